Background: an optimization exercise with open tools, aiming at small area, a short achievable clock period and few clock cycles per item. Do not read the settings as production practice. At most, simulation tests tie the RTL to the original design; equivalence was not proved. The runs stand in the order in which they began. Some may have run side by side, so a run need not build on the results above it, and the first need not be the original design. Not every run is shown, and edits may drop behaviour that the tests do not exercise. Only the layout flow was run in runs 5, 12, 17, 19, 21 and 30 to 33; the RTL was not checked for function there.

[flow/config.mk]
export PLATFORM = sky130hd
export DESIGN_NAME = page_table_leaf_ager
export DESIGN_NICKNAME = page_table_leaf_ager
export VERILOG_FILES = /design/flow/design.v
export SDC_FILE = /design/flow/constraint.sdc
export NUM_CORES = 4
export LEC_CHECK = 0
export CAP_MARGIN = 20
export CORE_MARGIN = 2
export CORE_UTILIZATION = 40
export SLEW_MARGIN = 20
[flow/constraint.sdc]
create_clock -name core_clock -period 5.0 [get_ports {clk}]
set_input_delay 1.0000 -clock core_clock [delete_from_list [all_inputs] [get_ports {clk}]]
set_output_delay 1.0000 -clock core_clock [all_outputs]
set_load 0.01 [all_outputs]
[flow/design.v]
module pta_front (
    input  logic          clk,
    input  logic          rst_n,
    input  logic          push,
    output logic          full,
    input  logic          entry_valid,
    input  logic          entry_accessed,
    input  logic [3:0]    entry_age,
    input  logic          last_entry,
    output logic          cmd_valid,
    input  logic          cmd_ready,
    output logic [10:0]   cmd
);
    localparam int         MAX_AGE_VALUE = 15;
    localparam int         AGE_TOP_INT   = (MAX_AGE_VALUE > 15) ? 15 : MAX_AGE_VALUE;
    localparam logic [3:0] AGE_TOP       = AGE_TOP_INT;
    localparam int         CMD_DEPTH     = 2;
    localparam int         CMD_PTR_W     = (CMD_DEPTH > 1) ? $clog2(CMD_DEPTH) : 1;
    localparam int         CMD_CNT_W     = $clog2(CMD_DEPTH + 1);
    logic [10:0]          q_reg [0:CMD_DEPTH-1];
    logic [CMD_PTR_W-1:0] wr_ptr_reg;
    logic [CMD_PTR_W-1:0] wr_ptr_next;
    logic [CMD_PTR_W-1:0] rd_ptr_reg;
    logic [CMD_PTR_W-1:0] rd_ptr_next;
    logic [CMD_CNT_W-1:0] count_reg;
    logic [CMD_CNT_W-1:0] count_next;
    logic                 push_fire;
    logic                 pop_fire;
    logic [10:0]          cls;
    logic [3:0]           cls_nage;
    logic                 cls_adv;
    always_comb
    begin
        if (!entry_valid)
        begin
            cls_nage = entry_age;
        end
        else if (entry_accessed)
        begin
            cls_nage = 4'd0;
        end
        else if (entry_age < AGE_TOP)
        begin
            cls_nage = entry_age + 4'd1;
        end
        else
        begin
            cls_nage = AGE_TOP;
        end
        cls_adv = entry_valid && (entry_accessed || (cls_nage > entry_age));
        cls     = {entry_valid, cls_adv, last_entry, entry_age, cls_nage};
    end
    assign full      = (count_reg == CMD_DEPTH);
    assign cmd_valid = (count_reg != '0);
    assign cmd       = q_reg[rd_ptr_reg];
    assign push_fire = push && !full;
    assign pop_fire  = cmd_valid && cmd_ready;
    always_comb
    begin
        wr_ptr_next = wr_ptr_reg;
        rd_ptr_next = rd_ptr_reg;
        count_next  = count_reg;
        if (push_fire)
        begin
            wr_ptr_next = (wr_ptr_reg == CMD_DEPTH - 1) ? '0 : wr_ptr_reg + 1'b1;
        end
        if (pop_fire)
        begin
            rd_ptr_next = (rd_ptr_reg == CMD_DEPTH - 1) ? '0 : rd_ptr_reg + 1'b1;
        end
        case ({push_fire, pop_fire})
            2'b10:   count_next = count_reg + 1'b1;
            2'b01:   count_next = count_reg - 1'b1;
            default: count_next = count_reg;
        endcase
    end
    always_ff @(posedge clk or negedge rst_n)
    begin
        if (!rst_n)
        begin
            wr_ptr_reg <= '0;
            rd_ptr_reg <= '0;
            count_reg  <= '0;
        end
        else
        begin
            wr_ptr_reg <= wr_ptr_next;
            rd_ptr_reg <= rd_ptr_next;
            count_reg  <= count_next;
        end
    end
    always_ff @(posedge clk)
    begin
        if (push_fire)
        begin
            q_reg[wr_ptr_reg] <= cls;
        end
    end
endmodule
module pta_back (
    input  logic          clk,
    input  logic          rst_n,
    input  logic          cmd_valid,
    output logic          cmd_ready,
    input  logic [10:0]   cmd,
    output logic          empty,
    input  logic          pop,
    output logic [58:0]   res
);
    localparam int                    ENTRIES_PER_TABLE = 512;
    localparam int                    COUNT_BITS        = 16;
    localparam int                    NUM_BUCKETS       = 16;
    localparam int                    ADV_CAP_INT       = (ENTRIES_PER_TABLE > 1023) ? 1023 : ENTRIES_PER_TABLE;
    localparam logic [9:0]            ADV_CAP           = ADV_CAP_INT;
    localparam logic [COUNT_BITS-1:0] COUNT_MAX         = '1;
    localparam logic signed [4:0]     NO_AGE            = -5'sd1;
    localparam int                    RES_DEPTH         = 2;
    localparam int                    RES_PTR_W         = (RES_DEPTH > 1) ? $clog2(RES_DEPTH) : 1;
    localparam int                    RES_CNT_W         = $clog2(RES_DEPTH + 1);
    logic                 cmd_v;
    logic                 cmd_adv;
    logic                 cmd_last;
    logic [3:0]           cmd_age;
    logic [3:0]           cmd_nage;
    logic [NUM_BUCKETS-1:0][COUNT_BITS-1:0] hist_reg;
    logic [NUM_BUCKETS-1:0][COUNT_BITS-1:0] hist_next;
    logic signed [4:0]    old_max_reg;
    logic signed [4:0]    old_max_next;
    logic signed [4:0]    new_max_reg;
    logic signed [4:0]    new_max_next;
    logic [9:0]           adv_cnt_reg;
    logic [9:0]           adv_cnt_next;
    logic signed [4:0]    old_max_upd;
    logic signed [4:0]    new_max_upd;
    logic [9:0]           adv_cnt_upd;
    logic                 move;
    logic [63:0]          bucket_wide;
    logic                 fire;
    logic [58:0]          res_in;
    logic signed [4:0]    res_old_max;
    logic signed [4:0]    res_new_max;
    logic                 res_moves;
    logic [58:0]          q_reg [0:RES_DEPTH-1];
    logic [RES_PTR_W-1:0] wr_ptr_reg;
    logic [RES_PTR_W-1:0] wr_ptr_next;
    logic [RES_PTR_W-1:0] rd_ptr_reg;
    logic [RES_PTR_W-1:0] rd_ptr_next;
    logic [RES_CNT_W-1:0] count_reg;
    logic [RES_CNT_W-1:0] count_next;
    logic                 res_full;
    logic                 pop_fire;
    assign {cmd_v, cmd_adv, cmd_last, cmd_age, cmd_nage} = cmd;
    assign res_full  = (count_reg == RES_DEPTH);
    assign empty     = (count_reg == '0);
    assign pop_fire  = pop && !empty;
    assign cmd_ready = !res_full || pop_fire;
    assign fire      = cmd_valid && cmd_ready;
    assign move      = cmd_v && (cmd_nage != cmd_age);
    always_comb
    begin
        for (int i = 0; i < NUM_BUCKETS; i++)
        begin
            hist_next[i] = hist_reg[i];
            if (move && (cmd_age == i) && (hist_reg[i] != '0))
            begin
                hist_next[i] = hist_reg[i] - 1'b1;
            end
            else if (move && (cmd_nage == i) && (hist_reg[i] != COUNT_MAX))
            begin
                hist_next[i] = hist_reg[i] + 1'b1;
            end
        end
    end
    always_comb
    begin
        old_max_upd = old_max_reg;
        new_max_upd = new_max_reg;
        adv_cnt_upd = adv_cnt_reg;
        if (cmd_v && ($signed({1'b0, cmd_age}) > old_max_reg))
        begin
            old_max_upd = $signed({1'b0, cmd_age});
        end
        if (cmd_v && ($signed({1'b0, cmd_nage}) > new_max_reg))
        begin
            new_max_upd = $signed({1'b0, cmd_nage});
        end
        if (cmd_adv && (adv_cnt_reg < ADV_CAP))
        begin
            adv_cnt_upd = adv_cnt_reg + 1'b1;
        end
    end
    assign bucket_wide = {{(64 - COUNT_BITS){1'b0}}, hist_next[cmd_nage]};
    always_comb
    begin
        if (cmd_last)
        begin
            res_old_max = old_max_upd;
            res_new_max = new_max_upd;
            res_moves   = (old_max_upd != new_max_upd);
        end
        else
        begin
            res_old_max = '0;
            res_new_max = '0;
            res_moves   = 1'b0;
        end
        res_in = {cmd_nage, cmd_adv, bucket_wide[31:0], cmd_last,
                  res_old_max, res_new_max, res_moves, adv_cnt_upd};
    end
    always_comb
    begin
        if (cmd_last)
        begin
            old_max_next = NO_AGE;
            new_max_next = NO_AGE;
            adv_cnt_next = '0;
        end
        else
        begin
            old_max_next = old_max_upd;
            new_max_next = new_max_upd;
            adv_cnt_next = adv_cnt_upd;
        end
    end
    always_ff @(posedge clk or negedge rst_n)
    begin
        if (!rst_n)
        begin
            hist_reg    <= '0;
            old_max_reg <= NO_AGE;
            new_max_reg <= NO_AGE;
            adv_cnt_reg <= '0;
        end
        else if (fire)
        begin
            hist_reg    <= hist_next;
            old_max_reg <= old_max_next;
            new_max_reg <= new_max_next;
            adv_cnt_reg <= adv_cnt_next;
        end
    end
    always_comb
    begin
        wr_ptr_next = wr_ptr_reg;
        rd_ptr_next = rd_ptr_reg;
        if (fire)
        begin
            wr_ptr_next = (wr_ptr_reg == RES_DEPTH - 1) ? '0 : wr_ptr_reg + 1'b1;
        end
        if (pop_fire)
        begin
            rd_ptr_next = (rd_ptr_reg == RES_DEPTH - 1) ? '0 : rd_ptr_reg + 1'b1;
        end
        case ({fire, pop_fire})
            2'b10:   count_next = count_reg + 1'b1;
            2'b01:   count_next = count_reg - 1'b1;
            default: count_next = count_reg;
        endcase
    end
    always_ff @(posedge clk or negedge rst_n)
    begin
        if (!rst_n)
        begin
            wr_ptr_reg <= '0;
            rd_ptr_reg <= '0;
            count_reg  <= '0;
        end
        else
        begin
            wr_ptr_reg <= wr_ptr_next;
            rd_ptr_reg <= rd_ptr_next;
            count_reg  <= count_next;
        end
    end
    always_ff @(posedge clk)
    begin
        if (fire)
        begin
            q_reg[wr_ptr_reg] <= res_in;
        end
    end
    assign res = q_reg[rd_ptr_reg];
endmodule
module page_table_leaf_ager (
    input  logic              clk,
    input  logic              rst_n,
    input  logic              push,
    output logic              full,
    input  logic              entry_valid,
    input  logic              entry_accessed,
    input  logic [3:0]        entry_age,
    input  logic              last_entry,
    output logic              empty,
    input  logic              pop,
    output logic [3:0]        new_age,
    output logic              advanced,
    output logic [31:0]       bucket_count,
    output logic              region_done,
    output logic signed [4:0] region_old_max,
    output logic signed [4:0] region_new_max,
    output logic              region_moves,
    output logic [9:0]        aged_total
);
    logic [10:0] cmd;
    logic cmd_valid;
    logic cmd_ready;
    logic [58:0] res;
    pta_front u_front (
        .clk            (clk),
        .rst_n          (rst_n),
        .push           (push),
        .full           (full),
        .entry_valid    (entry_valid),
        .entry_accessed (entry_accessed),
        .entry_age      (entry_age),
        .last_entry     (last_entry),
        .cmd_valid      (cmd_valid),
        .cmd_ready      (cmd_ready),
        .cmd            (cmd)
    );
    pta_back u_back (
        .clk       (clk),
        .rst_n     (rst_n),
        .cmd_valid (cmd_valid),
        .cmd_ready (cmd_ready),
        .cmd       (cmd),
        .empty     (empty),
        .pop       (pop),
        .res       (res)
    );
    assign {new_age, advanced, bucket_count, region_done, region_old_max, region_new_max,
            region_moves, aged_total} = res;
endmodule
[flow/run.sh]
#!/bin/bash
# synth_recipe.tcl (not shown) runs the flow's synth.tcl, then flattens the netlist and writes it again
# the make line also repeats each setting of config.mk as NAME=value (left out here)
make -C /OpenROAD-flow-scripts/flow DESIGN_CONFIG=/design/flow/config.mk WORK_HOME=/design/flow/orfs CLKGATE_MAP_FILE= SYNTH_SCRIPT=/design/flow/synth_recipe.tcl finish
==> metrics.csv, run 1 <==
stage,metric,value,unit
setup_path,worst_setup_path_end_kind,flip-flop,
setup_path,critPathArrivalTime,4.89,ns
logic_synthesis,syn_inst,3409,
floorplan,rows,99,
timing,relSlewSlack,16.6,%
floorplan,start_util,40.4,%
cts,ctsHoldBuffers,0,
route,drtAntennaViolNets,0,
layout,syn_to_final_growth,10.5,%
global_route,grt_max_degree,84,
cts,clock_sink_count,392,
cts,cts-resized-gates,0,
route,vias_per_cell,6.13,
logic_synthesis,synth-edff-count,108,
setup_path,worstSetupStartpointType,flip-flop,
timing,rsz0062_at_grt,false,
cts,htree_num_levels,2,
layout,layout-drive-gt1-share,9.08,%
cts,cts_setup_buffers,0,
layout,final_nets,3421,
logic_synthesis,yosysTopAreaCellShare,23.3,%
timing,skew,0.0463,ns
layout,fin_util,44.6,%
floorplan,core-area,72800,µm²
logic_synthesis,avgSynthCellArea,8.62,µm²
route,drc,0,
floorplan,io_pins,72,
layout,fillers,7214,
layout,largest_reg_flops,256,
layout,layout_commonest_cell,nand2_1,
logic_synthesis,ys_seq_elements,392,
logic_synthesis,yosysTopAreaCell,dfrtp_1,
route,wirelength,104000,µm
logic_synthesis,async_flop_share,72.4,%
global_route,antenna_found_initial,2,
layout,design_area,32500,µm²
cts,clock-root-buffer,clkbuf_16,
flow_run,max-cap-violations,0,
floorplan,die_h,275,µm
run_status,status,timing/DRC/antenna clean,
place,port_buffers,55,
min_path,hold_path_class,in2async,
cts,clockBufferDepth,3,
logic_synthesis,ys_types,106,
timing,whs,0.413,ns
place,dp_hpwl,78400,µm
logic_synthesis,synthTopCellsByArea,"dfrtp_1, edfxtp_1, xnor2_1, xor2_1, nand2_1",
timing,period_share,90.4,%
setup_path,required,5.37,ns
setup_path,critPathKind,reg2reg,
timing,worst_slew_pin_slew,1.25,ns
setup_path,path_max_fanout,33,
logic_synthesis,synth_ff_type,dfrtp_1,
global_route,grt_pass1_wl,157000,µm
setup_path,reg2reg_depth,9,
place,postPlaceCellArea,30800,µm²
logic_synthesis,netlist_area,29400,µm²
global_route,grt_pass1_vias,24700,
cts,clk_latency,0.63,ns
floorplan,die_w,275,µm
cts,cts_buffers,49,
place,routabilityCongestion,1.04,
global_route,grt_usage,27.0,%
route,first_pass_iters,6,
floorplan,dieArea,75700,µm²
route,num_vias,26700,
layout,final_cell_mix,"nand2_1, nor2_1, xnor2_1",
timing,hold_viol,0,
cts,clkTransAtPathRegs,0.06,ns
global_route,grt-ovfl-total,0,
timing,fmax,221,MHz
route,drtIter0Drc,2924,
logic_synthesis,ys_warn_count,2,
logic_synthesis,seq_area_frac_synth,35.2,%
timing,fin_setup_tns,0,ns
timing,maxSlewViolCount,0,
route,wire_per_inst,23.8,µm
timing,finalSetupViolations,0,
timing,min_period,4.52,ns
cts,cts_tree,done,
==> critical path: stages, from the launching register on <==
cell and delay [ns]:
dfrtp_2 0.76, mux2i_4 0.59, o211ai_1 0.41, or4_1 0.63
nor4_1 0.42, a21oi_1 0.15, xnor2_1 0.16, a221o_1 0.30
or4_1 0.55, a211o_1 0.28
==> stage by stage <==
stage | std cells | setup slack [ns]
5_1_grt | 4350 | 0.350
4_1_cts | 4350 | 0.630
3_5_place_dp | 4261 | 0.646
6_report | 4351 | 0.479
3_3_place_gp | 4261 | 0.622
2_1_floorplan | 3424 | 1.04
==> cell type report <==
| cell class | instances | area (µm²) | area share [%] |
|---|---|---|---|
| clock buffers | 70 | 1400 | 4.30 |
| repair buffers | 152 | 1330 | 4.11 |
| flip-flops and latches | 392 | 10400 | 31.9 |
| inverters | 75 | 284 | 0.874 |
| multi-input cells | 2683 | 17700 | 54.4 |
| well taps | 959 | 1200 | 3.69 |
| clock inverters | 19 | 240 | 0.740 |
| diodes | 1 | 2.50 | 0.00770 |
==> Yosys cell counts, drive strengths merged (93+ instances only) <==
cell type,count
clkbuf,189
nor3,97
o22ai,102
xor2,204
nand3,127
xnor2,287
o21ai,123
nand4,93
nand2,335
nor2,320
dfrtp,274
edfxtp,108
==> per-layer routing <==
metal | up-vias | global-route usage (%) | share of wire, % | wire [µm]
li1 | 12300 | - | - | -
met3 | 237 | 5.05 | 8.0 | 8280
met4 | 4 | 11.0 | 4.6 | 4730
met2 | 1135 | 42.4 | 45 | 46300
met1 | 13000 | 36.6 | 43 | 44300
met5 | - | 0 | 0.026 | 27
==> cells by family after synthesis <==
group	after synthesis	synth area share, %
xor gates and xnor gates	491	14.6
and+or+nand+nor	1400	24.6
muxes	81	3.01
buffers and inverters	349	5.04
DFF	392	35.2
adders and majority gates	57	2.43
other	1	0.0128
AOI/OAI and AO/OA	638	15.0
==> worst paths after layout <==
kind	from	endpoint	slack [ns]
hold / removal	rst_n	u_back.hist_reg[184]$_DFFE_PN0P_	0.41
setup / recovery	u_front.rd_ptr_reg$_DFFE_PN0P_	u_back.q_reg[0][31]$_DFFE_PP_	0.48
setup reg to reg	u_front.rd_ptr_reg$_DFFE_PN0P_	u_back.q_reg[0][31]$_DFFE_PP_	0.48
min in group core_clock	u_front.wr_ptr_reg$_DFFE_PN0P_	u_front.wr_ptr_reg$_DFFE_PN0P_	0.50
hold reg to reg	u_front.wr_ptr_reg$_DFFE_PN0P_	u_front.wr_ptr_reg$_DFFE_PN0P_	0.50
max in group asynchronous	rst_n	u_back.hist_reg[16]$_DFFE_PN0P_	3.58
Testbench counts, summed over its fixed seeds: cycles 32,792, items 32,768.
Power of run 1 is not shown: the default activity estimate is doubtful for this run.
==> inputs of run 2 (changes only) <==
==> flow/design.v (replaced) <==
module page_table_leaf_ager (
    input  logic              clk,
    input  logic              rst_n,
    input  logic              push,
    output logic              full,
    input  logic              entry_valid,
    input  logic              entry_accessed,
    input  logic [3:0]        entry_age,
    input  logic              last_entry,
    output logic              empty,
    input  logic              pop,
    output logic [3:0]        new_age,
    output logic              advanced,
    output logic [31:0]       bucket_count,
    output logic              region_done,
    output logic signed [4:0] region_old_max,
    output logic signed [4:0] region_new_max,
    output logic              region_moves,
    output logic [9:0]        aged_total
);
    logic       full_reg;
    logic       i_v;
    logic       i_val, i_acc, i_last;
    logic [3:0] i_age;
    logic       accept;
    assign accept = push && !full_reg;
    always_ff @(posedge clk)
    begin
        if (accept)
        begin
            i_val  <= entry_valid;
            i_acc  <= entry_accessed;
            i_age  <= entry_age;
            i_last <= last_entry;
        end
    end
    logic [15:0] age_is;
    logic [3:0]  x_nage;
    logic        x_adv;
    logic [15:0] inc_sel;
    logic [15:0] dec_sel;
    always_comb
    begin
        for (int i = 0; i < 16; i++)
        begin
            age_is[i] = (i_age == i);
        end
        if (!i_val)
        begin
            x_nage = i_age;
        end
        else if (i_acc)
        begin
            x_nage = 4'd0;
        end
        else if (i_age != 4'd15)
        begin
            x_nage = i_age + 4'd1;
        end
        else
        begin
            x_nage = 4'd15;
        end
        x_adv = i_val && (i_acc || (i_age != 4'd15));
        inc_sel[0] = i_val && i_acc && !age_is[0];
        dec_sel[0] = i_val && !i_acc && age_is[0];
        for (int i = 1; i < 16; i++)
        begin
            inc_sel[i] = i_val && !i_acc && age_is[i-1];
        end
        for (int i = 1; i < 15; i++)
        begin
            dec_sel[i] = i_val && age_is[i];
        end
        dec_sel[15] = i_val && i_acc && age_is[15];
    end
    logic r1_v, o_v, s_v;
    logic exec;
    logic r1_move;
    logic pop_fire;
    assign pop_fire = pop && o_v;
    assign r1_move  = r1_v && !(s_v && o_v && !pop);
    assign exec     = i_v && !(r1_v && s_v && o_v);
    logic [15:0] hist [0:15];
    always_ff @(posedge clk or negedge rst_n)
    begin
        if (!rst_n)
        begin
            for (int i = 0; i < 16; i++)
            begin
                hist[i] <= '0;
            end
        end
        else
        begin
            for (int i = 0; i < 16; i++)
            begin
                logic        inc, dec;
                logic [15:0] p1, p0, t;
                p1[0] = 1'b1;
                p0[0] = 1'b1;
                for (int k = 1; k < 16; k++)
                begin
                    p1[k] = p1[k-1] && hist[i][k-1];
                    p0[k] = p0[k-1] && !hist[i][k-1];
                end
                inc = exec && inc_sel[i] && !(p1[15] && hist[i][15]);
                dec = exec && dec_sel[i] && !(p0[15] && !hist[i][15]);
                for (int k = 0; k < 16; k++)
                begin
                    t[k] = (inc && p1[k]) || (dec && p0[k]);
                end
                hist[i] <= hist[i] ^ t;
            end
        end
    end
    logic       closed;
    logic       any_v;
    logic [3:0] omax, nmax;
    logic [9:0] cnt;
    logic       b_any;
    logic [9:0] b_cnt;
    assign b_any = any_v && !closed;
    assign b_cnt = closed ? 10'd0 : cnt;
    always_ff @(posedge clk or negedge rst_n)
    begin
        if (!rst_n)
        begin
            closed <= 1'b1;
        end
        else if (exec)
        begin
            closed <= i_last;
        end
    end
    always_ff @(posedge clk)
    begin
        if (exec)
        begin
            any_v <= b_any || i_val;
            if (i_val && (!b_any || (i_age > omax)))
            begin
                omax <= i_age;
            end
            if (i_val && (!b_any || (x_nage > nmax)))
            begin
                nmax <= x_nage;
            end
            cnt <= b_cnt + {9'd0, (x_adv && !b_cnt[9])};
        end
    end
    logic [3:0] r1_nage;
    logic       r1_adv, r1_last;
    always_ff @(posedge clk)
    begin
        if (exec)
        begin
            r1_nage <= x_nage;
            r1_adv  <= x_adv;
            r1_last <= i_last;
        end
    end
    logic [42:0] r1_res;
    logic [15:0] r1_bucket;
    logic [4:0]  r1_om, r1_nm;
    assign r1_bucket = hist[r1_nage];
    assign r1_om = r1_last ? (any_v ? {1'b0, omax} : 5'h1f) : 5'h00;
    assign r1_nm = r1_last ? (any_v ? {1'b0, nmax} : 5'h1f) : 5'h00;
    assign r1_res = {r1_nage, r1_adv, r1_bucket, r1_last, r1_om, r1_nm,
                     r1_last && any_v && (omax != nmax), cnt};
    logic [42:0] o_res, s_res;
    logic        o_load, s_load;
    logic        empty_reg;
    assign o_load = !o_v || pop;
    assign s_load = r1_move && (s_v || !o_load);
    always_ff @(posedge clk)
    begin
        if (o_load)
        begin
            o_res <= s_v ? s_res : r1_res;
        end
        if (s_load)
        begin
            s_res <= r1_res;
        end
    end
    logic i_v_n, r1_v_n, o_v_n, s_v_n;
    always_comb
    begin
        i_v_n  = accept || (i_v && !exec);
        r1_v_n = exec || (r1_v && !r1_move);
        o_v_n  = (o_v && !pop) || s_v || r1_v;
        s_v_n  = s_load || (s_v && !o_load);
    end
    always_ff @(posedge clk or negedge rst_n)
    begin
        if (!rst_n)
        begin
            i_v       <= 1'b0;
            r1_v      <= 1'b0;
            o_v       <= 1'b0;
            s_v       <= 1'b0;
            full_reg  <= 1'b0;
            empty_reg <= 1'b1;
        end
        else
        begin
            i_v       <= i_v_n;
            r1_v      <= r1_v_n;
            o_v       <= o_v_n;
            s_v       <= s_v_n;
            full_reg  <= i_v_n && r1_v_n && s_v_n && o_v_n;
            empty_reg <= !o_v_n;
        end
    end
    assign full  = full_reg;
    assign empty = empty_reg;
    assign {new_age, advanced, bucket_count[15:0], region_done, region_old_max,
            region_new_max, region_moves, aged_total} = o_res;
    assign bucket_count[31:16] = 16'd0;
endmodule
==> run 2 against run 1 <==
Net effect:
- sequential share of layout area is 6.9 points higher
- area after synthesis shrank 21%
- via count shrank 25%
- cell count down 27%
- critical path type unchanged
- register-to-register slack better by 1.0 ns
==> metrics.csv, run 2 <==
stage,metric,value,unit,change
setup_path,required,5.37,ns,about the same
logic_synthesis,yosysTopAreaCellShare,28.1,%,+4.7 points
floorplan,dieArea,60100,µm²,-21%
layout,final_cell_mix,"dfrtp_1, nand2_1, nor2_1",,
cts,cts-resized-gates,0,,unchanged
floorplan,io_pins,72,,unchanged
route,drc,0,,unchanged
layout,layout_commonest_cell,dfrtp_1,,
global_route,grt_pass1_wl,117000,µm,-25%
setup_path,path_max_fanout,40,,+21%
setup_path,worst_setup_path_end_kind,flip-flop,,
logic_synthesis,synthTopCellsByArea,"dfrtp_1, edfxtp_1, xnor2_1, xor2_1, mux2_2",,
logic_synthesis,ys_warn_count,2,,unchanged
timing,min_period,3.50,ns,-1.02 ns
layout,final_nets,2393,,-30%
global_route,grt-ovfl-total,0,,unchanged
route,wire_per_inst,24.7,µm,+3.5%
run_status,status,timing/DRC/antenna clean,,
floorplan,die_h,245,µm,-11%
route,first_pass_iters,7,,+1
setup_path,critPathKind,reg2reg,,
timing,period_share,69.9,%,-20 points
route,wirelength,78200,µm,-25%
cts,clockBufferDepth,3,,unchanged
timing,finalSetupViolations,0,,unchanged
route,num_vias,20100,,-25%
layout,largest_reg_flops,256,,unchanged
route,drtIter0Drc,2264,,-23%
logic_synthesis,synth_ff_type,dfrtp_1,,
timing,worst_slew_pin_slew,1.10,ns,-0.148 ns
cts,clock_sink_count,379,,-3.3%
global_route,grt_pass1_vias,18600,,-25%
global_route,grt_max_degree,105,,+25%
logic_synthesis,ys_seq_elements,379,,-3.3%
global_route,antenna_found_initial,0,,-2
timing,relSlewSlack,26.7,%,+10 points
timing,fin_setup_tns,0,ns,unchanged
cts,htree_num_levels,2,,unchanged
layout,multiInputGateArea,12300,µm²,-31%
route,vias_per_cell,6.34,,+3.4%
floorplan,rows,88,,-11%
timing,fmax,286,MHz,+29%
cts,cts_setup_buffers,0,,unchanged
floorplan,start_util,40.4,%,+0.062 points
layout,layout-drive-gt1-share,8.94,%,-0.14 points
cts,cts_tree,done,,
floorplan,die_w,245,µm,-11%
layout,syn_to_final_growth,11.3,%,
cts,clock-root-buffer,clkbuf_16,,
layout,seq_area,10100,µm²,-2.9%
cts,cts_buffers,45,,-8.2%
logic_synthesis,ys_types,91,,-14%
timing,hold_viol,0,,unchanged
logic_synthesis,synth-edff-count,116,,+7.4%
route,drtAntennaViolNets,0,,unchanged
cts,ctsHoldBuffers,0,,unchanged
cts,clkTransAtPathRegs,0.06,ns,about the same
place,routabilityCongestion,1.03,,-0.67%
logic_synthesis,async_flop_share,69.4,%,-3.1 points
logic_synthesis,seq_area_frac_synth,43.2,%,+8.0 points
logic_synthesis,ys_top_cells_by_count,"dfrtp_1, nand2_1, nor2_1",,
place,dp_hpwl,58000,µm,-26%
logic_synthesis,avgSynthCellArea,9.72,µm²,+13%
floorplan,core-area,57600,µm²,-21%
min_path,hold_path_class,reg2reg,,
layout,fillers,5396,,-25%
flow_run,max-cap-violations,0,,unchanged
place,port_buffers,55,,unchanged
cts,clk_latency,0.62,ns,about the same
setup_path,critPathArrivalTime,3.87,ns,-1.02 ns
timing,rsz0062_at_grt,false,,
timing,skew,0.0266,ns,-0.0196 ns
logic_synthesis,yosysTopAreaCell,dfrtp_1,,
timing,maxSlewViolCount,0,,unchanged
logic_synthesis,syn_inst,2396,,-30%
setup_path,worstSetupStartpointType,flip-flop,,
logic_synthesis,synth.most_common_cell,dfrtp_1,,
logic_synthesis,netlist_area,23300,µm²,-21%
global_route,grt_usage,25.7,%,-1.3 points
[run 2: final cells by class]
type	count	area share, %
Timing Repair Buffer	72	2.87
Antenna cell	1	0.00966
Sequential cell	379	38.8
Clock buffer	67	5.17
Clock inverter	17	0.912
Multi-Input combinational cell	1786	47.3
Tap cell	765	3.69
Inverter	84	1.22
[run 2: path summary, 6_finish.rpt]
| kind | startpoint | to | slack, ns | cells after the start |
|---|---|---|---|---|
| max | r1_nage[1]$_DFFE_PP_ | o_res[30]$_DFFE_PN_ | 1.50 | 6 |
| min | r1_adv$_DFFE_PP_ | s_res[38]$_DFFE_PP_ | 0.45 | 0 |
| max reg2reg | r1_nage[1]$_DFFE_PP_ | o_res[30]$_DFFE_PN_ | 1.50 | 6 |
| min reg2reg | r1_adv$_DFFE_PP_ | s_res[38]$_DFFE_PP_ | 0.45 | 0 |
| max in group asynchronous | rst_n | hist[12][0]$_DFF_PN0_ | 3.48 | 2 |
| min in group asynchronous | rst_n | hist[2][10]$_DFF_PN0_ | 0.46 | 1 |
[run 2: metrics by stage]
stage / area, µm² / setup WS (ns) / hold WS (ns) / util, % / std cells
finish: 25900 / 1.50 / 0.454 / 45.0 / 3171
global route: 25900 / 1.36 / 0.478 / 45.0 / 3170
CTS: 25900 / 1.65 / 0.461 / 45.0 / 3169
detailed placement: 24300 / 1.71 / 0.447 / 42.3 / 3085
global placement: 24300 / 1.45 / 0.443 / 42.2 / 3085
floorplan: 23300 / 2.16 / 0.422 / - / 2411
[run 2: cells by family (layout without fill, tap and decap cells)]
family          count (synthesis)  count (layout)  synth area share, %
flops                         379             379                 43.2
fa+ha+maj                      15              15                0.795
simple gates                  899             899                 21.7
buf+inv                       246             240                 4.38
other cells                     1              17               0.0161
xor+xnor                      214             214                 8.05
compound gates                527             527                 16.2
mux                           115             115                 5.60
[run 2: worst max-delay path, cell delays in order, from the launching register on]
cell      delay, ns
edfxtp_1       0.82
buf_12         0.38
nor2_1         0.55
nand2_1        0.60
or2_2          0.47
o41a_1         0.13
mux2_2         0.27
[run 2: per-layer routing]
layer / global-route usage [%] / wire length [µm] / vias up
met1: 35.7 / 33500 / 9933
met4: 12.0 / 3980 / 0
met2: 39.0 / 34400 / 887
li1: - / - / 9074
met3: 4.30 / 6320 / 208
met5: 0 / 0 / -
Testbench counts for the RTL of run 2, summed over its fixed seeds: cycles 32,800, items 32,768.
Power of run 2 is not shown: the default activity estimate is doubtful for this run.
==> inputs of run 3 (changes only) <==
--- a/flow/config.mk
+++ b/flow/config.mk
@@ -5,7 +5,9 @@
 export SDC_FILE = /design/flow/constraint.sdc
 export NUM_CORES = 4
 export LEC_CHECK = 0
+export ABC_AREA = 1
 export CAP_MARGIN = 20
 export CORE_MARGIN = 2
 export CORE_UTILIZATION = 40
+export SETUP_SLACK_MARGIN = 2.5
 export SLEW_MARGIN = 20
==> run 3 against run 2 <==
Net effect:
- critical path depth up 4
- critical endpoint is now o_res[36]$_DFFE_PN_
- register-to-register slack better by 0.95 ns
- design area up 15%
- first-iteration DRC count down 18%
- still clean
==> metrics.csv, run 3 <==
stage,metric,value,unit,change
run_status,status,timing/DRC/antenna clean,,
global_route,antenna_found_initial,0,,unchanged
route,vias_per_cell,5.20,,-18%
place,routabilityCongestion,0.913,,-12%
logic_synthesis,avgSynthCellArea,7.27,µm²,-25%
floorplan,rows,92,,+4.5%
route,drtAntennaViolNets,0,,unchanged
logic_synthesis,async_flop_share,69.4,%,unchanged
logic_synthesis,seq_area_frac_synth,39.4,%,-3.9 points
global_route,grt-ovfl-total,0,,unchanged
setup_path,reg2reg_depth,10,,+4
setup_path,worstSetupStartpointType,flip-flop,,
cts,ctsHoldBuffers,0,,unchanged
setup_path,path_depth,10,,+4
global_route,grt_usage,21.3,%,-4.4 points
route,wirelength,71800,µm,-8.3%
setup_path,path_max_fanout,16,,-60%
route,first_pass_iters,6,,-1
timing,period_share,50.9,%,-19 points
layout,syn_to_final_growth,16.2,%,
logic_synthesis,syn_inst,3517,,+47%
layout,layout-drive-gt1-share,14.5,%,+5.6 points
layout,final_cell_mix,"nand2_1, nand3_1, inv_1",,
setup_path,critPathMaxStageDelay,0.45,ns,-0.37 ns
setup_path,required,5.36,ns,about the same
timing,hold_viol,0,,unchanged
layout,layout_commonest_cell,nand2_1,,
route,drc,0,,unchanged
timing,fin_setup_tns,0,ns,unchanged
logic_synthesis,ys_types,46,,-49%
cts,clkTransAtPathRegs,0.07,ns,about the same
setup_path,reg2reg_setup_slack,2.46,ns,+0.95 ns
floorplan,die_h,257,µm,+4.7%
setup_path,r2r-end,o_res[36]$_DFFE_PN_,,
logic_synthesis,yosysTopAreaCell,dfrtp_1,,
setup_path,crit_chain,"buf_4, nor2_1, inv_1, nor2_1, inv_2, o221ai_1, nor4_2, o211ai_1, nand2_1, nand2_1",,
cts,clockBufferDepth,3,,unchanged
timing,skew,0.0302,ns,+0.00360 ns
min_path,hold_path_class,in2async,,
setup_path,critical-path-top-delay-family,simple AND/OR/NAND/NOR gates,,
cts,cts_tree,done,,
logic_synthesis,ys_warn_count,2,,unchanged
setup_path,slowest_stage,edfxtp_1,,
cts,clk_latency,0.61,ns,about the same
setup_path,worst_setup_path_end_kind,flip-flop,,
logic_synthesis,yosysTopAreaCellShare,25.5,%,-2.5 points
place,port_buffers,55,,unchanged
global_route,grt_pass1_vias,21300,,+15%
logic_synthesis,synth_ff_type,dfrtp_1,,
logic_synthesis,ys_top_cells_by_count,"nand2_1, nand3_1, inv_1",,
setup_path,critPathArrivalTime,2.90,ns,-0.97 ns
setup_path,endpoint,o_res[36]$_DFFE_PN_,,
layout,final_nets,3623,,+51%
route,drtIter0Drc,1858,,-18%
timing,fmax,393,MHz,+37%
timing,rsz0062_at_grt,true,,
logic_synthesis,synthTopCellsByArea,"dfrtp_1, nand2_1, edfxtp_1, nand3_1, inv_1",,
global_route,grt_max_degree,84,,-20%
global_route,grt_pass1_wl,114000,µm,-2.5%
layout,largest_reg_flops,256,,unchanged
floorplan,die_w,257,µm,+4.7%
timing,worst_slew_pin_slew,0.686,ns,-0.412 ns
floorplan,start_util,40.5,%,+0.052 points
setup_path,crit_path_start,r1_nage[2]$_DFFE_PP_,,
timing,maxSlewViolCount,0,,unchanged
cts,htree_num_levels,2,,unchanged
logic_synthesis,synth.most_common_cell,nand2_1,,
setup_path,worst-path-buf-inv,3,,+2
route,num_vias,23300,,+16%
floorplan,io_pins,72,,unchanged
floorplan,core-area,63200,µm²,+9.7%
setup_path,rr_startpoint,r1_nage[2]$_DFFE_PP_,,
route,wire_per_inst,16.0,µm,-35%
cts,clock_sink_count,379,,unchanged
timing,min_period,2.54,ns,-0.953 ns
place,dp_hpwl,51300,µm,-12%
logic_synthesis,ys_seq_elements,379,,unchanged
logic_synthesis,synth-edff-count,116,,unchanged
timing,finalSetupViolations,0,,unchanged
floorplan,dieArea,66000,µm²,+9.7%
logic_synthesis,netlist_area,25600,µm²,+9.9%
timing,relSlewSlack,54.2,%,+27 points
cts,cts_buffers,47,,+4.4%
flow_run,max-cap-violations,0,,unchanged
cts,clock-root-buffer,clkbuf_16,,
setup_path,critPathKind,reg2reg,,
## run 3: cell types whose count changed in the layout (fill, tap and decap cells not counted), moves of 55 or more
| cell | before | now |
|---|---|---|
| mux2_2 | 62 | 0 |
| xor2_1 | 100 | 8 |
| nor4_1 | 65 | 10 |
| a21oi_1 | 79 | 13 |
| nor2_2 | 0 | 92 |
| nand3_1 | 109 | 583 |
| inv_1 | 83 | 550 |
| xnor2_1 | 114 | 0 |
| nand2_1 | 132 | 1099 |
| nand3_2 | 0 | 97 |
## run 3: what timing repair did
| item | 4_1_cts | 5_1_grt |
|---|---|---|
| pin swaps | 13 | 31 |
| setup endpoints to repair | 310 | 278 |
| resized for setup | 84 | 119 |
| cloned | 1 | 4 |
| setup buffers | 18 | 17 |
## run 3: layout make-up
class	count	area (µm²)
timing repair buffer	122	1210
multi-input combinational	2481	13600
clock buffer	64	1290
sequential	379	10100
inverter	567	2150
clock inverter	23	383
fill	6216	33500
tap	846	1060
antenna	1	2.50
## run 3: worst reg2reg max path, delay by kind of cell, from the launching register on
kind                   cells  cell delay [ns]
flip-flops                 1             0.45
buffers and inverters      3             0.63
AND/OR/NAND/NOR            5             0.72
AO/OA/AOI/OAI              2             0.49
## run 3: worst min path at each step
stage                      from                    end
3_5_place_dp   i_last$_DFFE_PP_      r1_last$_DFFE_PP_
2_1_floorplan  cnt[0]$_DFFE_PP_     s_res[0]$_DFFE_PP_
5_1_grt                   rst_n  hist[13][0]$_DFF_PN0_
4_1_cts                   rst_n  hist[13][0]$_DFF_PN0_
3_3_place_gp   i_last$_DFFE_PP_      r1_last$_DFFE_PP_
6_report                  rst_n  hist[13][0]$_DFF_PN0_
## run 3: routing by layer
layer | GRT usage, % | share of wire, %
met1 | 30.0 | 47
met2 | 33.9 | 45
met3 | 2.92 | 5.1
met4 | 6.77 | 2.8
met5 | 0 | 0
## run 3: cells by family (layout without fill, tap and decap cells)
group,after synthesis,after routing,synth area share (%)
flip-flops,379,379,39.4
AND/OR/NAND/NOR,2256,2261,43.5
AO/OA/AOI/OAI,182,182,4.83
adder cells (fa/ha/maj),14,14,0.685
other,1,17,0.0147
buffers and inverters,677,776,11.3
XOR/XNOR,8,8,0.274
## run 3: metrics by stage
step	setup WS (ns)	hold slack, ns	util [%]	cells	area [µm²]
4_1_cts	2.34	0.390	45.8	4461	28900
3_3_place_gp	1.55	0.436	42.5	4355	26800
6_report	2.46	0.401	47.1	4483	29700
3_5_place_dp	1.51	0.436	42.5	4355	26800
5_1_grt	2.35	0.435	47.1	4482	29700
2_1_floorplan	2.49	0.426	-	3532	25700
Power of run 3 is not shown: the default activity estimate is doubtful for this run.
==> inputs of run 4 (changes only) <==
--- a/flow/config.mk
+++ b/flow/config.mk
@@ -5,7 +5,6 @@
 export SDC_FILE = /design/flow/constraint.sdc
 export NUM_CORES = 4
 export LEC_CHECK = 0
-export ABC_AREA = 1
 export CAP_MARGIN = 20
 export CORE_MARGIN = 2
 export CORE_UTILIZATION = 40
==> run 4 against run 3 <==
Net effect:
- synthesized cell count fell by 32%
- still clean on timing, DRC and antenna
- maximum frequency fell by 1.1%
- hold slack improved by 0.054 ns
- critical path depth fell by 3
- routed wire length is 15% higher
==> metrics.csv, run 4 <==
stage,metric,value,unit,change
logic_synthesis,synth-edff-count,116,,unchanged
layout,largest_reg_flops,256,,unchanged
logic_synthesis,ys_types,91,,+98%
cts,cts_tree,done,,
cts,clock-root-buffer,clkbuf_16,,
route,first_pass_iters,6,,unchanged
floorplan,core-area,57600,µm²,-8.9%
global_route,grt_pass1_vias,19100,,-10%
route,vias_per_cell,6.39,,+23%
setup_path,rr_startpoint,r1_nage[1]$_DFFE_PP_,,
global_route,antenna_found_initial,2,,+2
timing,min_period,2.57,ns,+0.0273 ns
cts,clk_latency,0.60,ns,about the same
timing,fmax,389,MHz,-1.1%
flow_run,max-cap-violations,0,,unchanged
logic_synthesis,ys_warn_count,2,,unchanged
layout,fin_util,48.1,%,+1.0 points
place,dp.cells,3090,,-29%
cts,cts_buffers,45,,-4.3%
global_route,grt_usage,26.6,%,+5.3 points
logic_synthesis,syn_inst,2396,,-32%
timing,rsz0062_at_grt,true,,
logic_synthesis,seq_area_frac_synth,43.2,%,+3.9 points
layout,fillers,5308,,-15%
setup_path,critPathKind,reg2reg,,
layout,final_cell_mix,"dfrtp_1, nand2_1, nor2_1, edfxtp_1, xnor2_1",,
logic_synthesis,synth.most_common_cell,dfrtp_1,,
layout,layout-drive-gt1-share,17.9,%,+3.4 points
route,drc,0,,unchanged
route,wirelength,82700,µm,+15%
floorplan,die_w,245,µm,-4.5%
place,port_buffers,55,,unchanged
route,num_vias,20800,,-11%
place,routabilityCongestion,0.994,,+8.9%
setup_path,worstSetupStartpointType,flip-flop,,
floorplan,start_util,40.4,%,-0.052 points
setup_path,required,5.35,ns,about the same
layout,final_cell_count_no_fill,3248,,-28%
cts,clkTransAtPathRegs,0.07,ns,about the same
timing,skew,0.0237,ns,-0.00653 ns
floorplan,die_h,245,µm,-4.5%
setup_path,worst_setup_path_end_kind,flip-flop,,
timing,finalSetupViolations,0,,unchanged
floorplan,io_pins,72,,unchanged
cts,ctsHoldBuffers,0,,unchanged
cts,htree_num_levels,2,,unchanged
global_route,grt_use_met2,40.3,%,+6.5 points
cts,clock_sink_count,379,,unchanged
logic_synthesis,async_flop_share,69.4,%,unchanged
global_route,use_met3,5.05,%,+2.1 points
logic_synthesis,synth_ff_type,dfrtp_1,,
layout,syn_to_final_growth,19.0,%,
layout,final_nets,2474,,-32%
logic_synthesis,synthTopCellsByArea,"dfrtp_1, edfxtp_1, xnor2_1, xor2_1, mux2_2",,
timing,worst_slew_pin_slew,0.993,ns,+0.307 ns
global_route,grt-ovfl-total,0,,unchanged
layout,layout_commonest_cell,dfrtp_1,,
floorplan,rows,88,,-4.3%
logic_synthesis,ys_seq_elements,379,,unchanged
global_route,grt_use_met1,36.0,%,+6.0 points
cts,clockBufferDepth,3,,unchanged
global_route,grt_pass1_wl,121000,µm,+6.1%
timing,hold_viol,0,,unchanged
timing,relSlewSlack,33.6,%,-21 points
global_route,grt_max_degree,136,,+62%
floorplan,dieArea,60100,µm²,-8.9%
run_status,status,timing/DRC/antenna clean,,
logic_synthesis,avgSynthCellArea,9.72,µm²,+34%
logic_synthesis,yosysTopAreaCellShare,28.1,%,+2.5 points
logic_synthesis,netlist_area,23300,µm²,-9.0%
route,wire_per_inst,25.5,µm,+59%
timing,period_share,51.4,%,+0.55 points
timing,maxSlewViolCount,0,,unchanged
timing,fin_setup_tns,0,ns,unchanged
min_path,hold_path_class,in2async,,
setup_path,critPathArrivalTime,2.92,ns,+0.02 ns
logic_synthesis,ys_top_cells_by_count,"dfrtp_1, nand2_1, nor2_1",,
route,drtAntennaViolNets,0,,unchanged
setup_path,path_max_fanout,18,,+2
global_route,gr-max-usage-layer,met2,,
place,dp_hpwl,59300,µm,+16%
route,drtIter0Drc,2095,,+13%
logic_synthesis,yosysTopAreaCell,dfrtp_1,,
setup_path,crit_path_start,r1_nage[1]$_DFFE_PP_,,
[run 4: cell types whose count changed after synthesis, sizes merged, moves of 74 or more]
cell / change
clkbuf: +94
inv: -478
nand2: -995
nand3: -586
nand4: -74
nor2: -79
xnor2: +114
xor2: +92
[run 4: path summary, 6_finish.rpt]
kind                                          to  slack, ns  depth (start not counted)
min in group core_clock      s_res[38]$_DFFE_PP_       0.46                          0
hold reg to reg              s_res[38]$_DFFE_PP_       0.46                          0
max in group asynchronous          s_v$_DFF_PN0_       3.81                          2
setup reg to reg             o_res[37]$_DFFE_PN_       2.43                          7
setup / recovery             o_res[37]$_DFFE_PN_       2.43                          7
hold / removal             hist[2][12]$_DFF_PN0_       0.46                          2
[run 4: cell type report]
| cell class | count | area, µm² | share of cell area, % |
|---|---|---|---|
| multi-input combinational | 1786 | 13300 | 48.1 |
| sequential | 379 | 10100 | 36.4 |
| timing repair buffer | 153 | 1630 | 5.87 |
| clock buffer | 59 | 1210 | 4.36 |
| tap | 765 | 957 | 3.46 |
| inverter | 84 | 323 | 1.17 |
| clock inverter | 21 | 185 | 0.669 |
| antenna | 1 | 2.50 | 0.00904 |
[run 4: what timing repair did]
action / in CTS / in global routing
pin swaps: 7 / 28
setup buffers: 32 / 38
resized for setup: 131 / 155
setup endpoints to repair: 322 / 220
cloned: 2 / 5
[run 4: cell families after synthesis]
logic type	after synthesis	share of synthesized area [%]
flops	379	43.2
simple gates	899	21.7
mux	115	5.60
fa+ha+maj	15	0.795
buf+inv	246	4.38
other cells	1	0.0161
xor+xnor	214	8.05
compound gates	527	16.2
[run 4: worst max-delay path: stages (launching register included)]
cell,delay (ns)
edfxtp_1,0.57
buf_4,0.23
buf_6,0.21
and4b_1,0.23
a311oi_2,0.30
a21oi_1,0.15
o32a_1,0.35
mux2_2,0.26
[run 4: through the flow]
step	setup slack [ns]	cell area (µm²)	hold slack, ns
floorplan	2.54	23300	0.422
global placement	1.77	24300	0.440
detailed placement	1.76	24300	0.442
CTS	2.34	26500	0.452
global route	2.40	27700	0.471
finish	2.43	27700	0.455
[run 4: routing by layer]
| layer | wire length, µm | vias up |
|---|---|---|
| met5 | 0 | - |
| met4 | 4840 | 0 |
| met3 | 6750 | 224 |
| met2 | 36600 | 971 |
| met1 | 34600 | 10400 |
| li1 | - | 9219 |
Power of run 4 is not shown: the default activity estimate is doubtful for this run.
==> inputs of run 5 (changes only) <==
==> flow/design.v (replaced) <==
module page_table_leaf_ager (
    input  logic              clk,
    input  logic              rst_n,
    input  logic              push,
    output logic              full,
    input  logic              entry_valid,
    input  logic              entry_accessed,
    input  logic [3:0]        entry_age,
    input  logic              last_entry,
    output logic              empty,
    input  logic              pop,
    output logic [3:0]        new_age,
    output logic              advanced,
    output logic [31:0]       bucket_count,
    output logic              region_done,
    output logic signed [4:0] region_old_max,
    output logic signed [4:0] region_new_max,
    output logic              region_moves,
    output logic [9:0]        aged_total
);
    logic full_reg;
    logic q0_v, q1_v, x_v, o_v;
    logic accept, x_fire, q_adv;
    assign accept = push && !full_reg;
    assign x_fire = x_v && (!o_v || pop);
    assign q_adv  = q0_v && (!x_v || x_fire);
    logic       q0_val, q0_acc, q0_last;
    logic [3:0] q0_age;
    logic       q1_val, q1_acc, q1_last;
    logic [3:0] q1_age;
    always_ff @(posedge clk)
    begin
        if (q_adv)
        begin
            if (q1_v)
            begin
                q0_val  <= q1_val;
                q0_acc  <= q1_acc;
                q0_age  <= q1_age;
                q0_last <= q1_last;
            end
            else if (accept)
            begin
                q0_val  <= entry_valid;
                q0_acc  <= entry_accessed;
                q0_age  <= entry_age;
                q0_last <= last_entry;
            end
        end
        else if (accept && !q0_v)
        begin
            q0_val  <= entry_valid;
            q0_acc  <= entry_accessed;
            q0_age  <= entry_age;
            q0_last <= last_entry;
        end
        if (accept && (q_adv ? q1_v : q0_v))
        begin
            q1_val  <= entry_valid;
            q1_acc  <= entry_accessed;
            q1_age  <= entry_age;
            q1_last <= last_entry;
        end
    end
    logic        x_val, x_acc, x_last;
    logic [3:0]  x_age;
    logic [15:0] x_ra;     
    logic [15:0] x_rn;     
    logic [15:0] q_ra, q_rn;
    always_ff @(posedge clk)
    begin
        if (q_adv)
        begin
            x_val  <= q0_val;
            x_acc  <= q0_acc;
            x_age  <= q0_age;
            x_last <= q0_last;
            x_ra   <= q_ra;
            x_rn   <= q_rn;
        end
    end
    logic [15:0] x_age_is, x_inc_is;
    logic [3:0]  x_age_p1;
    logic [3:0]  x_nage;
    logic        x_adv, x_move;
    logic [15:0] dec_tog, inc_tog;
    logic [15:0] dec_val, inc_val;
    logic [15:0] x_bucket;
    logic [15:0] wr;
    logic [15:0] bus_even, bus_odd, bus_zero;
    always_comb
    begin
        for (int i = 0; i < 16; i++)
        begin
            x_age_is[i] = (x_age == i);
        end
        x_inc_is[0] = x_acc;
        for (int i = 1; i < 16; i++)
        begin
            x_inc_is[i] = !x_acc && x_age_is[i-1];
        end
        x_age_p1 = {x_age[3] ^ (&x_age[2:0]), x_age[2] ^ (&x_age[1:0]),
                    x_age[1] ^ x_age[0], !x_age[0]};
        if (!x_val)
        begin
            x_nage = x_age;
        end
        else if (x_acc)
        begin
            x_nage = 4'd0;
        end
        else if (x_age != 4'd15)
        begin
            x_nage = x_age_p1;
        end
        else
        begin
            x_nage = 4'd15;
        end
        x_adv  = x_val && (x_acc || (x_age != 4'd15));
        x_move = x_val && (x_acc ? (x_age != 4'd0) : (x_age != 4'd15));
        for (int k = 0; k < 16; k++)
        begin
            dec_tog[k] = !(|(x_ra & ~(16'hffff << k)));
            inc_tog[k] = &(x_rn | (16'hffff << k));
        end
        dec_val  = x_ra ^ (dec_tog & {16{|x_ra}});
        inc_val  = x_rn ^ (inc_tog & {16{!(&x_rn)}});
        x_bucket = x_move ? inc_val : x_ra;
        wr       = (x_age_is | x_inc_is) & {16{x_fire && x_move}};
        bus_zero = x_acc    ? inc_val : dec_val;
        bus_even = x_age[0] ? inc_val : dec_val;
        bus_odd  = x_age[0] ? dec_val : inc_val;
    end
    logic [15:0] hist [0:15];
    logic [15:0] hist_ok;
    always_ff @(posedge clk)
    begin
        if (wr[0])
        begin
            hist[0] <= bus_zero;
        end
        for (int i = 1; i < 16; i++)
        begin
            if (wr[i])
            begin
                hist[i] <= (i % 2 == 0) ? bus_even : bus_odd;
            end
        end
    end
    always_ff @(posedge clk or negedge rst_n)
    begin
        if (!rst_n)
        begin
            hist_ok <= '0;
        end
        else
        begin
            hist_ok <= hist_ok | wr;
        end
    end
    logic [15:0] q_age_is, q_inc_is;
    logic [15:0] rd_a, rd_n;
    logic        fa_dec, fa_inc, fn_dec, fn_inc;
    always_comb
    begin
        for (int i = 0; i < 16; i++)
        begin
            q_age_is[i] = (q0_age == i);
        end
        q_inc_is[0] = q0_acc;
        for (int i = 1; i < 16; i++)
        begin
            q_inc_is[i] = !q0_acc && q_age_is[i-1];
        end
        rd_a = '0;
        rd_n = '0;
        for (int i = 0; i < 16; i++)
        begin
            rd_a = rd_a | (hist[i] & {16{q_age_is[i] && hist_ok[i]}});
            rd_n = rd_n | (hist[i] & {16{q_inc_is[i] && hist_ok[i]}});
        end
        fa_dec = x_v && x_move && (|(q_age_is & x_age_is));
        fa_inc = x_v && x_move && (|(q_age_is & x_inc_is));
        fn_dec = x_v && x_move && (|(q_inc_is & x_age_is));
        fn_inc = x_v && x_move && (|(q_inc_is & x_inc_is));
        q_ra = fa_dec ? dec_val : (fa_inc ? inc_val : rd_a);
        q_rn = fn_dec ? dec_val : (fn_inc ? inc_val : rd_n);
    end
    logic       closed;
    logic       any_v;
    logic [3:0] omax, nmax;
    logic [9:0] cnt;
    logic       b_any;
    logic [9:0] b_cnt;
    logic       n_any;
    logic [3:0] n_omax, n_nmax;
    logic [9:0] n_cnt;
    logic [9:0] cnt_tog;
    always_comb
    begin
        b_any  = any_v && !closed;
        b_cnt  = closed ? 10'd0 : cnt;
        n_any  = b_any || x_val;
        n_omax = (x_val && (!b_any || (x_age > omax))) ? x_age : omax;
        n_nmax = (x_val && (!b_any || (x_nage > nmax))) ? x_nage : nmax;
        for (int k = 0; k < 10; k++)
        begin
            cnt_tog[k] = &(b_cnt | (10'h3ff << k));
        end
        n_cnt  = b_cnt ^ (cnt_tog & {10{x_adv && !b_cnt[9]}});
    end
    always_ff @(posedge clk or negedge rst_n)
    begin
        if (!rst_n)
        begin
            closed <= 1'b1;
        end
        else if (x_fire)
        begin
            closed <= x_last;
        end
    end
    always_ff @(posedge clk)
    begin
        if (x_fire)
        begin
            any_v <= n_any;
            omax  <= n_omax;
            nmax  <= n_nmax;
            cnt   <= n_cnt;
        end
    end
    logic [42:0] x_res;
    logic [4:0]  x_om, x_nm;
    logic [42:0] o_res;
    logic        empty_reg;
    assign x_om  = x_last ? (n_any ? {1'b0, n_omax} : 5'h1f) : 5'h00;
    assign x_nm  = x_last ? (n_any ? {1'b0, n_nmax} : 5'h1f) : 5'h00;
    assign x_res = {x_nage, x_adv, x_bucket, x_last, x_om, x_nm,
                    x_last && n_any && (n_omax != n_nmax), n_cnt};
    always_ff @(posedge clk)
    begin
        if (x_fire)
        begin
            o_res <= x_res;
        end
    end
    logic q0_v_n, q1_v_n, x_v_n, o_v_n;
    always_comb
    begin
        q0_v_n = q_adv ? (q1_v || accept) : (q0_v || accept);
        q1_v_n = q_adv ? (q1_v && accept) : (q1_v || (accept && q0_v));
        x_v_n  = q_adv || (x_v && !x_fire);
        o_v_n  = x_fire || (o_v && !pop);
    end
    always_ff @(posedge clk or negedge rst_n)
    begin
        if (!rst_n)
        begin
            q0_v      <= 1'b0;
            q1_v      <= 1'b0;
            x_v       <= 1'b0;
            o_v       <= 1'b0;
            full_reg  <= 1'b0;
            empty_reg <= 1'b1;
        end
        else
        begin
            q0_v      <= q0_v_n;
            q1_v      <= q1_v_n;
            x_v       <= x_v_n;
            o_v       <= o_v_n;
            full_reg  <= q1_v_n;
            empty_reg <= !o_v_n;
        end
    end
    assign full  = full_reg;
    assign empty = empty_reg;
    assign {new_age, advanced, bucket_count[15:0], region_done, region_old_max,
            region_new_max, region_moves, aged_total} = o_res;
    assign bucket_count[31:16] = 16'd0;
endmodule
--- a/flow/config.mk
+++ b/flow/config.mk
@@ -8,5 +8,5 @@
 export CAP_MARGIN = 20
 export CORE_MARGIN = 2
 export CORE_UTILIZATION = 40
-export SETUP_SLACK_MARGIN = 2.5
+export SETUP_SLACK_MARGIN = 3.0
 export SLEW_MARGIN = 20
==> run 5 against run 4 <==
Net effect:
- global-route usage increased by 3.8 points
- sequential cell count increased by 3
- hold slack worse by 0.029 ns
- via count shrank 24%
- synthesized cell count shrank 41%
- critical endpoint is now x_ra[2]$_DFFE_PP_
- highest routed layer unchanged
- area after synthesis down 22%
- routed wire length decreased by 7.4%
- still clean on timing, DRC and antenna
- first-iteration DRC count up 26%
- critical path depth grew 5
==> metrics.csv, run 5 <==
stage,metric,value,unit,change
run_status,status,timing/DRC/antenna clean,,
logic_synthesis,ys_top_cells_by_count,"edfxtp_1, a22oi_1, clkbuf_1",,
global_route,grt-ovfl-total,0,,unchanged
logic_synthesis,avgSynthCellArea,12.9,µm²,+32%
timing,skew,0.0251,ns,+0.00142 ns
global_route,antenna_found_initial,1,,-1
route,wirelength,76600,µm,-7.4%
logic_synthesis,synth_ff_type,edfxtp_1,,
route,vias_per_cell,6.77,,+5.9%
layout,layout-drive-gt1-share,41.8,%,+24 points
logic_synthesis,ys_types,83,,-8.8%
setup_path,critPathArrivalTime,3.40,ns,+0.48 ns
logic_synthesis,ys_seq_elements,382,,+0.79%
min_path,hold_path_class,reg2reg,,
timing,hold_viol,0,,unchanged
global_route,grt_pass1_wl,103000,µm,-15%
floorplan,dieArea,47100,µm²,-22%
layout,fin_util,57.1,%,+9.0 points
layout,largest_reg_flops,256,,unchanged
place,routabilityCongestion,0.942,,-5.3%
logic_synthesis,seq_area_frac_synth,62.6,%,+19 points
cts,cts_tree,done,,
layout,syn_to_final_growth,41.7,%,
logic_synthesis,ys_warn_count,2,,unchanged
route,num_vias,15800,,-24%
cts,ctsHoldBuffers,0,,unchanged
logic_synthesis,netlist_area,18200,µm²,-22%
floorplan,io_pins,72,,unchanged
logic_synthesis,async_flop_share,5.76,%,-64 points
logic_synthesis,synth.most_common_cell,edfxtp_1,,
layout,final_nets,1731,,-30%
setup_path,worstSetupStartpointType,flip-flop,,
logic_synthesis,synth-edff-count,360,,+210%
setup_path,critPathKind,reg2reg,,
layout,final_cell_count_no_fill,2335,,-28%
logic_synthesis,yosysTopAreaCell,edfxtp_1,,
timing,min_period,3.09,ns,+0.518 ns
global_route,grt_max_degree,33,,-76%
cts,clk_latency,0.60,ns,about the same
global_route,grt_pass1_vias,15100,,-21%
logic_synthesis,synthTopCellsByArea,"edfxtp_1, a22oi_1, a221oi_1, a22o_1, dfrtp_1",,
timing,finalSetupViolations,0,,unchanged
floorplan,start_util,40.3,%,-0.14 points
timing,maxSlewViolCount,0,,unchanged
timing,worst_slew_pin_slew,0.843,ns,-0.150 ns
layout,n_antenna_cell,0,,-1
cts,htree_num_levels,2,,unchanged
route,drtAntennaViolNets,0,,unchanged
layout,layout_commonest_cell,edfxtp_1,,
timing,relSlewSlack,43.2,%,+9.5 points
flow_run,max-cap-violations,0,,unchanged
floorplan,die_w,217,µm,-11%
logic_synthesis,yosysTopAreaCellShare,59.5,%,+31 points
cts,clock_sink_count,382,,+0.79%
timing,period_share,61.8,%,+10 points
place,port_buffers,55,,unchanged
route,drc,0,,unchanged
place,postPlaceCellArea,19900,µm²,-18%
cts,clkTransAtPathRegs,0.06,ns,about the same
cts,cts_buffers,42,,-6.7%
floorplan,core-area,45100,µm²,-22%
logic_synthesis,syn_inst,1412,,-41%
setup_path,required,5.31,ns,-0.04 ns
layout,design_area,25700,µm²,-7.0%
setup_path,worst_setup_path_end_kind,flip-flop,,
timing,fmax,324,MHz,-17%
place,dp_hpwl,39300,µm,-34%
timing,fin_setup_tns,0,ns,unchanged
cts,clock-root-buffer,clkbuf_16,,
setup_path,path_max_fanout,6,,-12
place,dp.cells,1997,,-35%
floorplan,rows,78,,-11%
route,drtIter0Drc,2638,,+26%
route,first_pass_iters,7,,+1
timing,rsz0062_at_grt,true,,
floorplan,die_h,217,µm,-11%
cts,clockBufferDepth,3,,unchanged
layout,final_cell_mix,"edfxtp_1, buf_4, a22oi_1",,
route,wire_per_inst,32.8,µm,+29%
global_route,grt_usage,30.4,%,+3.8 points
-- run 5: changes by cell type after synthesis, moves of 64 or more --
cell	previous run	this run
a22oi_1	30	113
dfrtp_1	261	20
edfxtp_1	116	360
nand3_1	109	43
nor3_1	96	18
nor4_1	65	1
xnor2_1	114	18
xor2_1	100	12
-- run 5: critical path: stages, from the launching register on --
cell and delay [ns]:
edfxtp_1 0.50, bufinv_16 0.22, buf_4 0.14, ha_4 0.17, and3_4 0.17, a31oi_4 0.18
o31a_1 0.20, a32oi_2 0.13, o31ai_4 0.46, buf_4 0.20, buf_8 0.15, nor3b_4 0.23
a221oi_2 0.06
-- run 5: final timing paths --
path	start	end	slack, ns	cells past startpoint
min in group asynchronous	rst_n	hist_ok[1]$_DFF_PN0_	0.79	2
worst min register to register	q0_last$_DFFE_PP_	x_last$_DFFE_PP_	0.43	0
worst min-delay path	q0_last$_DFFE_PP_	x_last$_DFFE_PP_	0.43	0
max in group asynchronous	rst_n	closed$_DFFE_PN1P_	3.88	2
worst max-delay path	x_age[0]$_DFFE_PP_	x_ra[2]$_DFFE_PP_	1.91	12
worst max register to register	x_age[0]$_DFFE_PP_	x_ra[2]$_DFFE_PP_	1.91	12
-- run 5: kinds of logic after synthesis --
family | count (synthesis) | synth area share, %
compound gates | 413 | 17.4
xor+xnor | 32 | 1.63
fa+ha+maj | 16 | 1.10
buf+inv | 144 | 3.55
flops | 382 | 62.6
mux | 41 | 2.31
other cells | 1 | 0.0206
simple gates | 383 | 11.4
-- run 5: repair_timing --
action                                 in CTS  in global routing
cloned                                     19                  6
setup buffers                             181                 57
endpoints found under the hold margin       0                  0
gates resized for setup                   464                161
pin swaps                                  70                 79
setup endpoints to repair                 753                645
-- run 5: layer usage --
layer,vias up,wire (µm),GRT usage (%)
met5,-,0,0
met1,7671,26700,38.3
met2,1467,32500,45.9
met3,418,11500,10.5
met4,0,5920,17.1
li1,6259,-,-
-- run 5: through the flow --
| stage | worst slack (ns) | hold WS (ns) |
|---|---|---|
| after global routing | 1.85 | 0.455 |
| final | 1.91 | 0.426 |
| after CTS | 2.03 | 0.428 |
| after detailed placement | 1.06 | 0.414 |
| after floorplan | 2.06 | 0.400 |
| after global placement | 1.22 | 0.401 |
-- run 5: layout make-up --
type                    count  area [µm²]
fillers                  3435       19300
repair buffers            342        3680
well taps                 600         751
multi-input cells         910        8490
repair inverters            2        16.3
inverters                  24         120
clock buffers              55        1140
clock inverters            20         188
flip-flops and latches    382       11400
Power of run 5 is not shown: the default activity estimate is doubtful for this run.
==> inputs of run 6 (changes only) <==
==> flow/design.v (replaced) <==
module page_table_leaf_ager (
    input  logic              clk,
    input  logic              rst_n,
    input  logic              push,
    output logic              full,
    input  logic              entry_valid,
    input  logic              entry_accessed,
    input  logic [3:0]        entry_age,
    input  logic              last_entry,
    output logic              empty,
    input  logic              pop,
    output logic [3:0]        new_age,
    output logic              advanced,
    output logic [31:0]       bucket_count,
    output logic              region_done,
    output logic signed [4:0] region_old_max,
    output logic signed [4:0] region_new_max,
    output logic              region_moves,
    output logic [9:0]        aged_total
);
    logic full_reg;
    logic q0_v, q1_v, x_v, o_v;
    logic accept, x_fire, q_adv;
    assign accept = push && !full_reg;
    assign x_fire = x_v && (!o_v || pop);
    assign q_adv  = q0_v && (!x_v || x_fire);
    logic       q0_val, q0_acc, q0_last;
    logic [3:0] q0_age;
    logic       q1_val, q1_acc, q1_last;
    logic [3:0] q1_age;
    logic       qn_val, qn_acc, qn_last;
    logic [3:0] qn_age;
    logic       q0_load;
    always_comb
    begin
        q0_load = q_adv || !q0_v;
        if (q0_v && !q_adv)
        begin
            {qn_val, qn_acc, qn_age, qn_last} = {q0_val, q0_acc, q0_age, q0_last};
        end
        else if (q0_v && q1_v)
        begin
            {qn_val, qn_acc, qn_age, qn_last} = {q1_val, q1_acc, q1_age, q1_last};
        end
        else
        begin
            {qn_val, qn_acc, qn_age, qn_last} = {entry_valid, entry_accessed, entry_age,
                                                 last_entry};
        end
    end
    always_ff @(posedge clk)
    begin
        if (q0_load)
        begin
            q0_val  <= qn_val;
            q0_acc  <= qn_acc;
            q0_age  <= qn_age;
            q0_last <= qn_last;
        end
        if (accept && (q_adv ? q1_v : q0_v))
        begin
            q1_val  <= entry_valid;
            q1_acc  <= entry_accessed;
            q1_age  <= entry_age;
            q1_last <= last_entry;
        end
    end
    logic [3:0]  q_age_p1;
    logic [3:0]  q_nage;
    logic        q_adv_flag, q_move;
    logic [15:0] q_age_is, q_inc_is;
    always_comb
    begin
        q_age_p1 = {q0_age[3] ^ (&q0_age[2:0]), q0_age[2] ^ (&q0_age[1:0]),
                    q0_age[1] ^ q0_age[0], !q0_age[0]};
        if (!q0_val)
        begin
            q_nage = q0_age;
        end
        else if (q0_acc)
        begin
            q_nage = 4'd0;
        end
        else if (q0_age != 4'd15)
        begin
            q_nage = q_age_p1;
        end
        else
        begin
            q_nage = 4'd15;
        end
        q_adv_flag = q0_val && (q0_acc || (q0_age != 4'd15));
        q_move = q0_val && (q0_acc ? (q0_age != 4'd0) : (q0_age != 4'd15));
        for (int i = 0; i < 16; i++)
        begin
            q_age_is[i] = (q0_age == i);
        end
        q_inc_is[0] = q0_acc;
        for (int i = 1; i < 16; i++)
        begin
            q_inc_is[i] = !q0_acc && q_age_is[i-1];
        end
    end
    logic        x_acc, x_last, x_adv, x_mv;
    logic [3:0]  x_age, x_nage;
    logic [15:0] x_ra;     
    logic [15:0] x_rn;     
    logic [15:0] q_ra, q_rn;
    always_ff @(posedge clk)
    begin
        if (q_adv)
        begin
            x_acc  <= q0_acc;
            x_age  <= q0_age;
            x_nage <= q_nage;
            x_last <= q0_last;
            x_adv  <= q_adv_flag;
            x_ra   <= q_ra;
            x_rn   <= q_rn;
        end
    end
    always_ff @(posedge clk or negedge rst_n)
    begin
        if (!rst_n)
        begin
            x_mv <= 1'b0;
        end
        else if (q_adv)
        begin
            x_mv <= q_move;
        end
        else if (x_fire)
        begin
            x_mv <= 1'b0;
        end
    end
    logic [15:0] x_age_is, x_inc_is;
    logic [15:0] dec_tog, inc_tog;
    logic [15:0] dec_val, inc_val;
    logic [15:0] x_bucket;
    logic [15:0] wr;
    logic [15:0] bus_even, bus_odd, bus_zero;
    always_comb
    begin
        for (int i = 0; i < 16; i++)
        begin
            x_age_is[i] = (x_age == i);
        end
        x_inc_is[0] = x_acc;
        for (int i = 1; i < 16; i++)
        begin
            x_inc_is[i] = !x_acc && x_age_is[i-1];
        end
        for (int k = 0; k < 16; k++)
        begin
            dec_tog[k] = !(|(x_ra & ~(16'hffff << k)));
            inc_tog[k] = &(x_rn | (16'hffff << k));
        end
        dec_val  = x_ra ^ (dec_tog & {16{|x_ra}});
        inc_val  = x_rn ^ (inc_tog & {16{!(&x_rn)}});
        x_bucket = x_mv ? inc_val : x_ra;
        wr       = (x_age_is | x_inc_is) & {16{x_fire && x_mv}};
        bus_zero = x_acc    ? inc_val : dec_val;
        bus_even = x_age[0] ? inc_val : dec_val;
        bus_odd  = x_age[0] ? dec_val : inc_val;
    end
    logic [15:0] hist [0:15];
    logic [15:0] hist_ok;
    always_ff @(posedge clk)
    begin
        if (wr[0])
        begin
            hist[0] <= bus_zero;
        end
        for (int i = 1; i < 16; i++)
        begin
            if (wr[i])
            begin
                hist[i] <= (i % 2 == 0) ? bus_even : bus_odd;
            end
        end
    end
    always_ff @(posedge clk or negedge rst_n)
    begin
        if (!rst_n)
        begin
            hist_ok <= '0;
        end
        else
        begin
            hist_ok <= hist_ok | wr;
        end
    end
    logic       xn_mv, xn_acc;
    logic [3:0] xn_age;
    logic [3:0] xn_incb, qn_incb;
    logic       f_aa, f_ai, f_na, f_ni;    
    always_comb
    begin
        xn_mv   = q_adv ? q_move : (x_mv && !x_fire);
        xn_acc  = q_adv ? q0_acc : x_acc;
        xn_age  = q_adv ? q0_age : x_age;
        xn_incb = xn_acc ? 4'd0 : (xn_age + 4'd1);
        qn_incb = qn_acc ? 4'd0 : (qn_age + 4'd1);
    end
    always_ff @(posedge clk)
    begin
        f_aa <= xn_mv && (qn_age  == xn_age);
        f_ai <= xn_mv && (qn_age  == xn_incb);
        f_na <= xn_mv && (qn_incb == xn_age);
        f_ni <= xn_mv && (qn_incb == xn_incb);
    end
    logic [15:0] rd_e, rd_o, rd_a, rd_a1, rd_n;
    always_comb
    begin
        rd_e = '0;
        rd_o = '0;
        for (int j = 0; j < 8; j++)
        begin
            rd_e = rd_e | (hist[2*j] & {16{(q_age_is[2*j] || ((j > 0) && q_age_is[(2*j+15)%16]))
                                           && hist_ok[2*j]}});
            rd_o = rd_o | (hist[2*j+1] & {16{(q_age_is[2*j] || q_age_is[2*j+1])
                                             && hist_ok[2*j+1]}});
        end
        rd_a  = q0_age[0] ? rd_o : rd_e;
        rd_a1 = q0_age[0] ? rd_e : rd_o;
        rd_n  = q0_acc ? (hist[0] & {16{hist_ok[0]}}) : rd_a1;
        q_ra  = f_aa ? dec_val : (f_ai ? inc_val : rd_a);
        q_rn  = f_na ? dec_val : (f_ni ? inc_val : rd_n);
    end
    logic       closed;
    logic       any_v;
    logic [3:0] omax, nmax;
    logic [9:0] cnt;
    logic       b_any;
    logic [9:0] b_cnt;
    logic [9:0] cnt_tog;
    always_comb
    begin
        b_any = any_v && !closed;
        b_cnt = closed ? 10'd0 : cnt;
        for (int k = 0; k < 10; k++)
        begin
            cnt_tog[k] = &(b_cnt | (10'h3ff << k));
        end
    end
    always_ff @(posedge clk or negedge rst_n)
    begin
        if (!rst_n)
        begin
            closed <= 1'b1;
        end
        else if (q_adv)
        begin
            closed <= q0_last;
        end
    end
    always_ff @(posedge clk)
    begin
        if (q_adv)
        begin
            any_v <= b_any || q0_val;
            if (q0_val && (!b_any || (q0_age > omax)))
            begin
                omax <= q0_age;
            end
            if (q0_val && (!b_any || (q_nage > nmax)))
            begin
                nmax <= q_nage;
            end
            cnt <= b_cnt ^ (cnt_tog & {10{q_adv_flag && !b_cnt[9]}});
        end
    end
    logic [42:0] x_res;
    logic [4:0]  x_om, x_nm;
    logic [42:0] o_res;
    logic        empty_reg;
    assign x_om  = x_last ? (any_v ? {1'b0, omax} : 5'h1f) : 5'h00;
    assign x_nm  = x_last ? (any_v ? {1'b0, nmax} : 5'h1f) : 5'h00;
    assign x_res = {x_nage, x_adv, x_bucket, x_last, x_om, x_nm,
                    x_last && any_v && (omax != nmax), cnt};
    always_ff @(posedge clk)
    begin
        if (x_fire)
        begin
            o_res <= x_res;
        end
    end
    logic q0_v_n, q1_v_n, x_v_n, o_v_n;
    always_comb
    begin
        q0_v_n = q_adv ? (q1_v || accept) : (q0_v || accept);
        q1_v_n = q_adv ? (q1_v && accept) : (q1_v || (accept && q0_v));
        x_v_n  = q_adv || (x_v && !x_fire);
        o_v_n  = x_fire || (o_v && !pop);
    end
    always_ff @(posedge clk or negedge rst_n)
    begin
        if (!rst_n)
        begin
            q0_v      <= 1'b0;
            q1_v      <= 1'b0;
            x_v       <= 1'b0;
            o_v       <= 1'b0;
            full_reg  <= 1'b0;
            empty_reg <= 1'b1;
        end
        else
        begin
            q0_v      <= q0_v_n;
            q1_v      <= q1_v_n;
            x_v       <= x_v_n;
            o_v       <= o_v_n;
            full_reg  <= q1_v_n;
            empty_reg <= !o_v_n;
        end
    end
    assign full  = full_reg;
    assign empty = empty_reg;
    assign {new_age, advanced, bucket_count[15:0], region_done, region_old_max,
            region_new_max, region_moves, aged_total} = o_res;
    assign bucket_count[31:16] = 16'd0;
endmodule
--- a/flow/config.mk
+++ b/flow/config.mk
@@ -5,8 +5,9 @@
 export SDC_FILE = /design/flow/constraint.sdc
 export NUM_CORES = 4
 export LEC_CHECK = 0
+export ABC_AREA = 1
 export CAP_MARGIN = 20
 export CORE_MARGIN = 2
 export CORE_UTILIZATION = 40
-export SETUP_SLACK_MARGIN = 3.0
+export SETUP_SLACK_MARGIN = 2.5
 export SLEW_MARGIN = 20
==> run 6 against run 5 <==
Net effect:
- still clean
- synthesized cell count up 32%
- global-route usage down 8.6 points
- design area down 12%
- utilization down 7.9 points
- via count down 12%
- area after synthesis up 2.6%
- critical path depth down 3
- highest routed layer unchanged
- sequential share of layout area up 7.9 points
- critical endpoint is now hist[11][12]$_DFFE_PP_
- cell count up 12%
- routed wire length down 31%
- die area up 2.6%
==> metrics.csv, run 6 <==
stage,metric,value,unit,change
cts,clock_sink_count,401,,+5.0%
logic_synthesis,ys_top_cells_by_count,"nand2_1, edfxtp_1, nand3_1",,
cts,clk_latency,0.59,ns,about the same
floorplan,die_h,220,µm,+1.3%
layout,final_cell_mix,"nand2_1, edfxtp_1, nand3_1",,
setup_path,critical-path-top-delay-family,simple AND/OR/NAND/NOR gates,,
timing,period_share,50.9,%,-11 points
logic_synthesis,ys_warn_count,2,,unchanged
global_route,grt_pass1_vias,13000,,-14%
route,first_pass_iters,6,,-1
layout,largest_reg_flops,256,,unchanged
cts,ctsHoldBuffers,0,,unchanged
route,drtIter0Drc,1408,,-47%
layout,syn_to_final_growth,22.0,%,
route,num_vias,13900,,-12%
logic_synthesis,netlist_area,18600,µm²,+2.6%
timing,maxSlewViolCount,0,,unchanged
logic_synthesis,ys_types,45,,-46%
flow_run,max-cap-violations,0,,unchanged
setup_path,slowest_stage,xor2_1,,
route,vias_per_cell,5.31,,-22%
setup_path,critPathMaxStageDelay,0.56,ns,+0.06 ns
route,drc,0,,unchanged
setup_path,worstSetupStartpointType,flip-flop,,
floorplan,io_pins,72,,unchanged
logic_synthesis,ys_seq_elements,401,,+5.0%
logic_synthesis,seq_area_frac_synth,63.5,%,+0.94 points
logic_synthesis,yosysTopAreaCell,edfxtp_1,,
timing,min_period,2.54,ns,-0.547 ns
setup_path,rr_startpoint,x_rn[1]$_DFFE_PN_,,
logic_synthesis,syn_inst,1865,,+32%
floorplan,rows,79,,+1.3%
setup_path,critPathArrivalTime,2.78,ns,-0.62 ns
place,dp_hpwl,36000,µm,-8.4%
floorplan,dieArea,48400,µm²,+2.6%
setup_path,path_depth,9,,-3
cts,clkTransAtPathRegs,0.06,ns,about the same
logic_synthesis,avgSynthCellArea,10.0,µm²,-22%
timing,finalSetupViolations,0,,unchanged
layout,final_nets,2009,,+16%
setup_path,worst_setup_path_end_kind,flip-flop,,
cts,htree_num_levels,2,,unchanged
timing,fin_setup_tns,0,ns,unchanged
timing,skew,0.0164,ns,-0.00874 ns
layout,layout_commonest_cell,nand2_1,,
setup_path,worst-path-buf-inv,2,,-2
layout,fillers,4176,,+22%
global_route,grt_usage,21.9,%,-8.6 points
route,wire_per_inst,20.3,µm,-38%
timing,fmax,393,MHz,+21%
layout,layout-drive-gt1-share,16.5,%,-25 points
floorplan,core-area,46300,µm²,+2.6%
floorplan,die_w,220,µm,+1.3%
global_route,grt-ovfl-total,0,,unchanged
place,port_buffers,55,,unchanged
place,routabilityCongestion,0.874,,-7.2%
setup_path,r2r-end,hist[11][12]$_DFFE_PP_,,
logic_synthesis,synth-edff-count,369,,+2.5%
setup_path,critPathKind,reg2reg,,
cts,cts_tree,done,,
logic_synthesis,yosysTopAreaCellShare,59.4,%,-0.084 points
global_route,grt_pass1_wl,79300,µm,-23%
cts,clockBufferDepth,3,,unchanged
min_path,hold_path_class,reg2reg,,
setup_path,endpoint,hist[11][12]$_DFFE_PP_,,
setup_path,required,5.23,ns,-0.08 ns
route,drtAntennaViolNets,0,,unchanged
timing,relSlewSlack,35.1,%,-8.0 points
timing,whs,0.419,ns,-0.00726 ns
logic_synthesis,synth_ff_type,edfxtp_1,,
setup_path,reg2reg_depth,9,,-3
setup_path,path_max_fanout,8,,+2
cts,clock-root-buffer,clkbuf_16,,
setup_path,crit_chain,"nand2_1, inv_1, nand3_1, inv_1, nand2_1, nor2_2, nand2_2, xor2_1, o21ai_2",,
logic_synthesis,synthTopCellsByArea,"edfxtp_1, nand2_1, nand3_1, dfrtp_1, o21ai_0",,
logic_synthesis,synth.most_common_cell,nand2_1,,
timing,rsz0062_at_grt,true,,
route,wirelength,53200,µm,-31%
timing,worst_slew_pin_slew,0.972,ns,+0.128 ns
place,pre_cts_ws,1.31,ns,+0.256 ns
global_route,grt_max_degree,36,,+9.1%
setup_path,reg2reg_setup_slack,2.46,ns,+0.55 ns
timing,timing.final.ws_setup,2.46,ns,+0.547 ns
global_route,antenna_found_initial,0,,-1
run_status,status,timing/DRC/antenna clean,,
timing,hold_viol,0,,unchanged
floorplan,start_util,40.3,%,about the same
logic_synthesis,async_flop_share,5.74,%,-0.024 points
layout,n_antenna_cell,0,,unchanged
setup_path,crit_path_start,x_rn[1]$_DFFE_PN_,,
cts,cts_buffers,44,,+4.8%
run 6: repair_timing:
item	CTS	global route
resized for setup	116	98
pin swaps	20	22
setup buffers	35	23
cloned	5	1
hold endpoints to repair	0	0
endpoints found under the setup margin	488	454
run 6: how the worst min path moves through the flow:
stage / cells past startpoint / startpoint / endpoint
after floorplan: 0 / x_adv$_DFFE_PN_ / o_res[38]$_DFFE_PP_
after global placement: 0 / x_nage[2]$_DFFE_PN_ / o_res[41]$_DFFE_PP_
after detailed placement: 0 / x_nage[1]$_DFFE_PN_ / o_res[40]$_DFFE_PP_
after CTS: 0 / x_nage[3]$_DFFE_PN_ / o_res[42]$_DFFE_PP_
after global routing: 0 / x_nage[3]$_DFFE_PN_ / o_res[42]$_DFFE_PP_
final: 0 / x_nage[1]$_DFFE_PN_ / o_res[40]$_DFFE_PP_
run 6: per-stage QoR:
| step | area (µm²) | cells | utilization, % |
|---|---|---|---|
| floorplan | 18800 | 1880 | - |
| global placement | 19800 | 2476 | 42.7 |
| detailed placement | 19800 | 2477 | 42.8 |
| CTS | 22100 | 2598 | 47.8 |
| global route | 22700 | 2622 | 49.2 |
| finish | 22700 | 2622 | 49.2 |
run 6: routing by layer:
layer  track usage, %  routed length [µm]
met1             30.1               22800
met2             34.2               24300
met3             4.10                3850
met4             8.81                2290
met5                0                   0
run 6: cell families (layout without fill, tap and decap cells):
| family | Yosys count | in the layout | synth area share, % |
|---|---|---|---|
| AOI/OAI and AO/OA | 163 | 163 | 4.94 |
| adders and majority gates | 18 | 18 | 1.21 |
| DFF | 401 | 401 | 63.5 |
| buffers and inverters | 199 | 333 | 4.76 |
| xor gates and xnor gates | 22 | 22 | 1.03 |
| other | 1 | 16 | 0.0201 |
| muxes | 2 | 2 | 0.121 |
| and+or+nand+nor | 1059 | 1060 | 24.4 |
run 6: final cells by class:
class / count / area (µm²) / area share [%]
repair inverters: 3 / 22.5 / 0.0990
flip-flops and latches: 401 / 11800 / 52.1
inverters: 113 / 473 / 2.08
well taps: 607 / 759 / 3.34
repair buffers: 136 / 1380 / 6.07
clock buffers: 59 / 1230 / 5.40
multi-input cells: 1281 / 6810 / 29.9
clock inverters: 22 / 223 / 0.979
Testbench counts for the RTL of run 6, summed over its fixed seeds: cycles 32,800, items 32,768.
Power of run 6 is not shown: the default activity estimate is doubtful for this run.
==> inputs of run 7 (changes only) <==
--- a/flow/config.mk
+++ b/flow/config.mk
@@ -5,9 +5,8 @@
 export SDC_FILE = /design/flow/constraint.sdc
 export NUM_CORES = 4
 export LEC_CHECK = 0
-export ABC_AREA = 1
 export CAP_MARGIN = 20
 export CORE_MARGIN = 2
 export CORE_UTILIZATION = 40
-export SETUP_SLACK_MARGIN = 2.5
+export SETUP_SLACK_MARGIN = 2.3
 export SLEW_MARGIN = 20
==> run 7 against run 6 <==
Net effect:
- sequential share of layout area increased by 2.1 points
- critical path depth unchanged
- largest cell class unchanged
- still clean on timing, DRC and antenna
- register-to-register slack got worse by 0.34 ns
- area after synthesis decreased by 4.8%
- maximum frequency decreased by 12%
==> metrics.csv, run 7 <==
stage,metric,value,unit,change
route,wire_per_inst,25.1,µm,+23%
setup_path,critPathArrivalTime,3.18,ns,+0.40 ns
layout,layout_commonest_cell,edfxtp_1,,
timing,relSlewSlack,32.7,%,-2.5 points
global_route,grt-ovfl-total,0,,unchanged
timing,hold_viol,0,,unchanged
setup_path,worstSetupStartpointType,flip-flop,,
floorplan,start_util,40.3,%,about the same
logic_synthesis,synthTopCellsByArea,"edfxtp_1, dfrtp_1, a21oi_1, mux2i_1, nor2_1",,
cts,clock-root-buffer,clkbuf_16,,
global_route,grt_max_degree,54,,+50%
layout,design_area,21800,µm²,-3.9%
logic_synthesis,avgSynthCellArea,13.6,µm²,+36%
setup_path,required,5.29,ns,+0.06 ns
setup_path,critPathKind,reg2reg,,
timing,rsz0062_at_grt,true,,
floorplan,die_h,215,µm,-2.4%
place,port_buffers,55,,unchanged
setup_path,worst_setup_path_end_kind,flip-flop,,
layout,final_cell_mix,"edfxtp_1, buf_4, nor2_1",,
logic_synthesis,synth.most_common_cell,edfxtp_1,,
logic_synthesis,seq_area_frac_synth,66.7,%,+3.2 points
cts,clk_latency,0.56,ns,-0.03 ns
run_status,status,timing/DRC/antenna clean,,
route,first_pass_iters,5,,-1
route,num_vias,12200,,-12%
cts,htree_num_levels,2,,unchanged
route,drc,0,,unchanged
layout,seq_area,11800,µm²,about the same
timing,fin_setup_tns,0,ns,unchanged
cts,clock_sink_count,401,,unchanged
timing,maxSlewViolCount,0,,unchanged
timing,period_share,57.7,%,+6.8 points
floorplan,core-area,44000,µm²,-4.8%
cts,cts_buffers,42,,-4.5%
logic_synthesis,yosysTopAreaCellShare,62.5,%,+3.0 points
layout,largest_reg_flops,256,,unchanged
logic_synthesis,netlist_area,17700,µm²,-4.8%
min_path,hold_path_class,reg2reg,,
logic_synthesis,synth-edff-count,369,,unchanged
place,dp_hpwl,31800,µm,-12%
layout,syn_to_final_growth,23.1,%,
layout,n_antenna_cell,0,,unchanged
logic_synthesis,ys_types,85,,+89%
route,wirelength,52100,µm,-2.1%
timing,min_period,2.89,ns,+0.342 ns
floorplan,die_w,215,µm,-2.4%
logic_synthesis,ys_warn_count,2,,unchanged
global_route,grt_usage,22.2,%,+0.29 points
global_route,antenna_found_initial,0,,unchanged
global_route,grt_pass1_wl,76200,µm,-3.8%
logic_synthesis,synth_ff_type,edfxtp_1,,
logic_synthesis,ys_seq_elements,401,,unchanged
timing,finalSetupViolations,0,,unchanged
route,drtAntennaViolNets,0,,unchanged
route,vias_per_cell,5.89,,+11%
timing,fmax,347,MHz,-12%
floorplan,rows,77,,-2.5%
logic_synthesis,ys_top_cells_by_count,"edfxtp_1, nor2_1, a21oi_1",,
layout,multiInputGateArea,6210,µm²,-8.9%
flow_run,max-cap-violations,0,,unchanged
layout,final_nets,1482,,-26%
timing,skew,0.0281,ns,+0.0117 ns
place,routabilityCongestion,0.936,,+7.2%
logic_synthesis,async_flop_share,5.74,%,unchanged
logic_synthesis,yosysTopAreaCell,edfxtp_1,,
cts,cts_tree,done,,
place,postPlaceCellArea,19100,µm²,-3.4%
setup_path,path_max_fanout,8,,unchanged
floorplan,dieArea,46100,µm²,-4.8%
cts,clkTransAtPathRegs,0.06,ns,about the same
cts,clockBufferDepth,3,,unchanged
route,drtIter0Drc,1583,,+12%
logic_synthesis,syn_inst,1304,,-30%
global_route,grt_pass1_vias,11700,,-9.8%
floorplan,io_pins,72,,unchanged
layout,fillers,3753,,-10%
layout,layout-drive-gt1-share,23.4,%,+6.9 points
timing,worst_slew_pin_slew,1.01,ns,+0.0361 ns
cts,ctsHoldBuffers,0,,unchanged
==> run 7: changes by cell type in the layout (fill, tap and decap cells not counted), moves of 22 or more <==
| cell | delta |
|---|---|
| buf_4 | +23 |
| inv_1 | -64 |
| a22oi_1 | +30 |
| o21ai_0 | -44 |
| a21oi_1 | +46 |
| and3_1 | +22 |
| nand2_1 | -507 |
| nand3_1 | -239 |
| mux2i_1 | +33 |
| a22o_1 | +34 |
==> run 7: final timing paths <==
path / start / to / slack [ns] / depth (start not counted)
worst max-delay path: q0_age[0]$_DFFE_PN_ / x_ra[1]$_DFFE_PN_ / 2.11 / 9
max in group asynchronous: rst_n / closed$_DFFE_PN1N_ / 3.79 / 2
min in group asynchronous: rst_n / hist_ok[7]$_DFF_PN0_ / 0.86 / 2
worst min-delay path: x_nage[2]$_DFFE_PN_ / o_res[41]$_DFFE_PP_ / 0.42 / 0
worst min register to register: x_nage[2]$_DFFE_PN_ / o_res[41]$_DFFE_PP_ / 0.42 / 0
worst max register to register: q0_age[0]$_DFFE_PN_ / x_ra[1]$_DFFE_PN_ / 2.11 / 9
==> run 7: metrics by stage <==
step                      util (%)  instances  hold WS [ns]  setup WS (ns)
final                         49.6       2078         0.417           2.11
after floorplan                  -       1319         0.400           1.87
after global routing          49.6       2078         0.417           2.09
after detailed placement      43.4       1922         0.405           1.11
after CTS                     48.4       2047         0.419           2.11
after global placement        43.4       1922         0.405           1.18
==> run 7: logic make-up after synthesis <==
group	share of synthesized area [%]
AO/OA/AOI/OAI	14.4
buffers and inverters	3.21
other	0.0211
flip-flops	66.7
XOR/XNOR	1.67
AND/OR/NAND/NOR	10.0
adder cells (fa/ha/maj)	1.27
multiplexers	2.71
==> run 7: critical path, stage by stage (launching register included) <==
cell and delay (ns):
edfxtp_1 0.44, buf_6 0.18, ha_4 0.17, buf_6 0.13, mux2_4 0.35, and3_4 0.27
a222oi_1 0.38, and3_1 0.27, mux2i_1 0.09, a221o_1 0.33
==> run 7: routing by layer <==
| layer | part of all wire [%] | global-route usage (%) |
|---|---|---|
| met5 | 0 | 0 |
| met4 | 5.2 | 11.1 |
| met3 | 9.0 | 3.67 |
| met2 | 46 | 34.9 |
| met1 | 40 | 29.9 |
==> run 7: area by class of cell <==
class                      count  share of cell area (%)
multi-input combinational    803                    28.4
timing repair buffer         167                    7.05
clock inverter                24                   0.905
clock buffer                  53                    5.19
sequential                   401                    54.2
tap                          592                    3.39
inverter                      38                   0.842
==> run 7: what timing repair did <==
| item | 4_1_cts | 5_1_grt |
|---|---|---|
| resized for setup | 127 | 62 |
| pin swaps | 48 | 44 |
| endpoints found under the setup margin | 200 | 225 |
| setup buffers | 43 | 31 |
| gates cloned | 5 | 0 |
Power of run 7 is not shown: the default activity estimate is doubtful for this run.
==> inputs of run 8 (changes only) <==
==> flow/flow/run.sh (new file) <==
#!/bin/bash
# Layout flow: the standard ORFS flow (standard.sh, standard synthesis unchanged) with two
# changes to how the layout is made:
#  - port buffers are sky130_fd_sc_hd__buf_2 cells (the default pick is a slow delay cell);
#  - timing and design repair may resize a cell into one with a different footprint.
# Each tool's full output goes to a log file in this folder; ORFS keeps its own step logs
# under orfs/logs.
set -euo pipefail
bash standard.sh MATCH_CELL_FOOTPRINT=0 "BUFFER_PORTS_ARGS=-buffer_cell sky130_fd_sc_hd__buf_2" finish > flow_make.log 2>&1
==> flow/standard.sh (new file) <==
#!/bin/bash
# synth_recipe.tcl (not shown) runs the flow's synth.tcl, then flattens the netlist and writes it again
# the make line also repeats each setting of config.mk as NAME=value (left out here)
make -C /OpenROAD-flow-scripts/flow DESIGN_CONFIG=/design/flow/config.mk WORK_HOME=/design/flow/orfs CLKGATE_MAP_FILE= SYNTH_SCRIPT=/design/flow/synth_recipe.tcl "${@:-finish}"
--- a/flow/config.mk
+++ b/flow/config.mk
@@ -5,8 +5,12 @@
 export SDC_FILE = /design/flow/constraint.sdc
 export NUM_CORES = 4
 export LEC_CHECK = 0
+export ABC_AREA = 1
 export CAP_MARGIN = 20
 export CORE_MARGIN = 2
 export CORE_UTILIZATION = 40
-export SETUP_SLACK_MARGIN = 2.3
+export CTS_BUF_LIST = sky130_fd_sc_hd__clkbuf_16
+export CTS_CLUSTER_DIAMETER = 80
+export CTS_CLUSTER_SIZE = 24
+export SETUP_SLACK_MARGIN = 2.5
 export SLEW_MARGIN = 20
removed: flow/run.sh
==> run 8 against run 7 <==
Net effect:
- critical endpoint is now hist[3][11]$_DFFE_PP_
- global-route usage rose by 0.36 points
- design area rose by 1.0%
- still clean on timing, DRC and antenna
- critical path depth fell by 2
- sequential cell count did not move
- via count rose by 16%
- setup slack improved by 0.39 ns
==> metrics.csv, run 8 <==
stage,metric,value,unit,change
layout,syn_to_final_growth,18.3,%,
floorplan,core-area,46300,µm²,+5.1%
route,drtIter0Drc,1588,,+0.32%
global_route,gr-max-usage-layer,met2,,
route,first_pass_iters,7,,+2
global_route,grt_pass1_vias,13200,,+13%
setup_path,worstSetupStartpointType,primary input,,
layout,largest_reg_flops,256,,unchanged
floorplan,dieArea,48400,µm²,+5.0%
cts,clock-root-buffer,clkbuf_16,,
logic_synthesis,ys_types,45,,-47%
global_route,grt_max_degree,53,,-1.9%
logic_synthesis,ys_warn_count,2,,unchanged
setup_path,critPathKind,in2reg,,
layout,layout-drive-gt1-share,19.8,%,-3.6 points
timing,period_share,50.0,%,-7.7 points
timing,maxSlewViolCount,0,,unchanged
run_status,status,timing/DRC/antenna clean,,
route,drc,0,,unchanged
cts,clock_sink_count,401,,unchanged
flow_run,max-cap-violations,0,,unchanged
route,drtAntennaViolNets,0,,unchanged
place,routabilityCongestion,0.889,,-5.1%
setup_path,required,5.19,ns,-0.10 ns
logic_synthesis,synthTopCellsByArea,"edfxtp_1, nand2_1, nand3_1, dfrtp_1, o21ai_0",,
global_route,antenna_found_initial,1,,+1
floorplan,die_h,220,µm,+2.5%
place,dp_hpwl,36300,µm,+14%
global_route,grt_usage,22.5,%,+0.36 points
cts,clkTransAtPathRegs,0.09,ns,+0.03 ns
timing,fmax,400,MHz,+15%
timing,rsz0062_at_grt,true,,
place,port_buffers,55,,unchanged
route,wire_per_inst,21.4,µm,-15%
route,num_vias,14200,,+16%
floorplan,die_w,220,µm,+2.5%
setup_path,path_max_fanout,16,,+8
logic_synthesis,ys_top_cells_by_count,"nand2_1, edfxtp_1, nand3_1",,
logic_synthesis,async_flop_share,5.74,%,unchanged
cts,cts_buffers,24,,-43%
cts,clockBufferDepth,3,,unchanged
global_route,grt_pass1_wl,82200,µm,+7.8%
cts,cts_tree,done,,
layout,final_nets,2006,,+35%
logic_synthesis,synth-edff-count,369,,unchanged
global_route,grt-ovfl-total,0,,unchanged
logic_synthesis,avgSynthCellArea,10.0,µm²,-27%
cts,htree_num_levels,1,,-1
timing,skew,0.0275,ns,-0.000563 ns
logic_synthesis,netlist_area,18600,µm²,+5.1%
layout,final_cell_mix,"nand2_1, edfxtp_1, nand3_1",,
logic_synthesis,syn_inst,1865,,+43%
floorplan,io_pins,72,,unchanged
floorplan,start_util,40.3,%,about the same
timing,finalSetupViolations,0,,unchanged
logic_synthesis,yosysTopAreaCell,edfxtp_1,,
floorplan,rows,79,,+2.6%
setup_path,worst_setup_path_end_kind,flip-flop,,
layout,layout_commonest_cell,nand2_1,,
logic_synthesis,yosysTopAreaCellShare,59.4,%,-3.0 points
route,wirelength,55800,µm,+7.0%
logic_synthesis,synth_ff_type,edfxtp_1,,
route,vias_per_cell,5.45,,-7.6%
logic_synthesis,synth.most_common_cell,nand2_1,,
timing,hold_viol,0,,unchanged
timing,relSlewSlack,32.1,%,-0.51 points
logic_synthesis,seq_area_frac_synth,63.5,%,-3.2 points
setup_path,critPathArrivalTime,2.69,ns,-0.49 ns
min_path,hold_path_class,reg2reg,,
layout,n_antenna_cell,0,,unchanged
timing,worst_slew_pin_slew,1.02,ns,+0.0102 ns
global_route,grt_use_met2,35.5,%,+0.57 points
timing,min_period,2.50,ns,-0.386 ns
cts,clk_latency,0.57,ns,about the same
logic_synthesis,ys_seq_elements,401,,unchanged
global_route,grt_use_met1,31.6,%,+1.7 points
global_route,use_met3,3.40,%,-0.28 points
timing,fin_setup_tns,0,ns,unchanged
run 8: worst paths after layout:
| kind | start | endpoint | slack [ns] | cells after the start |
|---|---|---|---|---|
| setup reg to reg | q0_age[0]$_DFFE_PN_ | nmax[0]$_DFFE_PP_ | 2.54 | 12 |
| hold reg to reg | x_nage[2]$_DFFE_PN_ | o_res[41]$_DFFE_PP_ | 0.42 | 0 |
| setup / recovery | pop | hist[3][11]$_DFFE_PP_ | 2.50 | 7 |
| max in group asynchronous | rst_n | x_mv$_DFFE_PN0P_ | 3.68 | 1 |
| min in group asynchronous | rst_n | hist_ok[14]$_DFF_PN0_ | 0.60 | 1 |
| hold / removal | x_nage[2]$_DFFE_PN_ | o_res[41]$_DFFE_PP_ | 0.42 | 0 |
run 8: final cells by class:
cell class	instances	area, µm²
fillers	4166	24200
flip-flops and latches	401	11800
multi-input cells	1285	6930
repair buffers	150	1230
well taps	607	759
clock buffers	25	626
inverters	113	465
clock inverters	19	206
repair inverters	2	10.0
run 8: kinds of logic (layout without fill, tap and decap cells):
logic type | after synthesis | after routing | synth area share [%]
buffers and inverters | 199 | 309 | 4.76
AND/OR/NAND/NOR | 1059 | 1064 | 24.4
adder cells (fa/ha/maj) | 18 | 18 | 1.21
AO/OA/AOI/OAI | 163 | 163 | 4.94
multiplexers | 2 | 2 | 0.121
flip-flops | 401 | 401 | 63.5
other | 1 | 16 | 0.0201
XOR/XNOR | 22 | 22 | 1.03
run 8: timing repair:
item | in CTS | in global routing
setup buffers | 38 | 31
resized for setup | 112 | 113
hold buffers | 0 | 0
cloned | 7 | 2
hold endpoints to repair | 0 | 0
pin swaps | 16 | 37
endpoints found under the setup margin | 445 | 273
run 8: through the flow:
stage                     instance area (µm²)  hold WS, ns  util (%)  cells  setup WS, ns
after floorplan                         18700        0.400         -   1880          2.32
after global placement                  19500        0.406      42.2   2479          1.66
after detailed placement                19500        0.411      42.2   2479          1.59
after CTS                               21300        0.429      46.0   2568          2.39
after global routing                    22100        0.435      47.7   2602          2.42
final                                   22100        0.423      47.7   2602          2.50
run 8: routing by layer:
metal	vias to the layer above	share of wire, %	wire length (µm)
li1	6581	-	-
met1	6805	42	23400
met2	669	46	25900
met3	122	7.8	4360
met4	0	3.8	2120
met5	-	0	0
run 8: critical path, cell delays in order:
cell     delay (ns)
buf_2          0.10
nor2_4         0.06
inv_1          0.05
nand2_1        0.15
nor2_1         0.31
nand2_1        0.40
nor2_4         0.61
Power of run 8 is not shown: the default activity estimate is doubtful for this run.
==> inputs of run 9 (changes only) <==
==> flow/run.sh (new file) <==
#!/bin/bash
# synth_recipe.tcl (not shown) runs the flow's synth.tcl, then flattens the netlist and writes it again
# the make line also repeats each setting of config.mk as NAME=value (left out here)
make -C /OpenROAD-flow-scripts/flow DESIGN_CONFIG=/design/flow/config.mk WORK_HOME=/design/flow/orfs CLKGATE_MAP_FILE= SYNTH_SCRIPT=/design/flow/synth_recipe.tcl finish
removed: flow/flow/run.sh
removed: flow/standard.sh
==> run 9 against run 8 <==
Net effect:
- first-iteration DRC count increased by 3.4%
- utilization about the same
- routed wire length decreased by 5.7%
- area after synthesis unchanged
- global-route usage decreased by 1.2 points
- cell count decreased by 0.96%
- via count decreased by 3.2%
- die area unchanged
- sequential share of layout area about the same
- synthesized cell count unchanged
- sequential cell count unchanged
==> metrics.csv, run 9 <==
stage,metric,value,unit,change
timing,rsz0062_at_grt,true,,
route,wirelength,52600,µm,-5.7%
timing,fin_setup_tns,0,ns,unchanged
layout,largest_reg_flops,256,,unchanged
place,port_buffers,55,,unchanged
logic_synthesis,yosysTopAreaCellShare,59.4,%,unchanged
timing,period_share,50.8,%,+0.81 points
cts,ctsHoldBuffers,0,,unchanged
cts,cts_buffers,23,,-4.2%
flow_run,max-cap-violations,0,,unchanged
logic_synthesis,async_flop_share,5.74,%,unchanged
floorplan,start_util,40.3,%,unchanged
setup_path,worstSetupStartpointType,flip-flop,,
route,num_vias,13700,,-3.2%
setup_path,slowest_stage,o21ai_2,,
logic_synthesis,netlist_area,18600,µm²,unchanged
cts,clk_latency,0.57,ns,about the same
logic_synthesis,synthTopCellsByArea,"edfxtp_1, nand2_1, nand3_1, dfrtp_1, o21ai_0",,
layout,n_antenna_cell,0,,unchanged
timing,worst_slew_pin_slew,0.968,ns,-0.0502 ns
cts,clock_sink_count,401,,unchanged
route,drtAntennaViolNets,0,,unchanged
floorplan,core-area,46300,µm²,unchanged
route,wire_per_inst,20.4,µm,-4.8%
timing,relSlewSlack,35.4,%,+3.3 points
logic_synthesis,avgSynthCellArea,10.0,µm²,unchanged
timing,finalSetupViolations,0,,unchanged
logic_synthesis,ys_warn_count,2,,unchanged
logic_synthesis,seq_area_frac_synth,63.5,%,unchanged
setup_path,path_max_fanout,8,,-8
route,vias_per_cell,5.32,,-2.3%
setup_path,required,5.26,ns,+0.07 ns
setup_path,worst-path-buf-inv,1,,-1
global_route,grt_max_degree,36,,-32%
place,routabilityCongestion,0.874,,-1.7%
floorplan,io_pins,72,,unchanged
timing,hold_viol,0,,unchanged
logic_synthesis,yosysTopAreaCell,edfxtp_1,,
timing,fmax,394,MHz,-1.6%
floorplan,rows,79,,unchanged
global_route,grt_usage,21.4,%,-1.2 points
setup_path,critPathKind,reg2reg,,
cts,htree_num_levels,1,,unchanged
run_status,status,timing/DRC/antenna clean,,
logic_synthesis,synth-edff-count,369,,unchanged
timing,skew,0.0440,ns,+0.0165 ns
min_path,hold_path_class,reg2reg,,
route,drc,0,,unchanged
setup_path,worst_setup_path_end_kind,flip-flop,,
place,dp_hpwl,36000,µm,-0.87%
logic_synthesis,synth_ff_type,edfxtp_1,,
layout,final_nets,1983,,-1.1%
logic_synthesis,ys_types,45,,unchanged
setup_path,crit_path_start,x_rn[12]$_DFFE_PN_,,
min_path,worstHoldStart,x_nage[3]$_DFFE_PN_,,
route,drtIter0Drc,1642,,+3.4%
layout,final_cell_mix,"nand2_1, edfxtp_1, nand3_1",,
cts,clockBufferDepth,3,,unchanged
logic_synthesis,syn_inst,1865,,unchanged
layout,layout-drive-gt1-share,15.6,%,-4.3 points
logic_synthesis,ys_top_cells_by_count,"nand2_1, edfxtp_1, nand3_1",,
setup_path,crit_chain,"nand2_1, inv_1, nand2_1, nor2_1, nor2_2, nand3_1, nand2_1, nand2_1, o21ai_2",,
setup_path,critical-path-top-delay-family,simple AND/OR/NAND/NOR gates,,
setup_path,rr_startpoint,x_rn[12]$_DFFE_PN_,,
layout,syn_to_final_growth,18.2,%,about the same
setup_path,critPathArrivalTime,2.80,ns,+0.11 ns
layout,fin_util,47.7,%,about the same
logic_synthesis,synth.most_common_cell,nand2_1,,
floorplan,dieArea,48400,µm²,unchanged
logic_synthesis,ys_seq_elements,401,,unchanged
global_route,antenna_found_initial,0,,-1
global_route,grt_pass1_vias,12600,,-4.7%
timing,min_period,2.54,ns,+0.0404 ns
setup_path,crit_top_cell,nand2_1,,
timing,maxSlewViolCount,0,,unchanged
layout,layout_commonest_cell,nand2_1,,
floorplan,die_w,220,µm,unchanged
cts,cts_tree,done,,
floorplan,die_h,220,µm,unchanged
cts,clkTransAtPathRegs,0.10,ns,about the same
cts,clock-root-buffer,clkbuf_16,,
global_route,grt_pass1_wl,77900,µm,-5.2%
setup_path,critPathMaxStageDelay,0.59,ns,-0.02 ns
route,first_pass_iters,6,,-1
global_route,grt-ovfl-total,0,,unchanged
run 9: changes by cell type in the layout (fill, tap and decap cells not counted), moves of 4 or more:
cell | before | now
nand3_1 | 256 | 261
nor2_2 | 22 | 17
o21ai_1 | 16 | 11
buf_4 | 75 | 58
inv_12 | 4 | 0
dlymetal6s2s_1 | 0 | 5
nand2_1 | 556 | 565
o21ai_0 | 66 | 70
buf_2 | 55 | 1
nand2_2 | 35 | 27
clkdlybuf4s50_1 | 0 | 47
run 9: final cells by class:
cell class                      instances  area, µm²
Timing Repair Buffer                  129       1290
Timing Repair inverter                  3       22.5
Sequential cell                       401      11800
Tap cell                              607        759
Clock buffer                           24        601
Clock inverter                         17        158
Fill cell                            4232      24200
Multi-Input combinational cell       1283       6900
Inverter                              113        475
run 9: repair_timing:
item                       CTS  global route
gates cloned                 5             3
setup buffers               35            16
setup endpoints to repair  489           480
resized for setup          113           115
pin swaps                   18            27
run 9: final timing paths:
check	endpoint	cells after the start	slack, ns
setup / recovery	hist[1][11]$_DFFE_PP_	9	2.46
setup reg to reg	hist[1][11]$_DFFE_PP_	9	2.46
hold / removal	o_res[42]$_DFFE_PP_	0	0.43
min in group asynchronous	hist_ok[10]$_DFF_PN0_	2	0.87
max in group asynchronous	q0_v$_DFF_PN0_	2	3.73
hold reg to reg	o_res[42]$_DFFE_PP_	0	0.43
run 9: per-layer routing:
layer	up-vias	routed length (µm)	global-route usage (%)
li1	6529	-	-
met1	6589	22700	30.2
met2	518	24400	34.0
met3	83	3800	2.93
met4	0	1690	7.18
met5	-	0	0
run 9: cell families (layout without fill, tap and decap cells):
family	count (synthesis)	count (layout)	synth area share [%]
buffers and inverters	199	286	4.76
muxes	2	2	0.121
DFF	401	401	63.5
xor gates and xnor gates	22	22	1.03
and+or+nand+nor	1059	1061	24.4
other	1	16	0.0201
AOI/OAI and AO/OA	163	164	4.94
adders and majority gates	18	18	1.21
run 9: stage by stage:
stage / instances / worst slack, ns / cell area, µm² / hold WS [ns]
after detailed placement: 2477 / 1.31 / 19800 / 0.407
after global routing: 2577 / 2.26 / 22000 / 0.436
after floorplan: 1880 / 2.33 / 18800 / 0.400
final: 2577 / 2.46 / 22000 / 0.426
after global placement: 2476 / 1.49 / 19800 / 0.409
after CTS: 2558 / 2.34 / 21400 / 0.423
Power of run 9 is not shown: the default activity estimate is doubtful for this run.
==> inputs of run 10 (changes only) <==
==> flow/flow/run.sh (new file) <==
#!/bin/bash
# Layout flow: the standard ORFS flow (standard.sh, standard synthesis unchanged) with two
# changes to how the layout is made:
#  - port buffers are sky130_fd_sc_hd__buf_2 cells (the default pick is a slow delay cell);
#  - timing and design repair may resize a cell into one with a different footprint.
# Each tool's full output goes to a log file in this folder; ORFS keeps its own step logs
# under orfs/logs.
set -euo pipefail
bash standard.sh MATCH_CELL_FOOTPRINT=0 "BUFFER_PORTS_ARGS=-buffer_cell sky130_fd_sc_hd__buf_2" finish > flow_make.log 2>&1
==> flow/standard.sh (new file) <==
#!/bin/bash
# synth_recipe.tcl (not shown) runs the flow's synth.tcl, then flattens the netlist and writes it again
# the make line also repeats each setting of config.mk as NAME=value (left out here)
make -C /OpenROAD-flow-scripts/flow DESIGN_CONFIG=/design/flow/config.mk WORK_HOME=/design/flow/orfs CLKGATE_MAP_FILE= SYNTH_SCRIPT=/design/flow/synth_recipe.tcl "${@:-finish}"
--- a/flow/config.mk
+++ b/flow/config.mk
@@ -8,7 +8,7 @@
 export ABC_AREA = 1
 export CAP_MARGIN = 20
 export CORE_MARGIN = 2
-export CORE_UTILIZATION = 40
+export CORE_UTILIZATION = 60
 export CTS_BUF_LIST = sky130_fd_sc_hd__clkbuf_16
 export CTS_CLUSTER_DIAMETER = 80
 export CTS_CLUSTER_SIZE = 24
removed: flow/run.sh
==> run 10 against run 9 <==
Net effect:
- first-iteration DRC count up 15%
- setup slack better by 0.0020 ns
- routed wire length grew 1.3%
- utilization up 22 points
- die area fell by 33%
- clock-buffer cell count unchanged
- sequential share of layout area increased by 1.9 points
- critical endpoint is now x_ra[7]$_DFFE_PN_
==> metrics.csv, run 10 <==
stage,metric,value,unit,change
logic_synthesis,syn_inst,1865,,unchanged
setup_path,rr_startpoint,q0_age[0]$_DFFE_PN_,,
logic_synthesis,synth-compound-area-share,4.94,%,unchanged
logic_synthesis,synthTopCellsByArea,"edfxtp_1, nand2_1, nand3_1, dfrtp_1, o21ai_0",,
layout,layout-drive-gt1-share,16.9,%,+1.3 points
route,drtIter0Drc,1883,,+15%
min_path,hold_path_class,reg2reg,,
setup_path,path_max_fanout,8,,unchanged
layout,final_cell_mix,"nand2_1, edfxtp_1, nand3_1",,
logic_synthesis,ys_warn_count,2,,unchanged
route,drtAntennaViolNets,0,,unchanged
cts,clkTransAtPathRegs,0.10,ns,about the same
global_route,gr-max-usage-layer,met2,,
place,routabilityCongestion,0.989,,+13%
setup_path,critPathKind,reg2reg,,
route,first_pass_iters,6,,unchanged
timing,relSlewSlack,38.4,%,+3.0 points
cts,htree_num_levels,1,,unchanged
route,drc,0,,unchanged
timing,fin_setup_tns,0,ns,unchanged
cts,cts_tree,done,,
timing,period_share,50.7,%,about the same
global_route,grt_pass1_vias,12900,,+2.1%
logic_synthesis,synth.most_common_cell,nand2_1,,
place,dp.cells,2268,,-8.4%
floorplan,dieArea,32500,µm²,-33%
logic_synthesis,async_flop_share,5.74,%,unchanged
floorplan,die_w,180,µm,-18%
layout,syn_to_final_growth,14.3,%,
logic_synthesis,avgSynthCellArea,10.0,µm²,unchanged
cts,ctsHoldBuffers,0,,unchanged
timing,skew,0.0205,ns,-0.0235 ns
layout,largest_reg_flops,256,,unchanged
global_route,use_met3,3.80,%,+0.87 points
layout,layout_commonest_cell,nand2_1,,
route,wirelength,53300,µm,+1.3%
timing,maxSlewViolCount,0,,unchanged
logic_synthesis,synth_ff_type,edfxtp_1,,
layout,final_nets,1981,,-0.10%
run_status,status,timing/DRC/antenna clean,,
flow_run,max-cap-violations,0,,unchanged
global_route,grt-ovfl-total,0,,unchanged
logic_synthesis,ys_types,45,,unchanged
floorplan,start_util,61.0,%,+21 points
timing,hold_viol,0,,unchanged
logic_synthesis,synthSimpleGateAreaFrac,24.4,%,unchanged
logic_synthesis,synth_comb_area_leader,simple AND/OR/NAND/NOR gates,,
floorplan,rows,64,,-19%
cts,cts_buffers,22,,-4.3%
floorplan,core-area,30600,µm²,-34%
logic_synthesis,netlist_area,18600,µm²,unchanged
timing,worst_slew_pin_slew,0.924,ns,-0.0432 ns
layout,fin_util,69.6,%,+22 points
place,postPlaceCellArea,19300,µm²,-2.6%
setup_path,critPathArrivalTime,2.84,ns,+0.04 ns
timing,rsz0062_at_grt,true,,
logic_synthesis,synth-edff-count,369,,unchanged
logic_synthesis,ys_top_cells_by_count,"nand2_1, edfxtp_1, nand3_1",,
route,wire_per_inst,22.5,µm,+10%
setup_path,crit_path_start,q0_age[0]$_DFFE_PN_,,
timing,finalSetupViolations,0,,unchanged
cts,clock-root-buffer,clkbuf_16,,
place,dp_hpwl,35100,µm,-2.6%
cts,clock_sink_count,401,,unchanged
global_route,antenna_found_initial,0,,unchanged
logic_synthesis,seq_area_frac_synth,63.5,%,unchanged
route,num_vias,14200,,+3.3%
global_route,grt_use_met1,47.0,%,+17 points
route,vias_per_cell,5.99,,+13%
timing,fmax,394,MHz,about the same
global_route,grt_max_degree,53,,+47%
logic_synthesis,ys_seq_elements,401,,unchanged
logic_synthesis,synthMuxAreaShare,0.121,%,unchanged
min_path,worstHoldStart,x_adv$_DFFE_PN_,,
setup_path,required,5.30,ns,+0.04 ns
floorplan,io_pins,72,,unchanged
logic_synthesis,yosysTopAreaCellShare,59.4,%,unchanged
setup_path,worstSetupStartpointType,flip-flop,,
global_route,grt_pass1_wl,78400,µm,+0.59%
layout,final_cell_count_no_fill,2364,,-8.3%
timing,min_period,2.54,ns,-0.00200 ns
cts,clockBufferDepth,3,,unchanged
floorplan,die_h,180,µm,-18%
global_route,grt_usage,31.5,%,+10 points
cts,clk_latency,0.56,ns,about the same
layout,n_antenna_cell,0,,unchanged
layout,design_area,21300,µm²,-3.4%
logic_synthesis,synthXorXnorAreaFrac,1.03,%,unchanged
logic_synthesis,synth_adder_area_share,1.21,%,unchanged
setup_path,worst_setup_path_end_kind,flip-flop,,
global_route,grt_use_met2,49.2,%,+15 points
logic_synthesis,yosysTopAreaCell,edfxtp_1,,
place,port_buffers,55,,unchanged
-- run 10: critical path, stage by stage, from the launching register on --
cell	delay, ns
edfxtp_1	0.41
buf_12	0.13
clkinvlp_4	0.12
buf_12	0.15
ha_4	0.20
nand3_4	0.20
nand2_4	0.16
nand3_1	0.11
nand2_1	0.08
nor2_1	0.13
nand2_1	0.16
nand2_1	0.10
nand3_1	0.12
o211ai_1	0.13
nand2_1	0.07
-- run 10: metal layers --
layer,vias up,routed length [µm]
met5,-,0
met4,0,1850
met3,110,5380
met2,794,24400
met1,6746,21600
li1,6518,-
-- run 10: kinds of logic (layout without fill, tap and decap cells) --
| group | after synthesis | after routing |
|---|---|---|
| simple gates | 1059 | 1063 |
| flops | 401 | 401 |
| buf+inv | 199 | 283 |
| compound gates | 163 | 163 |
| xor+xnor | 22 | 22 |
| fa+ha+maj | 18 | 18 |
| mux | 2 | 2 |
| other cells | 1 | 16 |
-- run 10: final timing paths --
path	to	slack [ns]	cells after the start
setup / recovery	x_ra[7]$_DFFE_PN_	2.46	14
hold reg to reg	o_res[38]$_DFFE_PP_	0.43	0
hold / removal	o_res[38]$_DFFE_PP_	0.43	0
setup reg to reg	x_ra[7]$_DFFE_PN_	2.46	14
min in group asynchronous	hist_ok[6]$_DFF_PN0_	0.53	1
max in group asynchronous	x_mv$_DFFE_PN0P_	3.87	1
-- run 10: timing repair --
item,CTS,global route
pin swaps,16,18
endpoints found under the setup margin,397,428
setup buffers,30,18
gates resized for setup,94,78
cloned,5,3
-- run 10: layout make-up --
type                            count  area (µm²)
Clock inverter                     16         100
Multi-Input combinational cell   1284        6740
Inverter                          113         459
Fill cell                        2301        9280
Sequential cell                   401       11800
Timing Repair Buffer              128        1060
Timing Repair inverter              2        10.0
Clock buffer                       24         601
Tap cell                          396         495
-- run 10: metrics by stage --
step | worst slack [ns] | hold slack (ns)
after floorplan | 2.32 | 0.400
after global placement | 1.75 | 0.404
after detailed placement | 1.60 | 0.406
after CTS | 2.28 | 0.427
after global routing | 2.40 | 0.434
final | 2.46 | 0.433
Power of run 10 is not shown: the default activity estimate is doubtful for this run.
==> inputs of run 11 (changes only) <==
--- a/flow/config.mk
+++ b/flow/config.mk
@@ -8,9 +8,9 @@
 export ABC_AREA = 1
 export CAP_MARGIN = 20
 export CORE_MARGIN = 2
-export CORE_UTILIZATION = 60
+export CORE_UTILIZATION = 40
 export CTS_BUF_LIST = sky130_fd_sc_hd__clkbuf_16
 export CTS_CLUSTER_DIAMETER = 80
 export CTS_CLUSTER_SIZE = 24
-export SETUP_SLACK_MARGIN = 2.5
+export SETUP_SLACK_MARGIN = 2.8
 export SLEW_MARGIN = 20
==> run 11 against run 10 <==
Net effect:
- still clean on timing, DRC and antenna
- utilization decreased by 18 points
- die area increased by 49%
- via count increased by 4.9%
- highest routed layer unchanged
==> metrics.csv, run 11 <==
stage,metric,value,unit,change
min_path,hold_path_class,reg2reg,,
setup_path,path_max_fanout,6,,-2
floorplan,core-area,46300,µm²,+51%
floorplan,dieArea,48400,µm²,+49%
route,first_pass_iters,6,,unchanged
layout,n_antenna_cell,0,,unchanged
cts,cts_buffers,25,,+14%
layout,layout_commonest_cell,nand2_1,,
global_route,grt_pass1_vias,13900,,+8.2%
timing,worst_slew_pin_slew,0.980,ns,+0.0554 ns
logic_synthesis,synth_ff_type,edfxtp_1,,
timing,timing.final.ws_setup,2.51,ns,+0.0442 ns
route,wirelength,59200,µm,+11%
timing,fin_setup_tns,0,ns,unchanged
timing,rsz0062_at_grt,true,,
cts,clk_latency,0.57,ns,about the same
logic_synthesis,ys_seq_elements,401,,unchanged
timing,relSlewSlack,34.7,%,-3.7 points
floorplan,rows,79,,+23%
cts,clkTransAtPathRegs,0.09,ns,about the same
cts,ctsHoldBuffers,0,,unchanged
setup_path,critPathKind,reg2reg,,
cts,cts_tree,done,,
layout,final_cell_count_no_fill,2676,,+13%
run_status,status,timing/DRC/antenna clean,,
route,num_vias,14900,,+4.9%
layout,final_nets,2080,,+5.0%
layout,seq_area,11800,µm²,about the same
setup_path,required,5.32,ns,+0.02 ns
cts,clock-root-buffer,clkbuf_16,,
global_route,antenna_found_initial,0,,unchanged
global_route,grt-ovfl-total,0,,unchanged
logic_synthesis,yosysTopAreaCell,edfxtp_1,,
global_route,grt_usage,24.0,%,-7.5 points
logic_synthesis,synth.most_common_cell,nand2_1,,
route,vias_per_cell,5.55,,-7.4%
logic_synthesis,synth-edff-count,369,,unchanged
place,routabilityCongestion,0.904,,-8.6%
floorplan,die_w,220,µm,+22%
timing,hold_viol,0,,unchanged
logic_synthesis,netlist_area,18600,µm²,unchanged
logic_synthesis,syn_inst,1865,,unchanged
cts,clockBufferDepth,3,,unchanged
layout,multiInputGateArea,8030,µm²,+19%
setup_path,critPathArrivalTime,2.81,ns,-0.03 ns
global_route,grt_max_degree,53,,unchanged
timing,period_share,49.9,%,-0.88 points
timing,skew,0.0285,ns,+0.00798 ns
timing,min_period,2.49,ns,-0.0442 ns
place,pre_cts_ws,1.30,ns,-0.295 ns
floorplan,io_pins,72,,unchanged
global_route,grt_pass1_wl,86500,µm,+10%
route,drtIter0Drc,1692,,-10%
layout,fillers,3963,,+72%
timing,maxSlewViolCount,0,,unchanged
place,port_buffers,55,,unchanged
logic_synthesis,ys_warn_count,2,,unchanged
flow_run,max-cap-violations,0,,unchanged
logic_synthesis,ys_types,45,,unchanged
route,drc,0,,unchanged
setup_path,worstSetupStartpointType,flip-flop,,
floorplan,die_h,220,µm,+22%
logic_synthesis,ys_top_cells_by_count,"nand2_1, edfxtp_1, nand3_1",,
logic_synthesis,avgSynthCellArea,10.0,µm²,unchanged
logic_synthesis,seq_area_frac_synth,63.5,%,unchanged
setup_path,worst_setup_path_end_kind,flip-flop,,
layout,syn_to_final_growth,28.8,%,
place,dp_hpwl,36400,µm,+3.7%
layout,layout-drive-gt1-share,32.4,%,+16 points
logic_synthesis,yosysTopAreaCellShare,59.4,%,unchanged
route,drtAntennaViolNets,0,,unchanged
logic_synthesis,synthTopCellsByArea,"edfxtp_1, nand2_1, nand3_1, dfrtp_1, o21ai_0",,
timing,fmax,401,MHz,+1.8%
floorplan,start_util,40.3,%,-21 points
layout,final_cell_mix,"nand2_1, edfxtp_1, nand3_1",,
logic_synthesis,async_flop_share,5.74,%,unchanged
place,dp.cells,2475,,+9.1%
layout,largest_reg_flops,256,,unchanged
cts,htree_num_levels,1,,unchanged
cts,clock_sink_count,401,,unchanged
timing,finalSetupViolations,0,,unchanged
route,wire_per_inst,22.1,µm,-1.9%
==> run 11: cell types whose count changed in the layout (fill, tap and decap cells not counted), sizes merged <==
cell,previous run,this run
nor3,9,10
clkinvlp,7,11
buf,126,220
clkinv,8,11
inv,115,111
bufinv,1,4
==> run 11: area by class of cell <==
class                   instances  share of cell area (%)
well taps                     607                    3.16
clock buffers                  25                    2.61
flip-flops and latches        401                    49.3
repair buffers                221                    8.24
repair inverters                4                   0.109
clock inverters                20                    1.06
multi-input cells            1285                    33.4
inverters                     113                    2.05
==> run 11: cell families after synthesis <==
logic type / after synthesis / synth area share (%)
mux: 2 / 0.121
xor+xnor: 22 / 1.03
compound gates: 163 / 4.94
simple gates: 1059 / 24.4
buf+inv: 199 / 4.76
fa+ha+maj: 18 / 1.21
other cells: 1 / 0.0201
flops: 401 / 63.5
==> run 11: path summary, 6_finish.rpt <==
| path | endpoint | slack, ns | start | cells past startpoint |
|---|---|---|---|---|
| worst min register to register | o_res[41]$_DFFE_PP_ | 0.43 | x_nage[2]$_DFFE_PN_ | 0 |
| worst max-delay path | x_ra[13]$_DFFE_PN_ | 2.51 | q0_age[1]$_DFFE_PN_ | 15 |
| max in group asynchronous | q0_v$_DFF_PN0_ | 3.75 | rst_n | 1 |
| min in group asynchronous | hist_ok[2]$_DFF_PN0_ | 0.59 | rst_n | 1 |
| worst max register to register | x_ra[13]$_DFFE_PN_ | 2.51 | q0_age[1]$_DFFE_PN_ | 15 |
| worst min-delay path | o_res[41]$_DFFE_PP_ | 0.43 | x_nage[2]$_DFFE_PN_ | 0 |
==> run 11: layer usage <==
metal | GRT usage, % | vias to the layer above | part of all wire (%)
met4 | 10.5 | 0 | 4.8
li1 | - | 6735 | -
met3 | 4.38 | 137 | 8.2
met2 | 37.9 | 715 | 46
met5 | 0 | - | 0
met1 | 32.4 | 7272 | 41
==> run 11: timing repair <==
| item | CTS | global route |
|---|---|---|
| setup buffers | 90 | 57 |
| endpoints found under the setup margin | 595 | 489 |
| cloned | 9 | 0 |
| gates resized for setup | 260 | 252 |
| pin swaps | 74 | 143 |
==> run 11: worst max-delay path, cell delays in order, from the launching register on <==
cell	delay (ns)
edfxtp_1	0.52
buf_6	0.18
ha_4	0.18
buf_12	0.15
nand3_4	0.12
buf_12	0.12
nand2_8	0.07
buf_6	0.13
nand3_1	0.07
nand2_1	0.09
nor2_1	0.12
nand2_2	0.14
nand2_2	0.10
nand3_2	0.08
nand3_2	0.09
nand2_1	0.08
==> run 11: per-stage QoR <==
| stage | util (%) | hold slack (ns) | cell area, µm² |
|---|---|---|---|
| final | 51.9 | 0.426 | 24000 |
| after global routing | 51.9 | 0.436 | 24000 |
| after CTS | 48.9 | 0.427 | 22600 |
| after detailed placement | 42.4 | 0.406 | 19600 |
| after global placement | 42.4 | 0.407 | 19600 |
| after floorplan | - | 0.400 | 18900 |
Power of run 11 is not shown: the default activity estimate is doubtful for this run.
==> inputs of run 12 (changes only) <==
==> flow/design.v (replaced) <==
module page_table_leaf_ager (
    input  logic              clk,
    input  logic              rst_n,
    input  logic              push,
    output logic              full,
    input  logic              entry_valid,
    input  logic              entry_accessed,
    input  logic [3:0]        entry_age,
    input  logic              last_entry,
    output logic              empty,
    input  logic              pop,
    output logic [3:0]        new_age,
    output logic              advanced,
    output logic [31:0]       bucket_count,
    output logic              region_done,
    output logic signed [4:0] region_old_max,
    output logic signed [4:0] region_new_max,
    output logic              region_moves,
    output logic [9:0]        aged_total
);
    logic full_reg;
    logic empty_reg;       
    logic q0_v, q1_v, x_v;
    logic qa0;             
    logic accept, fire_ok, x_fire, q_adv;
    assign accept  = push && !full_reg;
    assign fire_ok = empty_reg || pop;
    assign x_fire  = x_v && fire_ok;
    assign q_adv   = qa0 || (q0_v && pop);
    logic       q0_val, q0_acc, q0_last;
    logic [3:0] q0_age;
    logic       q1_val, q1_acc, q1_last;
    logic [3:0] q1_age;
    logic       qn_val, qn_acc, qn_last;
    logic [3:0] qn_age;
    logic       q0_load;
    logic [3:0] qn_nage;
    logic       qn_aflag, qn_move;
    logic [15:0] qn_age_is;
    logic [7:0] qn_esel, qn_osel;
    always_comb
    begin
        q0_load = q_adv || !q0_v;
        if (q0_v && q1_v)
        begin
            {qn_val, qn_acc, qn_age, qn_last} = {q1_val, q1_acc, q1_age, q1_last};
        end
        else
        begin
            {qn_val, qn_acc, qn_age, qn_last} = {entry_valid, entry_accessed, entry_age,
                                                 last_entry};
        end
        if (!qn_val)
        begin
            qn_nage = qn_age;
        end
        else if (qn_acc)
        begin
            qn_nage = 4'd0;
        end
        else if (qn_age != 4'd15)
        begin
            qn_nage = qn_age + 4'd1;
        end
        else
        begin
            qn_nage = 4'd15;
        end
        qn_aflag = qn_val && (qn_acc || (qn_age != 4'd15));
        qn_move  = qn_val && (qn_acc ? (qn_age != 4'd0) : (qn_age != 4'd15));
        for (int i = 0; i < 16; i++)
        begin
            qn_age_is[i] = (qn_age == i);
        end
        for (int j = 0; j < 8; j++)
        begin
            qn_esel[j] = qn_age_is[2*j] || ((j > 0) && qn_age_is[(2*j+15)%16]);
            qn_osel[j] = qn_age_is[2*j] || qn_age_is[2*j+1];
        end
    end
    logic [3:0] q0_nage;
    logic       q0_aflag, q0_move;
    logic [7:0] q0_esel, q0_osel;
    always_ff @(posedge clk)
    begin
        if (q0_load)
        begin
            q0_val   <= qn_val;
            q0_acc   <= qn_acc;
            q0_age   <= qn_age;
            q0_last  <= qn_last;
            q0_nage  <= qn_nage;
            q0_aflag <= qn_aflag;
            q0_move  <= qn_move;
            q0_esel  <= qn_esel;
            q0_osel  <= qn_osel;
        end
        if (accept && (q_adv ? q1_v : q0_v))
        begin
            q1_val  <= entry_valid;
            q1_acc  <= entry_accessed;
            q1_age  <= entry_age;
            q1_last <= last_entry;
        end
    end
    logic        x_acc, x_last, x_adv, x_mv;
    logic [3:0]  x_age, x_nage;
    logic [15:0] x_ra;     
    logic [15:0] x_rn;     
    logic [15:0] q_ra, q_rn;
    logic [15:0] x_wsel;   
    logic [15:0] q_wsel;
    logic [15:0] q_age_is;
    always_comb
    begin
        for (int i = 0; i < 16; i++)
        begin
            q_age_is[i] = (q0_age == i);
        end
        q_wsel = (q_age_is | (16'd1 << q0_nage)) & {16{q0_move}};
    end
    always_ff @(posedge clk)
    begin
        if (q_adv)
        begin
            x_acc  <= q0_acc;
            x_age  <= q0_age;
            x_nage <= q0_nage;
            x_last <= q0_last;
            x_adv  <= q0_aflag;
            x_mv   <= q0_move;
            x_ra   <= q_ra;
            x_rn   <= q_rn;
            x_wsel <= q_wsel;
        end
    end
    logic [15:0] dec_tog, inc_tog;
    logic [15:0] dec_val, inc_val;
    logic [15:0] x_bucket;
    logic [15:0] wr;
    logic [15:0] bus_even, bus_odd, bus_zero;
    always_comb
    begin
        for (int k = 0; k < 16; k++)
        begin
            dec_tog[k] = !(|(x_ra & ~(16'hffff << k)));
            inc_tog[k] = &(x_rn | (16'hffff << k));
        end
        dec_val  = x_ra ^ (dec_tog & {16{|x_ra}});
        inc_val  = x_rn ^ (inc_tog & {16{!(&x_rn)}});
        x_bucket = x_mv ? inc_val : x_ra;
        wr       = x_wsel & {16{x_fire}};
        bus_zero = x_acc    ? inc_val : dec_val;
        bus_even = x_age[0] ? inc_val : dec_val;
        bus_odd  = x_age[0] ? dec_val : inc_val;
    end
    logic [15:0] hist [0:15];
    logic [15:0] hist_ok;
    always_ff @(posedge clk)
    begin
        if (wr[0])
        begin
            hist[0] <= bus_zero;
        end
        for (int i = 1; i < 16; i++)
        begin
            if (wr[i])
            begin
                hist[i] <= (i % 2 == 0) ? bus_even : bus_odd;
            end
        end
    end
    always_ff @(posedge clk or negedge rst_n)
    begin
        if (!rst_n)
        begin
            hist_ok <= '0;
        end
        else
        begin
            hist_ok <= hist_ok | wr;
        end
    end
    logic       xn_mv, xn_acc;
    logic [3:0] xn_age, xn_incb;
    logic       qh_acc;
    logic [3:0] qh_age, qh_incb;
    logic       f_aa, f_ai, f_na, f_ni;    
    always_comb
    begin
        xn_mv   = q_adv ? q0_move : (x_v && x_mv && !x_fire);
        xn_acc  = q_adv ? q0_acc : x_acc;
        xn_age  = q_adv ? q0_age : x_age;
        xn_incb = xn_acc ? 4'd0 : (xn_age + 4'd1);
        qh_acc  = q0_load ? qn_acc : q0_acc;
        qh_age  = q0_load ? qn_age : q0_age;
        qh_incb = qh_acc ? 4'd0 : (qh_age + 4'd1);
    end
    always_ff @(posedge clk)
    begin
        f_aa <= xn_mv && (qh_age  == xn_age);
        f_ai <= xn_mv && (qh_age  == xn_incb);
        f_na <= xn_mv && (qh_incb == xn_age);
        f_ni <= xn_mv && (qh_incb == xn_incb);
    end
    logic [15:0] rd_e, rd_o, rd_a, rd_a1, rd_n;
    always_comb
    begin
        rd_e = '0;
        rd_o = '0;
        for (int j = 0; j < 8; j++)
        begin
            rd_e = rd_e | (hist[2*j]   & {16{q0_esel[j] && hist_ok[2*j]}});
            rd_o = rd_o | (hist[2*j+1] & {16{q0_osel[j] && hist_ok[2*j+1]}});
        end
        rd_a  = q0_age[0] ? rd_o : rd_e;
        rd_a1 = q0_age[0] ? rd_e : rd_o;
        rd_n  = q0_acc ? (hist[0] & {16{hist_ok[0]}}) : rd_a1;
        q_ra  = f_aa ? dec_val : (f_ai ? inc_val : rd_a);
        q_rn  = f_na ? dec_val : (f_ni ? inc_val : rd_n);
    end
    logic       closed;
    logic       any_v;
    logic [3:0] omax, nmax;
    logic [9:0] cnt;
    logic       b_any;
    logic [9:0] b_cnt;
    logic [9:0] cnt_tog;
    always_comb
    begin
        b_any = any_v && !closed;
        b_cnt = closed ? 10'd0 : cnt;
        for (int k = 0; k < 10; k++)
        begin
            cnt_tog[k] = &(b_cnt | (10'h3ff << k));
        end
    end
    always_ff @(posedge clk or negedge rst_n)
    begin
        if (!rst_n)
        begin
            closed <= 1'b1;
        end
        else if (q_adv)
        begin
            closed <= q0_last;
        end
    end
    always_ff @(posedge clk)
    begin
        if (q_adv)
        begin
            any_v <= b_any || q0_val;
            if (q0_val && (!b_any || (q0_age > omax)))
            begin
                omax <= q0_age;
            end
            if (q0_val && (!b_any || (q0_nage > nmax)))
            begin
                nmax <= q0_nage;
            end
            cnt <= b_cnt ^ (cnt_tog & {10{q0_aflag && !b_cnt[9]}});
        end
    end
    logic [42:0] x_res;
    logic [4:0]  x_om, x_nm;
    logic [42:0] o_res;
    assign x_om  = x_last ? (any_v ? {1'b0, omax} : 5'h1f) : 5'h00;
    assign x_nm  = x_last ? (any_v ? {1'b0, nmax} : 5'h1f) : 5'h00;
    assign x_res = {x_nage, x_adv, x_bucket, x_last, x_om, x_nm,
                    x_last && any_v && (omax != nmax), cnt};
    always_ff @(posedge clk)
    begin
        if (x_fire)
        begin
            o_res <= x_res;
        end
    end
    logic q0_v_n, q1_v_n, x_v_n, o_v_n;
    always_comb
    begin
        q0_v_n = q_adv ? (q1_v || accept) : (q0_v || accept);
        q1_v_n = q_adv ? (q1_v && accept) : (q1_v || (accept && q0_v));
        x_v_n  = q_adv || (x_v && !x_fire);
        o_v_n  = x_fire || (!empty_reg && !pop);
    end
    always_ff @(posedge clk or negedge rst_n)
    begin
        if (!rst_n)
        begin
            q0_v      <= 1'b0;
            q1_v      <= 1'b0;
            x_v       <= 1'b0;
            qa0       <= 1'b0;
            full_reg  <= 1'b0;
            empty_reg <= 1'b1;
        end
        else
        begin
            q0_v      <= q0_v_n;
            q1_v      <= q1_v_n;
            x_v       <= x_v_n;
            qa0       <= q0_v_n && (!x_v_n || !o_v_n);
            full_reg  <= q1_v_n;
            empty_reg <= !o_v_n;
        end
    end
    assign full  = full_reg;
    assign empty = empty_reg;
    assign {new_age, advanced, bucket_count[15:0], region_done, region_old_max,
            region_new_max, region_moves, aged_total} = o_res;
    assign bucket_count[31:16] = 16'd0;
endmodule
--- a/flow/config.mk
+++ b/flow/config.mk
@@ -8,9 +8,9 @@
 export ABC_AREA = 1
 export CAP_MARGIN = 20
 export CORE_MARGIN = 2
-export CORE_UTILIZATION = 40
+export CORE_UTILIZATION = 65
 export CTS_BUF_LIST = sky130_fd_sc_hd__clkbuf_16
 export CTS_CLUSTER_DIAMETER = 80
 export CTS_CLUSTER_SIZE = 24
-export SETUP_SLACK_MARGIN = 2.8
+export SETUP_SLACK_MARGIN = 2.5
 export SLEW_MARGIN = 20
==> run 12 against run 11 <==
Net effect:
- synthesized cell count increased by 5.8%
- critical path type unchanged
- via count decreased by 4.4%
- hold slack improved by 0.00057 ns
==> metrics.csv, run 12 <==
stage,metric,value,unit,change
run_status,status,timing/DRC/antenna clean,,
setup_path,critPathArrivalTime,2.72,ns,-0.09 ns
layout,final_cell_mix,"nand2_1, edfxtp_1, nand3_1",,
setup_path,worstSetupStartpointType,flip-flop,,
global_route,grt-ovfl-total,0,,unchanged
route,drtAntennaViolNets,0,,unchanged
route,vias_per_cell,5.84,,+5.2%
timing,period_share,49.9,%,about the same
route,drc,0,,unchanged
logic_synthesis,synthXorXnorAreaFrac,0.955,%,-0.078 points
logic_synthesis,yosysTopAreaCell,edfxtp_1,,
timing,skew,0.0276,ns,-0.000858 ns
timing,fin_setup_tns,0,ns,unchanged
route,wirelength,50100,µm,-15%
cts,clock_sink_count,439,,+9.5%
layout,largest_reg_flops,256,,unchanged
min_path,holdPathStages,0,,unchanged
cts,clkTransAtPathRegs,0.10,ns,about the same
min_path,hold_path_class,reg2reg,,
route,num_vias,14200,,-4.4%
layout,n_antenna_cell,0,,unchanged
cts,cts_tree,done,,
flow_run,max-cap-violations,0,,unchanged
logic_synthesis,synth_adder_area_share,1.07,%,-0.14 points
logic_synthesis,yosysTopAreaCellShare,60.8,%,+1.3 points
cts,cts_buffers,22,,-12%
logic_synthesis,seq_area_frac_synth,64.9,%,+1.5 points
setup_path,path_max_fanout,7,,+1
logic_synthesis,synthSimpleGateAreaFrac,23.7,%,-0.77 points
setup_path,critPathKind,reg2reg,,
floorplan,io_pins,72,,unchanged
route,drtIter0Drc,1812,,+7.1%
logic_synthesis,async_flop_share,5.01,%,-0.72 points
logic_synthesis,synth-compound-area-share,4.61,%,-0.33 points
global_route,grt_max_degree,72,,+36%
layout,layout_commonest_cell,nand2_1,,
route,wire_per_inst,20.6,µm,-6.8%
place,port_buffers,55,,unchanged
global_route,antenna_found_initial,0,,unchanged
setup_path,worst_setup_path_end_kind,flip-flop,,
timing,min_period,2.49,ns,+0.000970 ns
layout,final_nets,2047,,-1.6%
logic_synthesis,syn_inst,1973,,+5.8%
global_route,grt_usage,32.1,%,+8.1 points
floorplan,core-area,30300,µm²,-34%
timing,hold_viol,0,,unchanged
place,routabilityCongestion,0.969,,+7.2%
logic_synthesis,ys_top_cells_by_count,"nand2_1, edfxtp_1, nand3_1",,
timing,finalSetupViolations,0,,unchanged
logic_synthesis,synth_comb_area_leader,simple AND/OR/NAND/NOR gates,,
timing,maxSlewViolCount,0,,unchanged
layout,syn_to_final_growth,7.03,%,
setup_path,required,5.23,ns,-0.09 ns
timing,fmax,401,MHz,about the same
logic_synthesis,synth_ff_type,edfxtp_1,,
floorplan,start_util,65.6,%,+25 points
timing,relSlewSlack,29.8,%,-4.9 points
global_route,grt_pass1_vias,13200,,-5.5%
place,dp_hpwl,34100,µm,-6.2%
global_route,grt_pass1_wl,76100,µm,-12%
floorplan,die_w,179,µm,-19%
cts,clock-root-buffer,clkbuf_16,,
floorplan,die_h,179,µm,-19%
floorplan,rows,64,,-19%
logic_synthesis,ys_seq_elements,439,,+9.5%
timing,rsz0062_at_grt,true,,
cts,htree_num_levels,1,,unchanged
logic_synthesis,ys_types,48,,+6.7%
cts,clk_latency,0.55,ns,-0.02 ns
floorplan,dieArea,32100,µm²,-34%
timing,worst_slew_pin_slew,1.05,ns,+0.0693 ns
logic_synthesis,avgSynthCellArea,10.1,µm²,+0.96%
setup_path,reg2reg_depth,8,,-7
logic_synthesis,synth.most_common_cell,nand2_1,,
logic_synthesis,synthMuxAreaShare,0.0565,%,-0.064 points
logic_synthesis,synth-edff-count,403,,+9.2%
cts,clockBufferDepth,3,,unchanged
logic_synthesis,netlist_area,19900,µm²,+6.8%
logic_synthesis,ys_warn_count,2,,unchanged
cts,ctsHoldBuffers,0,,unchanged
route,first_pass_iters,7,,+1
layout,layout-drive-gt1-share,10.2,%,-22 points
logic_synthesis,synthTopCellsByArea,"edfxtp_1, nand2_1, nand3_1, dfrtp_1, nor2_1",,
## run 12: cell types whose count changed after synthesis, moves of 10 or more
cell and change:
edfxtp_1 +34, nand4_1 +11, buf_2 +11, clkbuf_1 -11, nand3_1 -98, nand2_1 +104
inv_1 +25, a21oi_1 +18, nor2_1 +10, nand2_2 +14
## run 12: metal layers
layer	global-route usage, %	share of wire [%]
met5	0	0
met2	49.6	45
met1	48.3	42
met3	4.33	11
met4	8.81	3.1
## run 12: area by class of cell
class / count / area [µm²]
clock buffer: 24 / 601
clock inverter: 16 / 72.6
fill: 2285 / 9030
inverter: 144 / 544
multi-input combinational: 1331 / 6200
sequential: 439 / 12900
tap: 396 / 495
timing repair buffer: 78 / 448
timing repair inverter: 3 / 20.0
## run 12: critical path, cell delays in order, from the launching register on
cell and delay [ns]:
edfxtp_1 0.47, nand2_2 0.11, nor2_2 0.17, inv_2 0.07
nor2_2 0.16, nand2_2 0.12, nand3_1 0.11, nand2_1 0.20
o21ai_0 0.76
## run 12: worst paths after layout
kind,start,endpoint,slack [ns]
hold reg to reg,x_nage[0]$_DFFE_PP_,o_res[39]$_DFFE_PP_,0.43
setup reg to reg,x_rn[12]$_DFFE_PP_,hist[8][4]$_DFFE_PP_,2.51
setup / recovery,x_rn[12]$_DFFE_PP_,hist[8][4]$_DFFE_PP_,2.51
max in group asynchronous,rst_n,q0_v$_DFF_PN0_,4.03
hold / removal,x_nage[0]$_DFFE_PP_,o_res[39]$_DFFE_PP_,0.43
min in group asynchronous,rst_n,hist_ok[0]$_DFF_PN0_,0.47
## run 12: timing repair
action                     in CTS  in global routing
setup buffers                   0                  1
setup endpoints to repair     144                236
resized for setup              17                 19
gates cloned                    2                  2
## run 12: metrics by stage
step / cell area [µm²] / std cells / utilization (%) / worst slack (ns) / hold slack, ns
after floorplan: 20000 / 1988 / - / 2.51 / 0.400
after global placement: 20500 / 2386 / 67.6 / 1.52 / 0.402
after detailed placement: 20500 / 2386 / 67.6 / 1.41 / 0.405
after CTS: 21200 / 2428 / 69.9 / 2.48 / 0.428
after global routing: 21300 / 2431 / 70.2 / 2.30 / 0.444
final: 21300 / 2431 / 70.2 / 2.51 / 0.427
## run 12: logic make-up (layout without fill, tap and decap cells)
group | after synthesis | count (layout)
AND/OR/NAND/NOR | 1105 | 1106
adder cells (fa/ha/maj) | 17 | 17
multiplexers | 1 | 1
buffers and inverters | 219 | 265
AO/OA/AOI/OAI | 171 | 171
other | 1 | 16
XOR/XNOR | 20 | 20
flip-flops | 439 | 439
Power of run 12 is not shown: the default activity estimate is doubtful for this run.
==> inputs of run 13 (changes only) <==
--- a/flow/design.v
+++ b/flow/design.v
@@ -108,17 +108,6 @@
     logic [15:0] x_ra;     
     logic [15:0] x_rn;     
     logic [15:0] q_ra, q_rn;
-    logic [15:0] x_wsel;   
-    logic [15:0] q_wsel;
-    logic [15:0] q_age_is;
-    always_comb
-    begin
-        for (int i = 0; i < 16; i++)
-        begin
-            q_age_is[i] = (q0_age == i);
-        end
-        q_wsel = (q_age_is | (16'd1 << q0_nage)) & {16{q0_move}};
-    end
     always_ff @(posedge clk)
     begin
         if (q_adv)
@@ -131,16 +120,25 @@
             x_mv   <= q0_move;
             x_ra   <= q_ra;
             x_rn   <= q_rn;
-            x_wsel <= q_wsel;
         end
     end
+    logic [15:0] x_age_is, x_inc_is;
     logic [15:0] dec_tog, inc_tog;
     logic [15:0] dec_val, inc_val;
     logic [15:0] x_bucket;
-    logic [15:0] wr;
+    logic [15:0] wr_pre, wr;
     logic [15:0] bus_even, bus_odd, bus_zero;
     always_comb
     begin
+        for (int i = 0; i < 16; i++)
+        begin
+            x_age_is[i] = (x_age == i);
+        end
+        x_inc_is[0] = x_acc;
+        for (int i = 1; i < 16; i++)
+        begin
+            x_inc_is[i] = !x_acc && x_age_is[i-1];
+        end
         for (int k = 0; k < 16; k++)
         begin
             dec_tog[k] = !(|(x_ra & ~(16'hffff << k)));
@@ -149,7 +147,8 @@
         dec_val  = x_ra ^ (dec_tog & {16{|x_ra}});
         inc_val  = x_rn ^ (inc_tog & {16{!(&x_rn)}});
         x_bucket = x_mv ? inc_val : x_ra;
-        wr       = x_wsel & {16{x_fire}};
+        wr_pre   = (x_age_is | x_inc_is) & {16{x_v && x_mv}};
+        wr       = wr_pre & {16{fire_ok}};
         bus_zero = x_acc    ? inc_val : dec_val;
         bus_even = x_age[0] ? inc_val : dec_val;
         bus_odd  = x_age[0] ? dec_val : inc_val;
==> run 13 against run 12 <==
Net effect:
- critical path depth unchanged
- design area decreased by 3.3%
- cell count decreased by 3.5%
- hold slack improved by 0.012 ns
- utilization increased by 1.6 points
- routed wire length decreased by 0.28%
- first-iteration DRC count increased by 4.6%
- critical endpoint is now hist[14][8]$_DFFE_PP_
==> metrics.csv, run 13 <==
stage,metric,value,unit,change
cts,cts_tree,done,,
layout,layout-drive-gt1-share,10.3,%,+0.074 points
timing,fmax,389,MHz,-3.0%
floorplan,die_w,175,µm,-2.3%
logic_synthesis,syn_inst,1899,,-3.8%
layout,multiInputGateArea,6090,µm²,-1.7%
logic_synthesis,seq_area_frac_synth,65.6,%,+0.65 points
global_route,grt_pass1_vias,12700,,-3.8%
route,vias_per_cell,5.91,,+1.1%
global_route,antenna_found_initial,0,,unchanged
floorplan,dieArea,30600,µm²,-4.6%
global_route,grt-ovfl-total,0,,unchanged
layout,syn_to_final_growth,8.54,%,
layout,fillers,2071,,-9.4%
run_status,status,timing/DRC/antenna clean,,
cts,cts_buffers,22,,unchanged
floorplan,rows,62,,-3.1%
logic_synthesis,netlist_area,19000,µm²,-4.7%
logic_synthesis,synth-edff-count,387,,-4.0%
timing,whs,0.439,ns,+0.0119 ns
logic_synthesis,async_flop_share,5.20,%,+0.19 points
timing,relSlewSlack,27.8,%,-2.0 points
cts,clock_sink_count,423,,-3.6%
setup_path,worst_setup_path_end_kind,flip-flop,,
route,first_pass_iters,8,,+1
layout,final_cell_mix,"nand2_1, edfxtp_1, nand3_1",,
place,dp_hpwl,35500,µm,+3.9%
route,drtAntennaViolNets,0,,unchanged
floorplan,io_pins,72,,unchanged
logic_synthesis,yosysTopAreaCell,edfxtp_1,,
setup_path,r2r-end,hist[14][8]$_DFFE_PP_,,
logic_synthesis,synthTopCellsByArea,"edfxtp_1, nand2_1, nand3_1, dfrtp_1, nor2_1",,
global_route,grt_max_degree,43,,-40%
floorplan,core-area,28700,µm²,-5.4%
route,drtIter0Drc,1896,,+4.6%
setup_path,critPathArrivalTime,2.83,ns,+0.11 ns
timing,maxSlewViolCount,0,,unchanged
logic_synthesis,avgSynthCellArea,10.0,µm²,-0.95%
cts,ctsHoldBuffers,0,,unchanged
setup_path,required,5.26,ns,+0.03 ns
cts,htree_num_levels,1,,unchanged
route,num_vias,13900,,-2.4%
route,drc,0,,unchanged
cts,clk_latency,0.56,ns,about the same
timing,hold_viol,0,,unchanged
setup_path,path_max_fanout,8,,+1
place,postPlaceCellArea,19700,µm²,-3.9%
place,port_buffers,55,,unchanged
layout,design_area,20600,µm²,-3.3%
min_path,hold_path_class,reg2reg,,
logic_synthesis,ys_types,44,,-8.3%
logic_synthesis,synth_ff_type,edfxtp_1,,
timing,rsz0062_at_grt,true,,
floorplan,die_h,175,µm,-2.3%
setup_path,reg2reg_setup_slack,2.43,ns,-0.08 ns
layout,largest_reg_flops,256,,unchanged
timing,period_share,51.4,%,+1.5 points
cts,clkTransAtPathRegs,0.10,ns,about the same
setup_path,crit_path_start,x_ra[1]$_DFFE_PP_,,
timing,skew,0.0308,ns,+0.00316 ns
logic_synthesis,yosysTopAreaCellShare,61.2,%,+0.44 points
route,wire_per_inst,21.3,µm,+3.3%
route,wirelength,49900,µm,-0.28%
timing,finalSetupViolations,0,,unchanged
setup_path,rr_startpoint,x_ra[1]$_DFFE_PP_,,
setup_path,endpoint,hist[14][8]$_DFFE_PP_,,
logic_synthesis,synth.most_common_cell,nand2_1,,
layout,layout_commonest_cell,nand2_1,,
timing,min_period,2.57,ns,+0.0772 ns
layout,n_antenna_cell,0,,unchanged
flow_run,max-cap-violations,0,,unchanged
timing,fin_setup_tns,0,ns,unchanged
cts,clock-root-buffer,clkbuf_16,,
place,routabilityCongestion,0.969,,about the same
global_route,grt_usage,32.7,%,+0.65 points
setup_path,critPathKind,reg2reg,,
cts,clockBufferDepth,3,,unchanged
timing,worst_slew_pin_slew,1.08,ns,+0.0332 ns
global_route,grt_pass1_wl,74800,µm,-1.7%
setup_path,worstSetupStartpointType,flip-flop,,
logic_synthesis,ys_seq_elements,423,,-3.6%
logic_synthesis,ys_warn_count,2,,unchanged
layout,seq_area,12500,µm²,-3.7%
floorplan,start_util,66.1,%,+0.53 points
layout,final_nets,1975,,-3.5%
setup_path,reg2reg_depth,8,,unchanged
logic_synthesis,ys_top_cells_by_count,"nand2_1, edfxtp_1, nand3_1",,
==> run 13: worst min-delay path by stage <==
stage | start | to | slack [ns] | depth (start not counted)
global placement | x_adv$_DFFE_PP_ | o_res[38]$_DFFE_PP_ | 0.41 | 0
global route | x_adv$_DFFE_PP_ | o_res[38]$_DFFE_PP_ | 0.44 | 0
CTS | x_adv$_DFFE_PP_ | o_res[38]$_DFFE_PP_ | 0.44 | 0
floorplan | x_adv$_DFFE_PP_ | o_res[38]$_DFFE_PP_ | 0.40 | 0
finish | x_adv$_DFFE_PP_ | o_res[38]$_DFFE_PP_ | 0.44 | 0
detailed placement | x_adv$_DFFE_PP_ | o_res[38]$_DFFE_PP_ | 0.42 | 0
==> run 13: through the flow <==
step / util, % / worst slack [ns] / std cells
after detailed placement: 68.7 / 1.68 / 2294
after global placement: 68.7 / 1.84 / 2294
after floorplan: - / 2.14 / 1914
after global routing: 71.8 / 2.35 / 2346
after CTS: 71.3 / 2.43 / 2338
final: 71.8 / 2.43 / 2346
==> run 13: layer usage <==
layer,part of all wire (%),wire (µm),GRT usage [%]
met4,3.0,1510,9.13
met1,41,20200,48.2
met3,11,5630,6.70
met5,0,0,0
met2,45,22600,50.3
==> run 13: what timing repair did <==
item	4_1_cts	5_1_grt
pin swaps	2	0
setup buffers	4	6
gates cloned	1	2
gates resized for setup	18	25
setup endpoints to repair	313	242
==> run 13: layout make-up <==
class / count / share of cell area (%)
flip-flops and latches: 423 / 60.4
multi-input cells: 1298 / 29.6
clock buffers: 23 / 2.79
inverters: 125 / 2.34
well taps: 384 / 2.33
repair buffers: 75 / 2.06
clock inverters: 16 / 0.425
repair inverters: 2 / 0.0486
==> run 13: kinds of logic after synthesis <==
kind of cell	Yosys count	synth area share (%)
buf+inv	194	4.21
simple gates	1089	23.7
flops	423	65.6
mux	1	0.0593
fa+ha+maj	17	1.12
other cells	1	0.0198
compound gates	157	4.45
xor+xnor	17	0.824
==> run 13: worst max-delay path: stages (launching register included) <==
cell and delay [ns]:
edfxtp_1 0.46, nor2_2 0.19, nand2_2 0.12, nor4_4 0.31, buf_4 0.22, nand2_2 0.08, xnor2_2 0.37, nand2_1 0.09
o21ai_1 0.42
Testbench counts for the RTL of run 13, summed over its fixed seeds: cycles 32,800, items 32,768.
Power of run 13 is not shown: the default activity estimate is doubtful for this run.
==> inputs of run 14 (changes only) <==
--- a/flow/config.mk
+++ b/flow/config.mk
@@ -14,3 +14,4 @@
 export CTS_CLUSTER_SIZE = 24
 export SETUP_SLACK_MARGIN = 2.5
 export SLEW_MARGIN = 20
+export TNS_END_PERCENT = 5
==> run 14 against run 13 <==
Net effect:
- maximum frequency shrank 0.24%
- sequential share of layout area grew 0.45 points
- setup slack lost 0.0061 ns
- sequential cell count is the same
- area after synthesis is the same
- hold slack gained 0.0077 ns
- cell count shrank 0.51%
- critical path depth shrank 5
- largest cell class unchanged
==> metrics.csv, run 14 <==
stage,metric,value,unit,change
timing,maxSlewViolCount,0,,unchanged
cts,clockBufferDepth,3,,unchanged
logic_synthesis,seq_area_frac_synth,65.6,%,unchanged
layout,layout_commonest_cell,nand2_1,,
setup_path,critPathKind,reg2reg,,
floorplan,start_util,66.1,%,unchanged
route,num_vias,13800,,-0.14%
floorplan,die_h,175,µm,unchanged
setup_path,worst_setup_path_end_kind,flip-flop,,
route,first_pass_iters,6,,-2
logic_synthesis,ys_types,44,,unchanged
logic_synthesis,netlist_area,19000,µm²,unchanged
logic_synthesis,synth.most_common_cell,nand2_1,,
route,wire_per_inst,21.5,µm,+0.80%
timing,min_period,2.58,ns,+0.00615 ns
route,drtAntennaViolNets,0,,unchanged
cts,clock_sink_count,423,,unchanged
cts,clk_latency,0.55,ns,about the same
place,dp_hpwl,35400,µm,-0.27%
global_route,grt_pass1_vias,12500,,-0.95%
layout,fillers,2076,,+0.24%
floorplan,core-area,28700,µm²,unchanged
floorplan,io_pins,72,,unchanged
timing,period_share,51.6,%,+0.12 points
flow_run,max-cap-violations,0,,unchanged
cts,cts_tree,done,,
timing,fmax,388,MHz,-0.24%
cts,ctsHoldBuffers,0,,unchanged
logic_synthesis,ys_seq_elements,423,,unchanged
timing,rsz0062_at_grt,true,,
layout,final_nets,1963,,-0.61%
global_route,grt_pass1_wl,75400,µm,+0.80%
logic_synthesis,synthTopCellsByArea,"edfxtp_1, nand2_1, nand3_1, dfrtp_1, nor2_1",,
timing,fin_setup_tns,0,ns,unchanged
setup_path,required,5.27,ns,about the same
layout,largest_reg_flops,256,,unchanged
logic_synthesis,synth_ff_type,edfxtp_1,,
cts,cts_buffers,21,,-4.5%
timing,worst_slew_pin_slew,1.23,ns,+0.148 ns
global_route,antenna_found_initial,0,,unchanged
setup_path,reg2reg_setup_slack,2.42,ns,about the same
route,wirelength,50100,µm,+0.29%
place,port_buffers,55,,unchanged
logic_synthesis,synth-edff-count,387,,unchanged
layout,syn_to_final_growth,7.74,%,
cts,clkTransAtPathRegs,0.10,ns,about the same
route,drtIter0Drc,1985,,+4.7%
place,routabilityCongestion,0.972,,+0.31%
logic_synthesis,ys_top_cells_by_count,"nand2_1, edfxtp_1, nand3_1",,
route,drc,0,,unchanged
logic_synthesis,avgSynthCellArea,10.0,µm²,unchanged
layout,n_antenna_cell,0,,unchanged
timing,relSlewSlack,17.9,%,-9.9 points
logic_synthesis,async_flop_share,5.20,%,unchanged
min_path,hold_path_class,reg2reg,,
timing,skew,0.0162,ns,-0.0146 ns
floorplan,die_w,175,µm,unchanged
setup_path,critPathArrivalTime,2.85,ns,+0.02 ns
route,vias_per_cell,5.93,,+0.37%
setup_path,worstSetupStartpointType,flip-flop,,
logic_synthesis,yosysTopAreaCellShare,61.2,%,unchanged
cts,htree_num_levels,1,,unchanged
layout,final_cell_mix,"nand2_1, edfxtp_1, nand3_1",,
run_status,status,timing/DRC/antenna clean,,
logic_synthesis,syn_inst,1899,,unchanged
timing,finalSetupViolations,0,,unchanged
floorplan,rows,62,,unchanged
global_route,grt_max_degree,43,,unchanged
global_route,grt_usage,33.0,%,+0.30 points
timing,hold_viol,0,,unchanged
logic_synthesis,ys_warn_count,2,,unchanged
cts,clock-root-buffer,clkbuf_16,,
logic_synthesis,yosysTopAreaCell,edfxtp_1,,
layout,layout-drive-gt1-share,9.38,%,-0.91 points
floorplan,dieArea,30600,µm²,unchanged
global_route,grt-ovfl-total,0,,unchanged
setup_path,path_max_fanout,33,,+25
==> run 14: cell count changes in the layout (fill, tap and decap cells not counted), moves of 4 or more <==
cell	previous run	this run
nand2_2	17	9
o21ai_2	10	17
nand2_1	720	728
buf_4	20	9
o21ai_1	15	11
inv_1	124	129
==> run 14: cell type report <==
class / instances / area, µm² / share of cell area, %
multi-input cells: 1298 / 6080 / 29.7
inverters: 125 / 478 / 2.34
clock buffers: 21 / 526 / 2.57
clock inverters: 17 / 73.8 / 0.361
well taps: 384 / 480 / 2.35
repair buffers: 66 / 365 / 1.79
flip-flops and latches: 423 / 12500 / 60.9
==> run 14: worst max-delay path, stage by stage (launching register included) <==
cell and delay [ns]:
dfxtp_1 0.52, buf_4 0.45, inv_1 0.64, o21ai_1 0.68
==> run 14: final timing paths <==
kind / to / start / cells after the start
min reg2reg: empty_reg$_DFF_PN1_ / x_v$_DFF_PN0_ / 1
max reg2reg: hist[5][0]$_DFFE_PP_ / x_age[0]$_DFF_P_ / 3
min in group asynchronous: hist_ok[15]$_DFF_PN0_ / rst_n / 1
max: hist[5][0]$_DFFE_PP_ / x_age[0]$_DFF_P_ / 3
max in group asynchronous: q0_v$_DFF_PN0_ / rst_n / 1
min: empty_reg$_DFF_PN1_ / x_v$_DFF_PN0_ / 1
==> run 14: through the flow <==
| step | area [µm²] | hold slack, ns | instances | utilization (%) | worst slack (ns) |
|---|---|---|---|---|---|
| final | 20500 | 0.447 | 2334 | 71.3 | 2.42 |
| after global routing | 20500 | 0.467 | 2334 | 71.3 | 2.28 |
| after CTS | 20300 | 0.450 | 2329 | 70.7 | 2.04 |
| after detailed placement | 19700 | 0.435 | 2290 | 68.6 | 1.57 |
| after global placement | 19700 | 0.403 | 2290 | 68.6 | 1.60 |
| after floorplan | 19200 | 0.400 | 1914 | - | 2.14 |
==> run 14: repair_timing <==
| item | in CTS | in global routing |
|---|---|---|
| endpoints found under the setup margin | 358 | 303 |
| gates resized for setup | 3 | 38 |
| pin swaps | 1 | 2 |
| setup buffers | 1 | 3 |
| cloned | 0 | 1 |
| hold endpoints to repair | 0 | 0 |
==> run 14: cells by family after synthesis <==
family,synth area share (%)
AND/OR/NAND/NOR,23.7
flip-flops,65.6
buffers and inverters,4.21
AO/OA/AOI/OAI,4.45
adder cells (fa/ha/maj),1.12
XOR/XNOR,0.824
other,0.0198
multiplexers,0.0593
==> run 14: routing by layer <==
layer / global-route usage (%) / routed length, µm / vias up
li1: - / - / 6412
met1: 51.0 / 20700 / 6470
met2: 49.9 / 22000 / 863
met3: 5.07 / 5910 / 99
met4: 8.51 / 1450 / 0
met5: 0 / 0 / -
Power of run 14 is not shown: the default activity estimate is doubtful for this run.
==> inputs of run 15 (changes only) <==
--- a/flow/config.mk
+++ b/flow/config.mk
@@ -8,10 +8,9 @@
 export ABC_AREA = 1
 export CAP_MARGIN = 20
 export CORE_MARGIN = 2
-export CORE_UTILIZATION = 65
+export CORE_UTILIZATION = 40
 export CTS_BUF_LIST = sky130_fd_sc_hd__clkbuf_16
 export CTS_CLUSTER_DIAMETER = 80
 export CTS_CLUSTER_SIZE = 24
 export SETUP_SLACK_MARGIN = 2.5
 export SLEW_MARGIN = 20
-export TNS_END_PERCENT = 5
==> run 15 against run 14 <==
Net effect:
- still clean
- first-iteration DRC count is 27% lower
- die area grew 61%
- sequential share of layout area is 2.4 points lower
- utilization shrank 26 points
- clock-buffer cell count is 5 higher
- critical path type unchanged
- largest cell class unchanged
==> metrics.csv, run 15 <==
stage,metric,value,unit,change
setup_path,worst_setup_path_end_kind,flip-flop,,
timing,relSlewSlack,45.9,%,+28 points
timing,finalSetupViolations,0,,unchanged
timing,timing.final.ws_setup,2.56,ns,+0.142 ns
timing,period_share,48.7,%,-2.8 points
route,num_vias,13600,,-2.1%
global_route,grt_pass1_wl,79300,µm,+5.2%
setup_path,path_max_fanout,8,,-76%
setup_path,crit_chain,"nor2_2, nand2_2, nor4_4, buf_4, nand4_1, nand2_1, nand2_1, o21ai_1",,
setup_path,reg2reg_setup_slack,2.56,ns,+0.14 ns
timing,worst_slew_pin_slew,0.811,ns,-0.419 ns
setup_path,worst-path-buf-inv,1,,-1
timing,rsz0062_at_grt,true,,
logic_synthesis,synthTopCellsByArea,"edfxtp_1, nand2_1, nand3_1, dfrtp_1, nor2_1",,
logic_synthesis,yosysTopAreaCellShare,61.2,%,unchanged
route,wire_per_inst,20.5,µm,-4.4%
floorplan,io_pins,72,,unchanged
timing,fin_setup_tns,0,ns,unchanged
setup_path,critPathMaxStageDelay,0.45,ns,-0.23 ns
setup_path,crit_top_cell,nand2_1,,
cts,clock_sink_count,423,,unchanged
floorplan,dieArea,49200,µm²,+61%
logic_synthesis,ys_warn_count,2,,unchanged
logic_synthesis,netlist_area,19000,µm²,unchanged
route,wirelength,53000,µm,+5.9%
route,drtIter0Drc,1442,,-27%
route,drc,0,,unchanged
setup_path,required,5.30,ns,+0.03 ns
global_route,antenna_found_initial,3,,+3
setup_path,critPathArrivalTime,2.73,ns,-0.12 ns
logic_synthesis,synth-edff-count,387,,unchanged
global_route,grt_usage,21.4,%,-12 points
logic_synthesis,seq_area_frac_synth,65.6,%,unchanged
global_route,grt-ovfl-total,0,,unchanged
timing,fmax,411,MHz,+5.8%
layout,n_antenna_cell,0,,unchanged
route,drtAntennaViolNets,0,,unchanged
setup_path,r2r-end,hist[6][13]$_DFFE_PP_,,
setup_path,rr_startpoint,x_ra[1]$_DFFE_PP_,,
floorplan,die_h,222,µm,+27%
layout,layout-drive-gt1-share,11.7,%,+2.3 points
global_route,grt_max_degree,44,,+2.3%
run_status,status,timing/DRC/antenna clean,,
cts,clkTransAtPathRegs,0.10,ns,about the same
place,routabilityCongestion,0.924,,-5.0%
layout,final_nets,1988,,+1.3%
place,port_buffers,55,,unchanged
layout,final_cell_mix,"nand2_1, edfxtp_1, nand3_1",,
cts,cts_buffers,24,,+14%
place,dp_hpwl,37300,µm,+5.4%
min_path,holdPathEnd,o_res[40]$_DFFE_PP_,,
cts,clockBufferDepth,3,,unchanged
logic_synthesis,ys_seq_elements,423,,unchanged
cts,cts_tree,done,,
global_route,grt_pass1_vias,12800,,+1.8%
timing,min_period,2.44,ns,-0.142 ns
logic_synthesis,async_flop_share,5.20,%,unchanged
setup_path,critPathKind,reg2reg,,
cts,clock-root-buffer,clkbuf_16,,
logic_synthesis,avgSynthCellArea,10.0,µm²,unchanged
layout,fillers,4262,,+110%
timing,skew,0.0227,ns,+0.00648 ns
place,pre_cts_ws,1.72,ns,+0.150 ns
min_path,worstHoldStart,x_nage[1]$_DFFE_PP_,,
setup_path,reg2reg_depth,8,,+5
route,vias_per_cell,5.24,,-12%
floorplan,die_w,222,µm,+27%
min_path,holdPathStages,0,,-1
route,first_pass_iters,5,,-1
logic_synthesis,syn_inst,1899,,unchanged
layout,layout_commonest_cell,nand2_1,,
logic_synthesis,synth.most_common_cell,nand2_1,,
setup_path,critical-path-top-delay-family,simple AND/OR/NAND/NOR gates,,
logic_synthesis,yosysTopAreaCell,edfxtp_1,,
setup_path,worstSetupStartpointType,flip-flop,,
timing,maxSlewViolCount,0,,unchanged
min_path,hold_path_class,reg2reg,,
cts,clk_latency,0.58,ns,+0.03 ns
logic_synthesis,ys_top_cells_by_count,"nand2_1, edfxtp_1, nand3_1",,
setup_path,slowest_stage,edfxtp_1,,
floorplan,core-area,46700,µm²,+63%
cts,htree_num_levels,1,,unchanged
cts,ctsHoldBuffers,0,,unchanged
layout,syn_to_final_growth,12.2,%,
floorplan,rows,79,,+27%
layout,largest_reg_flops,256,,unchanged
flow_run,max-cap-violations,0,,unchanged
floorplan,start_util,40.7,%,-25 points
timing,hold_viol,0,,unchanged
logic_synthesis,synth_ff_type,edfxtp_1,,
logic_synthesis,ys_types,44,,unchanged
-- run 15: changes by cell type in the layout (fill, tap and decap cells not counted), moves of 3 or more --
cell	previous run	this run
buf_12	0	12
buf_4	9	17
nand2_1	728	720
nand2_2	9	17
inv_1	129	122
clkbuf_16	21	26
clkinv_8	0	3
clkinvlp_4	2	5
nor2_2	8	5
nor2_4	15	18
o21ai_1	11	8
-- run 15: worst max-delay path by stage --
| stage | slack (ns) | end | depth (start not counted) | start |
|---|---|---|---|---|
| 2_1_floorplan | 2.14 | hist[15][0]$_DFFE_PP_ | 6 | pop |
| 3_3_place_gp | 1.76 | hist[4][0]$_DFFE_PP_ | 6 | pop |
| 3_5_place_dp | 1.72 | hist[4][0]$_DFFE_PP_ | 6 | pop |
| 4_1_cts | 2.33 | hist[2][13]$_DFFE_PP_ | 3 | x_age[0]$_DFF_P_ |
| 5_1_grt | 2.42 | hist[1][1]$_DFFE_PP_ | 10 | x_ra[8]$_DFFE_PP_ |
| 6_report | 2.56 | hist[6][13]$_DFFE_PP_ | 8 | x_ra[1]$_DFFE_PP_ |
-- run 15: layer usage --
| layer | wire length, µm | vias up | part of all wire, % | GRT usage [%] |
|---|---|---|---|---|
| met2 | 24100 | 570 | 45 | 33.4 |
| met3 | 4760 | 87 | 9.0 | 3.83 |
| met1 | 22400 | 6413 | 42 | 30.3 |
| li1 | - | 6481 | - | - |
| met4 | 1760 | 4 | 3.3 | 7.26 |
| met5 | 24 | - | 0.045 | 0 |
-- run 15: kinds of logic (layout without fill, tap and decap cells) --
logic type               count (synthesis)  count (layout)  share of synthesized area, %
flip-flops                             423             423                          65.6
adder cells (fa/ha/maj)                 17              17                          1.12
AND/OR/NAND/NOR                       1089            1090                          23.7
other                                    1              16                        0.0198
multiplexers                             1               1                        0.0593
XOR/XNOR                                17              17                         0.824
AO/OA/AOI/OAI                          157             157                          4.45
buffers and inverters                  194             257                          4.21
-- run 15: layout make-up --
| type | instances | area [µm²] | area share (%) |
|---|---|---|---|
| sequential | 423 | 12500 | 58.5 |
| multi-input combinational | 1298 | 6150 | 28.9 |
| tap | 607 | 759 | 3.56 |
| timing repair buffer | 85 | 654 | 3.07 |
| clock buffer | 26 | 651 | 3.05 |
| inverter | 125 | 485 | 2.28 |
| clock inverter | 18 | 136 | 0.640 |
| timing repair inverter | 3 | 17.5 | 0.0822 |
-- run 15: stage by stage --
stage	utilization [%]	hold WS [ns]	instance area (µm²)	cells
finish	45.7	0.429	21300	2585
global route	45.7	0.431	21300	2585
CTS	45.2	0.435	21100	2575
detailed placement	42.9	0.419	20000	2516
global placement	42.9	0.416	20000	2516
floorplan	-	0.400	19200	1914
-- run 15: what timing repair did --
action / in CTS / in global routing
endpoints found under the setup margin: 359 / 297
pin swaps: 11 / 3
resized for setup: 19 / 41
setup buffers: 14 / 7
cloned: 1 / 3
-- run 15: worst register-to-register path, delay by kind of cell, from the launching register on --
kind                   cells  cell delay [ns]
buffers and inverters      1             0.22
and+or+nand+nor            6             1.15
AOI/OAI and AO/OA          1             0.33
DFF                        1             0.45
Power of run 15 is not shown: the default activity estimate is doubtful for this run.
==> inputs of run 16 (changes only) <==
--- a/flow/config.mk
+++ b/flow/config.mk
@@ -9,8 +9,8 @@
 export CAP_MARGIN = 20
 export CORE_MARGIN = 2
 export CORE_UTILIZATION = 40
-export CTS_BUF_LIST = sky130_fd_sc_hd__clkbuf_16
-export CTS_CLUSTER_DIAMETER = 80
-export CTS_CLUSTER_SIZE = 24
+export CTS_BUF_LIST = sky130_fd_sc_hd__clkbuf_8
+export CTS_CLUSTER_DIAMETER = 60
+export CTS_CLUSTER_SIZE = 16
 export SETUP_SLACK_MARGIN = 2.5
 export SLEW_MARGIN = 20
==> run 16 against run 15 <==
Net effect:
- still clean on timing, DRC and antenna
- design area shrank 0.38%
- sequential cell count is the same
- synthesized cell count is the same
- die area is the same
- first-iteration DRC count grew 9.2%
- global-route usage grew 0.16 points
- utilization shrank 0.17 points
- area after synthesis is the same
- sequential share of layout area grew 0.22 points
- clock-buffer cell count grew 13
- setup slack lost 0.043 ns
- critical path type unchanged
==> metrics.csv, run 16 <==
stage,metric,value,unit,change
run_status,status,timing/DRC/antenna clean,,
layout,final_cell_mix,"nand2_1, edfxtp_1, nand3_1",,
floorplan,die_h,222,µm,unchanged
cts,ctsHoldBuffers,0,,unchanged
timing,fmax,403,MHz,-1.8%
logic_synthesis,ys_top_cells_by_count,"nand2_1, edfxtp_1, nand3_1",,
layout,layout_commonest_cell,nand2_1,,
place,dp_hpwl,37300,µm,unchanged
logic_synthesis,synth-edff-count,387,,unchanged
global_route,grt_pass1_vias,12800,,+0.67%
floorplan,dieArea,49200,µm²,unchanged
timing,hold_viol,0,,unchanged
timing,maxSlewViolCount,0,,unchanged
cts,clkTransAtPathRegs,0.09,ns,about the same
timing,worst_slew_pin_slew,0.921,ns,+0.110 ns
global_route,grt-ovfl-total,0,,unchanged
logic_synthesis,synthTopCellsByArea,"edfxtp_1, nand2_1, nand3_1, dfrtp_1, nor2_1",,
route,drtIter0Drc,1574,,+9.2%
floorplan,start_util,40.7,%,unchanged
route,vias_per_cell,5.23,,-0.30%
layout,final_nets,2001,,+0.65%
route,drc,0,,unchanged
route,num_vias,13600,,+0.47%
logic_synthesis,seq_area_frac_synth,65.6,%,unchanged
route,drtAntennaViolNets,0,,unchanged
logic_synthesis,synth.most_common_cell,nand2_1,,
timing,finalSetupViolations,0,,unchanged
logic_synthesis,ys_types,44,,unchanged
timing,rsz0062_at_grt,true,,
setup_path,crit_path_start,x_rn[1]$_DFFE_PP_,,
setup_path,worstSetupStartpointType,flip-flop,,
global_route,grt_pass1_wl,79500,µm,+0.26%
logic_synthesis,avgSynthCellArea,10.0,µm²,unchanged
cts,htree_num_levels,2,,+1
timing,period_share,49.6,%,+0.87 points
layout,layout-drive-gt1-share,12.1,%,+0.33 points
logic_synthesis,ys_seq_elements,423,,unchanged
logic_synthesis,syn_inst,1899,,unchanged
setup_path,worst_setup_path_end_kind,flip-flop,,
setup_path,critPathKind,reg2reg,,
floorplan,rows,79,,unchanged
timing,skew,0.0300,ns,+0.00734 ns
layout,n_antenna_cell,0,,unchanged
setup_path,endpoint,hist[3][10]$_DFFE_PP_,,
floorplan,die_w,222,µm,unchanged
cts,clk_latency,0.63,ns,+0.05 ns
route,wirelength,53300,µm,+0.43%
logic_synthesis,yosysTopAreaCellShare,61.2,%,unchanged
logic_synthesis,synthMuxAreaShare,0.0593,%,unchanged
global_route,grt_usage,21.6,%,+0.16 points
layout,largest_reg_flops,256,,unchanged
setup_path,reg2reg_setup_slack,2.52,ns,-0.04 ns
place,routabilityCongestion,0.924,,unchanged
logic_synthesis,netlist_area,19000,µm²,unchanged
logic_synthesis,synth_adder_area_share,1.12,%,unchanged
cts,clock-root-buffer,clkbuf_8,,
cts,cts_tree,done,,
route,first_pass_iters,6,,+1
setup_path,reg2reg_depth,10,,+2
min_path,hold_path_class,reg2reg,,
logic_synthesis,synth-compound-area-share,4.45,%,unchanged
logic_synthesis,async_flop_share,5.20,%,unchanged
global_route,antenna_found_initial,3,,unchanged
logic_synthesis,synth_comb_area_leader,simple AND/OR/NAND/NOR gates,,
setup_path,r2r-end,hist[3][10]$_DFFE_PP_,,
timing,min_period,2.48,ns,+0.0435 ns
layout,syn_to_final_growth,11.8,%,
setup_path,required,5.35,ns,+0.05 ns
logic_synthesis,ys_warn_count,2,,unchanged
setup_path,path_max_fanout,8,,unchanged
flow_run,max-cap-violations,0,,unchanged
route,wire_per_inst,20.4,µm,-0.34%
floorplan,io_pins,72,,unchanged
cts,cts_buffers,37,,+54%
floorplan,core-area,46700,µm²,unchanged
setup_path,rr_startpoint,x_rn[1]$_DFFE_PP_,,
place,port_buffers,55,,unchanged
timing,fin_setup_tns,0,ns,unchanged
global_route,grt_max_degree,44,,unchanged
logic_synthesis,synthSimpleGateAreaFrac,23.7,%,unchanged
setup_path,critPathArrivalTime,2.82,ns,+0.09 ns
logic_synthesis,synth_ff_type,edfxtp_1,,
logic_synthesis,yosysTopAreaCell,edfxtp_1,,
cts,clockBufferDepth,3,,unchanged
cts,clock_sink_count,423,,unchanged
timing,relSlewSlack,37.9,%,-7.9 points
logic_synthesis,synthXorXnorAreaFrac,0.824,%,unchanged
==> run 16: critical path: stages (launching register included) <==
cell and delay [ns]:
edfxtp_1 0.41, nand2_1 0.09, nor2_1 0.15, nand2_1 0.14, inv_1 0.11, nand2_1 0.08
nor2_2 0.20, nand2_1 0.10, nand2_1 0.07, nand2_1 0.27, o21ai_1 0.57
==> run 16: worst min-delay path by stage <==
stage | from | to | cells past startpoint
after global routing | rst_n | hist_ok[14]$_DFF_PN0_ | 1
after CTS | rst_n | hist_ok[0]$_DFF_PN0_ | 1
after global placement | x_nage[3]$_DFFE_PP_ | o_res[42]$_DFFE_PP_ | 0
final | x_nage[3]$_DFFE_PP_ | o_res[42]$_DFFE_PP_ | 0
after detailed placement | x_nage[2]$_DFFE_PP_ | o_res[41]$_DFFE_PP_ | 0
after floorplan | x_adv$_DFFE_PP_ | o_res[38]$_DFFE_PP_ | 0
==> run 16: cell type report <==
class	count	area, µm²
inverter	125	482
timing repair buffer	86	694
multi-input combinational	1298	6110
timing repair inverter	2	10.0
clock inverter	25	183
sequential	423	12500
tap	607	759
fill	4291	25400
clock buffer	39	537
==> run 16: logic make-up (layout without fill, tap and decap cells) <==
| logic type | count (synthesis) | in the layout |
|---|---|---|
| AO/OA/AOI/OAI | 157 | 157 |
| XOR/XNOR | 17 | 17 |
| adder cells (fa/ha/maj) | 17 | 17 |
| buffers and inverters | 194 | 277 |
| flip-flops | 423 | 423 |
| multiplexers | 1 | 1 |
| other | 1 | 16 |
| AND/OR/NAND/NOR | 1089 | 1090 |
==> run 16: routing by layer <==
layer / global-route usage (%) / routed length, µm / part of all wire (%) / up-vias
li1: - / - / - / 6490
met5: 0 / 19 / 0.036 / -
met1: 30.1 / 22800 / 43 / 6440
met4: 7.32 / 1740 / 3.3 / 2
met2: 33.2 / 24000 / 45 / 593
met3: 4.98 / 4740 / 8.9 / 94
==> run 16: what timing repair did <==
item                                    4_1_cts  5_1_grt
resized for setup                            20       26
setup buffers                                14        7
endpoints found under the setup margin      359      228
pin swaps                                    11        4
cloned                                        1        2
==> run 16: stage by stage <==
step	setup WS [ns]	instances	util (%)	area [µm²]	hold WS, ns
global route	2.35	2605	45.5	21200	0.436
finish	2.52	2605	45.5	21200	0.438
CTS	2.34	2595	45.1	21000	0.412
global placement	1.76	2516	42.9	20000	0.416
floorplan	2.14	1914	-	19200	0.400
detailed placement	1.72	2516	42.9	20000	0.419
Power of run 16 is not shown: the default activity estimate is doubtful for this run.
==> inputs of run 17 (changes only) <==
--- a/flow/design.v
+++ b/flow/design.v
@@ -108,6 +108,8 @@
     logic [15:0] x_ra;     
     logic [15:0] x_rn;     
     logic [15:0] q_ra, q_rn;
+    logic        x_ra_z8, x_ra_nz;    
+    logic        x_rn_o8, x_rn_ns;    
     always_ff @(posedge clk)
     begin
         if (q_adv)
@@ -120,6 +122,10 @@
             x_mv   <= q0_move;
             x_ra   <= q_ra;
             x_rn   <= q_rn;
+            x_ra_z8 <= !(|q_ra[7:0]);
+            x_ra_nz <= |q_ra;
+            x_rn_o8 <= &q_rn[7:0];
+            x_rn_ns <= !(&q_rn);
         end
     end
     logic [15:0] x_age_is, x_inc_is;
@@ -139,13 +145,15 @@
         begin
             x_inc_is[i] = !x_acc && x_age_is[i-1];
         end
-        for (int k = 0; k < 16; k++)
+        for (int k = 0; k < 8; k++)
         begin
-            dec_tog[k] = !(|(x_ra & ~(16'hffff << k)));
-            inc_tog[k] = &(x_rn | (16'hffff << k));
+            dec_tog[k]   = !(|(x_ra[7:0] & ~(8'hff << k)));
+            inc_tog[k]   = &(x_rn[7:0] | (8'hff << k));
+            dec_tog[k+8] = x_ra_z8 && !(|(x_ra[15:8] & ~(8'hff << k)));
+            inc_tog[k+8] = x_rn_o8 && (&(x_rn[15:8] | (8'hff << k)));
         end
-        dec_val  = x_ra ^ (dec_tog & {16{|x_ra}});
-        inc_val  = x_rn ^ (inc_tog & {16{!(&x_rn)}});
+        dec_val  = x_ra ^ (dec_tog & {16{x_ra_nz}});
+        inc_val  = x_rn ^ (inc_tog & {16{x_rn_ns}});
         x_bucket = x_mv ? inc_val : x_ra;
         wr_pre   = (x_age_is | x_inc_is) & {16{x_v && x_mv}};
         wr       = wr_pre & {16{fire_ok}};
--- a/flow/config.mk
+++ b/flow/config.mk
@@ -9,8 +9,8 @@
 export CAP_MARGIN = 20
 export CORE_MARGIN = 2
 export CORE_UTILIZATION = 40
-export CTS_BUF_LIST = sky130_fd_sc_hd__clkbuf_8
-export CTS_CLUSTER_DIAMETER = 60
-export CTS_CLUSTER_SIZE = 16
+export CTS_BUF_LIST = sky130_fd_sc_hd__clkbuf_16
+export CTS_CLUSTER_DIAMETER = 80
+export CTS_CLUSTER_SIZE = 24
 export SETUP_SLACK_MARGIN = 2.5
 export SLEW_MARGIN = 20
==> run 17 against run 16 <==
Net effect:
- clock-buffer cell count is 14 lower
- routed wire length is 0.66% higher
- clock skew is 0.012 ns lower
- cell count is 1.8% higher
- highest routed layer is now met4
==> metrics.csv, run 17 <==
stage,metric,value,unit,change
logic_synthesis,async_flop_share,5.15,%,-0.049 points
logic_synthesis,ys_seq_elements,427,,+0.95%
setup_path,slowest_stage,edfxtp_1,,
logic_synthesis,ys_warn_count,2,,unchanged
cts,cts_tree,done,,
layout,multiInputGateArea,6080,µm²,-0.47%
timing,whs,0.432,ns,-0.00520 ns
floorplan,dieArea,50500,µm²,+2.6%
setup_path,critical-path-top-delay-family,simple AND/OR/NAND/NOR gates,,
layout,fillers,4468,,+4.1%
timing,min_period,2.55,ns,+0.0751 ns
place,routabilityCongestion,0.961,,+4.1%
logic_synthesis,ys_types,50,,+14%
logic_synthesis,yosysTopAreaCell,edfxtp_1,,
logic_synthesis,synth_ff_type,edfxtp_1,,
cts,clk_latency,0.58,ns,-0.05 ns
layout,n_antenna_cell,0,,unchanged
global_route,grt_usage,21.0,%,-0.60 points
floorplan,die_h,225,µm,+1.3%
min_path,hold_path_class,reg2reg,,
logic_synthesis,avgSynthCellArea,10.1,µm²,+0.76%
global_route,antenna_found_initial,1,,-2
logic_synthesis,syn_inst,1934,,+1.8%
cts,clockBufferDepth,3,,unchanged
setup_path,crit_chain,"nand2_1, clkinvlp_4, buf_12, nand2_1, nand2_1, nor2_1, nand3_1, nand3_1, inv_1, o22ai_1, nand3_1, nor2_1, nand2_1",,
setup_path,path_max_fanout,7,,-1
logic_synthesis,yosysTopAreaCellShare,60.3,%,-0.94 points
setup_path,critPathArrivalTime,2.89,ns,+0.07 ns
floorplan,rows,80,,+1.3%
layout,layout_commonest_cell,nand2_1,,
setup_path,critPathMaxStageDelay,0.53,ns,-0.04 ns
floorplan,start_util,40.6,%,-0.060 points
layout,syn_to_final_growth,11.4,%,
run_status,status,timing/DRC/antenna clean,,
timing,period_share,51.1,%,+1.5 points
cts,clock-root-buffer,clkbuf_16,,
setup_path,crit_top_cell,nand2_1,,
place,dp_hpwl,38300,µm,+2.8%
logic_synthesis,netlist_area,19500,µm²,+2.6%
logic_synthesis,synth-edff-count,391,,+1.0%
route,num_vias,13900,,+2.0%
logic_synthesis,seq_area_frac_synth,64.5,%,-1.1 points
setup_path,worst_setup_path_end_kind,flip-flop,,
timing,skew,0.0178,ns,-0.0122 ns
logic_synthesis,ys_top_cells_by_count,"nand2_1, edfxtp_1, nand3_1",,
global_route,grt_pass1_wl,79700,µm,+0.15%
floorplan,die_w,225,µm,+1.3%
timing,rsz0062_at_grt,true,,
timing,fin_setup_tns,0,ns,unchanged
setup_path,worst-path-buf-inv,3,,+2
route,drtAntennaViolNets,0,,unchanged
timing,worst_slew_pin_slew,1.12,ns,+0.194 ns
flow_run,max-cap-violations,0,,unchanged
layout,final_cell_mix,"nand2_1, edfxtp_1, nand3_1",,
place,postPlaceCellArea,20400,µm²,+2.2%
floorplan,core-area,47900,µm²,+2.8%
global_route,grt-ovfl-total,0,,unchanged
logic_synthesis,synthTopCellsByArea,"edfxtp_1, nand2_1, nand3_1, inv_1, o21ai_0",,
route,first_pass_iters,6,,unchanged
cts,clock_sink_count,427,,+0.95%
timing,relSlewSlack,25.2,%,-13 points
timing,finalSetupViolations,0,,unchanged
cts,clkTransAtPathRegs,0.09,ns,about the same
timing,fmax,392,MHz,-2.9%
route,drc,0,,unchanged
logic_synthesis,synth.most_common_cell,nand2_1,,
layout,design_area,21700,µm²,+2.2%
layout,layout-drive-gt1-share,13.4,%,+1.3 points
route,drtIter0Drc,1653,,+5.0%
global_route,grt_max_degree,43,,-2.3%
setup_path,required,5.34,ns,about the same
global_route,grt_pass1_vias,13400,,+4.0%
place,port_buffers,55,,unchanged
route,vias_per_cell,5.24,,+0.23%
cts,cts_buffers,24,,-35%
timing,hold_viol,0,,unchanged
floorplan,io_pins,72,,unchanged
setup_path,critPathKind,reg2reg,,
setup_path,worstSetupStartpointType,flip-flop,,
timing,maxSlewViolCount,0,,unchanged
route,wirelength,53600,µm,+0.66%
cts,htree_num_levels,1,,-1
layout,largest_reg_flops,256,,unchanged
layout,final_nets,2047,,+2.3%
route,wire_per_inst,20.2,µm,-1.1%
layout,seq_area,12600,µm²,+0.98%
==> run 17: cell count changes in the layout (fill, tap and decap cells not counted), moves of 25 or more <==
cell / change
nand2_1: -128
clkbuf_8: -39
inv_1: +38
clkbuf_16: +25
buf_4: +39
o21ai_0: +30
nand3_1: +68
==> run 17: logic make-up after synthesis <==
logic type / count (synthesis) / share of synthesized area, %
AND/OR/NAND/NOR: 1034 / 22.7
flip-flops: 427 / 64.5
buffers and inverters: 253 / 5.57
AO/OA/AOI/OAI: 182 / 5.19
XOR/XNOR: 19 / 0.854
adder cells (fa/ha/maj): 17 / 1.09
other: 1 / 0.0192
multiplexers: 1 / 0.0578
==> run 17: final cells by class <==
cell class	count	share of cell area [%]
Sequential cell	427	58.0
Timing Repair inverter	4	0.115
Multi-Input combinational cell	1271	28.0
Tap cell	615	3.55
Inverter	174	3.18
Timing Repair Buffer	117	3.69
Clock inverter	19	0.588
Clock buffer	25	2.88
==> run 17: final timing paths <==
check	startpoint	end	slack (ns)	cells after the start
min in group asynchronous	rst_n	hist_ok[8]$_DFF_PN0_	0.48	1
max	q0_esel[2]$_DFFE_PN_	x_ra_nz$_DFFE_PN_	2.45	13
max reg2reg	q0_esel[2]$_DFFE_PN_	x_ra_nz$_DFFE_PN_	2.45	13
min	x_nage[2]$_DFFE_PN_	o_res[41]$_DFFE_PP_	0.43	0
min reg2reg	x_nage[2]$_DFFE_PN_	o_res[41]$_DFFE_PP_	0.43	0
max in group asynchronous	rst_n	q0_v$_DFF_PN0_	3.99	1
==> run 17: worst register-to-register path: stages (launching register included) <==
cell	delay, ns
edfxtp_1	0.53
nand2_1	0.17
clkinvlp_4	0.19
buf_12	0.19
nand2_1	0.05
nand2_1	0.05
nor2_1	0.21
nand3_1	0.17
nand3_1	0.13
inv_1	0.09
o22ai_1	0.24
nand3_1	0.12
nor2_1	0.14
nand2_1	0.06
==> run 17: metal layers <==
layer  vias up  GRT usage (%)  part of all wire (%)
li1       6653              -                     -
met1      6664           29.1                    43
met2       495           35.3                    48
met3        85           2.26                   6.2
met4         0           5.45                   2.6
met5         -              0                     0
==> run 17: metrics by stage <==
step	setup slack (ns)	std cells	utilization [%]
after floorplan	1.72	1949	-
after global placement	1.88	2562	42.6
after detailed placement	1.87	2562	42.6
after CTS	2.49	2616	44.4
after global routing	2.30	2652	45.3
final	2.45	2652	45.3
==> run 17: repair_timing <==
| action | CTS | global route |
|---|---|---|
| gates cloned | 3 | 3 |
| pin swaps | 1 | 5 |
| setup endpoints to repair | 103 | 141 |
| gates resized for setup | 14 | 23 |
| hold buffers | 0 | 0 |
| setup buffers | 7 | 32 |
Power of run 17 is not shown: the default activity estimate is doubtful for this run.
==> inputs of run 18 (changes only) <==
--- a/flow/design.v
+++ b/flow/design.v
@@ -108,8 +108,6 @@
     logic [15:0] x_ra;     
     logic [15:0] x_rn;     
     logic [15:0] q_ra, q_rn;
-    logic        x_ra_z8, x_ra_nz;    
-    logic        x_rn_o8, x_rn_ns;    
     always_ff @(posedge clk)
     begin
         if (q_adv)
@@ -122,10 +120,6 @@
             x_mv   <= q0_move;
             x_ra   <= q_ra;
             x_rn   <= q_rn;
-            x_ra_z8 <= !(|q_ra[7:0]);
-            x_ra_nz <= |q_ra;
-            x_rn_o8 <= &q_rn[7:0];
-            x_rn_ns <= !(&q_rn);
         end
     end
     logic [15:0] x_age_is, x_inc_is;
@@ -145,15 +139,13 @@
         begin
             x_inc_is[i] = !x_acc && x_age_is[i-1];
         end
-        for (int k = 0; k < 8; k++)
+        for (int k = 0; k < 16; k++)
         begin
-            dec_tog[k]   = !(|(x_ra[7:0] & ~(8'hff << k)));
-            inc_tog[k]   = &(x_rn[7:0] | (8'hff << k));
-            dec_tog[k+8] = x_ra_z8 && !(|(x_ra[15:8] & ~(8'hff << k)));
-            inc_tog[k+8] = x_rn_o8 && (&(x_rn[15:8] | (8'hff << k)));
+            dec_tog[k] = !(|(x_ra & ~(16'hffff << k)));
+            inc_tog[k] = &(x_rn | (16'hffff << k));
         end
-        dec_val  = x_ra ^ (dec_tog & {16{x_ra_nz}});
-        inc_val  = x_rn ^ (inc_tog & {16{x_rn_ns}});
+        dec_val  = x_ra ^ (dec_tog & {16{|x_ra}});
+        inc_val  = x_rn ^ (inc_tog & {16{!(&x_rn)}});
         x_bucket = x_mv ? inc_val : x_ra;
         wr_pre   = (x_age_is | x_inc_is) & {16{x_v && x_mv}};
         wr       = wr_pre & {16{fire_ok}};
--- a/flow/config.mk
+++ b/flow/config.mk
@@ -12,5 +12,5 @@
 export CTS_BUF_LIST = sky130_fd_sc_hd__clkbuf_16
 export CTS_CLUSTER_DIAMETER = 80
 export CTS_CLUSTER_SIZE = 24
-export SETUP_SLACK_MARGIN = 2.5
+export SETUP_SLACK_MARGIN = 2.3
 export SLEW_MARGIN = 20
==> run 18 against run 17 <==
Net effect:
- sequential cell count decreased by 4
- largest cell class unchanged
- setup slack got worse by 0.064 ns
- still clean
- highest routed layer is now met5
- clock skew increased by 0.0078 ns
==> metrics.csv, run 18 <==
stage,metric,value,unit,change
run_status,status,timing/DRC/antenna clean,,
route,drtIter0Drc,1327,,-20%
cts,clkTransAtPathRegs,0.09,ns,about the same
timing,rsz0062_at_grt,true,,
setup_path,critPathMaxStageDelay,0.80,ns,+0.27 ns
global_route,grt_max_degree,44,,+2.3%
layout,layout-drive-gt1-share,9.63,%,-3.7 points
setup_path,endpoint,hist[0][4]$_DFFE_PP_,,
route,first_pass_iters,6,,unchanged
floorplan,die_w,222,µm,-1.3%
logic_synthesis,netlist_area,19000,µm²,-2.5%
cts,clock_sink_count,423,,-0.94%
layout,multiInputGateArea,6010,µm²,-1.1%
global_route,grt_pass1_wl,79100,µm,-0.72%
global_route,grt_use_met1,29.8,%,+0.65 points
timing,period_share,52.4,%,+1.3 points
layout,seq_area,12500,µm²,-0.98%
setup_path,critPathArrivalTime,2.80,ns,-0.09 ns
layout,syn_to_final_growth,10.1,%,
logic_synthesis,ys_top_cells_by_count,"nand2_1, edfxtp_1, nand3_1",,
route,vias_per_cell,5.25,,+0.24%
timing,finalSetupViolations,0,,unchanged
layout,design_area,20900,µm²,-3.6%
route,num_vias,13500,,-2.8%
setup_path,r2r-end,hist[0][4]$_DFFE_PP_,,
setup_path,critPathKind,in2reg,,
logic_synthesis,synth-edff-count,387,,-1.0%
layout,fillers,4396,,-1.6%
global_route,grt_use_met2,33.6,%,-1.6 points
floorplan,rows,79,,-1.3%
logic_synthesis,synth.most_common_cell,nand2_1,,
setup_path,rr_startpoint,empty_reg$_DFF_PN1_,,
logic_synthesis,syn_inst,1899,,-1.8%
layout,final_cell_count_no_fill,2571,,-3.1%
timing,min_period,2.62,ns,+0.0642 ns
timing,maxSlewViolCount,0,,unchanged
cts,clk_latency,0.58,ns,about the same
setup_path,worst_setup_path_end_kind,flip-flop,,
global_route,grt_usage,21.5,%,+0.50 points
timing,hold_viol,0,,unchanged
logic_synthesis,yosysTopAreaCellShare,61.2,%,+0.94 points
layout,largest_reg_flops,256,,unchanged
global_route,use_met3,4.41,%,+2.2 points
cts,cts_buffers,24,,unchanged
place,routabilityCongestion,0.943,,-1.9%
setup_path,path_depth,6,,-7
setup_path,critical-path-top-delay-family,simple AND/OR/NAND/NOR gates,,
setup_path,crit_path_start,pop,,
timing,relSlewSlack,36.1,%,+11 points
global_route,gr-max-usage-layer,met2,,
setup_path,reg2reg_depth,5,,-8
setup_path,worst-path-buf-inv,2,,-1
setup_path,required,5.18,ns,-0.16 ns
cts,clock-root-buffer,clkbuf_16,,
route,drc,0,,unchanged
global_route,grt-ovfl-total,0,,unchanged
logic_synthesis,avgSynthCellArea,10.0,µm²,-0.75%
place,dp_hpwl,38700,µm,+0.88%
timing,fin_setup_tns,0,ns,unchanged
route,wirelength,54000,µm,+0.62%
setup_path,slowest_stage,nor2_2,,
logic_synthesis,ys_seq_elements,423,,-0.94%
cts,ctsHoldBuffers,0,,unchanged
route,wire_per_inst,21.0,µm,+3.8%
setup_path,worstSetupStartpointType,primary input,,
logic_synthesis,ys_types,44,,-12%
global_route,grt_pass1_vias,12800,,-4.6%
setup_path,crit_chain,"buf_2, nor2_4, nor2_4, buf_4, nand2_4, nor2_2",,
floorplan,die_h,222,µm,-1.3%
logic_synthesis,yosysTopAreaCell,edfxtp_1,,
layout,layout_commonest_cell,nand2_1,,
place,dp.cells,2522,,-1.6%
floorplan,io_pins,72,,unchanged
setup_path,crit_top_cell,nor2_4,,
place,port_buffers,55,,unchanged
layout,final_nets,1973,,-3.6%
floorplan,core-area,46700,µm²,-2.7%
min_path,hold_path_class,reg2reg,,
cts,cts_tree,done,,
layout,final_cell_mix,"nand2_1, edfxtp_1, nand3_1",,
timing,skew,0.0256,ns,+0.00783 ns
floorplan,dieArea,49200,µm²,-2.5%
logic_synthesis,async_flop_share,5.20,%,+0.049 points
route,drtAntennaViolNets,0,,unchanged
flow_run,max-cap-violations,0,,unchanged
timing,worst_slew_pin_slew,0.958,ns,-0.158 ns
cts,clockBufferDepth,3,,unchanged
timing,fmax,382,MHz,-2.5%
logic_synthesis,seq_area_frac_synth,65.6,%,+1.1 points
logic_synthesis,ys_warn_count,2,,unchanged
floorplan,start_util,40.7,%,+0.060 points
global_route,antenna_found_initial,1,,unchanged
setup_path,path_max_fanout,43,,+36
setup_path,reg2reg_setup_slack,2.40,ns,-0.05 ns
logic_synthesis,synth_ff_type,edfxtp_1,,
logic_synthesis,synthTopCellsByArea,"edfxtp_1, nand2_1, nand3_1, dfrtp_1, nor2_1",,
place,postPlaceCellArea,20000,µm²,-2.0%
cts,htree_num_levels,1,,unchanged
layout,fin_util,44.8,%,-0.44 points
## run 18: cell types whose count changed in the layout (fill, tap and decap cells not counted), sizes merged, moves of 11 or more
cell,before,now
nand2,610,744
nand3,241,172
buf,116,73
inv,174,133
o21ai,116,92
clkinvlp,14,3
## run 18: stage by stage
stage | setup slack [ns] | hold WS [ns]
final | 2.38 | 0.430
after detailed placement | 1.75 | 0.410
after global routing | 2.27 | 0.444
after global placement | 1.79 | 0.404
after floorplan | 2.14 | 0.400
after CTS | 2.33 | 0.432
## run 18: logic make-up (layout without fill, tap and decap cells)
family	count (synthesis)	after routing	synth area share (%)
AND/OR/NAND/NOR	1089	1090	23.7
flip-flops	423	423	65.6
buffers and inverters	194	242	4.21
AO/OA/AOI/OAI	157	157	4.45
adder cells (fa/ha/maj)	17	17	1.12
XOR/XNOR	17	17	0.824
other	1	17	0.0198
multiplexers	1	1	0.0593
## run 18: what timing repair did
item,4_1_cts,5_1_grt
endpoints found under the setup margin,167,128
setup buffers,1,2
resized for setup,8,12
hold endpoints to repair,0,0
pin swaps,1,2
gates cloned,0,1
## run 18: worst min-delay path by stage
stage,from,endpoint,slack (ns),cells past startpoint
6_report,x_adv$_DFFE_PP_,o_res[38]$_DFFE_PP_,0.43,0
2_1_floorplan,x_adv$_DFFE_PP_,o_res[38]$_DFFE_PP_,0.40,0
3_5_place_dp,x_adv$_DFFE_PP_,o_res[38]$_DFFE_PP_,0.41,0
3_3_place_gp,x_nage[0]$_DFFE_PP_,o_res[39]$_DFFE_PP_,0.40,0
5_1_grt,x_nage[2]$_DFFE_PP_,o_res[41]$_DFFE_PP_,0.44,0
4_1_cts,x_adv$_DFFE_PP_,o_res[38]$_DFFE_PP_,0.43,0
## run 18: layout make-up
cell class                      instances  share of cell area [%]
Multi-Input combinational cell       1298                    28.8
Clock buffer                           26                    3.11
Sequential cell                       423                    59.6
Timing Repair Buffer                   73                    2.01
Tap cell                              607                    3.63
Antenna cell                            1                  0.0120
Inverter                              125                    2.29
Clock inverter                         18                   0.622
## run 18: worst reg2reg max path, stage by stage, from the launching register on
cell,delay [ns]
dfstp_2,0.57
nor2_4,0.06
nor2_4,0.09
buf_4,0.49
nand2_4,0.22
nor2_2,0.80
## run 18: routing by layer
layer	routed length (µm)	up-vias
met2	24000	593
li1	-	6432
met4	2080	2
met1	23200	6381
met3	4570	97
met5	12	-
Testbench counts for the RTL of run 18, summed over its fixed seeds: cycles 32,800, items 32,768.
Power of run 18 is not shown: the default activity estimate is doubtful for this run.
==> inputs of run 19 (changes only) <==
--- a/flow/design.v
+++ b/flow/design.v
@@ -103,7 +103,7 @@
             q1_last <= last_entry;
         end
     end
-    logic        x_acc, x_last, x_adv, x_mv;
+    logic        x_val, x_acc, x_last, x_adv, x_mv;
     logic [3:0]  x_age, x_nage;
     logic [15:0] x_ra;     
     logic [15:0] x_rn;     
@@ -112,6 +112,7 @@
     begin
         if (q_adv)
         begin
+            x_val  <= q0_val;
             x_acc  <= q0_acc;
             x_age  <= q0_age;
             x_nage <= q0_nage;
@@ -221,18 +222,24 @@
     logic       closed;
     logic       any_v;
     logic [3:0] omax, nmax;
+    logic       ne;        
     logic [9:0] cnt;
     logic       b_any;
     logic [9:0] b_cnt;
     logic [9:0] cnt_tog;
+    logic       n_any;
+    logic [3:0] n_omax, n_nmax;
     always_comb
     begin
-        b_any = any_v && !closed;
-        b_cnt = closed ? 10'd0 : cnt;
+        b_any  = any_v && !closed;
+        b_cnt  = closed ? 10'd0 : cnt;
         for (int k = 0; k < 10; k++)
         begin
             cnt_tog[k] = &(b_cnt | (10'h3ff << k));
         end
+        n_any  = b_any || x_val;
+        n_omax = (x_val && (!b_any || (x_age > omax))) ? x_age : omax;
+        n_nmax = (x_val && (!b_any || (x_nage > nmax))) ? x_nage : nmax;
     end
     always_ff @(posedge clk or negedge rst_n)
     begin
@@ -240,39 +247,33 @@
         begin
             closed <= 1'b1;
         end
-        else if (q_adv)
+        else if (x_fire)
         begin
-            closed <= q0_last;
+            closed <= x_last;
         end
     end
     always_ff @(posedge clk)
     begin
-        if (q_adv)
+        if (x_fire)
         begin
-            any_v <= b_any || q0_val;
-            if (q0_val && (!b_any || (q0_age > omax)))
-            begin
-                omax <= q0_age;
-            end
-            if (q0_val && (!b_any || (q0_nage > nmax)))
-            begin
-                nmax <= q0_nage;
-            end
-            cnt <= b_cnt ^ (cnt_tog & {10{q0_aflag && !b_cnt[9]}});
+            any_v <= n_any;
+            omax  <= n_omax;
+            nmax  <= n_nmax;
+            ne    <= (n_omax != n_nmax);
+            cnt   <= b_cnt ^ (cnt_tog & {10{x_adv && !b_cnt[9]}});
         end
     end
-    logic [42:0] x_res;
-    logic [4:0]  x_om, x_nm;
-    logic [42:0] o_res;
-    assign x_om  = x_last ? (any_v ? {1'b0, omax} : 5'h1f) : 5'h00;
-    assign x_nm  = x_last ? (any_v ? {1'b0, nmax} : 5'h1f) : 5'h00;
-    assign x_res = {x_nage, x_adv, x_bucket, x_last, x_om, x_nm,
-                    x_last && any_v && (omax != nmax), cnt};
+    logic [3:0]  o_nage;
+    logic        o_adv, o_last;
+    logic [15:0] o_bucket;
     always_ff @(posedge clk)
     begin
         if (x_fire)
         begin
-            o_res <= x_res;
+            o_nage   <= x_nage;
+            o_adv    <= x_adv;
+            o_bucket <= x_bucket;
+            o_last   <= x_last;
         end
     end
     logic q0_v_n, q1_v_n, x_v_n, o_v_n;
@@ -306,7 +307,13 @@
     end
     assign full  = full_reg;
     assign empty = empty_reg;
-    assign {new_age, advanced, bucket_count[15:0], region_done, region_old_max,
-            region_new_max, region_moves, aged_total} = o_res;
+    assign new_age             = o_nage;
+    assign advanced            = o_adv;
+    assign bucket_count[15:0]  = o_bucket;
+    assign region_done         = o_last;
+    assign region_old_max      = o_last ? (any_v ? {1'b0, omax} : 5'h1f) : 5'h00;
+    assign region_new_max      = o_last ? (any_v ? {1'b0, nmax} : 5'h1f) : 5'h00;
+    assign region_moves        = o_last && any_v && ne;
+    assign aged_total          = cnt;
     assign bucket_count[31:16] = 16'd0;
 endmodule
--- a/flow/config.mk
+++ b/flow/config.mk
@@ -12,5 +12,5 @@
 export CTS_BUF_LIST = sky130_fd_sc_hd__clkbuf_16
 export CTS_CLUSTER_DIAMETER = 80
 export CTS_CLUSTER_SIZE = 24
-export SETUP_SLACK_MARGIN = 2.3
+export SETUP_SLACK_MARGIN = 2.5
 export SLEW_MARGIN = 20
==> run 19 against run 18 <==
Net effect:
- setup slack better by 0.13 ns
- maximum frequency rose by 5.3%
- global-route usage increased by 1.1 points
- critical path depth is 4 higher
- register-to-register slack better by 0.11 ns
- still clean
- area after synthesis is essentially flat
- design area grew 1.5%
- cell count increased by 0.47%
- sequential share of layout area shrank 3.4 points
- clock skew up 0.0038 ns
- highest routed layer is now met4
- first-iteration DRC count increased by 27%
- critical path type is now reg2reg
==> metrics.csv, run 19 <==
stage,metric,value,unit,change
setup_path,critPathMaxStageDelay,0.45,ns,-0.35 ns
layout,final_cell_count_no_fill,2583,,+0.47%
setup_path,worstSetupStartpointType,flip-flop,,
logic_synthesis,ys_top_cells_by_count,"nand2_1, edfxtp_1, nand3_1",,
logic_synthesis,avgSynthCellArea,9.98,µm²,-0.14%
setup_path,worst-path-buf-inv,3,,+1
timing,finalSetupViolations,0,,unchanged
cts,cts_tree,done,,
timing,rsz0062_at_grt,true,,
layout,largest_reg_flops,256,,unchanged
setup_path,required,5.40,ns,+0.22 ns
floorplan,die_w,222,µm,about the same
route,drc,0,,unchanged
route,vias_per_cell,5.42,,+3.1%
timing,worst_slew_pin_slew,1.10,ns,+0.143 ns
floorplan,die_h,222,µm,about the same
setup_path,critPathArrivalTime,2.89,ns,+0.09 ns
logic_synthesis,yosysTopAreaCellShare,58.3,%,-2.9 points
setup_path,critical-path-top-delay-family,simple AND/OR/NAND/NOR gates,,
floorplan,start_util,40.6,%,-0.059 points
global_route,grt_usage,22.5,%,+1.1 points
layout,layout-drive-gt1-share,13.9,%,+4.2 points
logic_synthesis,synthTopCellsByArea,"edfxtp_1, nand2_1, nand3_1, inv_1, o21ai_0",,
setup_path,crit_chain,"nor2_1, nand2_2, nor4_4, buf_4, buf_4, nand2_2, xnor2_2, nand2_1, o21ai_0, buf_4",,
run_status,status,timing/DRC/antenna clean,,
setup_path,slowest_stage,edfxtp_1,,
place,pre_cts_ws,1.94,ns,+0.188 ns
timing,timing.final.ws_setup,2.51,ns,+0.131 ns
timing,relSlewSlack,26.5,%,-9.6 points
layout,final_nets,1988,,+0.76%
floorplan,rows,79,,unchanged
min_path,hold_path_class,reg2reg,,
logic_synthesis,synth.most_common_cell,nand2_1,,
flow_run,max-cap-violations,0,,unchanged
place,dp.cells,2509,,-0.52%
global_route,grt_pass1_vias,13100,,+2.9%
layout,n_antenna_cell,0,,-1
cts,clk_latency,0.58,ns,about the same
setup_path,critPathKind,reg2reg,,
global_route,grt_max_degree,57,,+30%
cts,htree_num_levels,1,,unchanged
logic_synthesis,yosysTopAreaCell,edfxtp_1,,
route,wirelength,56800,µm,+5.3%
floorplan,core-area,46800,µm²,+0.21%
global_route,grt_pass1_wl,83300,µm,+5.3%
layout,syn_to_final_growth,11.7,%,
route,drtAntennaViolNets,0,,unchanged
layout,fin_util,45.4,%,+0.59 points
place,port_buffers,55,,unchanged
setup_path,worst_setup_path_end_kind,flip-flop,,
logic_synthesis,syn_inst,1903,,+0.21%
cts,clkTransAtPathRegs,0.09,ns,about the same
logic_synthesis,synth_ff_type,edfxtp_1,,
layout,layout_commonest_cell,nand2_1,,
global_route,grt-ovfl-total,0,,unchanged
route,drtIter0Drc,1689,,+27%
route,num_vias,14000,,+3.6%
logic_synthesis,synth-edff-count,369,,-4.7%
timing,min_period,2.49,ns,-0.131 ns
timing,maxSlewViolCount,0,,unchanged
cts,clock_sink_count,405,,-4.3%
place,dp_hpwl,39900,µm,+3.1%
cts,clock-root-buffer,clkbuf_16,,
cts,clockBufferDepth,3,,unchanged
cts,ctsHoldBuffers,0,,unchanged
cts,cts_buffers,22,,-8.3%
route,first_pass_iters,6,,unchanged
setup_path,path_max_fanout,7,,-84%
timing,fmax,402,MHz,+5.3%
logic_synthesis,ys_warn_count,2,,unchanged
floorplan,io_pins,72,,unchanged
logic_synthesis,async_flop_share,5.43,%,+0.23 points
logic_synthesis,seq_area_frac_synth,62.7,%,-2.9 points
logic_synthesis,netlist_area,19000,µm²,about the same
logic_synthesis,ys_seq_elements,405,,-4.3%
layout,final_cell_mix,"nand2_1, edfxtp_1, nand3_1",,
timing,period_share,49.7,%,-2.6 points
place,routabilityCongestion,0.943,,about the same
floorplan,dieArea,49300,µm²,about the same
timing,hold_viol,0,,unchanged
global_route,antenna_found_initial,0,,-1
logic_synthesis,ys_types,57,,+30%
route,wire_per_inst,22.0,µm,+4.8%
timing,fin_setup_tns,0,ns,unchanged
setup_path,crit_top_cell,buf_4,,
timing,skew,0.0294,ns,+0.00377 ns
==> run 19: cell count changes after synthesis, moves of 7 or more <==
cell      previous run  this run
edfxtp_1           387       369
clkbuf_1            40        57
nand2_2             10        17
nand3_1            170       299
a211oi_1             1        10
nand2_1            732       507
inv_1              116       147
o21ai_0             77       106
==> run 19: repair_timing <==
| action | 4_1_cts | 5_1_grt |
|---|---|---|
| pin swaps | 5 | 1 |
| setup endpoints to repair | 234 | 236 |
| setup buffers | 14 | 18 |
| resized for setup | 29 | 37 |
| gates cloned | 0 | 2 |
==> run 19: worst paths after layout <==
| check | from | to | slack [ns] | cells past startpoint |
|---|---|---|---|---|
| max | x_ra[2]$_DFFE_PP_ | hist[12][8]$_DFFE_PP_ | 2.51 | 10 |
| min | q0_nage[2]$_DFFE_PN_ | x_nage[2]$_DFFE_PP_ | 0.41 | 0 |
| max reg2reg | x_ra[2]$_DFFE_PP_ | hist[12][8]$_DFFE_PP_ | 2.51 | 10 |
| min reg2reg | q0_nage[2]$_DFFE_PN_ | x_nage[2]$_DFFE_PP_ | 0.41 | 0 |
| max in group asynchronous | rst_n | hist_ok[6]$_DFF_PN0_ | 3.82 | 1 |
| min in group asynchronous | rst_n | hist_ok[11]$_DFF_PN0_ | 0.57 | 1 |
==> run 19: layer usage <==
metal | track usage (%) | vias up | wire length [µm]
li1 | - | 6571 | -
met5 | 0 | - | 0
met4 | 7.59 | 0 | 2130
met2 | 37.3 | 573 | 27000
met1 | 30.4 | 6726 | 23300
met3 | 3.53 | 121 | 4390
==> run 19: metrics by stage <==
stage | hold slack (ns) | instance area, µm²
2_1_floorplan | 0.400 | 19200
3_5_place_dp | 0.405 | 19900
5_1_grt | 0.423 | 21200
6_report | 0.410 | 21200
4_1_cts | 0.413 | 20900
3_3_place_gp | 0.409 | 19900
==> run 19: cell type report <==
type,count,area (µm²)
timing repair buffer,103,741
tap,607,759
sequential,405,11900
inverter,157,617
clock inverter,17,105
clock buffer,23,576
fill,4353,25500
multi-input combinational,1271,6520
==> run 19: logic make-up (layout without fill, tap and decap cells) <==
group | after synthesis | in the layout | synth area share [%]
AOI/OAI and AO/OA | 200 | 200 | 6.15
xor gates and xnor gates | 20 | 20 | 1.00
adders and majority gates | 17 | 17 | 1.12
buffers and inverters | 243 | 300 | 5.28
DFF | 405 | 405 | 62.7
muxes | 1 | 1 | 0.0593
other | 1 | 16 | 0.0197
and+or+nand+nor | 1016 | 1017 | 23.7
Power of run 19 is not shown: the default activity estimate is doubtful for this run.
==> inputs of run 20 (changes only) <==
==> flow/design.v: back to that of run 13 <==
--- a/flow/config.mk
+++ b/flow/config.mk
@@ -12,5 +12,5 @@
 export CTS_BUF_LIST = sky130_fd_sc_hd__clkbuf_16
 export CTS_CLUSTER_DIAMETER = 80
 export CTS_CLUSTER_SIZE = 24
-export SETUP_SLACK_MARGIN = 2.5
+export SETUP_SLACK_MARGIN = 2.9
 export SLEW_MARGIN = 20
==> run 20 against run 19 <==
Net effect:
- still clean on timing, DRC and antenna
- first-iteration DRC count fell by 8.3%
- utilization is 5.9 points higher
- register-to-register slack better by 0.13 ns
- area after synthesis about the same
- cell count grew 5.1%
- die area barely moved
- non-clock buffer count rose by 103
- routed wire length increased by 5.1%
- setup slack better by 0.13 ns
- sequential share of layout area shrank 4.1 points
- critical path type unchanged
==> metrics.csv, run 20 <==
stage,metric,value,unit,change
floorplan,start_util,40.7,%,+0.059 points
floorplan,die_w,222,µm,about the same
layout,layout_commonest_cell,nand2_1,,
timing,worst_slew_pin_slew,0.902,ns,-0.199 ns
cts,htree_num_levels,1,,unchanged
timing,fmax,425,MHz,+5.7%
place,routabilityCongestion,0.980,,+3.9%
logic_synthesis,seq_area_frac_synth,65.6,%,+2.9 points
layout,syn_to_final_growth,26.2,%,
setup_path,path_max_fanout,8,,+1
route,first_pass_iters,7,,+1
floorplan,dieArea,49200,µm²,about the same
route,wirelength,59700,µm,+5.1%
logic_synthesis,ys_seq_elements,423,,+4.4%
layout,final_nets,2118,,+6.5%
floorplan,core-area,46700,µm²,-0.21%
timing,maxSlewViolCount,0,,unchanged
global_route,grt_pass1_vias,13500,,+3.0%
timing,period_share,47.0,%,-2.7 points
logic_synthesis,synthMuxAreaShare,0.0593,%,about the same
route,wire_per_inst,22.0,µm,about the same
logic_synthesis,synth-edff-count,387,,+4.9%
cts,clock_sink_count,423,,+4.4%
logic_synthesis,synthTopCellsByArea,"edfxtp_1, nand2_1, nand3_1, dfrtp_1, nor2_1",,
global_route,grt_pass1_wl,86100,µm,+3.4%
setup_path,critPathArrivalTime,2.69,ns,-0.20 ns
floorplan,die_h,222,µm,about the same
layout,n_antenna_cell,0,,unchanged
logic_synthesis,synthSimpleGateAreaFrac,23.7,%,+0.055 points
route,num_vias,14800,,+5.5%
layout,fin_util,51.3,%,+5.9 points
flow_run,max-cap-violations,0,,unchanged
route,vias_per_cell,5.44,,+0.38%
cts,clk_latency,0.60,ns,+0.02 ns
min_path,hold_path_class,reg2reg,,
cts,cts_buffers,27,,+23%
setup_path,critPathKind,reg2reg,,
logic_synthesis,syn_inst,1899,,-0.21%
logic_synthesis,ys_top_cells_by_count,"nand2_1, edfxtp_1, nand3_1",,
layout,layout-drive-gt1-share,27.1,%,+13 points
timing,skew,0.0307,ns,+0.00134 ns
logic_synthesis,synthXorXnorAreaFrac,0.824,%,-0.18 points
setup_path,worstSetupStartpointType,flip-flop,,
setup_path,required,5.34,ns,-0.06 ns
place,port_buffers,55,,unchanged
global_route,grt_usage,23.3,%,+0.73 points
logic_synthesis,yosysTopAreaCellShare,61.2,%,+2.9 points
logic_synthesis,yosysTopAreaCell,edfxtp_1,,
timing,hold_viol,0,,unchanged
cts,ctsHoldBuffers,0,,unchanged
layout,final_cell_mix,"nand2_1, edfxtp_1, nand3_1",,
cts,cts_tree,done,,
timing,min_period,2.35,ns,-0.135 ns
global_route,grt_max_degree,43,,-25%
global_route,antenna_found_initial,0,,unchanged
place,dp_hpwl,39100,µm,-2.0%
logic_synthesis,synth_comb_area_leader,simple AND/OR/NAND/NOR gates,,
logic_synthesis,synth-compound-area-share,4.45,%,-1.7 points
route,drtIter0Drc,1548,,-8.3%
cts,clock-root-buffer,clkbuf_16,,
place,pre_cts_ws,1.80,ns,-0.134 ns
setup_path,worst_setup_path_end_kind,flip-flop,,
logic_synthesis,avgSynthCellArea,10.0,µm²,+0.14%
cts,clockBufferDepth,3,,unchanged
timing,finalSetupViolations,0,,unchanged
cts,clkTransAtPathRegs,0.10,ns,about the same
run_status,status,timing/DRC/antenna clean,,
floorplan,io_pins,72,,unchanged
layout,largest_reg_flops,256,,unchanged
timing,rsz0062_at_grt,true,,
timing,timing.final.ws_setup,2.65,ns,+0.135 ns
logic_synthesis,ys_warn_count,2,,unchanged
logic_synthesis,synth.most_common_cell,nand2_1,,
route,drc,0,,unchanged
logic_synthesis,async_flop_share,5.20,%,-0.23 points
route,drtAntennaViolNets,0,,unchanged
global_route,grt-ovfl-total,0,,unchanged
logic_synthesis,netlist_area,19000,µm²,about the same
logic_synthesis,synth_ff_type,edfxtp_1,,
floorplan,rows,79,,unchanged
layout,fillers,4097,,-5.9%
timing,fin_setup_tns,0,ns,unchanged
logic_synthesis,ys_types,44,,-23%
timing,relSlewSlack,39.8,%,+13 points
logic_synthesis,synth_adder_area_share,1.12,%,about the same
-- run 20: cell types whose count changed in the layout (fill, tap and decap cells not counted), sizes merged, moves of 4 or more --
cell / before / now
clkbuf: 24 / 29
a211oi: 10 / 1
buf: 102 / 204
nand3: 305 / 172
o21ai: 123 / 92
nand2: 530 / 746
xor2: 15 / 9
a31oi: 5 / 1
clkinvlp: 6 / 27
inv: 162 / 118
edfxtp: 369 / 387
nor2: 138 / 131
-- run 20: path summary, 6_finish.rpt --
check | start | slack [ns] | to | cells past startpoint
max | x_ra[11]$_DFFE_PP_ | 2.65 | hist[11][1]$_DFFE_PP_ | 11
min | x_nage[1]$_DFFE_PP_ | 0.43 | o_res[40]$_DFFE_PP_ | 0
max reg2reg | x_ra[11]$_DFFE_PP_ | 2.65 | hist[11][1]$_DFFE_PP_ | 11
min reg2reg | x_nage[1]$_DFFE_PP_ | 0.43 | o_res[40]$_DFFE_PP_ | 0
max in group asynchronous | rst_n | 3.90 | q1_v$_DFF_PN0_ | 1
min in group asynchronous | rst_n | 0.50 | hist_ok[8]$_DFF_PN0_ | 1
-- run 20: cells by family after synthesis --
logic type               Yosys count
AO/OA/AOI/OAI                    157
adder cells (fa/ha/maj)           17
multiplexers                       1
flip-flops                       423
buffers and inverters            194
XOR/XNOR                          17
other                              1
AND/OR/NAND/NOR                 1089
-- run 20: per-stage QoR --
step	instance area, µm²	hold slack (ns)	instances
finish	24000	0.435	2716
global route	24000	0.454	2716
CTS	22400	0.434	2639
detailed placement	20100	0.411	2515
global placement	20100	0.411	2515
floorplan	19400	0.400	1914
-- run 20: metal layers --
| metal | GRT usage (%) | share of wire (%) | vias to the layer above |
|---|---|---|---|
| met3 | 2.69 | 8.1 | 127 |
| met1 | 34.6 | 44 | 7180 |
| met4 | 9.05 | 4.7 | 0 |
| li1 | - | - | 6751 |
| met5 | 0 | 0 | - |
| met2 | 35.0 | 43 | 709 |
-- run 20: critical path: stages, from the launching register on --
cell and delay (ns):
edfxtp_1 0.48, nor2_2 0.16, nand2_2 0.10, nor3_4 0.28, nand2_4 0.15, inv_2 0.10, nand2_4 0.13, ha_4 0.23
xor2_4 0.16, inv_4 0.09, o21ai_4 0.06, buf_12 0.15
-- run 20: area by class of cell --
class,count,area (µm²),share of cell area (%)
Clock inverter,21,233,0.972
Timing Repair inverter,5,32.5,0.136
Multi-Input combinational cell,1302,7280,30.4
Inverter,125,567,2.37
Sequential cell,423,12500,52.1
Timing Repair Buffer,206,1930,8.05
Tap cell,607,759,3.17
Clock buffer,27,676,2.82
-- run 20: timing repair --
item,in CTS,in global routing
pin swaps,33,68
gates resized for setup,148,217
setup buffers,69,73
cloned,7,4
hold endpoints to repair,0,0
endpoints found under the setup margin,626,513
Testbench counts for the RTL of run 20, summed over its fixed seeds: cycles 32,800, items 32,768.
Power of run 20 is not shown: the default activity estimate is doubtful for this run.
==> inputs of run 21 (changes only) <==
==> flow/design.v: back to that of run 19 <==
--- a/flow/config.mk
+++ b/flow/config.mk
@@ -12,5 +12,5 @@
 export CTS_BUF_LIST = sky130_fd_sc_hd__clkbuf_16
 export CTS_CLUSTER_DIAMETER = 80
 export CTS_CLUSTER_SIZE = 24
-export SETUP_SLACK_MARGIN = 2.9
+export SETUP_SLACK_MARGIN = 2.7
 export SLEW_MARGIN = 20
==> run 21 against run 20 <==
Net effect:
- still clean
- register-to-register slack improved by 0.09 ns
- utilization is 3.7 points lower
- critical path depth is 8 lower
- synthesized cell count increased by 0.21%
- hold slack worse by 0.019 ns
- die area about the same
- routed wire length fell by 0.65%
- non-clock buffer count fell by 49
- area after synthesis about the same
- via count is 0.85% lower
- design area fell by 7.0%
- clock-buffer cell count shrank 3
- critical path type is now reg2out
==> metrics.csv, run 21 <==
stage,metric,value,unit,change
global_route,grt_use_met1,31.8,%,-2.8 points
floorplan,start_util,40.6,%,-0.059 points
timing,min_period,2.49,ns,+0.133 ns
timing,worst_slew_pin_slew,1.04,ns,+0.134 ns
setup_path,worst_setup_path_end_kind,output pin,,
min_path,hold_path_class,reg2reg,,
global_route,grt_pass1_wl,87300,µm,+1.3%
logic_synthesis,seq_area_frac_synth,62.7,%,-2.9 points
setup_path,required,4.00,ns,-1.34 ns
setup_path,worstSetupStartpointType,flip-flop,,
logic_synthesis,yosysTopAreaCellShare,58.3,%,-2.9 points
cts,clock-root-buffer,clkbuf_16,,
floorplan,die_h,222,µm,about the same
setup_path,path_max_fanout,10,,+2
logic_synthesis,ys_seq_elements,405,,-4.3%
route,drtIter0Drc,1767,,+14%
route,num_vias,14600,,-0.85%
logic_synthesis,yosysTopAreaCell,edfxtp_1,,
layout,syn_to_final_growth,17.3,%,
timing,hold_viol,0,,unchanged
floorplan,io_pins,72,,unchanged
place,dp_hpwl,40500,µm,+3.8%
timing,fin_setup_tns,0,ns,unchanged
global_route,antenna_found_initial,0,,unchanged
global_route,gr-max-usage-layer,met2,,
logic_synthesis,synth.most_common_cell,nand2_1,,
setup_path,critPathKind,reg2out,,
run_status,status,timing/DRC/antenna clean,,
timing,maxSlewViolCount,0,,unchanged
floorplan,dieArea,49300,µm²,about the same
place,routabilityCongestion,0.918,,-6.4%
global_route,use_met3,3.27,%,+0.58 points
layout,layout-drive-gt1-share,19.5,%,-7.6 points
layout,final_nets,2048,,-3.3%
setup_path,critPathArrivalTime,1.49,ns,-1.20 ns
route,drtAntennaViolNets,0,,unchanged
logic_synthesis,ys_types,57,,+30%
logic_synthesis,synth-edff-count,369,,-4.7%
floorplan,die_w,222,µm,about the same
timing,rsz0062_at_grt,true,,
global_route,grt_usage,23.5,%,+0.22 points
flow_run,max-cap-violations,0,,unchanged
route,first_pass_iters,6,,-1
route,vias_per_cell,5.53,,+1.8%
cts,clockBufferDepth,3,,unchanged
layout,final_cell_mix,"nand2_1, edfxtp_1, nand3_1",,
timing,skew,0.0493,ns,+0.0186 ns
route,wirelength,59300,µm,-0.65%
logic_synthesis,synth_ff_type,edfxtp_1,,
floorplan,core-area,46800,µm²,+0.21%
route,wire_per_inst,22.4,µm,+2.0%
timing,relSlewSlack,30.9,%,-8.9 points
cts,clkTransAtPathRegs,0.10,ns,about the same
logic_synthesis,ys_top_cells_by_count,"nand2_1, edfxtp_1, nand3_1",,
global_route,grt_use_met2,39.8,%,+4.8 points
cts,cts_tree,done,,
place,port_buffers,55,,unchanged
timing,finalSetupViolations,0,,unchanged
global_route,grt_max_degree,45,,+4.7%
timing,fmax,402,MHz,-5.3%
cts,cts_buffers,24,,-11%
logic_synthesis,ys_warn_count,2,,unchanged
cts,htree_num_levels,1,,unchanged
logic_synthesis,async_flop_share,5.43,%,+0.23 points
logic_synthesis,syn_inst,1903,,+0.21%
global_route,grt_pass1_vias,13700,,+1.4%
layout,layout_commonest_cell,nand2_1,,
route,drc,0,,unchanged
timing,period_share,49.7,%,+2.7 points
logic_synthesis,synthTopCellsByArea,"edfxtp_1, nand2_1, nand3_1, inv_1, o21ai_0",,
cts,clock_sink_count,405,,-4.3%
logic_synthesis,avgSynthCellArea,9.98,µm²,-0.14%
logic_synthesis,netlist_area,19000,µm²,about the same
layout,largest_reg_flops,256,,unchanged
global_route,grt-ovfl-total,0,,unchanged
cts,clk_latency,0.59,ns,about the same
floorplan,rows,79,,unchanged
==> run 21: cell count changes after synthesis, moves of 7 or more <==
| cell | previous run | this run |
|---|---|---|
| nand3_1 | 170 | 299 |
| a211oi_1 | 1 | 10 |
| inv_1 | 116 | 147 |
| nand2_2 | 10 | 17 |
| clkbuf_1 | 40 | 57 |
| edfxtp_1 | 387 | 369 |
| o21ai_0 | 77 | 106 |
| nand2_1 | 732 | 507 |
==> run 21: cells by family after synthesis <==
family / Yosys count / share of synthesized area (%)
buffers and inverters: 243 / 5.28
xor gates and xnor gates: 20 / 1.00
DFF: 405 / 62.7
muxes: 1 / 0.0593
adders and majority gates: 17 / 1.12
AOI/OAI and AO/OA: 200 / 6.15
and+or+nand+nor: 1016 / 23.7
other: 1 / 0.0197
==> run 21: layer usage <==
metal,wire [µm],vias up,share of wire (%)
li1,-,6715,-
met1,24300,7162,41
met2,28600,666,48
met3,4830,98,8.1
met4,1610,0,2.7
met5,0,-,0
==> run 21: worst max-delay path, cell delays in order (launching register included) <==
cell	delay (ns)
edfxtp_1	0.41
clkinvlp_4	0.20
a21oi_1	0.17
buf_2	0.15
==> run 21: area by class of cell <==
type / instances / area, µm²
repair inverters: 2 / 10.0
clock inverters: 20 / 188
multi-input cells: 1273 / 6840
clock buffers: 24 / 601
well taps: 607 / 759
diodes: 1 / 2.50
repair buffers: 157 / 1300
flip-flops and latches: 405 / 11900
fillers: 4298 / 24500
inverters: 157 / 654
==> run 21: final timing paths <==
| path | from | end | slack, ns | depth (start not counted) |
|---|---|---|---|---|
| setup / recovery | o_last$_DFFE_PP_ | region_old_max[2] | 2.51 | 3 |
| hold / removal | q0_nage[2]$_DFFE_PN_ | x_nage[2]$_DFFE_PP_ | 0.42 | 0 |
| setup reg to reg | x_ra[1]$_DFFE_PP_ | hist[8][9]$_DFFE_PP_ | 2.74 | 11 |
| hold reg to reg | q0_nage[2]$_DFFE_PN_ | x_nage[2]$_DFFE_PP_ | 0.42 | 0 |
| max in group asynchronous | rst_n | hist_ok[12]$_DFF_PN0_ | 3.75 | 1 |
| min in group asynchronous | rst_n | q1_v$_DFF_PN0_ | 0.58 | 1 |
==> run 21: timing repair <==
action / CTS / global route
hold buffers: 0 / 0
gates cloned: 4 / 2
setup buffers: 28 / 49
setup endpoints to repair: 430 / 489
pin swaps: 10 / 22
hold endpoints to repair: 0 / 0
resized for setup: 58 / 92
==> run 21: per-stage QoR <==
stage / util (%) / instances / hold slack [ns] / area [µm²] / setup slack [ns]
detailed placement: 42.9 / 2518 / 0.406 / 20000 / 1.83
floorplan: - / 1918 / 0.400 / 19200 / 1.95
global route: 47.6 / 2645 / 0.427 / 22300 / 2.40
finish: 47.6 / 2646 / 0.416 / 22300 / 2.51
CTS: 45.8 / 2594 / 0.422 / 21400 / 2.49
global placement: 42.9 / 2518 / 0.404 / 20000 / 1.86
Power of run 21 is not shown: the default activity estimate is doubtful for this run.
==> inputs of run 22 (changes only) <==
==> flow/design.v: back to that of run 13 <==
==> run 22 against run 21 <==
Net effect:
- area after synthesis hardly changed
- highest routed layer unchanged
- sequential cell count is 18 higher
- sequential share of layout area is 4.0 points higher
- clock skew is 0.024 ns lower
==> metrics.csv, run 22 <==
stage,metric,value,unit,change
logic_synthesis,ys_seq_elements,423,,+4.4%
global_route,grt_max_degree,43,,-4.4%
cts,clkTransAtPathRegs,0.10,ns,about the same
global_route,grt_pass1_wl,80500,µm,-7.7%
setup_path,rr_startpoint,x_rn[1]$_DFFE_PP_,,
floorplan,start_util,40.7,%,+0.059 points
setup_path,crit_top_cell,nand2_1,,
logic_synthesis,yosysTopAreaCell,edfxtp_1,,
timing,relSlewSlack,32.9,%,+2.0 points
cts,htree_num_levels,1,,unchanged
layout,syn_to_final_growth,14.1,%,
logic_synthesis,synth_ff_type,edfxtp_1,,
route,vias_per_cell,5.29,,-4.5%
logic_synthesis,async_flop_share,5.20,%,-0.23 points
route,num_vias,13800,,-6.0%
setup_path,endpoint,hist[1][3]$_DFFE_PP_,,
layout,final_nets,2013,,-1.7%
timing,finalSetupViolations,0,,unchanged
timing,rsz0062_at_grt,true,,
route,drtAntennaViolNets,0,,unchanged
logic_synthesis,synth-edff-count,387,,+4.9%
setup_path,reg2reg_setup_slack,2.68,ns,-0.06 ns
cts,clock-root-buffer,clkbuf_16,,
setup_path,reg2reg_depth,8,,-3
logic_synthesis,ys_top_cells_by_count,"nand2_1, edfxtp_1, nand3_1",,
floorplan,die_w,222,µm,about the same
layout,layout-drive-gt1-share,15.2,%,-4.3 points
floorplan,io_pins,72,,unchanged
timing,skew,0.0251,ns,-0.0242 ns
place,routabilityCongestion,0.944,,+2.8%
route,wl_met1,24400,µm,+0.55%
logic_synthesis,synthTopCellsByArea,"edfxtp_1, nand2_1, nand3_1, dfrtp_1, nor2_1",,
floorplan,rows,79,,unchanged
timing,maxSlewViolCount,0,,unchanged
floorplan,core-area,46700,µm²,-0.21%
min_path,hold_path_class,reg2reg,,
setup_path,worstSetupStartpointType,flip-flop,,
cts,clk_latency,0.58,ns,about the same
logic_synthesis,seq_area_frac_synth,65.6,%,+2.9 points
timing,fin_setup_tns,0,ns,unchanged
timing,min_period,2.32,ns,-0.168 ns
place,port_buffers,55,,unchanged
logic_synthesis,ys_warn_count,2,,unchanged
layout,final_cell_mix,"nand2_1, edfxtp_1, nand3_1",,
global_route,grt-ovfl-total,0,,unchanged
setup_path,slowest_stage,edfxtp_1,,
setup_path,crit_path_start,x_rn[1]$_DFFE_PP_,,
route,drc,0,,unchanged
layout,largest_reg_flops,256,,unchanged
cts,clock_sink_count,423,,+4.4%
timing,fmax,432,MHz,+7.3%
logic_synthesis,netlist_area,19000,µm²,about the same
route,wire_per_inst,21.0,µm,-6.2%
setup_path,critPathKind,reg2reg,,
logic_synthesis,avgSynthCellArea,10.0,µm²,+0.14%
setup_path,critPathMaxStageDelay,0.48,ns,+0.07 ns
place,dp_hpwl,37900,µm,-6.4%
route,top_layer_used,met4,,
setup_path,critPathArrivalTime,2.65,ns,+1.16 ns
timing,hold_viol,0,,unchanged
run_status,status,timing/DRC/antenna clean,,
route,met2WireLength,24800,µm,-13%
setup_path,r2r-end,hist[1][3]$_DFFE_PP_,,
floorplan,die_h,222,µm,about the same
logic_synthesis,synth.most_common_cell,nand2_1,,
setup_path,path_max_fanout,8,,-2
route,wl_met3,4170,µm,-13%
floorplan,dieArea,49200,µm²,about the same
logic_synthesis,syn_inst,1899,,-0.21%
setup_path,crit_chain,"nand2_2, nor2_4, nand2_2, nor2_4, nand2_1, nand2_1, nand2_1, o21ai_2",,
global_route,antenna_found_initial,0,,unchanged
cts,cts_tree,done,,
cts,cts_buffers,24,,unchanged
setup_path,required,5.33,ns,+1.33 ns
min_path,worstHoldStart,x_nage[3]$_DFFE_PP_,,
setup_path,worst_setup_path_end_kind,flip-flop,,
timing,worst_slew_pin_slew,1.01,ns,-0.0297 ns
layout,n_antenna_cell,0,,-1
logic_synthesis,ys_types,44,,-23%
layout,layout_commonest_cell,nand2_1,,
flow_run,max-cap-violations,0,,unchanged
cts,clockBufferDepth,3,,unchanged
global_route,grt_pass1_vias,12600,,-7.8%
route,drtIter0Drc,1553,,-12%
route,first_pass_iters,8,,+2
timing,period_share,46.3,%,-3.4 points
route,wirelength,54800,µm,-7.6%
logic_synthesis,yosysTopAreaCellShare,61.2,%,+2.9 points
global_route,grt_usage,21.7,%,-1.8 points
run 22: cell type report:
cell class / instances / area, µm²
tap: 607 / 759
inverter: 125 / 528
clock buffer: 25 / 626
fill: 4321 / 25000
clock inverter: 14 / 118
multi-input combinational: 1299 / 6360
sequential: 423 / 12500
timing repair inverter: 4 / 22.5
timing repair buffer: 108 / 793
run 22: kinds of logic (layout without fill, tap and decap cells):
| kind of cell | count (synthesis) | after routing | synth area share, % |
|---|---|---|---|
| simple gates | 1089 | 1091 | 23.7 |
| xor+xnor | 17 | 17 | 0.824 |
| fa+ha+maj | 17 | 17 | 1.12 |
| compound gates | 157 | 157 | 4.45 |
| other cells | 1 | 16 | 0.0198 |
| mux | 1 | 1 | 0.0593 |
| flops | 423 | 423 | 65.6 |
| buf+inv | 194 | 276 | 4.21 |
run 22: critical path: cells and delay by family (launching register included):
family             cells  cell delay, ns
DFF                    1            0.48
and+or+nand+nor        7            1.13
AOI/OAI and AO/OA      1            0.46
run 22: what timing repair did:
item	4_1_cts	5_1_grt
setup buffers	6	40
hold buffers	0	0
endpoints found under the setup margin	486	279
gates cloned	4	2
hold endpoints to repair	0	0
resized for setup	46	72
pin swaps	5	11
run 22: how the worst min path moves through the flow:
stage	endpoint	cells past startpoint	slack, ns
5_1_grt	o_res[39]$_DFFE_PP_	0	0.44
3_3_place_gp	o_res[39]$_DFFE_PP_	0	0.41
3_5_place_dp	o_res[39]$_DFFE_PP_	0	0.42
6_report	o_res[42]$_DFFE_PP_	0	0.43
4_1_cts	o_res[42]$_DFFE_PP_	0	0.44
2_1_floorplan	o_res[38]$_DFFE_PP_	0	0.40
run 22: metrics by stage:
step	worst slack, ns	utilization, %	hold slack, ns	std cells	area (µm²)
floorplan	2.14	-	0.400	1914	19300
detailed placement	1.63	42.9	0.420	2514	20000
global route	2.63	46.4	0.445	2605	21700
finish	2.68	46.4	0.434	2605	21700
CTS	2.51	44.9	0.440	2563	21000
global placement	1.76	42.9	0.411	2514	20000
run 22: routing by layer:
layer  track usage [%]  up-vias
met2              34.1      548
met4              5.86        0
li1                  -     6522
met5                 0        -
met1              32.0     6619
met3              2.73       79
Testbench counts for the RTL of run 22, summed over its fixed seeds: cycles 32,800, items 32,768.
Power of run 22 is not shown: the default activity estimate is doubtful for this run.
==> inputs of run 23 (changes only) <==
--- a/flow/config.mk
+++ b/flow/config.mk
@@ -12,5 +12,5 @@
 export CTS_BUF_LIST = sky130_fd_sc_hd__clkbuf_16
 export CTS_CLUSTER_DIAMETER = 80
 export CTS_CLUSTER_SIZE = 24
-export SETUP_SLACK_MARGIN = 2.7
+export SETUP_SLACK_MARGIN = 2.8
 export SLEW_MARGIN = 20
==> run 23 against run 22 <==
Net effect:
- critical path type is now reg2out
- clock skew is 0.00083 ns lower
- design area is 3.5% higher
- still clean on timing, DRC and antenna
- register-to-register slack better by 0.11 ns
==> metrics.csv, run 23 <==
stage,metric,value,unit,change
run_status,status,timing/DRC/antenna clean,,
timing,whs,0.423,ns,-0.0107 ns
cts,clk_latency,0.59,ns,about the same
setup_path,critPathMaxStageDelay,0.62,ns,+0.14 ns
global_route,grt_usage,23.1,%,+1.4 points
logic_synthesis,ys_seq_elements,423,,unchanged
timing,period_share,46.6,%,+0.23 points
global_route,grt-ovfl-total,0,,unchanged
timing,min_period,2.33,ns,+0.0113 ns
route,num_vias,14100,,+2.2%
setup_path,reg2reg_depth,11,,+3
global_route,grt_pass1_wl,85000,µm,+5.6%
layout,seq_area,12500,µm²,about the same
setup_path,r2r-end,hist[3][12]$_DFFE_PP_,,
timing,timing.final.ws_setup,2.67,ns,-0.0113 ns
logic_synthesis,syn_inst,1899,,unchanged
logic_synthesis,ys_warn_count,2,,unchanged
setup_path,worst-path-buf-inv,1,,+1
route,wirelength,58000,µm,+5.9%
setup_path,slowest_stage,dfstp_2,,
floorplan,rows,79,,unchanged
layout,multiInputGateArea,6550,µm²,+3.1%
logic_synthesis,avgSynthCellArea,10.0,µm²,unchanged
cts,clockBufferDepth,3,,unchanged
place,routabilityCongestion,0.968,,+2.5%
setup_path,path_depth,1,,-7
route,wire_per_inst,21.9,µm,+4.1%
setup_path,critPathKind,reg2out,,
logic_synthesis,synth.most_common_cell,nand2_1,,
floorplan,dieArea,49200,µm²,unchanged
setup_path,crit_path_start,empty_reg$_DFF_PN1_,,
route,drtIter0Drc,1475,,-5.0%
timing,finalSetupViolations,0,,unchanged
route,vias_per_cell,5.31,,+0.54%
timing,skew,0.0243,ns,-0.000831 ns
timing,maxSlewViolCount,0,,unchanged
place,port_buffers,55,,unchanged
layout,final_nets,2048,,+1.7%
logic_synthesis,async_flop_share,5.20,%,unchanged
layout,final_cell_mix,"nand2_1, edfxtp_1, nand3_1",,
layout,fin_util,48.1,%,+1.6 points
logic_synthesis,netlist_area,19000,µm²,unchanged
logic_synthesis,seq_area_frac_synth,65.6,%,unchanged
timing,fmax,430,MHz,-0.49%
floorplan,io_pins,72,,unchanged
route,drc,0,,unchanged
setup_path,endpoint,empty,,
layout,largest_reg_flops,256,,unchanged
place,dp_hpwl,39800,µm,+5.0%
logic_synthesis,synth-edff-count,387,,unchanged
global_route,antenna_found_initial,2,,+2
setup_path,critPathArrivalTime,1.33,ns,-1.32 ns
floorplan,die_h,222,µm,unchanged
route,drtAntennaViolNets,0,,unchanged
floorplan,die_w,222,µm,unchanged
setup_path,critical-path-top-delay-family,flip-flops,,
timing,worst_slew_pin_slew,0.753,ns,-0.253 ns
setup_path,reg2reg_setup_slack,2.79,ns,+0.11 ns
logic_synthesis,yosysTopAreaCellShare,61.2,%,unchanged
global_route,grt_pass1_vias,13100,,+3.7%
logic_synthesis,synthTopCellsByArea,"edfxtp_1, nand2_1, nand3_1, dfrtp_1, nor2_1",,
route,first_pass_iters,6,,-2
layout,fillers,4243,,-1.8%
setup_path,rr_startpoint,x_rn[0]$_DFFE_PP_,,
min_path,worstHoldStart,x_nage[0]$_DFFE_PP_,,
timing,hold_viol,0,,unchanged
logic_synthesis,yosysTopAreaCell,edfxtp_1,,
setup_path,crit_chain,buf_6,,
timing,fin_setup_tns,0,ns,unchanged
layout,layout-drive-gt1-share,18.7,%,+3.5 points
setup_path,path_max_fanout,2,,-6
logic_synthesis,ys_top_cells_by_count,"nand2_1, edfxtp_1, nand3_1",,
logic_synthesis,ys_types,44,,unchanged
floorplan,core-area,46700,µm²,unchanged
layout,layout_commonest_cell,nand2_1,,
cts,clock-root-buffer,clkbuf_16,,
cts,clock_sink_count,423,,unchanged
timing,relSlewSlack,49.8,%,+17 points
cts,cts_buffers,26,,+8.3%
min_path,hold_path_class,reg2reg,,
setup_path,worst_setup_path_end_kind,output pin,,
setup_path,worstSetupStartpointType,flip-flop,,
floorplan,start_util,40.7,%,unchanged
layout,syn_to_final_growth,18.2,%,
timing,rsz0062_at_grt,true,,
cts,ctsHoldBuffers,0,,unchanged
flow_run,max-cap-violations,0,,unchanged
place,pre_cts_ws,1.77,ns,+0.135 ns
global_route,grt_max_degree,43,,unchanged
logic_synthesis,synth_ff_type,edfxtp_1,,
cts,cts_tree,done,,
setup_path,required,4.00,ns,-1.33 ns
cts,htree_num_levels,1,,unchanged
cts,clkTransAtPathRegs,0.09,ns,about the same
[run 23: cell types whose count changed in the layout (fill, tap and decap cells not counted), moves of 4 or more]
| cell | before | now |
|---|---|---|
| nor2_1 | 103 | 84 |
| o21ai_2 | 17 | 11 |
| nand2_1 | 702 | 691 |
| inv_1 | 105 | 100 |
| o21ai_4 | 9 | 13 |
| nand2_4 | 10 | 16 |
| buf_12 | 9 | 20 |
| clkinvlp_4 | 15 | 20 |
| buf_4 | 42 | 61 |
| nor2_2 | 8 | 25 |
| nand2_2 | 31 | 37 |
[run 23: per-stage QoR]
| stage | cell area [µm²] | instances |
|---|---|---|
| after floorplan | 19300 | 1914 |
| after global placement | 20100 | 2518 |
| after detailed placement | 20100 | 2518 |
| after CTS | 21500 | 2596 |
| after global routing | 22400 | 2647 |
| final | 22400 | 2648 |
[run 23: cells by family after synthesis]
kind of cell / count (synthesis) / synth area share [%]
AND/OR/NAND/NOR: 1089 / 23.7
flip-flops: 423 / 65.6
buffers and inverters: 194 / 4.21
AO/OA/AOI/OAI: 157 / 4.45
adder cells (fa/ha/maj): 17 / 1.12
XOR/XNOR: 17 / 0.824
other: 1 / 0.0198
multiplexers: 1 / 0.0593
[run 23: worst min path at each step]
stage,cells after the start,slack [ns],end
after floorplan,0,0.40,o_res[38]$_DFFE_PP_
after global placement,0,0.41,o_res[39]$_DFFE_PP_
after detailed placement,0,0.40,o_res[39]$_DFFE_PP_
after CTS,0,0.42,o_res[39]$_DFFE_PP_
after global routing,0,0.43,o_res[38]$_DFFE_PP_
final,0,0.42,o_res[39]$_DFFE_PP_
[run 23: cell type report]
type	count	area share (%)
clock buffer	28	3.12
multi-input combinational	1300	29.2
antenna	1	0.0112
sequential	423	55.5
tap	607	3.39
timing repair inverter	4	0.0892
inverter	125	2.46
timing repair buffer	140	5.27
clock inverter	20	0.926
[run 23: per-layer routing]
metal / global-route usage, % / share of wire [%] / vias to the layer above
met5: 0 / 0 / -
met4: 6.93 / 3.3 / 0
met3: 2.81 / 7.5 / 87
met2: 35.7 / 45 / 577
met1: 34.1 / 44 / 6787
li1: - / - / 6620
[run 23: what timing repair did]
item,CTS,global route
cloned,4,3
endpoints found under the setup margin,568,433
setup buffers,26,47
resized for setup,70,94
pin swaps,7,15
Power of run 23 is not shown: the default activity estimate is doubtful for this run.
==> inputs of run 24 (changes only) <==
--- a/flow/config.mk
+++ b/flow/config.mk
@@ -12,5 +12,5 @@
 export CTS_BUF_LIST = sky130_fd_sc_hd__clkbuf_16
 export CTS_CLUSTER_DIAMETER = 80
 export CTS_CLUSTER_SIZE = 24
-export SETUP_SLACK_MARGIN = 2.8
+export SETUP_SLACK_MARGIN = 2.6
 export SLEW_MARGIN = 20
==> run 24 against run 23 <==
Net effect:
- global-route usage decreased by 1.8 points
- register-to-register slack worse by 0.15 ns
- setup slack lost 0.034 ns
- routed wire length decreased by 8.4%
- largest cell class unchanged
==> metrics.csv, run 24 <==
stage,metric,value,unit,change
timing,min_period,2.36,ns,+0.0342 ns
logic_synthesis,ys_warn_count,2,,unchanged
route,num_vias,13600,,-3.4%
min_path,hold_path_class,reg2reg,,
global_route,grt_pass1_wl,79300,µm,-6.8%
global_route,grt_usage,21.3,%,-1.8 points
timing,worst_slew_pin_slew,1.05,ns,+0.299 ns
global_route,antenna_found_initial,1,,-1
logic_synthesis,netlist_area,19000,µm²,unchanged
logic_synthesis,avgSynthCellArea,10.0,µm²,unchanged
timing,fin_setup_tns,0,ns,unchanged
logic_synthesis,yosysTopAreaCell,edfxtp_1,,
cts,cts_tree,done,,
timing,relSlewSlack,29.8,%,-20 points
timing,fmax,423,MHz,-1.4%
place,routabilityCongestion,0.926,,-4.3%
setup_path,critPathArrivalTime,2.68,ns,+1.35 ns
timing,hold_viol,0,,unchanged
route,drtIter0Drc,1723,,+17%
route,first_pass_iters,6,,unchanged
setup_path,path_max_fanout,37,,+35
global_route,grt_max_degree,43,,unchanged
logic_synthesis,syn_inst,1899,,unchanged
cts,clk_latency,0.58,ns,about the same
floorplan,rows,79,,unchanged
floorplan,die_w,222,µm,unchanged
logic_synthesis,synth.most_common_cell,nand2_1,,
layout,final_cell_mix,"nand2_1, edfxtp_1, nand3_1",,
route,wl_met1,23900,µm,-6.3%
layout,layout_commonest_cell,nand2_1,,
logic_synthesis,seq_area_frac_synth,65.6,%,unchanged
timing,rsz0062_at_grt,true,,
cts,cts_buffers,23,,-12%
route,drtAntennaViolNets,0,,unchanged
layout,fin_util,45.5,%,-2.5 points
logic_synthesis,yosysTopAreaCellShare,61.2,%,unchanged
floorplan,io_pins,72,,unchanged
cts,clock_sink_count,423,,unchanged
timing,skew,0.0354,ns,+0.0111 ns
timing,finalSetupViolations,0,,unchanged
route,met2WireLength,24000,µm,-8.7%
setup_path,worstSetupStartpointType,flip-flop,,
global_route,grt-ovfl-total,0,,unchanged
setup_path,worst_setup_path_end_kind,flip-flop,,
cts,clockBufferDepth,3,,unchanged
place,dp_hpwl,37600,µm,-5.6%
floorplan,dieArea,49200,µm²,unchanged
setup_path,required,5.31,ns,+1.31 ns
logic_synthesis,async_flop_share,5.20,%,unchanged
logic_synthesis,ys_types,44,,unchanged
timing,period_share,47.2,%,+0.68 points
run_status,status,timing/DRC/antenna clean,,
flow_run,max-cap-violations,0,,unchanged
route,top_layer_used,met4,,
timing,maxSlewViolCount,0,,unchanged
logic_synthesis,synthTopCellsByArea,"edfxtp_1, nand2_1, nand3_1, dfrtp_1, nor2_1",,
floorplan,die_h,222,µm,unchanged
route,vias_per_cell,5.27,,-0.77%
layout,n_antenna_cell,0,,-1
logic_synthesis,ys_seq_elements,423,,unchanged
global_route,grt_pass1_vias,12800,,-2.4%
cts,htree_num_levels,1,,unchanged
floorplan,start_util,40.7,%,unchanged
logic_synthesis,ys_top_cells_by_count,"nand2_1, edfxtp_1, nand3_1",,
cts,clock-root-buffer,clkbuf_16,,
layout,final_nets,1984,,-3.1%
cts,clkTransAtPathRegs,0.10,ns,about the same
route,wirelength,53100,µm,-8.4%
floorplan,core-area,46700,µm²,unchanged
layout,layout-drive-gt1-share,12.5,%,-6.2 points
logic_synthesis,synth-edff-count,387,,unchanged
logic_synthesis,synth_ff_type,edfxtp_1,,
layout,largest_reg_flops,256,,unchanged
route,wl_met3,3930,µm,-9.3%
layout,syn_to_final_growth,11.9,%,
layout,fillers,4325,,+1.9%
place,port_buffers,55,,unchanged
route,wire_per_inst,20.6,µm,-5.9%
setup_path,critPathKind,reg2reg,,
route,drc,0,,unchanged
[run 24: cell types whose count changed in the layout (fill, tap and decap cells not counted), moves of 15 or more]
cell        before  now
buf_4           61   24
nor2_1          84  105
inv_1          100  121
buf_12          20    2
clkinvlp_4      20    5
nor2_2          25    6
nand2_1        691  710
[run 24: cell type report]
class	instances	area [µm²]	area share (%)
Tap cell	607	759	3.57
Clock inverter	18	159	0.748
Sequential cell	423	12500	58.6
Inverter	125	489	2.30
Multi-Input combinational cell	1299	6290	29.6
Clock buffer	23	576	2.71
Timing Repair inverter	2	10.0	0.0471
Timing Repair Buffer	82	507	2.38
[run 24: logic make-up after synthesis]
family          Yosys count  synth area share, %
compound gates          157                 4.45
xor+xnor                 17                0.824
fa+ha+maj                17                 1.12
buf+inv                 194                 4.21
flops                   423                 65.6
mux                       1               0.0593
other cells               1               0.0198
simple gates           1089                 23.7
[run 24: timing repair]
action / 4_1_cts / 5_1_grt
pin swaps: 2 / 9
hold buffers: 0 / 0
setup endpoints to repair: 451 / 270
cloned: 2 / 2
setup buffers: 5 / 15
resized for setup: 35 / 51
[run 24: worst max-delay path: stages (launching register included)]
cell	delay, ns
dfxtp_1	0.36
buf_4	0.50
inv_1	0.37
buf_4	0.36
o21ai_1	0.47
[run 24: through the flow]
| stage | hold slack (ns) | instance area (µm²) | setup WS (ns) | instances |
|---|---|---|---|---|
| after floorplan | 0.400 | 19300 | 2.14 | 1914 |
| after global placement | 0.408 | 20000 | 1.75 | 2514 |
| after detailed placement | 0.411 | 20000 | 1.67 | 2514 |
| after CTS | 0.433 | 20900 | 2.44 | 2562 |
| after global routing | 0.435 | 21200 | 2.50 | 2579 |
| final | 0.433 | 21200 | 2.64 | 2579 |
[run 24: worst paths after layout]
kind                                     start                endpoint  slack [ns]  cells past startpoint
setup / recovery              x_age[0]$_DFF_P_  hist[14][11]$_DFFE_PP_        2.64                      4
hold / removal             x_nage[0]$_DFFE_PP_     o_res[39]$_DFFE_PP_        0.43                      0
setup reg to reg              x_age[0]$_DFF_P_  hist[14][11]$_DFFE_PP_        2.64                      4
hold reg to reg            x_nage[0]$_DFFE_PP_     o_res[39]$_DFFE_PP_        0.43                      0
max in group asynchronous                rst_n          q0_v$_DFF_PN0_        4.01                      1
min in group asynchronous                rst_n    hist_ok[0]$_DFF_PN0_        0.46                      1
[run 24: routing by layer]
metal  up-vias  global-route usage (%)
met5         -                       0
li1       6442                       -
met1      6536                    31.0
met2       555                    33.6
met3        66                    2.49
met4         0                    6.30
Power of run 24 is not shown: the default activity estimate is doubtful for this run.
==> inputs of run 25 (changes only) <==
--- a/flow/design.v
+++ b/flow/design.v
@@ -127,7 +127,8 @@
     logic [15:0] dec_val, inc_val;
     logic [15:0] x_bucket;
     logic [15:0] wr_pre, wr;
-    logic [15:0] bus_even, bus_odd, bus_zero;
+    logic [15:0] bus_zero;
+    logic [15:0] bus_grp [0:3];
     always_comb
     begin
         for (int i = 0; i < 16; i++)
@@ -149,9 +150,11 @@
         x_bucket = x_mv ? inc_val : x_ra;
         wr_pre   = (x_age_is | x_inc_is) & {16{x_v && x_mv}};
         wr       = wr_pre & {16{fire_ok}};
-        bus_zero = x_acc    ? inc_val : dec_val;
-        bus_even = x_age[0] ? inc_val : dec_val;
-        bus_odd  = x_age[0] ? dec_val : inc_val;
+        bus_zero = x_acc ? inc_val : dec_val;
+        bus_grp[0] = (|(x_inc_is & 16'h0054)) ? inc_val : dec_val;
+        bus_grp[1] = (|(x_inc_is & 16'h5500)) ? inc_val : dec_val;
+        bus_grp[2] = (|(x_inc_is & 16'h00aa)) ? inc_val : dec_val;
+        bus_grp[3] = (|(x_inc_is & 16'haa00)) ? inc_val : dec_val;
     end
     logic [15:0] hist [0:15];
     logic [15:0] hist_ok;
@@ -165,7 +168,7 @@
         begin
             if (wr[i])
             begin
-                hist[i] <= (i % 2 == 0) ? bus_even : bus_odd;
+                hist[i] <= bus_grp[(i % 2 == 0) ? ((i < 8) ? 0 : 1) : ((i < 8) ? 2 : 3)];
             end
         end
     end
--- a/flow/config.mk
+++ b/flow/config.mk
@@ -12,5 +12,5 @@
 export CTS_BUF_LIST = sky130_fd_sc_hd__clkbuf_16
 export CTS_CLUSTER_DIAMETER = 80
 export CTS_CLUSTER_SIZE = 24
-export SETUP_SLACK_MARGIN = 2.6
+export SETUP_SLACK_MARGIN = 2.9
 export SLEW_MARGIN = 20
==> run 25 against run 24 <==
Net effect:
- still clean
- sequential share of layout area is 6.2 points lower
- clock skew is 0.013 ns lower
- utilization grew 3.4 points
- critical path type is now reg2out
- maximum frequency is 5.2% higher
- sequential cell count unchanged
- first-iteration DRC count rose by 9.4%
- via count rose by 11%
- hold slack lost 0.015 ns
- clock-buffer cell count up 2
- non-clock buffer count rose by 102
- largest cell class unchanged
==> metrics.csv, run 25 <==
stage,metric,value,unit,change
logic_synthesis,syn_inst,1988,,+4.7%
layout,layout-drive-gt1-share,24.2,%,+12 points
place,port_buffers,55,,unchanged
timing,worst_slew_pin_slew,0.759,ns,-0.293 ns
global_route,grt_pass1_wl,89000,µm,+12%
timing,fin_setup_tns,0,ns,unchanged
setup_path,worst_setup_path_end_kind,output pin,,
global_route,antenna_found_initial,1,,unchanged
logic_synthesis,seq_area_frac_synth,63.7,%,-1.9 points
route,drtIter0Drc,1885,,+9.4%
setup_path,slowest_stage,dfstp_2,,
global_route,grt_max_degree,43,,unchanged
setup_path,path_max_fanout,2,,-95%
setup_path,critPathArrivalTime,1.25,ns,-1.43 ns
cts,clockBufferDepth,3,,unchanged
cts,htree_num_levels,1,,unchanged
timing,finalSetupViolations,0,,unchanged
setup_path,rr_startpoint,q0_osel[3]$_DFFE_PN_,,
layout,final_nets,2173,,+9.5%
setup_path,crit_chain,buf_6,,
logic_synthesis,synthTopCellsByArea,"edfxtp_1, nand2_1, nand3_1, o21ai_0, dfrtp_1",,
cts,clkTransAtPathRegs,0.09,ns,about the same
cts,ctsHoldBuffers,0,,unchanged
timing,maxSlewViolCount,0,,unchanged
floorplan,core-area,48500,µm²,+4.1%
logic_synthesis,ys_seq_elements,423,,unchanged
setup_path,r2r-end,x_rn[9]$_DFFE_PP_,,
logic_synthesis,ys_types,52,,+18%
logic_synthesis,ys_top_cells_by_count,"nand2_1, edfxtp_1, nand3_1",,
timing,whs,0.418,ns,-0.0151 ns
setup_path,critPathKind,reg2out,,
floorplan,rows,81,,+2.5%
setup_path,path_depth,1,,-3
floorplan,die_h,225,µm,+1.5%
layout,layout_commonest_cell,nand2_1,,
min_path,holdPathEnd,o_res[38]$_DFFE_PP_,,
global_route,grt_pass1_vias,14000,,+9.6%
cts,clock-root-buffer,clkbuf_16,,
setup_path,reg2reg_setup_slack,2.90,ns,+0.26 ns
timing,fmax,445,MHz,+5.2%
logic_synthesis,yosysTopAreaCell,edfxtp_1,,
floorplan,start_util,40.3,%,-0.42 points
layout,syn_to_final_growth,21.6,%,
logic_synthesis,synth-edff-count,387,,unchanged
route,drtAntennaViolNets,0,,unchanged
timing,period_share,44.9,%,-2.3 points
run_status,status,timing/DRC/antenna clean,,
logic_synthesis,yosysTopAreaCellShare,59.4,%,-1.8 points
setup_path,critical-path-top-delay-family,flip-flops,,
layout,largest_reg_flops,256,,unchanged
timing,rsz0062_at_grt,true,,
setup_path,reg2reg_depth,11,,+7
place,routabilityCongestion,0.967,,+4.5%
cts,clock_sink_count,423,,unchanged
min_path,worstHoldStart,x_adv$_DFFE_PP_,,
floorplan,dieArea,50700,µm²,+2.9%
route,num_vias,15100,,+11%
timing,hold_viol,0,,unchanged
floorplan,die_w,225,µm,+1.5%
timing,relSlewSlack,49.3,%,+20 points
route,wire_per_inst,21.9,µm,+6.3%
logic_synthesis,async_flop_share,5.20,%,unchanged
setup_path,worst-path-buf-inv,1,,-2
cts,clk_latency,0.59,ns,about the same
route,first_pass_iters,5,,-1
timing,min_period,2.25,ns,-0.116 ns
logic_synthesis,synth_ff_type,edfxtp_1,,
route,drc,0,,unchanged
cts,cts_buffers,25,,+8.7%
logic_synthesis,avgSynthCellArea,9.84,µm²,-1.6%
logic_synthesis,netlist_area,19600,µm²,+3.0%
global_route,grt-ovfl-total,0,,unchanged
route,vias_per_cell,5.41,,+2.6%
setup_path,required,4.00,ns,-1.31 ns
setup_path,critPathMaxStageDelay,0.56,ns,+0.06 ns
timing,skew,0.0227,ns,-0.0127 ns
min_path,hold_path_class,reg2reg,,
place,dp_hpwl,38800,µm,+3.1%
logic_synthesis,ys_warn_count,3,,+1
global_route,grt_usage,23.8,%,+2.5 points
logic_synthesis,synth.most_common_cell,nand2_1,,
flow_run,max-cap-violations,0,,unchanged
cts,cts_tree,done,,
layout,final_cell_mix,"nand2_1, edfxtp_1, nand3_1",,
setup_path,worstSetupStartpointType,flip-flop,,
min_path,holdPathStages,0,,unchanged
layout,n_antenna_cell,0,,unchanged
route,wirelength,61000,µm,+15%
floorplan,io_pins,72,,unchanged
## run 25: metal layers
layer / track usage [%] / vias up / wire, µm
li1: - / 6980 / -
met5: 0 / - / 13
met3: 3.85 / 128 / 5500
met2: 37.9 / 721 / 27700
met4: 8.50 / 2 / 2250
met1: 32.9 / 7240 / 25500
## run 25: cells by family after synthesis
logic type,count (synthesis),share of synthesized area [%]
flops,423,63.7
buf+inv,207,4.53
other cells,1,0.0192
simple gates,1126,24.2
mux,1,0.0576
compound gates,193,5.38
xor+xnor,20,1.01
fa+ha+maj,17,1.09
## run 25: final cells by class
cell class | instances | area (µm²)
clock inverters | 21 | 208
repair buffers | 184 | 1720
fillers | 4370 | 24800
well taps | 622 | 778
multi-input cells | 1376 | 7360
flip-flops and latches | 423 | 12500
clock buffers | 25 | 626
inverters | 132 | 599
repair inverters | 3 | 17.5
## run 25: timing repair
item	4_1_cts	5_1_grt
hold endpoints to repair	0	0
cloned	7	0
pin swaps	21	32
setup endpoints to repair	550	343
setup buffers	87	34
gates resized for setup	136	155
## run 25: metrics by stage
stage / utilization (%) / instance area (µm²) / setup slack (ns) / cells
floorplan: - / 19900 / 2.12 / 2003
global route: 49.0 / 23800 / 2.72 / 2786
CTS: 47.2 / 22900 / 2.72 / 2752
global placement: 42.4 / 20600 / 2.01 / 2612
detailed placement: 42.4 / 20600 / 1.98 / 2612
finish: 49.0 / 23800 / 2.75 / 2786
## run 25: worst reg2reg max path, cell delays in order (launching register included)
cell and delay [ns]:
edfxtp_1 0.49, nand2_2 0.12, clkinvlp_4 0.13, buf_4 0.17
nand2_1 0.06, nand2_1 0.08, nor2_4 0.22, nand3_1 0.18
nand3_1 0.12, nand3_1 0.08, nand3_1 0.10, nand2_1 0.08
## run 25: how the worst max path moves through the flow
stage	from	to
final	empty_reg$_DFF_PN1_	empty
after global routing	empty_reg$_DFF_PN1_	empty
after CTS	empty_reg$_DFF_PN1_	empty
after detailed placement	pop	f_ni$_DFF_P_
after global placement	pop	f_ni$_DFF_P_
after floorplan	pop	hist[11][0]$_DFFE_PP_
Testbench counts for the RTL of run 25, summed over its fixed seeds: cycles 32,800, items 32,768.
Power of run 25 is not shown: the default activity estimate is doubtful for this run.
==> inputs of run 26 (changes only) <==
--- a/flow/config.mk
+++ b/flow/config.mk
@@ -12,5 +12,5 @@
 export CTS_BUF_LIST = sky130_fd_sc_hd__clkbuf_16
 export CTS_CLUSTER_DIAMETER = 80
 export CTS_CLUSTER_SIZE = 24
-export SETUP_SLACK_MARGIN = 2.9
+export SETUP_SLACK_MARGIN = 2.7
 export SLEW_MARGIN = 20
==> run 26 against run 25 <==
Net effect:
- sequential cell count is the same
- critical endpoint is now x_rn[0]$_DFFE_PP_
- utilization down 3.1 points
- cell count shrank 2.6%
- critical path depth is 11 higher
- still clean on timing, DRC and antenna
- non-clock buffer count shrank 71
==> metrics.csv, run 26 <==
stage,metric,value,unit,change
timing,period_share,45.0,%,+0.097 points
timing,finalSetupViolations,0,,unchanged
global_route,grt_pass1_wl,85900,µm,-3.5%
floorplan,core-area,48500,µm²,unchanged
setup_path,worst_setup_path_end_kind,flip-flop,,
route,first_pass_iters,5,,unchanged
cts,clkTransAtPathRegs,0.10,ns,about the same
floorplan,start_util,40.3,%,unchanged
run_status,status,timing/DRC/antenna clean,,
floorplan,die_w,225,µm,unchanged
setup_path,reg2reg_setup_slack,2.75,ns,-0.15 ns
logic_synthesis,synthTopCellsByArea,"edfxtp_1, nand2_1, nand3_1, o21ai_0, dfrtp_1",,
logic_synthesis,synth-edff-count,387,,unchanged
floorplan,die_h,225,µm,unchanged
cts,clk_latency,0.59,ns,about the same
timing,skew,0.0396,ns,+0.0168 ns
timing,min_period,2.25,ns,+0.00486 ns
route,wire_per_inst,21.8,µm,-0.68%
route,vias_per_cell,5.39,,-0.44%
setup_path,reg2reg_depth,12,,+1
route,wirelength,59000,µm,-3.2%
route,drc,0,,unchanged
logic_synthesis,ys_top_cells_by_count,"nand2_1, edfxtp_1, nand3_1",,
min_path,hold_path_class,reg2reg,,
cts,ctsHoldBuffers,0,,unchanged
layout,n_antenna_cell,0,,unchanged
logic_synthesis,ys_warn_count,3,,unchanged
logic_synthesis,netlist_area,19600,µm²,unchanged
logic_synthesis,ys_types,52,,unchanged
route,drtIter0Drc,1727,,-8.4%
cts,htree_num_levels,1,,unchanged
min_path,holdPathStages,0,,unchanged
setup_path,path_max_fanout,5,,+3
timing,maxSlewViolCount,0,,unchanged
route,num_vias,14600,,-3.0%
cts,clock_sink_count,423,,unchanged
setup_path,crit_top_cell,nand2_1,,
setup_path,required,5.33,ns,+1.33 ns
logic_synthesis,synth.most_common_cell,nand2_1,,
setup_path,crit_chain,"nand2_1, inv_1, nand3_4, inv_1, nand2_1, nor2_1, nand2_1, ha_2, inv_2, a21oi_1, nand2_1, o21ai_0",,
logic_synthesis,yosysTopAreaCell,edfxtp_1,,
timing,whs,0.428,ns,+0.00999 ns
timing,fin_setup_tns,0,ns,unchanged
layout,final_cell_mix,"nand2_1, edfxtp_1, nand3_1",,
cts,cts_buffers,25,,unchanged
setup_path,worst-path-buf-inv,3,,+2
min_path,worstHoldStart,x_nage[2]$_DFFE_PP_,,
logic_synthesis,avgSynthCellArea,9.84,µm²,unchanged
setup_path,critPathArrivalTime,2.58,ns,+1.33 ns
setup_path,path_depth,12,,+11
layout,layout-drive-gt1-share,15.9,%,-8.3 points
route,drtAntennaViolNets,0,,unchanged
place,routabilityCongestion,0.940,,-2.9%
place,port_buffers,55,,unchanged
logic_synthesis,async_flop_share,5.20,%,unchanged
setup_path,rr_startpoint,x_rn[1]$_DFFE_PP_,,
floorplan,rows,81,,unchanged
logic_synthesis,yosysTopAreaCellShare,59.4,%,unchanged
setup_path,critical-path-top-delay-family,simple AND/OR/NAND/NOR gates,,
logic_synthesis,syn_inst,1988,,unchanged
cts,clockBufferDepth,3,,unchanged
layout,fillers,4489,,+2.7%
layout,largest_reg_flops,256,,unchanged
timing,worst_slew_pin_slew,0.838,ns,+0.0787 ns
logic_synthesis,synth_ff_type,edfxtp_1,,
layout,final_nets,2102,,-3.3%
global_route,grt_max_degree,43,,unchanged
layout,syn_to_final_growth,14.0,%,
floorplan,io_pins,72,,unchanged
global_route,antenna_found_initial,0,,-1
logic_synthesis,seq_area_frac_synth,63.7,%,unchanged
layout,layout_commonest_cell,nand2_1,,
flow_run,max-cap-violations,0,,unchanged
logic_synthesis,ys_seq_elements,423,,unchanged
global_route,grt-ovfl-total,0,,unchanged
setup_path,crit_path_start,x_rn[1]$_DFFE_PP_,,
cts,cts_tree,done,,
setup_path,critPathKind,reg2reg,,
floorplan,dieArea,50700,µm²,unchanged
timing,fmax,444,MHz,-0.22%
cts,clock-root-buffer,clkbuf_16,,
global_route,grt_usage,23.0,%,-0.82 points
setup_path,critPathMaxStageDelay,0.42,ns,-0.14 ns
global_route,grt_pass1_vias,13800,,-1.6%
place,dp_hpwl,38800,µm,+0.12%
timing,rsz0062_at_grt,true,,
setup_path,slowest_stage,edfxtp_1,,
timing,relSlewSlack,44.1,%,-5.2 points
setup_path,worstSetupStartpointType,flip-flop,,
timing,hold_viol,0,,unchanged
-- run 26: path summary, 6_finish.rpt --
| path | to |
|---|---|
| hold reg to reg | o_res[41]$_DFFE_PP_ |
| min in group asynchronous | hist_ok[0]$_DFF_PN0_ |
| setup reg to reg | x_rn[0]$_DFFE_PP_ |
| hold / removal | o_res[41]$_DFFE_PP_ |
| setup / recovery | x_rn[0]$_DFFE_PP_ |
| max in group asynchronous | q0_v$_DFF_PN0_ |
-- run 26: through the flow --
| stage | util (%) | std cells | worst slack (ns) | area (µm²) |
|---|---|---|---|---|
| after CTS | 44.6 | 2676 | 2.65 | 21700 |
| after global routing | 45.9 | 2714 | 2.60 | 22300 |
| after detailed placement | 42.4 | 2612 | 1.57 | 20600 |
| after floorplan | - | 2003 | 2.12 | 19900 |
| final | 45.9 | 2714 | 2.75 | 22300 |
| after global placement | 42.4 | 2612 | 1.61 | 20600 |
-- run 26: layer usage --
layer  global-route usage (%)  vias up  share of wire, %
met4                     10.3        0               4.6
met5                        0        -                 0
li1                         -     6819                 -
met2                     36.1      651                45
met3                     2.74      137               8.4
met1                     32.0     7010                42
-- run 26: final cells by class --
cell class	count	area, µm²	area share, %
Clock buffer	26	651	2.92
Clock inverter	19	179	0.803
Inverter	132	563	2.53
Multi-Input combinational cell	1376	6800	30.5
Sequential cell	423	12500	55.9
Tap cell	622	778	3.49
Timing Repair Buffer	113	838	3.76
Timing Repair inverter	3	15.0	0.0673
-- run 26: cells by family after synthesis --
group,share of synthesized area (%)
AND/OR/NAND/NOR,24.2
flip-flops,63.7
buffers and inverters,4.53
AO/OA/AOI/OAI,5.38
XOR/XNOR,1.01
adder cells (fa/ha/maj),1.09
other,0.0192
multiplexers,0.0576
-- run 26: what timing repair did --
| action | in CTS | in global routing |
|---|---|---|
| cloned | 4 | 3 |
| gates resized for setup | 31 | 90 |
| endpoints found under the setup margin | 242 | 233 |
| pin swaps | 3 | 3 |
| setup buffers | 15 | 35 |
Power of run 26 is not shown: the default activity estimate is doubtful for this run.
==> inputs of run 27 (changes only) <==
--- a/flow/design.v
+++ b/flow/design.v
@@ -127,8 +127,7 @@
     logic [15:0] dec_val, inc_val;
     logic [15:0] x_bucket;
     logic [15:0] wr_pre, wr;
-    logic [15:0] bus_zero;
-    logic [15:0] bus_grp [0:3];
+    logic [15:0] bus_even, bus_odd, bus_zero;
     always_comb
     begin
         for (int i = 0; i < 16; i++)
@@ -150,11 +149,9 @@
         x_bucket = x_mv ? inc_val : x_ra;
         wr_pre   = (x_age_is | x_inc_is) & {16{x_v && x_mv}};
         wr       = wr_pre & {16{fire_ok}};
-        bus_zero = x_acc ? inc_val : dec_val;
-        bus_grp[0] = (|(x_inc_is & 16'h0054)) ? inc_val : dec_val;
-        bus_grp[1] = (|(x_inc_is & 16'h5500)) ? inc_val : dec_val;
-        bus_grp[2] = (|(x_inc_is & 16'h00aa)) ? inc_val : dec_val;
-        bus_grp[3] = (|(x_inc_is & 16'haa00)) ? inc_val : dec_val;
+        bus_zero = x_acc    ? inc_val : dec_val;
+        bus_even = x_age[0] ? inc_val : dec_val;
+        bus_odd  = x_age[0] ? dec_val : inc_val;
     end
     logic [15:0] hist [0:15];
     logic [15:0] hist_ok;
@@ -168,7 +165,7 @@
         begin
             if (wr[i])
             begin
-                hist[i] <= bus_grp[(i % 2 == 0) ? ((i < 8) ? 0 : 1) : ((i < 8) ? 2 : 3)];
+                hist[i] <= (i % 2 == 0) ? bus_even : bus_odd;
             end
         end
     end
--- a/flow/config.mk
+++ b/flow/config.mk
@@ -5,7 +5,6 @@
 export SDC_FILE = /design/flow/constraint.sdc
 export NUM_CORES = 4
 export LEC_CHECK = 0
-export ABC_AREA = 1
 export CAP_MARGIN = 20
 export CORE_MARGIN = 2
 export CORE_UTILIZATION = 40
==> run 27 against run 26 <==
Net effect:
- critical endpoint is now hist[3][1]$_DFFE_PP_
- still clean
- register-to-register slack lost 0.20 ns
- non-clock buffer count grew 82
- cell count shrank 20%
- synthesized cell count shrank 30%
==> metrics.csv, run 27 <==
stage,metric,value,unit,change
setup_path,critPathKind,reg2reg,,
global_route,grt_pass1_wl,75400,µm,-12%
place,routabilityCongestion,0.840,,-11%
setup_path,worstSetupStartpointType,flip-flop,,
route,vias_per_cell,5.79,,+7.5%
setup_path,rr_startpoint,x_ra[11]$_DFFE_PP_,,
timing,relSlewSlack,30.3,%,-14 points
setup_path,worst_setup_path_end_kind,flip-flop,,
timing,period_share,48.9,%,+3.9 points
setup_path,slowest_stage,edfxtp_1,,
floorplan,io_pins,72,,unchanged
layout,final_cell_mix,"edfxtp_1, buf_4, nand3_1",,
logic_synthesis,synthTopCellsByArea,"edfxtp_1, mux2i_1, a22oi_1, dfrtp_1, nand3_1",,
floorplan,start_util,40.4,%,+0.092 points
route,drc,0,,unchanged
global_route,grt_max_degree,43,,unchanged
layout,syn_to_final_growth,21.3,%,
cts,cts_buffers,25,,unchanged
global_route,grt_usage,20.9,%,-2.1 points
layout,seq_area,12500,µm²,about the same
logic_synthesis,yosysTopAreaCellShare,62.1,%,+2.7 points
min_path,holdPathStages,0,,unchanged
logic_synthesis,ys_types,84,,+62%
route,drtIter0Drc,1506,,-13%
min_path,worstHoldStart,x_nage[1]$_DFFE_PP_,,
layout,multiInputGateArea,6840,µm²,+0.57%
floorplan,die_h,220,µm,-2.1%
place,port_buffers,55,,unchanged
logic_synthesis,ys_seq_elements,423,,unchanged
layout,largest_reg_flops,256,,unchanged
route,drtAntennaViolNets,0,,unchanged
timing,finalSetupViolations,0,,unchanged
cts,clkTransAtPathRegs,0.10,ns,about the same
global_route,antenna_found_initial,0,,unchanged
layout,n_antenna_cell,0,,unchanged
setup_path,r2r-end,hist[3][1]$_DFFE_PP_,,
floorplan,die_w,220,µm,-2.1%
global_route,grt_pass1_vias,11700,,-15%
layout,layout-drive-gt1-share,29.3,%,+13 points
setup_path,worst-path-buf-inv,1,,-2
cts,clk_latency,0.59,ns,about the same
logic_synthesis,netlist_area,18700,µm²,-4.3%
layout,fillers,3911,,-13%
timing,maxSlewViolCount,0,,unchanged
layout,layout_commonest_cell,edfxtp_1,,
timing,hold_viol,0,,unchanged
route,wirelength,51600,µm,-13%
run_status,status,timing/DRC/antenna clean,,
timing,skew,0.0356,ns,-0.00392 ns
setup_path,reg2reg_depth,9,,-3
timing,min_period,2.45,ns,+0.195 ns
route,first_pass_iters,6,,+1
logic_synthesis,async_flop_share,5.20,%,unchanged
logic_synthesis,seq_area_frac_synth,66.6,%,+2.9 points
route,wl_met1,22300,µm,-9.9%
setup_path,path_max_fanout,8,,+3
layout,final_nets,1569,,-25%
route,met2WireLength,23800,µm,-11%
cts,htree_num_levels,1,,unchanged
logic_synthesis,synth.most_common_cell,edfxtp_1,,
setup_path,crit_chain,"buf_6, nor4_4, nand2_2, nor3_4, nand3_2, ha_4, xor2_4, nor2_2, a21oi_4",,
setup_path,reg2reg_setup_slack,2.55,ns,-0.20 ns
place,dp_hpwl,32500,µm,-16%
timing,fin_setup_tns,0,ns,unchanged
flow_run,max-cap-violations,0,,unchanged
logic_synthesis,ys_top_cells_by_count,"edfxtp_1, nand3_1, nor2_1",,
timing,rsz0062_at_grt,true,,
floorplan,rows,79,,-2.5%
logic_synthesis,syn_inst,1393,,-30%
cts,clock-root-buffer,clkbuf_16,,
logic_synthesis,ys_warn_count,2,,-1
floorplan,dieArea,48500,µm²,-4.2%
floorplan,core-area,46400,µm²,-4.5%
cts,clock_sink_count,423,,unchanged
global_route,grt-ovfl-total,0,,unchanged
logic_synthesis,synth_ff_type,edfxtp_1,,
timing,fmax,409,MHz,-8.0%
logic_synthesis,yosysTopAreaCell,edfxtp_1,,
setup_path,critPathArrivalTime,2.81,ns,+0.23 ns
cts,cts_tree,done,,
route,wl_met3,3780,µm,-24%
route,top_layer_used,met4,,
route,num_vias,12600,,-14%
cts,clockBufferDepth,3,,unchanged
timing,worst_slew_pin_slew,1.04,ns,+0.207 ns
min_path,holdPathEnd,o_res[40]$_DFFE_PP_,,
setup_path,critical-path-top-delay-family,simple AND/OR/NAND/NOR gates,,
route,wire_per_inst,23.8,µm,+9.4%
logic_synthesis,avgSynthCellArea,13.4,µm²,+37%
setup_path,required,5.36,ns,+0.03 ns
min_path,hold_path_class,reg2reg,,
setup_path,critPathMaxStageDelay,0.45,ns,+0.03 ns
logic_synthesis,synth-edff-count,387,,unchanged
run 27: worst reg2reg max path, cell delays in order, from the launching register on:
cell and delay, ns:
edfxtp_1 0.45, buf_6 0.15, nor4_4 0.33, nand2_2 0.13, nor3_4 0.21, nand3_2 0.11
ha_4 0.20, xor2_4 0.29, nor2_2 0.08, a21oi_4 0.26
run 27: timing repair:
| action | CTS | global route |
|---|---|---|
| setup buffers | 71 | 50 |
| endpoints found under the setup margin | 503 | 417 |
| pin swaps | 27 | 30 |
| gates resized for setup | 155 | 90 |
| cloned | 2 | 0 |
| hold buffers | 0 | 0 |
run 27: layer usage:
metal	GRT usage, %	up-vias
li1	-	5617
met1	29.9	6308
met2	32.7	544
met3	3.24	82
met4	6.85	0
met5	0	-
run 27: worst max path at each step:
stage	slack (ns)	cells after the start	end	start
2_1_floorplan	2.23	10	f_ni$_DFF_P_	pop
3_3_place_gp	1.69	11	f_ni$_DFF_P_	pop
3_5_place_dp	1.66	11	f_ni$_DFF_P_	pop
4_1_cts	2.46	4	hist[6][4]$_DFFE_PP_	x_rn[4]$_DFFE_PP_
5_1_grt	2.46	10	f_ni$_DFF_P_	x_age[0]$_DFF_P_
6_report	2.55	9	hist[3][1]$_DFFE_PP_	x_ra[11]$_DFFE_PP_
run 27: final cells by class:
| class | count | area share, % |
|---|---|---|
| sequential | 423 | 54.9 |
| timing repair buffer | 195 | 6.99 |
| timing repair inverter | 2 | 0.0606 |
| multi-input combinational | 845 | 30.2 |
| clock inverter | 21 | 0.843 |
| clock buffer | 25 | 2.76 |
| inverter | 49 | 0.915 |
| tap | 607 | 3.35 |
run 27: stage by stage:
stage	utilization, %	cell area (µm²)	hold slack (ns)	cells	setup slack, ns
CTS	47.1	21800	0.433	2117	2.46
finish	49.0	22700	0.429	2167	2.55
floorplan	-	19000	0.400	1408	2.23
global route	49.0	22700	0.433	2167	2.46
global placement	42.5	19700	0.412	1998	1.69
detailed placement	42.5	19700	0.408	1998	1.66
run 27: logic make-up after synthesis:
group                    after synthesis  synth area share (%)
AO/OA/AOI/OAI                        266                  10.2
XOR/XNOR                              34                  1.59
adder cells (fa/ha/maj)               18                  1.19
buffers and inverters                140                  3.24
flip-flops                           423                  66.6
multiplexers                         101                  5.59
other                                  1                0.0200
AND/OR/NAND/NOR                      410                  11.6
Testbench counts for the RTL of run 27, summed over its fixed seeds: cycles 32,800, items 32,768.
Power of run 27 is not shown: the default activity estimate is doubtful for this run.
==> inputs of run 28 (changes only) <==
--- a/flow/design.v
+++ b/flow/design.v
@@ -127,7 +127,8 @@
     logic [15:0] dec_val, inc_val;
     logic [15:0] x_bucket;
     logic [15:0] wr_pre, wr;
-    logic [15:0] bus_even, bus_odd, bus_zero;
+    logic [15:0] bus_zero;
+    logic [15:0] bus_grp [0:3];
     always_comb
     begin
         for (int i = 0; i < 16; i++)
@@ -149,9 +150,11 @@
         x_bucket = x_mv ? inc_val : x_ra;
         wr_pre   = (x_age_is | x_inc_is) & {16{x_v && x_mv}};
         wr       = wr_pre & {16{fire_ok}};
-        bus_zero = x_acc    ? inc_val : dec_val;
-        bus_even = x_age[0] ? inc_val : dec_val;
-        bus_odd  = x_age[0] ? dec_val : inc_val;
+        bus_zero = x_acc ? inc_val : dec_val;
+        bus_grp[0] = (|(x_inc_is & 16'h0054)) ? inc_val : dec_val;
+        bus_grp[1] = (|(x_inc_is & 16'h5500)) ? inc_val : dec_val;
+        bus_grp[2] = (|(x_inc_is & 16'h00aa)) ? inc_val : dec_val;
+        bus_grp[3] = (|(x_inc_is & 16'haa00)) ? inc_val : dec_val;
     end
     logic [15:0] hist [0:15];
     logic [15:0] hist_ok;
@@ -165,7 +168,7 @@
         begin
             if (wr[i])
             begin
-                hist[i] <= (i % 2 == 0) ? bus_even : bus_odd;
+                hist[i] <= bus_grp[(i % 2 == 0) ? ((i < 8) ? 0 : 1) : ((i < 8) ? 2 : 3)];
             end
         end
     end
==> flow/flow/run.sh (replaced) <==
#!/bin/bash
# Layout flow: the standard ORFS flow (standard.sh) with three changes to how the
# layout is made; the registers and their names are those of the standard synthesis:
#  - synthesis leaves adders as plain gates (no half/full-adder cell extraction), since
#    this design's +1/-1 logic is faster as plain gates;
#  - port buffers are sky130_fd_sc_hd__buf_2 cells (the default pick is a slow delay cell);
#  - timing and design repair may resize a cell into one with a different footprint.
# Each tool's full output goes to a log file in this folder; ORFS keeps its own step logs
# under orfs/logs.
set -euo pipefail
bash standard.sh ADDER_MAP_FILE= MATCH_CELL_FOOTPRINT=0 "BUFFER_PORTS_ARGS=-buffer_cell sky130_fd_sc_hd__buf_2" finish > flow_make.log 2>&1
--- a/flow/config.mk
+++ b/flow/config.mk
@@ -5,11 +5,12 @@
 export SDC_FILE = /design/flow/constraint.sdc
 export NUM_CORES = 4
 export LEC_CHECK = 0
+export ABC_AREA = 1
 export CAP_MARGIN = 20
 export CORE_MARGIN = 2
 export CORE_UTILIZATION = 40
 export CTS_BUF_LIST = sky130_fd_sc_hd__clkbuf_16
 export CTS_CLUSTER_DIAMETER = 80
 export CTS_CLUSTER_SIZE = 24
-export SETUP_SLACK_MARGIN = 2.7
+export SETUP_SLACK_MARGIN = 2.9
 export SLEW_MARGIN = 20
==> run 28 against run 27 <==
Net effect:
- sequential share of layout area decreased by 2.6 points
- design area increased by 4.9%
- register-to-register slack improved by 0.32 ns
- utilization increased by 0.79 points
- synthesized cell count increased by 43%
- clock-buffer cell count unchanged
- clock skew decreased by 0.016 ns
- via count increased by 23%
- setup slack improved by 0.21 ns
- critical path type is now reg2out
- critical endpoint is now empty
- highest routed layer unchanged
==> metrics.csv, run 28 <==
stage,metric,value,unit,change
timing,rsz0062_at_grt,true,,
timing,whs,0.428,ns,-0.00146 ns
route,wirelength,61500,µm,+19%
logic_synthesis,synth_ff_type,edfxtp_1,,
logic_synthesis,ys_types,49,,-42%
logic_synthesis,synth-edff-count,387,,unchanged
logic_synthesis,seq_area_frac_synth,64.2,%,-2.3 points
global_route,grt_pass1_wl,87700,µm,+16%
logic_synthesis,synth_adder_area_share,0,%,-1.2 points
cts,clockBufferDepth,3,,unchanged
setup_path,critical-path-top-delay-family,flip-flops,,
timing,relSlewSlack,44.0,%,+14 points
floorplan,rows,80,,+1.3%
logic_synthesis,synthTopCellsByArea,"edfxtp_1, nand2_1, nand3_1, nor2_1, o21ai_0",,
min_path,hold_path_class,reg2reg,,
layout,n_antenna_cell,0,,unchanged
layout,final_cell_mix,"nand2_1, edfxtp_1, nand3_1",,
cts,cts_buffers,24,,-4.0%
timing,min_period,2.23,ns,-0.214 ns
route,drtAntennaViolNets,0,,unchanged
logic_synthesis,yosysTopAreaCellShare,59.9,%,-2.2 points
logic_synthesis,netlist_area,19400,µm²,+3.6%
route,wire_per_inst,22.2,µm,-6.6%
floorplan,die_w,224,µm,+1.8%
floorplan,dieArea,50300,µm²,+3.6%
global_route,grt_max_degree,43,,unchanged
setup_path,worst_setup_path_end_kind,output pin,,
cts,clock_sink_count,423,,unchanged
cts,clk_latency,0.58,ns,about the same
logic_synthesis,synthMuxAreaShare,0.0581,%,-5.5 points
timing,fmax,448,MHz,+9.6%
layout,final_nets,2145,,+37%
route,drc,0,,unchanged
logic_synthesis,ys_warn_count,3,,+1
logic_synthesis,avgSynthCellArea,9.74,µm²,-27%
logic_synthesis,synth.most_common_cell,nand2_1,,
setup_path,path_max_fanout,2,,-6
setup_path,slowest_stage,dfstp_2,,
logic_synthesis,synth_comb_area_leader,simple AND/OR/NAND/NOR gates,,
place,routabilityCongestion,0.885,,+5.4%
cts,htree_num_levels,1,,unchanged
global_route,antenna_found_initial,0,,unchanged
setup_path,worstSetupStartpointType,flip-flop,,
logic_synthesis,synth-compound-area-share,4.68,%,-5.5 points
setup_path,critPathKind,reg2out,,
timing,hold_viol,0,,unchanged
layout,layout_commonest_cell,nand2_1,,
place,dp_hpwl,39200,µm,+20%
setup_path,critPathMaxStageDelay,0.56,ns,+0.11 ns
timing,worst_slew_pin_slew,0.838,ns,-0.206 ns
global_route,grt_usage,23.3,%,+2.4 points
flow_run,max-cap-violations,0,,unchanged
logic_synthesis,async_flop_share,5.20,%,unchanged
route,drtIter0Drc,1801,,+20%
floorplan,core-area,47800,µm²,+3.2%
place,port_buffers,55,,unchanged
logic_synthesis,synthXorXnorAreaFrac,0.845,%,-0.75 points
layout,largest_reg_flops,256,,unchanged
layout,fillers,4231,,+8.2%
cts,clock-root-buffer,clkbuf_16,,
global_route,grt-ovfl-total,0,,unchanged
timing,finalSetupViolations,0,,unchanged
floorplan,die_h,224,µm,+1.8%
logic_synthesis,syn_inst,1991,,+43%
logic_synthesis,ys_top_cells_by_count,"nand2_1, edfxtp_1, nand3_1",,
route,first_pass_iters,6,,unchanged
cts,ctsHoldBuffers,0,,unchanged
timing,period_share,44.6,%,-4.3 points
timing,skew,0.0200,ns,-0.0157 ns
cts,cts_tree,done,,
setup_path,crit_chain,buf_6,,
cts,clkTransAtPathRegs,0.08,ns,-0.02 ns
logic_synthesis,synthSimpleGateAreaFrac,25.9,%,+14 points
route,vias_per_cell,5.60,,-3.3%
route,num_vias,15500,,+23%
setup_path,worst-path-buf-inv,1,,unchanged
logic_synthesis,ys_seq_elements,423,,unchanged
setup_path,required,4.00,ns,-1.36 ns
floorplan,start_util,40.5,%,+0.16 points
timing,maxSlewViolCount,0,,unchanged
logic_synthesis,yosysTopAreaCell,edfxtp_1,,
run_status,status,timing/DRC/antenna clean,,
layout,syn_to_final_growth,22.7,%,
timing,fin_setup_tns,0,ns,unchanged
global_route,grt_pass1_vias,14000,,+20%
floorplan,io_pins,72,,unchanged
setup_path,critPathArrivalTime,1.23,ns,-1.58 ns
layout,layout-drive-gt1-share,24.1,%,-5.2 points
## run 28: through the flow
step / utilization (%) / area (µm²) / setup slack (ns) / cells
after global placement: 42.5 / 20300 / 1.79 / 2590
final: 49.7 / 23800 / 2.77 / 2766
after floorplan: - / 19700 / 2.12 / 2006
after global routing: 49.7 / 23800 / 2.73 / 2766
after detailed placement: 42.5 / 20300 / 1.71 / 2590
after CTS: 46.6 / 22300 / 2.75 / 2694
## run 28: final cells by class
| class | count | area, µm² | area share [%] |
|---|---|---|---|
| clock buffer | 25 | 626 | 2.63 |
| clock inverter | 18 | 148 | 0.620 |
| inverter | 105 | 460 | 1.93 |
| multi-input combinational | 1390 | 7500 | 31.5 |
| sequential | 423 | 12500 | 52.4 |
| tap | 615 | 769 | 3.23 |
| timing repair buffer | 188 | 1810 | 7.62 |
| timing repair inverter | 2 | 12.5 | 0.0526 |
## run 28: worst paths after layout
| kind | endpoint | cells after the start | start | slack, ns |
|---|---|---|---|---|
| max | empty | 1 | empty_reg$_DFF_PN1_ | 2.77 |
| min | o_res[38]$_DFFE_PP_ | 0 | x_adv$_DFFE_PP_ | 0.43 |
| max reg2reg | x_rn[8]$_DFFE_PP_ | 11 | q0_osel[5]$_DFFE_PN_ | 2.87 |
| min reg2reg | o_res[38]$_DFFE_PP_ | 0 | x_adv$_DFFE_PP_ | 0.43 |
| max in group asynchronous | hist_ok[6]$_DFF_PN0_ | 1 | rst_n | 4.06 |
| min in group asynchronous | hist_ok[7]$_DFF_PN0_ | 1 | rst_n | 0.44 |
## run 28: cell families (layout without fill, tap and decap cells)
family	count (synthesis)	count (layout)
and+or+nand+nor	1184	1188
other	1	16
buffers and inverters	197	338
DFF	423	423
muxes	1	1
AOI/OAI and AO/OA	168	168
xor gates and xnor gates	17	17
## run 28: metal layers
metal / track usage (%) / up-vias / wire, µm / part of all wire [%]
met5: 0 / - / 0 / 0
met2: 36.6 / 794 / 27600 / 45
met3: 3.62 / 138 / 6000 / 9.7
li1: - / 7048 / - / -
met1: 33.6 / 7508 / 25900 / 42
met4: 6.86 / 0 / 2000 / 3.3
## run 28: repair_timing
item,CTS,global route
setup buffers,59,67
setup endpoints to repair,495,506
hold endpoints to repair,0,0
gates resized for setup,163,185
pin swaps,24,50
gates cloned,2,5
Testbench counts for the RTL of run 28, summed over its fixed seeds: cycles 32,800, items 32,768.
Power of run 28 is not shown: the default activity estimate is doubtful for this run.
==> inputs of run 29 (changes only) <==
--- a/flow/config.mk
+++ b/flow/config.mk
@@ -12,5 +12,5 @@
 export CTS_BUF_LIST = sky130_fd_sc_hd__clkbuf_16
 export CTS_CLUSTER_DIAMETER = 80
 export CTS_CLUSTER_SIZE = 24
-export SETUP_SLACK_MARGIN = 2.9
+export SETUP_SLACK_MARGIN = 2.7
 export SLEW_MARGIN = 20
==> run 29 against run 28 <==
Net effect:
- still clean
- clock skew increased by 0.0065 ns
- hold slack worse by 0.019 ns
- area after synthesis unchanged
- synthesized cell count unchanged
- sequential share of layout area is 4.9 points higher
- critical path depth is 5 higher
- clock-buffer cell count up 1
- non-clock buffer count down 100
- via count is 7.9% lower
==> metrics.csv, run 29 <==
stage,metric,value,unit,change
flow_run,max-cap-violations,0,,unchanged
place,routabilityCongestion,0.909,,+2.6%
route,first_pass_iters,5,,-1
global_route,grt-ovfl-total,0,,unchanged
logic_synthesis,ys_top_cells_by_count,"nand2_1, edfxtp_1, nand3_1",,
route,num_vias,14300,,-7.9%
layout,n_antenna_cell,0,,unchanged
floorplan,die_w,224,µm,unchanged
timing,period_share,46.7,%,+2.0 points
timing,maxSlewViolCount,0,,unchanged
floorplan,start_util,40.5,%,unchanged
run_status,status,timing/DRC/antenna clean,,
logic_synthesis,seq_area_frac_synth,64.2,%,unchanged
timing,hold_viol,0,,unchanged
logic_synthesis,ys_seq_elements,423,,unchanged
logic_synthesis,synth_ff_type,edfxtp_1,,
setup_path,worstSetupStartpointType,flip-flop,,
floorplan,dieArea,50300,µm²,unchanged
layout,final_nets,2042,,-4.8%
route,wirelength,55200,µm,-10%
global_route,grt_pass1_vias,13800,,-1.6%
cts,clkTransAtPathRegs,0.09,ns,about the same
timing,worst_slew_pin_slew,0.896,ns,+0.0576 ns
logic_synthesis,synth.most_common_cell,nand2_1,,
timing,whs,0.409,ns,-0.0193 ns
timing,skew,0.0265,ns,+0.00651 ns
layout,largest_reg_flops,256,,unchanged
logic_synthesis,synth-edff-count,387,,unchanged
logic_synthesis,avgSynthCellArea,9.74,µm²,unchanged
route,wire_per_inst,20.7,µm,-6.8%
timing,min_period,2.33,ns,+0.101 ns
logic_synthesis,syn_inst,1991,,unchanged
global_route,grt_max_degree,43,,unchanged
cts,clockBufferDepth,3,,unchanged
floorplan,io_pins,72,,unchanged
logic_synthesis,ys_types,49,,unchanged
layout,fin_util,45.5,%,-4.3 points
place,port_buffers,55,,unchanged
route,drtIter0Drc,1619,,-10%
timing,relSlewSlack,40.3,%,-3.8 points
logic_synthesis,ys_warn_count,3,,unchanged
timing,rsz0062_at_grt,true,,
cts,clk_latency,0.59,ns,about the same
layout,final_cell_mix,"nand2_1, edfxtp_1, nand3_1",,
logic_synthesis,yosysTopAreaCellShare,59.9,%,unchanged
cts,htree_num_levels,1,,unchanged
logic_synthesis,yosysTopAreaCell,edfxtp_1,,
place,postPlaceCellArea,20300,µm²,-0.19%
setup_path,path_max_fanout,27,,+25
layout,layout-drive-gt1-share,13.4,%,-11 points
logic_synthesis,netlist_area,19400,µm²,unchanged
setup_path,critPathArrivalTime,2.68,ns,+1.45 ns
layout,layout_commonest_cell,nand2_1,,
cts,cts_buffers,25,,+4.2%
timing,fmax,429,MHz,-4.3%
global_route,grt_usage,21.9,%,-1.4 points
cts,cts_tree,done,,
floorplan,core-area,47800,µm²,unchanged
setup_path,reg2reg_setup_slack,2.67,ns,-0.20 ns
layout,syn_to_final_growth,12.2,%,
place,dp_hpwl,37500,µm,-4.3%
setup_path,required,5.35,ns,+1.35 ns
logic_synthesis,async_flop_share,5.20,%,unchanged
timing,finalSetupViolations,0,,unchanged
route,vias_per_cell,5.35,,-4.4%
setup_path,critPathKind,reg2reg,,
route,drc,0,,unchanged
global_route,antenna_found_initial,0,,unchanged
logic_synthesis,synthTopCellsByArea,"edfxtp_1, nand2_1, nand3_1, nor2_1, o21ai_0",,
cts,clock-root-buffer,clkbuf_16,,
route,drtAntennaViolNets,0,,unchanged
setup_path,worst_setup_path_end_kind,flip-flop,,
global_route,grt_pass1_wl,83800,µm,-4.4%
min_path,hold_path_class,reg2reg,,
timing,fin_setup_tns,0,ns,unchanged
cts,clock_sink_count,423,,unchanged
floorplan,die_h,224,µm,unchanged
layout,design_area,21800,µm²,-8.6%
floorplan,rows,80,,unchanged
run 29: cell counts after synthesis:
Identical to the previous run, type by type.
run 29: final cells by class:
class	instances	area, µm²
clock buffers	26	651
clock inverters	20	163
fillers	4577	26100
inverters	105	433
multi-input cells	1386	6630
flip-flops and latches	423	12500
well taps	615	769
repair buffers	88	649
repair inverters	2	10.0
run 29: path summary, 6_finish.rpt:
| path | from | to | cells past startpoint |
|---|---|---|---|
| worst max-delay path | x_age[1]$_DFF_P_ | hist[8][9]$_DFFE_PP_ | 6 |
| min in group asynchronous | rst_n | full_reg$_DFF_PN0_ | 1 |
| max in group asynchronous | rst_n | q0_v$_DFF_PN0_ | 1 |
| worst max register to register | x_age[1]$_DFF_P_ | hist[8][9]$_DFFE_PP_ | 6 |
| worst min register to register | x_adv$_DFFE_PP_ | o_res[38]$_DFFE_PP_ | 0 |
| worst min-delay path | x_adv$_DFFE_PP_ | o_res[38]$_DFFE_PP_ | 0 |
run 29: layer usage:
| metal | share of wire (%) | GRT usage, % | wire length [µm] | vias to the layer above |
|---|---|---|---|---|
| li1 | - | - | - | 6797 |
| met1 | 43 | 30.6 | 23900 | 6858 |
| met2 | 48 | 36.6 | 26700 | 520 |
| met3 | 5.4 | 2.05 | 3000 | 90 |
| met4 | 2.8 | 6.24 | 1560 | 0 |
| met5 | 0 | 0 | 0 | - |
run 29: logic make-up (layout without fill, tap and decap cells):
group	after synthesis	in the layout	synth area share, %
AND/OR/NAND/NOR	1184	1184	25.9
flip-flops	423	423	64.2
buffers and inverters	197	241	4.28
AO/OA/AOI/OAI	168	168	4.68
XOR/XNOR	17	17	0.845
other	1	16	0.0193
multiplexers	1	1	0.0581
run 29: what timing repair did:
action / 4_1_cts / 5_1_grt
endpoints found under the setup margin: 349 / 297
hold buffers: 0 / 0
setup buffers: 5 / 20
pin swaps: 1 / 6
gates cloned: 1 / 1
resized for setup: 43 / 84
run 29: metrics by stage:
stage	setup WS (ns)	std cells
4_1_cts	2.60	2644
5_1_grt	2.59	2665
2_1_floorplan	2.12	2006
3_3_place_gp	1.84	2592
6_report	2.67	2665
3_5_place_dp	1.84	2592
run 29: critical path: stages (launching register included):
cell	delay, ns
dfxtp_1	0.60
nand2_1	0.18
nor3_1	0.37
a21oi_1	0.08
nand2_1	0.31
inv_6	0.18
o21ai_1	0.38
Power of run 29 is not shown: the default activity estimate is doubtful for this run.
==> inputs of run 30 (changes only) <==
--- a/flow/design.v
+++ b/flow/design.v
@@ -183,27 +183,18 @@
             hist_ok <= hist_ok | wr;
         end
     end
-    logic       xn_mv, xn_acc;
-    logic [3:0] xn_age, xn_incb;
-    logic       qh_acc;
-    logic [3:0] qh_age, qh_incb;
+    logic [3:0] x_incb, q_incb;
+    logic       x_wm;
     logic       f_aa, f_ai, f_na, f_ni;    
     always_comb
     begin
-        xn_mv   = q_adv ? q0_move : (x_v && x_mv && !x_fire);
-        xn_acc  = q_adv ? q0_acc : x_acc;
-        xn_age  = q_adv ? q0_age : x_age;
-        xn_incb = xn_acc ? 4'd0 : (xn_age + 4'd1);
-        qh_acc  = q0_load ? qn_acc : q0_acc;
-        qh_age  = q0_load ? qn_age : q0_age;
-        qh_incb = qh_acc ? 4'd0 : (qh_age + 4'd1);
-    end
-    always_ff @(posedge clk)
-    begin
-        f_aa <= xn_mv && (qh_age  == xn_age);
-        f_ai <= xn_mv && (qh_age  == xn_incb);
-        f_na <= xn_mv && (qh_incb == xn_age);
-        f_ni <= xn_mv && (qh_incb == xn_incb);
+        x_wm   = x_v && x_mv;
+        x_incb = x_acc  ? 4'd0 : (x_age + 4'd1);
+        q_incb = q0_acc ? 4'd0 : (q0_age + 4'd1);
+        f_aa   = x_wm && (q0_age == x_age);
+        f_ai   = x_wm && (q0_age == x_incb);
+        f_na   = x_wm && (q_incb == x_age);
+        f_ni   = x_wm && (q_incb == x_incb);
     end
     logic [15:0] rd_e, rd_o, rd_a, rd_a1, rd_n;
     always_comb
==> flow/flow/run.sh (replaced) <==
#!/bin/bash
# Layout flow: the standard ORFS flow (standard.sh, standard synthesis unchanged) with two
# changes to how the layout is made:
#  - port buffers are sky130_fd_sc_hd__buf_2 cells (the default pick is a slow delay cell);
#  - timing and design repair may resize a cell into one with a different footprint.
# Each tool's full output goes to a log file in this folder; ORFS keeps its own step logs
# under orfs/logs.
set -euo pipefail
bash standard.sh MATCH_CELL_FOOTPRINT=0 "BUFFER_PORTS_ARGS=-buffer_cell sky130_fd_sc_hd__buf_2" finish > flow_make.log 2>&1
==> run 30 against run 29 <==
Net effect:
- register-to-register slack gained 0.05 ns
- design area grew 7.1%
- clock-buffer cell count grew 3
- critical path depth grew 5
- largest cell class unchanged
- utilization grew 2.2 points
- sequential cell count shrank 4
==> metrics.csv, run 30 <==
stage,metric,value,unit,change
floorplan,die_h,226,µm,+0.98%
cts,clk_latency,0.61,ns,+0.02 ns
layout,largest_reg_flops,256,,unchanged
layout,n_antenna_cell,0,,unchanged
setup_path,crit_top_cell,nand2_1,,
logic_synthesis,yosysTopAreaCell,edfxtp_1,,
place,postPlaceCellArea,20700,µm²,+1.8%
global_route,grt_pass1_wl,92900,µm,+11%
min_path,holdPathStages,0,,unchanged
logic_synthesis,ys_seq_elements,419,,-0.95%
setup_path,worst_setup_path_end_kind,flip-flop,,
logic_synthesis,synth_ff_type,edfxtp_1,,
timing,skew,0.0223,ns,-0.00422 ns
timing,relSlewSlack,38.9,%,-1.4 points
cts,clock_sink_count,419,,-0.95%
flow_run,max-cap-violations,0,,unchanged
cts,clockBufferDepth,3,,unchanged
layout,design_area,23300,µm²,+7.1%
place,dp_hpwl,42000,µm,+12%
route,first_pass_iters,5,,unchanged
timing,fin_setup_tns,0,ns,unchanged
route,drtAntennaViolNets,0,,unchanged
timing,min_period,2.28,ns,-0.0537 ns
setup_path,critPathKind,reg2reg,,
logic_synthesis,ys_warn_count,3,,unchanged
floorplan,core-area,48800,µm²,+2.1%
place,port_buffers,55,,unchanged
setup_path,critPathMaxStageDelay,0.50,ns,-0.10 ns
setup_path,rr_startpoint,q0_age[0]$_DFFE_PP_,,
setup_path,slowest_stage,nor2_2,,
min_path,holdPathEnd,o_res[41]$_DFFE_PP_,,
logic_synthesis,yosysTopAreaCellShare,60.3,%,+0.34 points
min_path,worstHoldStart,x_nage[2]$_DFFE_PP_,,
floorplan,die_w,226,µm,+0.98%
cts,ctsHoldBuffers,0,,unchanged
floorplan,rows,81,,+1.3%
route,drc,0,,unchanged
layout,final_cell_mix,"nand2_1, edfxtp_1, nand3_1",,
route,wirelength,64400,µm,+16%
setup_path,worstSetupStartpointType,flip-flop,,
logic_synthesis,ys_types,42,,-14%
logic_synthesis,synth-edff-count,397,,+2.6%
floorplan,io_pins,72,,unchanged
logic_synthesis,synth.most_common_cell,nand2_1,,
logic_synthesis,syn_inst,2044,,+2.7%
global_route,antenna_found_initial,0,,unchanged
timing,rsz0062_at_grt,true,,
logic_synthesis,netlist_area,19800,µm²,+2.0%
logic_synthesis,ys_top_cells_by_count,"nand2_1, edfxtp_1, nand3_1",,
route,wire_per_inst,22.8,µm,+9.9%
route,drtIter0Drc,1679,,+3.7%
min_path,hold_path_class,reg2reg,,
layout,layout_commonest_cell,nand2_1,,
timing,fmax,439,MHz,+2.4%
logic_synthesis,avgSynthCellArea,9.68,µm²,-0.63%
setup_path,reg2reg_depth,11,,+5
setup_path,critPathArrivalTime,2.75,ns,+0.07 ns
setup_path,path_max_fanout,16,,-41%
floorplan,start_util,40.5,%,about the same
setup_path,worst-path-buf-inv,4,,+3
global_route,grt-ovfl-total,0,,unchanged
setup_path,crit_chain,"buf_12, buf_12, clkinvlp_4, buf_4, nor2_2, nand2_1, nand2_1, nor2_1, nand2_1, nand3_1, nand2_1",,
cts,cts_tree,done,,
logic_synthesis,synthTopCellsByArea,"edfxtp_1, nand2_1, nand3_1, nor2_1, o21ai_0",,
layout,layout-drive-gt1-share,17.3,%,+3.9 points
layout,syn_to_final_growth,17.8,%,
timing,whs,0.429,ns,+0.0202 ns
layout,fin_util,47.7,%,+2.2 points
global_route,grt_max_degree,44,,+2.3%
setup_path,reg2reg_setup_slack,2.72,ns,+0.05 ns
logic_synthesis,seq_area_frac_synth,63.1,%,-1.2 points
timing,finalSetupViolations,0,,unchanged
timing,period_share,45.6,%,-1.1 points
setup_path,r2r-end,x_rn[10]$_DFFE_PP_,,
cts,clock-root-buffer,clkbuf_16,,
setup_path,required,5.47,ns,+0.12 ns
timing,hold_viol,0,,unchanged
global_route,grt_pass1_vias,14400,,+4.3%
layout,final_nets,2172,,+6.4%
floorplan,dieArea,51300,µm²,+2.0%
route,vias_per_cell,5.49,,+2.5%
global_route,grt_usage,24.6,%,+2.7 points
timing,worst_slew_pin_slew,0.917,ns,+0.0207 ns
logic_synthesis,async_flop_share,5.25,%,+0.050 points
run_status,status,timing/DRC/antenna clean,,
cts,htree_num_levels,1,,unchanged
cts,clkTransAtPathRegs,0.09,ns,about the same
cts,cts_buffers,28,,+12%
setup_path,critical-path-top-delay-family,simple AND/OR/NAND/NOR gates,,
route,num_vias,15500,,+8.7%
place,routabilityCongestion,0.934,,+2.8%
timing,maxSlewViolCount,0,,unchanged
## run 30: cell count changes in the layout (fill, tap and decap cells not counted), sizes merged, moves of 4 or more
cell,delta
a21oi,+26
a31oi,-4
buf,+75
clkbuf,+7
dfxtp,-14
edfxtp,+10
ha,+20
inv,+11
nand2,-82
nand3,+51
nor2,+12
o21ai,-6
## run 30: how the worst max path moves through the flow
stage                         from                      to  slack, ns  cells past startpoint
2_1_floorplan                  pop    hist[1][0]$_DFFE_PP_       2.13                      4
6_report       q0_age[0]$_DFFE_PP_      x_rn[10]$_DFFE_PP_       2.72                     11
4_1_cts          x_rn[0]$_DFFE_PP_   hist[11][2]$_DFFE_PP_       2.58                      8
5_1_grt          x_ra[4]$_DFFE_PP_  hist[12][12]$_DFFE_PP_       2.62                      9
3_5_place_dp   q0_age[0]$_DFFE_PP_       x_rn[0]$_DFFE_PP_       1.81                     11
3_3_place_gp   q0_age[0]$_DFFE_PP_       x_rn[0]$_DFFE_PP_       1.84                     11
## run 30: logic make-up (layout without fill, tap and decap cells)
| family | count (synthesis) | in the layout | share of synthesized area [%] |
|---|---|---|---|
| fa+ha+maj | 20 | 20 | 1.26 |
| mux | 1 | 1 | 0.0569 |
| other cells | 1 | 16 | 0.0190 |
| flops | 419 | 419 | 63.1 |
| simple gates | 1166 | 1166 | 25.0 |
| compound gates | 191 | 191 | 5.08 |
| buf+inv | 231 | 334 | 4.89 |
| xor+xnor | 15 | 15 | 0.664 |
## run 30: what timing repair did
item,4_1_cts,5_1_grt
setup endpoints to repair,553,413
cloned,1,5
setup buffers,43,56
pin swaps,16,24
resized for setup,89,95
## run 30: metal layers
metal	vias to the layer above	wire length (µm)	global-route usage (%)
met3	116	5550	3.25
met1	7501	27200	35.4
met4	0	2070	7.58
li1	7142	-	-
met5	-	0	0
met2	747	29500	38.9
## run 30: stage by stage
stage | worst slack (ns) | cells
after floorplan | 2.13 | 2059
after global placement | 1.84 | 2670
after detailed placement | 1.81 | 2670
after CTS | 2.58 | 2765
after global routing | 2.62 | 2826
final | 2.72 | 2826
## run 30: layout make-up
type	count	area, µm²
inverters	115	472
clock buffers	29	726
fillers	4533	25600
repair buffers	167	1440
flip-flops and latches	419	12500
repair inverters	1	7.51
multi-input cells	1409	7080
clock inverters	22	264
well taps	664	831
## run 30: worst reg2reg max path: stages, from the launching register on
cell        delay, ns
edfxtp_1         0.43
buf_12           0.15
buf_12           0.10
clkinvlp_4       0.13
buf_4            0.17
nor2_2           0.50
nand2_1          0.11
nand2_1          0.15
nor2_1           0.07
nand2_1          0.17
nand3_1          0.10
nand2_1          0.06
Power of run 30 is not shown: the default activity estimate is doubtful for this run.
==> inputs of run 31 (changes only) <==
--- a/flow/design.v
+++ b/flow/design.v
@@ -18,13 +18,16 @@
     output logic              region_moves,
     output logic [9:0]        aged_total
 );
-    logic full_reg;
+    logic full_reg;        
     logic empty_reg;       
+    logic o_v;             
+    logic q1_e;            
     logic q0_v, q1_v, x_v;
     logic qa0;             
     logic accept, fire_ok, x_fire, q_adv;
-    assign accept  = push && !full_reg;
-    assign fire_ok = empty_reg || pop;
+    assign q1_v    = !q1_e;
+    assign accept  = push && q1_e;
+    assign fire_ok = !o_v || pop;
     assign x_fire  = x_v && fire_ok;
     assign q_adv   = qa0 || (q0_v && pop);
     logic       q0_val, q0_acc, q0_last;
@@ -183,18 +186,27 @@
             hist_ok <= hist_ok | wr;
         end
     end
-    logic [3:0] x_incb, q_incb;
-    logic       x_wm;
+    logic       xn_mv, xn_acc;
+    logic [3:0] xn_age, xn_incb;
+    logic       qh_acc;
+    logic [3:0] qh_age, qh_incb;
     logic       f_aa, f_ai, f_na, f_ni;    
     always_comb
     begin
-        x_wm   = x_v && x_mv;
-        x_incb = x_acc  ? 4'd0 : (x_age + 4'd1);
-        q_incb = q0_acc ? 4'd0 : (q0_age + 4'd1);
-        f_aa   = x_wm && (q0_age == x_age);
-        f_ai   = x_wm && (q0_age == x_incb);
-        f_na   = x_wm && (q_incb == x_age);
-        f_ni   = x_wm && (q_incb == x_incb);
+        xn_mv   = q_adv ? q0_move : (x_v && x_mv && !x_fire);
+        xn_acc  = q_adv ? q0_acc : x_acc;
+        xn_age  = q_adv ? q0_age : x_age;
+        xn_incb = xn_acc ? 4'd0 : (xn_age + 4'd1);
+        qh_acc  = q0_load ? qn_acc : q0_acc;
+        qh_age  = q0_load ? qn_age : q0_age;
+        qh_incb = qh_acc ? 4'd0 : (qh_age + 4'd1);
+    end
+    always_ff @(posedge clk)
+    begin
+        f_aa <= xn_mv && (qh_age  == xn_age);
+        f_ai <= xn_mv && (qh_age  == xn_incb);
+        f_na <= xn_mv && (qh_incb == xn_age);
+        f_ni <= xn_mv && (qh_incb == xn_incb);
     end
     logic [15:0] rd_e, rd_o, rd_a, rd_a1, rd_n;
     always_comb
@@ -275,14 +287,15 @@
         q0_v_n = q_adv ? (q1_v || accept) : (q0_v || accept);
         q1_v_n = q_adv ? (q1_v && accept) : (q1_v || (accept && q0_v));
         x_v_n  = q_adv || (x_v && !x_fire);
-        o_v_n  = x_fire || (!empty_reg && !pop);
+        o_v_n  = x_fire || (o_v && !pop);
     end
     always_ff @(posedge clk or negedge rst_n)
     begin
         if (!rst_n)
         begin
             q0_v      <= 1'b0;
-            q1_v      <= 1'b0;
+            q1_e      <= 1'b1;
+            o_v       <= 1'b0;
             x_v       <= 1'b0;
             qa0       <= 1'b0;
             full_reg  <= 1'b0;
@@ -291,7 +304,8 @@
         else
         begin
             q0_v      <= q0_v_n;
-            q1_v      <= q1_v_n;
+            q1_e      <= !q1_v_n;
+            o_v       <= o_v_n;
             x_v       <= x_v_n;
             qa0       <= q0_v_n && (!x_v_n || !o_v_n);
             full_reg  <= q1_v_n;
==> run 31 against run 30 <==
Net effect:
- design area fell by 2.9%
- area after synthesis fell by 0.30%
- routed wire length fell by 12%
- sequential cell count rose by 6
- setup slack improved by 0.032 ns
- largest cell class unchanged
- hold slack got worse by 0.012 ns
- still clean on timing, DRC and antenna
- non-clock buffer count fell by 50
- utilization fell by 1.4 points
- first-iteration DRC count fell by 7.2%
- synthesized cell count barely moved
- sequential share of layout area rose by 1.8 points
==> metrics.csv, run 31 <==
stage,metric,value,unit,change
run_status,status,timing/DRC/antenna clean,,
cts,clock-root-buffer,clkbuf_16,,
cts,ctsHoldBuffers,0,,unchanged
setup_path,crit_chain,buf_2,,
route,drtAntennaViolNets,0,,unchanged
setup_path,slowest_stage,dfstp_2,,
route,num_vias,14800,,-4.9%
logic_synthesis,netlist_area,19700,µm²,-0.30%
logic_synthesis,synth_ff_type,edfxtp_1,,
timing,hold_viol,0,,unchanged
timing,fmax,445,MHz,+1.4%
timing,fin_setup_tns,0,ns,unchanged
layout,n_antenna_cell,0,,unchanged
timing,worst_slew_pin_slew,0.891,ns,-0.0261 ns
route,drtIter0Drc,1558,,-7.2%
route,wirelength,56300,µm,-12%
cts,htree_num_levels,1,,unchanged
route,drc,0,,unchanged
setup_path,rr_startpoint,x_ra[8]$_DFFE_PN_,,
place,port_buffers,55,,unchanged
layout,layout-drive-gt1-share,15.3,%,-2.0 points
layout,final_nets,2153,,-0.87%
cts,clkTransAtPathRegs,0.09,ns,about the same
layout,syn_to_final_growth,14.6,%,
global_route,grt_use_met1,29.7,%,-5.6 points
global_route,grt_usage,22.0,%,-2.6 points
setup_path,critPathMaxStageDelay,0.53,ns,+0.03 ns
logic_synthesis,synth.most_common_cell,nand2_1,,
floorplan,dieArea,51100,µm²,-0.29%
timing,min_period,2.25,ns,-0.0321 ns
layout,final_cell_mix,"nand2_1, edfxtp_1, nand3_1",,
route,first_pass_iters,5,,unchanged
cts,clock_sink_count,425,,+1.4%
route,vias_per_cell,5.25,,-4.2%
logic_synthesis,ys_warn_count,3,,unchanged
logic_synthesis,ys_types,47,,+12%
layout,fillers,4569,,+0.79%
min_path,hold_path_class,in2async,,
cts,cts_buffers,27,,-3.6%
setup_path,reg2reg_setup_slack,2.76,ns,+0.04 ns
global_route,grt_max_degree,43,,-2.3%
cts,clockBufferDepth,3,,unchanged
logic_synthesis,seq_area_frac_synth,63.4,%,+0.35 points
flow_run,max-cap-violations,0,,unchanged
setup_path,worst-path-buf-inv,1,,-3
floorplan,core-area,48800,µm²,unchanged
timing,rsz0062_at_grt,true,,
logic_synthesis,ys_seq_elements,425,,+1.4%
global_route,grt-ovfl-total,0,,unchanged
floorplan,start_util,40.4,%,-0.12 points
logic_synthesis,syn_inst,2043,,-0.049%
logic_synthesis,synth-edff-count,387,,-2.5%
place,dp_hpwl,37500,µm,-11%
setup_path,critPathArrivalTime,1.25,ns,-1.50 ns
timing,maxSlewViolCount,0,,unchanged
layout,layout_commonest_cell,nand2_1,,
global_route,grt_pass1_wl,83900,µm,-9.7%
setup_path,critical-path-top-delay-family,flip-flops,,
floorplan,io_pins,72,,unchanged
cts,cts_tree,done,,
logic_synthesis,yosysTopAreaCellShare,58.9,%,-1.3 points
floorplan,die_h,226,µm,-0.15%
setup_path,crit_path_start,empty_reg$_DFF_PN1_,,
global_route,grt_pass1_vias,14100,,-1.9%
global_route,antenna_found_initial,1,,+1
timing,skew,0.0348,ns,+0.0126 ns
layout,largest_reg_flops,256,,unchanged
global_route,grt_use_met2,36.8,%,-2.1 points
logic_synthesis,avgSynthCellArea,9.66,µm²,-0.25%
setup_path,worstSetupStartpointType,flip-flop,,
global_route,gr-max-usage-layer,met2,,
timing,finalSetupViolations,0,,unchanged
logic_synthesis,synthTopCellsByArea,"edfxtp_1, nand2_1, nand3_1, dfrtp_1, inv_1",,
setup_path,critPathKind,reg2out,,
setup_path,required,4.00,ns,-1.47 ns
setup_path,worst_setup_path_end_kind,output pin,,
timing,period_share,44.9,%,-0.64 points
floorplan,rows,81,,unchanged
logic_synthesis,ys_top_cells_by_count,"nand2_1, edfxtp_1, nand3_1",,
logic_synthesis,async_flop_share,5.65,%,+0.40 points
route,wire_per_inst,20.1,µm,-12%
floorplan,die_w,226,µm,-0.15%
place,routabilityCongestion,0.963,,+3.1%
logic_synthesis,yosysTopAreaCell,edfxtp_1,,
cts,clk_latency,0.60,ns,about the same
global_route,use_met3,2.49,%,-0.77 points
setup_path,path_max_fanout,1,,-15
timing,relSlewSlack,40.5,%,+1.7 points
run 31: cell count changes after synthesis, moves of 14 or more:
cell,delta
o21ai_0,-33
o21ai_1,+37
clkbuf_1,-30
inv_1,+25
nor2_1,-36
nand3_1,-121
nand2_1,+139
a21oi_1,-18
dfxtp_1,+14
run 31: timing repair:
| action | in CTS | in global routing |
|---|---|---|
| setup buffers | 16 | 38 |
| cloned | 4 | 1 |
| pin swaps | 3 | 12 |
| resized for setup | 45 | 60 |
| endpoints found under the setup margin | 335 | 395 |
run 31: metrics by stage:
step / worst slack [ns] / hold slack, ns / instances / util, % / area, µm²
final: 2.75 / 0.417 / 2807 / 46.3 / 22600
after global routing: 2.56 / 0.433 / 2807 / 46.3 / 22600
after CTS: 2.69 / 0.427 / 2768 / 45.0 / 22000
after detailed placement: 1.75 / 0.406 / 2701 / 42.5 / 20700
after global placement: 1.77 / 0.406 / 2701 / 42.5 / 20700
after floorplan: 2.12 / 0.400 / 2058 / - / 20000
run 31: path summary, 6_finish.rpt:
path                                   endpoint  cells after the start
min reg2reg                 o_res[41]$_DFFE_PP_                      0
max                                       empty                      1
min in group core_clock     o_res[41]$_DFFE_PP_                      0
min                          full_reg$_DFF_PN0_                      1
max reg2reg                hist[1][0]$_DFFE_PP_                      8
max in group asynchronous        q0_v$_DFF_PN0_                      1
run 31: cell families after synthesis:
kind of cell	count (synthesis)	synth area share (%)
AO/OA/AOI/OAI	172	4.56
flip-flops	425	63.4
multiplexers	1	0.0571
other	1	0.0190
XOR/XNOR	15	0.704
AND/OR/NAND/NOR	1181	25.3
adder cells (fa/ha/maj)	17	1.08
buffers and inverters	231	4.91
run 31: worst reg2reg max path, delay by kind of cell, from the launching register on:
family	cells	cell delay (ns)
flops	1	0.44
simple gates	5	0.76
buf+inv	1	0.09
compound gates	1	0.18
fa+ha+maj	1	0.48
run 31: area by class of cell:
class                   instances  area (µm²)  share of cell area [%]
clock buffers                  28         701                    3.10
clock inverters                19         204                   0.902
inverters                     148         613                    2.71
multi-input cells            1403        6810                    30.1
flip-flops and latches        425       12500                    55.3
well taps                     664         831                    3.67
repair buffers                117         921                    4.07
repair inverters                3        20.0                  0.0885
run 31: per-layer routing:
layer	share of wire, %	vias up
met5	0	-
li1	-	6970
met4	3.1	0
met1	42	7044
met2	48	623
met3	7.0	113
Power of run 31 is not shown: the default activity estimate is doubtful for this run.
==> inputs of run 32 (changes only) <==
--- a/flow/config.mk
+++ b/flow/config.mk
@@ -9,8 +9,8 @@
 export CAP_MARGIN = 20
 export CORE_MARGIN = 2
 export CORE_UTILIZATION = 40
-export CTS_BUF_LIST = sky130_fd_sc_hd__clkbuf_16
-export CTS_CLUSTER_DIAMETER = 80
-export CTS_CLUSTER_SIZE = 24
+export CTS_BUF_LIST = sky130_fd_sc_hd__clkbuf_8
+export CTS_CLUSTER_DIAMETER = 60
+export CTS_CLUSTER_SIZE = 20
 export SETUP_SLACK_MARGIN = 2.7
 export SLEW_MARGIN = 20
==> run 32 against run 31 <==
Net effect:
- still clean on timing, DRC and antenna
- via count up 0.61%
- global-route usage rose by 0.38 points
- sequential cell count unchanged
- cell count increased by 0.64%
- utilization is 0.090 points lower
- sequential share of layout area up 0.11 points
- critical path depth unchanged
- clock skew is 0.026 ns higher
==> metrics.csv, run 32 <==
stage,metric,value,unit,change
min_path,hold_path_class,in2async,,
route,num_vias,14800,,+0.61%
setup_path,critical-path-top-delay-family,flip-flops,,
logic_synthesis,ys_seq_elements,425,,unchanged
setup_path,r2r-end,hist[3][7]$_DFFE_PP_,,
route,drtAntennaViolNets,0,,unchanged
timing,hold_viol,0,,unchanged
global_route,grt_pass1_wl,84800,µm,+1.0%
setup_path,critPathMaxStageDelay,0.54,ns,about the same
logic_synthesis,yosysTopAreaCell,edfxtp_1,,
timing,fin_setup_tns,0,ns,unchanged
logic_synthesis,seq_area_frac_synth,63.4,%,unchanged
floorplan,die_h,226,µm,unchanged
logic_synthesis,ys_types,47,,unchanged
layout,layout_commonest_cell,nand2_1,,
floorplan,core-area,48800,µm²,unchanged
logic_synthesis,avgSynthCellArea,9.66,µm²,unchanged
layout,largest_reg_flops,256,,unchanged
route,drtIter0Drc,1564,,+0.39%
route,wire_per_inst,20.2,µm,+0.78%
flow_run,max-cap-violations,0,,unchanged
floorplan,die_w,226,µm,unchanged
setup_path,reg2reg_setup_slack,2.76,ns,about the same
cts,clk_latency,0.66,ns,+0.06 ns
place,routabilityCongestion,0.963,,unchanged
timing,min_period,2.27,ns,+0.0198 ns
setup_path,worst_setup_path_end_kind,output pin,,
logic_synthesis,synth-edff-count,387,,unchanged
global_route,grt_max_degree,43,,unchanged
route,wirelength,57100,µm,+1.4%
cts,cts_buffers,37,,+37%
layout,final_cell_mix,"nand2_1, edfxtp_1, nand3_1",,
setup_path,required,4.00,ns,about the same
place,dp_hpwl,37500,µm,unchanged
setup_path,critPathArrivalTime,1.27,ns,+0.02 ns
timing,finalSetupViolations,0,,unchanged
logic_synthesis,ys_top_cells_by_count,"nand2_1, edfxtp_1, nand3_1",,
timing,rsz0062_at_grt,true,,
timing,period_share,45.3,%,+0.40 points
timing,skew,0.0607,ns,+0.0259 ns
timing,fmax,441,MHz,-0.87%
cts,clock_sink_count,425,,unchanged
global_route,grt_usage,22.4,%,+0.38 points
layout,syn_to_final_growth,14.4,%,
floorplan,io_pins,72,,unchanged
global_route,grt_pass1_vias,14300,,+1.3%
timing,relSlewSlack,40.4,%,-0.15 points
setup_path,crit_path_start,empty_reg$_DFF_PN1_,,
timing,whs,0.378,ns,-0.0393 ns
logic_synthesis,ys_warn_count,3,,unchanged
layout,fin_util,46.2,%,-0.090 points
route,first_pass_iters,5,,unchanged
setup_path,reg2reg_depth,9,,+1
floorplan,start_util,40.4,%,unchanged
setup_path,rr_startpoint,x_ra[12]$_DFFE_PN_,,
cts,clock-root-buffer,clkbuf_8,,
logic_synthesis,yosysTopAreaCellShare,58.9,%,unchanged
global_route,antenna_found_initial,1,,unchanged
cts,cts_tree,done,,
cts,clkTransAtPathRegs,0.12,ns,+0.03 ns
cts,clockBufferDepth,3,,unchanged
floorplan,rows,81,,unchanged
logic_synthesis,netlist_area,19700,µm²,unchanged
global_route,grt-ovfl-total,0,,unchanged
layout,n_antenna_cell,0,,unchanged
logic_synthesis,synthTopCellsByArea,"edfxtp_1, nand2_1, nand3_1, dfrtp_1, inv_1",,
logic_synthesis,synth_ff_type,edfxtp_1,,
setup_path,slowest_stage,dfstp_2,,
timing,maxSlewViolCount,0,,unchanged
layout,final_nets,2163,,+0.46%
route,drc,0,,unchanged
run_status,status,timing/DRC/antenna clean,,
layout,final_cell_count_no_fill,2825,,+0.64%
place,dp.cells,2701,,unchanged
setup_path,crit_chain,buf_6,,
layout,layout-drive-gt1-share,16.0,%,+0.71 points
floorplan,dieArea,51100,µm²,unchanged
setup_path,path_max_fanout,1,,unchanged
place,port_buffers,55,,unchanged
setup_path,worstSetupStartpointType,flip-flop,,
setup_path,worst-path-buf-inv,1,,unchanged
layout,fillers,4586,,+0.37%
route,vias_per_cell,5.25,,about the same
setup_path,critPathKind,reg2out,,
logic_synthesis,async_flop_share,5.65,%,unchanged
logic_synthesis,synth.most_common_cell,nand2_1,,
cts,htree_num_levels,2,,+1
timing,worst_slew_pin_slew,0.893,ns,+0.00227 ns
logic_synthesis,syn_inst,2043,,unchanged
-- run 32: cell count changes in the layout (fill, tap and decap cells not counted), sizes merged --
cell and change:
bufinv +2, clkbuf +11, nand2 +1, clkinv +3
inv -1, clkinvlp +4, buf -2
-- run 32: through the flow --
stage	area, µm²	setup slack [ns]
floorplan	20000	2.12
CTS	21900	2.69
finish	22600	2.73
global route	22600	2.60
detailed placement	20700	1.75
global placement	20700	1.77
-- run 32: what timing repair did --
item | CTS | global route
gates cloned | 4 | 2
setup buffers | 15 | 38
hold endpoints to repair | 0 | 0
pin swaps | 7 | 8
setup endpoints to repair | 315 | 297
gates resized for setup | 51 | 60
hold buffers | 0 | 0
-- run 32: metal layers --
metal | vias to the layer above | GRT usage [%] | wire length [µm]
li1 | 6999 | - | -
met1 | 7115 | 29.5 | 23600
met2 | 611 | 37.1 | 27600
met3 | 115 | 3.60 | 4050
met4 | 0 | 8.53 | 1890
met5 | - | 0 | 0
-- run 32: cell families after synthesis --
family,after synthesis,share of synthesized area (%)
fa+ha+maj,17,1.08
simple gates,1181,25.3
xor+xnor,15,0.704
mux,1,0.0571
buf+inv,231,4.91
other cells,1,0.0190
flops,425,63.4
compound gates,172,4.56
-- run 32: how the worst max path moves through the flow --
| stage | slack, ns | endpoint | depth (start not counted) |
|---|---|---|---|
| global placement | 1.77 | f_ni$_DFF_P_ | 14 |
| floorplan | 2.12 | hist[11][0]$_DFFE_PP_ | 6 |
| CTS | 2.69 | empty | 1 |
| global route | 2.60 | x_ra[1]$_DFFE_PN_ | 13 |
| finish | 2.73 | empty | 1 |
| detailed placement | 1.75 | hist[12][5]$_DFFE_PP_ | 7 |
-- run 32: cell type report --
class	count	area (µm²)	area share (%)
sequential	425	12500	55.4
multi-input combinational	1404	6840	30.3
timing repair buffer	116	910	4.03
tap	664	831	3.68
inverter	148	616	2.73
clock buffer	38	523	2.32
clock inverter	27	317	1.40
timing repair inverter	3	20.0	0.0887
Power of run 32 is not shown: the default activity estimate is doubtful for this run.
==> inputs of run 33 (changes only) <==
--- a/flow/config.mk
+++ b/flow/config.mk
@@ -9,8 +9,8 @@
 export CAP_MARGIN = 20
 export CORE_MARGIN = 2
 export CORE_UTILIZATION = 40
-export CTS_BUF_LIST = sky130_fd_sc_hd__clkbuf_8
+export CTS_BUF_LIST = sky130_fd_sc_hd__clkbuf_4 sky130_fd_sc_hd__clkbuf_8
 export CTS_CLUSTER_DIAMETER = 60
-export CTS_CLUSTER_SIZE = 20
+export CTS_CLUSTER_SIZE = 12
 export SETUP_SLACK_MARGIN = 2.7
 export SLEW_MARGIN = 20
==> run 33 against run 32 <==
Net effect:
- still clean
- global-route usage increased by 0.061 points
- design area fell by 0.11%
- non-clock buffer count down 6
- register-to-register slack barely moved
- area after synthesis is the same
==> metrics.csv, run 33 <==
stage,metric,value,unit,change
logic_synthesis,async_flop_share,5.65,%,unchanged
setup_path,path_depth,9,,+8
cts,cts_buffers,45,,+22%
floorplan,die_w,226,µm,unchanged
cts,clk_latency,0.65,ns,about the same
setup_path,required,5.35,ns,+1.35 ns
floorplan,core-area,48800,µm²,unchanged
cts,clock_sink_count,425,,unchanged
global_route,grt_usage,22.4,%,+0.061 points
global_route,antenna_found_initial,1,,unchanged
logic_synthesis,synth.most_common_cell,nand2_1,,
logic_synthesis,netlist_area,19700,µm²,unchanged
global_route,grt_pass1_wl,85000,µm,+0.33%
setup_path,r2r-end,hist[11][9]$_DFFE_PP_,,
floorplan,dieArea,51100,µm²,unchanged
setup_path,path_max_fanout,7,,+6
timing,hold_viol,0,,unchanged
timing,fmax,446,MHz,+1.1%
route,wire_per_inst,20.3,µm,+0.26%
logic_synthesis,synth_ff_type,edfxtp_1,,
flow_run,max-cap-violations,0,,unchanged
layout,layout_commonest_cell,nand2_1,,
route,drtAntennaViolNets,0,,unchanged
global_route,grt_max_degree,43,,unchanged
logic_synthesis,ys_seq_elements,425,,unchanged
layout,syn_to_final_growth,14.3,%,
logic_synthesis,syn_inst,2043,,unchanged
place,port_buffers,55,,unchanged
setup_path,slowest_stage,edfxtp_1,,
logic_synthesis,synth-edff-count,387,,unchanged
run_status,status,timing/DRC/antenna clean,,
setup_path,crit_path_start,x_ra[5]$_DFFE_PN_,,
timing,relSlewSlack,41.3,%,+0.95 points
setup_path,critPathKind,reg2reg,,
floorplan,die_h,226,µm,unchanged
timing,skew,0.0572,ns,-0.00353 ns
layout,layout-drive-gt1-share,16.2,%,+0.15 points
setup_path,reg2reg_setup_slack,2.76,ns,about the same
setup_path,worst_setup_path_end_kind,flip-flop,,
layout,fin_util,46.2,%,-0.049 points
cts,htree_num_levels,2,,unchanged
setup_path,worst-path-buf-inv,1,,unchanged
logic_synthesis,ys_types,47,,unchanged
setup_path,critPathArrivalTime,2.59,ns,+1.32 ns
logic_synthesis,yosysTopAreaCellShare,58.9,%,unchanged
setup_path,rr_startpoint,x_ra[5]$_DFFE_PN_,,
setup_path,critPathMaxStageDelay,0.48,ns,-0.06 ns
logic_synthesis,ys_warn_count,3,,unchanged
logic_synthesis,ys_top_cells_by_count,"nand2_1, edfxtp_1, nand3_1",,
floorplan,rows,81,,unchanged
logic_synthesis,avgSynthCellArea,9.66,µm²,unchanged
cts,clockBufferDepth,3,,unchanged
route,vias_per_cell,5.27,,+0.33%
place,routabilityCongestion,0.963,,unchanged
setup_path,reg2reg_depth,9,,unchanged
setup_path,crit_chain,"nor2_1, nand3_1, nor2_4, buf_12, nand2_1, o21ai_0, nand2_2, nand2_1, nand2_1",,
min_path,hold_path_class,in2async,,
timing,period_share,44.9,%,-0.49 points
route,drtIter0Drc,1514,,-3.2%
global_route,grt_pass1_vias,14400,,+0.45%
timing,worst_slew_pin_slew,0.879,ns,-0.0143 ns
timing,finalSetupViolations,0,,unchanged
route,num_vias,14900,,+0.33%
setup_path,crit_top_cell,nand2_1,,
cts,cts_tree,done,,
layout,largest_reg_flops,256,,unchanged
setup_path,endpoint,hist[11][9]$_DFFE_PP_,,
timing,maxSlewViolCount,0,,unchanged
floorplan,start_util,40.4,%,unchanged
route,wirelength,57300,µm,+0.26%
floorplan,io_pins,72,,unchanged
setup_path,worstSetupStartpointType,flip-flop,,
layout,final_cell_mix,"nand2_1, edfxtp_1, nand3_1",,
setup_path,critical-path-top-delay-family,simple AND/OR/NAND/NOR gates,,
route,first_pass_iters,6,,+1
logic_synthesis,seq_area_frac_synth,63.4,%,unchanged
route,drc,0,,unchanged
logic_synthesis,yosysTopAreaCell,edfxtp_1,,
global_route,grt-ovfl-total,0,,unchanged
layout,multiInputGateArea,6880,µm²,+0.64%
layout,fillers,4597,,+0.24%
cts,clkTransAtPathRegs,0.09,ns,-0.03 ns
timing,min_period,2.24,ns,-0.0244 ns
timing,rsz0062_at_grt,true,,
layout,seq_area,12500,µm²,unchanged
layout,final_nets,2165,,+0.092%
logic_synthesis,synthTopCellsByArea,"edfxtp_1, nand2_1, nand3_1, dfrtp_1, inv_1",,
cts,clock-root-buffer,clkbuf_8,,
timing,fin_setup_tns,0,ns,unchanged
place,dp_hpwl,37500,µm,unchanged
==> run 33: how the worst min path moves through the flow <==
stage	to	cells past startpoint
floorplan	o_res[38]$_DFFE_PP_	0
global placement	o_res[38]$_DFFE_PP_	0
detailed placement	o_res[41]$_DFFE_PP_	0
CTS	x_v$_DFF_PN0_	1
global route	qa0$_DFF_PN0_	1
finish	o_v$_DFF_PN0_	1
==> run 33: repair_timing <==
item                                    4_1_cts  5_1_grt
cloned                                        4        2
pin swaps                                     5       14
hold buffers                                  0        0
endpoints found under the setup margin      314      402
setup buffers                                16       31
resized for setup                            45       71
endpoints found under the hold margin         0        0
==> run 33: logic make-up after synthesis <==
logic type               Yosys count  synth area share, %
AND/OR/NAND/NOR                 1181                 25.3
multiplexers                       1               0.0571
XOR/XNOR                          15                0.704
buffers and inverters            231                 4.91
other                              1               0.0190
AO/OA/AOI/OAI                    172                 4.56
adder cells (fa/ha/maj)           17                 1.08
flip-flops                       425                 63.4
==> run 33: layout make-up <==
type / instances / area share, %
Antenna cell: 1 / 0.0111
Clock buffer: 59 / 3.30
Clock inverter: 11 / 0.572
Inverter: 148 / 2.70
Multi-Input combinational cell: 1404 / 30.5
Sequential cell: 425 / 55.5
Tap cell: 664 / 3.69
Timing Repair Buffer: 110 / 3.61
Timing Repair inverter: 3 / 0.0888
==> run 33: routing by layer <==
layer	share of wire, %	global-route usage [%]	vias to the layer above
li1	-	-	6993
met4	3.6	8.83	0
met3	7.8	3.81	133
met5	0	0	-
met1	41	29.7	7128
met2	48	36.9	635
==> run 33: through the flow <==
stage | hold WS [ns] | std cells | instance area, µm² | setup slack (ns)
2_1_floorplan | 0.400 | 2058 | 20000 | 2.12
3_3_place_gp | 0.406 | 2701 | 20700 | 1.77
3_5_place_dp | 0.406 | 2701 | 20700 | 1.75
4_1_cts | 0.375 | 2791 | 21900 | 2.68
5_1_grt | 0.388 | 2825 | 22500 | 2.65
6_report | 0.393 | 2825 | 22500 | 2.76
Power of run 33 is not shown: the default activity estimate is doubtful for this run.

[re-timing with driven ports]
No port has a modelled driver above. Below, the same layouts with a new extraction and two added sets of constraints.
Step 1: set_driving_cell puts a clkbuf_16 on clk and a buf_2 on each other input, an assumption about the parent block.
Step 2, shift: input delay + t, output delay - t, t = (earliest + latest rising clock arrival at the registers) / 2. This alone moves slack from input paths to output paths.
Three values: no drivers, after step 1, after step 2; two values: the first two.
run	t (ns)	slack for setup (ns)	hold WS [ns]	latest minus earliest clock arrival (ns)	worst slew at a driven data input, ns
run 1	0.670	0.479 / 0.479 / 0.479	0.413 / 0.399 / 0.497	0.047 / 0.046	0.05
run 2	0.658	1.503 / 1.503 / 1.503	0.454 / 0.452 / 0.454	0.027 / 0.026	0.05
run 3	0.652	2.456 / 2.456 / 2.042	0.401 / 0.392 / 0.457	0.031 / 0.032	0.05
run 4	0.661	2.428 / 2.428 / 2.126	0.455 / 0.446 / 0.455	0.034 / 0.034	0.05
run 5	0.633	1.910 / 1.910 / 1.910	0.426 / 0.426 / 0.426	0.028 / 0.028	0.03
run 6	0.635	2.457 / 2.457 / 2.169	0.419 / 0.419 / 0.419	0.023 / 0.022	0.06
run 7	0.601	2.115 / 2.115 / 1.658	0.417 / 0.417 / 0.417	0.028 / 0.029	0.05
run 8	0.615	2.501 / 2.537 / 1.922	0.423 / 0.423 / 0.423	0.027 / 0.027	0.06
run 9	0.612	2.461 / 2.461 / 2.173	0.426 / 0.426 / 0.426	0.044 / 0.044	0.06
run 10	0.602	2.463 / 2.463 / 1.968	0.433 / 0.433 / 0.433	0.022 / 0.022	0.03
run 11	0.617	2.507 / 2.507 / 2.160	0.426 / 0.426 / 0.426	0.029 / 0.029	0.05
run 12	0.592	2.506 / 2.506 / 2.072	0.427 / 0.427 / 0.427	0.030 / 0.030	0.03
run 13	0.595	2.429 / 2.429 / 2.220	0.439 / 0.439 / 0.439	0.032 / 0.033	0.03
run 14	0.590	2.422 / 2.422 / 1.973	0.447 / 0.447 / 0.447	0.020 / 0.020	0.03
run 15	0.630	2.565 / 2.565 / 1.980	0.429 / 0.429 / 0.429	0.023 / 0.022	0.08
run 16	0.664	2.521 / 2.521 / 2.032	0.438 / 0.422 / 0.438	0.033 / 0.034	0.07
run 17	0.621	2.446 / 2.446 / 2.042	0.432 / 0.432 / 0.432	0.018 / 0.018	0.04
run 18	0.616	2.382 / 2.363 / 1.747	0.430 / 0.430 / 0.430	0.026 / 0.026	0.07
run 19	0.617	2.513 / 2.477 / 2.178	0.410 / 0.410 / 0.410	0.033 / 0.033	0.03
run 20	0.637	2.648 / 2.640 / 2.326	0.435 / 0.435 / 0.435	0.032 / 0.032	0.11
run 21	0.625	2.515 / 2.458 / 2.128	0.416 / 0.416 / 0.416	0.049 / 0.049	0.04
run 22	0.625	2.683 / 2.683 / 2.142	0.434 / 0.434 / 0.434	0.030 / 0.030	0.08
run 23	0.627	2.672 / 2.618 / 2.267	0.423 / 0.423 / 0.423	0.027 / 0.027	0.06
run 24	0.619	2.638 / 2.638 / 2.101	0.433 / 0.419 / 0.433	0.036 / 0.037	0.06
run 25	0.635	2.754 / 2.700 / 2.418	0.418 / 0.418 / 0.418	0.025 / 0.025	0.05
run 26	0.627	2.749 / 2.705 / 2.234	0.428 / 0.423 / 0.428	0.042 / 0.042	0.03
run 27	0.632	2.554 / 2.554 / 2.024	0.429 / 0.424 / 0.429	0.035 / 0.036	0.06
run 28	0.619	2.768 / 2.717 / 2.437	0.428 / 0.413 / 0.428	0.020 / 0.020	0.04
run 29	0.623	2.667 / 2.667 / 2.213	0.409 / 0.409 / 0.409	0.038 / 0.038	0.07
run 30	0.653	2.720 / 2.687 / 2.296	0.429 / 0.429 / 0.429	0.024 / 0.023	0.03
run 31	0.639	2.753 / 2.699 / 2.159	0.417 / 0.386 / 0.426	0.037 / 0.037	0.04
run 32	0.676	2.733 / 2.683 / 2.218	0.378 / 0.352 / 0.421	0.062 / 0.061	0.04
run 33	0.675	2.757 / 2.711 / 2.200	0.393 / 0.368 / 0.421	0.058 / 0.058	0.04
After both steps every run listed still meets setup and hold. The setup slack of run 18, which loses most, moves by -0.019 ns with the drivers and by -0.635 ns with both steps.
